This is an optimization exercise on Yosys and OpenROAD, whose aim is small area and a short achievable clock period, not a production implementation.
Where RTL was checked, it was by simulation tests only, not by an equivalence proof against the original.
Order is by start time. A run may have started before the one above it ended, and the first run may already hold edits.
Not every run is shown, and edits may drop behaviour that the tests do not exercise.
The RTL of runs 3 to 8, 10, 15, 18, 22 and 24 was laid out without a check of its function.
Power is estimated from default activity; no workload was simulated.

$ cat design/flow/constraint.sdc
create_clock -name core_clock -period 11.0 [get_ports {clk}]
set_input_delay 2.2000 -clock core_clock [delete_from_list [all_inputs] [get_ports {clk}]]
set_output_delay 2.2000 -clock core_clock [all_outputs]
set_load 0.01 [all_outputs]
$ cat design/flow/design.v
package alu_32_pkg;
  localparam int DATA_W = 32;
  localparam logic [2:0] OP_ADD  = 3'b000;
  localparam logic [2:0] OP_XOR  = 3'b001;
  localparam logic [2:0] OP_SUB  = 3'b010;
  localparam logic [2:0] OP_MULT = 3'b011;
  localparam logic [2:0] OP_SLT  = 3'b100;
  localparam logic [2:0] OP_NOR  = 3'b101;
  localparam logic [2:0] OP_AND  = 3'b110;
  localparam logic [2:0] OP_OR   = 3'b111;
endpackage
import alu_32_pkg::*;
module alu_32_adder
(
  input  logic [alu_32_pkg::DATA_W-1:0] a_i,
  input  logic [alu_32_pkg::DATA_W-1:0] b_i,
  input  logic              c_i,
  output logic [alu_32_pkg::DATA_W-1:0] sum_o,
  output logic              c_o,
  output logic              ovf_o
);
  assign {c_o, sum_o} = {1'b0, a_i} + {1'b0, b_i} + {{DATA_W{1'b0}}, c_i};
  assign ovf_o = (a_i[DATA_W-1] == b_i[DATA_W-1]) &&
                 (sum_o[DATA_W-1] != a_i[DATA_W-1]);
endmodule
import alu_32_pkg::*;
module alu_32
(
  input  logic              clk,
  input  logic              rst,
  input  logic [2:0]        ALU_OP,
  input  logic [alu_32_pkg::DATA_W-1:0] A,
  input  logic [alu_32_pkg::DATA_W-1:0] B,
  input  logic              C_I,
  output logic [alu_32_pkg::DATA_W-1:0] R,
  output logic              C_O
);
  logic [DATA_W-1:0]   add_b;
  logic                add_ci;
  logic [DATA_W-1:0]   add_sum;
  logic                add_co;
  logic                add_ovf;
  logic [2*DATA_W-1:0] prod;
  logic [DATA_W-1:0]   r_d, r_q;
  logic                c_d, c_q;
  assign add_b  = (ALU_OP == OP_ADD) ? B   : ~B;
  assign add_ci = (ALU_OP == OP_ADD) ? C_I : 1'b1;
  alu_32_adder u_adder (
    .a_i   (A),
    .b_i   (add_b),
    .c_i   (add_ci),
    .sum_o (add_sum),
    .c_o   (add_co),
    .ovf_o (add_ovf)
  );
  assign prod = {{DATA_W{1'b0}}, A} * {{DATA_W{1'b0}}, B};
  always_comb begin
    r_d = '0;
    c_d = 1'b0;
    case (ALU_OP)
      OP_ADD:  begin r_d = add_sum; c_d = add_co; end
      OP_SUB:  begin r_d = add_sum; c_d = add_co; end
      OP_SLT:  r_d = {{(DATA_W-1){1'b0}}, add_sum[DATA_W-1] ^ add_ovf};
      OP_MULT: begin
        r_d = prod[DATA_W-1:0];
        c_d = |prod[2*DATA_W-1:DATA_W];
      end
      OP_XOR:  r_d = A ^ B;
      OP_NOR:  r_d = ~(A | B);
      OP_AND:  r_d = A & B;
      OP_OR:   r_d = A | B;
      default: begin r_d = '0; c_d = 1'b0; end
    endcase
  end
  always_ff @(posedge clk) begin
    if (rst) begin
      r_q <= '0;
      c_q <= 1'b0;
    end else begin
      r_q <= r_d;
      c_q <= c_d;
    end
  end
  assign R   = r_q;
  assign C_O = c_q;
endmodule
$ cat design/flow/config.mk
export PLATFORM = sky130hd
export DESIGN_NAME = alu_32
export DESIGN_NICKNAME = alu_32
export VERILOG_FILES = /design/flow/design.v
export SDC_FILE = /design/flow/constraint.sdc
export NUM_CORES = 4
export LEC_CHECK = 0
export CAP_MARGIN = 20
export CORE_MARGIN = 2
export CORE_UTILIZATION = 40
export SLEW_MARGIN = 20
$ cat design/flow/run.sh
#!/bin/bash
# synth_recipe.tcl (not shown) runs the flow's synth.tcl, then flattens the netlist and writes it again
# the make line also repeats each setting of config.mk as NAME=value (left out here)
make -C /OpenROAD-flow-scripts/flow DESIGN_CONFIG=/design/flow/config.mk WORK_HOME=/design/flow/orfs CLKGATE_MAP_FILE= SYNTH_SCRIPT=/design/flow/synth_recipe.tcl finish
==> impl_metrics.tcl, run 1 <==
set metrics [dict create \
    synth-edff-count 0 \
    vias_per_cell 5.53 \
    areaGrowthSynthToFinish_pct 10.1 \
    dp_slack_ps 92.1 \
    critical_path.top_delay_family "adder cells" \
    post-route-util_pct 44.5 \
    yosysTopAreaCell "fa_1" \
    synthCells 4228 \
    tightestPinTransition_ps 927 \
    finalHoldViolCount 0 \
    ys.flop_type "dfxtp_1" \
    period_share_pct 96.4 \
    drcViolationCount 0 \
    n_antenna_cell 0 \
    portBuffers 102 \
    n_fill_cell 8974 \
    fmax_ghz 0.0943 \
    ys_warn_count 1 \
    worst_path_largest_cell_delay_ps 580 \
    cts_buffer_depth 2 \
    crit_path_max_fanout 10 \
    synth.cell_area_um2 36500 \
    cp.required_ps 11200 \
    startpoint_type "input pin" \
    crit_buf_inv 5 \
    cp.arrival_ps 10800 \
    avgSynthCellArea_um2 8.64 \
    ys_seq_area_share_pct 1.81 \
    drt-initial-drc-count 2679 \
    drv_slew 0 \
    dp_cells 5488 \
    io_pins 103 \
    fin_tns_setup_ps 0 \
    final_cells 5496 \
    die_h_um 306 \
    overflow 0 \
    die_x_um 306 \
    maxCapViolations 0 \
    relSlewSlack_pct 38.1 \
    cts_tree "done" \
    timing_worst_setup_path_type "input pin to register" \
    cp_slowest_cell "clkdlybuf4s50_1" \
    place_congestion 1.02 \
    clk_pin_slew_ps 80 \
    start_util_pct 40.4 \
    coreArea_um2 90300 \
    grtUsageTotal_pct 29.2 \
    fin_crit_ps 10600 \
    htreeDepth 2 \
    status "finished clean" \
    root_buffer "clkbuf_16" \
    numClockSinks 33 \
    crit_path_frequent_cell "fa_1" \
    die_area_um2 93700 \
    ys_ff_latch 33 \
    rsz0062_at_grt "false" \
    post_cts_buffers 0 \
    synthTopCellsByArea "fa_1, ha_1, inv_1" \
    synth_cell_types 73 \
    ctsHoldBuffers 0 \
    synth_top_area_share_pct 49.2 \
    antenna_found_initial 5 \
    layout.nets 5645 \
    dr.pass1.iters 6 \
    final_layout_size_suffix_gt1_share_pct 6.34 \
    grt_pass1_wl_um 203000 \
    hpwl_um 113000 \
    hp-class "input pin to register" \
    drtAntennaViolNets 0 \
    detailroute.via_count 30400 \
    setup_viol 0 \
    numCtsBuffers 5 \
    ys_async_sr_fraction_pct 0 \
    routed_wl_um 134000 \
    grt_pass1_vias 32200 \
    row_count 110 \
    avgRoutedWirePerCell_um 24.3 \
    grt_max_degree 61 \
    worst_slack_ps 396 \
    critPathCaptureType "register" \
]
[final timing paths]
| kind | start | end | slack (ps) | cells after the start |
|---|---|---|---|---|
| min | ALU_OP[2] | r_q[30] | 2480 | 4 |
| max | B[5] | c_q | 400 | 27 |
[area by class of cell]
type	instances	area [um^2]	share of cell area (%)
clock buffer	5	125	0.311
clock inverter	3	46.3	0.115
inverter	790	2970	7.39
multi-input combinational	3156	32000	79.5
sequential	33	661	1.64
tap	1176	1470	3.66
timing repair buffer	333	2970	7.38
[metrics by stage]
stage	area [um^2]	hold WS [ps]
final	40200	2480
after global routing	40200	2510
after CTS	40200	2490
after detailed placement	40000	2820
after global placement	40000	2810
after floorplan	36500	2280
[flip-flops by register name, summed over array words and instances, names as in the netlist]
name / count
c_q: 1
r_q: 32
[timing repair]
item,CTS,global route
endpoints found under the setup margin,0,1
hold endpoints to repair,0,0
resized for setup,0,4
[synthesized netlist by cell type, types with 6 or more instances]
cell      instances
a211o_1           6
a211oi_1         38
a21o_1           40
a21oi_1         117
a221oi_1         19
a222oi_1         12
a22o_1           13
a31oi_1          28
and3_1           10
buf_1            49
clkbuf_1        198
clkinv_1         22
dfxtp_1          33
fa_1            898
ha_1            358
inv_1           761
inv_2             7
mux2i_1          15
nand2_1         518
nand2b_1         21
nand3_1          28
nand3b_1         17
nand4_1          27
nor2_1          649
nor2b_1          17
nor3_1           21
nor4_1            6
o21a_1           10
o21ai_0          69
o21ai_1           7
o21bai_1         18
or3_1             8
xnor2_1          76
xor2_1           27
[cell usage in the layout, fill, tap and decap left out, types with 28 or more instances in the layout]
master,count
a21o_1,40
a211oi_1,37
a21oi_1,117
nor2_1,647
buf_4,213
xnor2_1,76
dfxtp_1,33
a31oi_1,28
nand2_1,518
o21ai_0,69
inv_1,761
fa_1,898
ha_1,358
clkdlybuf4s50_1,98
nand3_1,28
[per-layer routing]
layer / share of wire (%) / wire [um] / vias up / GRT usage (%)
met5: 0.026 / 35 / - / 0
met4: 4.7 / 6220 / 6 / 11.0
met3: 8.8 / 11800 / 272 / 6.11
met2: 45 / 60700 / 1364 / 46.6
met1: 41 / 55000 / 15700 / 39.2
li1: - / - / 13100 / -
[kinds of logic (layout without fill, tap and decap cells)]
kind of cell	Yosys count	after routing	synth area share [%]
xor+xnor	103	103	2.47
flops	33	33	1.81
fa+ha+maj	1256	1256	61.5
simple gates	1342	1342	15.0
buf+inv	1039	1131	10.7
mux	18	18	0.504
compound gates	437	437	8.07
Power of run 1 is left out: the tool's default activity adds up to more than one toggle a clock period on the data nets, which glitch-free logic cannot reach.
--- run 2: outline of the changes from run 1 ---
design/flow/design.v: 86 -> 3030 lines; modules unchanged: 0
  alu_32_adder: edited, 13 -> 465 lines, not shown
  alu_32_fa: new, 11 lines
  alu_32_ha: new, 10 lines
  alu_32_han: new, 10 lines
  alu_32: edited, 60 -> 2521 lines, shown in part
==> module alu_32_fa as of run 2 <==
module alu_32_fa
(
  input  logic a,
  input  logic b,
  input  logic c,
  output logic s,
  output logic co
);
  assign s  = a ^ b ^ c;
  assign co = (a & b) | (a & c) | (b & c);
endmodule
==> module alu_32_ha as of run 2 <==
module alu_32_ha
(
  input  logic a,
  input  logic b,
  output logic s,
  output logic co
);
  assign s  = a ^ b;
  assign co = a & b;
endmodule
==> module alu_32_han as of run 2 <==
module alu_32_han
(
  input  logic a,
  input  logic b,
  output logic s,
  output logic co
);
  assign s  = ~(a ^ b);
  assign co = a | b;
endmodule
==> module alu_32, changes in run 2, first 73 of 2555 lines <==
@@ -9,51 +9,2512 @@
   output logic [alu_32_pkg::DATA_W-1:0] R,
   output logic              C_O
 );
-  logic [DATA_W-1:0]   add_b;
-  logic                add_ci;
-  logic [DATA_W-1:0]   add_sum;
-  logic                add_co;
-  logic                add_ovf;
-  logic [2*DATA_W-1:0] prod;
-  logic [DATA_W-1:0]   r_d, r_q;
-  logic                c_d, c_q;
-  assign add_b  = (ALU_OP == OP_ADD) ? B   : ~B;
-  assign add_ci = (ALU_OP == OP_ADD) ? C_I : 1'b1;
-  alu_32_adder u_adder (
-    .a_i   (A),
-    .b_i   (add_b),
-    .c_i   (add_ci),
-    .sum_o (add_sum),
-    .c_o   (add_co),
-    .ovf_o (add_ovf)
-  );
-  assign prod = {{DATA_W{1'b0}}, A} * {{DATA_W{1'b0}}, B};
+  logic pp_0_0;
+  logic pp_0_1;
+  logic pp_0_2;
+  logic pp_0_3;
+  logic pp_0_4;
+  logic pp_0_5;
+  logic pp_0_6;
+  logic pp_0_7;
+  logic pp_0_8;
+  logic pp_0_9;
+  logic pp_0_10;
+  logic pp_0_11;
+  logic pp_0_12;
+  logic pp_0_13;
+  logic pp_0_14;
+  logic pp_0_15;
+  logic pp_0_16;
+  logic pp_0_17;
+  logic pp_0_18;
+  logic pp_0_19;
+  logic pp_0_20;
+  logic pp_0_21;
+  logic pp_0_22;
+  logic pp_0_23;
+  logic pp_0_24;
+  logic pp_0_25;
+  logic pp_0_26;
+  logic pp_0_27;
+  logic pp_0_28;
+  logic pp_0_29;
+  logic pp_0_30;
+  logic pp_0_31;
+  logic pp_1_0;
+  logic pp_1_1;
+  logic pp_1_2;
+  logic pp_1_3;
+  logic pp_1_4;
+  logic pp_1_5;
+  logic pp_1_6;
+  logic pp_1_7;
+  logic pp_1_8;
+  logic pp_1_9;
+  logic pp_1_10;
+  logic pp_1_11;
+  logic pp_1_12;
+  logic pp_1_13;
+  logic pp_1_14;
+  logic pp_1_15;
+  logic pp_1_16;
+  logic pp_1_17;
--- a/design/flow/config.mk
+++ b/design/flow/config.mk
@@ -9,3 +9,5 @@
 export CORE_MARGIN = 2
 export CORE_UTILIZATION = 40
 export SLEW_MARGIN = 20
+export SYNTH_HIERARCHICAL = 1
+export SYNTH_MINIMUM_KEEP_SIZE = 0
==> run 2 against run 1 <==
Against the previous run: fmax rose by 13%; hold slack improved by 320 ps; first-iteration DRC count fell by 49%; critical path depth fell by 4; still clean on timing, DRC and antenna; critical path type unchanged.
==> impl_metrics.tcl, run 2 <==
set metrics [dict create \
    start_util_pct 40.5 \
    post_cts_buffers 0 \
    crit_path_max_fanout 17 \
    cts_tree "done" \
    timing_worst_setup_path_type "input pin to register" \
    final_cells 2374 \
    coreArea_um2 39700 \
    grt_use_met2_pct 46.8 \
    die_area_um2 41900 \
    whs_ps 2800 \
    fin_tns_setup_ps 0 \
    synth_most_common_cell "nand2_1" \
    dp_cells 2365 \
    worst_slack_ps 1630 \
    dp_slack_ps 1430 \
    reg.largest.list "r_q (32), c_q (1)" \
    drt-initial-drc-count 1363 \
    largest_register_ffs 32 \
    overflow 0 \
    final_cell_mix "nand2_1, fa_1, inv_1" \
    finalPower_mw 3.59 \
    detailroute.via_count 13800 \
    dr.pass1.iters 6 \
    synth_top_area_share_pct 54.8 \
    grtUsageTotal_pct 29.5 \
    cp.arrival_ps 9540 \
    ys_async_sr_fraction_pct 0 \
    n_antenna_cell 0 \
    row_count 73 \
    routed_wl_um 59200 \
    ys.flop_type "dfxtp_1" \
    final_common_cell "nand2_1" \
    htreeDepth 2 \
    fmax_ghz 0.107 \
    yosysTopAreaCell "fa_1" \
    internal_power_mw 1.69 \
    antenna_found_initial 0 \
    ir_drop_mv 0.157 \
    crit_path_end "c_q" \
    numCtsBuffers 5 \
    drv_slew 0 \
    ys_ff_latch 33 \
    multi_input_area_um2 14400 \
    cp.required_ps 11170 \
    dpl_cell_area_um2 17600 \
    hp-class "input pin to register" \
    io_pins 103 \
    top_register "r_q" \
    fin_area_um2 17800 \
    finalHoldViolCount 0 \
    areaGrowthSynthToFinish_pct 10.4 \
    avgRoutedWirePerCell_um 24.9 \
    grt_max_degree 104 \
    portBuffers 102 \
    tightestPinTransition_ps 1280 \
    clk_pin_slew_ps 60 \
    drtAntennaViolNets 0 \
    startpoint_type "input pin" \
    use_met3_pct 6.49 \
    pwr-share-comb_pct 90.6 \
    cts_resized 0 \
    leakage_nw 6.86 \
    synth-edff-count 0 \
    ctsHoldBuffers 0 \
    relSlewSlack_pct 14.7 \
    grt_pass1_vias 15200 \
    avgSynthCellArea_um2 8.75 \
    p_clk_share_pct 4.7 \
    root_buffer "clkbuf_16" \
    ys_warn_count 7 \
    period_share_pct 85.2 \
    startpoint "A[0]" \
    synth.cell_area_um2 16100 \
    n_fill_cell 3825 \
    maxCapViolations 0 \
    numClockSinks 33 \
    synthTopCellsByArea "fa_1, nand2_1, ha_1" \
    die_x_um 205 \
    top_usage_layer "met2" \
    p_per_area_nw_per_um2 202 \
    critPathCaptureType "register" \
    synth_cell_types 66 \
    hpwl_um 44900 \
    power_switching_mw 1.90 \
    grt_pass1_wl_um 91800 \
    place_congestion 0.936 \
    synth_common_cells "nand2_1, fa_1, inv_1, clkbuf_1, o21ai_0" \
    final_layout_size_suffix_gt1_share_pct 4.71 \
    post-route-util_pct 44.8 \
    drcViolationCount 0 \
    rsz0062_at_grt "false" \
    status "finished clean" \
    synthCells 1840 \
    setup_viol 0 \
    layout.nets 2421 \
    p_sw_share_pct 53.0 \
    die_h_um 205 \
    ys_seq_area_share_pct 4.10 \
    fin_crit_ps 9370 \
    power.share.sequential_pct 4.7 \
    cts_buffer_depth 2 \
    seqCellArea_um2 661 \
    gr-usage-met1_pct 38.5 \
    vias_per_cell 5.83 \
]
## run 2: changes by cell type after synthesis, sizes merged, moves of 27 or more
cell / previous run / this run
inv: 768 / 134
nor2: 651 / 27
fa: 898 / 441
ha: 358 / 62
nand2: 518 / 660
a21oi: 118 / 25
clkbuf: 198 / 129
xnor2: 76 / 17
a211oi: 40 / 4
a21o: 40 / 6
a31oi: 28 / 0
o21ai: 77 / 104
## run 2: how the worst min path moves through the flow
stage	slack (ps)	depth (start not counted)	end	from
floorplan	2390	2	c_q	A[28]
CTS	2790	4	r_q[0]	ALU_OP[1]
detailed placement	2930	1	R[9]	r_q[9]
global route	2860	4	r_q[0]	ALU_OP[1]
global placement	2940	1	R[13]	r_q[13]
finish	2800	4	r_q[0]	ALU_OP[1]
## run 2: final cells by class
cell class | count | share of cell area (%)
multi-input combinational | 1519 | 80.8
timing repair buffer | 155 | 7.96
sequential | 33 | 3.71
tap | 525 | 3.69
inverter | 134 | 2.83
clock buffer | 7 | 0.802
clock inverter | 1 | 0.169
## run 2: logic make-up after synthesis
kind of cell               Yosys count  share of synthesized area, %
and+or+nand+nor                    780                          19.6
adders and majority gates          503                          59.6
buffers and inverters              288                          6.81
AOI/OAI and AO/OA                  209                          8.36
DFF                                 33                          4.10
xor gates and xnor gates            25                          1.36
muxes                                2                         0.124
## run 2: modules after synthesis, one instance, submodules excluded
module,flip-flops and latches,copies in the design
alu_32_fa,0,435
alu_32,33,1
alu_32_adder,0,1
alu_32_han,0,30
## run 2: power groups by stage
stage	Combinational [mW]	Clock (mW)	Sequential [mW]
3_3_place_gp	3.17	0	0.171
3_5_place_dp	3.24	0	0.171
6_report	3.25	0.169	0.168
4_1_cts	3.25	0.172	0.168
5_1_grt	3.58	0.176	0.171
2_1_floorplan	1.96	0	0.188
## run 2: critical path, cell delays in order
cell and delay, ps:
clkdlybuf4s50_1 1090, buf_4 380, nand2_1 110, fa_1 600, fa_1 430, fa_1 460, fa_1 390, fa_1 410
fa_1 540, o21ai_0 110, ha_1 410, a21o_1 190, a21o_1 180, a21oi_1 160, o21ai_0 180, o2111ai_2 290
a21oi_2 120, o41a_1 390, or2_1 230, a221oi_1 270, nand4_1 120, nor3_1 190, a21oi_1 90
## run 2: metal layers
layer / wire, um / vias to the layer above
li1: - / 5749
met2: 27500 / 889
met1: 22300 / 7004
met5: 0 / -
met4: 3070 / 0
met3: 6320 / 204
==> run 3: too many edits to list; what changed since run 2 <==
design/flow/design.v: 3030 -> 2047 lines; modules unchanged: 4
  alu_32_bsel: new, 13 lines, not shown
  alu_32_bmux: new, 10 lines, not shown
  alu_32: edited, 2521 -> 1515 lines, not shown
removed: design/flow/run.sh
==> design/flow/flow/run.sh (new file) <==
#!/bin/bash
# Layout flow: the standard synthesis, then every combinational cell set to the
# smallest drive of its family (the layout's repair steps size up again where
# timing, slew or capacitance need it), then the standard layout steps with
# small port buffers. Each step's full output goes to a log file here.
set -euo pipefail
R=$PWD/orfs/results/$FLOW_PLATFORM/alu_32/base
LIB=$FLOW_HOME/platforms/$FLOW_PLATFORM/lib/sky130_fd_sc_hd__tt_025C_1v80.lib
EXTRA=()
[[ -f flow/extra.txt ]] && mapfile -t EXTRA < <(grep -v '^#' flow/extra.txt | grep .)
bash standard.sh "${EXTRA[@]}" "$R/1_2_yosys.v" > synth.log 2>&1
cp "$R/1_2_yosys.v" yosys_std.v
python3 flow/downsize.py "$LIB" yosys_std.v "$R/1_2_yosys.v" > downsize.log 2>&1
bash standard.sh "${EXTRA[@]}" finish > layout.log 2>&1
==> design/flow/flow/downsize.py (new file) <==
#!/usr/bin/env python3
"""Rewrite a mapped netlist so each combinational cell uses the smallest-area
variant of its cell family (same name without the _N drive suffix, same pins).
Flip-flops are left alone. The layout's repair steps upsize again where timing,
slew or capacitance need it.
usage: downsize.py LIBERTY NETLIST_IN NETLIST_OUT [dont_use ...]"""
import re
import sys

lib, src, dst = sys.argv[1:4]
dont = set(sys.argv[4:])
area = {}
pins = {}
cur = None
for line in open(lib):
    m = re.match(r'\s*cell\s*\(\s*"?([\w]+)"?\s*\)', line)
    if m:
        cur = m.group(1)
        pins[cur] = set()
        continue
    m = re.match(r'\s*area\s*:\s*([\d.]+)', line)
    if m and cur and cur not in area:
        area[cur] = float(m.group(1))
    m = re.match(r'\s*pin\s*\(\s*"?(\w+)"?\s*\)', line)
    if m and cur:
        pins[cur].add(m.group(1))

fam = {}
for c in area:
    m = re.match(r'(sky130_fd_sc_hd__\w+?)_(\d+)$', c)
    if m and c not in dont:
        fam.setdefault(m.group(1), []).append(c)

seq = re.compile(r'sky130_fd_sc_hd__(df|dl|sdf|edf|lpflow|probe|clkdly|dly|tap|fill|decap|conb)')
best = {}
for f, cs in fam.items():
    if seq.match(f):
        continue
    for c in cs:
        cands = [x for x in cs if pins[x] == pins[c]]
        best[c] = min(cands, key=lambda x: (area[x], x))

txt = open(src).read()
count = {}


def sub(m):
    c = m.group(1)
    b = best.get(c, c)
    if b != c:
        count[(c, b)] = count.get((c, b), 0) + 1
    return b + m.group(2)


txt = re.sub(r'\b(sky130_fd_sc_hd__\w+)(\s+[\\\w$.\[\]]+\s*\()', sub, txt)
open(dst, 'w').write(txt)
for (c, b), n in sorted(count.items()):
    print(f"{n:5d} {c} -> {b}")
==> design/flow/flow/extra.txt (new file) <==
# extra ORFS make variables, one per line
BUFFER_PORTS_ARGS=-buffer_cell sky130_fd_sc_hd__buf_2
==> design/flow/standard.sh (new file) <==
#!/bin/bash
# synth_recipe.tcl (not shown) runs the flow's synth.tcl, then flattens the netlist and writes it again
# the make line also repeats each setting of config.mk as NAME=value (left out here)
make -C /OpenROAD-flow-scripts/flow DESIGN_CONFIG=/design/flow/config.mk WORK_HOME=/design/flow/orfs CLKGATE_MAP_FILE= SYNTH_SCRIPT=/design/flow/synth_recipe.tcl "${@:-finish}"
==> run 3 against run 2 <==
Against the previous run: critical path depth fell by 3; clock power fell by 3%; first-iteration DRC count rose by 16%; count of clock-buffer cells in the layout fell by 1; core utilization rose by 0.33 points; sequential cell count did not move; still clean; power rose by 17%; via count fell by 4.1%; routed wire length fell by 9.4%; cell count fell by 14%.
==> impl_metrics.tcl, run 3 <==
set metrics [dict create \
    status "finished clean" \
    vias_per_cell 6.48 \
    start_util_pct 40.9 \
    period_share_pct 86.0 \
    dr.pass1.iters 6 \
    post-route-util_pct 45.1 \
    avgRoutedWirePerCell_um 26.2 \
    setup_viol 0 \
    rsz0062_at_grt "false" \
    antenna_found_initial 1 \
    synthCells 1495 \
    n_antenna_cell 0 \
    drcViolationCount 0 \
    coreArea_um2 34700 \
    startpoint_type "input pin" \
    root_buffer "clkbuf_16" \
    internal_power_mw 1.97 \
    fmax_ghz 0.106 \
    p_sw_share_pct 52.9 \
    p_clk_share_pct 3.9 \
    hp-class "input pin to register" \
    leakage_nw 5.74 \
    numClockSinks 33 \
    finalHoldViolCount 0 \
    cp.required_ps 11150 \
    routed_wl_um 53600 \
    final_cells 2049 \
    layout.nets 1956 \
    drt-initial-drc-count 1580 \
    cts_tree "done" \
    cts_buffer_depth 2 \
    final_common_cell "xnor2_1" \
    grt_pass1_vias 14000 \
    drtAntennaViolNets 0 \
    timing_worst_setup_path_type "input pin to register" \
    fin_crit_ps 9460 \
    critPathCaptureType "register" \
    ys_warn_count 7 \
    ir_drop_mv 0.260 \
    pwr-share-comb_pct 92.1 \
    fin_tns_setup_ps 0 \
    drv_slew 0 \
    areaGrowthSynthToFinish_pct 10.4 \
    die_h_um 192 \
    p_per_area_nw_per_um2 268 \
    power_switching_mw 2.22 \
    relSlewSlack_pct 23.8 \
    ctsHoldBuffers 0 \
    overflow 0 \
    cts_resized 0 \
    avgSynthCellArea_um2 9.49 \
    row_count 68 \
    grtUsageTotal_pct 29.4 \
    power.share.sequential_pct 4.0 \
    grt_max_degree 62 \
    grt_pass1_wl_um 82300 \
    final_layout_size_suffix_gt1_share_pct 10.4 \
    top_register "r_q" \
    crit_path_max_fanout 22 \
    die_area_um2 37000 \
    io_pins 103 \
    fin_area_um2 15700 \
    synth.cell_area_um2 14200 \
    largest_register_ffs 32 \
    tightestPinTransition_ps 1140 \
    detailroute.via_count 13300 \
    htreeDepth 2 \
    finalPower_mw 4.19 \
    hpwl_um 38600 \
    cp.arrival_ps 9610 \
    numCtsBuffers 5 \
    final_cell_mix "xnor2_1, a22oi_1, fa_1" \
    portBuffers 102 \
    reg.largest.list "r_q (32), c_q (1)" \
    post_cts_buffers 0 \
    dpl_cell_area_um2 15400 \
    place_congestion 0.907 \
    die_x_um 192 \
    maxCapViolations 0 \
    clk_pin_slew_ps 60 \
    dp_cells 2040 \
]
-- run 3: worst paths after layout --
check | start | to | slack (ps) | cells past startpoint
setup / recovery | B[5] | r_q[27] | 1540 | 20
hold / removal | rst | c_q | 2220 | 2
-- run 3: power groups by stage --
stage | registers, mW | logic [mW] | clock network (mW)
after CTS | 0.169 | 3.85 | 0.169
after global routing | 0.172 | 4.35 | 0.172
final | 0.168 | 3.86 | 0.164
after floorplan | 0.193 | 2.61 | 0
after global placement | 0.171 | 3.75 | 0
after detailed placement | 0.172 | 3.84 | 0
-- run 3: layout make-up --
cell class	instances	area, um^2
clock buffers	6	139
clock inverters	2	37.5
fillers	3431	19100
inverters	17	63.8
multi-input cells	1390	13300
flip-flops and latches	33	661
well taps	455	569
repair buffers	146	861
-- run 3: metrics by stage --
stage	setup WS [ps]	hold slack (ps)
final	1540	2220
after global routing	1160	2250
after CTS	1740	2210
after detailed placement	1470	2510
after global placement	1450	2480
after floorplan	1760	2290
-- run 3: routing by layer --
| layer | track usage, % | share of wire [%] | vias to the layer above |
|---|---|---|---|
| li1 | - | - | 5634 |
| met1 | 37.2 | 39 | 6689 |
| met2 | 50.7 | 48 | 840 |
| met3 | 5.38 | 9.8 | 118 |
| met4 | 9.57 | 3.5 | 0 |
| met5 | 0 | 0 | - |
-- run 3: worst max-delay path, stage by stage --
cell	delay, ps
buf_2	620
nand2_1	140
o21ai_2	820
buf_4	360
a22oi_1	110
xnor2_1	340
fa_1	510
fa_1	460
fa_1	390
fa_1	520
fa_1	420
nor2_1	160
a21oi_1	70
ha_1	430
nand4_1	190
a211o_1	410
a211oi_1	630
o311ai_0	230
a221oi_1	450
nand2_1	100
==> run 4: changes to the inputs <==
--- a/design/flow/config.mk
+++ b/design/flow/config.mk
@@ -8,6 +8,7 @@
 export CAP_MARGIN = 20
 export CORE_MARGIN = 2
 export CORE_UTILIZATION = 40
+export SETUP_SLACK_MARGIN = 3
 export SLEW_MARGIN = 20
 export SYNTH_HIERARCHICAL = 1
 export SYNTH_MINIMUM_KEEP_SIZE = 0
==> run 4 against run 3 <==
Against the previous run: still clean on timing, DRC and antenna; cell area grew 15%; core utilization grew 6.7 points; via count up 8.3%; global-route usage rose by 2.7 points; first-iteration DRC count is 7.4% higher; count of clock-buffer cells in the layout did not move; combinational power grew 9.3%; cell count grew 5.5%; die area is the same; power is 7.7% higher; area after synthesis is the same; critical endpoint is now c_q; largest cell class unchanged.
==> impl_metrics.tcl, run 4 <==
set metrics [dict create \
    status "finished clean" \
    ir_drop_mv 0.310 \
    numCtsBuffers 5 \
    cp.arrival_ps 8230 \
    timing_worst_setup_path_type "input pin to register" \
    avgRoutedWirePerCell_um 28.5 \
    drcViolationCount 0 \
    ctsHoldBuffers 0 \
    clk_pin_slew_ps 50 \
    fin_tns_setup_ps 0 \
    htreeDepth 2 \
    final_cell_mix "xnor2_1, a22oi_1, fa_1" \
    top_register "r_q" \
    maxCapViolations 0 \
    overflow 0 \
    final_layout_size_suffix_gt1_share_pct 20.8 \
    ys_warn_count 7 \
    fin_crit_ps 8090 \
    dr.pass1.iters 6 \
    die_area_um2 37000 \
    grtUsageTotal_pct 32.2 \
    crit_buf_inv 2 \
    numClockSinks 33 \
    cp_slowest_cell "fa_1" \
    die_h_um 192 \
    period_share_pct 73.5 \
    rsz0062_at_grt "true" \
    leakage_nw 6.67 \
    row_count 68 \
    post-route-util_pct 51.7 \
    antenna_found_initial 1 \
    worstHoldStart "rst" \
    drtAntennaViolNets 0 \
    cts_buffer_depth 2 \
    cts_tree "done" \
    setup_viol 0 \
    grt_max_degree 52 \
    final_common_cell "xnor2_1" \
    root_buffer "clkbuf_16" \
    coreArea_um2 34700 \
    relSlewSlack_pct 37.2 \
    layout.nets 2068 \
    io_pins 103 \
    fmax_ghz 0.124 \
    n_fill_cell 3175 \
    largest_register_ffs 32 \
    min_path_cells 2 \
    dp_slack_ps 1650 \
    startpoint_type "input pin" \
    reg.largest.list "r_q (32), c_q (1)" \
    hp-class "input pin to register" \
    synth.cell_area_um2 14200 \
    crit_path_frequent_cell "fa_1" \
    routed_wl_um 61600 \
    vias_per_cell 6.65 \
    critical_path.top_delay_family "adder cells" \
    worst_path_largest_cell_delay_ps 530 \
    critPathCaptureType "register" \
    grt_pass1_vias 14700 \
    cp.required_ps 11140 \
    die_x_um 192 \
    grt_pass1_wl_um 89000 \
    drt-initial-drc-count 1697 \
    detailroute.via_count 14400 \
    areaGrowthSynthToFinish_pct 26.7 \
    whs_endpoint "c_q" \
    tightestPinTransition_ps 938 \
    start_util_pct 40.9 \
    place_congestion 0.916 \
    worst_slack_ps 2910 \
    hpwl_um 38400 \
    finalHoldViolCount 0 \
    finalPower_mw 4.52 \
    avgSynthCellArea_um2 9.49 \
    synthCells 1495 \
    portBuffers 102 \
    p_per_area_nw_per_um2 251 \
    drv_slew 0 \
    crit_path_max_fanout 6 \
]
[run 4: area by class of cell]
class	instances	area, um^2	area share (%)
antenna	1	2.50	0.0139
clock buffer	6	129	0.717
clock inverter	2	10.0	0.0557
inverter	17	66.3	0.369
multi-input combinational	1399	14200	78.9
sequential	33	661	3.68
tap	455	569	3.17
timing repair buffer	249	2360	13.1
[run 4: report_power, final]
| part | leakage [nW] | internal (mW) | switching [mW] | total [mW] |
|---|---|---|---|---|
| clock | 0.0706 | 0.0830 | 0.0492 | 0.132 |
| combinational | 6.32 | 1.91 | 2.31 | 4.22 |
| sequential | 0.274 | 0.160 | 0.00826 | 0.169 |
[run 4: through the flow]
step	hold WS, ps	area, um^2	cells
final	2200	18000	2162
after global routing	2210	18000	2161
after CTS	2200	16900	2097
after detailed placement	2500	15500	2025
after global placement	2490	15500	2025
after floorplan	2290	14400	1495
[run 4: timing repair]
item                                    in CTS  in global routing
setup buffers                               52                 60
pin swaps                                   22                 61
cloned                                      12                  4
resized for setup                           86                103
endpoints found under the setup margin      19                  9
[run 4: worst max-delay path by stage]
| stage | startpoint | depth (start not counted) | to | slack, ps |
|---|---|---|---|---|
| detailed placement | B[3] | 25 | c_q | 1650 |
| floorplan | B[19] | 23 | c_q | 3000 |
| finish | B[2] | 26 | c_q | 2910 |
| global route | B[2] | 26 | c_q | 2610 |
| global placement | B[3] | 25 | c_q | 1730 |
| CTS | B[4] | 23 | r_q[26] | 2980 |
[run 4: layer usage]
metal | track usage, % | up-vias | part of all wire, %
met3 | 7.02 | 246 | 12
li1 | - | 5886 | -
met1 | 39.9 | 7146 | 36
met4 | 16.1 | 0 | 6.0
met2 | 52.8 | 1104 | 46
met5 | 0 | - | 0
==> run 5: changes to the inputs <==
--- a/design/flow/config.mk
+++ b/design/flow/config.mk
@@ -8,7 +8,7 @@
 export CAP_MARGIN = 20
 export CORE_MARGIN = 2
 export CORE_UTILIZATION = 40
-export SETUP_SLACK_MARGIN = 3
+export SETUP_SLACK_MARGIN = 1.5
 export SLEW_MARGIN = 20
 export SYNTH_HIERARCHICAL = 1
 export SYNTH_MINIMUM_KEEP_SIZE = 0
==> run 5 against run 4 <==
Against the previous run: routed wire length down 13%; fmax decreased by 10%; sequential cell count unchanged; global-route usage shrank 2.7 points; still clean; critical path depth fell by 2; largest cell class unchanged; critical path type unchanged; sequential power is essentially flat; clock power up 24%; highest routed layer unchanged; synthesized cell count unchanged.
==> impl_metrics.tcl, run 5 <==
set metrics [dict create \
    status "finished clean" \
    fin_area_um2 15700 \
    maxCapViolations 0 \
    p_per_area_nw_per_um2 267 \
    startpoint_type "input pin" \
    io_pins 103 \
    cts_tree "done" \
    row_count 68 \
    detailroute.via_count 13200 \
    cp.arrival_ps 9130 \
    routed_wl_um 53600 \
    coreArea_um2 34700 \
    final_cells 2049 \
    finalHoldViolCount 0 \
    cp_cell_sequence "clkbuf_4 -> nand2_1 -> o21ai_4 -> buf_4 -> a22oi_1 -> xnor2_1 -> fa_1 -> fa_1 -> fa_1 -> fa_1 -> fa_1 -> nor2_1 -> a21oi_1 -> ha_1 -> nand4_1 -> a211o_1 -> a211o_1 -> a21oi_1 -> a21o_1 -> o211ai_1 -> o21ai_0 -> nand4_1 -> nor4_1 -> a2111oi_0" \
    vias_per_cell 6.45 \
    worstHoldStart "rst" \
    fmax_ghz 0.111 \
    dpl_cell_area_um2 15400 \
    tightestPinTransition_ps 1010 \
    final_cell_mix "xnor2_1, a22oi_1, fa_1" \
    leakage_nw 5.75 \
    die_h_um 192 \
    reg.largest.list "r_q (32), c_q (1)" \
    grtUsageTotal_pct 29.4 \
    final_layout_size_suffix_gt1_share_pct 10.4 \
    layout.nets 1956 \
    min_path_cells 2 \
    period_share_pct 81.6 \
    cts_resized 0 \
    root_buffer "clkbuf_16" \
    top_register "r_q" \
    start_util_pct 40.9 \
    grt_pass1_vias 14000 \
    crit_path_frequent_cell "fa_1" \
    n_antenna_cell 0 \
    timing_worst_setup_path_type "input pin to register" \
    critPathCaptureType "register" \
    worst_path_largest_cell_delay_ps 550 \
    dr.pass1.iters 9 \
    hpwl_um 38600 \
    crit_path_max_fanout 22 \
    fin_tns_setup_ps 0 \
    whs_endpoint "c_q" \
    synth.cell_area_um2 14200 \
    cp_slowest_cell "o21ai_4" \
    synthCells 1495 \
    drt-initial-drc-count 1526 \
    numClockSinks 33 \
    drtAntennaViolNets 0 \
    ys_warn_count 7 \
    grt_pass1_wl_um 82300 \
    final_common_cell "xnor2_1" \
    drv_slew 0 \
    hp-class "input pin to register" \
    clk_pin_slew_ps 60 \
    antenna_found_initial 1 \
    numCtsBuffers 5 \
    avgRoutedWirePerCell_um 26.2 \
    htreeDepth 2 \
    relSlewSlack_pct 32.2 \
    finalPower_mw 4.19 \
    avgSynthCellArea_um2 9.49 \
    dp_slack_ps 1470 \
    post_cts_buffers 0 \
    portBuffers 102 \
    areaGrowthSynthToFinish_pct 10.6 \
    ctsHoldBuffers 0 \
    die_area_um2 37000 \
    rsz0062_at_grt "false" \
    overflow 0 \
    drcViolationCount 0 \
    cp.required_ps 11140 \
    dp_cells 2040 \
    die_x_um 192 \
    grt_max_degree 62 \
    worst_slack_ps 2020 \
    fin_crit_ps 8980 \
    ir_drop_mv 0.264 \
    place_congestion 0.907 \
    largest_register_ffs 32 \
    cts_buffer_depth 2 \
    setup_viol 0 \
]
==> run 5: cell count changes in the layout (fill, tap and decap cells not counted), moves of 9 or more <==
cell / change
buf_4: -64
xor2_1: +9
buf_6: -11
ha_1: +9
nand2_1: +10
buf_12: -33
buf_2: +22
xor2_4: -14
o21ai_4: -12
==> run 5: worst max-delay path: cells and delay by family <==
kind	cells	cell delay, ps
AO/OA/AOI/OAI	10	2190
XOR/XNOR	1	330
adder cells (fa/ha/maj)	6	2730
buffers and inverters	2	770
AND/OR/NAND/NOR	5	870
==> run 5: worst max-delay path by stage <==
stage / from / endpoint / cells past startpoint
global placement: B[5] / c_q / 24
global route: B[17] / c_q / 25
floorplan: B[1] / c_q / 22
detailed placement: B[5] / c_q / 24
finish: B[5] / c_q / 24
CTS: B[5] / c_q / 24
==> run 5: final cells by class <==
type | count | area [um^2]
Tap cell | 455 | 569
Sequential cell | 33 | 661
Fill cell | 3432 | 19000
Timing Repair Buffer | 146 | 866
Multi-Input combinational cell | 1390 | 13400
Clock buffer | 6 | 139
Inverter | 17 | 63.8
Clock inverter | 2 | 37.5
==> run 5: metal layers <==
metal	vias up	part of all wire (%)	GRT usage, %
met1	6650	39	37.2
li1	5635	-	-
met4	0	3.7	9.57
met5	-	0	0
met2	806	48	50.7
met3	130	9.7	5.38
==> run 5: power breakdown <==
part | switching [mW] | internal [mW]
Clock | 0.0513 | 0.113
Combinational | 2.16 | 1.70
Sequential | 0.00811 | 0.160
Total | 2.21 | 1.97
==> run 5: metrics by stage <==
step	hold slack [ps]	utilization, %
5_1_grt	2250	45.2
3_3_place_gp	2480	44.5
3_5_place_dp	2510	44.5
6_report	2220	45.2
4_1_cts	2210	45.0
2_1_floorplan	2290	-
==> run 6: changes to the inputs <==
--- a/design/flow/design.v
+++ b/design/flow/design.v
@@ -17,463 +17,698 @@
   input  logic              c_i,
   output logic [alu_32_pkg::DATA_W-1:0] sum_o,
   output logic [alu_32_pkg::DATA_W-1:0] p_o,
-  output logic [alu_32_pkg::DATA_W-1:0] g_o,
+  output logic [alu_32_pkg::DATA_W-1:0] gn_o,
   output logic              c_o
 );
-  logic [DATA_W-1:0] g0, p0;
-  assign p0 = a_i ^ b_i;
-  assign g0 = a_i & b_i;
-  assign p_o = p0;
-  assign g_o = g0;
-  logic gg0_0, pp0_0;
-  assign gg0_0 = g0[0] | (p0[0] & c_i);
-  assign pp0_0 = p0[0];
-  logic gg0_1, pp0_1;
-  assign gg0_1 = g0[1];
-  assign pp0_1 = p0[1];
-  logic gg0_2, pp0_2;
-  assign gg0_2 = g0[2];
-  assign pp0_2 = p0[2];
-  logic gg0_3, pp0_3;
-  assign gg0_3 = g0[3];
-  assign pp0_3 = p0[3];
-  logic gg0_4, pp0_4;
-  assign gg0_4 = g0[4];
-  assign pp0_4 = p0[4];
-  logic gg0_5, pp0_5;
-  assign gg0_5 = g0[5];
-  assign pp0_5 = p0[5];
-  logic gg0_6, pp0_6;
-  assign gg0_6 = g0[6];
-  assign pp0_6 = p0[6];
-  logic gg0_7, pp0_7;
-  assign gg0_7 = g0[7];
-  assign pp0_7 = p0[7];
-  logic gg0_8, pp0_8;
-  assign gg0_8 = g0[8];
-  assign pp0_8 = p0[8];
-  logic gg0_9, pp0_9;
-  assign gg0_9 = g0[9];
-  assign pp0_9 = p0[9];
-  logic gg0_10, pp0_10;
-  assign gg0_10 = g0[10];
-  assign pp0_10 = p0[10];
-  logic gg0_11, pp0_11;
-  assign gg0_11 = g0[11];
-  assign pp0_11 = p0[11];
-  logic gg0_12, pp0_12;
-  assign gg0_12 = g0[12];
-  assign pp0_12 = p0[12];
-  logic gg0_13, pp0_13;
-  assign gg0_13 = g0[13];
-  assign pp0_13 = p0[13];
-  logic gg0_14, pp0_14;
-  assign gg0_14 = g0[14];
-  assign pp0_14 = p0[14];
-  logic gg0_15, pp0_15;
-  assign gg0_15 = g0[15];
-  assign pp0_15 = p0[15];
-  logic gg0_16, pp0_16;
-  assign gg0_16 = g0[16];
-  assign pp0_16 = p0[16];
-  logic gg0_17, pp0_17;
-  assign gg0_17 = g0[17];
-  assign pp0_17 = p0[17];
-  logic gg0_18, pp0_18;
-  assign gg0_18 = g0[18];
-  assign pp0_18 = p0[18];
-  logic gg0_19, pp0_19;
-  assign gg0_19 = g0[19];
-  assign pp0_19 = p0[19];
-  logic gg0_20, pp0_20;
-  assign gg0_20 = g0[20];
-  assign pp0_20 = p0[20];
-  logic gg0_21, pp0_21;
-  assign gg0_21 = g0[21];
-  assign pp0_21 = p0[21];
-  logic gg0_22, pp0_22;
-  assign gg0_22 = g0[22];
-  assign pp0_22 = p0[22];
-  logic gg0_23, pp0_23;
-  assign gg0_23 = g0[23];
-  assign pp0_23 = p0[23];
-  logic gg0_24, pp0_24;
-  assign gg0_24 = g0[24];
-  assign pp0_24 = p0[24];
-  logic gg0_25, pp0_25;
-  assign gg0_25 = g0[25];
-  assign pp0_25 = p0[25];
-  logic gg0_26, pp0_26;
-  assign gg0_26 = g0[26];
-  assign pp0_26 = p0[26];
-  logic gg0_27, pp0_27;
-  assign gg0_27 = g0[27];
-  assign pp0_27 = p0[27];
-  logic gg0_28, pp0_28;
-  assign gg0_28 = g0[28];
-  assign pp0_28 = p0[28];
-  logic gg0_29, pp0_29;
-  assign gg0_29 = g0[29];
-  assign pp0_29 = p0[29];
-  logic gg0_30, pp0_30;
-  assign gg0_30 = g0[30];
-  assign pp0_30 = p0[30];
-  logic gg0_31, pp0_31;
-  assign gg0_31 = g0[31];
-  assign pp0_31 = p0[31];
-  logic pg_0;
-  assign pg_0 = gg0_1 | (pp0_1 & gg0_0);
-  logic pk_0;
-  assign pk_0 = pp0_1 & pp0_0;
-  logic pg_1;
-  assign pg_1 = gg0_3 | (pp0_3 & gg0_2);
-  logic pk_1;
-  assign pk_1 = pp0_3 & pp0_2;
-  logic pg_2;
-  assign pg_2 = gg0_5 | (pp0_5 & gg0_4);
-  logic pk_2;
-  assign pk_2 = pp0_5 & pp0_4;
-  logic pg_3;
-  assign pg_3 = gg0_7 | (pp0_7 & gg0_6);
-  logic pk_3;
-  assign pk_3 = pp0_7 & pp0_6;
-  logic pg_4;
-  assign pg_4 = gg0_9 | (pp0_9 & gg0_8);
-  logic pk_4;
-  assign pk_4 = pp0_9 & pp0_8;
-  logic pg_5;
-  assign pg_5 = gg0_11 | (pp0_11 & gg0_10);
-  logic pk_5;
-  assign pk_5 = pp0_11 & pp0_10;
-  logic pg_6;
-  assign pg_6 = gg0_13 | (pp0_13 & gg0_12);
-  logic pk_6;
-  assign pk_6 = pp0_13 & pp0_12;
-  logic pg_7;
-  assign pg_7 = gg0_15 | (pp0_15 & gg0_14);
-  logic pk_7;
-  assign pk_7 = pp0_15 & pp0_14;
-  logic pg_8;
-  assign pg_8 = gg0_17 | (pp0_17 & gg0_16);
-  logic pk_8;
-  assign pk_8 = pp0_17 & pp0_16;
-  logic pg_9;
-  assign pg_9 = gg0_19 | (pp0_19 & gg0_18);
-  logic pk_9;
-  assign pk_9 = pp0_19 & pp0_18;
-  logic pg_10;
-  assign pg_10 = gg0_21 | (pp0_21 & gg0_20);
-  logic pk_10;
-  assign pk_10 = pp0_21 & pp0_20;
-  logic pg_11;
-  assign pg_11 = gg0_23 | (pp0_23 & gg0_22);
-  logic pk_11;
-  assign pk_11 = pp0_23 & pp0_22;
-  logic pg_12;
-  assign pg_12 = gg0_25 | (pp0_25 & gg0_24);
-  logic pk_12;
-  assign pk_12 = pp0_25 & pp0_24;
-  logic pg_13;
-  assign pg_13 = gg0_27 | (pp0_27 & gg0_26);
-  logic pk_13;
-  assign pk_13 = pp0_27 & pp0_26;
-  logic pg_14;
-  assign pg_14 = gg0_29 | (pp0_29 & gg0_28);
-  logic pk_14;
-  assign pk_14 = pp0_29 & pp0_28;
-  logic pg_15;
-  assign pg_15 = gg0_31 | (pp0_31 & gg0_30);
-  logic pk_15;
-  assign pk_15 = pp0_31 & pp0_30;
-  logic pg_16;
-  assign pg_16 = gg0_2 | (pp0_2 & pg_0);
-  logic pk_16;
-  assign pk_16 = pp0_2 & pk_0;
-  logic pg_17;
-  assign pg_17 = pg_1 | (pk_1 & pg_0);
-  logic pk_17;
-  assign pk_17 = pk_1 & pk_0;
-  logic pg_18;
-  assign pg_18 = gg0_6 | (pp0_6 & pg_2);
-  logic pk_18;
-  assign pk_18 = pp0_6 & pk_2;
-  logic pg_19;
-  assign pg_19 = pg_3 | (pk_3 & pg_2);
-  logic pk_19;
-  assign pk_19 = pk_3 & pk_2;
-  logic pg_20;
-  assign pg_20 = gg0_10 | (pp0_10 & pg_4);
-  logic pk_20;
-  assign pk_20 = pp0_10 & pk_4;
-  logic pg_21;
-  assign pg_21 = pg_5 | (pk_5 & pg_4);
-  logic pk_21;
-  assign pk_21 = pk_5 & pk_4;
-  logic pg_22;
-  assign pg_22 = gg0_14 | (pp0_14 & pg_6);
-  logic pk_22;
-  assign pk_22 = pp0_14 & pk_6;
-  logic pg_23;
-  assign pg_23 = pg_7 | (pk_7 & pg_6);
-  logic pk_23;
-  assign pk_23 = pk_7 & pk_6;
-  logic pg_24;
-  assign pg_24 = gg0_18 | (pp0_18 & pg_8);
-  logic pk_24;
-  assign pk_24 = pp0_18 & pk_8;
-  logic pg_25;
-  assign pg_25 = pg_9 | (pk_9 & pg_8);
-  logic pk_25;
-  assign pk_25 = pk_9 & pk_8;
-  logic pg_26;
-  assign pg_26 = gg0_22 | (pp0_22 & pg_10);
-  logic pk_26;
-  assign pk_26 = pp0_22 & pk_10;
-  logic pg_27;
-  assign pg_27 = pg_11 | (pk_11 & pg_10);
-  logic pk_27;
-  assign pk_27 = pk_11 & pk_10;
-  logic pg_28;
-  assign pg_28 = gg0_26 | (pp0_26 & pg_12);
-  logic pk_28;
-  assign pk_28 = pp0_26 & pk_12;
-  logic pg_29;
-  assign pg_29 = pg_13 | (pk_13 & pg_12);
-  logic pk_29;
-  assign pk_29 = pk_13 & pk_12;
-  logic pg_30;
-  assign pg_30 = gg0_30 | (pp0_30 & pg_14);
-  logic pk_30;
-  assign pk_30 = pp0_30 & pk_14;
-  logic pg_31;
-  assign pg_31 = pg_15 | (pk_15 & pg_14);
-  logic pk_31;
-  assign pk_31 = pk_15 & pk_14;
-  logic pg_32;
-  assign pg_32 = gg0_4 | (pp0_4 & pg_17);
-  logic pk_32;
-  assign pk_32 = pp0_4 & pk_17;
-  logic pg_33;
-  assign pg_33 = pg_2 | (pk_2 & pg_17);
-  logic pk_33;
-  assign pk_33 = pk_2 & pk_17;
-  logic pg_34;
-  assign pg_34 = pg_18 | (pk_18 & pg_17);
-  logic pk_34;
-  assign pk_34 = pk_18 & pk_17;
-  logic pg_35;
-  assign pg_35 = pg_19 | (pk_19 & pg_17);
-  logic pk_35;
-  assign pk_35 = pk_19 & pk_17;
-  logic pg_36;
-  assign pg_36 = gg0_12 | (pp0_12 & pg_21);
-  logic pk_36;
-  assign pk_36 = pp0_12 & pk_21;
-  logic pg_37;
-  assign pg_37 = pg_6 | (pk_6 & pg_21);
-  logic pk_37;
-  assign pk_37 = pk_6 & pk_21;
-  logic pg_38;
-  assign pg_38 = pg_22 | (pk_22 & pg_21);
-  logic pk_38;
-  assign pk_38 = pk_22 & pk_21;
-  logic pg_39;
-  assign pg_39 = pg_23 | (pk_23 & pg_21);
-  logic pk_39;
-  assign pk_39 = pk_23 & pk_21;
-  logic pg_40;
-  assign pg_40 = gg0_20 | (pp0_20 & pg_25);
-  logic pk_40;
-  assign pk_40 = pp0_20 & pk_25;
-  logic pg_41;
-  assign pg_41 = pg_10 | (pk_10 & pg_25);
-  logic pk_41;
-  assign pk_41 = pk_10 & pk_25;
-  logic pg_42;
-  assign pg_42 = pg_26 | (pk_26 & pg_25);
-  logic pk_42;
-  assign pk_42 = pk_26 & pk_25;
-  logic pg_43;
-  assign pg_43 = pg_27 | (pk_27 & pg_25);
-  logic pk_43;
-  assign pk_43 = pk_27 & pk_25;
-  logic pg_44;
-  assign pg_44 = gg0_28 | (pp0_28 & pg_29);
-  logic pk_44;
-  assign pk_44 = pp0_28 & pk_29;
-  logic pg_45;
-  assign pg_45 = pg_14 | (pk_14 & pg_29);
-  logic pk_45;
-  assign pk_45 = pk_14 & pk_29;
-  logic pg_46;
-  assign pg_46 = pg_30 | (pk_30 & pg_29);
-  logic pk_46;
-  assign pk_46 = pk_30 & pk_29;
-  logic pg_47;
-  assign pg_47 = pg_31 | (pk_31 & pg_29);
-  logic pk_47;
-  assign pk_47 = pk_31 & pk_29;
-  logic pg_48;
-  assign pg_48 = gg0_8 | (pp0_8 & pg_35);
-  logic pk_48;
-  assign pk_48 = pp0_8 & pk_35;
-  logic pg_49;
-  assign pg_49 = pg_4 | (pk_4 & pg_35);
-  logic pk_49;
-  assign pk_49 = pk_4 & pk_35;
-  logic pg_50;
-  assign pg_50 = pg_20 | (pk_20 & pg_35);
-  logic pk_50;
-  assign pk_50 = pk_20 & pk_35;
-  logic pg_51;
-  assign pg_51 = pg_21 | (pk_21 & pg_35);
-  logic pk_51;
-  assign pk_51 = pk_21 & pk_35;
-  logic pg_52;
-  assign pg_52 = pg_36 | (pk_36 & pg_35);
-  logic pk_52;
-  assign pk_52 = pk_36 & pk_35;
-  logic pg_53;
-  assign pg_53 = pg_37 | (pk_37 & pg_35);
-  logic pk_53;
-  assign pk_53 = pk_37 & pk_35;
-  logic pg_54;
-  assign pg_54 = pg_38 | (pk_38 & pg_35);
-  logic pk_54;
-  assign pk_54 = pk_38 & pk_35;
-  logic pg_55;
-  assign pg_55 = pg_39 | (pk_39 & pg_35);
-  logic pk_55;
-  assign pk_55 = pk_39 & pk_35;
-  logic pg_56;
-  assign pg_56 = gg0_24 | (pp0_24 & pg_43);
-  logic pk_56;
-  assign pk_56 = pp0_24 & pk_43;
-  logic pg_57;
-  assign pg_57 = pg_12 | (pk_12 & pg_43);
-  logic pk_57;
-  assign pk_57 = pk_12 & pk_43;
-  logic pg_58;
-  assign pg_58 = pg_28 | (pk_28 & pg_43);
-  logic pk_58;
-  assign pk_58 = pk_28 & pk_43;
-  logic pg_59;
-  assign pg_59 = pg_29 | (pk_29 & pg_43);
-  logic pk_59;
-  assign pk_59 = pk_29 & pk_43;
-  logic pg_60;
-  assign pg_60 = pg_44 | (pk_44 & pg_43);
-  logic pk_60;
-  assign pk_60 = pk_44 & pk_43;
-  logic pg_61;
-  assign pg_61 = pg_45 | (pk_45 & pg_43);
-  logic pk_61;
-  assign pk_61 = pk_45 & pk_43;
-  logic pg_62;
-  assign pg_62 = pg_46 | (pk_46 & pg_43);
-  logic pk_62;
-  assign pk_62 = pk_46 & pk_43;
-  logic pg_63;
-  assign pg_63 = pg_47 | (pk_47 & pg_43);
-  logic pk_63;
-  assign pk_63 = pk_47 & pk_43;
-  logic pg_64;
-  assign pg_64 = gg0_16 | (pp0_16 & pg_55);
-  logic pk_64;
-  assign pk_64 = pp0_16 & pk_55;
-  logic pg_65;
-  assign pg_65 = pg_8 | (pk_8 & pg_55);
-  logic pk_65;
-  assign pk_65 = pk_8 & pk_55;
-  logic pg_66;
-  assign pg_66 = pg_24 | (pk_24 & pg_55);
-  logic pk_66;
-  assign pk_66 = pk_24 & pk_55;
-  logic pg_67;
-  assign pg_67 = pg_25 | (pk_25 & pg_55);
-  logic pk_67;
-  assign pk_67 = pk_25 & pk_55;
-  logic pg_68;
-  assign pg_68 = pg_40 | (pk_40 & pg_55);
-  logic pk_68;
-  assign pk_68 = pk_40 & pk_55;
-  logic pg_69;
-  assign pg_69 = pg_41 | (pk_41 & pg_55);
-  logic pk_69;
-  assign pk_69 = pk_41 & pk_55;
-  logic pg_70;
-  assign pg_70 = pg_42 | (pk_42 & pg_55);
-  logic pk_70;
-  assign pk_70 = pk_42 & pk_55;
-  logic pg_71;
-  assign pg_71 = pg_43 | (pk_43 & pg_55);
-  logic pk_71;
-  assign pk_71 = pk_43 & pk_55;
-  logic pg_72;
-  assign pg_72 = pg_56 | (pk_56 & pg_55);
-  logic pk_72;
-  assign pk_72 = pk_56 & pk_55;
-  logic pg_73;
-  assign pg_73 = pg_57 | (pk_57 & pg_55);
-  logic pk_73;
-  assign pk_73 = pk_57 & pk_55;
-  logic pg_74;
-  assign pg_74 = pg_58 | (pk_58 & pg_55);
-  logic pk_74;
-  assign pk_74 = pk_58 & pk_55;
-  logic pg_75;
-  assign pg_75 = pg_59 | (pk_59 & pg_55);
-  logic pk_75;
-  assign pk_75 = pk_59 & pk_55;
-  logic pg_76;
-  assign pg_76 = pg_60 | (pk_60 & pg_55);
-  logic pk_76;
-  assign pk_76 = pk_60 & pk_55;
-  logic pg_77;
-  assign pg_77 = pg_61 | (pk_61 & pg_55);
-  logic pk_77;
-  assign pk_77 = pk_61 & pk_55;
-  logic pg_78;
-  assign pg_78 = pg_62 | (pk_62 & pg_55);
-  logic pk_78;
-  assign pk_78 = pk_62 & pk_55;
-  logic pg_79;
-  assign pg_79 = pg_63 | (pk_63 & pg_55);
-  logic pk_79;
-  assign pk_79 = pk_63 & pk_55;
-  assign sum_o[0] = p0[0] ^ c_i;
-  assign sum_o[1] = p0[1] ^ gg0_0;
-  assign sum_o[2] = p0[2] ^ pg_0;
-  assign sum_o[3] = p0[3] ^ pg_16;
-  assign sum_o[4] = p0[4] ^ pg_17;
-  assign sum_o[5] = p0[5] ^ pg_32;
-  assign sum_o[6] = p0[6] ^ pg_33;
-  assign sum_o[7] = p0[7] ^ pg_34;
-  assign sum_o[8] = p0[8] ^ pg_35;
-  assign sum_o[9] = p0[9] ^ pg_48;
-  assign sum_o[10] = p0[10] ^ pg_49;
-  assign sum_o[11] = p0[11] ^ pg_50;
-  assign sum_o[12] = p0[12] ^ pg_51;
-  assign sum_o[13] = p0[13] ^ pg_52;
-  assign sum_o[14] = p0[14] ^ pg_53;
-  assign sum_o[15] = p0[15] ^ pg_54;
-  assign sum_o[16] = p0[16] ^ pg_55;
-  assign sum_o[17] = p0[17] ^ pg_64;
-  assign sum_o[18] = p0[18] ^ pg_65;
-  assign sum_o[19] = p0[19] ^ pg_66;
-  assign sum_o[20] = p0[20] ^ pg_67;
-  assign sum_o[21] = p0[21] ^ pg_68;
-  assign sum_o[22] = p0[22] ^ pg_69;
-  assign sum_o[23] = p0[23] ^ pg_70;
-  assign sum_o[24] = p0[24] ^ pg_71;
-  assign sum_o[25] = p0[25] ^ pg_72;
-  assign sum_o[26] = p0[26] ^ pg_73;
-  assign sum_o[27] = p0[27] ^ pg_74;
-  assign sum_o[28] = p0[28] ^ pg_75;
-  assign sum_o[29] = p0[29] ^ pg_76;
-  assign sum_o[30] = p0[30] ^ pg_77;
-  assign sum_o[31] = p0[31] ^ pg_78;
-  assign c_o = pg_79;
+  logic k1;
+  alu_32_c_xor2 u_k1 (.a(a_i[0]), .b(b_i[0]), .y(k1));
+  logic k2;
+  alu_32_c_majn u_k2 (.a(a_i[0]), .b(b_i[0]), .c(c_i), .y(k2));
+  logic k3;
+  alu_32_c_nor2 u_k3 (.a(a_i[0]), .b(b_i[0]), .y(k3));
+  assign p_o[0] = k1;
+  logic k4;
+  alu_32_c_nand2 u_k4 (.a(a_i[0]), .b(b_i[0]), .y(k4));
+  assign gn_o[0] = k4;
+  logic k5;
+  alu_32_c_xor2 u_k5 (.a(a_i[1]), .b(b_i[1]), .y(k5));
+  logic k6;
+  alu_32_c_nand2 u_k6 (.a(a_i[1]), .b(b_i[1]), .y(k6));
+  logic k7;
+  alu_32_c_nor2 u_k7 (.a(a_i[1]), .b(b_i[1]), .y(k7));
+  assign p_o[1] = k5;
+  assign gn_o[1] = k6;
+  logic k8;
+  alu_32_c_xor2 u_k8 (.a(a_i[2]), .b(b_i[2]), .y(k8));
+  logic k9;
+  alu_32_c_nand2 u_k9 (.a(a_i[2]), .b(b_i[2]), .y(k9));
+  logic k10;
+  alu_32_c_nor2 u_k10 (.a(a_i[2]), .b(b_i[2]), .y(k10));
+  assign p_o[2] = k8;
+  assign gn_o[2] = k9;
+  logic k11;
+  alu_32_c_xor2 u_k11 (.a(a_i[3]), .b(b_i[3]), .y(k11));
+  logic k12;
+  alu_32_c_nand2 u_k12 (.a(a_i[3]), .b(b_i[3]), .y(k12));
+  logic k13;
+  alu_32_c_nor2 u_k13 (.a(a_i[3]), .b(b_i[3]), .y(k13));
+  assign p_o[3] = k11;
+  assign gn_o[3] = k12;
+  logic k14;
+  alu_32_c_xor2 u_k14 (.a(a_i[4]), .b(b_i[4]), .y(k14));
+  logic k15;
+  alu_32_c_nand2 u_k15 (.a(a_i[4]), .b(b_i[4]), .y(k15));
+  logic k16;
+  alu_32_c_nor2 u_k16 (.a(a_i[4]), .b(b_i[4]), .y(k16));
+  assign p_o[4] = k14;
+  assign gn_o[4] = k15;
+  logic k17;
+  alu_32_c_xor2 u_k17 (.a(a_i[5]), .b(b_i[5]), .y(k17));
+  logic k18;
+  alu_32_c_nand2 u_k18 (.a(a_i[5]), .b(b_i[5]), .y(k18));
+  logic k19;
+  alu_32_c_nor2 u_k19 (.a(a_i[5]), .b(b_i[5]), .y(k19));
+  assign p_o[5] = k17;
+  assign gn_o[5] = k18;
+  logic k20;
+  alu_32_c_xor2 u_k20 (.a(a_i[6]), .b(b_i[6]), .y(k20));
+  logic k21;
+  alu_32_c_nand2 u_k21 (.a(a_i[6]), .b(b_i[6]), .y(k21));
+  logic k22;
+  alu_32_c_nor2 u_k22 (.a(a_i[6]), .b(b_i[6]), .y(k22));
+  assign p_o[6] = k20;
+  assign gn_o[6] = k21;
+  logic k23;
+  alu_32_c_xor2 u_k23 (.a(a_i[7]), .b(b_i[7]), .y(k23));
+  logic k24;
+  alu_32_c_nand2 u_k24 (.a(a_i[7]), .b(b_i[7]), .y(k24));
+  logic k25;
+  alu_32_c_nor2 u_k25 (.a(a_i[7]), .b(b_i[7]), .y(k25));
+  assign p_o[7] = k23;
+  assign gn_o[7] = k24;
+  logic k26;
+  alu_32_c_xor2 u_k26 (.a(a_i[8]), .b(b_i[8]), .y(k26));
+  logic k27;
+  alu_32_c_nand2 u_k27 (.a(a_i[8]), .b(b_i[8]), .y(k27));
+  logic k28;
+  alu_32_c_nor2 u_k28 (.a(a_i[8]), .b(b_i[8]), .y(k28));
+  assign p_o[8] = k26;
+  assign gn_o[8] = k27;
+  logic k29;
+  alu_32_c_xor2 u_k29 (.a(a_i[9]), .b(b_i[9]), .y(k29));
+  logic k30;
+  alu_32_c_nand2 u_k30 (.a(a_i[9]), .b(b_i[9]), .y(k30));
+  logic k31;
+  alu_32_c_nor2 u_k31 (.a(a_i[9]), .b(b_i[9]), .y(k31));
+  assign p_o[9] = k29;
+  assign gn_o[9] = k30;
+  logic k32;
+  alu_32_c_xor2 u_k32 (.a(a_i[10]), .b(b_i[10]), .y(k32));
+  logic k33;
+  alu_32_c_nand2 u_k33 (.a(a_i[10]), .b(b_i[10]), .y(k33));
+  logic k34;
+  alu_32_c_nor2 u_k34 (.a(a_i[10]), .b(b_i[10]), .y(k34));
+  assign p_o[10] = k32;
+  assign gn_o[10] = k33;
+  logic k35;
+  alu_32_c_xor2 u_k35 (.a(a_i[11]), .b(b_i[11]), .y(k35));
+  logic k36;
+  alu_32_c_nand2 u_k36 (.a(a_i[11]), .b(b_i[11]), .y(k36));
+  logic k37;
+  alu_32_c_nor2 u_k37 (.a(a_i[11]), .b(b_i[11]), .y(k37));
+  assign p_o[11] = k35;
+  assign gn_o[11] = k36;
+  logic k38;
+  alu_32_c_xor2 u_k38 (.a(a_i[12]), .b(b_i[12]), .y(k38));
+  logic k39;
+  alu_32_c_nand2 u_k39 (.a(a_i[12]), .b(b_i[12]), .y(k39));
+  logic k40;
+  alu_32_c_nor2 u_k40 (.a(a_i[12]), .b(b_i[12]), .y(k40));
+  assign p_o[12] = k38;
+  assign gn_o[12] = k39;
+  logic k41;
+  alu_32_c_xor2 u_k41 (.a(a_i[13]), .b(b_i[13]), .y(k41));
+  logic k42;
+  alu_32_c_nand2 u_k42 (.a(a_i[13]), .b(b_i[13]), .y(k42));
+  logic k43;
+  alu_32_c_nor2 u_k43 (.a(a_i[13]), .b(b_i[13]), .y(k43));
+  assign p_o[13] = k41;
+  assign gn_o[13] = k42;
+  logic k44;
+  alu_32_c_xor2 u_k44 (.a(a_i[14]), .b(b_i[14]), .y(k44));
+  logic k45;
+  alu_32_c_nand2 u_k45 (.a(a_i[14]), .b(b_i[14]), .y(k45));
+  logic k46;
+  alu_32_c_nor2 u_k46 (.a(a_i[14]), .b(b_i[14]), .y(k46));
+  assign p_o[14] = k44;
+  assign gn_o[14] = k45;
+  logic k47;
+  alu_32_c_xor2 u_k47 (.a(a_i[15]), .b(b_i[15]), .y(k47));
+  logic k48;
+  alu_32_c_nand2 u_k48 (.a(a_i[15]), .b(b_i[15]), .y(k48));
+  logic k49;
+  alu_32_c_nor2 u_k49 (.a(a_i[15]), .b(b_i[15]), .y(k49));
+  assign p_o[15] = k47;
+  assign gn_o[15] = k48;
+  logic k50;
+  alu_32_c_xor2 u_k50 (.a(a_i[16]), .b(b_i[16]), .y(k50));
+  logic k51;
+  alu_32_c_nand2 u_k51 (.a(a_i[16]), .b(b_i[16]), .y(k51));
+  logic k52;
+  alu_32_c_nor2 u_k52 (.a(a_i[16]), .b(b_i[16]), .y(k52));
+  assign p_o[16] = k50;
+  assign gn_o[16] = k51;
+  logic k53;
+  alu_32_c_xor2 u_k53 (.a(a_i[17]), .b(b_i[17]), .y(k53));
+  logic k54;
+  alu_32_c_nand2 u_k54 (.a(a_i[17]), .b(b_i[17]), .y(k54));
+  logic k55;
+  alu_32_c_nor2 u_k55 (.a(a_i[17]), .b(b_i[17]), .y(k55));
+  assign p_o[17] = k53;
+  assign gn_o[17] = k54;
+  logic k56;
+  alu_32_c_xor2 u_k56 (.a(a_i[18]), .b(b_i[18]), .y(k56));
+  logic k57;
+  alu_32_c_nand2 u_k57 (.a(a_i[18]), .b(b_i[18]), .y(k57));
+  logic k58;
+  alu_32_c_nor2 u_k58 (.a(a_i[18]), .b(b_i[18]), .y(k58));
+  assign p_o[18] = k56;
+  assign gn_o[18] = k57;
+  logic k59;
+  alu_32_c_xor2 u_k59 (.a(a_i[19]), .b(b_i[19]), .y(k59));
+  logic k60;
+  alu_32_c_nand2 u_k60 (.a(a_i[19]), .b(b_i[19]), .y(k60));
+  logic k61;
+  alu_32_c_nor2 u_k61 (.a(a_i[19]), .b(b_i[19]), .y(k61));
+  assign p_o[19] = k59;
+  assign gn_o[19] = k60;
+  logic k62;
+  alu_32_c_xor2 u_k62 (.a(a_i[20]), .b(b_i[20]), .y(k62));
+  logic k63;
+  alu_32_c_nand2 u_k63 (.a(a_i[20]), .b(b_i[20]), .y(k63));
+  logic k64;
+  alu_32_c_nor2 u_k64 (.a(a_i[20]), .b(b_i[20]), .y(k64));
+  assign p_o[20] = k62;
+  assign gn_o[20] = k63;
+  logic k65;
+  alu_32_c_xor2 u_k65 (.a(a_i[21]), .b(b_i[21]), .y(k65));
+  logic k66;
+  alu_32_c_nand2 u_k66 (.a(a_i[21]), .b(b_i[21]), .y(k66));
+  logic k67;
+  alu_32_c_nor2 u_k67 (.a(a_i[21]), .b(b_i[21]), .y(k67));
+  assign p_o[21] = k65;
+  assign gn_o[21] = k66;
+  logic k68;
+  alu_32_c_xor2 u_k68 (.a(a_i[22]), .b(b_i[22]), .y(k68));
+  logic k69;
+  alu_32_c_nand2 u_k69 (.a(a_i[22]), .b(b_i[22]), .y(k69));
+  logic k70;
+  alu_32_c_nor2 u_k70 (.a(a_i[22]), .b(b_i[22]), .y(k70));
+  assign p_o[22] = k68;
+  assign gn_o[22] = k69;
+  logic k71;
+  alu_32_c_xor2 u_k71 (.a(a_i[23]), .b(b_i[23]), .y(k71));
+  logic k72;
+  alu_32_c_nand2 u_k72 (.a(a_i[23]), .b(b_i[23]), .y(k72));
+  logic k73;
+  alu_32_c_nor2 u_k73 (.a(a_i[23]), .b(b_i[23]), .y(k73));
+  assign p_o[23] = k71;
+  assign gn_o[23] = k72;
+  logic k74;
+  alu_32_c_xor2 u_k74 (.a(a_i[24]), .b(b_i[24]), .y(k74));
+  logic k75;
+  alu_32_c_nand2 u_k75 (.a(a_i[24]), .b(b_i[24]), .y(k75));
+  logic k76;
+  alu_32_c_nor2 u_k76 (.a(a_i[24]), .b(b_i[24]), .y(k76));
+  assign p_o[24] = k74;
+  assign gn_o[24] = k75;
+  logic k77;
+  alu_32_c_xor2 u_k77 (.a(a_i[25]), .b(b_i[25]), .y(k77));
+  logic k78;
+  alu_32_c_nand2 u_k78 (.a(a_i[25]), .b(b_i[25]), .y(k78));
+  logic k79;
+  alu_32_c_nor2 u_k79 (.a(a_i[25]), .b(b_i[25]), .y(k79));
+  assign p_o[25] = k77;
+  assign gn_o[25] = k78;
+  logic k80;
+  alu_32_c_xor2 u_k80 (.a(a_i[26]), .b(b_i[26]), .y(k80));
+  logic k81;
+  alu_32_c_nand2 u_k81 (.a(a_i[26]), .b(b_i[26]), .y(k81));
+  logic k82;
+  alu_32_c_nor2 u_k82 (.a(a_i[26]), .b(b_i[26]), .y(k82));
+  assign p_o[26] = k80;
+  assign gn_o[26] = k81;
+  logic k83;
+  alu_32_c_xor2 u_k83 (.a(a_i[27]), .b(b_i[27]), .y(k83));
+  logic k84;
+  alu_32_c_nand2 u_k84 (.a(a_i[27]), .b(b_i[27]), .y(k84));
+  logic k85;
+  alu_32_c_nor2 u_k85 (.a(a_i[27]), .b(b_i[27]), .y(k85));
+  assign p_o[27] = k83;
+  assign gn_o[27] = k84;
+  logic k86;
+  alu_32_c_xor2 u_k86 (.a(a_i[28]), .b(b_i[28]), .y(k86));
+  logic k87;
+  alu_32_c_nand2 u_k87 (.a(a_i[28]), .b(b_i[28]), .y(k87));
+  logic k88;
+  alu_32_c_nor2 u_k88 (.a(a_i[28]), .b(b_i[28]), .y(k88));
+  assign p_o[28] = k86;
+  assign gn_o[28] = k87;
+  logic k89;
+  alu_32_c_xor2 u_k89 (.a(a_i[29]), .b(b_i[29]), .y(k89));
+  logic k90;
+  alu_32_c_nand2 u_k90 (.a(a_i[29]), .b(b_i[29]), .y(k90));
+  logic k91;
+  alu_32_c_nor2 u_k91 (.a(a_i[29]), .b(b_i[29]), .y(k91));
+  assign p_o[29] = k89;
+  assign gn_o[29] = k90;
+  logic k92;
+  alu_32_c_xor2 u_k92 (.a(a_i[30]), .b(b_i[30]), .y(k92));
+  logic k93;
+  alu_32_c_nand2 u_k93 (.a(a_i[30]), .b(b_i[30]), .y(k93));
+  logic k94;
+  alu_32_c_nor2 u_k94 (.a(a_i[30]), .b(b_i[30]), .y(k94));
+  assign p_o[30] = k92;
+  assign gn_o[30] = k93;
+  logic k95;
+  alu_32_c_xor2 u_k95 (.a(a_i[31]), .b(b_i[31]), .y(k95));
+  logic k96;
+  alu_32_c_nand2 u_k96 (.a(a_i[31]), .b(b_i[31]), .y(k96));
+  logic k97;
+  alu_32_c_nor2 u_k97 (.a(a_i[31]), .b(b_i[31]), .y(k97));
+  assign p_o[31] = k95;
+  assign gn_o[31] = k96;
+  logic k98;
+  alu_32_c_oai21 u_k98 (.a(k7), .b(k2), .c(k6), .y(k98));
+  logic k99;
+  alu_32_c_oai21 u_k99 (.a(k13), .b(k9), .c(k12), .y(k99));
+  logic k100;
+  alu_32_c_nor2 u_k100 (.a(k13), .b(k10), .y(k100));
+  logic k101;
+  alu_32_c_oai21 u_k101 (.a(k19), .b(k15), .c(k18), .y(k101));
+  logic k102;
+  alu_32_c_nor2 u_k102 (.a(k19), .b(k16), .y(k102));
+  logic k103;
+  alu_32_c_oai21 u_k103 (.a(k25), .b(k21), .c(k24), .y(k103));
+  logic k104;
+  alu_32_c_nor2 u_k104 (.a(k25), .b(k22), .y(k104));
+  logic k105;
+  alu_32_c_oai21 u_k105 (.a(k31), .b(k27), .c(k30), .y(k105));
+  logic k106;
+  alu_32_c_nor2 u_k106 (.a(k31), .b(k28), .y(k106));
+  logic k107;
+  alu_32_c_oai21 u_k107 (.a(k37), .b(k33), .c(k36), .y(k107));
+  logic k108;
+  alu_32_c_nor2 u_k108 (.a(k37), .b(k34), .y(k108));
+  logic k109;
+  alu_32_c_oai21 u_k109 (.a(k43), .b(k39), .c(k42), .y(k109));
+  logic k110;
+  alu_32_c_nor2 u_k110 (.a(k43), .b(k40), .y(k110));
+  logic k111;
+  alu_32_c_oai21 u_k111 (.a(k49), .b(k45), .c(k48), .y(k111));
+  logic k112;
+  alu_32_c_nor2 u_k112 (.a(k49), .b(k46), .y(k112));
+  logic k113;
+  alu_32_c_oai21 u_k113 (.a(k55), .b(k51), .c(k54), .y(k113));
+  logic k114;
+  alu_32_c_nor2 u_k114 (.a(k55), .b(k52), .y(k114));
+  logic k115;
+  alu_32_c_oai21 u_k115 (.a(k61), .b(k57), .c(k60), .y(k115));
+  logic k116;
+  alu_32_c_nor2 u_k116 (.a(k61), .b(k58), .y(k116));
+  logic k117;
+  alu_32_c_oai21 u_k117 (.a(k67), .b(k63), .c(k66), .y(k117));
+  logic k118;
+  alu_32_c_nor2 u_k118 (.a(k67), .b(k64), .y(k118));
+  logic k119;
+  alu_32_c_oai21 u_k119 (.a(k73), .b(k69), .c(k72), .y(k119));
+  logic k120;
+  alu_32_c_nor2 u_k120 (.a(k73), .b(k70), .y(k120));
+  logic k121;
+  alu_32_c_oai21 u_k121 (.a(k79), .b(k75), .c(k78), .y(k121));
+  logic k122;
+  alu_32_c_nor2 u_k122 (.a(k79), .b(k76), .y(k122));
+  logic k123;
+  alu_32_c_oai21 u_k123 (.a(k85), .b(k81), .c(k84), .y(k123));
+  logic k124;
+  alu_32_c_nor2 u_k124 (.a(k85), .b(k82), .y(k124));
+  logic k125;
+  alu_32_c_oai21 u_k125 (.a(k91), .b(k87), .c(k90), .y(k125));
+  logic k126;
+  alu_32_c_nor2 u_k126 (.a(k91), .b(k88), .y(k126));
+  logic k127;
+  alu_32_c_oai21 u_k127 (.a(k97), .b(k93), .c(k96), .y(k127));
+  logic k128;
+  alu_32_c_nor2 u_k128 (.a(k97), .b(k94), .y(k128));
+  logic k129;
+  alu_32_c_inv u_k129 (.a(k98), .y(k129));
+  logic k130;
+  alu_32_c_oai21 u_k130 (.a(k10), .b(k129), .c(k9), .y(k130));
+  logic k131;
+  alu_32_c_aoi21 u_k131 (.a(k100), .b(k98), .c(k99), .y(k131));
+  logic k132;
+  alu_32_c_inv u_k132 (.a(k101), .y(k132));
+  logic k133;
+  alu_32_c_oai21 u_k133 (.a(k22), .b(k132), .c(k21), .y(k133));
+  logic k134;
+  alu_32_c_inv u_k134 (.a(k102), .y(k134));
+  logic k135;
+  alu_32_c_nor2 u_k135 (.a(k22), .b(k134), .y(k135));
+  logic k136;
+  alu_32_c_aoi21 u_k136 (.a(k104), .b(k101), .c(k103), .y(k136));
+  logic k137;
+  alu_32_c_nand2 u_k137 (.a(k104), .b(k102), .y(k137));
+  logic k138;
+  alu_32_c_inv u_k138 (.a(k105), .y(k138));
+  logic k139;
+  alu_32_c_oai21 u_k139 (.a(k34), .b(k138), .c(k33), .y(k139));
+  logic k140;
+  alu_32_c_inv u_k140 (.a(k106), .y(k140));
+  logic k141;
+  alu_32_c_nor2 u_k141 (.a(k34), .b(k140), .y(k141));
+  logic k142;
+  alu_32_c_aoi21 u_k142 (.a(k108), .b(k105), .c(k107), .y(k142));
+  logic k143;
+  alu_32_c_nand2 u_k143 (.a(k108), .b(k106), .y(k143));
+  logic k144;
+  alu_32_c_inv u_k144 (.a(k109), .y(k144));
+  logic k145;
+  alu_32_c_oai21 u_k145 (.a(k46), .b(k144), .c(k45), .y(k145));
+  logic k146;
+  alu_32_c_inv u_k146 (.a(k110), .y(k146));
+  logic k147;
+  alu_32_c_nor2 u_k147 (.a(k46), .b(k146), .y(k147));
+  logic k148;
+  alu_32_c_aoi21 u_k148 (.a(k112), .b(k109), .c(k111), .y(k148));
+  logic k149;
+  alu_32_c_nand2 u_k149 (.a(k112), .b(k110), .y(k149));
+  logic k150;
+  alu_32_c_inv u_k150 (.a(k113), .y(k150));
+  logic k151;
+  alu_32_c_oai21 u_k151 (.a(k58), .b(k150), .c(k57), .y(k151));
+  logic k152;
+  alu_32_c_inv u_k152 (.a(k114), .y(k152));
+  logic k153;
+  alu_32_c_nor2 u_k153 (.a(k58), .b(k152), .y(k153));
+  logic k154;
+  alu_32_c_aoi21 u_k154 (.a(k116), .b(k113), .c(k115), .y(k154));
+  logic k155;
+  alu_32_c_nand2 u_k155 (.a(k116), .b(k114), .y(k155));
+  logic k156;
+  alu_32_c_inv u_k156 (.a(k117), .y(k156));
+  logic k157;
+  alu_32_c_oai21 u_k157 (.a(k70), .b(k156), .c(k69), .y(k157));
+  logic k158;
+  alu_32_c_inv u_k158 (.a(k118), .y(k158));
+  logic k159;
+  alu_32_c_nor2 u_k159 (.a(k70), .b(k158), .y(k159));
+  logic k160;
+  alu_32_c_aoi21 u_k160 (.a(k120), .b(k117), .c(k119), .y(k160));
+  logic k161;
+  alu_32_c_nand2 u_k161 (.a(k120), .b(k118), .y(k161));
+  logic k162;
+  alu_32_c_inv u_k162 (.a(k121), .y(k162));
+  logic k163;
+  alu_32_c_oai21 u_k163 (.a(k82), .b(k162), .c(k81), .y(k163));
+  logic k164;
+  alu_32_c_inv u_k164 (.a(k122), .y(k164));
+  logic k165;
+  alu_32_c_nor2 u_k165 (.a(k82), .b(k164), .y(k165));
+  logic k166;
+  alu_32_c_aoi21 u_k166 (.a(k124), .b(k121), .c(k123), .y(k166));
+  logic k167;
+  alu_32_c_nand2 u_k167 (.a(k124), .b(k122), .y(k167));
+  logic k168;
+  alu_32_c_inv u_k168 (.a(k125), .y(k168));
+  logic k169;
+  alu_32_c_oai21 u_k169 (.a(k94), .b(k168), .c(k93), .y(k169));
+  logic k170;
+  alu_32_c_inv u_k170 (.a(k126), .y(k170));
+  logic k171;
+  alu_32_c_nor2 u_k171 (.a(k94), .b(k170), .y(k171));
+  logic k172;
+  alu_32_c_aoi21 u_k172 (.a(k128), .b(k125), .c(k127), .y(k172));
+  logic k173;
+  alu_32_c_nand2 u_k173 (.a(k128), .b(k126), .y(k173));
+  logic k174;
+  alu_32_c_oai21 u_k174 (.a(k16), .b(k131), .c(k15), .y(k174));
+  logic k175;
+  alu_32_c_inv u_k175 (.a(k131), .y(k175));
+  logic k176;
+  alu_32_c_aoi21 u_k176 (.a(k102), .b(k175), .c(k101), .y(k176));
+  logic k177;
+  alu_32_c_aoi21 u_k177 (.a(k135), .b(k175), .c(k133), .y(k177));
+  logic k178;
+  alu_32_c_oai21 u_k178 (.a(k137), .b(k131), .c(k136), .y(k178));
+  logic k179;
+  alu_32_c_oai21 u_k179 (.a(k40), .b(k142), .c(k39), .y(k179));
+  logic k180;
+  alu_32_c_nor2 u_k180 (.a(k40), .b(k143), .y(k180));
+  logic k181;
+  alu_32_c_inv u_k181 (.a(k142), .y(k181));
+  logic k182;
+  alu_32_c_aoi21 u_k182 (.a(k110), .b(k181), .c(k109), .y(k182));
+  logic k183;
+  alu_32_c_inv u_k183 (.a(k143), .y(k183));
+  logic k184;
+  alu_32_c_nand2 u_k184 (.a(k110), .b(k183), .y(k184));
+  logic k185;
+  alu_32_c_aoi21 u_k185 (.a(k147), .b(k181), .c(k145), .y(k185));
+  logic k186;
+  alu_32_c_nand2 u_k186 (.a(k147), .b(k183), .y(k186));
+  logic k187;
+  alu_32_c_oai21 u_k187 (.a(k149), .b(k142), .c(k148), .y(k187));
+  logic k188;
+  alu_32_c_nor2 u_k188 (.a(k149), .b(k143), .y(k188));
+  logic k189;
+  alu_32_c_oai21 u_k189 (.a(k64), .b(k154), .c(k63), .y(k189));
+  logic k190;
+  alu_32_c_nor2 u_k190 (.a(k64), .b(k155), .y(k190));
+  logic k191;
+  alu_32_c_inv u_k191 (.a(k154), .y(k191));
+  logic k192;
+  alu_32_c_aoi21 u_k192 (.a(k118), .b(k191), .c(k117), .y(k192));
+  logic k193;
+  alu_32_c_inv u_k193 (.a(k155), .y(k193));
+  logic k194;
+  alu_32_c_nand2 u_k194 (.a(k118), .b(k193), .y(k194));
+  logic k195;
+  alu_32_c_aoi21 u_k195 (.a(k159), .b(k191), .c(k157), .y(k195));
+  logic k196;
+  alu_32_c_nand2 u_k196 (.a(k159), .b(k193), .y(k196));
+  logic k197;
+  alu_32_c_oai21 u_k197 (.a(k161), .b(k154), .c(k160), .y(k197));
+  logic k198;
+  alu_32_c_nor2 u_k198 (.a(k161), .b(k155), .y(k198));
+  logic k199;
+  alu_32_c_oai21 u_k199 (.a(k88), .b(k166), .c(k87), .y(k199));
+  logic k200;
+  alu_32_c_nor2 u_k200 (.a(k88), .b(k167), .y(k200));
+  logic k201;
+  alu_32_c_inv u_k201 (.a(k166), .y(k201));
+  logic k202;
+  alu_32_c_aoi21 u_k202 (.a(k126), .b(k201), .c(k125), .y(k202));
+  logic k203;
+  alu_32_c_inv u_k203 (.a(k167), .y(k203));
+  logic k204;
+  alu_32_c_nand2 u_k204 (.a(k126), .b(k203), .y(k204));
+  logic k205;
+  alu_32_c_aoi21 u_k205 (.a(k171), .b(k201), .c(k169), .y(k205));
+  logic k206;
+  alu_32_c_nand2 u_k206 (.a(k171), .b(k203), .y(k206));
+  logic k207;
+  alu_32_c_oai21 u_k207 (.a(k173), .b(k166), .c(k172), .y(k207));
+  logic k208;
+  alu_32_c_nor2 u_k208 (.a(k173), .b(k167), .y(k208));
+  logic k209;
+  alu_32_c_inv u_k209 (.a(k178), .y(k209));
+  logic k210;
+  alu_32_c_oai21 u_k210 (.a(k28), .b(k209), .c(k27), .y(k210));
+  logic k211;
+  alu_32_c_aoi21 u_k211 (.a(k106), .b(k178), .c(k105), .y(k211));
+  logic k212;
+  alu_32_c_aoi21 u_k212 (.a(k141), .b(k178), .c(k139), .y(k212));
+  logic k213;
+  alu_32_c_oai21 u_k213 (.a(k143), .b(k209), .c(k142), .y(k213));
+  logic k214;
+  alu_32_c_aoi21 u_k214 (.a(k180), .b(k178), .c(k179), .y(k214));
+  logic k215;
+  alu_32_c_oai21 u_k215 (.a(k184), .b(k209), .c(k182), .y(k215));
+  logic k216;
+  alu_32_c_oai21 u_k216 (.a(k186), .b(k209), .c(k185), .y(k216));
+  logic k217;
+  alu_32_c_aoi21 u_k217 (.a(k188), .b(k178), .c(k187), .y(k217));
+  logic k218;
+  alu_32_c_inv u_k218 (.a(k197), .y(k218));
+  logic k219;
+  alu_32_c_oai21 u_k219 (.a(k76), .b(k218), .c(k75), .y(k219));
+  logic k220;
+  alu_32_c_inv u_k220 (.a(k198), .y(k220));
+  logic k221;
+  alu_32_c_nor2 u_k221 (.a(k76), .b(k220), .y(k221));
+  logic k222;
+  alu_32_c_aoi21 u_k222 (.a(k122), .b(k197), .c(k121), .y(k222));
+  logic k223;
+  alu_32_c_nand2 u_k223 (.a(k122), .b(k198), .y(k223));
+  logic k224;
+  alu_32_c_aoi21 u_k224 (.a(k165), .b(k197), .c(k163), .y(k224));
+  logic k225;
+  alu_32_c_nand2 u_k225 (.a(k165), .b(k198), .y(k225));
+  logic k226;
+  alu_32_c_oai21 u_k226 (.a(k167), .b(k218), .c(k166), .y(k226));
+  logic k227;
+  alu_32_c_nor2 u_k227 (.a(k167), .b(k220), .y(k227));
+  logic k228;
+  alu_32_c_aoi21 u_k228 (.a(k200), .b(k197), .c(k199), .y(k228));
+  logic k229;
+  alu_32_c_nand2 u_k229 (.a(k200), .b(k198), .y(k229));
+  logic k230;
+  alu_32_c_oai21 u_k230 (.a(k204), .b(k218), .c(k202), .y(k230));
+  logic k231;
+  alu_32_c_nor2 u_k231 (.a(k204), .b(k220), .y(k231));
+  logic k232;
+  alu_32_c_oai21 u_k232 (.a(k206), .b(k218), .c(k205), .y(k232));
+  logic k233;
+  alu_32_c_nor2 u_k233 (.a(k206), .b(k220), .y(k233));
+  logic k234;
+  alu_32_c_aoi21 u_k234 (.a(k208), .b(k197), .c(k207), .y(k234));
+  logic k235;
+  alu_32_c_nand2 u_k235 (.a(k208), .b(k198), .y(k235));
+  logic k236;
+  alu_32_c_oai21 u_k236 (.a(k52), .b(k217), .c(k51), .y(k236));
+  logic k237;
+  alu_32_c_inv u_k237 (.a(k217), .y(k237));
+  logic k238;
+  alu_32_c_aoi21 u_k238 (.a(k114), .b(k237), .c(k113), .y(k238));
+  logic k239;
+  alu_32_c_aoi21 u_k239 (.a(k153), .b(k237), .c(k151), .y(k239));
+  logic k240;
+  alu_32_c_oai21 u_k240 (.a(k155), .b(k217), .c(k154), .y(k240));
+  logic k241;
+  alu_32_c_aoi21 u_k241 (.a(k190), .b(k237), .c(k189), .y(k241));
+  logic k242;
+  alu_32_c_oai21 u_k242 (.a(k194), .b(k217), .c(k192), .y(k242));
+  logic k243;
+  alu_32_c_oai21 u_k243 (.a(k196), .b(k217), .c(k195), .y(k243));
+  logic k244;
+  alu_32_c_aoi21 u_k244 (.a(k198), .b(k237), .c(k197), .y(k244));
+  logic k245;
+  alu_32_c_aoi21 u_k245 (.a(k221), .b(k237), .c(k219), .y(k245));
+  logic k246;
+  alu_32_c_oai21 u_k246 (.a(k223), .b(k217), .c(k222), .y(k246));
+  logic k247;
+  alu_32_c_oai21 u_k247 (.a(k225), .b(k217), .c(k224), .y(k247));
+  logic k248;
+  alu_32_c_aoi21 u_k248 (.a(k227), .b(k237), .c(k226), .y(k248));
+  logic k249;
+  alu_32_c_oai21 u_k249 (.a(k229), .b(k217), .c(k228), .y(k249));
+  logic k250;
+  alu_32_c_aoi21 u_k250 (.a(k231), .b(k237), .c(k230), .y(k250));
+  logic k251;
+  alu_32_c_aoi21 u_k251 (.a(k233), .b(k237), .c(k232), .y(k251));
+  logic k252;
+  alu_32_c_oai21 u_k252 (.a(k235), .b(k217), .c(k234), .y(k252));
+  logic k253;
+  alu_32_c_xor2 u_k253 (.a(k1), .b(c_i), .y(k253));
+  assign sum_o[0] = k253;
+  logic k254;
+  alu_32_c_xnor2 u_k254 (.a(k5), .b(k2), .y(k254));
+  assign sum_o[1] = k254;
+  logic k255;
+  alu_32_c_xor2 u_k255 (.a(k8), .b(k98), .y(k255));
+  assign sum_o[2] = k255;
+  logic k256;
+  alu_32_c_xor2 u_k256 (.a(k11), .b(k130), .y(k256));
+  assign sum_o[3] = k256;
+  logic k257;
+  alu_32_c_xnor2 u_k257 (.a(k14), .b(k131), .y(k257));
+  assign sum_o[4] = k257;
+  logic k258;
+  alu_32_c_xor2 u_k258 (.a(k17), .b(k174), .y(k258));
+  assign sum_o[5] = k258;
+  logic k259;
+  alu_32_c_xnor2 u_k259 (.a(k20), .b(k176), .y(k259));
+  assign sum_o[6] = k259;
+  logic k260;
+  alu_32_c_xnor2 u_k260 (.a(k23), .b(k177), .y(k260));
+  assign sum_o[7] = k260;
+  logic k261;
+  alu_32_c_xor2 u_k261 (.a(k26), .b(k178), .y(k261));
+  assign sum_o[8] = k261;
+  logic k262;
+  alu_32_c_xor2 u_k262 (.a(k29), .b(k210), .y(k262));
+  assign sum_o[9] = k262;
+  logic k263;
+  alu_32_c_xnor2 u_k263 (.a(k32), .b(k211), .y(k263));
+  assign sum_o[10] = k263;
+  logic k264;
+  alu_32_c_xnor2 u_k264 (.a(k35), .b(k212), .y(k264));
+  assign sum_o[11] = k264;
+  logic k265;
+  alu_32_c_xor2 u_k265 (.a(k38), .b(k213), .y(k265));
+  assign sum_o[12] = k265;
+  logic k266;
+  alu_32_c_xnor2 u_k266 (.a(k41), .b(k214), .y(k266));
+  assign sum_o[13] = k266;
+  logic k267;
+  alu_32_c_xor2 u_k267 (.a(k44), .b(k215), .y(k267));
+  assign sum_o[14] = k267;
+  logic k268;
+  alu_32_c_xor2 u_k268 (.a(k47), .b(k216), .y(k268));
+  assign sum_o[15] = k268;
+  logic k269;
+  alu_32_c_xnor2 u_k269 (.a(k50), .b(k217), .y(k269));
+  assign sum_o[16] = k269;
+  logic k270;
+  alu_32_c_xor2 u_k270 (.a(k53), .b(k236), .y(k270));
+  assign sum_o[17] = k270;
+  logic k271;
+  alu_32_c_xnor2 u_k271 (.a(k56), .b(k238), .y(k271));
+  assign sum_o[18] = k271;
+  logic k272;
+  alu_32_c_xnor2 u_k272 (.a(k59), .b(k239), .y(k272));
+  assign sum_o[19] = k272;
+  logic k273;
+  alu_32_c_xor2 u_k273 (.a(k62), .b(k240), .y(k273));
+  assign sum_o[20] = k273;
+  logic k274;
+  alu_32_c_xnor2 u_k274 (.a(k65), .b(k241), .y(k274));
+  assign sum_o[21] = k274;
+  logic k275;
+  alu_32_c_xor2 u_k275 (.a(k68), .b(k242), .y(k275));
+  assign sum_o[22] = k275;
+  logic k276;
+  alu_32_c_xor2 u_k276 (.a(k71), .b(k243), .y(k276));
+  assign sum_o[23] = k276;
+  logic k277;
+  alu_32_c_xnor2 u_k277 (.a(k74), .b(k244), .y(k277));
+  assign sum_o[24] = k277;
+  logic k278;
+  alu_32_c_xnor2 u_k278 (.a(k77), .b(k245), .y(k278));
+  assign sum_o[25] = k278;
+  logic k279;
+  alu_32_c_xor2 u_k279 (.a(k80), .b(k246), .y(k279));
+  assign sum_o[26] = k279;
+  logic k280;
+  alu_32_c_xor2 u_k280 (.a(k83), .b(k247), .y(k280));
+  assign sum_o[27] = k280;
+  logic k281;
+  alu_32_c_xnor2 u_k281 (.a(k86), .b(k248), .y(k281));
+  assign sum_o[28] = k281;
+  logic k282;
+  alu_32_c_xor2 u_k282 (.a(k89), .b(k249), .y(k282));
+  assign sum_o[29] = k282;
+  logic k283;
+  alu_32_c_xnor2 u_k283 (.a(k92), .b(k250), .y(k283));
+  assign sum_o[30] = k283;
+  logic k284;
+  alu_32_c_xnor2 u_k284 (.a(k95), .b(k251), .y(k284));
+  assign sum_o[31] = k284;
+  assign c_o = k252;
+endmodule
+module alu_32_c_aoi21 (input logic a, input logic b, input logic c, output logic y);
+  assign y = ~((a & b) | c);
+endmodule
+module alu_32_c_inv (input logic a, output logic y);
+  assign y = ~a;
+endmodule
+module alu_32_c_majn (input logic a, input logic b, input logic c, output logic y);
+  assign y = ~((a & b) | (c & (a | b)));
+endmodule
+module alu_32_c_nand2 (input logic a, input logic b, output logic y);
+  assign y = ~(a & b);
+endmodule
+module alu_32_c_nor2 (input logic a, input logic b, output logic y);
+  assign y = ~(a | b);
+endmodule
+module alu_32_c_oai21 (input logic a, input logic b, input logic c, output logic y);
+  assign y = ~((a | b) & c);
+endmodule
+module alu_32_c_xnor2 (input logic a, input logic b, output logic y);
+  assign y = ~(a ^ b);
+endmodule
+module alu_32_c_xor2 (input logic a, input logic b, output logic y);
+  assign y = a ^ b;
 endmodule
 module alu_32_fa
 (
@@ -2028,14 +2263,14 @@
     .c_i   (ci),
     .sum_o (s),
     .p_o   (pr),
-    .g_o   (gn),
+    .gn_o  (gn),
     .c_o   (co)
   );
   assign slt = pr[DATA_W-1] ? s[DATA_W-1] : x[DATA_W-1];
   assign r_d = ({DATA_W{sel_s}} & s)
              | ({DATA_W{sel_p}} & pr)
-             | ({DATA_W{sel_g}} & gn)
-             | ({DATA_W{sel_n}} & ~(pr | gn))
+             | ({DATA_W{sel_g}} & ~gn)
+             | ({DATA_W{sel_n}} & ~(pr | ~gn))
              | {{(DATA_W-1){1'b0}}, sel_slt & slt};
   assign c_d = (sel_c & co) | (sel_ovf & (hi_pp | lo_ovf));
   always_ff @(posedge clk) begin
==> design/flow/flow/extra.txt (replaced) <==
# extra ORFS make variables, one per line
BUFFER_PORTS_ARGS=-buffer_cell sky130_fd_sc_hd__buf_2
REMOVE_ABC_BUFFERS=1
==> run 6 against run 5 <==
Against the previous run: area after synthesis is 3.6% higher; combinational power is 2% lower; sequential power hardly changed; fmax is 2.4% higher; critical endpoint unchanged; largest cell class unchanged.
==> impl_metrics.tcl, run 6 <==
set metrics [dict create \
    leakage_nw 5.60 \
    die_h_um 196 \
    start_util_pct 40.4 \
    crit_path_end "c_q" \
    ir_drop_mv 0.246 \
    avgSynthCellArea_um2 8.62 \
    cts_tree "done" \
    worst_path_largest_cell_delay_ps 850 \
    setup_viol 0 \
    fin_crit_ps 8770 \
    numCtsBuffers 5 \
    numClockSinks 33 \
    drt-initial-drc-count 1576 \
    hp-class "input pin to register" \
    critPathCaptureType "register" \
    synthCells 1704 \
    antenna_found_initial 0 \
    portBuffers 102 \
    cp.arrival_ps 8940 \
    drcViolationCount 0 \
    htreeDepth 2 \
    row_count 70 \
    post-route-util_pct 43.3 \
    root_buffer "clkbuf_16" \
    crit_buf_inv 1 \
    dr.pass1.iters 8 \
    grtUsageTotal_pct 27.5 \
    die_area_um2 38300 \
    coreArea_um2 36300 \
    avgRoutedWirePerCell_um 24.0 \
    io_pins 103 \
    reg.largest.list "r_q (32), c_q (1)" \
    maxCapViolations 0 \
    top_register "r_q" \
    final_cells 2172 \
    drv_slew 0 \
    hpwl_um 38000 \
    vias_per_cell 6.22 \
    clk_pin_slew_ps 60 \
    crit_path_frequent_cell "fa_1" \
    cp_num_cells 23 \
    timing_worst_setup_path_type "input pin to register" \
    status "finished clean" \
    fin_area_um2 15700 \
    grt_pass1_vias 13600 \
    final_cell_mix "xnor2_1, a22oi_1, fa_1" \
    ys_warn_count 7 \
    cts_buffer_depth 2 \
    final_common_cell "xnor2_1" \
    largest_register_ffs 32 \
    post_cts_buffers 0 \
    ctsHoldBuffers 0 \
    worst_slack_ps 2230 \
    n_fill_cell 3612 \
    layout.nets 2028 \
    drtAntennaViolNets 0 \
    tightestPinTransition_ps 1150 \
    fmax_ghz 0.114 \
    finalHoldViolCount 0 \
    dp_cells 2164 \
    cp.required_ps 11170 \
    cts_resized 0 \
    final_layout_size_suffix_gt1_share_pct 9.68 \
    critical_path.top_delay_family "adder cells" \
    routed_wl_um 52100 \
    detailroute.via_count 13500 \
    overflow 0 \
    period_share_pct 79.7 \
    startpoint_type "input pin" \
    fin_tns_setup_ps 0 \
    dpl_cell_area_um2 15600 \
    areaGrowthSynthToFinish_pct 7.21 \
    synth.cell_area_um2 14700 \
    n_antenna_cell 0 \
    die_x_um 196 \
    p_per_area_nw_per_um2 262 \
    whs_ps 2190 \
    crit_path_max_fanout 22 \
    finalPower_mw 4.12 \
    cp_slowest_cell "nor2b_2" \
    cp_cell_sequence "buf_2 -> nor2b_2 -> a22oi_1 -> xnor2_1 -> fa_1 -> fa_1 -> fa_1 -> fa_1 -> fa_1 -> fa_1 -> nor2_1 -> a21oi_1 -> nor2_1 -> nor2_1 -> nand2_1 -> nor2_1 -> nand2_1 -> o21ai_0 -> o211ai_1 -> o21ai_0 -> nand4_1 -> nor4_1 -> a2111oi_0" \
    grt_max_degree 96 \
    startpoint "B[1]" \
    rsz0062_at_grt "false" \
    dp_slack_ps 1880 \
    relSlewSlack_pct 23.2 \
    grt_pass1_wl_um 80500 \
    worstHoldStart "rst" \
    place_congestion 0.941 \
]
[run 6: worst min path at each step]
stage,slack (ps),cells after the start,to
detailed placement,2500,2,c_q
global placement,2490,2,c_q
floorplan,2280,1,c_q
CTS,2180,2,c_q
finish,2190,2,c_q
global route,2190,2,c_q
[run 6: area by class of cell]
cell class / instances / area, um^2 / share of cell area [%]
inverters: 27 / 101 / 0.644
well taps: 468 / 586 / 3.72
repair buffers: 143 / 818 / 5.20
clock buffers: 5 / 125 / 0.795
clock inverters: 3 / 17.5 / 0.111
multi-input cells: 1493 / 13400 / 85.3
flip-flops and latches: 33 / 661 / 4.20
[run 6: report_power, final]
| part | leakage [nW] | internal, mW | switching, mW |
|---|---|---|---|
| clock network | 0.0696 | 0.0833 | 0.0660 |
| registers | 0.274 | 0.161 | 0.00903 |
| logic | 5.26 | 1.63 | 2.17 |
| total | 5.60 | 1.87 | 2.25 |
[run 6: metal layers]
layer | GRT usage, % | up-vias | share of wire (%)
li1 | - | 5907 | -
met1 | 36.9 | 6702 | 41
met2 | 44.3 | 779 | 46
met3 | 5.44 | 124 | 10
met4 | 9.08 | 0 | 3.3
met5 | 0 | - | 0
==> run 7: changes to the inputs <==
==> design/flow/design.v: back to that of run 3 <==
==> run 7 against run 6 <==
Against the previous run: count of clock-buffer cells in the layout up 2; first-iteration DRC count up 2.0%; critical path type unchanged; area after synthesis down 3.4%; synthesized cell count down 12%; via count down 2.7%; critical path depth up 1; power up 1.5%; routed wire length up 2.1%; non-clock buffer count unchanged; core utilization up 1.5 points; hold slack better by 13 ps.
==> impl_metrics.tcl, run 7 <==
set metrics [dict create \
    synthCells 1495 \
    relSlewSlack_pct 25.4 \
    period_share_pct 82.7 \
    leakage_nw 5.70 \
    top_register "r_q" \
    final_layout_size_suffix_gt1_share_pct 10.1 \
    whs_ps 2200 \
    cp.arrival_ps 9270 \
    worst_path_largest_cell_delay_ps 730 \
    root_buffer "clkbuf_16" \
    place_congestion 0.957 \
    critPathCaptureType "register" \
    drt-initial-drc-count 1608 \
    cp.required_ps 11170 \
    fin_tns_setup_ps 0 \
    hp-class "input pin to register" \
    crit_path_frequent_cell "fa_1" \
    antenna_found_initial 1 \
    die_area_um2 37000 \
    vias_per_cell 6.42 \
    drtAntennaViolNets 0 \
    final_cell_mix "xnor2_1, a22oi_1, fa_1" \
    ctsHoldBuffers 0 \
    finalHoldViolCount 0 \
    numClockSinks 33 \
    grt_max_degree 49 \
    grtUsageTotal_pct 29.3 \
    areaGrowthSynthToFinish_pct 9.80 \
    row_count 68 \
    cts_buffer_depth 2 \
    drcViolationCount 0 \
    min_path_cells 2 \
    cts_resized 0 \
    portBuffers 102 \
    tightestPinTransition_ps 1120 \
    die_h_um 192 \
    hpwl_um 37500 \
    maxCapViolations 0 \
    n_fill_cell 3450 \
    worst_slack_ps 1900 \
    avgRoutedWirePerCell_um 26.0 \
    htreeDepth 2 \
    synth.cell_area_um2 14200 \
    fmax_ghz 0.110 \
    ir_drop_mv 0.313 \
    start_util_pct 40.9 \
    final_common_cell "xnor2_1" \
    whs_endpoint "c_q" \
    setup_viol 0 \
    worstHoldStart "rst" \
    timing_worst_setup_path_type "input pin to register" \
    layout.nets 1953 \
    cts_tree "done" \
    ys_warn_count 7 \
    coreArea_um2 34700 \
    dp_slack_ps 1700 \
    routed_wl_um 53200 \
    p_per_area_nw_per_um2 268 \
    cp_cell_sequence "buf_2 -> nand2_1 -> o21ai_2 -> buf_4 -> a22oi_1 -> xnor2_1 -> fa_1 -> fa_1 -> fa_1 -> fa_1 -> fa_1 -> mux2_1 -> ha_1 -> inv_1 -> nor3_1 -> nand3_1 -> a211o_1 -> a21oi_1 -> a21o_1 -> o211ai_1 -> o21ai_0 -> nand4_1 -> nor4_1 -> a2111oi_0" \
    numCtsBuffers 5 \
    status "finished clean" \
    cp_slowest_cell "o21ai_2" \
    startpoint_type "input pin" \
    largest_register_ffs 32 \
    clk_pin_slew_ps 60 \
    grt_pass1_vias 13500 \
    detailroute.via_count 13100 \
    avgSynthCellArea_um2 9.49 \
    drv_slew 0 \
    fin_crit_ps 9100 \
    die_x_um 192 \
    dr.pass1.iters 6 \
    rsz0062_at_grt "false" \
    post_cts_buffers 0 \
    post-route-util_pct 44.9 \
    overflow 0 \
    grt_pass1_wl_um 81500 \
    io_pins 103 \
    reg.largest.list "r_q (32), c_q (1)" \
    crit_path_max_fanout 19 \
]
-- run 7: area by class of cell --
type | instances | area [um^2] | area share [%]
clock buffers | 7 | 143 | 0.916
flip-flops and latches | 33 | 661 | 4.24
well taps | 455 | 569 | 3.66
multi-input cells | 1390 | 13300 | 85.5
inverters | 17 | 63.8 | 0.410
diodes | 1 | 2.50 | 0.0161
repair buffers | 143 | 818 | 5.25
-- run 7: power by group --
part           internal (mW)  total (mW)  switching [mW]
Sequential             0.160       0.170         0.00973
Combinational           1.68        3.86            2.18
Clock                 0.0890       0.147          0.0583
Total                   1.93        4.18            2.25
-- run 7: how the worst max path moves through the flow --
stage               from  endpoint  slack [ps]  depth (start not counted)
finish              B[1]       c_q        1900                         24
global route        B[1]       c_q        1570                         24
CTS                 B[1]       c_q        2000                         24
detailed placement  B[3]       c_q        1700                         25
global placement    B[3]       c_q        1880                         25
floorplan           B[2]       c_q        1940                         22
-- run 7: layer usage --
layer / vias to the layer above / track usage (%) / part of all wire, %
li1: 5627 / - / -
met5: - / 0 / 0
met4: 0 / 11.9 / 4.1
met1: 6537 / 38.7 / 40
met2: 838 / 47.1 / 46
met3: 139 / 5.58 / 10
-- run 7: per-stage QoR --
| stage | power, mW | cell area, um^2 | cells |
|---|---|---|---|
| CTS | 4.14 | 15600 | 2045 |
| global placement | 3.93 | 15400 | 2038 |
| finish | 4.18 | 15600 | 2046 |
| detailed placement | 3.96 | 15400 | 2038 |
| global route | 4.64 | 15600 | 2046 |
| floorplan | 2.80 | 14000 | 1440 |
-- run 7: critical path: cells and delay by family --
kind,cells,cell delay [ps]
AOI/OAI and AO/OA,8,1920
xor gates and xnor gates,1,300
adders and majority gates,6,2750
muxes,1,300
buffers and inverters,3,880
and+or+nand+nor,5,890
==> run 8: too many edits to list; what changed since run 7 <==
design/flow/design.v: 2047 -> 2276 lines; modules unchanged: 5
  alu_32_adder: edited, 465 -> 676 lines, not shown
  alu_32_c_aoi21: new, 3 lines
  alu_32_c_inv: new, 3 lines
  alu_32_c_majn: new, 3 lines
  alu_32_c_nand2: new, 3 lines
  alu_32_c_nor2: new, 3 lines
  alu_32_c_oai21: new, 3 lines
  alu_32_c_xnor2: new, 3 lines
  alu_32_c_xor2: new, 3 lines
  alu_32_x2: new, 8 lines
  alu_32: edited, 1515 -> 1501 lines, shown in part
==> module alu_32_c_aoi21 as of run 8 <==
module alu_32_c_aoi21 (input logic a, input logic b, input logic c, output logic y);
  assign y = ~((a & b) | c);
endmodule
==> module alu_32_c_inv as of run 8 <==
module alu_32_c_inv (input logic a, output logic y);
  assign y = ~a;
endmodule
==> module alu_32_c_majn as of run 8 <==
module alu_32_c_majn (input logic a, input logic b, input logic c, output logic y);
  assign y = ~((a & b) | (c & (a | b)));
endmodule
==> module alu_32_c_nand2 as of run 8 <==
module alu_32_c_nand2 (input logic a, input logic b, output logic y);
  assign y = ~(a & b);
endmodule
==> module alu_32_c_nor2 as of run 8 <==
module alu_32_c_nor2 (input logic a, input logic b, output logic y);
  assign y = ~(a | b);
endmodule
==> module alu_32_c_oai21 as of run 8 <==
module alu_32_c_oai21 (input logic a, input logic b, input logic c, output logic y);
  assign y = ~((a | b) & c);
endmodule
==> module alu_32_c_xnor2 as of run 8 <==
module alu_32_c_xnor2 (input logic a, input logic b, output logic y);
  assign y = ~(a ^ b);
endmodule
==> module alu_32_c_xor2 as of run 8 <==
module alu_32_c_xor2 (input logic a, input logic b, output logic y);
  assign y = a ^ b;
endmodule
==> module alu_32_x2 as of run 8 <==
module alu_32_x2
(
  input  logic a,
  input  logic b,
  output logic y
);
  assign y = a ^ b;
endmodule
==> module alu_32, changes in run 8, first 63 of 836 lines <==
@@ -399,48 +399,40 @@
   logic fc_15;
   logic hs_8;
   logic hc_8;
-  logic hs_9;
-  logic hc_9;
   logic fs_16;
   logic fc_16;
-  logic hs_10;
-  logic hc_10;
   logic fs_17;
   logic fc_17;
-  logic hs_11;
-  logic hc_11;
   logic fs_18;
   logic fc_18;
   logic fs_19;
   logic fc_19;
-  logic hs_12;
-  logic hc_12;
+  logic hs_9;
+  logic hc_9;
   logic fs_20;
   logic fc_20;
   logic fs_21;
   logic fc_21;
-  logic hs_13;
-  logic hc_13;
   logic fs_22;
   logic fc_22;
   logic fs_23;
   logic fc_23;
   logic fs_24;
   logic fc_24;
-  logic hs_14;
-  logic hc_14;
+  logic hs_10;
+  logic hc_10;
   logic fs_25;
   logic fc_25;
   logic fs_26;
   logic fc_26;
   logic fs_27;
   logic fc_27;
-  logic hs_15;
-  logic hc_15;
   logic fs_28;
   logic fc_28;
   logic fs_29;
   logic fc_29;
+  logic hs_11;
+  logic hc_11;
   logic fs_30;
   logic fc_30;
   logic fs_31;
@@ -453,6 +445,8 @@
   logic fc_34;
   logic fs_35;
   logic fc_35;
+  logic hs_12;
+  logic hc_12;
   logic fs_36;
   logic fc_36;
==> run 8 against run 7 <==
Against the previous run: global-route usage decreased by 0.85 points; fmax rose by 1.2%; critical endpoint unchanged; clock power is 4% higher; cell count up 7.3%; largest cell class unchanged; synthesized cell count increased by 15%; sequential cell count stayed put; cell area rose by 1.9%.
==> impl_metrics.tcl, run 8 <==
set metrics [dict create \
    avgSynthCellArea_um2 8.54 \
    detailroute.via_count 13900 \
    dp_cells 2186 \
    hpwl_um 39200 \
    finalPower_mw 5.12 \
    min_path_cells 3 \
    hp-class "input pin to register" \
    post-route-util_pct 43.8 \
    timing_worst_setup_path_type "input pin to register" \
    crit_buf_inv 1 \
    cp.required_ps 11190 \
    n_antenna_cell 0 \
    fin_crit_ps 8990 \
    relSlewSlack_pct 31.3 \
    fin_tns_setup_ps 0 \
    reg.largest.list "r_q (32), c_q (1)" \
    final_cell_mix "xnor2_1, a22oi_1, fa_1" \
    die_h_um 195 \
    final_layout_size_suffix_gt1_share_pct 10.5 \
    ctsHoldBuffers 0 \
    final_common_cell "xnor2_1" \
    ir_drop_mv 0.473 \
    cp_slowest_cell "xor2_2" \
    cp.arrival_ps 9180 \
    portBuffers 102 \
    worst_path_largest_cell_delay_ps 620 \
    antenna_found_initial 1 \
    crit_path_frequent_cell "fa_1" \
    largest_register_ffs 32 \
    die_area_um2 38100 \
    synthCells 1712 \
    overflow 0 \
    drtAntennaViolNets 0 \
    crit_path_max_fanout 25 \
    leakage_nw 5.71 \
    vias_per_cell 6.33 \
    drcViolationCount 0 \
    critPathCaptureType "register" \
    cts_tree "done" \
    period_share_pct 81.8 \
    dr.pass1.iters 8 \
    routed_wl_um 54800 \
    coreArea_um2 36300 \
    fmax_ghz 0.111 \
    avgRoutedWirePerCell_um 25.0 \
    io_pins 103 \
    numClockSinks 33 \
    layout.nets 2037 \
    grt_pass1_wl_um 83000 \
    finalHoldViolCount 0 \
    rsz0062_at_grt "false" \
    synth.cell_area_um2 14600 \
    tightestPinTransition_ps 1030 \
    grtUsageTotal_pct 28.4 \
    htreeDepth 2 \
    top_register "r_q" \
    grt_max_degree 49 \
    critical_path.top_delay_family "adder cells" \
    status "finished clean" \
    drt-initial-drc-count 1800 \
    root_buffer "clkbuf_16" \
    die_x_um 195 \
    cts_buffer_depth 2 \
    row_count 70 \
    maxCapViolations 0 \
    final_cells 2196 \
    clk_pin_slew_ps 60 \
    areaGrowthSynthToFinish_pct 8.52 \
    setup_viol 0 \
    whs_endpoint "c_q" \
    place_congestion 0.936 \
    worstHoldStart "rst" \
    start_util_pct 40.3 \
    ys_warn_count 38 \
    p_per_area_nw_per_um2 322 \
    drv_slew 0 \
    startpoint_type "input pin" \
    grt_pass1_vias 14000 \
    numCtsBuffers 5 \
]
## run 8: worst max path at each step
stage               startpoint  end  slack (ps)  cells after the start
finish                   B[19]  c_q        2010                     25
global route             B[19]  c_q        1520                     25
CTS                       B[1]  c_q        1770                     26
detailed placement        B[1]  c_q        1500                     26
global placement         B[21]  c_q        1390                     26
floorplan                 B[1]  c_q        1710                     25
## run 8: what timing repair did
item	CTS	global route
setup buffers	0	2
setup endpoints to repair	0	1
gates resized for setup	0	7
## run 8: through the flow
step                hold slack, ps  instance area (um^2)  worst slack, ps
global route                  2280                 15900             1520
detailed placement            2590                 15600             1500
global placement              2590                 15600             1390
CTS                           2270                 15800             1770
floorplan                     2360                 14100             1710
finish                        2270                 15900             2010
## run 8: metal layers
layer / up-vias / global-route usage, % / routed length [um]
met5: - / 0 / 0
met4: 0 / 13.1 / 2480
met3: 174 / 5.34 / 5320
met2: 910 / 45.4 / 24800
met1: 6848 / 37.3 / 22200
li1: 5964 / - / -
## run 8: cell type report
class                           count  area, um^2
Clock inverter                      2        13.8
Clock buffer                        6         139
Inverter                           28         105
Tap cell                          468         586
Fill cell                        3671       20400
Sequential cell                    33         661
Timing Repair Buffer              157         955
Multi-Input combinational cell   1502       13400
## run 8: where the power goes
| part | leakage (nW) | switching (mW) | internal (mW) |
|---|---|---|---|
| Sequential | 0.274 | 0.00842 | 0.162 |
| Combinational | 5.36 | 2.75 | 2.04 |
| Clock | 0.0768 | 0.0631 | 0.0902 |
| Total | 5.71 | 2.82 | 2.29 |
==> run 9: changes to the inputs <==
--- a/design/flow/design.v
+++ b/design/flow/design.v
@@ -710,6 +710,15 @@
 module alu_32_c_xor2 (input logic a, input logic b, output logic y);
   assign y = a ^ b;
 endmodule
+module alu_32_mx
+(
+  input  logic s,
+  input  logic a,
+  input  logic b,
+  output logic y
+);
+  assign y = s ? a : b;
+endmodule
 module alu_32_x2
 (
   input  logic a,
@@ -1607,7 +1616,7 @@
   logic [DATA_W-1:0] t1, t2;      
   logic [DATA_W-1:0] sufb;        
   logic              hi_pp;       
-  logic              lo_ovf;
+  logic              c_one, c_zero;
   logic              is_add, is_sub, is_mul, is_slt, inv_b;
   logic              sel_s, sel_p, sel_g, sel_n, sel_slt, sel_c, sel_ovf;
   logic [DATA_W-1:0] x, y, s, pr, gn;
@@ -2235,7 +2244,6 @@
     hi_pp = 1'b0;
     for (int i = 1; i < DATA_W; i++) hi_pp = hi_pp | (A[i] & sufb[DATA_W-i]);
   end
-  assign lo_ovf = px_30 ^ co;
   assign is_add  = (ALU_OP == OP_ADD);
   assign is_sub  = (ALU_OP == OP_SUB);
   assign is_mul  = (ALU_OP == OP_MULT);
@@ -2266,7 +2274,9 @@
              | ({DATA_W{sel_g}} & ~gn)
              | ({DATA_W{sel_n}} & ~(pr | ~gn))
              | {{(DATA_W-1){1'b0}}, sel_slt & slt};
-  assign c_d = (sel_c & co) | (sel_ovf & (hi_pp | lo_ovf));
+  assign c_one  = sel_c | (sel_ovf & (hi_pp | ~px_30));
+  assign c_zero = sel_ovf & (hi_pp | px_30);
+  alu_32_mx u_cmx (.s(co), .a(c_one), .b(c_zero), .y(c_d));
   always_ff @(posedge clk) begin
     r_q <= r_d;
     c_q <= c_d;
==> run 9 against run 8 <==
Against the previous run: still clean on timing, DRC and antenna; non-clock buffer count down 14; clock power up 12%; core utilization down 0.30 points; via count down 1.4%; cell count up 1.2%; power down 1.8%; first-iteration DRC count down 14%; largest cell class unchanged.
==> impl_metrics.tcl, run 9 <==
set metrics [dict create \
    p_clk_share_pct 3.4 \
    portBuffers 102 \
    startpoint_type "input pin" \
    largest_register_ffs 32 \
    start_util_pct 40.4 \
    die_h_um 196 \
    startpoint "B[13]" \
    dp_slack_ps 2150 \
    place_congestion 0.948 \
    numCtsBuffers 5 \
    p_per_area_nw_per_um2 317 \
    setup_viol 0 \
    avgSynthCellArea_um2 8.42 \
    reg.largest.list "r_q (32), c_q (1)" \
    internal_power_mw 2.27 \
    final_layout_size_suffix_gt1_share_pct 9.18 \
    power.share.sequential_pct 3.4 \
    p_sw_share_pct 54.8 \
    relSlewSlack_pct 24.1 \
    die_area_um2 38400 \
    drcViolationCount 0 \
    timing_worst_setup_path_type "input pin to register" \
    ctsHoldBuffers 0 \
    cts_tree "done" \
    pwr-share-comb_pct 93.2 \
    io_pins 103 \
    root_buffer "clkbuf_16" \
    crit_path_end "r_q[0]" \
    crit_path_max_fanout 30 \
    drv_slew 0 \
    period_share_pct 78.4 \
    vias_per_cell 6.16 \
    overflow 0 \
    drtAntennaViolNets 0 \
    ys_warn_count 38 \
    final_common_cell "xnor2_1" \
    ir_drop_mv 0.350 \
    maxCapViolations 0 \
    critPathCaptureType "register" \
    synthCells 1748 \
    final_cell_mix "xnor2_1, a22oi_1, fa_1" \
    hp-class "input pin to register" \
    antenna_found_initial 2 \
    numClockSinks 33 \
    hpwl_um 38100 \
    cts_buffer_depth 2 \
    power_switching_mw 2.75 \
    routed_wl_um 53300 \
    fin_crit_ps 8620 \
    areaGrowthSynthToFinish_pct 7.55 \
    status "finished clean" \
    top_register "r_q" \
    worst_slack_ps 2380 \
    avgRoutedWirePerCell_um 24.0 \
    fmax_ghz 0.116 \
    tightestPinTransition_ps 1140 \
    cts_resized 0 \
    drt-initial-drc-count 1550 \
    die_x_um 196 \
    fin_tns_setup_ps 0 \
    detailroute.via_count 13700 \
    grt_pass1_wl_um 81000 \
    grt_max_degree 50 \
    leakage_nw 5.66 \
    rsz0062_at_grt "false" \
    clk_pin_slew_ps 60 \
    synth.cell_area_um2 14700 \
    dr.pass1.iters 7 \
    cp.arrival_ps 8800 \
    coreArea_um2 36400 \
    layout.nets 2062 \
    grt_pass1_vias 13600 \
    htreeDepth 2 \
    cp.required_ps 11180 \
    row_count 70 \
    grtUsageTotal_pct 27.4 \
    post_cts_buffers 0 \
    n_fill_cell 3679 \
    finalHoldViolCount 0 \
]
## run 9: worst min path at each step
stage | from | to | cells past startpoint
6_report | rst | r_q[0] | 4
4_1_cts | rst | r_q[0] | 4
2_1_floorplan | ALU_OP[0] | r_q[0] | 3
3_3_place_gp | r_q[18] | R[18] | 1
3_5_place_dp | r_q[13] | R[13] | 1
5_1_grt | rst | r_q[0] | 4
## run 9: routing by layer
| metal | vias to the layer above | GRT usage, % | routed length [um] |
|---|---|---|---|
| met5 | - | 0 | 12 |
| met4 | 2 | 7.80 | 1560 |
| met3 | 96 | 4.81 | 4920 |
| met2 | 741 | 45.7 | 24900 |
| met1 | 6831 | 36.6 | 22000 |
| li1 | 6028 | - | - |
## run 9: final cells by class
class | count | area, um^2 | share of cell area (%)
diodes | 1 | 2.50 | 0.0158
flip-flops and latches | 33 | 661 | 4.17
clock buffers | 7 | 143 | 0.901
multi-input cells | 1541 | 13500 | 85.2
clock inverters | 1 | 30.0 | 0.190
repair buffers | 143 | 818 | 5.17
inverters | 28 | 105 | 0.664
well taps | 468 | 586 | 3.70
## run 9: power by group through the flow
| stage | logic (mW) | clock network [mW] | registers (mW) |
|---|---|---|---|
| 2_1_floorplan | 3.21 | 0 | 0.194 |
| 5_1_grt | 5.26 | 0.179 | 0.174 |
| 3_5_place_dp | 4.61 | 0 | 0.174 |
| 6_report | 4.68 | 0.171 | 0.170 |
| 4_1_cts | 4.65 | 0.176 | 0.171 |
| 3_3_place_gp | 4.61 | 0 | 0.173 |
## run 9: per-stage QoR
step                utilization (%)  cell area [um^2]  cells  total power, mW  hold WS (ps)
finish                         43.5             15800   2222             5.03          2310
global route                   43.5             15800   2222             5.61          2340
CTS                            43.4             15800   2221             5.00          2300
detailed placement             43.0             15700   2213             4.78          2590
global placement               43.0             15700   2213             4.78          2590
floorplan                         -             14200   1602             3.40          2400
## run 9: critical path, stage by stage
cell	delay (ps)
buf_2	730
nand2_1	110
o21ai_1	390
buf_4	320
a22oi_1	120
xnor2_1	200
fa_1	520
fa_1	430
fa_1	460
fa_1	390
fa_1	500
fa_1	410
ha_1	300
nor2_1	50
a21oi_1	250
nand2_1	160
o21ai_0	320
inv_1	70
o21ai_0	160
a21oi_1	60
o21ai_0	70
a21oi_1	70
xnor2_1	150
nand2b_1	150
o211ai_1	90
nand2_1	70
==> run 10: changes to the inputs <==
--- a/design/flow/design.v
+++ b/design/flow/design.v
@@ -17,674 +17,674 @@
   input  logic              c_i,
   output logic [alu_32_pkg::DATA_W-1:0] sum_o,
   output logic [alu_32_pkg::DATA_W-1:0] p_o,
-  output logic [alu_32_pkg::DATA_W-1:0] gn_o,
+  output logic [alu_32_pkg::DATA_W-1:0] g_o,
   output logic              c_o
 );
   logic k1;
   alu_32_c_xor2 u_k1 (.a(a_i[0]), .b(b_i[0]), .y(k1));
+  assign p_o[0] = k1;
   logic k2;
-  alu_32_c_majn u_k2 (.a(a_i[0]), .b(b_i[0]), .c(c_i), .y(k2));
+  alu_32_c_majii u_k2 (.a(a_i[0]), .b(b_i[0]), .c(c_i), .y(k2));
   logic k3;
-  alu_32_c_nor2 u_k3 (.a(a_i[0]), .b(b_i[0]), .y(k3));
-  assign p_o[0] = k1;
+  alu_32_c_nand2 u_k3 (.a(a_i[0]), .b(b_i[0]), .y(k3));
   logic k4;
-  alu_32_c_nand2 u_k4 (.a(a_i[0]), .b(b_i[0]), .y(k4));
-  assign gn_o[0] = k4;
+  alu_32_c_nor2 u_k4 (.a(a_i[0]), .b(b_i[0]), .y(k4));
+  assign g_o[0] = k4;
   logic k5;
   alu_32_c_xor2 u_k5 (.a(a_i[1]), .b(b_i[1]), .y(k5));
+  assign p_o[1] = k5;
   logic k6;
-  alu_32_c_nand2 u_k6 (.a(a_i[1]), .b(b_i[1]), .y(k6));
+  alu_32_c_nor2 u_k6 (.a(a_i[1]), .b(b_i[1]), .y(k6));
   logic k7;
-  alu_32_c_nor2 u_k7 (.a(a_i[1]), .b(b_i[1]), .y(k7));
-  assign p_o[1] = k5;
-  assign gn_o[1] = k6;
+  alu_32_c_nand2 u_k7 (.a(a_i[1]), .b(b_i[1]), .y(k7));
+  assign g_o[1] = k6;
   logic k8;
   alu_32_c_xor2 u_k8 (.a(a_i[2]), .b(b_i[2]), .y(k8));
+  assign p_o[2] = k8;
   logic k9;
-  alu_32_c_nand2 u_k9 (.a(a_i[2]), .b(b_i[2]), .y(k9));
+  alu_32_c_nor2 u_k9 (.a(a_i[2]), .b(b_i[2]), .y(k9));
   logic k10;
-  alu_32_c_nor2 u_k10 (.a(a_i[2]), .b(b_i[2]), .y(k10));
-  assign p_o[2] = k8;
-  assign gn_o[2] = k9;
+  alu_32_c_nand2 u_k10 (.a(a_i[2]), .b(b_i[2]), .y(k10));
+  assign g_o[2] = k9;
   logic k11;
   alu_32_c_xor2 u_k11 (.a(a_i[3]), .b(b_i[3]), .y(k11));
+  assign p_o[3] = k11;
   logic k12;
-  alu_32_c_nand2 u_k12 (.a(a_i[3]), .b(b_i[3]), .y(k12));
+  alu_32_c_nor2 u_k12 (.a(a_i[3]), .b(b_i[3]), .y(k12));
   logic k13;
-  alu_32_c_nor2 u_k13 (.a(a_i[3]), .b(b_i[3]), .y(k13));
-  assign p_o[3] = k11;
-  assign gn_o[3] = k12;
+  alu_32_c_nand2 u_k13 (.a(a_i[3]), .b(b_i[3]), .y(k13));
+  assign g_o[3] = k12;
   logic k14;
   alu_32_c_xor2 u_k14 (.a(a_i[4]), .b(b_i[4]), .y(k14));
+  assign p_o[4] = k14;
   logic k15;
-  alu_32_c_nand2 u_k15 (.a(a_i[4]), .b(b_i[4]), .y(k15));
+  alu_32_c_nor2 u_k15 (.a(a_i[4]), .b(b_i[4]), .y(k15));
   logic k16;
-  alu_32_c_nor2 u_k16 (.a(a_i[4]), .b(b_i[4]), .y(k16));
-  assign p_o[4] = k14;
-  assign gn_o[4] = k15;
+  alu_32_c_nand2 u_k16 (.a(a_i[4]), .b(b_i[4]), .y(k16));
+  assign g_o[4] = k15;
   logic k17;
   alu_32_c_xor2 u_k17 (.a(a_i[5]), .b(b_i[5]), .y(k17));
+  assign p_o[5] = k17;
   logic k18;
-  alu_32_c_nand2 u_k18 (.a(a_i[5]), .b(b_i[5]), .y(k18));
+  alu_32_c_nor2 u_k18 (.a(a_i[5]), .b(b_i[5]), .y(k18));
   logic k19;
-  alu_32_c_nor2 u_k19 (.a(a_i[5]), .b(b_i[5]), .y(k19));
-  assign p_o[5] = k17;
-  assign gn_o[5] = k18;
+  alu_32_c_nand2 u_k19 (.a(a_i[5]), .b(b_i[5]), .y(k19));
+  assign g_o[5] = k18;
   logic k20;
   alu_32_c_xor2 u_k20 (.a(a_i[6]), .b(b_i[6]), .y(k20));
+  assign p_o[6] = k20;
   logic k21;
-  alu_32_c_nand2 u_k21 (.a(a_i[6]), .b(b_i[6]), .y(k21));
+  alu_32_c_nor2 u_k21 (.a(a_i[6]), .b(b_i[6]), .y(k21));
   logic k22;
-  alu_32_c_nor2 u_k22 (.a(a_i[6]), .b(b_i[6]), .y(k22));
-  assign p_o[6] = k20;
-  assign gn_o[6] = k21;
+  alu_32_c_nand2 u_k22 (.a(a_i[6]), .b(b_i[6]), .y(k22));
+  assign g_o[6] = k21;
   logic k23;
   alu_32_c_xor2 u_k23 (.a(a_i[7]), .b(b_i[7]), .y(k23));
+  assign p_o[7] = k23;
   logic k24;
-  alu_32_c_nand2 u_k24 (.a(a_i[7]), .b(b_i[7]), .y(k24));
+  alu_32_c_nor2 u_k24 (.a(a_i[7]), .b(b_i[7]), .y(k24));
   logic k25;
-  alu_32_c_nor2 u_k25 (.a(a_i[7]), .b(b_i[7]), .y(k25));
-  assign p_o[7] = k23;
-  assign gn_o[7] = k24;
+  alu_32_c_nand2 u_k25 (.a(a_i[7]), .b(b_i[7]), .y(k25));
+  assign g_o[7] = k24;
   logic k26;
   alu_32_c_xor2 u_k26 (.a(a_i[8]), .b(b_i[8]), .y(k26));
+  assign p_o[8] = k26;
   logic k27;
-  alu_32_c_nand2 u_k27 (.a(a_i[8]), .b(b_i[8]), .y(k27));
+  alu_32_c_nor2 u_k27 (.a(a_i[8]), .b(b_i[8]), .y(k27));
   logic k28;
-  alu_32_c_nor2 u_k28 (.a(a_i[8]), .b(b_i[8]), .y(k28));
-  assign p_o[8] = k26;
-  assign gn_o[8] = k27;
+  alu_32_c_nand2 u_k28 (.a(a_i[8]), .b(b_i[8]), .y(k28));
+  assign g_o[8] = k27;
   logic k29;
   alu_32_c_xor2 u_k29 (.a(a_i[9]), .b(b_i[9]), .y(k29));
+  assign p_o[9] = k29;
   logic k30;
-  alu_32_c_nand2 u_k30 (.a(a_i[9]), .b(b_i[9]), .y(k30));
+  alu_32_c_nor2 u_k30 (.a(a_i[9]), .b(b_i[9]), .y(k30));
   logic k31;
-  alu_32_c_nor2 u_k31 (.a(a_i[9]), .b(b_i[9]), .y(k31));
-  assign p_o[9] = k29;
-  assign gn_o[9] = k30;
+  alu_32_c_nand2 u_k31 (.a(a_i[9]), .b(b_i[9]), .y(k31));
+  assign g_o[9] = k30;
   logic k32;
   alu_32_c_xor2 u_k32 (.a(a_i[10]), .b(b_i[10]), .y(k32));
+  assign p_o[10] = k32;
   logic k33;
-  alu_32_c_nand2 u_k33 (.a(a_i[10]), .b(b_i[10]), .y(k33));
+  alu_32_c_nor2 u_k33 (.a(a_i[10]), .b(b_i[10]), .y(k33));
   logic k34;
-  alu_32_c_nor2 u_k34 (.a(a_i[10]), .b(b_i[10]), .y(k34));
-  assign p_o[10] = k32;
-  assign gn_o[10] = k33;
+  alu_32_c_nand2 u_k34 (.a(a_i[10]), .b(b_i[10]), .y(k34));
+  assign g_o[10] = k33;
   logic k35;
   alu_32_c_xor2 u_k35 (.a(a_i[11]), .b(b_i[11]), .y(k35));
+  assign p_o[11] = k35;
   logic k36;
-  alu_32_c_nand2 u_k36 (.a(a_i[11]), .b(b_i[11]), .y(k36));
+  alu_32_c_nor2 u_k36 (.a(a_i[11]), .b(b_i[11]), .y(k36));
   logic k37;
-  alu_32_c_nor2 u_k37 (.a(a_i[11]), .b(b_i[11]), .y(k37));
-  assign p_o[11] = k35;
-  assign gn_o[11] = k36;
+  alu_32_c_nand2 u_k37 (.a(a_i[11]), .b(b_i[11]), .y(k37));
+  assign g_o[11] = k36;
   logic k38;
   alu_32_c_xor2 u_k38 (.a(a_i[12]), .b(b_i[12]), .y(k38));
+  assign p_o[12] = k38;
   logic k39;
-  alu_32_c_nand2 u_k39 (.a(a_i[12]), .b(b_i[12]), .y(k39));
+  alu_32_c_nor2 u_k39 (.a(a_i[12]), .b(b_i[12]), .y(k39));
   logic k40;
-  alu_32_c_nor2 u_k40 (.a(a_i[12]), .b(b_i[12]), .y(k40));
-  assign p_o[12] = k38;
-  assign gn_o[12] = k39;
+  alu_32_c_nand2 u_k40 (.a(a_i[12]), .b(b_i[12]), .y(k40));
+  assign g_o[12] = k39;
   logic k41;
   alu_32_c_xor2 u_k41 (.a(a_i[13]), .b(b_i[13]), .y(k41));
+  assign p_o[13] = k41;
   logic k42;
-  alu_32_c_nand2 u_k42 (.a(a_i[13]), .b(b_i[13]), .y(k42));
+  alu_32_c_nor2 u_k42 (.a(a_i[13]), .b(b_i[13]), .y(k42));
   logic k43;
-  alu_32_c_nor2 u_k43 (.a(a_i[13]), .b(b_i[13]), .y(k43));
-  assign p_o[13] = k41;
-  assign gn_o[13] = k42;
+  alu_32_c_nand2 u_k43 (.a(a_i[13]), .b(b_i[13]), .y(k43));
+  assign g_o[13] = k42;
   logic k44;
   alu_32_c_xor2 u_k44 (.a(a_i[14]), .b(b_i[14]), .y(k44));
+  assign p_o[14] = k44;
   logic k45;
-  alu_32_c_nand2 u_k45 (.a(a_i[14]), .b(b_i[14]), .y(k45));
+  alu_32_c_nor2 u_k45 (.a(a_i[14]), .b(b_i[14]), .y(k45));
   logic k46;
-  alu_32_c_nor2 u_k46 (.a(a_i[14]), .b(b_i[14]), .y(k46));
-  assign p_o[14] = k44;
-  assign gn_o[14] = k45;
+  alu_32_c_nand2 u_k46 (.a(a_i[14]), .b(b_i[14]), .y(k46));
+  assign g_o[14] = k45;
   logic k47;
   alu_32_c_xor2 u_k47 (.a(a_i[15]), .b(b_i[15]), .y(k47));
+  assign p_o[15] = k47;
   logic k48;
-  alu_32_c_nand2 u_k48 (.a(a_i[15]), .b(b_i[15]), .y(k48));
+  alu_32_c_nor2 u_k48 (.a(a_i[15]), .b(b_i[15]), .y(k48));
   logic k49;
-  alu_32_c_nor2 u_k49 (.a(a_i[15]), .b(b_i[15]), .y(k49));
-  assign p_o[15] = k47;
-  assign gn_o[15] = k48;
+  alu_32_c_nand2 u_k49 (.a(a_i[15]), .b(b_i[15]), .y(k49));
+  assign g_o[15] = k48;
   logic k50;
   alu_32_c_xor2 u_k50 (.a(a_i[16]), .b(b_i[16]), .y(k50));
+  assign p_o[16] = k50;
   logic k51;
-  alu_32_c_nand2 u_k51 (.a(a_i[16]), .b(b_i[16]), .y(k51));
+  alu_32_c_nor2 u_k51 (.a(a_i[16]), .b(b_i[16]), .y(k51));
   logic k52;
-  alu_32_c_nor2 u_k52 (.a(a_i[16]), .b(b_i[16]), .y(k52));
-  assign p_o[16] = k50;
-  assign gn_o[16] = k51;
+  alu_32_c_nand2 u_k52 (.a(a_i[16]), .b(b_i[16]), .y(k52));
+  assign g_o[16] = k51;
   logic k53;
   alu_32_c_xor2 u_k53 (.a(a_i[17]), .b(b_i[17]), .y(k53));
+  assign p_o[17] = k53;
   logic k54;
-  alu_32_c_nand2 u_k54 (.a(a_i[17]), .b(b_i[17]), .y(k54));
+  alu_32_c_nor2 u_k54 (.a(a_i[17]), .b(b_i[17]), .y(k54));
   logic k55;
-  alu_32_c_nor2 u_k55 (.a(a_i[17]), .b(b_i[17]), .y(k55));
-  assign p_o[17] = k53;
-  assign gn_o[17] = k54;
+  alu_32_c_nand2 u_k55 (.a(a_i[17]), .b(b_i[17]), .y(k55));
+  assign g_o[17] = k54;
   logic k56;
   alu_32_c_xor2 u_k56 (.a(a_i[18]), .b(b_i[18]), .y(k56));
+  assign p_o[18] = k56;
   logic k57;
-  alu_32_c_nand2 u_k57 (.a(a_i[18]), .b(b_i[18]), .y(k57));
+  alu_32_c_nor2 u_k57 (.a(a_i[18]), .b(b_i[18]), .y(k57));
   logic k58;
-  alu_32_c_nor2 u_k58 (.a(a_i[18]), .b(b_i[18]), .y(k58));
-  assign p_o[18] = k56;
-  assign gn_o[18] = k57;
+  alu_32_c_nand2 u_k58 (.a(a_i[18]), .b(b_i[18]), .y(k58));
+  assign g_o[18] = k57;
   logic k59;
   alu_32_c_xor2 u_k59 (.a(a_i[19]), .b(b_i[19]), .y(k59));
+  assign p_o[19] = k59;
   logic k60;
-  alu_32_c_nand2 u_k60 (.a(a_i[19]), .b(b_i[19]), .y(k60));
+  alu_32_c_nor2 u_k60 (.a(a_i[19]), .b(b_i[19]), .y(k60));
   logic k61;
-  alu_32_c_nor2 u_k61 (.a(a_i[19]), .b(b_i[19]), .y(k61));
-  assign p_o[19] = k59;
-  assign gn_o[19] = k60;
+  alu_32_c_nand2 u_k61 (.a(a_i[19]), .b(b_i[19]), .y(k61));
+  assign g_o[19] = k60;
   logic k62;
   alu_32_c_xor2 u_k62 (.a(a_i[20]), .b(b_i[20]), .y(k62));
+  assign p_o[20] = k62;
   logic k63;
-  alu_32_c_nand2 u_k63 (.a(a_i[20]), .b(b_i[20]), .y(k63));
+  alu_32_c_nor2 u_k63 (.a(a_i[20]), .b(b_i[20]), .y(k63));
   logic k64;
-  alu_32_c_nor2 u_k64 (.a(a_i[20]), .b(b_i[20]), .y(k64));
-  assign p_o[20] = k62;
-  assign gn_o[20] = k63;
+  alu_32_c_nand2 u_k64 (.a(a_i[20]), .b(b_i[20]), .y(k64));
+  assign g_o[20] = k63;
   logic k65;
   alu_32_c_xor2 u_k65 (.a(a_i[21]), .b(b_i[21]), .y(k65));
+  assign p_o[21] = k65;
   logic k66;
-  alu_32_c_nand2 u_k66 (.a(a_i[21]), .b(b_i[21]), .y(k66));
+  alu_32_c_nor2 u_k66 (.a(a_i[21]), .b(b_i[21]), .y(k66));
   logic k67;
-  alu_32_c_nor2 u_k67 (.a(a_i[21]), .b(b_i[21]), .y(k67));
-  assign p_o[21] = k65;
-  assign gn_o[21] = k66;
+  alu_32_c_nand2 u_k67 (.a(a_i[21]), .b(b_i[21]), .y(k67));
+  assign g_o[21] = k66;
   logic k68;
   alu_32_c_xor2 u_k68 (.a(a_i[22]), .b(b_i[22]), .y(k68));
+  assign p_o[22] = k68;
   logic k69;
-  alu_32_c_nand2 u_k69 (.a(a_i[22]), .b(b_i[22]), .y(k69));
+  alu_32_c_nor2 u_k69 (.a(a_i[22]), .b(b_i[22]), .y(k69));
   logic k70;
-  alu_32_c_nor2 u_k70 (.a(a_i[22]), .b(b_i[22]), .y(k70));
-  assign p_o[22] = k68;
-  assign gn_o[22] = k69;
+  alu_32_c_nand2 u_k70 (.a(a_i[22]), .b(b_i[22]), .y(k70));
+  assign g_o[22] = k69;
   logic k71;
   alu_32_c_xor2 u_k71 (.a(a_i[23]), .b(b_i[23]), .y(k71));
+  assign p_o[23] = k71;
   logic k72;
-  alu_32_c_nand2 u_k72 (.a(a_i[23]), .b(b_i[23]), .y(k72));
+  alu_32_c_nor2 u_k72 (.a(a_i[23]), .b(b_i[23]), .y(k72));
   logic k73;
-  alu_32_c_nor2 u_k73 (.a(a_i[23]), .b(b_i[23]), .y(k73));
-  assign p_o[23] = k71;
-  assign gn_o[23] = k72;
+  alu_32_c_nand2 u_k73 (.a(a_i[23]), .b(b_i[23]), .y(k73));
+  assign g_o[23] = k72;
   logic k74;
   alu_32_c_xor2 u_k74 (.a(a_i[24]), .b(b_i[24]), .y(k74));
+  assign p_o[24] = k74;
   logic k75;
-  alu_32_c_nand2 u_k75 (.a(a_i[24]), .b(b_i[24]), .y(k75));
+  alu_32_c_nor2 u_k75 (.a(a_i[24]), .b(b_i[24]), .y(k75));
   logic k76;
-  alu_32_c_nor2 u_k76 (.a(a_i[24]), .b(b_i[24]), .y(k76));
-  assign p_o[24] = k74;
-  assign gn_o[24] = k75;
+  alu_32_c_nand2 u_k76 (.a(a_i[24]), .b(b_i[24]), .y(k76));
+  assign g_o[24] = k75;
   logic k77;
   alu_32_c_xor2 u_k77 (.a(a_i[25]), .b(b_i[25]), .y(k77));
+  assign p_o[25] = k77;
   logic k78;
-  alu_32_c_nand2 u_k78 (.a(a_i[25]), .b(b_i[25]), .y(k78));
+  alu_32_c_nor2 u_k78 (.a(a_i[25]), .b(b_i[25]), .y(k78));
   logic k79;
-  alu_32_c_nor2 u_k79 (.a(a_i[25]), .b(b_i[25]), .y(k79));
-  assign p_o[25] = k77;
-  assign gn_o[25] = k78;
+  alu_32_c_nand2 u_k79 (.a(a_i[25]), .b(b_i[25]), .y(k79));
+  assign g_o[25] = k78;
   logic k80;
   alu_32_c_xor2 u_k80 (.a(a_i[26]), .b(b_i[26]), .y(k80));
+  assign p_o[26] = k80;
   logic k81;
-  alu_32_c_nand2 u_k81 (.a(a_i[26]), .b(b_i[26]), .y(k81));
+  alu_32_c_nor2 u_k81 (.a(a_i[26]), .b(b_i[26]), .y(k81));
   logic k82;
-  alu_32_c_nor2 u_k82 (.a(a_i[26]), .b(b_i[26]), .y(k82));
-  assign p_o[26] = k80;
-  assign gn_o[26] = k81;
+  alu_32_c_nand2 u_k82 (.a(a_i[26]), .b(b_i[26]), .y(k82));
+  assign g_o[26] = k81;
   logic k83;
   alu_32_c_xor2 u_k83 (.a(a_i[27]), .b(b_i[27]), .y(k83));
+  assign p_o[27] = k83;
   logic k84;
-  alu_32_c_nand2 u_k84 (.a(a_i[27]), .b(b_i[27]), .y(k84));
+  alu_32_c_nor2 u_k84 (.a(a_i[27]), .b(b_i[27]), .y(k84));
   logic k85;
-  alu_32_c_nor2 u_k85 (.a(a_i[27]), .b(b_i[27]), .y(k85));
-  assign p_o[27] = k83;
-  assign gn_o[27] = k84;
+  alu_32_c_nand2 u_k85 (.a(a_i[27]), .b(b_i[27]), .y(k85));
+  assign g_o[27] = k84;
   logic k86;
   alu_32_c_xor2 u_k86 (.a(a_i[28]), .b(b_i[28]), .y(k86));
+  assign p_o[28] = k86;
   logic k87;
-  alu_32_c_nand2 u_k87 (.a(a_i[28]), .b(b_i[28]), .y(k87));
+  alu_32_c_nor2 u_k87 (.a(a_i[28]), .b(b_i[28]), .y(k87));
   logic k88;
-  alu_32_c_nor2 u_k88 (.a(a_i[28]), .b(b_i[28]), .y(k88));
-  assign p_o[28] = k86;
-  assign gn_o[28] = k87;
+  alu_32_c_nand2 u_k88 (.a(a_i[28]), .b(b_i[28]), .y(k88));
+  assign g_o[28] = k87;
   logic k89;
   alu_32_c_xor2 u_k89 (.a(a_i[29]), .b(b_i[29]), .y(k89));
+  assign p_o[29] = k89;
   logic k90;
-  alu_32_c_nand2 u_k90 (.a(a_i[29]), .b(b_i[29]), .y(k90));
+  alu_32_c_nor2 u_k90 (.a(a_i[29]), .b(b_i[29]), .y(k90));
   logic k91;
-  alu_32_c_nor2 u_k91 (.a(a_i[29]), .b(b_i[29]), .y(k91));
-  assign p_o[29] = k89;
-  assign gn_o[29] = k90;
+  alu_32_c_nand2 u_k91 (.a(a_i[29]), .b(b_i[29]), .y(k91));
+  assign g_o[29] = k90;
   logic k92;
   alu_32_c_xor2 u_k92 (.a(a_i[30]), .b(b_i[30]), .y(k92));
+  assign p_o[30] = k92;
   logic k93;
-  alu_32_c_nand2 u_k93 (.a(a_i[30]), .b(b_i[30]), .y(k93));
+  alu_32_c_nor2 u_k93 (.a(a_i[30]), .b(b_i[30]), .y(k93));
   logic k94;
-  alu_32_c_nor2 u_k94 (.a(a_i[30]), .b(b_i[30]), .y(k94));
-  assign p_o[30] = k92;
-  assign gn_o[30] = k93;
+  alu_32_c_nand2 u_k94 (.a(a_i[30]), .b(b_i[30]), .y(k94));
+  assign g_o[30] = k93;
   logic k95;
   alu_32_c_xor2 u_k95 (.a(a_i[31]), .b(b_i[31]), .y(k95));
+  assign p_o[31] = k95;
   logic k96;
-  alu_32_c_nand2 u_k96 (.a(a_i[31]), .b(b_i[31]), .y(k96));
+  alu_32_c_nor2 u_k96 (.a(a_i[31]), .b(b_i[31]), .y(k96));
   logic k97;
-  alu_32_c_nor2 u_k97 (.a(a_i[31]), .b(b_i[31]), .y(k97));
-  assign p_o[31] = k95;
-  assign gn_o[31] = k96;
+  alu_32_c_nand2 u_k97 (.a(a_i[31]), .b(b_i[31]), .y(k97));
+  assign g_o[31] = k96;
   logic k98;
-  alu_32_c_oai21 u_k98 (.a(k7), .b(k2), .c(k6), .y(k98));
+  alu_32_c_aoi21 u_k98 (.a(k7), .b(k2), .c(k6), .y(k98));
   logic k99;
-  alu_32_c_oai21 u_k99 (.a(k13), .b(k9), .c(k12), .y(k99));
+  alu_32_c_aoi21 u_k99 (.a(k13), .b(k9), .c(k12), .y(k99));
   logic k100;
-  alu_32_c_nor2 u_k100 (.a(k13), .b(k10), .y(k100));
+  alu_32_c_nand2 u_k100 (.a(k13), .b(k10), .y(k100));
   logic k101;
-  alu_32_c_oai21 u_k101 (.a(k19), .b(k15), .c(k18), .y(k101));
+  alu_32_c_aoi21 u_k101 (.a(k19), .b(k15), .c(k18), .y(k101));
   logic k102;
-  alu_32_c_nor2 u_k102 (.a(k19), .b(k16), .y(k102));
+  alu_32_c_nand2 u_k102 (.a(k19), .b(k16), .y(k102));
   logic k103;
-  alu_32_c_oai21 u_k103 (.a(k25), .b(k21), .c(k24), .y(k103));
+  alu_32_c_aoi21 u_k103 (.a(k25), .b(k21), .c(k24), .y(k103));
   logic k104;
-  alu_32_c_nor2 u_k104 (.a(k25), .b(k22), .y(k104));
+  alu_32_c_nand2 u_k104 (.a(k25), .b(k22), .y(k104));
   logic k105;
-  alu_32_c_oai21 u_k105 (.a(k31), .b(k27), .c(k30), .y(k105));
+  alu_32_c_aoi21 u_k105 (.a(k31), .b(k27), .c(k30), .y(k105));
   logic k106;
-  alu_32_c_nor2 u_k106 (.a(k31), .b(k28), .y(k106));
+  alu_32_c_nand2 u_k106 (.a(k31), .b(k28), .y(k106));
   logic k107;
-  alu_32_c_oai21 u_k107 (.a(k37), .b(k33), .c(k36), .y(k107));
+  alu_32_c_aoi21 u_k107 (.a(k37), .b(k33), .c(k36), .y(k107));
   logic k108;
-  alu_32_c_nor2 u_k108 (.a(k37), .b(k34), .y(k108));
+  alu_32_c_nand2 u_k108 (.a(k37), .b(k34), .y(k108));
   logic k109;
-  alu_32_c_oai21 u_k109 (.a(k43), .b(k39), .c(k42), .y(k109));
+  alu_32_c_aoi21 u_k109 (.a(k43), .b(k39), .c(k42), .y(k109));
   logic k110;
-  alu_32_c_nor2 u_k110 (.a(k43), .b(k40), .y(k110));
+  alu_32_c_nand2 u_k110 (.a(k43), .b(k40), .y(k110));
   logic k111;
-  alu_32_c_oai21 u_k111 (.a(k49), .b(k45), .c(k48), .y(k111));
+  alu_32_c_aoi21 u_k111 (.a(k49), .b(k45), .c(k48), .y(k111));
   logic k112;
-  alu_32_c_nor2 u_k112 (.a(k49), .b(k46), .y(k112));
+  alu_32_c_nand2 u_k112 (.a(k49), .b(k46), .y(k112));
   logic k113;
-  alu_32_c_oai21 u_k113 (.a(k55), .b(k51), .c(k54), .y(k113));
+  alu_32_c_aoi21 u_k113 (.a(k55), .b(k51), .c(k54), .y(k113));
   logic k114;
-  alu_32_c_nor2 u_k114 (.a(k55), .b(k52), .y(k114));
+  alu_32_c_nand2 u_k114 (.a(k55), .b(k52), .y(k114));
   logic k115;
-  alu_32_c_oai21 u_k115 (.a(k61), .b(k57), .c(k60), .y(k115));
+  alu_32_c_aoi21 u_k115 (.a(k61), .b(k57), .c(k60), .y(k115));
   logic k116;
-  alu_32_c_nor2 u_k116 (.a(k61), .b(k58), .y(k116));
+  alu_32_c_nand2 u_k116 (.a(k61), .b(k58), .y(k116));
   logic k117;
-  alu_32_c_oai21 u_k117 (.a(k67), .b(k63), .c(k66), .y(k117));
+  alu_32_c_aoi21 u_k117 (.a(k67), .b(k63), .c(k66), .y(k117));
   logic k118;
-  alu_32_c_nor2 u_k118 (.a(k67), .b(k64), .y(k118));
+  alu_32_c_nand2 u_k118 (.a(k67), .b(k64), .y(k118));
   logic k119;
-  alu_32_c_oai21 u_k119 (.a(k73), .b(k69), .c(k72), .y(k119));
+  alu_32_c_aoi21 u_k119 (.a(k73), .b(k69), .c(k72), .y(k119));
   logic k120;
-  alu_32_c_nor2 u_k120 (.a(k73), .b(k70), .y(k120));
+  alu_32_c_nand2 u_k120 (.a(k73), .b(k70), .y(k120));
   logic k121;
-  alu_32_c_oai21 u_k121 (.a(k79), .b(k75), .c(k78), .y(k121));
+  alu_32_c_aoi21 u_k121 (.a(k79), .b(k75), .c(k78), .y(k121));
   logic k122;
-  alu_32_c_nor2 u_k122 (.a(k79), .b(k76), .y(k122));
+  alu_32_c_nand2 u_k122 (.a(k79), .b(k76), .y(k122));
   logic k123;
-  alu_32_c_oai21 u_k123 (.a(k85), .b(k81), .c(k84), .y(k123));
+  alu_32_c_aoi21 u_k123 (.a(k85), .b(k81), .c(k84), .y(k123));
   logic k124;
-  alu_32_c_nor2 u_k124 (.a(k85), .b(k82), .y(k124));
+  alu_32_c_nand2 u_k124 (.a(k85), .b(k82), .y(k124));
   logic k125;
-  alu_32_c_oai21 u_k125 (.a(k91), .b(k87), .c(k90), .y(k125));
+  alu_32_c_aoi21 u_k125 (.a(k91), .b(k87), .c(k90), .y(k125));
   logic k126;
-  alu_32_c_nor2 u_k126 (.a(k91), .b(k88), .y(k126));
+  alu_32_c_nand2 u_k126 (.a(k91), .b(k88), .y(k126));
   logic k127;
-  alu_32_c_oai21 u_k127 (.a(k97), .b(k93), .c(k96), .y(k127));
+  alu_32_c_aoi21 u_k127 (.a(k97), .b(k93), .c(k96), .y(k127));
   logic k128;
-  alu_32_c_nor2 u_k128 (.a(k97), .b(k94), .y(k128));
+  alu_32_c_nand2 u_k128 (.a(k97), .b(k94), .y(k128));
   logic k129;
   alu_32_c_inv u_k129 (.a(k98), .y(k129));
   logic k130;
-  alu_32_c_oai21 u_k130 (.a(k10), .b(k129), .c(k9), .y(k130));
+  alu_32_c_aoi21 u_k130 (.a(k10), .b(k129), .c(k9), .y(k130));
   logic k131;
-  alu_32_c_aoi21 u_k131 (.a(k100), .b(k98), .c(k99), .y(k131));
+  alu_32_c_oai21 u_k131 (.a(k100), .b(k98), .c(k99), .y(k131));
   logic k132;
   alu_32_c_inv u_k132 (.a(k101), .y(k132));
   logic k133;
-  alu_32_c_oai21 u_k133 (.a(k22), .b(k132), .c(k21), .y(k133));
+  alu_32_c_aoi21 u_k133 (.a(k22), .b(k132), .c(k21), .y(k133));
   logic k134;
   alu_32_c_inv u_k134 (.a(k102), .y(k134));
   logic k135;
-  alu_32_c_nor2 u_k135 (.a(k22), .b(k134), .y(k135));
+  alu_32_c_nand2 u_k135 (.a(k22), .b(k134), .y(k135));
   logic k136;
-  alu_32_c_aoi21 u_k136 (.a(k104), .b(k101), .c(k103), .y(k136));
+  alu_32_c_oai21 u_k136 (.a(k104), .b(k101), .c(k103), .y(k136));
   logic k137;
-  alu_32_c_nand2 u_k137 (.a(k104), .b(k102), .y(k137));
+  alu_32_c_nor2 u_k137 (.a(k104), .b(k102), .y(k137));
   logic k138;
   alu_32_c_inv u_k138 (.a(k105), .y(k138));
   logic k139;
-  alu_32_c_oai21 u_k139 (.a(k34), .b(k138), .c(k33), .y(k139));
+  alu_32_c_aoi21 u_k139 (.a(k34), .b(k138), .c(k33), .y(k139));
   logic k140;
   alu_32_c_inv u_k140 (.a(k106), .y(k140));
   logic k141;
-  alu_32_c_nor2 u_k141 (.a(k34), .b(k140), .y(k141));
+  alu_32_c_nand2 u_k141 (.a(k34), .b(k140), .y(k141));
   logic k142;
-  alu_32_c_aoi21 u_k142 (.a(k108), .b(k105), .c(k107), .y(k142));
+  alu_32_c_oai21 u_k142 (.a(k108), .b(k105), .c(k107), .y(k142));
   logic k143;
-  alu_32_c_nand2 u_k143 (.a(k108), .b(k106), .y(k143));
+  alu_32_c_nor2 u_k143 (.a(k108), .b(k106), .y(k143));
   logic k144;
   alu_32_c_inv u_k144 (.a(k109), .y(k144));
   logic k145;
-  alu_32_c_oai21 u_k145 (.a(k46), .b(k144), .c(k45), .y(k145));
+  alu_32_c_aoi21 u_k145 (.a(k46), .b(k144), .c(k45), .y(k145));
   logic k146;
   alu_32_c_inv u_k146 (.a(k110), .y(k146));
   logic k147;
-  alu_32_c_nor2 u_k147 (.a(k46), .b(k146), .y(k147));
+  alu_32_c_nand2 u_k147 (.a(k46), .b(k146), .y(k147));
   logic k148;
-  alu_32_c_aoi21 u_k148 (.a(k112), .b(k109), .c(k111), .y(k148));
+  alu_32_c_oai21 u_k148 (.a(k112), .b(k109), .c(k111), .y(k148));
   logic k149;
-  alu_32_c_nand2 u_k149 (.a(k112), .b(k110), .y(k149));
+  alu_32_c_nor2 u_k149 (.a(k112), .b(k110), .y(k149));
   logic k150;
   alu_32_c_inv u_k150 (.a(k113), .y(k150));
   logic k151;
-  alu_32_c_oai21 u_k151 (.a(k58), .b(k150), .c(k57), .y(k151));
+  alu_32_c_aoi21 u_k151 (.a(k58), .b(k150), .c(k57), .y(k151));
   logic k152;
   alu_32_c_inv u_k152 (.a(k114), .y(k152));
   logic k153;
-  alu_32_c_nor2 u_k153 (.a(k58), .b(k152), .y(k153));
+  alu_32_c_nand2 u_k153 (.a(k58), .b(k152), .y(k153));
   logic k154;
-  alu_32_c_aoi21 u_k154 (.a(k116), .b(k113), .c(k115), .y(k154));
+  alu_32_c_oai21 u_k154 (.a(k116), .b(k113), .c(k115), .y(k154));
   logic k155;
-  alu_32_c_nand2 u_k155 (.a(k116), .b(k114), .y(k155));
+  alu_32_c_nor2 u_k155 (.a(k116), .b(k114), .y(k155));
   logic k156;
   alu_32_c_inv u_k156 (.a(k117), .y(k156));
   logic k157;
-  alu_32_c_oai21 u_k157 (.a(k70), .b(k156), .c(k69), .y(k157));
+  alu_32_c_aoi21 u_k157 (.a(k70), .b(k156), .c(k69), .y(k157));
   logic k158;
   alu_32_c_inv u_k158 (.a(k118), .y(k158));
   logic k159;
-  alu_32_c_nor2 u_k159 (.a(k70), .b(k158), .y(k159));
+  alu_32_c_nand2 u_k159 (.a(k70), .b(k158), .y(k159));
   logic k160;
-  alu_32_c_aoi21 u_k160 (.a(k120), .b(k117), .c(k119), .y(k160));
+  alu_32_c_oai21 u_k160 (.a(k120), .b(k117), .c(k119), .y(k160));
   logic k161;
-  alu_32_c_nand2 u_k161 (.a(k120), .b(k118), .y(k161));
+  alu_32_c_nor2 u_k161 (.a(k120), .b(k118), .y(k161));
   logic k162;
   alu_32_c_inv u_k162 (.a(k121), .y(k162));
   logic k163;
-  alu_32_c_oai21 u_k163 (.a(k82), .b(k162), .c(k81), .y(k163));
+  alu_32_c_aoi21 u_k163 (.a(k82), .b(k162), .c(k81), .y(k163));
   logic k164;
   alu_32_c_inv u_k164 (.a(k122), .y(k164));
   logic k165;
-  alu_32_c_nor2 u_k165 (.a(k82), .b(k164), .y(k165));
+  alu_32_c_nand2 u_k165 (.a(k82), .b(k164), .y(k165));
   logic k166;
-  alu_32_c_aoi21 u_k166 (.a(k124), .b(k121), .c(k123), .y(k166));
+  alu_32_c_oai21 u_k166 (.a(k124), .b(k121), .c(k123), .y(k166));
   logic k167;
-  alu_32_c_nand2 u_k167 (.a(k124), .b(k122), .y(k167));
+  alu_32_c_nor2 u_k167 (.a(k124), .b(k122), .y(k167));
   logic k168;
   alu_32_c_inv u_k168 (.a(k125), .y(k168));
   logic k169;
-  alu_32_c_oai21 u_k169 (.a(k94), .b(k168), .c(k93), .y(k169));
+  alu_32_c_aoi21 u_k169 (.a(k94), .b(k168), .c(k93), .y(k169));
   logic k170;
   alu_32_c_inv u_k170 (.a(k126), .y(k170));
   logic k171;
-  alu_32_c_nor2 u_k171 (.a(k94), .b(k170), .y(k171));
+  alu_32_c_nand2 u_k171 (.a(k94), .b(k170), .y(k171));
   logic k172;
-  alu_32_c_aoi21 u_k172 (.a(k128), .b(k125), .c(k127), .y(k172));
+  alu_32_c_oai21 u_k172 (.a(k128), .b(k125), .c(k127), .y(k172));
   logic k173;
-  alu_32_c_nand2 u_k173 (.a(k128), .b(k126), .y(k173));
+  alu_32_c_nor2 u_k173 (.a(k128), .b(k126), .y(k173));
   logic k174;
-  alu_32_c_oai21 u_k174 (.a(k16), .b(k131), .c(k15), .y(k174));
+  alu_32_c_aoi21 u_k174 (.a(k16), .b(k131), .c(k15), .y(k174));
   logic k175;
   alu_32_c_inv u_k175 (.a(k131), .y(k175));
   logic k176;
-  alu_32_c_aoi21 u_k176 (.a(k102), .b(k175), .c(k101), .y(k176));
+  alu_32_c_oai21 u_k176 (.a(k102), .b(k175), .c(k101), .y(k176));
   logic k177;
-  alu_32_c_aoi21 u_k177 (.a(k135), .b(k175), .c(k133), .y(k177));
+  alu_32_c_oai21 u_k177 (.a(k135), .b(k175), .c(k133), .y(k177));
   logic k178;
-  alu_32_c_oai21 u_k178 (.a(k137), .b(k131), .c(k136), .y(k178));
+  alu_32_c_aoi21 u_k178 (.a(k137), .b(k131), .c(k136), .y(k178));
   logic k179;
-  alu_32_c_oai21 u_k179 (.a(k40), .b(k142), .c(k39), .y(k179));
+  alu_32_c_aoi21 u_k179 (.a(k40), .b(k142), .c(k39), .y(k179));
   logic k180;
-  alu_32_c_nor2 u_k180 (.a(k40), .b(k143), .y(k180));
+  alu_32_c_nand2 u_k180 (.a(k40), .b(k143), .y(k180));
   logic k181;
   alu_32_c_inv u_k181 (.a(k142), .y(k181));
   logic k182;
-  alu_32_c_aoi21 u_k182 (.a(k110), .b(k181), .c(k109), .y(k182));
+  alu_32_c_oai21 u_k182 (.a(k110), .b(k181), .c(k109), .y(k182));
   logic k183;
   alu_32_c_inv u_k183 (.a(k143), .y(k183));
   logic k184;
-  alu_32_c_nand2 u_k184 (.a(k110), .b(k183), .y(k184));
+  alu_32_c_nor2 u_k184 (.a(k110), .b(k183), .y(k184));
   logic k185;
-  alu_32_c_aoi21 u_k185 (.a(k147), .b(k181), .c(k145), .y(k185));
+  alu_32_c_oai21 u_k185 (.a(k147), .b(k181), .c(k145), .y(k185));
   logic k186;
-  alu_32_c_nand2 u_k186 (.a(k147), .b(k183), .y(k186));
+  alu_32_c_nor2 u_k186 (.a(k147), .b(k183), .y(k186));
   logic k187;
-  alu_32_c_oai21 u_k187 (.a(k149), .b(k142), .c(k148), .y(k187));
+  alu_32_c_aoi21 u_k187 (.a(k149), .b(k142), .c(k148), .y(k187));
   logic k188;
-  alu_32_c_nor2 u_k188 (.a(k149), .b(k143), .y(k188));
+  alu_32_c_nand2 u_k188 (.a(k149), .b(k143), .y(k188));
   logic k189;
-  alu_32_c_oai21 u_k189 (.a(k64), .b(k154), .c(k63), .y(k189));
+  alu_32_c_aoi21 u_k189 (.a(k64), .b(k154), .c(k63), .y(k189));
   logic k190;
-  alu_32_c_nor2 u_k190 (.a(k64), .b(k155), .y(k190));
+  alu_32_c_nand2 u_k190 (.a(k64), .b(k155), .y(k190));
   logic k191;
   alu_32_c_inv u_k191 (.a(k154), .y(k191));
   logic k192;
-  alu_32_c_aoi21 u_k192 (.a(k118), .b(k191), .c(k117), .y(k192));
+  alu_32_c_oai21 u_k192 (.a(k118), .b(k191), .c(k117), .y(k192));
   logic k193;
   alu_32_c_inv u_k193 (.a(k155), .y(k193));
   logic k194;
-  alu_32_c_nand2 u_k194 (.a(k118), .b(k193), .y(k194));
+  alu_32_c_nor2 u_k194 (.a(k118), .b(k193), .y(k194));
   logic k195;
-  alu_32_c_aoi21 u_k195 (.a(k159), .b(k191), .c(k157), .y(k195));
+  alu_32_c_oai21 u_k195 (.a(k159), .b(k191), .c(k157), .y(k195));
   logic k196;
-  alu_32_c_nand2 u_k196 (.a(k159), .b(k193), .y(k196));
+  alu_32_c_nor2 u_k196 (.a(k159), .b(k193), .y(k196));
   logic k197;
-  alu_32_c_oai21 u_k197 (.a(k161), .b(k154), .c(k160), .y(k197));
+  alu_32_c_aoi21 u_k197 (.a(k161), .b(k154), .c(k160), .y(k197));
   logic k198;
-  alu_32_c_nor2 u_k198 (.a(k161), .b(k155), .y(k198));
+  alu_32_c_nand2 u_k198 (.a(k161), .b(k155), .y(k198));
   logic k199;
-  alu_32_c_oai21 u_k199 (.a(k88), .b(k166), .c(k87), .y(k199));
+  alu_32_c_aoi21 u_k199 (.a(k88), .b(k166), .c(k87), .y(k199));
   logic k200;
-  alu_32_c_nor2 u_k200 (.a(k88), .b(k167), .y(k200));
+  alu_32_c_nand2 u_k200 (.a(k88), .b(k167), .y(k200));
   logic k201;
   alu_32_c_inv u_k201 (.a(k166), .y(k201));
   logic k202;
-  alu_32_c_aoi21 u_k202 (.a(k126), .b(k201), .c(k125), .y(k202));
+  alu_32_c_oai21 u_k202 (.a(k126), .b(k201), .c(k125), .y(k202));
   logic k203;
   alu_32_c_inv u_k203 (.a(k167), .y(k203));
   logic k204;
-  alu_32_c_nand2 u_k204 (.a(k126), .b(k203), .y(k204));
+  alu_32_c_nor2 u_k204 (.a(k126), .b(k203), .y(k204));
   logic k205;
-  alu_32_c_aoi21 u_k205 (.a(k171), .b(k201), .c(k169), .y(k205));
+  alu_32_c_oai21 u_k205 (.a(k171), .b(k201), .c(k169), .y(k205));
   logic k206;
-  alu_32_c_nand2 u_k206 (.a(k171), .b(k203), .y(k206));
+  alu_32_c_nor2 u_k206 (.a(k171), .b(k203), .y(k206));
   logic k207;
-  alu_32_c_oai21 u_k207 (.a(k173), .b(k166), .c(k172), .y(k207));
+  alu_32_c_aoi21 u_k207 (.a(k173), .b(k166), .c(k172), .y(k207));
   logic k208;
-  alu_32_c_nor2 u_k208 (.a(k173), .b(k167), .y(k208));
+  alu_32_c_nand2 u_k208 (.a(k173), .b(k167), .y(k208));
   logic k209;
   alu_32_c_inv u_k209 (.a(k178), .y(k209));
   logic k210;
-  alu_32_c_oai21 u_k210 (.a(k28), .b(k209), .c(k27), .y(k210));
+  alu_32_c_aoi21 u_k210 (.a(k28), .b(k209), .c(k27), .y(k210));
   logic k211;
-  alu_32_c_aoi21 u_k211 (.a(k106), .b(k178), .c(k105), .y(k211));
+  alu_32_c_oai21 u_k211 (.a(k106), .b(k178), .c(k105), .y(k211));
   logic k212;
-  alu_32_c_aoi21 u_k212 (.a(k141), .b(k178), .c(k139), .y(k212));
+  alu_32_c_oai21 u_k212 (.a(k141), .b(k178), .c(k139), .y(k212));
   logic k213;
-  alu_32_c_oai21 u_k213 (.a(k143), .b(k209), .c(k142), .y(k213));
+  alu_32_c_aoi21 u_k213 (.a(k143), .b(k209), .c(k142), .y(k213));
   logic k214;
-  alu_32_c_aoi21 u_k214 (.a(k180), .b(k178), .c(k179), .y(k214));
+  alu_32_c_oai21 u_k214 (.a(k180), .b(k178), .c(k179), .y(k214));
   logic k215;
-  alu_32_c_oai21 u_k215 (.a(k184), .b(k209), .c(k182), .y(k215));
+  alu_32_c_aoi21 u_k215 (.a(k184), .b(k209), .c(k182), .y(k215));
   logic k216;
-  alu_32_c_oai21 u_k216 (.a(k186), .b(k209), .c(k185), .y(k216));
+  alu_32_c_aoi21 u_k216 (.a(k186), .b(k209), .c(k185), .y(k216));
   logic k217;
-  alu_32_c_aoi21 u_k217 (.a(k188), .b(k178), .c(k187), .y(k217));
+  alu_32_c_oai21 u_k217 (.a(k188), .b(k178), .c(k187), .y(k217));
   logic k218;
   alu_32_c_inv u_k218 (.a(k197), .y(k218));
   logic k219;
-  alu_32_c_oai21 u_k219 (.a(k76), .b(k218), .c(k75), .y(k219));
+  alu_32_c_aoi21 u_k219 (.a(k76), .b(k218), .c(k75), .y(k219));
   logic k220;
   alu_32_c_inv u_k220 (.a(k198), .y(k220));
   logic k221;
-  alu_32_c_nor2 u_k221 (.a(k76), .b(k220), .y(k221));
+  alu_32_c_nand2 u_k221 (.a(k76), .b(k220), .y(k221));
   logic k222;
-  alu_32_c_aoi21 u_k222 (.a(k122), .b(k197), .c(k121), .y(k222));
+  alu_32_c_oai21 u_k222 (.a(k122), .b(k197), .c(k121), .y(k222));
   logic k223;
-  alu_32_c_nand2 u_k223 (.a(k122), .b(k198), .y(k223));
+  alu_32_c_nor2 u_k223 (.a(k122), .b(k198), .y(k223));
   logic k224;
-  alu_32_c_aoi21 u_k224 (.a(k165), .b(k197), .c(k163), .y(k224));
+  alu_32_c_oai21 u_k224 (.a(k165), .b(k197), .c(k163), .y(k224));
   logic k225;
-  alu_32_c_nand2 u_k225 (.a(k165), .b(k198), .y(k225));
+  alu_32_c_nor2 u_k225 (.a(k165), .b(k198), .y(k225));
   logic k226;
-  alu_32_c_oai21 u_k226 (.a(k167), .b(k218), .c(k166), .y(k226));
+  alu_32_c_aoi21 u_k226 (.a(k167), .b(k218), .c(k166), .y(k226));
   logic k227;
-  alu_32_c_nor2 u_k227 (.a(k167), .b(k220), .y(k227));
+  alu_32_c_nand2 u_k227 (.a(k167), .b(k220), .y(k227));
   logic k228;
-  alu_32_c_aoi21 u_k228 (.a(k200), .b(k197), .c(k199), .y(k228));
+  alu_32_c_oai21 u_k228 (.a(k200), .b(k197), .c(k199), .y(k228));
   logic k229;
-  alu_32_c_nand2 u_k229 (.a(k200), .b(k198), .y(k229));
+  alu_32_c_nor2 u_k229 (.a(k200), .b(k198), .y(k229));
   logic k230;
-  alu_32_c_oai21 u_k230 (.a(k204), .b(k218), .c(k202), .y(k230));
+  alu_32_c_aoi21 u_k230 (.a(k204), .b(k218), .c(k202), .y(k230));
   logic k231;
-  alu_32_c_nor2 u_k231 (.a(k204), .b(k220), .y(k231));
+  alu_32_c_nand2 u_k231 (.a(k204), .b(k220), .y(k231));
   logic k232;
-  alu_32_c_oai21 u_k232 (.a(k206), .b(k218), .c(k205), .y(k232));
+  alu_32_c_aoi21 u_k232 (.a(k206), .b(k218), .c(k205), .y(k232));
   logic k233;
-  alu_32_c_nor2 u_k233 (.a(k206), .b(k220), .y(k233));
+  alu_32_c_nand2 u_k233 (.a(k206), .b(k220), .y(k233));
   logic k234;
-  alu_32_c_aoi21 u_k234 (.a(k208), .b(k197), .c(k207), .y(k234));
+  alu_32_c_oai21 u_k234 (.a(k208), .b(k197), .c(k207), .y(k234));
   logic k235;
-  alu_32_c_nand2 u_k235 (.a(k208), .b(k198), .y(k235));
+  alu_32_c_nor2 u_k235 (.a(k208), .b(k198), .y(k235));
   logic k236;
-  alu_32_c_oai21 u_k236 (.a(k52), .b(k217), .c(k51), .y(k236));
+  alu_32_c_aoi21 u_k236 (.a(k52), .b(k217), .c(k51), .y(k236));
   logic k237;
   alu_32_c_inv u_k237 (.a(k217), .y(k237));
   logic k238;
-  alu_32_c_aoi21 u_k238 (.a(k114), .b(k237), .c(k113), .y(k238));
+  alu_32_c_oai21 u_k238 (.a(k114), .b(k237), .c(k113), .y(k238));
   logic k239;
-  alu_32_c_aoi21 u_k239 (.a(k153), .b(k237), .c(k151), .y(k239));
+  alu_32_c_oai21 u_k239 (.a(k153), .b(k237), .c(k151), .y(k239));
   logic k240;
-  alu_32_c_oai21 u_k240 (.a(k155), .b(k217), .c(k154), .y(k240));
+  alu_32_c_aoi21 u_k240 (.a(k155), .b(k217), .c(k154), .y(k240));
   logic k241;
-  alu_32_c_aoi21 u_k241 (.a(k190), .b(k237), .c(k189), .y(k241));
+  alu_32_c_oai21 u_k241 (.a(k190), .b(k237), .c(k189), .y(k241));
   logic k242;
-  alu_32_c_oai21 u_k242 (.a(k194), .b(k217), .c(k192), .y(k242));
+  alu_32_c_aoi21 u_k242 (.a(k194), .b(k217), .c(k192), .y(k242));
   logic k243;
-  alu_32_c_oai21 u_k243 (.a(k196), .b(k217), .c(k195), .y(k243));
+  alu_32_c_aoi21 u_k243 (.a(k196), .b(k217), .c(k195), .y(k243));
   logic k244;
-  alu_32_c_aoi21 u_k244 (.a(k198), .b(k237), .c(k197), .y(k244));
+  alu_32_c_oai21 u_k244 (.a(k198), .b(k237), .c(k197), .y(k244));
   logic k245;
-  alu_32_c_aoi21 u_k245 (.a(k221), .b(k237), .c(k219), .y(k245));
+  alu_32_c_oai21 u_k245 (.a(k221), .b(k237), .c(k219), .y(k245));
   logic k246;
-  alu_32_c_oai21 u_k246 (.a(k223), .b(k217), .c(k222), .y(k246));
+  alu_32_c_aoi21 u_k246 (.a(k223), .b(k217), .c(k222), .y(k246));
   logic k247;
-  alu_32_c_oai21 u_k247 (.a(k225), .b(k217), .c(k224), .y(k247));
+  alu_32_c_aoi21 u_k247 (.a(k225), .b(k217), .c(k224), .y(k247));
   logic k248;
-  alu_32_c_aoi21 u_k248 (.a(k227), .b(k237), .c(k226), .y(k248));
+  alu_32_c_oai21 u_k248 (.a(k227), .b(k237), .c(k226), .y(k248));
   logic k249;
-  alu_32_c_oai21 u_k249 (.a(k229), .b(k217), .c(k228), .y(k249));
+  alu_32_c_aoi21 u_k249 (.a(k229), .b(k217), .c(k228), .y(k249));
   logic k250;
-  alu_32_c_aoi21 u_k250 (.a(k231), .b(k237), .c(k230), .y(k250));
+  alu_32_c_oai21 u_k250 (.a(k231), .b(k237), .c(k230), .y(k250));
   logic k251;
-  alu_32_c_aoi21 u_k251 (.a(k233), .b(k237), .c(k232), .y(k251));
+  alu_32_c_oai21 u_k251 (.a(k233), .b(k237), .c(k232), .y(k251));
   logic k252;
-  alu_32_c_oai21 u_k252 (.a(k235), .b(k217), .c(k234), .y(k252));
+  alu_32_c_aoi21 u_k252 (.a(k235), .b(k217), .c(k234), .y(k252));
   logic k253;
   alu_32_c_xor2 u_k253 (.a(k1), .b(c_i), .y(k253));
   assign sum_o[0] = k253;
   logic k254;
-  alu_32_c_xnor2 u_k254 (.a(k5), .b(k2), .y(k254));
+  alu_32_c_xor2 u_k254 (.a(k5), .b(k2), .y(k254));
   assign sum_o[1] = k254;
   logic k255;
-  alu_32_c_xor2 u_k255 (.a(k8), .b(k98), .y(k255));
+  alu_32_c_xnor2 u_k255 (.a(k8), .b(k98), .y(k255));
   assign sum_o[2] = k255;
   logic k256;
-  alu_32_c_xor2 u_k256 (.a(k11), .b(k130), .y(k256));
+  alu_32_c_xnor2 u_k256 (.a(k11), .b(k130), .y(k256));
   assign sum_o[3] = k256;
   logic k257;
-  alu_32_c_xnor2 u_k257 (.a(k14), .b(k131), .y(k257));
+  alu_32_c_xor2 u_k257 (.a(k14), .b(k131), .y(k257));
   assign sum_o[4] = k257;
   logic k258;
-  alu_32_c_xor2 u_k258 (.a(k17), .b(k174), .y(k258));
+  alu_32_c_xnor2 u_k258 (.a(k17), .b(k174), .y(k258));
   assign sum_o[5] = k258;
   logic k259;
-  alu_32_c_xnor2 u_k259 (.a(k20), .b(k176), .y(k259));
+  alu_32_c_xor2 u_k259 (.a(k20), .b(k176), .y(k259));
   assign sum_o[6] = k259;
   logic k260;
-  alu_32_c_xnor2 u_k260 (.a(k23), .b(k177), .y(k260));
+  alu_32_c_xor2 u_k260 (.a(k23), .b(k177), .y(k260));
   assign sum_o[7] = k260;
   logic k261;
-  alu_32_c_xor2 u_k261 (.a(k26), .b(k178), .y(k261));
+  alu_32_c_xnor2 u_k261 (.a(k26), .b(k178), .y(k261));
   assign sum_o[8] = k261;
   logic k262;
-  alu_32_c_xor2 u_k262 (.a(k29), .b(k210), .y(k262));
+  alu_32_c_xnor2 u_k262 (.a(k29), .b(k210), .y(k262));
   assign sum_o[9] = k262;
   logic k263;
-  alu_32_c_xnor2 u_k263 (.a(k32), .b(k211), .y(k263));
+  alu_32_c_xor2 u_k263 (.a(k32), .b(k211), .y(k263));
   assign sum_o[10] = k263;
   logic k264;
-  alu_32_c_xnor2 u_k264 (.a(k35), .b(k212), .y(k264));
+  alu_32_c_xor2 u_k264 (.a(k35), .b(k212), .y(k264));
   assign sum_o[11] = k264;
   logic k265;
-  alu_32_c_xor2 u_k265 (.a(k38), .b(k213), .y(k265));
+  alu_32_c_xnor2 u_k265 (.a(k38), .b(k213), .y(k265));
   assign sum_o[12] = k265;
   logic k266;
-  alu_32_c_xnor2 u_k266 (.a(k41), .b(k214), .y(k266));
+  alu_32_c_xor2 u_k266 (.a(k41), .b(k214), .y(k266));
   assign sum_o[13] = k266;
   logic k267;
-  alu_32_c_xor2 u_k267 (.a(k44), .b(k215), .y(k267));
+  alu_32_c_xnor2 u_k267 (.a(k44), .b(k215), .y(k267));
   assign sum_o[14] = k267;
   logic k268;
-  alu_32_c_xor2 u_k268 (.a(k47), .b(k216), .y(k268));
+  alu_32_c_xnor2 u_k268 (.a(k47), .b(k216), .y(k268));
   assign sum_o[15] = k268;
   logic k269;
-  alu_32_c_xnor2 u_k269 (.a(k50), .b(k217), .y(k269));
+  alu_32_c_xor2 u_k269 (.a(k50), .b(k217), .y(k269));
   assign sum_o[16] = k269;
   logic k270;
-  alu_32_c_xor2 u_k270 (.a(k53), .b(k236), .y(k270));
+  alu_32_c_xnor2 u_k270 (.a(k53), .b(k236), .y(k270));
   assign sum_o[17] = k270;
   logic k271;
-  alu_32_c_xnor2 u_k271 (.a(k56), .b(k238), .y(k271));
+  alu_32_c_xor2 u_k271 (.a(k56), .b(k238), .y(k271));
   assign sum_o[18] = k271;
   logic k272;
-  alu_32_c_xnor2 u_k272 (.a(k59), .b(k239), .y(k272));
+  alu_32_c_xor2 u_k272 (.a(k59), .b(k239), .y(k272));
   assign sum_o[19] = k272;
   logic k273;
-  alu_32_c_xor2 u_k273 (.a(k62), .b(k240), .y(k273));
+  alu_32_c_xnor2 u_k273 (.a(k62), .b(k240), .y(k273));
   assign sum_o[20] = k273;
   logic k274;
-  alu_32_c_xnor2 u_k274 (.a(k65), .b(k241), .y(k274));
+  alu_32_c_xor2 u_k274 (.a(k65), .b(k241), .y(k274));
   assign sum_o[21] = k274;
   logic k275;
-  alu_32_c_xor2 u_k275 (.a(k68), .b(k242), .y(k275));
+  alu_32_c_xnor2 u_k275 (.a(k68), .b(k242), .y(k275));
   assign sum_o[22] = k275;
   logic k276;
-  alu_32_c_xor2 u_k276 (.a(k71), .b(k243), .y(k276));
+  alu_32_c_xnor2 u_k276 (.a(k71), .b(k243), .y(k276));
   assign sum_o[23] = k276;
   logic k277;
-  alu_32_c_xnor2 u_k277 (.a(k74), .b(k244), .y(k277));
+  alu_32_c_xor2 u_k277 (.a(k74), .b(k244), .y(k277));
   assign sum_o[24] = k277;
   logic k278;
-  alu_32_c_xnor2 u_k278 (.a(k77), .b(k245), .y(k278));
+  alu_32_c_xor2 u_k278 (.a(k77), .b(k245), .y(k278));
   assign sum_o[25] = k278;
   logic k279;
-  alu_32_c_xor2 u_k279 (.a(k80), .b(k246), .y(k279));
+  alu_32_c_xnor2 u_k279 (.a(k80), .b(k246), .y(k279));
   assign sum_o[26] = k279;
   logic k280;
-  alu_32_c_xor2 u_k280 (.a(k83), .b(k247), .y(k280));
+  alu_32_c_xnor2 u_k280 (.a(k83), .b(k247), .y(k280));
   assign sum_o[27] = k280;
   logic k281;
-  alu_32_c_xnor2 u_k281 (.a(k86), .b(k248), .y(k281));
+  alu_32_c_xor2 u_k281 (.a(k86), .b(k248), .y(k281));
   assign sum_o[28] = k281;
   logic k282;
-  alu_32_c_xor2 u_k282 (.a(k89), .b(k249), .y(k282));
+  alu_32_c_xnor2 u_k282 (.a(k89), .b(k249), .y(k282));
   assign sum_o[29] = k282;
   logic k283;
-  alu_32_c_xnor2 u_k283 (.a(k92), .b(k250), .y(k283));
+  alu_32_c_xor2 u_k283 (.a(k92), .b(k250), .y(k283));
   assign sum_o[30] = k283;
   logic k284;
-  alu_32_c_xnor2 u_k284 (.a(k95), .b(k251), .y(k284));
+  alu_32_c_xor2 u_k284 (.a(k95), .b(k251), .y(k284));
   assign sum_o[31] = k284;
-  assign c_o = k252;
+  assign c_o = ~k252;
 endmodule
 module alu_32_c_aoi21 (input logic a, input logic b, input logic c, output logic y);
   assign y = ~((a & b) | c);
@@ -692,8 +692,8 @@
 module alu_32_c_inv (input logic a, output logic y);
   assign y = ~a;
 endmodule
-module alu_32_c_majn (input logic a, input logic b, input logic c, output logic y);
-  assign y = ~((a & b) | (c & (a | b)));
+module alu_32_c_majii (input logic a, input logic b, input logic c, output logic y);
+  assign y = (~a & ~b) | (c & (~a | ~b));
 endmodule
 module alu_32_c_nand2 (input logic a, input logic b, output logic y);
   assign y = ~(a & b);
@@ -719,6 +719,15 @@
 );
   assign y = s ? a : b;
 endmodule
+module alu_32_mxi
+(
+  input  logic s,
+  input  logic a,
+  input  logic b,
+  output logic y
+);
+  assign y = ~(s ? a : b);
+endmodule
 module alu_32_x2
 (
   input  logic a,
@@ -1619,7 +1628,7 @@
   logic              c_one, c_zero;
   logic              is_add, is_sub, is_mul, is_slt, inv_b;
   logic              sel_s, sel_p, sel_g, sel_n, sel_slt, sel_c, sel_ovf;
-  logic [DATA_W-1:0] x, y, s, pr, gn;
+  logic [DATA_W-1:0] x, y, s, pr, gn, bx;
   logic              ci, co, slt;
   logic [DATA_W-1:0] r_d, r_q;
   logic              c_d, c_q;
@@ -2256,8 +2265,11 @@
   assign sel_slt = ~rst & is_slt;
   assign sel_c   = ~rst & (is_add | is_sub);
   assign sel_ovf = ~rst & is_mul;
-  assign x  = is_mul ? t1 : A;
-  assign y  = is_mul ? t2 : (B ^ {DATA_W{inv_b}});
+  assign bx = B ^ {DATA_W{inv_b}};
+  for (genvar k = 0; k < DATA_W; k++) begin : g_opmux
+    alu_32_mxi u_xm (.s(is_mul), .a(t1[k]), .b(A[k]), .y(x[k]));
+    alu_32_mxi u_ym (.s(is_mul), .a(t2[k]), .b(bx[k]), .y(y[k]));
+  end
   assign ci = (is_add & C_I) | inv_b;
   alu_32_adder u_adder (
     .a_i   (x),
@@ -2265,14 +2277,14 @@
     .c_i   (ci),
     .sum_o (s),
     .p_o   (pr),
-    .gn_o  (gn),
+    .g_o   (gn),
     .c_o   (co)
   );
-  assign slt = pr[DATA_W-1] ? s[DATA_W-1] : x[DATA_W-1];
+  assign slt = pr[DATA_W-1] ? s[DATA_W-1] : ~x[DATA_W-1];
   assign r_d = ({DATA_W{sel_s}} & s)
              | ({DATA_W{sel_p}} & pr)
-             | ({DATA_W{sel_g}} & ~gn)
-             | ({DATA_W{sel_n}} & ~(pr | ~gn))
+             | ({DATA_W{sel_g}} & gn)
+             | ({DATA_W{sel_n}} & ~(pr | gn))
              | {{(DATA_W-1){1'b0}}, sel_slt & slt};
   assign c_one  = sel_c | (sel_ovf & (hi_pp | ~px_30));
   assign c_zero = sel_ovf & (hi_pp | px_30);
==> run 10 against run 9 <==
Against the previous run: fmax decreased by 3.4%; largest power group unchanged; power increased by 7.9%; routed wire length increased by 1.4%; core utilization increased by 0.66 points; via count decreased by 1.8%; sequential power about the same; sequential share of layout area about the same; area after synthesis decreased by 0.88%; non-clock buffer count decreased by 6.
==> impl_metrics.tcl, run 10 <==
set metrics [dict create \
    status "finished clean" \
    cts_tree "done" \
    final_cell_mix "xnor2_1, a22oi_1, fa_1" \
    ys_warn_count 38 \
    portBuffers 102 \
    vias_per_cell 6.27 \
    avgRoutedWirePerCell_um 25.2 \
    drt-initial-drc-count 1529 \
    hp-class "input pin to register" \
    synth.cell_area_um2 14600 \
    post_cts_buffers 0 \
    critPathCaptureType "register" \
    setup_viol 0 \
    routed_wl_um 54100 \
    overflow 0 \
    avgSynthCellArea_um2 8.72 \
    drcViolationCount 0 \
    post-route-util_pct 44.1 \
    p_per_area_nw_per_um2 344 \
    fmax_ghz 0.112 \
    hpwl_um 38000 \
    antenna_found_initial 2 \
    final_common_cell "xnor2_1" \
    top_register "r_q" \
    layout.nets 1991 \
    final_layout_size_suffix_gt1_share_pct 9.63 \
    tightestPinTransition_ps 1170 \
    fin_area_um2 15800 \
    htreeDepth 2 \
    dr.pass1.iters 8 \
    coreArea_um2 35700 \
    ctsHoldBuffers 0 \
    fin_crit_ps 8930 \
    synthCells 1673 \
    finalHoldViolCount 0 \
    grt_pass1_vias 13800 \
    root_buffer "clkbuf_16" \
    dpl_cell_area_um2 15500 \
    cts_buffer_depth 2 \
    cts_resized 0 \
    rsz0062_at_grt "false" \
    row_count 69 \
    relSlewSlack_pct 22.3 \
    reg.largest.list "r_q (32), c_q (1)" \
    drtAntennaViolNets 0 \
    place_congestion 0.937 \
    dp_cells 2134 \
    fin_tns_setup_ps 0 \
    io_pins 103 \
    die_x_um 195 \
    ir_drop_mv 0.409 \
    start_util_pct 40.8 \
    leakage_nw 5.82 \
    final_cells 2146 \
    die_h_um 195 \
    grt_max_degree 35 \
    numCtsBuffers 5 \
    period_share_pct 81.2 \
    grt_pass1_wl_um 82000 \
    startpoint_type "input pin" \
    areaGrowthSynthToFinish_pct 8.07 \
    grtUsageTotal_pct 28.0 \
    drv_slew 0 \
    numClockSinks 33 \
    timing_worst_setup_path_type "input pin to register" \
    cp.arrival_ps 9090 \
    largest_register_ffs 32 \
    maxCapViolations 0 \
    clk_pin_slew_ps 60 \
    die_area_um2 38000 \
    cp.required_ps 11160 \
    detailroute.via_count 13400 \
    crit_path_max_fanout 30 \
]
run 10: final timing paths:
path	startpoint	to	slack, ps	cells after the start
worst max-delay path	B[11]	r_q[0]	2070	27
worst min-delay path	rst	r_q[0]	2250	2
run 10: critical path, cell delays in order:
cell and delay (ps):
buf_2 140, buf_4 310, nor2_1 200, nand2_1 70, o21ai_1 610, buf_4 370, a22oi_1 120, xnor2_1 220
fa_1 460, fa_1 440, fa_1 390, fa_1 510, fa_1 410, ha_1 290, mux2i_1 260, nor2_1 140
a21oi_1 220, o21ai_0 130, a21oi_1 410, inv_1 190, a21oi_1 150, o21ai_0 120, xor2_1 200, nand2_1 80
o21ai_0 90, a32oi_1 210, o21ai_0 90
run 10: final cells by class:
| cell class | count | area, um^2 |
|---|---|---|
| clock inverters | 3 | 65.1 |
| inverters | 33 | 124 |
| flip-flops and latches | 33 | 661 |
| well taps | 461 | 577 |
| multi-input cells | 1471 | 13400 |
| repair buffers | 137 | 786 |
| fillers | 3552 | 20000 |
| diodes | 3 | 7.51 |
| clock buffers | 5 | 125 |
run 10: metrics by stage:
stage | power (mW) | setup slack (ps) | hold WS (ps)
after floorplan | 3.71 | 1540 | 2310
after global placement | 5.11 | 1750 | 2510
after detailed placement | 5.18 | 1940 | 2540
after CTS | 5.40 | 2200 | 2240
after global routing | 6.04 | 1690 | 2310
final | 5.42 | 2070 | 2250
run 10: layer usage:
layer,GRT usage [%],up-vias,wire [um]
li1,-,5846,-
met1,37.2,6662,21900
met3,5.04,123,5360
met2,45.5,816,25100
met4,10.3,0,1760
met5,0,-,0
run 10: power breakdown:
| part | total (mW) | switching [mW] | internal [mW] |
|---|---|---|---|
| Sequential | 0.173 | 0.00875 | 0.164 |
| Combinational | 5.06 | 2.93 | 2.13 |
| Clock | 0.187 | 0.0571 | 0.129 |
| Total | 5.42 | 3.00 | 2.42 |
==> run 11: changes to the inputs <==
==> design/flow/design.v: back to that of run 9 <==
--- a/design/flow/config.mk
+++ b/design/flow/config.mk
@@ -8,7 +8,8 @@
 export CAP_MARGIN = 20
 export CORE_MARGIN = 2
 export CORE_UTILIZATION = 40
-export SETUP_SLACK_MARGIN = 1.5
+export SETUP_SLACK_MARGIN = 5
 export SLEW_MARGIN = 20
 export SYNTH_HIERARCHICAL = 1
 export SYNTH_MINIMUM_KEEP_SIZE = 0
+export TNS_END_PERCENT = 0
==> run 11 against run 10 <==
Against the previous run: synthesized cell count is 4.5% higher; setup slack better by 1400 ps; count of clock-buffer cells in the layout increased by 2; first-iteration DRC count is 13% higher; sequential power barely moved; power grew 6.4%; combinational power grew 7.3%; largest power group unchanged; sequential share of layout area decreased by 0.41 points; cell count increased by 6.6%.
==> impl_metrics.tcl, run 11 <==
set metrics [dict create \
    relSlewSlack_pct 37.2 \
    crit_buf_inv 7 \
    crit_path_max_fanout 8 \
    reg.largest.list "r_q (32), c_q (1)" \
    critPathCaptureType "register" \
    ir_drop_mv 0.433 \
    grt_pass1_vias 13900 \
    rsz0062_at_grt "true" \
    cp.required_ps 11170 \
    startpoint_type "input pin" \
    setup_viol 0 \
    root_buffer "clkbuf_16" \
    crit_path_frequent_cell "fa_1" \
    top_usage_layer "met2" \
    detailroute.via_count 14300 \
    final_layout_size_suffix_gt1_share_pct 19.4 \
    cts_tree "done" \
    dp_slack_ps 2150 \
    multi_input_area_um2 14200 \
    p_per_area_nw_per_um2 330 \
    post-route-util_pct 48.0 \
    seqCellArea_um2 661 \
    final_common_cell "xnor2_1" \
    final_cell_mix "xnor2_1, a22oi_1, fa_1" \
    avgRoutedWirePerCell_um 24.6 \
    start_util_pct 40.4 \
    finalHoldViolCount 0 \
    drtAntennaViolNets 0 \
    synthCells 1748 \
    period_share_pct 68.0 \
    numCtsBuffers 5 \
    worst_slack_ps 3520 \
    hpwl_um 38100 \
    timing_worst_setup_path_type "input pin to register" \
    status "finished clean" \
    grtUsageTotal_pct 28.1 \
    ys_warn_count 38 \
    routed_wl_um 56400 \
    io_pins 103 \
    ctsHoldBuffers 0 \
    cts_buffer_depth 2 \
    fmax_ghz 0.134 \
    place_congestion 0.948 \
    areaGrowthSynthToFinish_pct 18.7 \
    gr-usage-met1_pct 37.4 \
    largest_register_ffs 32 \
    worst_path_largest_cell_delay_ps 530 \
    top_register "r_q" \
    dp_cells 2213 \
    grt_use_met2_pct 45.9 \
    die_x_um 196 \
    critical_path.top_delay_family "adder cells" \
    use_met3_pct 4.95 \
    cp_slowest_cell "fa_1" \
    drcViolationCount 0 \
    maxCapViolations 0 \
    fin_crit_ps 7480 \
    coreArea_um2 36400 \
    final_cells 2288 \
    synth.cell_area_um2 14700 \
    clk_pin_slew_ps 60 \
    die_h_um 196 \
    grt_pass1_wl_um 83000 \
    whs_ps 2320 \
    overflow 0 \
    portBuffers 102 \
    row_count 70 \
    n_fill_cell 3499 \
    hp-class "input pin to register" \
    vias_per_cell 6.26 \
    avgSynthCellArea_um2 8.42 \
    antenna_found_initial 2 \
    htreeDepth 2 \
    die_area_um2 38400 \
    numClockSinks 33 \
    cp.arrival_ps 7660 \
    tightestPinTransition_ps 943 \
    drt-initial-drc-count 1721 \
    grt_max_degree 50 \
    dr.pass1.iters 6 \
    leakage_nw 6.24 \
    layout.nets 2128 \
    drv_slew 0 \
    fin_tns_setup_ps 0 \
]
## run 11: cell count changes in the layout (fill, tap and decap cells not counted), sizes merged, moves of 13 or more
| cell | before | now |
|---|---|---|
| nor3 | 37 | 9 |
| o211ai | 0 | 32 |
| a21oi | 52 | 96 |
| xnor2 | 303 | 333 |
| xor2 | 127 | 97 |
| mux2 | 1 | 32 |
| a221oi | 32 | 0 |
| nor2 | 67 | 147 |
| mux2i | 64 | 0 |
| clkbuf | 5 | 18 |
| o21ai | 51 | 65 |
| buf | 137 | 196 |
## run 11: layout make-up
type	count	share of cell area, %
Antenna cell	1	0.0143
Clock buffer	7	0.816
Clock inverter	1	0.172
Inverter	28	0.623
Multi-Input combinational cell	1542	81.2
Sequential cell	33	3.78
Tap cell	468	3.35
Timing Repair Buffer	208	10.0
## run 11: worst paths after layout
kind | start | end | depth (start not counted)
worst min-delay path | rst | r_q[0] | 4
worst max-delay path | B[9] | c_q | 25
## run 11: power breakdown
group	leakage, nW	switching [mW]	internal [mW]	total, mW
clock	0.0841	0.0562	0.113	0.169
sequential	0.274	0.00872	0.162	0.170
combinational	5.89	2.99	2.44	5.43
## run 11: timing repair
action                     in CTS  in global routing
setup endpoints to repair      27                 25
gates cloned                    3                  7
resized for setup             120                140
setup buffers                  33                 23
pin swaps                      16                 82
## run 11: routing by layer
metal  wire [um]  share of wire [%]
met2       25900                 46
met1       22200                 39
met3        5780                 10
met5          12              0.021
met4        2420                4.3
## run 11: stage by stage
| stage | instance area (um^2) | power, mW |
|---|---|---|
| 3_5_place_dp | 15700 | 4.78 |
| 2_1_floorplan | 14200 | 3.40 |
| 3_3_place_gp | 15700 | 4.78 |
| 5_1_grt | 17500 | 6.40 |
| 4_1_cts | 16700 | 5.12 |
| 6_report | 17500 | 5.77 |
==> run 12: changes to the inputs <==
--- a/design/flow/config.mk
+++ b/design/flow/config.mk
@@ -8,7 +8,7 @@
 export CAP_MARGIN = 20
 export CORE_MARGIN = 2
 export CORE_UTILIZATION = 40
-export SETUP_SLACK_MARGIN = 5
+export SETUP_SLACK_MARGIN = 3
 export SLEW_MARGIN = 20
 export SYNTH_HIERARCHICAL = 1
 export SYNTH_MINIMUM_KEEP_SIZE = 0
==> run 12 against run 11 <==
Against the previous run: still clean on timing, DRC and antenna; critical path depth down 5; clock power barely moved; sequential power hardly changed; synthesized cell count did not move; cell count fell by 2.1%; non-clock buffer count is 48 lower; critical endpoint unchanged.
==> impl_metrics.tcl, run 12 <==
set metrics [dict create \
    finalHoldViolCount 0 \
    finalPower_mw 5.13 \
    final_layout_size_suffix_gt1_share_pct 12.1 \
    cts_buffer_depth 2 \
    layout.nets 2080 \
    grtUsageTotal_pct 27.6 \
    n_fill_cell 3630 \
    relSlewSlack_pct 37.0 \
    overflow 0 \
    fmax_ghz 0.129 \
    io_pins 103 \
    die_x_um 196 \
    routed_wl_um 54100 \
    vias_per_cell 6.21 \
    drcViolationCount 0 \
    synth.cell_area_um2 14700 \
    status "finished clean" \
    grt_pass1_wl_um 81600 \
    top_register "r_q" \
    largest_register_ffs 32 \
    hp-class "input pin to register" \
    start_util_pct 40.4 \
    ir_drop_mv 0.365 \
    coreArea_um2 36400 \
    htreeDepth 2 \
    cp.arrival_ps 7920 \
    final_cell_mix "xnor2_1, a22oi_1, fa_1" \
    clk_pin_slew_ps 60 \
    avgRoutedWirePerCell_um 24.2 \
    numClockSinks 33 \
    ctsHoldBuffers 0 \
    grt_max_degree 50 \
    hpwl_um 38100 \
    rsz0062_at_grt "true" \
    synthCells 1748 \
    leakage_nw 5.86 \
    avgSynthCellArea_um2 8.42 \
    dr.pass1.iters 7 \
    fin_tns_setup_ps 0 \
    place_congestion 0.948 \
    fin_crit_ps 7750 \
    drtAntennaViolNets 0 \
    portBuffers 102 \
    reg.largest.list "r_q (32), c_q (1)" \
    critPathCaptureType "register" \
    antenna_found_initial 2 \
    crit_path_max_fanout 21 \
    setup_viol 0 \
    die_h_um 196 \
    numCtsBuffers 5 \
    maxCapViolations 0 \
    ys_warn_count 38 \
    die_area_um2 38400 \
    startpoint_type "input pin" \
    cp.required_ps 11180 \
    root_buffer "clkbuf_16" \
    p_per_area_nw_per_um2 313 \
    detailroute.via_count 13900 \
    cts_tree "done" \
    final_common_cell "xnor2_1" \
    drt-initial-drc-count 1552 \
    row_count 70 \
    tightestPinTransition_ps 945 \
    period_share_pct 70.4 \
    timing_worst_setup_path_type "input pin to register" \
    areaGrowthSynthToFinish_pct 11.3 \
    grt_pass1_vias 13600 \
    drv_slew 0 \
]
## run 12: cell types whose count changed in the layout (fill, tap and decap cells not counted), sizes merged
cell / previous run / this run
buf: 196 / 155
bufbuf: 1 / 0
clkbuf: 18 / 12
clkinvlp: 1 / 0
inv: 27 / 28
## run 12: path summary, 6_finish.rpt
| path | start | endpoint | cells past startpoint |
|---|---|---|---|
| worst max-delay path | B[21] | c_q | 20 |
| worst min-delay path | rst | r_q[0] | 4 |
## run 12: area by class of cell
cell class | instances | area (um^2) | area share [%]
diodes | 1 | 2.50 | 0.0153
clock buffers | 7 | 143 | 0.871
clock inverters | 1 | 30.0 | 0.183
inverters | 28 | 105 | 0.642
multi-input cells | 1542 | 13700 | 83.9
flip-flops and latches | 33 | 661 | 4.03
well taps | 468 | 586 | 3.57
repair buffers | 160 | 1110 | 6.80
## run 12: per-stage QoR
stage                     cells  cell area (um^2)  hold WS, ps  utilization [%]  setup WS [ps]
final                      2240             16400         2310             45.0           3250
after global routing       2240             16400         2340             45.0           2980
after CTS                  2227             16000         2300             44.0           2990
after detailed placement   2213             15700         2590             43.0           2150
after global placement     2213             15700         2590             43.0           2180
after floorplan            1602             14200         2400                -           2150
## run 12: repair_timing
action,in CTS,in global routing
setup buffers,5,11
resized for setup,30,65
setup endpoints to repair,15,15
pin swaps,3,9
hold endpoints to repair,0,0
gates cloned,1,1
## run 12: report_power, final
part | total, mW | internal [mW] | leakage, nW | switching [mW]
clock network | 0.171 | 0.113 | 0.0841 | 0.0574
registers | 0.170 | 0.162 | 0.274 | 0.00869
logic | 4.79 | 2.04 | 5.50 | 2.74
total | 5.13 | 2.32 | 5.86 | 2.81
## run 12: worst max-delay path, stage by stage
cell      delay [ps]
clkbuf_4         380
xor2_2           500
a22oi_1          200
xnor2_1          210
fa_1             490
fa_1             470
fa_1             450
fa_1             400
fa_1             510
fa_1             410
ha_1             310
nor2_1           150
a21oi_2           70
nor2_1           220
nor2_1            90
a21oi_1          140
o21ai_0          110
a21oi_1          140
o21ai_0          140
mux2_1           330
## run 12: metal layers
metal | GRT usage [%] | vias up | wire, um
met5 | 0 | - | 12
met2 | 45.7 | 847 | 25100
li1 | - | 6064 | -
met4 | 8.36 | 2 | 1770
met3 | 4.68 | 121 | 5410
met1 | 37.0 | 6886 | 21800
==> run 13: changes to the inputs <==
--- a/design/flow/config.mk
+++ b/design/flow/config.mk
@@ -7,7 +7,8 @@
 export LEC_CHECK = 0
 export CAP_MARGIN = 20
 export CORE_MARGIN = 2
-export CORE_UTILIZATION = 40
+export CORE_UTILIZATION = 60
+export PLACE_DENSITY = 0.7
 export SETUP_SLACK_MARGIN = 3
 export SLEW_MARGIN = 20
 export SYNTH_HIERARCHICAL = 1
==> run 13 against run 12 <==
Against the previous run: critical path depth up 5; sequential share of layout area is essentially flat; routed wire length down 1.1%; setup slack got worse by 79 ps; fmax fell by 1.0%; die area decreased by 33%; cell count down 6.0%; first-iteration DRC count rose by 35%; hold slack better by 22 ps; global-route usage grew 13 points; combinational power shrank 1%; largest power group unchanged.
==> impl_metrics.tcl, run 13 <==
set metrics [dict create \
    final_layout_size_suffix_gt1_share_pct 12.6 \
    cp_slowest_cell "fa_1" \
    antenna_found_initial 1 \
    avgSynthCellArea_um2 8.42 \
    largest_register_ffs 32 \
    power_switching_mw 2.77 \
    crit_path_max_fanout 15 \
    status "finished clean" \
    internal_power_mw 2.32 \
    grt_pass1_vias 14100 \
    die_x_um 161 \
    power.share.sequential_pct 3.4 \
    whs_ps 2330 \
    drv_slew 0 \
    hpwl_um 36000 \
    n_antenna_cell 0 \
    start_util_pct 60.9 \
    final_cell_mix "xnor2_1, a22oi_1, fa_1" \
    post-route-util_pct 68.0 \
    numClockSinks 33 \
    p_per_area_nw_per_um2 309 \
    rsz0062_at_grt "true" \
    die_area_um2 25800 \
    portBuffers 102 \
    p_clk_share_pct 3.4 \
    fmax_ghz 0.128 \
    htreeDepth 2 \
    worst_path_largest_cell_delay_ps 540 \
    areaGrowthSynthToFinish_pct 11.7 \
    synth.cell_area_um2 14700 \
    ir_drop_mv 0.366 \
    timing_worst_setup_path_type "input pin to register" \
    pwr-share-comb_pct 93.3 \
    cts_buffer_depth 2 \
    grt_max_degree 51 \
    finalPower_mw 5.08 \
    routed_wl_um 53500 \
    critPathCaptureType "register" \
    layout.nets 2091 \
    io_pins 103 \
    drt-initial-drc-count 2096 \
    row_count 57 \
    fin_tns_setup_ps 0 \
    leakage_nw 5.97 \
    cp.required_ps 11170 \
    period_share_pct 71.1 \
    n_fill_cell 1991 \
    maxCapViolations 0 \
    dr.pass1.iters 6 \
    coreArea_um2 24200 \
    crit_path_frequent_cell "fa_1" \
    finalHoldViolCount 0 \
    final_common_cell "xnor2_1" \
    grt_pass1_wl_um 80300 \
    drcViolationCount 0 \
    startpoint_type "input pin" \
    synthCells 1748 \
    drtAntennaViolNets 0 \
    root_buffer "clkbuf_16" \
    vias_per_cell 6.77 \
    clk_pin_slew_ps 60 \
    ctsHoldBuffers 0 \
    setup_viol 0 \
    relSlewSlack_pct 36.0 \
    tightestPinTransition_ps 960 \
    top_register "r_q" \
    place_congestion 0.996 \
    grtUsageTotal_pct 40.3 \
    reg.largest.list "r_q (32), c_q (1)" \
    hp-class "input pin to register" \
    numCtsBuffers 5 \
    p_sw_share_pct 54.4 \
    startpoint "B[7]" \
    overflow 0 \
    cp.arrival_ps 8000 \
    ys_warn_count 38 \
    crit_path_end "r_q[0]" \
    detailroute.via_count 14300 \
    cts_tree "done" \
    die_h_um 161 \
    avgRoutedWirePerCell_um 25.4 \
    fin_crit_ps 7820 \
]
-- run 13: how the worst min path moves through the flow --
| stage | startpoint | end | slack, ps | depth (start not counted) |
|---|---|---|---|---|
| 3_5_place_dp | r_q[8] | R[8] | 2590 | 1 |
| 6_report | ALU_OP[1] | r_q[0] | 2330 | 4 |
| 5_1_grt | rst | r_q[0] | 2390 | 4 |
| 3_3_place_gp | r_q[28] | R[28] | 2590 | 1 |
| 4_1_cts | ALU_OP[1] | r_q[0] | 2330 | 4 |
| 2_1_floorplan | ALU_OP[0] | r_q[0] | 2400 | 3 |
-- run 13: area by class of cell --
cell class              instances  area (um^2)  area share (%)
clock buffers                   7          143           0.867
well taps                     324          405            2.47
flip-flops and latches         33          661            4.02
inverters                      28          105           0.639
repair buffers                171         1340            8.14
clock inverters                 1         30.0           0.183
multi-input cells            1542        13800            83.7
-- run 13: worst max-delay path: cells and delay by family --
kind            cells  cell delay (ps)
mux                 1              360
buf+inv             4              620
compound gates      8             1070
simple gates        4              740
xor+xnor            2              410
fa+ha+maj           6             2570
-- run 13: metrics by stage --
step                std cells  instance area, um^2  setup slack [ps]
floorplan                1602                14200              2150
global placement         2070                15500              1900
detailed placement       2070                15500              1890
CTS                      2081                15900              3010
global route             2106                16400              2950
finish                   2106                16400              3180
-- run 13: layer usage --
| metal | vias up | track usage, % | wire length, um |
|---|---|---|---|
| met4 | 2 | 18.2 | 2740 |
| met5 | - | 0 | 10 |
| met3 | 205 | 9.68 | 6890 |
| li1 | 6096 | - | - |
| met2 | 1115 | 64.9 | 24500 |
| met1 | 6833 | 51.7 | 19400 |
-- run 13: power groups by stage --
stage	Clock, mW	Combinational [mW]	Sequential (mW)
after CTS	0.172	4.56	0.172
final	0.171	4.74	0.171
after global routing	0.176	5.35	0.174
after detailed placement	0	4.50	0.174
after global placement	0	4.37	0.173
after floorplan	0	3.21	0.194
-- run 13: what timing repair did --
item | 4_1_cts | 5_1_grt
setup buffers | 3 | 17
pin swaps | 2 | 13
resized for setup | 41 | 67
endpoints found under the setup margin | 17 | 14
cloned | 0 | 8
==> run 14: changes to the inputs <==
--- a/design/flow/config.mk
+++ b/design/flow/config.mk
@@ -7,9 +7,8 @@
 export LEC_CHECK = 0
 export CAP_MARGIN = 20
 export CORE_MARGIN = 2
-export CORE_UTILIZATION = 60
-export PLACE_DENSITY = 0.7
-export SETUP_SLACK_MARGIN = 3
+export CORE_UTILIZATION = 40
+export SETUP_SLACK_MARGIN = 3.5
 export SLEW_MARGIN = 20
 export SYNTH_HIERARCHICAL = 1
 export SYNTH_MINIMUM_KEEP_SIZE = 0
==> run 14 against run 13 <==
Against the previous run: still clean; sequential share of layout area decreased by 0.34 points; die area increased by 49%; fmax increased by 4.5%; clock power about the same; synthesized cell count unchanged; global-route usage decreased by 12 points; sequential cell count unchanged; sequential power about the same; first-iteration DRC count decreased by 9.7%; critical endpoint is now c_q.
==> impl_metrics.tcl, run 14 <==
set metrics [dict create \
    die_h_um 196 \
    drv_slew 0 \
    cp_slowest_cell "fa_1" \
    cp.arrival_ps 7660 \
    power_switching_mw 3.06 \
    pwr-share-comb_pct 94.1 \
    crit_buf_inv 4 \
    grtUsageTotal_pct 28.1 \
    fin_tns_setup_ps 0 \
    fmax_ghz 0.134 \
    htreeDepth 2 \
    tightestPinTransition_ps 873 \
    coreArea_um2 36400 \
    n_fill_cell 3443 \
    grt_pass1_wl_um 83000 \
    die_area_um2 38400 \
    dr.pass1.iters 5 \
    grt_max_degree 50 \
    reg.largest.list "r_q (32), c_q (1)" \
    place_congestion 0.948 \
    grt_pass1_vias 13900 \
    root_buffer "clkbuf_16" \
    post-route-util_pct 49.3 \
    portBuffers 102 \
    final_layout_size_suffix_gt1_share_pct 21.9 \
    top_register "r_q" \
    p_per_area_nw_per_um2 322 \
    vias_per_cell 6.22 \
    routed_wl_um 57400 \
    ir_drop_mv 0.403 \
    synthCells 1748 \
    whs_endpoint "r_q[0]" \
    clk_pin_slew_ps 60 \
    status "finished clean" \
    drcViolationCount 0 \
    antenna_found_initial 2 \
    hpwl_um 38100 \
    p_sw_share_pct 52.9 \
    crit_path_frequent_cell "fa_1" \
    detailroute.via_count 14400 \
    largest_register_ffs 32 \
    startpoint_type "input pin" \
    critical_path.top_delay_family "adder cells" \
    min_path_cells 4 \
    hp-class "input pin to register" \
    multi_input_area_um2 14300 \
    cts_buffer_depth 2 \
    numCtsBuffers 5 \
    maxCapViolations 0 \
    period_share_pct 68.0 \
    die_x_um 196 \
    io_pins 103 \
    worstHoldStart "rst" \
    worst_path_largest_cell_delay_ps 510 \
    seqCellArea_um2 661 \
    cts_tree "done" \
    finalPower_mw 5.78 \
    final_common_cell "xnor2_1" \
    ctsHoldBuffers 0 \
    fin_crit_ps 7480 \
    critPathCaptureType "register" \
    power.share.sequential_pct 2.9 \
    rsz0062_at_grt "true" \
    crit_path_max_fanout 8 \
    cp.required_ps 11180 \
    areaGrowthSynthToFinish_pct 22.0 \
    final_cell_mix "xnor2_1, a22oi_1, fa_1" \
    numClockSinks 33 \
    p_clk_share_pct 3.0 \
    relSlewSlack_pct 41.8 \
    drt-initial-drc-count 1892 \
    setup_viol 0 \
    row_count 70 \
    leakage_nw 6.47 \
    start_util_pct 40.4 \
    n_antenna_cell 0 \
    layout.nets 2157 \
    ys_warn_count 38 \
    drtAntennaViolNets 0 \
    finalHoldViolCount 0 \
    avgRoutedWirePerCell_um 24.8 \
    internal_power_mw 2.72 \
    timing_worst_setup_path_type "input pin to register" \
    avgSynthCellArea_um2 8.42 \
    overflow 0 \
    synth.cell_area_um2 14700 \
]
[run 14: area by class of cell]
cell class                      instances  area share, %
Multi-Input combinational cell       1542           79.7
Timing Repair Buffer                  237           11.8
Sequential cell                        33           3.68
Tap cell                              468           3.26
Clock buffer                            7          0.794
Inverter                               28          0.606
Clock inverter                          1          0.167
[run 14: worst min-delay path: cells and delay by family]
family	cells	cell delay, ps
AOI/OAI and AO/OA	1	80
buffers and inverters	1	150
and+or+nand+nor	2	120
[run 14: metrics by stage]
stage / worst slack [ps] / hold WS [ps] / area [um^2] / instances
6_report: 3520 / 2310 / 18000 / 2316
2_1_floorplan: 2150 / 2400 / 14200 / 1602
3_3_place_gp: 2180 / 2590 / 15700 / 2213
3_5_place_dp: 2150 / 2590 / 15700 / 2213
4_1_cts: 3500 / 2300 / 16600 / 2257
5_1_grt: 3340 / 2340 / 18000 / 2316
[run 14: what timing repair did]
item | in CTS | in global routing
pin swaps | 16 | 98
setup endpoints to repair | 19 | 15
gates cloned | 3 | 9
resized for setup | 117 | 194
hold endpoints to repair | 0 | 0
setup buffers | 33 | 50
[run 14: how the worst max path moves through the flow]
stage	startpoint	to	depth (start not counted)	slack, ps
final	B[9]	c_q	25	3520
after global routing	B[9]	r_q[0]	28	3340
after CTS	B[9]	r_q[0]	27	3500
after detailed placement	B[3]	r_q[0]	26	2150
after global placement	B[13]	r_q[0]	26	2180
after floorplan	B[1]	r_q[0]	24	2150
[run 14: per-layer routing]
metal  vias up  wire length, um  track usage, %
met5         -               57               0
met4         4             2450            10.7
met3       154             6020            4.93
met2       928            26500            45.9
met1      7099            22400            37.4
li1       6223                -               -
[run 14: power by group through the flow]
stage / Sequential, mW / Combinational, mW / Clock (mW)
after detailed placement: 0.174 / 4.61 / 0
after global routing: 0.174 / 6.04 / 0.179
after global placement: 0.173 / 4.61 / 0
final: 0.171 / 5.44 / 0.171
after floorplan: 0.194 / 3.21 / 0
after CTS: 0.171 / 4.77 / 0.176
==> run 15: changes to the inputs <==
--- a/design/flow/design.v
+++ b/design/flow/design.v
@@ -17,674 +17,674 @@
   input  logic              c_i,
   output logic [alu_32_pkg::DATA_W-1:0] sum_o,
   output logic [alu_32_pkg::DATA_W-1:0] p_o,
-  output logic [alu_32_pkg::DATA_W-1:0] gn_o,
+  output logic [alu_32_pkg::DATA_W-1:0] g_o,
   output logic              c_o
 );
   logic k1;
   alu_32_c_xor2 u_k1 (.a(a_i[0]), .b(b_i[0]), .y(k1));
+  assign p_o[0] = k1;
   logic k2;
-  alu_32_c_majn u_k2 (.a(a_i[0]), .b(b_i[0]), .c(c_i), .y(k2));
+  alu_32_c_majii u_k2 (.a(a_i[0]), .b(b_i[0]), .c(c_i), .y(k2));
   logic k3;
-  alu_32_c_nor2 u_k3 (.a(a_i[0]), .b(b_i[0]), .y(k3));
-  assign p_o[0] = k1;
+  alu_32_c_nand2 u_k3 (.a(a_i[0]), .b(b_i[0]), .y(k3));
   logic k4;
-  alu_32_c_nand2 u_k4 (.a(a_i[0]), .b(b_i[0]), .y(k4));
-  assign gn_o[0] = k4;
+  alu_32_c_nor2 u_k4 (.a(a_i[0]), .b(b_i[0]), .y(k4));
+  assign g_o[0] = k4;
   logic k5;
   alu_32_c_xor2 u_k5 (.a(a_i[1]), .b(b_i[1]), .y(k5));
+  assign p_o[1] = k5;
   logic k6;
-  alu_32_c_nand2 u_k6 (.a(a_i[1]), .b(b_i[1]), .y(k6));
+  alu_32_c_nor2 u_k6 (.a(a_i[1]), .b(b_i[1]), .y(k6));
   logic k7;
-  alu_32_c_nor2 u_k7 (.a(a_i[1]), .b(b_i[1]), .y(k7));
-  assign p_o[1] = k5;
-  assign gn_o[1] = k6;
+  alu_32_c_nand2 u_k7 (.a(a_i[1]), .b(b_i[1]), .y(k7));
+  assign g_o[1] = k6;
   logic k8;
   alu_32_c_xor2 u_k8 (.a(a_i[2]), .b(b_i[2]), .y(k8));
+  assign p_o[2] = k8;
   logic k9;
-  alu_32_c_nand2 u_k9 (.a(a_i[2]), .b(b_i[2]), .y(k9));
+  alu_32_c_nor2 u_k9 (.a(a_i[2]), .b(b_i[2]), .y(k9));
   logic k10;
-  alu_32_c_nor2 u_k10 (.a(a_i[2]), .b(b_i[2]), .y(k10));
-  assign p_o[2] = k8;
-  assign gn_o[2] = k9;
+  alu_32_c_nand2 u_k10 (.a(a_i[2]), .b(b_i[2]), .y(k10));
+  assign g_o[2] = k9;
   logic k11;
   alu_32_c_xor2 u_k11 (.a(a_i[3]), .b(b_i[3]), .y(k11));
+  assign p_o[3] = k11;
   logic k12;
-  alu_32_c_nand2 u_k12 (.a(a_i[3]), .b(b_i[3]), .y(k12));
+  alu_32_c_nor2 u_k12 (.a(a_i[3]), .b(b_i[3]), .y(k12));
   logic k13;
-  alu_32_c_nor2 u_k13 (.a(a_i[3]), .b(b_i[3]), .y(k13));
-  assign p_o[3] = k11;
-  assign gn_o[3] = k12;
+  alu_32_c_nand2 u_k13 (.a(a_i[3]), .b(b_i[3]), .y(k13));
+  assign g_o[3] = k12;
   logic k14;
   alu_32_c_xor2 u_k14 (.a(a_i[4]), .b(b_i[4]), .y(k14));
+  assign p_o[4] = k14;
   logic k15;
-  alu_32_c_nand2 u_k15 (.a(a_i[4]), .b(b_i[4]), .y(k15));
+  alu_32_c_nor2 u_k15 (.a(a_i[4]), .b(b_i[4]), .y(k15));
   logic k16;
-  alu_32_c_nor2 u_k16 (.a(a_i[4]), .b(b_i[4]), .y(k16));
-  assign p_o[4] = k14;
-  assign gn_o[4] = k15;
+  alu_32_c_nand2 u_k16 (.a(a_i[4]), .b(b_i[4]), .y(k16));
+  assign g_o[4] = k15;
   logic k17;
   alu_32_c_xor2 u_k17 (.a(a_i[5]), .b(b_i[5]), .y(k17));
+  assign p_o[5] = k17;
   logic k18;
-  alu_32_c_nand2 u_k18 (.a(a_i[5]), .b(b_i[5]), .y(k18));
+  alu_32_c_nor2 u_k18 (.a(a_i[5]), .b(b_i[5]), .y(k18));
   logic k19;
-  alu_32_c_nor2 u_k19 (.a(a_i[5]), .b(b_i[5]), .y(k19));
-  assign p_o[5] = k17;
-  assign gn_o[5] = k18;
+  alu_32_c_nand2 u_k19 (.a(a_i[5]), .b(b_i[5]), .y(k19));
+  assign g_o[5] = k18;
   logic k20;
   alu_32_c_xor2 u_k20 (.a(a_i[6]), .b(b_i[6]), .y(k20));
+  assign p_o[6] = k20;
   logic k21;
-  alu_32_c_nand2 u_k21 (.a(a_i[6]), .b(b_i[6]), .y(k21));
+  alu_32_c_nor2 u_k21 (.a(a_i[6]), .b(b_i[6]), .y(k21));
   logic k22;
-  alu_32_c_nor2 u_k22 (.a(a_i[6]), .b(b_i[6]), .y(k22));
-  assign p_o[6] = k20;
-  assign gn_o[6] = k21;
+  alu_32_c_nand2 u_k22 (.a(a_i[6]), .b(b_i[6]), .y(k22));
+  assign g_o[6] = k21;
   logic k23;
   alu_32_c_xor2 u_k23 (.a(a_i[7]), .b(b_i[7]), .y(k23));
+  assign p_o[7] = k23;
   logic k24;
-  alu_32_c_nand2 u_k24 (.a(a_i[7]), .b(b_i[7]), .y(k24));
+  alu_32_c_nor2 u_k24 (.a(a_i[7]), .b(b_i[7]), .y(k24));
   logic k25;
-  alu_32_c_nor2 u_k25 (.a(a_i[7]), .b(b_i[7]), .y(k25));
-  assign p_o[7] = k23;
-  assign gn_o[7] = k24;
+  alu_32_c_nand2 u_k25 (.a(a_i[7]), .b(b_i[7]), .y(k25));
+  assign g_o[7] = k24;
   logic k26;
   alu_32_c_xor2 u_k26 (.a(a_i[8]), .b(b_i[8]), .y(k26));
+  assign p_o[8] = k26;
   logic k27;
-  alu_32_c_nand2 u_k27 (.a(a_i[8]), .b(b_i[8]), .y(k27));
+  alu_32_c_nor2 u_k27 (.a(a_i[8]), .b(b_i[8]), .y(k27));
   logic k28;
-  alu_32_c_nor2 u_k28 (.a(a_i[8]), .b(b_i[8]), .y(k28));
-  assign p_o[8] = k26;
-  assign gn_o[8] = k27;
+  alu_32_c_nand2 u_k28 (.a(a_i[8]), .b(b_i[8]), .y(k28));
+  assign g_o[8] = k27;
   logic k29;
   alu_32_c_xor2 u_k29 (.a(a_i[9]), .b(b_i[9]), .y(k29));
+  assign p_o[9] = k29;
   logic k30;
-  alu_32_c_nand2 u_k30 (.a(a_i[9]), .b(b_i[9]), .y(k30));
+  alu_32_c_nor2 u_k30 (.a(a_i[9]), .b(b_i[9]), .y(k30));
   logic k31;
-  alu_32_c_nor2 u_k31 (.a(a_i[9]), .b(b_i[9]), .y(k31));
-  assign p_o[9] = k29;
-  assign gn_o[9] = k30;
+  alu_32_c_nand2 u_k31 (.a(a_i[9]), .b(b_i[9]), .y(k31));
+  assign g_o[9] = k30;
   logic k32;
   alu_32_c_xor2 u_k32 (.a(a_i[10]), .b(b_i[10]), .y(k32));
+  assign p_o[10] = k32;
   logic k33;
-  alu_32_c_nand2 u_k33 (.a(a_i[10]), .b(b_i[10]), .y(k33));
+  alu_32_c_nor2 u_k33 (.a(a_i[10]), .b(b_i[10]), .y(k33));
   logic k34;
-  alu_32_c_nor2 u_k34 (.a(a_i[10]), .b(b_i[10]), .y(k34));
-  assign p_o[10] = k32;
-  assign gn_o[10] = k33;
+  alu_32_c_nand2 u_k34 (.a(a_i[10]), .b(b_i[10]), .y(k34));
+  assign g_o[10] = k33;
   logic k35;
   alu_32_c_xor2 u_k35 (.a(a_i[11]), .b(b_i[11]), .y(k35));
+  assign p_o[11] = k35;
   logic k36;
-  alu_32_c_nand2 u_k36 (.a(a_i[11]), .b(b_i[11]), .y(k36));
+  alu_32_c_nor2 u_k36 (.a(a_i[11]), .b(b_i[11]), .y(k36));
   logic k37;
-  alu_32_c_nor2 u_k37 (.a(a_i[11]), .b(b_i[11]), .y(k37));
-  assign p_o[11] = k35;
-  assign gn_o[11] = k36;
+  alu_32_c_nand2 u_k37 (.a(a_i[11]), .b(b_i[11]), .y(k37));
+  assign g_o[11] = k36;
   logic k38;
   alu_32_c_xor2 u_k38 (.a(a_i[12]), .b(b_i[12]), .y(k38));
+  assign p_o[12] = k38;
   logic k39;
-  alu_32_c_nand2 u_k39 (.a(a_i[12]), .b(b_i[12]), .y(k39));
+  alu_32_c_nor2 u_k39 (.a(a_i[12]), .b(b_i[12]), .y(k39));
   logic k40;
-  alu_32_c_nor2 u_k40 (.a(a_i[12]), .b(b_i[12]), .y(k40));
-  assign p_o[12] = k38;
-  assign gn_o[12] = k39;
+  alu_32_c_nand2 u_k40 (.a(a_i[12]), .b(b_i[12]), .y(k40));
+  assign g_o[12] = k39;
   logic k41;
   alu_32_c_xor2 u_k41 (.a(a_i[13]), .b(b_i[13]), .y(k41));
+  assign p_o[13] = k41;
   logic k42;
-  alu_32_c_nand2 u_k42 (.a(a_i[13]), .b(b_i[13]), .y(k42));
+  alu_32_c_nor2 u_k42 (.a(a_i[13]), .b(b_i[13]), .y(k42));
   logic k43;
-  alu_32_c_nor2 u_k43 (.a(a_i[13]), .b(b_i[13]), .y(k43));
-  assign p_o[13] = k41;
-  assign gn_o[13] = k42;
+  alu_32_c_nand2 u_k43 (.a(a_i[13]), .b(b_i[13]), .y(k43));
+  assign g_o[13] = k42;
   logic k44;
   alu_32_c_xor2 u_k44 (.a(a_i[14]), .b(b_i[14]), .y(k44));
+  assign p_o[14] = k44;
   logic k45;
-  alu_32_c_nand2 u_k45 (.a(a_i[14]), .b(b_i[14]), .y(k45));
+  alu_32_c_nor2 u_k45 (.a(a_i[14]), .b(b_i[14]), .y(k45));
   logic k46;
-  alu_32_c_nor2 u_k46 (.a(a_i[14]), .b(b_i[14]), .y(k46));
-  assign p_o[14] = k44;
-  assign gn_o[14] = k45;
+  alu_32_c_nand2 u_k46 (.a(a_i[14]), .b(b_i[14]), .y(k46));
+  assign g_o[14] = k45;
   logic k47;
   alu_32_c_xor2 u_k47 (.a(a_i[15]), .b(b_i[15]), .y(k47));
+  assign p_o[15] = k47;
   logic k48;
-  alu_32_c_nand2 u_k48 (.a(a_i[15]), .b(b_i[15]), .y(k48));
+  alu_32_c_nor2 u_k48 (.a(a_i[15]), .b(b_i[15]), .y(k48));
   logic k49;
-  alu_32_c_nor2 u_k49 (.a(a_i[15]), .b(b_i[15]), .y(k49));
-  assign p_o[15] = k47;
-  assign gn_o[15] = k48;
+  alu_32_c_nand2 u_k49 (.a(a_i[15]), .b(b_i[15]), .y(k49));
+  assign g_o[15] = k48;
   logic k50;
   alu_32_c_xor2 u_k50 (.a(a_i[16]), .b(b_i[16]), .y(k50));
+  assign p_o[16] = k50;
   logic k51;
-  alu_32_c_nand2 u_k51 (.a(a_i[16]), .b(b_i[16]), .y(k51));
+  alu_32_c_nor2 u_k51 (.a(a_i[16]), .b(b_i[16]), .y(k51));
   logic k52;
-  alu_32_c_nor2 u_k52 (.a(a_i[16]), .b(b_i[16]), .y(k52));
-  assign p_o[16] = k50;
-  assign gn_o[16] = k51;
+  alu_32_c_nand2 u_k52 (.a(a_i[16]), .b(b_i[16]), .y(k52));
+  assign g_o[16] = k51;
   logic k53;
   alu_32_c_xor2 u_k53 (.a(a_i[17]), .b(b_i[17]), .y(k53));
+  assign p_o[17] = k53;
   logic k54;
-  alu_32_c_nand2 u_k54 (.a(a_i[17]), .b(b_i[17]), .y(k54));
+  alu_32_c_nor2 u_k54 (.a(a_i[17]), .b(b_i[17]), .y(k54));
   logic k55;
-  alu_32_c_nor2 u_k55 (.a(a_i[17]), .b(b_i[17]), .y(k55));
-  assign p_o[17] = k53;
-  assign gn_o[17] = k54;
+  alu_32_c_nand2 u_k55 (.a(a_i[17]), .b(b_i[17]), .y(k55));
+  assign g_o[17] = k54;
   logic k56;
   alu_32_c_xor2 u_k56 (.a(a_i[18]), .b(b_i[18]), .y(k56));
+  assign p_o[18] = k56;
   logic k57;
-  alu_32_c_nand2 u_k57 (.a(a_i[18]), .b(b_i[18]), .y(k57));
+  alu_32_c_nor2 u_k57 (.a(a_i[18]), .b(b_i[18]), .y(k57));
   logic k58;
-  alu_32_c_nor2 u_k58 (.a(a_i[18]), .b(b_i[18]), .y(k58));
-  assign p_o[18] = k56;
-  assign gn_o[18] = k57;
+  alu_32_c_nand2 u_k58 (.a(a_i[18]), .b(b_i[18]), .y(k58));
+  assign g_o[18] = k57;
   logic k59;
   alu_32_c_xor2 u_k59 (.a(a_i[19]), .b(b_i[19]), .y(k59));
+  assign p_o[19] = k59;
   logic k60;
-  alu_32_c_nand2 u_k60 (.a(a_i[19]), .b(b_i[19]), .y(k60));
+  alu_32_c_nor2 u_k60 (.a(a_i[19]), .b(b_i[19]), .y(k60));
   logic k61;
-  alu_32_c_nor2 u_k61 (.a(a_i[19]), .b(b_i[19]), .y(k61));
-  assign p_o[19] = k59;
-  assign gn_o[19] = k60;
+  alu_32_c_nand2 u_k61 (.a(a_i[19]), .b(b_i[19]), .y(k61));
+  assign g_o[19] = k60;
   logic k62;
   alu_32_c_xor2 u_k62 (.a(a_i[20]), .b(b_i[20]), .y(k62));
+  assign p_o[20] = k62;
   logic k63;
-  alu_32_c_nand2 u_k63 (.a(a_i[20]), .b(b_i[20]), .y(k63));
+  alu_32_c_nor2 u_k63 (.a(a_i[20]), .b(b_i[20]), .y(k63));
   logic k64;
-  alu_32_c_nor2 u_k64 (.a(a_i[20]), .b(b_i[20]), .y(k64));
-  assign p_o[20] = k62;
-  assign gn_o[20] = k63;
+  alu_32_c_nand2 u_k64 (.a(a_i[20]), .b(b_i[20]), .y(k64));
+  assign g_o[20] = k63;
   logic k65;
   alu_32_c_xor2 u_k65 (.a(a_i[21]), .b(b_i[21]), .y(k65));
+  assign p_o[21] = k65;
   logic k66;
-  alu_32_c_nand2 u_k66 (.a(a_i[21]), .b(b_i[21]), .y(k66));
+  alu_32_c_nor2 u_k66 (.a(a_i[21]), .b(b_i[21]), .y(k66));
   logic k67;
-  alu_32_c_nor2 u_k67 (.a(a_i[21]), .b(b_i[21]), .y(k67));
-  assign p_o[21] = k65;
-  assign gn_o[21] = k66;
+  alu_32_c_nand2 u_k67 (.a(a_i[21]), .b(b_i[21]), .y(k67));
+  assign g_o[21] = k66;
   logic k68;
   alu_32_c_xor2 u_k68 (.a(a_i[22]), .b(b_i[22]), .y(k68));
+  assign p_o[22] = k68;
   logic k69;
-  alu_32_c_nand2 u_k69 (.a(a_i[22]), .b(b_i[22]), .y(k69));
+  alu_32_c_nor2 u_k69 (.a(a_i[22]), .b(b_i[22]), .y(k69));
   logic k70;
-  alu_32_c_nor2 u_k70 (.a(a_i[22]), .b(b_i[22]), .y(k70));
-  assign p_o[22] = k68;
-  assign gn_o[22] = k69;
+  alu_32_c_nand2 u_k70 (.a(a_i[22]), .b(b_i[22]), .y(k70));
+  assign g_o[22] = k69;
   logic k71;
   alu_32_c_xor2 u_k71 (.a(a_i[23]), .b(b_i[23]), .y(k71));
+  assign p_o[23] = k71;
   logic k72;
-  alu_32_c_nand2 u_k72 (.a(a_i[23]), .b(b_i[23]), .y(k72));
+  alu_32_c_nor2 u_k72 (.a(a_i[23]), .b(b_i[23]), .y(k72));
   logic k73;
-  alu_32_c_nor2 u_k73 (.a(a_i[23]), .b(b_i[23]), .y(k73));
-  assign p_o[23] = k71;
-  assign gn_o[23] = k72;
+  alu_32_c_nand2 u_k73 (.a(a_i[23]), .b(b_i[23]), .y(k73));
+  assign g_o[23] = k72;
   logic k74;
   alu_32_c_xor2 u_k74 (.a(a_i[24]), .b(b_i[24]), .y(k74));
+  assign p_o[24] = k74;
   logic k75;
-  alu_32_c_nand2 u_k75 (.a(a_i[24]), .b(b_i[24]), .y(k75));
+  alu_32_c_nor2 u_k75 (.a(a_i[24]), .b(b_i[24]), .y(k75));
   logic k76;
-  alu_32_c_nor2 u_k76 (.a(a_i[24]), .b(b_i[24]), .y(k76));
-  assign p_o[24] = k74;
-  assign gn_o[24] = k75;
+  alu_32_c_nand2 u_k76 (.a(a_i[24]), .b(b_i[24]), .y(k76));
+  assign g_o[24] = k75;
   logic k77;
   alu_32_c_xor2 u_k77 (.a(a_i[25]), .b(b_i[25]), .y(k77));
+  assign p_o[25] = k77;
   logic k78;
-  alu_32_c_nand2 u_k78 (.a(a_i[25]), .b(b_i[25]), .y(k78));
+  alu_32_c_nor2 u_k78 (.a(a_i[25]), .b(b_i[25]), .y(k78));
   logic k79;
-  alu_32_c_nor2 u_k79 (.a(a_i[25]), .b(b_i[25]), .y(k79));
-  assign p_o[25] = k77;
-  assign gn_o[25] = k78;
+  alu_32_c_nand2 u_k79 (.a(a_i[25]), .b(b_i[25]), .y(k79));
+  assign g_o[25] = k78;
   logic k80;
   alu_32_c_xor2 u_k80 (.a(a_i[26]), .b(b_i[26]), .y(k80));
+  assign p_o[26] = k80;
   logic k81;
-  alu_32_c_nand2 u_k81 (.a(a_i[26]), .b(b_i[26]), .y(k81));
+  alu_32_c_nor2 u_k81 (.a(a_i[26]), .b(b_i[26]), .y(k81));
   logic k82;
-  alu_32_c_nor2 u_k82 (.a(a_i[26]), .b(b_i[26]), .y(k82));
-  assign p_o[26] = k80;
-  assign gn_o[26] = k81;
+  alu_32_c_nand2 u_k82 (.a(a_i[26]), .b(b_i[26]), .y(k82));
+  assign g_o[26] = k81;
   logic k83;
   alu_32_c_xor2 u_k83 (.a(a_i[27]), .b(b_i[27]), .y(k83));
+  assign p_o[27] = k83;
   logic k84;
-  alu_32_c_nand2 u_k84 (.a(a_i[27]), .b(b_i[27]), .y(k84));
+  alu_32_c_nor2 u_k84 (.a(a_i[27]), .b(b_i[27]), .y(k84));
   logic k85;
-  alu_32_c_nor2 u_k85 (.a(a_i[27]), .b(b_i[27]), .y(k85));
-  assign p_o[27] = k83;
-  assign gn_o[27] = k84;
+  alu_32_c_nand2 u_k85 (.a(a_i[27]), .b(b_i[27]), .y(k85));
+  assign g_o[27] = k84;
   logic k86;
   alu_32_c_xor2 u_k86 (.a(a_i[28]), .b(b_i[28]), .y(k86));
+  assign p_o[28] = k86;
   logic k87;
-  alu_32_c_nand2 u_k87 (.a(a_i[28]), .b(b_i[28]), .y(k87));
+  alu_32_c_nor2 u_k87 (.a(a_i[28]), .b(b_i[28]), .y(k87));
   logic k88;
-  alu_32_c_nor2 u_k88 (.a(a_i[28]), .b(b_i[28]), .y(k88));
-  assign p_o[28] = k86;
-  assign gn_o[28] = k87;
+  alu_32_c_nand2 u_k88 (.a(a_i[28]), .b(b_i[28]), .y(k88));
+  assign g_o[28] = k87;
   logic k89;
   alu_32_c_xor2 u_k89 (.a(a_i[29]), .b(b_i[29]), .y(k89));
+  assign p_o[29] = k89;
   logic k90;
-  alu_32_c_nand2 u_k90 (.a(a_i[29]), .b(b_i[29]), .y(k90));
+  alu_32_c_nor2 u_k90 (.a(a_i[29]), .b(b_i[29]), .y(k90));
   logic k91;
-  alu_32_c_nor2 u_k91 (.a(a_i[29]), .b(b_i[29]), .y(k91));
-  assign p_o[29] = k89;
-  assign gn_o[29] = k90;
+  alu_32_c_nand2 u_k91 (.a(a_i[29]), .b(b_i[29]), .y(k91));
+  assign g_o[29] = k90;
   logic k92;
   alu_32_c_xor2 u_k92 (.a(a_i[30]), .b(b_i[30]), .y(k92));
+  assign p_o[30] = k92;
   logic k93;
-  alu_32_c_nand2 u_k93 (.a(a_i[30]), .b(b_i[30]), .y(k93));
+  alu_32_c_nor2 u_k93 (.a(a_i[30]), .b(b_i[30]), .y(k93));
   logic k94;
-  alu_32_c_nor2 u_k94 (.a(a_i[30]), .b(b_i[30]), .y(k94));
-  assign p_o[30] = k92;
-  assign gn_o[30] = k93;
+  alu_32_c_nand2 u_k94 (.a(a_i[30]), .b(b_i[30]), .y(k94));
+  assign g_o[30] = k93;
   logic k95;
   alu_32_c_xor2 u_k95 (.a(a_i[31]), .b(b_i[31]), .y(k95));
+  assign p_o[31] = k95;
   logic k96;
-  alu_32_c_nand2 u_k96 (.a(a_i[31]), .b(b_i[31]), .y(k96));
+  alu_32_c_nor2 u_k96 (.a(a_i[31]), .b(b_i[31]), .y(k96));
   logic k97;
-  alu_32_c_nor2 u_k97 (.a(a_i[31]), .b(b_i[31]), .y(k97));
-  assign p_o[31] = k95;
-  assign gn_o[31] = k96;
+  alu_32_c_nand2 u_k97 (.a(a_i[31]), .b(b_i[31]), .y(k97));
+  assign g_o[31] = k96;
   logic k98;
-  alu_32_c_oai21 u_k98 (.a(k7), .b(k2), .c(k6), .y(k98));
+  alu_32_c_aoi21 u_k98 (.a(k7), .b(k2), .c(k6), .y(k98));
   logic k99;
-  alu_32_c_oai21 u_k99 (.a(k13), .b(k9), .c(k12), .y(k99));
+  alu_32_c_aoi21 u_k99 (.a(k13), .b(k9), .c(k12), .y(k99));
   logic k100;
-  alu_32_c_nor2 u_k100 (.a(k13), .b(k10), .y(k100));
+  alu_32_c_nand2 u_k100 (.a(k13), .b(k10), .y(k100));
   logic k101;
-  alu_32_c_oai21 u_k101 (.a(k19), .b(k15), .c(k18), .y(k101));
+  alu_32_c_aoi21 u_k101 (.a(k19), .b(k15), .c(k18), .y(k101));
   logic k102;
-  alu_32_c_nor2 u_k102 (.a(k19), .b(k16), .y(k102));
+  alu_32_c_nand2 u_k102 (.a(k19), .b(k16), .y(k102));
   logic k103;
-  alu_32_c_oai21 u_k103 (.a(k25), .b(k21), .c(k24), .y(k103));
+  alu_32_c_aoi21 u_k103 (.a(k25), .b(k21), .c(k24), .y(k103));
   logic k104;
-  alu_32_c_nor2 u_k104 (.a(k25), .b(k22), .y(k104));
+  alu_32_c_nand2 u_k104 (.a(k25), .b(k22), .y(k104));
   logic k105;
-  alu_32_c_oai21 u_k105 (.a(k31), .b(k27), .c(k30), .y(k105));
+  alu_32_c_aoi21 u_k105 (.a(k31), .b(k27), .c(k30), .y(k105));
   logic k106;
-  alu_32_c_nor2 u_k106 (.a(k31), .b(k28), .y(k106));
+  alu_32_c_nand2 u_k106 (.a(k31), .b(k28), .y(k106));
   logic k107;
-  alu_32_c_oai21 u_k107 (.a(k37), .b(k33), .c(k36), .y(k107));
+  alu_32_c_aoi21 u_k107 (.a(k37), .b(k33), .c(k36), .y(k107));
   logic k108;
-  alu_32_c_nor2 u_k108 (.a(k37), .b(k34), .y(k108));
+  alu_32_c_nand2 u_k108 (.a(k37), .b(k34), .y(k108));
   logic k109;
-  alu_32_c_oai21 u_k109 (.a(k43), .b(k39), .c(k42), .y(k109));
+  alu_32_c_aoi21 u_k109 (.a(k43), .b(k39), .c(k42), .y(k109));
   logic k110;
-  alu_32_c_nor2 u_k110 (.a(k43), .b(k40), .y(k110));
+  alu_32_c_nand2 u_k110 (.a(k43), .b(k40), .y(k110));
   logic k111;
-  alu_32_c_oai21 u_k111 (.a(k49), .b(k45), .c(k48), .y(k111));
+  alu_32_c_aoi21 u_k111 (.a(k49), .b(k45), .c(k48), .y(k111));
   logic k112;
-  alu_32_c_nor2 u_k112 (.a(k49), .b(k46), .y(k112));
+  alu_32_c_nand2 u_k112 (.a(k49), .b(k46), .y(k112));
   logic k113;
-  alu_32_c_oai21 u_k113 (.a(k55), .b(k51), .c(k54), .y(k113));
+  alu_32_c_aoi21 u_k113 (.a(k55), .b(k51), .c(k54), .y(k113));
   logic k114;
-  alu_32_c_nor2 u_k114 (.a(k55), .b(k52), .y(k114));
+  alu_32_c_nand2 u_k114 (.a(k55), .b(k52), .y(k114));
   logic k115;
-  alu_32_c_oai21 u_k115 (.a(k61), .b(k57), .c(k60), .y(k115));
+  alu_32_c_aoi21 u_k115 (.a(k61), .b(k57), .c(k60), .y(k115));
   logic k116;
-  alu_32_c_nor2 u_k116 (.a(k61), .b(k58), .y(k116));
+  alu_32_c_nand2 u_k116 (.a(k61), .b(k58), .y(k116));
   logic k117;
-  alu_32_c_oai21 u_k117 (.a(k67), .b(k63), .c(k66), .y(k117));
+  alu_32_c_aoi21 u_k117 (.a(k67), .b(k63), .c(k66), .y(k117));
   logic k118;
-  alu_32_c_nor2 u_k118 (.a(k67), .b(k64), .y(k118));
+  alu_32_c_nand2 u_k118 (.a(k67), .b(k64), .y(k118));
   logic k119;
-  alu_32_c_oai21 u_k119 (.a(k73), .b(k69), .c(k72), .y(k119));
+  alu_32_c_aoi21 u_k119 (.a(k73), .b(k69), .c(k72), .y(k119));
   logic k120;
-  alu_32_c_nor2 u_k120 (.a(k73), .b(k70), .y(k120));
+  alu_32_c_nand2 u_k120 (.a(k73), .b(k70), .y(k120));
   logic k121;
-  alu_32_c_oai21 u_k121 (.a(k79), .b(k75), .c(k78), .y(k121));
+  alu_32_c_aoi21 u_k121 (.a(k79), .b(k75), .c(k78), .y(k121));
   logic k122;
-  alu_32_c_nor2 u_k122 (.a(k79), .b(k76), .y(k122));
+  alu_32_c_nand2 u_k122 (.a(k79), .b(k76), .y(k122));
   logic k123;
-  alu_32_c_oai21 u_k123 (.a(k85), .b(k81), .c(k84), .y(k123));
+  alu_32_c_aoi21 u_k123 (.a(k85), .b(k81), .c(k84), .y(k123));
   logic k124;
-  alu_32_c_nor2 u_k124 (.a(k85), .b(k82), .y(k124));
+  alu_32_c_nand2 u_k124 (.a(k85), .b(k82), .y(k124));
   logic k125;
-  alu_32_c_oai21 u_k125 (.a(k91), .b(k87), .c(k90), .y(k125));
+  alu_32_c_aoi21 u_k125 (.a(k91), .b(k87), .c(k90), .y(k125));
   logic k126;
-  alu_32_c_nor2 u_k126 (.a(k91), .b(k88), .y(k126));
+  alu_32_c_nand2 u_k126 (.a(k91), .b(k88), .y(k126));
   logic k127;
-  alu_32_c_oai21 u_k127 (.a(k97), .b(k93), .c(k96), .y(k127));
+  alu_32_c_aoi21 u_k127 (.a(k97), .b(k93), .c(k96), .y(k127));
   logic k128;
-  alu_32_c_nor2 u_k128 (.a(k97), .b(k94), .y(k128));
+  alu_32_c_nand2 u_k128 (.a(k97), .b(k94), .y(k128));
   logic k129;
   alu_32_c_inv u_k129 (.a(k98), .y(k129));
   logic k130;
-  alu_32_c_oai21 u_k130 (.a(k10), .b(k129), .c(k9), .y(k130));
+  alu_32_c_aoi21 u_k130 (.a(k10), .b(k129), .c(k9), .y(k130));
   logic k131;
-  alu_32_c_aoi21 u_k131 (.a(k100), .b(k98), .c(k99), .y(k131));
+  alu_32_c_oai21 u_k131 (.a(k100), .b(k98), .c(k99), .y(k131));
   logic k132;
   alu_32_c_inv u_k132 (.a(k101), .y(k132));
   logic k133;
-  alu_32_c_oai21 u_k133 (.a(k22), .b(k132), .c(k21), .y(k133));
+  alu_32_c_aoi21 u_k133 (.a(k22), .b(k132), .c(k21), .y(k133));
   logic k134;
   alu_32_c_inv u_k134 (.a(k102), .y(k134));
   logic k135;
-  alu_32_c_nor2 u_k135 (.a(k22), .b(k134), .y(k135));
+  alu_32_c_nand2 u_k135 (.a(k22), .b(k134), .y(k135));
   logic k136;
-  alu_32_c_aoi21 u_k136 (.a(k104), .b(k101), .c(k103), .y(k136));
+  alu_32_c_oai21 u_k136 (.a(k104), .b(k101), .c(k103), .y(k136));
   logic k137;
-  alu_32_c_nand2 u_k137 (.a(k104), .b(k102), .y(k137));
+  alu_32_c_nor2 u_k137 (.a(k104), .b(k102), .y(k137));
   logic k138;
   alu_32_c_inv u_k138 (.a(k105), .y(k138));
   logic k139;
-  alu_32_c_oai21 u_k139 (.a(k34), .b(k138), .c(k33), .y(k139));
+  alu_32_c_aoi21 u_k139 (.a(k34), .b(k138), .c(k33), .y(k139));
   logic k140;
   alu_32_c_inv u_k140 (.a(k106), .y(k140));
   logic k141;
-  alu_32_c_nor2 u_k141 (.a(k34), .b(k140), .y(k141));
+  alu_32_c_nand2 u_k141 (.a(k34), .b(k140), .y(k141));
   logic k142;
-  alu_32_c_aoi21 u_k142 (.a(k108), .b(k105), .c(k107), .y(k142));
+  alu_32_c_oai21 u_k142 (.a(k108), .b(k105), .c(k107), .y(k142));
   logic k143;
-  alu_32_c_nand2 u_k143 (.a(k108), .b(k106), .y(k143));
+  alu_32_c_nor2 u_k143 (.a(k108), .b(k106), .y(k143));
   logic k144;
   alu_32_c_inv u_k144 (.a(k109), .y(k144));
   logic k145;
-  alu_32_c_oai21 u_k145 (.a(k46), .b(k144), .c(k45), .y(k145));
+  alu_32_c_aoi21 u_k145 (.a(k46), .b(k144), .c(k45), .y(k145));
   logic k146;
   alu_32_c_inv u_k146 (.a(k110), .y(k146));
   logic k147;
-  alu_32_c_nor2 u_k147 (.a(k46), .b(k146), .y(k147));
+  alu_32_c_nand2 u_k147 (.a(k46), .b(k146), .y(k147));
   logic k148;
-  alu_32_c_aoi21 u_k148 (.a(k112), .b(k109), .c(k111), .y(k148));
+  alu_32_c_oai21 u_k148 (.a(k112), .b(k109), .c(k111), .y(k148));
   logic k149;
-  alu_32_c_nand2 u_k149 (.a(k112), .b(k110), .y(k149));
+  alu_32_c_nor2 u_k149 (.a(k112), .b(k110), .y(k149));
   logic k150;
   alu_32_c_inv u_k150 (.a(k113), .y(k150));
   logic k151;
-  alu_32_c_oai21 u_k151 (.a(k58), .b(k150), .c(k57), .y(k151));
+  alu_32_c_aoi21 u_k151 (.a(k58), .b(k150), .c(k57), .y(k151));
   logic k152;
   alu_32_c_inv u_k152 (.a(k114), .y(k152));
   logic k153;
-  alu_32_c_nor2 u_k153 (.a(k58), .b(k152), .y(k153));
+  alu_32_c_nand2 u_k153 (.a(k58), .b(k152), .y(k153));
   logic k154;
-  alu_32_c_aoi21 u_k154 (.a(k116), .b(k113), .c(k115), .y(k154));
+  alu_32_c_oai21 u_k154 (.a(k116), .b(k113), .c(k115), .y(k154));
   logic k155;
-  alu_32_c_nand2 u_k155 (.a(k116), .b(k114), .y(k155));
+  alu_32_c_nor2 u_k155 (.a(k116), .b(k114), .y(k155));
   logic k156;
   alu_32_c_inv u_k156 (.a(k117), .y(k156));
   logic k157;
-  alu_32_c_oai21 u_k157 (.a(k70), .b(k156), .c(k69), .y(k157));
+  alu_32_c_aoi21 u_k157 (.a(k70), .b(k156), .c(k69), .y(k157));
   logic k158;
   alu_32_c_inv u_k158 (.a(k118), .y(k158));
   logic k159;
-  alu_32_c_nor2 u_k159 (.a(k70), .b(k158), .y(k159));
+  alu_32_c_nand2 u_k159 (.a(k70), .b(k158), .y(k159));
   logic k160;
-  alu_32_c_aoi21 u_k160 (.a(k120), .b(k117), .c(k119), .y(k160));
+  alu_32_c_oai21 u_k160 (.a(k120), .b(k117), .c(k119), .y(k160));
   logic k161;
-  alu_32_c_nand2 u_k161 (.a(k120), .b(k118), .y(k161));
+  alu_32_c_nor2 u_k161 (.a(k120), .b(k118), .y(k161));
   logic k162;
   alu_32_c_inv u_k162 (.a(k121), .y(k162));
   logic k163;
-  alu_32_c_oai21 u_k163 (.a(k82), .b(k162), .c(k81), .y(k163));
+  alu_32_c_aoi21 u_k163 (.a(k82), .b(k162), .c(k81), .y(k163));
   logic k164;
   alu_32_c_inv u_k164 (.a(k122), .y(k164));
   logic k165;
-  alu_32_c_nor2 u_k165 (.a(k82), .b(k164), .y(k165));
+  alu_32_c_nand2 u_k165 (.a(k82), .b(k164), .y(k165));
   logic k166;
-  alu_32_c_aoi21 u_k166 (.a(k124), .b(k121), .c(k123), .y(k166));
+  alu_32_c_oai21 u_k166 (.a(k124), .b(k121), .c(k123), .y(k166));
   logic k167;
-  alu_32_c_nand2 u_k167 (.a(k124), .b(k122), .y(k167));
+  alu_32_c_nor2 u_k167 (.a(k124), .b(k122), .y(k167));
   logic k168;
   alu_32_c_inv u_k168 (.a(k125), .y(k168));
   logic k169;
-  alu_32_c_oai21 u_k169 (.a(k94), .b(k168), .c(k93), .y(k169));
+  alu_32_c_aoi21 u_k169 (.a(k94), .b(k168), .c(k93), .y(k169));
   logic k170;
   alu_32_c_inv u_k170 (.a(k126), .y(k170));
   logic k171;
-  alu_32_c_nor2 u_k171 (.a(k94), .b(k170), .y(k171));
+  alu_32_c_nand2 u_k171 (.a(k94), .b(k170), .y(k171));
   logic k172;
-  alu_32_c_aoi21 u_k172 (.a(k128), .b(k125), .c(k127), .y(k172));
+  alu_32_c_oai21 u_k172 (.a(k128), .b(k125), .c(k127), .y(k172));
   logic k173;
-  alu_32_c_nand2 u_k173 (.a(k128), .b(k126), .y(k173));
+  alu_32_c_nor2 u_k173 (.a(k128), .b(k126), .y(k173));
   logic k174;
-  alu_32_c_oai21 u_k174 (.a(k16), .b(k131), .c(k15), .y(k174));
+  alu_32_c_aoi21 u_k174 (.a(k16), .b(k131), .c(k15), .y(k174));
   logic k175;
   alu_32_c_inv u_k175 (.a(k131), .y(k175));
   logic k176;
-  alu_32_c_aoi21 u_k176 (.a(k102), .b(k175), .c(k101), .y(k176));
+  alu_32_c_oai21 u_k176 (.a(k102), .b(k175), .c(k101), .y(k176));
   logic k177;
-  alu_32_c_aoi21 u_k177 (.a(k135), .b(k175), .c(k133), .y(k177));
+  alu_32_c_oai21 u_k177 (.a(k135), .b(k175), .c(k133), .y(k177));
   logic k178;
-  alu_32_c_oai21 u_k178 (.a(k137), .b(k131), .c(k136), .y(k178));
+  alu_32_c_aoi21 u_k178 (.a(k137), .b(k131), .c(k136), .y(k178));
   logic k179;
-  alu_32_c_oai21 u_k179 (.a(k40), .b(k142), .c(k39), .y(k179));
+  alu_32_c_aoi21 u_k179 (.a(k40), .b(k142), .c(k39), .y(k179));
   logic k180;
-  alu_32_c_nor2 u_k180 (.a(k40), .b(k143), .y(k180));
+  alu_32_c_nand2 u_k180 (.a(k40), .b(k143), .y(k180));
   logic k181;
   alu_32_c_inv u_k181 (.a(k142), .y(k181));
   logic k182;
-  alu_32_c_aoi21 u_k182 (.a(k110), .b(k181), .c(k109), .y(k182));
+  alu_32_c_oai21 u_k182 (.a(k110), .b(k181), .c(k109), .y(k182));
   logic k183;
   alu_32_c_inv u_k183 (.a(k143), .y(k183));
   logic k184;
-  alu_32_c_nand2 u_k184 (.a(k110), .b(k183), .y(k184));
+  alu_32_c_nor2 u_k184 (.a(k110), .b(k183), .y(k184));
   logic k185;
-  alu_32_c_aoi21 u_k185 (.a(k147), .b(k181), .c(k145), .y(k185));
+  alu_32_c_oai21 u_k185 (.a(k147), .b(k181), .c(k145), .y(k185));
   logic k186;
-  alu_32_c_nand2 u_k186 (.a(k147), .b(k183), .y(k186));
+  alu_32_c_nor2 u_k186 (.a(k147), .b(k183), .y(k186));
   logic k187;
-  alu_32_c_oai21 u_k187 (.a(k149), .b(k142), .c(k148), .y(k187));
+  alu_32_c_aoi21 u_k187 (.a(k149), .b(k142), .c(k148), .y(k187));
   logic k188;
-  alu_32_c_nor2 u_k188 (.a(k149), .b(k143), .y(k188));
+  alu_32_c_nand2 u_k188 (.a(k149), .b(k143), .y(k188));
   logic k189;
-  alu_32_c_oai21 u_k189 (.a(k64), .b(k154), .c(k63), .y(k189));
+  alu_32_c_aoi21 u_k189 (.a(k64), .b(k154), .c(k63), .y(k189));
   logic k190;
-  alu_32_c_nor2 u_k190 (.a(k64), .b(k155), .y(k190));
+  alu_32_c_nand2 u_k190 (.a(k64), .b(k155), .y(k190));
   logic k191;
   alu_32_c_inv u_k191 (.a(k154), .y(k191));
   logic k192;
-  alu_32_c_aoi21 u_k192 (.a(k118), .b(k191), .c(k117), .y(k192));
+  alu_32_c_oai21 u_k192 (.a(k118), .b(k191), .c(k117), .y(k192));
   logic k193;
   alu_32_c_inv u_k193 (.a(k155), .y(k193));
   logic k194;
-  alu_32_c_nand2 u_k194 (.a(k118), .b(k193), .y(k194));
+  alu_32_c_nor2 u_k194 (.a(k118), .b(k193), .y(k194));
   logic k195;
-  alu_32_c_aoi21 u_k195 (.a(k159), .b(k191), .c(k157), .y(k195));
+  alu_32_c_oai21 u_k195 (.a(k159), .b(k191), .c(k157), .y(k195));
   logic k196;
-  alu_32_c_nand2 u_k196 (.a(k159), .b(k193), .y(k196));
+  alu_32_c_nor2 u_k196 (.a(k159), .b(k193), .y(k196));
   logic k197;
-  alu_32_c_oai21 u_k197 (.a(k161), .b(k154), .c(k160), .y(k197));
+  alu_32_c_aoi21 u_k197 (.a(k161), .b(k154), .c(k160), .y(k197));
   logic k198;
-  alu_32_c_nor2 u_k198 (.a(k161), .b(k155), .y(k198));
+  alu_32_c_nand2 u_k198 (.a(k161), .b(k155), .y(k198));
   logic k199;
-  alu_32_c_oai21 u_k199 (.a(k88), .b(k166), .c(k87), .y(k199));
+  alu_32_c_aoi21 u_k199 (.a(k88), .b(k166), .c(k87), .y(k199));
   logic k200;
-  alu_32_c_nor2 u_k200 (.a(k88), .b(k167), .y(k200));
+  alu_32_c_nand2 u_k200 (.a(k88), .b(k167), .y(k200));
   logic k201;
   alu_32_c_inv u_k201 (.a(k166), .y(k201));
   logic k202;
-  alu_32_c_aoi21 u_k202 (.a(k126), .b(k201), .c(k125), .y(k202));
+  alu_32_c_oai21 u_k202 (.a(k126), .b(k201), .c(k125), .y(k202));
   logic k203;
   alu_32_c_inv u_k203 (.a(k167), .y(k203));
   logic k204;
-  alu_32_c_nand2 u_k204 (.a(k126), .b(k203), .y(k204));
+  alu_32_c_nor2 u_k204 (.a(k126), .b(k203), .y(k204));
   logic k205;
-  alu_32_c_aoi21 u_k205 (.a(k171), .b(k201), .c(k169), .y(k205));
+  alu_32_c_oai21 u_k205 (.a(k171), .b(k201), .c(k169), .y(k205));
   logic k206;
-  alu_32_c_nand2 u_k206 (.a(k171), .b(k203), .y(k206));
+  alu_32_c_nor2 u_k206 (.a(k171), .b(k203), .y(k206));
   logic k207;
-  alu_32_c_oai21 u_k207 (.a(k173), .b(k166), .c(k172), .y(k207));
+  alu_32_c_aoi21 u_k207 (.a(k173), .b(k166), .c(k172), .y(k207));
   logic k208;
-  alu_32_c_nor2 u_k208 (.a(k173), .b(k167), .y(k208));
+  alu_32_c_nand2 u_k208 (.a(k173), .b(k167), .y(k208));
   logic k209;
   alu_32_c_inv u_k209 (.a(k178), .y(k209));
   logic k210;
-  alu_32_c_oai21 u_k210 (.a(k28), .b(k209), .c(k27), .y(k210));
+  alu_32_c_aoi21 u_k210 (.a(k28), .b(k209), .c(k27), .y(k210));
   logic k211;
-  alu_32_c_aoi21 u_k211 (.a(k106), .b(k178), .c(k105), .y(k211));
+  alu_32_c_oai21 u_k211 (.a(k106), .b(k178), .c(k105), .y(k211));
   logic k212;
-  alu_32_c_aoi21 u_k212 (.a(k141), .b(k178), .c(k139), .y(k212));
+  alu_32_c_oai21 u_k212 (.a(k141), .b(k178), .c(k139), .y(k212));
   logic k213;
-  alu_32_c_oai21 u_k213 (.a(k143), .b(k209), .c(k142), .y(k213));
+  alu_32_c_aoi21 u_k213 (.a(k143), .b(k209), .c(k142), .y(k213));
   logic k214;
-  alu_32_c_aoi21 u_k214 (.a(k180), .b(k178), .c(k179), .y(k214));
+  alu_32_c_oai21 u_k214 (.a(k180), .b(k178), .c(k179), .y(k214));
   logic k215;
-  alu_32_c_oai21 u_k215 (.a(k184), .b(k209), .c(k182), .y(k215));
+  alu_32_c_aoi21 u_k215 (.a(k184), .b(k209), .c(k182), .y(k215));
   logic k216;
-  alu_32_c_oai21 u_k216 (.a(k186), .b(k209), .c(k185), .y(k216));
+  alu_32_c_aoi21 u_k216 (.a(k186), .b(k209), .c(k185), .y(k216));
   logic k217;
-  alu_32_c_aoi21 u_k217 (.a(k188), .b(k178), .c(k187), .y(k217));
+  alu_32_c_oai21 u_k217 (.a(k188), .b(k178), .c(k187), .y(k217));
   logic k218;
   alu_32_c_inv u_k218 (.a(k197), .y(k218));
   logic k219;
-  alu_32_c_oai21 u_k219 (.a(k76), .b(k218), .c(k75), .y(k219));
+  alu_32_c_aoi21 u_k219 (.a(k76), .b(k218), .c(k75), .y(k219));
   logic k220;
   alu_32_c_inv u_k220 (.a(k198), .y(k220));
   logic k221;
-  alu_32_c_nor2 u_k221 (.a(k76), .b(k220), .y(k221));
+  alu_32_c_nand2 u_k221 (.a(k76), .b(k220), .y(k221));
   logic k222;
-  alu_32_c_aoi21 u_k222 (.a(k122), .b(k197), .c(k121), .y(k222));
+  alu_32_c_oai21 u_k222 (.a(k122), .b(k197), .c(k121), .y(k222));
   logic k223;
-  alu_32_c_nand2 u_k223 (.a(k122), .b(k198), .y(k223));
+  alu_32_c_nor2 u_k223 (.a(k122), .b(k198), .y(k223));
   logic k224;
-  alu_32_c_aoi21 u_k224 (.a(k165), .b(k197), .c(k163), .y(k224));
+  alu_32_c_oai21 u_k224 (.a(k165), .b(k197), .c(k163), .y(k224));
   logic k225;
-  alu_32_c_nand2 u_k225 (.a(k165), .b(k198), .y(k225));
+  alu_32_c_nor2 u_k225 (.a(k165), .b(k198), .y(k225));
   logic k226;
-  alu_32_c_oai21 u_k226 (.a(k167), .b(k218), .c(k166), .y(k226));
+  alu_32_c_aoi21 u_k226 (.a(k167), .b(k218), .c(k166), .y(k226));
   logic k227;
-  alu_32_c_nor2 u_k227 (.a(k167), .b(k220), .y(k227));
+  alu_32_c_nand2 u_k227 (.a(k167), .b(k220), .y(k227));
   logic k228;
-  alu_32_c_aoi21 u_k228 (.a(k200), .b(k197), .c(k199), .y(k228));
+  alu_32_c_oai21 u_k228 (.a(k200), .b(k197), .c(k199), .y(k228));
   logic k229;
-  alu_32_c_nand2 u_k229 (.a(k200), .b(k198), .y(k229));
+  alu_32_c_nor2 u_k229 (.a(k200), .b(k198), .y(k229));
   logic k230;
-  alu_32_c_oai21 u_k230 (.a(k204), .b(k218), .c(k202), .y(k230));
+  alu_32_c_aoi21 u_k230 (.a(k204), .b(k218), .c(k202), .y(k230));
   logic k231;
-  alu_32_c_nor2 u_k231 (.a(k204), .b(k220), .y(k231));
+  alu_32_c_nand2 u_k231 (.a(k204), .b(k220), .y(k231));
   logic k232;
-  alu_32_c_oai21 u_k232 (.a(k206), .b(k218), .c(k205), .y(k232));
+  alu_32_c_aoi21 u_k232 (.a(k206), .b(k218), .c(k205), .y(k232));
   logic k233;
-  alu_32_c_nor2 u_k233 (.a(k206), .b(k220), .y(k233));
+  alu_32_c_nand2 u_k233 (.a(k206), .b(k220), .y(k233));
   logic k234;
-  alu_32_c_aoi21 u_k234 (.a(k208), .b(k197), .c(k207), .y(k234));
+  alu_32_c_oai21 u_k234 (.a(k208), .b(k197), .c(k207), .y(k234));
   logic k235;
-  alu_32_c_nand2 u_k235 (.a(k208), .b(k198), .y(k235));
+  alu_32_c_nor2 u_k235 (.a(k208), .b(k198), .y(k235));
   logic k236;
-  alu_32_c_oai21 u_k236 (.a(k52), .b(k217), .c(k51), .y(k236));
+  alu_32_c_aoi21 u_k236 (.a(k52), .b(k217), .c(k51), .y(k236));
   logic k237;
   alu_32_c_inv u_k237 (.a(k217), .y(k237));
   logic k238;
-  alu_32_c_aoi21 u_k238 (.a(k114), .b(k237), .c(k113), .y(k238));
+  alu_32_c_oai21 u_k238 (.a(k114), .b(k237), .c(k113), .y(k238));
   logic k239;
-  alu_32_c_aoi21 u_k239 (.a(k153), .b(k237), .c(k151), .y(k239));
+  alu_32_c_oai21 u_k239 (.a(k153), .b(k237), .c(k151), .y(k239));
   logic k240;
-  alu_32_c_oai21 u_k240 (.a(k155), .b(k217), .c(k154), .y(k240));
+  alu_32_c_aoi21 u_k240 (.a(k155), .b(k217), .c(k154), .y(k240));
   logic k241;
-  alu_32_c_aoi21 u_k241 (.a(k190), .b(k237), .c(k189), .y(k241));
+  alu_32_c_oai21 u_k241 (.a(k190), .b(k237), .c(k189), .y(k241));
   logic k242;
-  alu_32_c_oai21 u_k242 (.a(k194), .b(k217), .c(k192), .y(k242));
+  alu_32_c_aoi21 u_k242 (.a(k194), .b(k217), .c(k192), .y(k242));
   logic k243;
-  alu_32_c_oai21 u_k243 (.a(k196), .b(k217), .c(k195), .y(k243));
+  alu_32_c_aoi21 u_k243 (.a(k196), .b(k217), .c(k195), .y(k243));
   logic k244;
-  alu_32_c_aoi21 u_k244 (.a(k198), .b(k237), .c(k197), .y(k244));
+  alu_32_c_oai21 u_k244 (.a(k198), .b(k237), .c(k197), .y(k244));
   logic k245;
-  alu_32_c_aoi21 u_k245 (.a(k221), .b(k237), .c(k219), .y(k245));
+  alu_32_c_oai21 u_k245 (.a(k221), .b(k237), .c(k219), .y(k245));
   logic k246;
-  alu_32_c_oai21 u_k246 (.a(k223), .b(k217), .c(k222), .y(k246));
+  alu_32_c_aoi21 u_k246 (.a(k223), .b(k217), .c(k222), .y(k246));
   logic k247;
-  alu_32_c_oai21 u_k247 (.a(k225), .b(k217), .c(k224), .y(k247));
+  alu_32_c_aoi21 u_k247 (.a(k225), .b(k217), .c(k224), .y(k247));
   logic k248;
-  alu_32_c_aoi21 u_k248 (.a(k227), .b(k237), .c(k226), .y(k248));
+  alu_32_c_oai21 u_k248 (.a(k227), .b(k237), .c(k226), .y(k248));
   logic k249;
-  alu_32_c_oai21 u_k249 (.a(k229), .b(k217), .c(k228), .y(k249));
+  alu_32_c_aoi21 u_k249 (.a(k229), .b(k217), .c(k228), .y(k249));
   logic k250;
-  alu_32_c_aoi21 u_k250 (.a(k231), .b(k237), .c(k230), .y(k250));
+  alu_32_c_oai21 u_k250 (.a(k231), .b(k237), .c(k230), .y(k250));
   logic k251;
-  alu_32_c_aoi21 u_k251 (.a(k233), .b(k237), .c(k232), .y(k251));
+  alu_32_c_oai21 u_k251 (.a(k233), .b(k237), .c(k232), .y(k251));
   logic k252;
-  alu_32_c_oai21 u_k252 (.a(k235), .b(k217), .c(k234), .y(k252));
+  alu_32_c_aoi21 u_k252 (.a(k235), .b(k217), .c(k234), .y(k252));
   logic k253;
   alu_32_c_xor2 u_k253 (.a(k1), .b(c_i), .y(k253));
   assign sum_o[0] = k253;
   logic k254;
-  alu_32_c_xnor2 u_k254 (.a(k5), .b(k2), .y(k254));
+  alu_32_c_xor2 u_k254 (.a(k5), .b(k2), .y(k254));
   assign sum_o[1] = k254;
   logic k255;
-  alu_32_c_xor2 u_k255 (.a(k8), .b(k98), .y(k255));
+  alu_32_c_xnor2 u_k255 (.a(k8), .b(k98), .y(k255));
   assign sum_o[2] = k255;
   logic k256;
-  alu_32_c_xor2 u_k256 (.a(k11), .b(k130), .y(k256));
+  alu_32_c_xnor2 u_k256 (.a(k11), .b(k130), .y(k256));
   assign sum_o[3] = k256;
   logic k257;
-  alu_32_c_xnor2 u_k257 (.a(k14), .b(k131), .y(k257));
+  alu_32_c_xor2 u_k257 (.a(k14), .b(k131), .y(k257));
   assign sum_o[4] = k257;
   logic k258;
-  alu_32_c_xor2 u_k258 (.a(k17), .b(k174), .y(k258));
+  alu_32_c_xnor2 u_k258 (.a(k17), .b(k174), .y(k258));
   assign sum_o[5] = k258;
   logic k259;
-  alu_32_c_xnor2 u_k259 (.a(k20), .b(k176), .y(k259));
+  alu_32_c_xor2 u_k259 (.a(k20), .b(k176), .y(k259));
   assign sum_o[6] = k259;
   logic k260;
-  alu_32_c_xnor2 u_k260 (.a(k23), .b(k177), .y(k260));
+  alu_32_c_xor2 u_k260 (.a(k23), .b(k177), .y(k260));
   assign sum_o[7] = k260;
   logic k261;
-  alu_32_c_xor2 u_k261 (.a(k26), .b(k178), .y(k261));
+  alu_32_c_xnor2 u_k261 (.a(k26), .b(k178), .y(k261));
   assign sum_o[8] = k261;
   logic k262;
-  alu_32_c_xor2 u_k262 (.a(k29), .b(k210), .y(k262));
+  alu_32_c_xnor2 u_k262 (.a(k29), .b(k210), .y(k262));
   assign sum_o[9] = k262;
   logic k263;
-  alu_32_c_xnor2 u_k263 (.a(k32), .b(k211), .y(k263));
+  alu_32_c_xor2 u_k263 (.a(k32), .b(k211), .y(k263));
   assign sum_o[10] = k263;
   logic k264;
-  alu_32_c_xnor2 u_k264 (.a(k35), .b(k212), .y(k264));
+  alu_32_c_xor2 u_k264 (.a(k35), .b(k212), .y(k264));
   assign sum_o[11] = k264;
   logic k265;
-  alu_32_c_xor2 u_k265 (.a(k38), .b(k213), .y(k265));
+  alu_32_c_xnor2 u_k265 (.a(k38), .b(k213), .y(k265));
   assign sum_o[12] = k265;
   logic k266;
-  alu_32_c_xnor2 u_k266 (.a(k41), .b(k214), .y(k266));
+  alu_32_c_xor2 u_k266 (.a(k41), .b(k214), .y(k266));
   assign sum_o[13] = k266;
   logic k267;
-  alu_32_c_xor2 u_k267 (.a(k44), .b(k215), .y(k267));
+  alu_32_c_xnor2 u_k267 (.a(k44), .b(k215), .y(k267));
   assign sum_o[14] = k267;
   logic k268;
-  alu_32_c_xor2 u_k268 (.a(k47), .b(k216), .y(k268));
+  alu_32_c_xnor2 u_k268 (.a(k47), .b(k216), .y(k268));
   assign sum_o[15] = k268;
   logic k269;
-  alu_32_c_xnor2 u_k269 (.a(k50), .b(k217), .y(k269));
+  alu_32_c_xor2 u_k269 (.a(k50), .b(k217), .y(k269));
   assign sum_o[16] = k269;
   logic k270;
-  alu_32_c_xor2 u_k270 (.a(k53), .b(k236), .y(k270));
+  alu_32_c_xnor2 u_k270 (.a(k53), .b(k236), .y(k270));
   assign sum_o[17] = k270;
   logic k271;
-  alu_32_c_xnor2 u_k271 (.a(k56), .b(k238), .y(k271));
+  alu_32_c_xor2 u_k271 (.a(k56), .b(k238), .y(k271));
   assign sum_o[18] = k271;
   logic k272;
-  alu_32_c_xnor2 u_k272 (.a(k59), .b(k239), .y(k272));
+  alu_32_c_xor2 u_k272 (.a(k59), .b(k239), .y(k272));
   assign sum_o[19] = k272;
   logic k273;
-  alu_32_c_xor2 u_k273 (.a(k62), .b(k240), .y(k273));
+  alu_32_c_xnor2 u_k273 (.a(k62), .b(k240), .y(k273));
   assign sum_o[20] = k273;
   logic k274;
-  alu_32_c_xnor2 u_k274 (.a(k65), .b(k241), .y(k274));
+  alu_32_c_xor2 u_k274 (.a(k65), .b(k241), .y(k274));
   assign sum_o[21] = k274;
   logic k275;
-  alu_32_c_xor2 u_k275 (.a(k68), .b(k242), .y(k275));
+  alu_32_c_xnor2 u_k275 (.a(k68), .b(k242), .y(k275));
   assign sum_o[22] = k275;
   logic k276;
-  alu_32_c_xor2 u_k276 (.a(k71), .b(k243), .y(k276));
+  alu_32_c_xnor2 u_k276 (.a(k71), .b(k243), .y(k276));
   assign sum_o[23] = k276;
   logic k277;
-  alu_32_c_xnor2 u_k277 (.a(k74), .b(k244), .y(k277));
+  alu_32_c_xor2 u_k277 (.a(k74), .b(k244), .y(k277));
   assign sum_o[24] = k277;
   logic k278;
-  alu_32_c_xnor2 u_k278 (.a(k77), .b(k245), .y(k278));
+  alu_32_c_xor2 u_k278 (.a(k77), .b(k245), .y(k278));
   assign sum_o[25] = k278;
   logic k279;
-  alu_32_c_xor2 u_k279 (.a(k80), .b(k246), .y(k279));
+  alu_32_c_xnor2 u_k279 (.a(k80), .b(k246), .y(k279));
   assign sum_o[26] = k279;
   logic k280;
-  alu_32_c_xor2 u_k280 (.a(k83), .b(k247), .y(k280));
+  alu_32_c_xnor2 u_k280 (.a(k83), .b(k247), .y(k280));
   assign sum_o[27] = k280;
   logic k281;
-  alu_32_c_xnor2 u_k281 (.a(k86), .b(k248), .y(k281));
+  alu_32_c_xor2 u_k281 (.a(k86), .b(k248), .y(k281));
   assign sum_o[28] = k281;
   logic k282;
-  alu_32_c_xor2 u_k282 (.a(k89), .b(k249), .y(k282));
+  alu_32_c_xnor2 u_k282 (.a(k89), .b(k249), .y(k282));
   assign sum_o[29] = k282;
   logic k283;
-  alu_32_c_xnor2 u_k283 (.a(k92), .b(k250), .y(k283));
+  alu_32_c_xor2 u_k283 (.a(k92), .b(k250), .y(k283));
   assign sum_o[30] = k283;
   logic k284;
-  alu_32_c_xnor2 u_k284 (.a(k95), .b(k251), .y(k284));
+  alu_32_c_xor2 u_k284 (.a(k95), .b(k251), .y(k284));
   assign sum_o[31] = k284;
-  assign c_o = k252;
+  assign c_o = ~k252;
 endmodule
 module alu_32_c_aoi21 (input logic a, input logic b, input logic c, output logic y);
   assign y = ~((a & b) | c);
@@ -692,8 +692,8 @@
 module alu_32_c_inv (input logic a, output logic y);
   assign y = ~a;
 endmodule
-module alu_32_c_majn (input logic a, input logic b, input logic c, output logic y);
-  assign y = ~((a & b) | (c & (a | b)));
+module alu_32_c_majii (input logic a, input logic b, input logic c, output logic y);
+  assign y = (~a & ~b) | (c & (~a | ~b));
 endmodule
 module alu_32_c_nand2 (input logic a, input logic b, output logic y);
   assign y = ~(a & b);
@@ -719,6 +719,43 @@
 );
   assign y = s ? a : b;
 endmodule
+module alu_32_rsel
+(
+  input  logic s1,
+  input  logic s2,
+  input  logic sm,
+  input  logic a,
+  input  logic am,
+  input  logic an,
+  output logic ppn
+);
+  assign ppn = ~((s1 & a) | (s2 & am) | (sm & an));
+endmodule
+module alu_32_hxn
+(
+  input  logic a,
+  input  logic b,
+  output logic y
+);
+  assign y = ~(a ^ b);
+endmodule
+module alu_32_hor
+(
+  input  logic a,
+  input  logic b,
+  output logic y
+);
+  assign y = a | b;
+endmodule
+module alu_32_mxi
+(
+  input  logic s,
+  input  logic a,
+  input  logic b,
+  output logic y
+);
+  assign y = ~(s ? a : b);
+endmodule
 module alu_32_x2
 (
   input  logic a,
@@ -1619,7 +1656,7 @@
   logic              c_one, c_zero;
   logic              is_add, is_sub, is_mul, is_slt, inv_b;
   logic              sel_s, sel_p, sel_g, sel_n, sel_slt, sel_c, sel_ovf;
-  logic [DATA_W-1:0] x, y, s, pr, gn;
+  logic [DATA_W-1:0] x, y, s, pr, gn, bx, bxn;
   logic              ci, co, slt;
   logic [DATA_W-1:0] r_d, r_q;
   logic              c_d, c_q;
@@ -2256,8 +2293,11 @@
   assign sel_slt = ~rst & is_slt;
   assign sel_c   = ~rst & (is_add | is_sub);
   assign sel_ovf = ~rst & is_mul;
-  assign x  = is_mul ? t1 : A;
-  assign y  = is_mul ? t2 : (B ^ {DATA_W{inv_b}});
+  assign bx = B ^ {DATA_W{inv_b}};
+  for (genvar k = 0; k < DATA_W; k++) begin : g_opmux
+    alu_32_mxi u_xm (.s(is_mul), .a(t1[k]), .b(A[k]), .y(x[k]));
+    alu_32_mxi u_ym (.s(is_mul), .a(t2[k]), .b(bx[k]), .y(y[k]));
+  end
   assign ci = (is_add & C_I) | inv_b;
   alu_32_adder u_adder (
     .a_i   (x),
@@ -2265,14 +2305,14 @@
     .c_i   (ci),
     .sum_o (s),
     .p_o   (pr),
-    .gn_o  (gn),
+    .g_o   (gn),
     .c_o   (co)
   );
-  assign slt = pr[DATA_W-1] ? s[DATA_W-1] : x[DATA_W-1];
+  assign slt = pr[DATA_W-1] ? s[DATA_W-1] : ~x[DATA_W-1];
   assign r_d = ({DATA_W{sel_s}} & s)
              | ({DATA_W{sel_p}} & pr)
-             | ({DATA_W{sel_g}} & ~gn)
-             | ({DATA_W{sel_n}} & ~(pr | ~gn))
+             | ({DATA_W{sel_g}} & gn)
+             | ({DATA_W{sel_n}} & ~(pr | gn))
              | {{(DATA_W-1){1'b0}}, sel_slt & slt};
   assign c_one  = sel_c | (sel_ovf & (hi_pp | ~px_30));
   assign c_zero = sel_ovf & (hi_pp | px_30);
--- a/design/flow/config.mk
+++ b/design/flow/config.mk
@@ -8,7 +8,7 @@
 export CAP_MARGIN = 20
 export CORE_MARGIN = 2
 export CORE_UTILIZATION = 40
-export SETUP_SLACK_MARGIN = 3.5
+export SETUP_SLACK_MARGIN = 3
 export SLEW_MARGIN = 20
 export SYNTH_HIERARCHICAL = 1
 export SYNTH_MINIMUM_KEEP_SIZE = 0
==> run 15 against run 14 <==
Against the previous run: critical endpoint is now r_q[0]; still clean on timing, DRC and antenna; first-iteration DRC count fell by 7.0%; sequential share of layout area up 0.20 points; non-clock buffer count down 40.
==> impl_metrics.tcl, run 15 <==
set metrics [dict create \
    row_count 69 \
    ctsHoldBuffers 0 \
    cp.required_ps 11160 \
    min_path_cells 2 \
    final_cell_mix "xnor2_1, a22oi_1, fa_1" \
    startpoint_type "input pin" \
    cp.arrival_ps 7970 \
    period_share_pct 71.1 \
    routed_wl_um 56600 \
    power.share.sequential_pct 2.9 \
    portBuffers 102 \
    power_switching_mw 3.22 \
    drv_slew 0 \
    fin_crit_ps 7820 \
    hpwl_um 38000 \
    pwr-share-comb_pct 93.9 \
    rsz0062_at_grt "true" \
    die_x_um 195 \
    internal_power_mw 2.65 \
    final_layout_size_suffix_gt1_share_pct 15.1 \
    leakage_nw 6.33 \
    cts_buffer_depth 2 \
    numClockSinks 33 \
    p_per_area_nw_per_um2 345 \
    seqCellArea_um2 661 \
    dr.pass1.iters 19 \
    grt_pass1_vias 14100 \
    setup_viol 0 \
    vias_per_cell 6.32 \
    die_area_um2 38000 \
    drcViolationCount 0 \
    numCtsBuffers 5 \
    areaGrowthSynthToFinish_pct 16.7 \
    top_register "r_q" \
    relSlewSlack_pct 30.3 \
    final_common_cell "xnor2_1" \
    ir_drop_mv 0.431 \
    synth.cell_area_um2 14600 \
    place_congestion 0.937 \
    fin_tns_setup_ps 0 \
    drt-initial-drc-count 1760 \
    overflow 0 \
    dp_slack_ps 1940 \
    worst_slack_ps 3180 \
    cts_tree "done" \
    reg.largest.list "r_q (32), c_q (1)" \
    final_cells 2206 \
    fmax_ghz 0.128 \
    critPathCaptureType "register" \
    synthCells 1673 \
    hp-class "input pin to register" \
    coreArea_um2 35700 \
    drtAntennaViolNets 0 \
    dp_cells 2134 \
    detailroute.via_count 13900 \
    layout.nets 2052 \
    largest_register_ffs 32 \
    grt_max_degree 35 \
    avgRoutedWirePerCell_um 25.7 \
    status "finished clean" \
    clk_pin_slew_ps 60 \
    grtUsageTotal_pct 28.7 \
    p_clk_share_pct 3.2 \
    maxCapViolations 0 \
    p_sw_share_pct 54.9 \
    finalHoldViolCount 0 \
    grt_pass1_wl_um 83900 \
    start_util_pct 40.8 \
    multi_input_area_um2 13800 \
    whs_ps 2250 \
    n_fill_cell 3433 \
    root_buffer "clkbuf_16" \
    crit_path_max_fanout 22 \
    htreeDepth 2 \
    io_pins 103 \
    avgSynthCellArea_um2 8.72 \
    antenna_found_initial 2 \
    timing_worst_setup_path_type "input pin to register" \
    tightestPinTransition_ps 1020 \
    ys_warn_count 38 \
    die_h_um 195 \
]
-- run 15: worst max-delay path, stage by stage --
cell and delay, ps:
buf_2 190, buf_12 180, nand2_1 60, o21ai_1 100, buf_6 260, a22oi_1 130, xnor2_1 200, fa_1 460
fa_2 390, fa_1 450, fa_1 390, fa_1 510, fa_1 440, ha_1 310, mux2i_2 210, nand2_1 130
a21oi_2 180, inv_1 50, a21oi_1 110, o21ai_0 90, a21oi_1 100, o21ai_0 120, xor2_1 200, nand2_1 80
o21ai_0 100, a32oi_1 210, o21ai_0 100
-- run 15: cell type report --
class | instances | share of cell area (%)
Timing Repair Buffer | 197 | 9.81
Antenna cell | 2 | 0.0294
Multi-Input combinational cell | 1472 | 81.0
Clock inverter | 3 | 0.382
Clock buffer | 5 | 0.735
Tap cell | 461 | 3.39
Sequential cell | 33 | 3.88
Inverter | 33 | 0.727
-- run 15: power by group through the flow --
| stage | registers, mW | logic [mW] | clock network [mW] |
|---|---|---|---|
| floorplan | 0.196 | 3.51 | 0 |
| global placement | 0.175 | 4.94 | 0 |
| detailed placement | 0.176 | 5.01 | 0 |
| CTS | 0.173 | 5.14 | 0.191 |
| global route | 0.176 | 6.11 | 0.195 |
| finish | 0.173 | 5.51 | 0.187 |
-- run 15: final timing paths --
kind,start,endpoint
worst max-delay path,B[11],r_q[0]
worst min-delay path,rst,r_q[0]
-- run 15: layer usage --
metal  vias up  track usage [%]  part of all wire [%]  wire length [um]
met3       170             5.28                    11              6220
met2       926             46.4                    46             26100
met1      6875             38.2                    39             22000
met5         -                0                     0                 0
li1       5974                -                     -                 -
met4         0             11.4                   3.9              2210
-- run 15: timing repair --
action / 4_1_cts / 5_1_grt
gates cloned: 4 / 3
endpoints found under the setup margin: 10 / 3
gates resized for setup: 64 / 72
setup buffers: 22 / 32
pin swaps: 6 / 17
hold endpoints to repair: 0 / 0
-- run 15: metrics by stage --
stage / total power [mW] / utilization, % / instance area, um^2
floorplan: 3.71 / - / 14100
global placement: 5.11 / 43.5 / 15500
detailed placement: 5.18 / 43.5 / 15500
CTS: 5.50 / 45.7 / 16300
global route: 6.49 / 47.7 / 17000
finish: 5.87 / 47.7 / 17000
==> run 16: changes to the inputs <==
==> design/flow/design.v: back to that of run 9 <==
--- a/design/flow/config.mk
+++ b/design/flow/config.mk
@@ -8,7 +8,7 @@
 export CAP_MARGIN = 20
 export CORE_MARGIN = 2
 export CORE_UTILIZATION = 40
-export SETUP_SLACK_MARGIN = 3
+export SETUP_SLACK_MARGIN = 2.5
 export SLEW_MARGIN = 20
 export SYNTH_HIERARCHICAL = 1
 export SYNTH_MINIMUM_KEEP_SIZE = 0
==> run 16 against run 15 <==
Against the previous run: count of clock-buffer cells in the layout grew 2; largest power group unchanged; combinational power shrank 15%; synthesized cell count grew 4.5%; fmax shrank 5.0%; first-iteration DRC count shrank 9.8%; still clean on timing, DRC and antenna; routed wire length shrank 5.5%; power shrank 14%; setup slack lost 420 ps; sequential cell count is the same.
==> impl_metrics.tcl, run 16 <==
set metrics [dict create \
    p_per_area_nw_per_um2 315 \
    clk_pin_slew_ps 60 \
    reg.largest.list "r_q (32), c_q (1)" \
    fin_area_um2 16000 \
    drtAntennaViolNets 0 \
    grt_pass1_wl_um 81000 \
    htreeDepth 2 \
    fin_tns_setup_ps 0 \
    drcViolationCount 0 \
    io_pins 103 \
    grtUsageTotal_pct 27.4 \
    ir_drop_mv 0.348 \
    drt-initial-drc-count 1588 \
    tightestPinTransition_ps 946 \
    hpwl_um 38100 \
    row_count 70 \
    synthCells 1748 \
    relSlewSlack_pct 36.9 \
    hp-class "input pin to register" \
    grt_max_degree 50 \
    synth.cell_area_um2 14700 \
    numCtsBuffers 5 \
    numClockSinks 33 \
    maxCapViolations 0 \
    startpoint_type "input pin" \
    final_cell_mix "xnor2_1, a22oi_1, fa_1" \
    areaGrowthSynthToFinish_pct 8.60 \
    crit_path_max_fanout 21 \
    coreArea_um2 36400 \
    cts_buffer_depth 2 \
    critPathCaptureType "register" \
    top_register "r_q" \
    grt_pass1_vias 13600 \
    fmax_ghz 0.121 \
    avgSynthCellArea_um2 8.42 \
    seqCellArea_um2 661 \
    worstHoldStart "rst" \
    n_fill_cell 3664 \
    die_h_um 196 \
    leakage_nw 5.71 \
    die_x_um 196 \
    multi_input_area_um2 13600 \
    dpl_cell_area_um2 15700 \
    die_area_um2 38400 \
    overflow 0 \
    final_layout_size_suffix_gt1_share_pct 9.68 \
    avgRoutedWirePerCell_um 24.0 \
    place_congestion 0.948 \
    dr.pass1.iters 8 \
    final_common_cell "xnor2_1" \
    layout.nets 2065 \
    cp.required_ps 11170 \
    cts_tree "done" \
    routed_wl_um 53500 \
    largest_register_ffs 32 \
    status "finished clean" \
    antenna_found_initial 2 \
    finalHoldViolCount 0 \
    vias_per_cell 6.20 \
    drv_slew 0 \
    ys_warn_count 38 \
    period_share_pct 74.8 \
    cp.arrival_ps 8410 \
    start_util_pct 40.4 \
    min_path_cells 4 \
    whs_endpoint "r_q[0]" \
    fin_crit_ps 8230 \
    portBuffers 102 \
    detailroute.via_count 13800 \
    timing_worst_setup_path_type "input pin to register" \
    ctsHoldBuffers 0 \
    setup_viol 0 \
    root_buffer "clkbuf_16" \
    rsz0062_at_grt "true" \
]
## run 16: cell types whose count changed in the layout (fill, tap and decap cells not counted), moves of 30 or more
cell	delta
mux2i_1	-52
o211ai_1	+32
nor2_1	+87
xnor2_1	+30
a21oi_1	+48
a221oi_1	-32
mux2_1	+31
## run 16: how the worst max path moves through the flow
stage	from	depth (start not counted)	to
2_1_floorplan	B[1]	24	r_q[0]
3_3_place_gp	B[13]	26	r_q[0]
3_5_place_dp	B[3]	26	r_q[0]
4_1_cts	B[1]	24	r_q[0]
5_1_grt	B[21]	21	c_q
6_report	B[21]	21	c_q
## run 16: power breakdown
part	internal [mW]	leakage (nW)	total [mW]	switching [mW]
logic	2.01	5.35	4.69	2.68
registers	0.162	0.274	0.170	0.00879
clock network	0.113	0.0841	0.170	0.0571
## run 16: layout make-up
type | instances | share of cell area (%)
diodes | 1 | 0.0157
well taps | 468 | 3.66
flip-flops and latches | 33 | 4.13
multi-input cells | 1542 | 85.0
clock buffers | 7 | 0.892
inverters | 28 | 0.657
clock inverters | 1 | 0.188
repair buffers | 145 | 5.48
## run 16: per-stage QoR
step	power [mW]	hold WS [ps]	util (%)	setup WS (ps)	std cells
global placement	4.78	2590	43.0	2180	2213
floorplan	3.40	2400	-	2150	1602
finish	5.03	2310	43.9	2770	2225
global route	5.62	2340	43.9	2500	2225
detailed placement	4.78	2590	43.0	2150	2213
CTS	5.00	2300	43.5	2550	2221
## run 16: critical path: stages
cell and delay, ps:
buf_2 510, nand2_1 110, o21ai_1 650, a22oi_1 180
xnor2_1 210, fa_1 500, fa_1 470, fa_1 450
fa_1 410, fa_1 510, fa_1 410, ha_1 320
nor2_1 50, a21oi_1 260, nor2_1 120, nor2_1 160
nand2_1 80, nor2_1 140, nand2_1 60, o21ai_0 240
mux2_1 350
## run 16: timing repair
action / 4_1_cts / 5_1_grt
gates resized for setup: 2 / 29
setup endpoints to repair: 2 / 11
pin swaps: 0 / 2
gates cloned: 0 / 1
setup buffers: 0 / 2
## run 16: layer usage
metal  track usage (%)  vias to the layer above  wire, um
li1                  -                     6032         -
met1              36.6                     6862     22100
met2              45.7                      792     24900
met3              4.81                      106      4860
met4              7.80                        2      1670
met5                 0                        -        12
==> run 17: changes to the inputs <==
==> design/flow/flow/extra.txt (replaced) <==
# extra ORFS make variables, one per line
BUFFER_PORTS_ARGS=-buffer_cell sky130_fd_sc_hd__buf_1
REMOVE_ABC_BUFFERS=1
--- a/design/flow/config.mk
+++ b/design/flow/config.mk
@@ -8,7 +8,7 @@
 export CAP_MARGIN = 20
 export CORE_MARGIN = 2
 export CORE_UTILIZATION = 40
-export SETUP_SLACK_MARGIN = 2.5
+export SETUP_SLACK_MARGIN = 3
 export SLEW_MARGIN = 20
 export SYNTH_HIERARCHICAL = 1
 export SYNTH_MINIMUM_KEEP_SIZE = 0
==> run 17 against run 16 <==
Against the previous run: critical path depth grew 7; count of clock-buffer cells in the layout is the same; non-clock buffer count grew 59; cell count grew 2.7%; power grew 0.85%; combinational power grew 0.9%; synthesized cell count is the same; routed wire length grew 3.6%; hold slack gained 120 ps; die area is the same; via count grew 1.2%; setup slack gained 470 ps.
==> impl_metrics.tcl, run 17 <==
set metrics [dict create \
    status "finished clean" \
    hp-class "input pin to register" \
    critPathCaptureType "register" \
    row_count 70 \
    largest_register_ffs 32 \
    grt_pass1_wl_um 83700 \
    start_util_pct 40.4 \
    p_per_area_nw_per_um2 304 \
    portBuffers 102 \
    multi_input_area_um2 13800 \
    leakage_nw 5.85 \
    period_share_pct 70.6 \
    grtUsageTotal_pct 28.3 \
    relSlewSlack_pct 43.3 \
    ys_warn_count 38 \
    timing_worst_setup_path_type "input pin to register" \
    drcViolationCount 0 \
    maxCapViolations 0 \
    die_x_um 196 \
    fin_tns_setup_ps 0 \
    routed_wl_um 55400 \
    avgRoutedWirePerCell_um 24.3 \
    dr.pass1.iters 6 \
    die_area_um2 38400 \
    crit_path_max_fanout 11 \
    die_h_um 196 \
    final_layout_size_suffix_gt1_share_pct 10.7 \
    seqCellArea_um2 661 \
    htreeDepth 2 \
    coreArea_um2 36400 \
    detailroute.via_count 14000 \
    place_congestion 0.948 \
    tightestPinTransition_ps 850 \
    synth.cell_area_um2 14700 \
    drt-initial-drc-count 1813 \
    synthCells 1748 \
    numClockSinks 33 \
    startpoint_type "input pin" \
    worst_path_largest_cell_delay_ps 510 \
    root_buffer "clkbuf_16" \
    cp_slowest_cell "fa_1" \
    n_fill_cell 3560 \
    areaGrowthSynthToFinish_pct 13.3 \
    ir_drop_mv 0.415 \
    min_path_cells 4 \
    whs_endpoint "r_q[0]" \
    top_register "r_q" \
    worstHoldStart "rst" \
    avgSynthCellArea_um2 8.42 \
    cp.required_ps 11180 \
    setup_viol 0 \
    cts_buffer_depth 2 \
    crit_path_frequent_cell "fa_1" \
    antenna_found_initial 1 \
    numCtsBuffers 5 \
    finalHoldViolCount 0 \
    cp.arrival_ps 7940 \
    cts_tree "done" \
    dpl_cell_area_um2 15700 \
    vias_per_cell 6.11 \
    final_common_cell "xnor2_1" \
    fin_crit_ps 7760 \
    rsz0062_at_grt "false" \
    reg.largest.list "r_q (32), c_q (1)" \
    final_cell_mix "xnor2_1, a22oi_1, fa_1" \
    drtAntennaViolNets 0 \
    clk_pin_slew_ps 60 \
    fmax_ghz 0.129 \
    layout.nets 2124 \
    fin_area_um2 16700 \
    overflow 0 \
    drv_slew 0 \
    io_pins 103 \
    grt_pass1_vias 14100 \
    grt_max_degree 56 \
    hpwl_um 38500 \
]
## run 17: how the worst max path moves through the flow
stage / start / endpoint / slack [ps]
6_report: B[9] / r_q[0] / 3240
5_1_grt: B[26] / r_q[0] / 3000
4_1_cts: B[5] / r_q[0] / 3010
3_5_place_dp: B[1] / r_q[0] / 2190
3_3_place_gp: B[1] / r_q[0] / 2200
2_1_floorplan: B[1] / r_q[0] / 2150
## run 17: cell type report
cell class | count | share of cell area [%]
Multi-Input combinational cell | 1542 | 82.5
Timing Repair Buffer | 204 | 8.35
Sequential cell | 33 | 3.96
Tap cell | 468 | 3.51
Clock buffer | 7 | 0.855
Inverter | 28 | 0.630
Clock inverter | 1 | 0.180
Antenna cell | 1 | 0.0150
## run 17: where the power goes
| group | switching, mW | internal, mW |
|---|---|---|
| Clock | 0.0571 | 0.113 |
| Sequential | 0.00997 | 0.162 |
| Combinational | 2.70 | 2.03 |
| Total | 2.77 | 2.30 |
## run 17: what timing repair did
| action | in CTS | in global routing |
|---|---|---|
| cloned | 2 | 3 |
| setup buffers | 18 | 16 |
| setup endpoints to repair | 11 | 13 |
| pin swaps | 4 | 12 |
| hold buffers | 0 | 0 |
| resized for setup | 40 | 82 |
## run 17: layer usage
metal | vias to the layer above | global-route usage (%) | part of all wire (%)
met3 | 136 | 4.54 | 9.5
met1 | 6839 | 37.7 | 40
met4 | 0 | 12.1 | 4.0
met2 | 833 | 45.7 | 46
met5 | - | 0 | 0
li1 | 6156 | - | -
## run 17: critical path: cells and delay by family
| family | cells | cell delay (ps) |
|---|---|---|
| compound gates | 8 | 1130 |
| xor+xnor | 2 | 340 |
| fa+ha+maj | 6 | 2430 |
| buf+inv | 6 | 860 |
| simple gates | 6 | 980 |
## run 17: stage by stage
step,hold WS (ps),setup WS (ps),instances,power (mW),utilization (%)
finish,2430,3240,2284,5.07,45.8
global route,2470,3000,2284,5.69,45.8
CTS,2430,3010,2264,4.96,44.6
detailed placement,2580,2190,2236,4.72,43.1
global placement,2590,2200,2236,4.70,43.1
floorplan,2400,2150,1602,3.40,-
--- run 18: outline of the changes from run 17 ---
design/flow/design.v: 2286 -> 2341 lines; modules unchanged: 14
  alu_32_adder: edited, 676 -> 676 lines, not shown
  alu_32_c_majii: new, 3 lines
  alu_32_rsel: new, 12 lines
  alu_32_hxn: new, 8 lines
  alu_32_hor: new, 8 lines
  alu_32_mxi: new, 9 lines
  alu_32: edited, 1502 -> 1520 lines, shown in part
  removed: alu_32_c_majn
==> module alu_32_c_majii as of run 18 <==
module alu_32_c_majii (input logic a, input logic b, input logic c, output logic y);
  assign y = (~a & ~b) | (c & (~a | ~b));
endmodule
==> module alu_32_rsel as of run 18 <==
module alu_32_rsel
(
  input  logic s1,
  input  logic s2,
  input  logic sm,
  input  logic a,
  input  logic am,
  input  logic an,
  output logic ppn
);
  assign ppn = ~((s1 & a) | (s2 & am) | (sm & an));
endmodule
==> module alu_32_hxn as of run 18 <==
module alu_32_hxn
(
  input  logic a,
  input  logic b,
  output logic y
);
  assign y = ~(a ^ b);
endmodule
==> module alu_32_hor as of run 18 <==
module alu_32_hor
(
  input  logic a,
  input  logic b,
  output logic y
);
  assign y = a | b;
endmodule
==> module alu_32_mxi as of run 18 <==
module alu_32_mxi
(
  input  logic s,
  input  logic a,
  input  logic b,
  output logic y
);
  assign y = ~(s ? a : b);
endmodule
==> module alu_32, changes in run 18, first 82 of 856 lines <==
@@ -399,40 +399,48 @@
   logic fc_15;
   logic hs_8;
   logic hc_8;
+  logic hs_9;
+  logic hc_9;
   logic fs_16;
   logic fc_16;
+  logic hs_10;
+  logic hc_10;
   logic fs_17;
   logic fc_17;
+  logic hs_11;
+  logic hc_11;
   logic fs_18;
   logic fc_18;
   logic fs_19;
   logic fc_19;
-  logic hs_9;
-  logic hc_9;
+  logic hs_12;
+  logic hc_12;
   logic fs_20;
   logic fc_20;
   logic fs_21;
   logic fc_21;
+  logic hs_13;
+  logic hc_13;
   logic fs_22;
   logic fc_22;
   logic fs_23;
   logic fc_23;
   logic fs_24;
   logic fc_24;
-  logic hs_10;
-  logic hc_10;
+  logic hs_14;
+  logic hc_14;
   logic fs_25;
   logic fc_25;
   logic fs_26;
   logic fc_26;
   logic fs_27;
   logic fc_27;
+  logic hs_15;
+  logic hc_15;
   logic fs_28;
   logic fc_28;
   logic fs_29;
   logic fc_29;
-  logic hs_11;
-  logic hc_11;
   logic fs_30;
   logic fc_30;
   logic fs_31;
@@ -445,8 +453,6 @@
   logic fc_34;
   logic fs_35;
   logic fc_35;
-  logic hs_12;
-  logic hc_12;
   logic fs_36;
   logic fc_36;
   logic fs_37;
@@ -459,8 +465,6 @@
   logic fc_40;
   logic fs_41;
   logic fc_41;
-  logic hs_13;
-  logic hc_13;
   logic fs_42;
   logic fc_42;
   logic fs_43;
@@ -475,8 +479,6 @@
   logic fc_47;
   logic fs_48;
   logic fc_48;
-  logic hs_14;
-  logic hc_14;
   logic fs_49;
   logic fc_49;
   logic fs_50;
==> design/flow/flow/extra.txt (replaced) <==
# extra ORFS make variables, one per line
BUFFER_PORTS_ARGS=-buffer_cell sky130_fd_sc_hd__buf_2
REMOVE_ABC_BUFFERS=1
==> run 18 against run 17 <==
Against the previous run: critical path depth is 3 lower; via count is 3.7% lower; fmax is 0.30% higher; first-iteration DRC count is 21% lower; highest routed layer unchanged; global-route usage is 0.82 points lower; largest cell class unchanged; power is 9.3% lower; sequential cell count stayed put; cell area is 3.1% lower; area after synthesis is 0.63% lower; synthesized cell count is 5.1% lower; clock power hardly changed; combinational power is 9.9% lower.
==> impl_metrics.tcl, run 18 <==
set metrics [dict create \
    drtAntennaViolNets 0 \
    cp_slowest_cell "fa_1" \
    fmax_ghz 0.129 \
    cp.required_ps 11180 \
    critical_path.top_delay_family "adder cells" \
    worstHoldStart "rst" \
    io_pins 103 \
    grt_max_degree 43 \
    crit_buf_inv 4 \
    n_fill_cell 3561 \
    cts_tree "done" \
    die_x_um 195 \
    ir_drop_mv 0.188 \
    root_buffer "clkbuf_16" \
    dpl_cell_area_um2 15600 \
    htreeDepth 2 \
    cp.arrival_ps 7920 \
    rsz0062_at_grt "false" \
    areaGrowthSynthToFinish_pct 10.5 \
    startpoint_type "input pin" \
    avgRoutedWirePerCell_um 24.6 \
    hp-class "input pin to register" \
    period_share_pct 70.4 \
    reg.largest.list "r_q (32), c_q (1)" \
    relSlewSlack_pct 34.3 \
    status "finished clean" \
    drt-initial-drc-count 1424 \
    largest_register_ffs 32 \
    drv_slew 0 \
    post-route-util_pct 44.5 \
    grt_pass1_wl_um 80400 \
    die_h_um 195 \
    hpwl_um 37800 \
    row_count 70 \
    start_util_pct 40.2 \
    numClockSinks 33 \
    dr.pass1.iters 7 \
    crit_path_frequent_cell "fa_1" \
    fin_tns_setup_ps 0 \
    seqCellArea_um2 661 \
    routed_wl_um 53200 \
    vias_per_cell 6.22 \
    setup_viol 0 \
    coreArea_um2 36300 \
    multi_input_area_um2 13600 \
    final_cell_mix "xnor2_1, a22oi_1, fa_1" \
    top_register "r_q" \
    detailroute.via_count 13500 \
    worst_path_largest_cell_delay_ps 540 \
    clk_pin_slew_ps 60 \
    ys_warn_count 8 \
    grtUsageTotal_pct 27.5 \
    final_common_cell "xnor2_1" \
    leakage_nw 5.99 \
    numCtsBuffers 5 \
    synth.cell_area_um2 14600 \
    die_area_um2 38100 \
    whs_endpoint "r_q[0]" \
    overflow 0 \
    avgSynthCellArea_um2 8.82 \
    whs_ps 2210 \
    cts_buffer_depth 2 \
    grt_pass1_vias 13300 \
    finalHoldViolCount 0 \
    portBuffers 102 \
    place_congestion 0.949 \
    tightestPinTransition_ps 986 \
    fin_crit_ps 7740 \
    critPathCaptureType "register" \
    fin_area_um2 16200 \
    synthCells 1658 \
    min_path_cells 2 \
    crit_path_max_fanout 26 \
    layout.nets 2018 \
    p_per_area_nw_per_um2 285 \
    antenna_found_initial 0 \
    final_layout_size_suffix_gt1_share_pct 11.7 \
    drcViolationCount 0 \
    maxCapViolations 0 \
    timing_worst_setup_path_type "input pin to register" \
]
run 18: how the worst max path moves through the flow:
stage                    from      to  slack (ps)  depth (start not counted)
finish                  B[17]  r_q[0]        3260                         25
floorplan           ALU_OP[1]  r_q[0]        1540                         16
CTS                      B[1]  r_q[0]        3080                         24
global placement        B[17]  r_q[0]        1990                         23
global route             B[2]  r_q[0]        2980                         24
detailed placement       B[1]  r_q[0]        2140                         24
run 18: layout make-up:
type                            count  share of cell area (%)
Multi-Input combinational cell   1457                    83.9
Timing Repair Buffer              163                    6.67
Sequential cell                    33                    4.09
Tap cell                          468                    3.62
Clock buffer                        5                   0.774
Inverter                           33                   0.766
Clock inverter                      2                   0.217
Antenna cell                        1                  0.0155
run 18: stage by stage:
stage	setup WS (ps)	std cells	total power, mW
after floorplan	1540	1522	3.03
after global placement	1990	2135	4.23
after detailed placement	2140	2136	4.29
after CTS	3080	2143	4.49
after global routing	2980	2161	5.02
final	3260	2162	4.60
run 18: what timing repair did:
item | 4_1_cts | 5_1_grt
hold buffers | 0 | 0
endpoints found under the setup margin | 10 | 3
pin swaps | 0 | 6
gates resized for setup | 19 | 36
cloned | 0 | 1
setup buffers | 0 | 17
run 18: report_power, final:
group / switching, mW / internal [mW]
combinational: 2.46 / 1.80
sequential: 0.00768 / 0.162
clock: 0.0614 / 0.105
total: 2.53 / 2.07
run 18: metal layers:
layer	vias up	wire length, um	GRT usage (%)
met5	-	0	0
met4	0	2070	11.9
met3	129	4790	4.66
met2	768	24900	44.9
met1	6715	21400	36.0
li1	5841	-	-
==> run 19: changes to the inputs <==
--- a/design/flow/design.v
+++ b/design/flow/design.v
@@ -17,674 +17,674 @@
   input  logic              c_i,
   output logic [alu_32_pkg::DATA_W-1:0] sum_o,
   output logic [alu_32_pkg::DATA_W-1:0] p_o,
-  output logic [alu_32_pkg::DATA_W-1:0] g_o,
+  output logic [alu_32_pkg::DATA_W-1:0] gn_o,
   output logic              c_o
 );
   logic k1;
   alu_32_c_xor2 u_k1 (.a(a_i[0]), .b(b_i[0]), .y(k1));
-  assign p_o[0] = k1;
   logic k2;
-  alu_32_c_majii u_k2 (.a(a_i[0]), .b(b_i[0]), .c(c_i), .y(k2));
+  alu_32_c_majn u_k2 (.a(a_i[0]), .b(b_i[0]), .c(c_i), .y(k2));
   logic k3;
-  alu_32_c_nand2 u_k3 (.a(a_i[0]), .b(b_i[0]), .y(k3));
+  alu_32_c_nor2 u_k3 (.a(a_i[0]), .b(b_i[0]), .y(k3));
+  assign p_o[0] = k1;
   logic k4;
-  alu_32_c_nor2 u_k4 (.a(a_i[0]), .b(b_i[0]), .y(k4));
-  assign g_o[0] = k4;
+  alu_32_c_nand2 u_k4 (.a(a_i[0]), .b(b_i[0]), .y(k4));
+  assign gn_o[0] = k4;
   logic k5;
   alu_32_c_xor2 u_k5 (.a(a_i[1]), .b(b_i[1]), .y(k5));
-  assign p_o[1] = k5;
   logic k6;
-  alu_32_c_nor2 u_k6 (.a(a_i[1]), .b(b_i[1]), .y(k6));
+  alu_32_c_nand2 u_k6 (.a(a_i[1]), .b(b_i[1]), .y(k6));
   logic k7;
-  alu_32_c_nand2 u_k7 (.a(a_i[1]), .b(b_i[1]), .y(k7));
-  assign g_o[1] = k6;
+  alu_32_c_nor2 u_k7 (.a(a_i[1]), .b(b_i[1]), .y(k7));
+  assign p_o[1] = k5;
+  assign gn_o[1] = k6;
   logic k8;
   alu_32_c_xor2 u_k8 (.a(a_i[2]), .b(b_i[2]), .y(k8));
-  assign p_o[2] = k8;
   logic k9;
-  alu_32_c_nor2 u_k9 (.a(a_i[2]), .b(b_i[2]), .y(k9));
+  alu_32_c_nand2 u_k9 (.a(a_i[2]), .b(b_i[2]), .y(k9));
   logic k10;
-  alu_32_c_nand2 u_k10 (.a(a_i[2]), .b(b_i[2]), .y(k10));
-  assign g_o[2] = k9;
+  alu_32_c_nor2 u_k10 (.a(a_i[2]), .b(b_i[2]), .y(k10));
+  assign p_o[2] = k8;
+  assign gn_o[2] = k9;
   logic k11;
   alu_32_c_xor2 u_k11 (.a(a_i[3]), .b(b_i[3]), .y(k11));
-  assign p_o[3] = k11;
   logic k12;
-  alu_32_c_nor2 u_k12 (.a(a_i[3]), .b(b_i[3]), .y(k12));
+  alu_32_c_nand2 u_k12 (.a(a_i[3]), .b(b_i[3]), .y(k12));
   logic k13;
-  alu_32_c_nand2 u_k13 (.a(a_i[3]), .b(b_i[3]), .y(k13));
-  assign g_o[3] = k12;
+  alu_32_c_nor2 u_k13 (.a(a_i[3]), .b(b_i[3]), .y(k13));
+  assign p_o[3] = k11;
+  assign gn_o[3] = k12;
   logic k14;
   alu_32_c_xor2 u_k14 (.a(a_i[4]), .b(b_i[4]), .y(k14));
-  assign p_o[4] = k14;
   logic k15;
-  alu_32_c_nor2 u_k15 (.a(a_i[4]), .b(b_i[4]), .y(k15));
+  alu_32_c_nand2 u_k15 (.a(a_i[4]), .b(b_i[4]), .y(k15));
   logic k16;
-  alu_32_c_nand2 u_k16 (.a(a_i[4]), .b(b_i[4]), .y(k16));
-  assign g_o[4] = k15;
+  alu_32_c_nor2 u_k16 (.a(a_i[4]), .b(b_i[4]), .y(k16));
+  assign p_o[4] = k14;
+  assign gn_o[4] = k15;
   logic k17;
   alu_32_c_xor2 u_k17 (.a(a_i[5]), .b(b_i[5]), .y(k17));
-  assign p_o[5] = k17;
   logic k18;
-  alu_32_c_nor2 u_k18 (.a(a_i[5]), .b(b_i[5]), .y(k18));
+  alu_32_c_nand2 u_k18 (.a(a_i[5]), .b(b_i[5]), .y(k18));
   logic k19;
-  alu_32_c_nand2 u_k19 (.a(a_i[5]), .b(b_i[5]), .y(k19));
-  assign g_o[5] = k18;
+  alu_32_c_nor2 u_k19 (.a(a_i[5]), .b(b_i[5]), .y(k19));
+  assign p_o[5] = k17;
+  assign gn_o[5] = k18;
   logic k20;
   alu_32_c_xor2 u_k20 (.a(a_i[6]), .b(b_i[6]), .y(k20));
-  assign p_o[6] = k20;
   logic k21;
-  alu_32_c_nor2 u_k21 (.a(a_i[6]), .b(b_i[6]), .y(k21));
+  alu_32_c_nand2 u_k21 (.a(a_i[6]), .b(b_i[6]), .y(k21));
   logic k22;
-  alu_32_c_nand2 u_k22 (.a(a_i[6]), .b(b_i[6]), .y(k22));
-  assign g_o[6] = k21;
+  alu_32_c_nor2 u_k22 (.a(a_i[6]), .b(b_i[6]), .y(k22));
+  assign p_o[6] = k20;
+  assign gn_o[6] = k21;
   logic k23;
   alu_32_c_xor2 u_k23 (.a(a_i[7]), .b(b_i[7]), .y(k23));
-  assign p_o[7] = k23;
   logic k24;
-  alu_32_c_nor2 u_k24 (.a(a_i[7]), .b(b_i[7]), .y(k24));
+  alu_32_c_nand2 u_k24 (.a(a_i[7]), .b(b_i[7]), .y(k24));
   logic k25;
-  alu_32_c_nand2 u_k25 (.a(a_i[7]), .b(b_i[7]), .y(k25));
-  assign g_o[7] = k24;
+  alu_32_c_nor2 u_k25 (.a(a_i[7]), .b(b_i[7]), .y(k25));
+  assign p_o[7] = k23;
+  assign gn_o[7] = k24;
   logic k26;
   alu_32_c_xor2 u_k26 (.a(a_i[8]), .b(b_i[8]), .y(k26));
-  assign p_o[8] = k26;
   logic k27;
-  alu_32_c_nor2 u_k27 (.a(a_i[8]), .b(b_i[8]), .y(k27));
+  alu_32_c_nand2 u_k27 (.a(a_i[8]), .b(b_i[8]), .y(k27));
   logic k28;
-  alu_32_c_nand2 u_k28 (.a(a_i[8]), .b(b_i[8]), .y(k28));
-  assign g_o[8] = k27;
+  alu_32_c_nor2 u_k28 (.a(a_i[8]), .b(b_i[8]), .y(k28));
+  assign p_o[8] = k26;
+  assign gn_o[8] = k27;
   logic k29;
   alu_32_c_xor2 u_k29 (.a(a_i[9]), .b(b_i[9]), .y(k29));
-  assign p_o[9] = k29;
   logic k30;
-  alu_32_c_nor2 u_k30 (.a(a_i[9]), .b(b_i[9]), .y(k30));
+  alu_32_c_nand2 u_k30 (.a(a_i[9]), .b(b_i[9]), .y(k30));
   logic k31;
-  alu_32_c_nand2 u_k31 (.a(a_i[9]), .b(b_i[9]), .y(k31));
-  assign g_o[9] = k30;
+  alu_32_c_nor2 u_k31 (.a(a_i[9]), .b(b_i[9]), .y(k31));
+  assign p_o[9] = k29;
+  assign gn_o[9] = k30;
   logic k32;
   alu_32_c_xor2 u_k32 (.a(a_i[10]), .b(b_i[10]), .y(k32));
-  assign p_o[10] = k32;
   logic k33;
-  alu_32_c_nor2 u_k33 (.a(a_i[10]), .b(b_i[10]), .y(k33));
+  alu_32_c_nand2 u_k33 (.a(a_i[10]), .b(b_i[10]), .y(k33));
   logic k34;
-  alu_32_c_nand2 u_k34 (.a(a_i[10]), .b(b_i[10]), .y(k34));
-  assign g_o[10] = k33;
+  alu_32_c_nor2 u_k34 (.a(a_i[10]), .b(b_i[10]), .y(k34));
+  assign p_o[10] = k32;
+  assign gn_o[10] = k33;
   logic k35;
   alu_32_c_xor2 u_k35 (.a(a_i[11]), .b(b_i[11]), .y(k35));
-  assign p_o[11] = k35;
   logic k36;
-  alu_32_c_nor2 u_k36 (.a(a_i[11]), .b(b_i[11]), .y(k36));
+  alu_32_c_nand2 u_k36 (.a(a_i[11]), .b(b_i[11]), .y(k36));
   logic k37;
-  alu_32_c_nand2 u_k37 (.a(a_i[11]), .b(b_i[11]), .y(k37));
-  assign g_o[11] = k36;
+  alu_32_c_nor2 u_k37 (.a(a_i[11]), .b(b_i[11]), .y(k37));
+  assign p_o[11] = k35;
+  assign gn_o[11] = k36;
   logic k38;
   alu_32_c_xor2 u_k38 (.a(a_i[12]), .b(b_i[12]), .y(k38));
-  assign p_o[12] = k38;
   logic k39;
-  alu_32_c_nor2 u_k39 (.a(a_i[12]), .b(b_i[12]), .y(k39));
+  alu_32_c_nand2 u_k39 (.a(a_i[12]), .b(b_i[12]), .y(k39));
   logic k40;
-  alu_32_c_nand2 u_k40 (.a(a_i[12]), .b(b_i[12]), .y(k40));
-  assign g_o[12] = k39;
+  alu_32_c_nor2 u_k40 (.a(a_i[12]), .b(b_i[12]), .y(k40));
+  assign p_o[12] = k38;
+  assign gn_o[12] = k39;
   logic k41;
   alu_32_c_xor2 u_k41 (.a(a_i[13]), .b(b_i[13]), .y(k41));
-  assign p_o[13] = k41;
   logic k42;
-  alu_32_c_nor2 u_k42 (.a(a_i[13]), .b(b_i[13]), .y(k42));
+  alu_32_c_nand2 u_k42 (.a(a_i[13]), .b(b_i[13]), .y(k42));
   logic k43;
-  alu_32_c_nand2 u_k43 (.a(a_i[13]), .b(b_i[13]), .y(k43));
-  assign g_o[13] = k42;
+  alu_32_c_nor2 u_k43 (.a(a_i[13]), .b(b_i[13]), .y(k43));
+  assign p_o[13] = k41;
+  assign gn_o[13] = k42;
   logic k44;
   alu_32_c_xor2 u_k44 (.a(a_i[14]), .b(b_i[14]), .y(k44));
-  assign p_o[14] = k44;
   logic k45;
-  alu_32_c_nor2 u_k45 (.a(a_i[14]), .b(b_i[14]), .y(k45));
+  alu_32_c_nand2 u_k45 (.a(a_i[14]), .b(b_i[14]), .y(k45));
   logic k46;
-  alu_32_c_nand2 u_k46 (.a(a_i[14]), .b(b_i[14]), .y(k46));
-  assign g_o[14] = k45;
+  alu_32_c_nor2 u_k46 (.a(a_i[14]), .b(b_i[14]), .y(k46));
+  assign p_o[14] = k44;
+  assign gn_o[14] = k45;
   logic k47;
   alu_32_c_xor2 u_k47 (.a(a_i[15]), .b(b_i[15]), .y(k47));
-  assign p_o[15] = k47;
   logic k48;
-  alu_32_c_nor2 u_k48 (.a(a_i[15]), .b(b_i[15]), .y(k48));
+  alu_32_c_nand2 u_k48 (.a(a_i[15]), .b(b_i[15]), .y(k48));
   logic k49;
-  alu_32_c_nand2 u_k49 (.a(a_i[15]), .b(b_i[15]), .y(k49));
-  assign g_o[15] = k48;
+  alu_32_c_nor2 u_k49 (.a(a_i[15]), .b(b_i[15]), .y(k49));
+  assign p_o[15] = k47;
+  assign gn_o[15] = k48;
   logic k50;
   alu_32_c_xor2 u_k50 (.a(a_i[16]), .b(b_i[16]), .y(k50));
-  assign p_o[16] = k50;
   logic k51;
-  alu_32_c_nor2 u_k51 (.a(a_i[16]), .b(b_i[16]), .y(k51));
+  alu_32_c_nand2 u_k51 (.a(a_i[16]), .b(b_i[16]), .y(k51));
   logic k52;
-  alu_32_c_nand2 u_k52 (.a(a_i[16]), .b(b_i[16]), .y(k52));
-  assign g_o[16] = k51;
+  alu_32_c_nor2 u_k52 (.a(a_i[16]), .b(b_i[16]), .y(k52));
+  assign p_o[16] = k50;
+  assign gn_o[16] = k51;
   logic k53;
   alu_32_c_xor2 u_k53 (.a(a_i[17]), .b(b_i[17]), .y(k53));
-  assign p_o[17] = k53;
   logic k54;
-  alu_32_c_nor2 u_k54 (.a(a_i[17]), .b(b_i[17]), .y(k54));
+  alu_32_c_nand2 u_k54 (.a(a_i[17]), .b(b_i[17]), .y(k54));
   logic k55;
-  alu_32_c_nand2 u_k55 (.a(a_i[17]), .b(b_i[17]), .y(k55));
-  assign g_o[17] = k54;
+  alu_32_c_nor2 u_k55 (.a(a_i[17]), .b(b_i[17]), .y(k55));
+  assign p_o[17] = k53;
+  assign gn_o[17] = k54;
   logic k56;
   alu_32_c_xor2 u_k56 (.a(a_i[18]), .b(b_i[18]), .y(k56));
-  assign p_o[18] = k56;
   logic k57;
-  alu_32_c_nor2 u_k57 (.a(a_i[18]), .b(b_i[18]), .y(k57));
+  alu_32_c_nand2 u_k57 (.a(a_i[18]), .b(b_i[18]), .y(k57));
   logic k58;
-  alu_32_c_nand2 u_k58 (.a(a_i[18]), .b(b_i[18]), .y(k58));
-  assign g_o[18] = k57;
+  alu_32_c_nor2 u_k58 (.a(a_i[18]), .b(b_i[18]), .y(k58));
+  assign p_o[18] = k56;
+  assign gn_o[18] = k57;
   logic k59;
   alu_32_c_xor2 u_k59 (.a(a_i[19]), .b(b_i[19]), .y(k59));
-  assign p_o[19] = k59;
   logic k60;
-  alu_32_c_nor2 u_k60 (.a(a_i[19]), .b(b_i[19]), .y(k60));
+  alu_32_c_nand2 u_k60 (.a(a_i[19]), .b(b_i[19]), .y(k60));
   logic k61;
-  alu_32_c_nand2 u_k61 (.a(a_i[19]), .b(b_i[19]), .y(k61));
-  assign g_o[19] = k60;
+  alu_32_c_nor2 u_k61 (.a(a_i[19]), .b(b_i[19]), .y(k61));
+  assign p_o[19] = k59;
+  assign gn_o[19] = k60;
   logic k62;
   alu_32_c_xor2 u_k62 (.a(a_i[20]), .b(b_i[20]), .y(k62));
-  assign p_o[20] = k62;
   logic k63;
-  alu_32_c_nor2 u_k63 (.a(a_i[20]), .b(b_i[20]), .y(k63));
+  alu_32_c_nand2 u_k63 (.a(a_i[20]), .b(b_i[20]), .y(k63));
   logic k64;
-  alu_32_c_nand2 u_k64 (.a(a_i[20]), .b(b_i[20]), .y(k64));
-  assign g_o[20] = k63;
+  alu_32_c_nor2 u_k64 (.a(a_i[20]), .b(b_i[20]), .y(k64));
+  assign p_o[20] = k62;
+  assign gn_o[20] = k63;
   logic k65;
   alu_32_c_xor2 u_k65 (.a(a_i[21]), .b(b_i[21]), .y(k65));
-  assign p_o[21] = k65;
   logic k66;
-  alu_32_c_nor2 u_k66 (.a(a_i[21]), .b(b_i[21]), .y(k66));
+  alu_32_c_nand2 u_k66 (.a(a_i[21]), .b(b_i[21]), .y(k66));
   logic k67;
-  alu_32_c_nand2 u_k67 (.a(a_i[21]), .b(b_i[21]), .y(k67));
-  assign g_o[21] = k66;
+  alu_32_c_nor2 u_k67 (.a(a_i[21]), .b(b_i[21]), .y(k67));
+  assign p_o[21] = k65;
+  assign gn_o[21] = k66;
   logic k68;
   alu_32_c_xor2 u_k68 (.a(a_i[22]), .b(b_i[22]), .y(k68));
-  assign p_o[22] = k68;
   logic k69;
-  alu_32_c_nor2 u_k69 (.a(a_i[22]), .b(b_i[22]), .y(k69));
+  alu_32_c_nand2 u_k69 (.a(a_i[22]), .b(b_i[22]), .y(k69));
   logic k70;
-  alu_32_c_nand2 u_k70 (.a(a_i[22]), .b(b_i[22]), .y(k70));
-  assign g_o[22] = k69;
+  alu_32_c_nor2 u_k70 (.a(a_i[22]), .b(b_i[22]), .y(k70));
+  assign p_o[22] = k68;
+  assign gn_o[22] = k69;
   logic k71;
   alu_32_c_xor2 u_k71 (.a(a_i[23]), .b(b_i[23]), .y(k71));
-  assign p_o[23] = k71;
   logic k72;
-  alu_32_c_nor2 u_k72 (.a(a_i[23]), .b(b_i[23]), .y(k72));
+  alu_32_c_nand2 u_k72 (.a(a_i[23]), .b(b_i[23]), .y(k72));
   logic k73;
-  alu_32_c_nand2 u_k73 (.a(a_i[23]), .b(b_i[23]), .y(k73));
-  assign g_o[23] = k72;
+  alu_32_c_nor2 u_k73 (.a(a_i[23]), .b(b_i[23]), .y(k73));
+  assign p_o[23] = k71;
+  assign gn_o[23] = k72;
   logic k74;
   alu_32_c_xor2 u_k74 (.a(a_i[24]), .b(b_i[24]), .y(k74));
-  assign p_o[24] = k74;
   logic k75;
-  alu_32_c_nor2 u_k75 (.a(a_i[24]), .b(b_i[24]), .y(k75));
+  alu_32_c_nand2 u_k75 (.a(a_i[24]), .b(b_i[24]), .y(k75));
   logic k76;
-  alu_32_c_nand2 u_k76 (.a(a_i[24]), .b(b_i[24]), .y(k76));
-  assign g_o[24] = k75;
+  alu_32_c_nor2 u_k76 (.a(a_i[24]), .b(b_i[24]), .y(k76));
+  assign p_o[24] = k74;
+  assign gn_o[24] = k75;
   logic k77;
   alu_32_c_xor2 u_k77 (.a(a_i[25]), .b(b_i[25]), .y(k77));
-  assign p_o[25] = k77;
   logic k78;
-  alu_32_c_nor2 u_k78 (.a(a_i[25]), .b(b_i[25]), .y(k78));
+  alu_32_c_nand2 u_k78 (.a(a_i[25]), .b(b_i[25]), .y(k78));
   logic k79;
-  alu_32_c_nand2 u_k79 (.a(a_i[25]), .b(b_i[25]), .y(k79));
-  assign g_o[25] = k78;
+  alu_32_c_nor2 u_k79 (.a(a_i[25]), .b(b_i[25]), .y(k79));
+  assign p_o[25] = k77;
+  assign gn_o[25] = k78;
   logic k80;
   alu_32_c_xor2 u_k80 (.a(a_i[26]), .b(b_i[26]), .y(k80));
-  assign p_o[26] = k80;
   logic k81;
-  alu_32_c_nor2 u_k81 (.a(a_i[26]), .b(b_i[26]), .y(k81));
+  alu_32_c_nand2 u_k81 (.a(a_i[26]), .b(b_i[26]), .y(k81));
   logic k82;
-  alu_32_c_nand2 u_k82 (.a(a_i[26]), .b(b_i[26]), .y(k82));
-  assign g_o[26] = k81;
+  alu_32_c_nor2 u_k82 (.a(a_i[26]), .b(b_i[26]), .y(k82));
+  assign p_o[26] = k80;
+  assign gn_o[26] = k81;
   logic k83;
   alu_32_c_xor2 u_k83 (.a(a_i[27]), .b(b_i[27]), .y(k83));
-  assign p_o[27] = k83;
   logic k84;
-  alu_32_c_nor2 u_k84 (.a(a_i[27]), .b(b_i[27]), .y(k84));
+  alu_32_c_nand2 u_k84 (.a(a_i[27]), .b(b_i[27]), .y(k84));
   logic k85;
-  alu_32_c_nand2 u_k85 (.a(a_i[27]), .b(b_i[27]), .y(k85));
-  assign g_o[27] = k84;
+  alu_32_c_nor2 u_k85 (.a(a_i[27]), .b(b_i[27]), .y(k85));
+  assign p_o[27] = k83;
+  assign gn_o[27] = k84;
   logic k86;
   alu_32_c_xor2 u_k86 (.a(a_i[28]), .b(b_i[28]), .y(k86));
-  assign p_o[28] = k86;
   logic k87;
-  alu_32_c_nor2 u_k87 (.a(a_i[28]), .b(b_i[28]), .y(k87));
+  alu_32_c_nand2 u_k87 (.a(a_i[28]), .b(b_i[28]), .y(k87));
   logic k88;
-  alu_32_c_nand2 u_k88 (.a(a_i[28]), .b(b_i[28]), .y(k88));
-  assign g_o[28] = k87;
+  alu_32_c_nor2 u_k88 (.a(a_i[28]), .b(b_i[28]), .y(k88));
+  assign p_o[28] = k86;
+  assign gn_o[28] = k87;
   logic k89;
   alu_32_c_xor2 u_k89 (.a(a_i[29]), .b(b_i[29]), .y(k89));
-  assign p_o[29] = k89;
   logic k90;
-  alu_32_c_nor2 u_k90 (.a(a_i[29]), .b(b_i[29]), .y(k90));
+  alu_32_c_nand2 u_k90 (.a(a_i[29]), .b(b_i[29]), .y(k90));
   logic k91;
-  alu_32_c_nand2 u_k91 (.a(a_i[29]), .b(b_i[29]), .y(k91));
-  assign g_o[29] = k90;
+  alu_32_c_nor2 u_k91 (.a(a_i[29]), .b(b_i[29]), .y(k91));
+  assign p_o[29] = k89;
+  assign gn_o[29] = k90;
   logic k92;
   alu_32_c_xor2 u_k92 (.a(a_i[30]), .b(b_i[30]), .y(k92));
-  assign p_o[30] = k92;
   logic k93;
-  alu_32_c_nor2 u_k93 (.a(a_i[30]), .b(b_i[30]), .y(k93));
+  alu_32_c_nand2 u_k93 (.a(a_i[30]), .b(b_i[30]), .y(k93));
   logic k94;
-  alu_32_c_nand2 u_k94 (.a(a_i[30]), .b(b_i[30]), .y(k94));
-  assign g_o[30] = k93;
+  alu_32_c_nor2 u_k94 (.a(a_i[30]), .b(b_i[30]), .y(k94));
+  assign p_o[30] = k92;
+  assign gn_o[30] = k93;
   logic k95;
   alu_32_c_xor2 u_k95 (.a(a_i[31]), .b(b_i[31]), .y(k95));
-  assign p_o[31] = k95;
   logic k96;
-  alu_32_c_nor2 u_k96 (.a(a_i[31]), .b(b_i[31]), .y(k96));
+  alu_32_c_nand2 u_k96 (.a(a_i[31]), .b(b_i[31]), .y(k96));
   logic k97;
-  alu_32_c_nand2 u_k97 (.a(a_i[31]), .b(b_i[31]), .y(k97));
-  assign g_o[31] = k96;
+  alu_32_c_nor2 u_k97 (.a(a_i[31]), .b(b_i[31]), .y(k97));
+  assign p_o[31] = k95;
+  assign gn_o[31] = k96;
   logic k98;
-  alu_32_c_aoi21 u_k98 (.a(k7), .b(k2), .c(k6), .y(k98));
+  alu_32_c_oai21 u_k98 (.a(k7), .b(k2), .c(k6), .y(k98));
   logic k99;
-  alu_32_c_aoi21 u_k99 (.a(k13), .b(k9), .c(k12), .y(k99));
+  alu_32_c_oai21 u_k99 (.a(k13), .b(k9), .c(k12), .y(k99));
   logic k100;
-  alu_32_c_nand2 u_k100 (.a(k13), .b(k10), .y(k100));
+  alu_32_c_nor2 u_k100 (.a(k13), .b(k10), .y(k100));
   logic k101;
-  alu_32_c_aoi21 u_k101 (.a(k19), .b(k15), .c(k18), .y(k101));
+  alu_32_c_oai21 u_k101 (.a(k19), .b(k15), .c(k18), .y(k101));
   logic k102;
-  alu_32_c_nand2 u_k102 (.a(k19), .b(k16), .y(k102));
+  alu_32_c_nor2 u_k102 (.a(k19), .b(k16), .y(k102));
   logic k103;
-  alu_32_c_aoi21 u_k103 (.a(k25), .b(k21), .c(k24), .y(k103));
+  alu_32_c_oai21 u_k103 (.a(k25), .b(k21), .c(k24), .y(k103));
   logic k104;
-  alu_32_c_nand2 u_k104 (.a(k25), .b(k22), .y(k104));
+  alu_32_c_nor2 u_k104 (.a(k25), .b(k22), .y(k104));
   logic k105;
-  alu_32_c_aoi21 u_k105 (.a(k31), .b(k27), .c(k30), .y(k105));
+  alu_32_c_oai21 u_k105 (.a(k31), .b(k27), .c(k30), .y(k105));
   logic k106;
-  alu_32_c_nand2 u_k106 (.a(k31), .b(k28), .y(k106));
+  alu_32_c_nor2 u_k106 (.a(k31), .b(k28), .y(k106));
   logic k107;
-  alu_32_c_aoi21 u_k107 (.a(k37), .b(k33), .c(k36), .y(k107));
+  alu_32_c_oai21 u_k107 (.a(k37), .b(k33), .c(k36), .y(k107));
   logic k108;
-  alu_32_c_nand2 u_k108 (.a(k37), .b(k34), .y(k108));
+  alu_32_c_nor2 u_k108 (.a(k37), .b(k34), .y(k108));
   logic k109;
-  alu_32_c_aoi21 u_k109 (.a(k43), .b(k39), .c(k42), .y(k109));
+  alu_32_c_oai21 u_k109 (.a(k43), .b(k39), .c(k42), .y(k109));
   logic k110;
-  alu_32_c_nand2 u_k110 (.a(k43), .b(k40), .y(k110));
+  alu_32_c_nor2 u_k110 (.a(k43), .b(k40), .y(k110));
   logic k111;
-  alu_32_c_aoi21 u_k111 (.a(k49), .b(k45), .c(k48), .y(k111));
+  alu_32_c_oai21 u_k111 (.a(k49), .b(k45), .c(k48), .y(k111));
   logic k112;
-  alu_32_c_nand2 u_k112 (.a(k49), .b(k46), .y(k112));
+  alu_32_c_nor2 u_k112 (.a(k49), .b(k46), .y(k112));
   logic k113;
-  alu_32_c_aoi21 u_k113 (.a(k55), .b(k51), .c(k54), .y(k113));
+  alu_32_c_oai21 u_k113 (.a(k55), .b(k51), .c(k54), .y(k113));
   logic k114;
-  alu_32_c_nand2 u_k114 (.a(k55), .b(k52), .y(k114));
+  alu_32_c_nor2 u_k114 (.a(k55), .b(k52), .y(k114));
   logic k115;
-  alu_32_c_aoi21 u_k115 (.a(k61), .b(k57), .c(k60), .y(k115));
+  alu_32_c_oai21 u_k115 (.a(k61), .b(k57), .c(k60), .y(k115));
   logic k116;
-  alu_32_c_nand2 u_k116 (.a(k61), .b(k58), .y(k116));
+  alu_32_c_nor2 u_k116 (.a(k61), .b(k58), .y(k116));
   logic k117;
-  alu_32_c_aoi21 u_k117 (.a(k67), .b(k63), .c(k66), .y(k117));
+  alu_32_c_oai21 u_k117 (.a(k67), .b(k63), .c(k66), .y(k117));
   logic k118;
-  alu_32_c_nand2 u_k118 (.a(k67), .b(k64), .y(k118));
+  alu_32_c_nor2 u_k118 (.a(k67), .b(k64), .y(k118));
   logic k119;
-  alu_32_c_aoi21 u_k119 (.a(k73), .b(k69), .c(k72), .y(k119));
+  alu_32_c_oai21 u_k119 (.a(k73), .b(k69), .c(k72), .y(k119));
   logic k120;
-  alu_32_c_nand2 u_k120 (.a(k73), .b(k70), .y(k120));
+  alu_32_c_nor2 u_k120 (.a(k73), .b(k70), .y(k120));
   logic k121;
-  alu_32_c_aoi21 u_k121 (.a(k79), .b(k75), .c(k78), .y(k121));
+  alu_32_c_oai21 u_k121 (.a(k79), .b(k75), .c(k78), .y(k121));
   logic k122;
-  alu_32_c_nand2 u_k122 (.a(k79), .b(k76), .y(k122));
+  alu_32_c_nor2 u_k122 (.a(k79), .b(k76), .y(k122));
   logic k123;
-  alu_32_c_aoi21 u_k123 (.a(k85), .b(k81), .c(k84), .y(k123));
+  alu_32_c_oai21 u_k123 (.a(k85), .b(k81), .c(k84), .y(k123));
   logic k124;
-  alu_32_c_nand2 u_k124 (.a(k85), .b(k82), .y(k124));
+  alu_32_c_nor2 u_k124 (.a(k85), .b(k82), .y(k124));
   logic k125;
-  alu_32_c_aoi21 u_k125 (.a(k91), .b(k87), .c(k90), .y(k125));
+  alu_32_c_oai21 u_k125 (.a(k91), .b(k87), .c(k90), .y(k125));
   logic k126;
-  alu_32_c_nand2 u_k126 (.a(k91), .b(k88), .y(k126));
+  alu_32_c_nor2 u_k126 (.a(k91), .b(k88), .y(k126));
   logic k127;
-  alu_32_c_aoi21 u_k127 (.a(k97), .b(k93), .c(k96), .y(k127));
+  alu_32_c_oai21 u_k127 (.a(k97), .b(k93), .c(k96), .y(k127));
   logic k128;
-  alu_32_c_nand2 u_k128 (.a(k97), .b(k94), .y(k128));
+  alu_32_c_nor2 u_k128 (.a(k97), .b(k94), .y(k128));
   logic k129;
   alu_32_c_inv u_k129 (.a(k98), .y(k129));
   logic k130;
-  alu_32_c_aoi21 u_k130 (.a(k10), .b(k129), .c(k9), .y(k130));
+  alu_32_c_oai21 u_k130 (.a(k10), .b(k129), .c(k9), .y(k130));
   logic k131;
-  alu_32_c_oai21 u_k131 (.a(k100), .b(k98), .c(k99), .y(k131));
+  alu_32_c_aoi21 u_k131 (.a(k100), .b(k98), .c(k99), .y(k131));
   logic k132;
   alu_32_c_inv u_k132 (.a(k101), .y(k132));
   logic k133;
-  alu_32_c_aoi21 u_k133 (.a(k22), .b(k132), .c(k21), .y(k133));
+  alu_32_c_oai21 u_k133 (.a(k22), .b(k132), .c(k21), .y(k133));
   logic k134;
   alu_32_c_inv u_k134 (.a(k102), .y(k134));
   logic k135;
-  alu_32_c_nand2 u_k135 (.a(k22), .b(k134), .y(k135));
+  alu_32_c_nor2 u_k135 (.a(k22), .b(k134), .y(k135));
   logic k136;
-  alu_32_c_oai21 u_k136 (.a(k104), .b(k101), .c(k103), .y(k136));
+  alu_32_c_aoi21 u_k136 (.a(k104), .b(k101), .c(k103), .y(k136));
   logic k137;
-  alu_32_c_nor2 u_k137 (.a(k104), .b(k102), .y(k137));
+  alu_32_c_nand2 u_k137 (.a(k104), .b(k102), .y(k137));
   logic k138;
   alu_32_c_inv u_k138 (.a(k105), .y(k138));
   logic k139;
-  alu_32_c_aoi21 u_k139 (.a(k34), .b(k138), .c(k33), .y(k139));
+  alu_32_c_oai21 u_k139 (.a(k34), .b(k138), .c(k33), .y(k139));
   logic k140;
   alu_32_c_inv u_k140 (.a(k106), .y(k140));
   logic k141;
-  alu_32_c_nand2 u_k141 (.a(k34), .b(k140), .y(k141));
+  alu_32_c_nor2 u_k141 (.a(k34), .b(k140), .y(k141));
   logic k142;
-  alu_32_c_oai21 u_k142 (.a(k108), .b(k105), .c(k107), .y(k142));
+  alu_32_c_aoi21 u_k142 (.a(k108), .b(k105), .c(k107), .y(k142));
   logic k143;
-  alu_32_c_nor2 u_k143 (.a(k108), .b(k106), .y(k143));
+  alu_32_c_nand2 u_k143 (.a(k108), .b(k106), .y(k143));
   logic k144;
   alu_32_c_inv u_k144 (.a(k109), .y(k144));
   logic k145;
-  alu_32_c_aoi21 u_k145 (.a(k46), .b(k144), .c(k45), .y(k145));
+  alu_32_c_oai21 u_k145 (.a(k46), .b(k144), .c(k45), .y(k145));
   logic k146;
   alu_32_c_inv u_k146 (.a(k110), .y(k146));
   logic k147;
-  alu_32_c_nand2 u_k147 (.a(k46), .b(k146), .y(k147));
+  alu_32_c_nor2 u_k147 (.a(k46), .b(k146), .y(k147));
   logic k148;
-  alu_32_c_oai21 u_k148 (.a(k112), .b(k109), .c(k111), .y(k148));
+  alu_32_c_aoi21 u_k148 (.a(k112), .b(k109), .c(k111), .y(k148));
   logic k149;
-  alu_32_c_nor2 u_k149 (.a(k112), .b(k110), .y(k149));
+  alu_32_c_nand2 u_k149 (.a(k112), .b(k110), .y(k149));
   logic k150;
   alu_32_c_inv u_k150 (.a(k113), .y(k150));
   logic k151;
-  alu_32_c_aoi21 u_k151 (.a(k58), .b(k150), .c(k57), .y(k151));
+  alu_32_c_oai21 u_k151 (.a(k58), .b(k150), .c(k57), .y(k151));
   logic k152;
   alu_32_c_inv u_k152 (.a(k114), .y(k152));
   logic k153;
-  alu_32_c_nand2 u_k153 (.a(k58), .b(k152), .y(k153));
+  alu_32_c_nor2 u_k153 (.a(k58), .b(k152), .y(k153));
   logic k154;
-  alu_32_c_oai21 u_k154 (.a(k116), .b(k113), .c(k115), .y(k154));
+  alu_32_c_aoi21 u_k154 (.a(k116), .b(k113), .c(k115), .y(k154));
   logic k155;
-  alu_32_c_nor2 u_k155 (.a(k116), .b(k114), .y(k155));
+  alu_32_c_nand2 u_k155 (.a(k116), .b(k114), .y(k155));
   logic k156;
   alu_32_c_inv u_k156 (.a(k117), .y(k156));
   logic k157;
-  alu_32_c_aoi21 u_k157 (.a(k70), .b(k156), .c(k69), .y(k157));
+  alu_32_c_oai21 u_k157 (.a(k70), .b(k156), .c(k69), .y(k157));
   logic k158;
   alu_32_c_inv u_k158 (.a(k118), .y(k158));
   logic k159;
-  alu_32_c_nand2 u_k159 (.a(k70), .b(k158), .y(k159));
+  alu_32_c_nor2 u_k159 (.a(k70), .b(k158), .y(k159));
   logic k160;
-  alu_32_c_oai21 u_k160 (.a(k120), .b(k117), .c(k119), .y(k160));
+  alu_32_c_aoi21 u_k160 (.a(k120), .b(k117), .c(k119), .y(k160));
   logic k161;
-  alu_32_c_nor2 u_k161 (.a(k120), .b(k118), .y(k161));
+  alu_32_c_nand2 u_k161 (.a(k120), .b(k118), .y(k161));
   logic k162;
   alu_32_c_inv u_k162 (.a(k121), .y(k162));
   logic k163;
-  alu_32_c_aoi21 u_k163 (.a(k82), .b(k162), .c(k81), .y(k163));
+  alu_32_c_oai21 u_k163 (.a(k82), .b(k162), .c(k81), .y(k163));
   logic k164;
   alu_32_c_inv u_k164 (.a(k122), .y(k164));
   logic k165;
-  alu_32_c_nand2 u_k165 (.a(k82), .b(k164), .y(k165));
+  alu_32_c_nor2 u_k165 (.a(k82), .b(k164), .y(k165));
   logic k166;
-  alu_32_c_oai21 u_k166 (.a(k124), .b(k121), .c(k123), .y(k166));
+  alu_32_c_aoi21 u_k166 (.a(k124), .b(k121), .c(k123), .y(k166));
   logic k167;
-  alu_32_c_nor2 u_k167 (.a(k124), .b(k122), .y(k167));
+  alu_32_c_nand2 u_k167 (.a(k124), .b(k122), .y(k167));
   logic k168;
   alu_32_c_inv u_k168 (.a(k125), .y(k168));
   logic k169;
-  alu_32_c_aoi21 u_k169 (.a(k94), .b(k168), .c(k93), .y(k169));
+  alu_32_c_oai21 u_k169 (.a(k94), .b(k168), .c(k93), .y(k169));
   logic k170;
   alu_32_c_inv u_k170 (.a(k126), .y(k170));
   logic k171;
-  alu_32_c_nand2 u_k171 (.a(k94), .b(k170), .y(k171));
+  alu_32_c_nor2 u_k171 (.a(k94), .b(k170), .y(k171));
   logic k172;
-  alu_32_c_oai21 u_k172 (.a(k128), .b(k125), .c(k127), .y(k172));
+  alu_32_c_aoi21 u_k172 (.a(k128), .b(k125), .c(k127), .y(k172));
   logic k173;
-  alu_32_c_nor2 u_k173 (.a(k128), .b(k126), .y(k173));
+  alu_32_c_nand2 u_k173 (.a(k128), .b(k126), .y(k173));
   logic k174;
-  alu_32_c_aoi21 u_k174 (.a(k16), .b(k131), .c(k15), .y(k174));
+  alu_32_c_oai21 u_k174 (.a(k16), .b(k131), .c(k15), .y(k174));
   logic k175;
   alu_32_c_inv u_k175 (.a(k131), .y(k175));
   logic k176;
-  alu_32_c_oai21 u_k176 (.a(k102), .b(k175), .c(k101), .y(k176));
+  alu_32_c_aoi21 u_k176 (.a(k102), .b(k175), .c(k101), .y(k176));
   logic k177;
-  alu_32_c_oai21 u_k177 (.a(k135), .b(k175), .c(k133), .y(k177));
+  alu_32_c_aoi21 u_k177 (.a(k135), .b(k175), .c(k133), .y(k177));
   logic k178;
-  alu_32_c_aoi21 u_k178 (.a(k137), .b(k131), .c(k136), .y(k178));
+  alu_32_c_oai21 u_k178 (.a(k137), .b(k131), .c(k136), .y(k178));
   logic k179;
-  alu_32_c_aoi21 u_k179 (.a(k40), .b(k142), .c(k39), .y(k179));
+  alu_32_c_oai21 u_k179 (.a(k40), .b(k142), .c(k39), .y(k179));
   logic k180;
-  alu_32_c_nand2 u_k180 (.a(k40), .b(k143), .y(k180));
+  alu_32_c_nor2 u_k180 (.a(k40), .b(k143), .y(k180));
   logic k181;
   alu_32_c_inv u_k181 (.a(k142), .y(k181));
   logic k182;
-  alu_32_c_oai21 u_k182 (.a(k110), .b(k181), .c(k109), .y(k182));
+  alu_32_c_aoi21 u_k182 (.a(k110), .b(k181), .c(k109), .y(k182));
   logic k183;
   alu_32_c_inv u_k183 (.a(k143), .y(k183));
   logic k184;
-  alu_32_c_nor2 u_k184 (.a(k110), .b(k183), .y(k184));
+  alu_32_c_nand2 u_k184 (.a(k110), .b(k183), .y(k184));
   logic k185;
-  alu_32_c_oai21 u_k185 (.a(k147), .b(k181), .c(k145), .y(k185));
+  alu_32_c_aoi21 u_k185 (.a(k147), .b(k181), .c(k145), .y(k185));
   logic k186;
-  alu_32_c_nor2 u_k186 (.a(k147), .b(k183), .y(k186));
+  alu_32_c_nand2 u_k186 (.a(k147), .b(k183), .y(k186));
   logic k187;
-  alu_32_c_aoi21 u_k187 (.a(k149), .b(k142), .c(k148), .y(k187));
+  alu_32_c_oai21 u_k187 (.a(k149), .b(k142), .c(k148), .y(k187));
   logic k188;
-  alu_32_c_nand2 u_k188 (.a(k149), .b(k143), .y(k188));
+  alu_32_c_nor2 u_k188 (.a(k149), .b(k143), .y(k188));
   logic k189;
-  alu_32_c_aoi21 u_k189 (.a(k64), .b(k154), .c(k63), .y(k189));
+  alu_32_c_oai21 u_k189 (.a(k64), .b(k154), .c(k63), .y(k189));
   logic k190;
-  alu_32_c_nand2 u_k190 (.a(k64), .b(k155), .y(k190));
+  alu_32_c_nor2 u_k190 (.a(k64), .b(k155), .y(k190));
   logic k191;
   alu_32_c_inv u_k191 (.a(k154), .y(k191));
   logic k192;
-  alu_32_c_oai21 u_k192 (.a(k118), .b(k191), .c(k117), .y(k192));
+  alu_32_c_aoi21 u_k192 (.a(k118), .b(k191), .c(k117), .y(k192));
   logic k193;
   alu_32_c_inv u_k193 (.a(k155), .y(k193));
   logic k194;
-  alu_32_c_nor2 u_k194 (.a(k118), .b(k193), .y(k194));
+  alu_32_c_nand2 u_k194 (.a(k118), .b(k193), .y(k194));
   logic k195;
-  alu_32_c_oai21 u_k195 (.a(k159), .b(k191), .c(k157), .y(k195));
+  alu_32_c_aoi21 u_k195 (.a(k159), .b(k191), .c(k157), .y(k195));
   logic k196;
-  alu_32_c_nor2 u_k196 (.a(k159), .b(k193), .y(k196));
+  alu_32_c_nand2 u_k196 (.a(k159), .b(k193), .y(k196));
   logic k197;
-  alu_32_c_aoi21 u_k197 (.a(k161), .b(k154), .c(k160), .y(k197));
+  alu_32_c_oai21 u_k197 (.a(k161), .b(k154), .c(k160), .y(k197));
   logic k198;
-  alu_32_c_nand2 u_k198 (.a(k161), .b(k155), .y(k198));
+  alu_32_c_nor2 u_k198 (.a(k161), .b(k155), .y(k198));
   logic k199;
-  alu_32_c_aoi21 u_k199 (.a(k88), .b(k166), .c(k87), .y(k199));
+  alu_32_c_oai21 u_k199 (.a(k88), .b(k166), .c(k87), .y(k199));
   logic k200;
-  alu_32_c_nand2 u_k200 (.a(k88), .b(k167), .y(k200));
+  alu_32_c_nor2 u_k200 (.a(k88), .b(k167), .y(k200));
   logic k201;
   alu_32_c_inv u_k201 (.a(k166), .y(k201));
   logic k202;
-  alu_32_c_oai21 u_k202 (.a(k126), .b(k201), .c(k125), .y(k202));
+  alu_32_c_aoi21 u_k202 (.a(k126), .b(k201), .c(k125), .y(k202));
   logic k203;
   alu_32_c_inv u_k203 (.a(k167), .y(k203));
   logic k204;
-  alu_32_c_nor2 u_k204 (.a(k126), .b(k203), .y(k204));
+  alu_32_c_nand2 u_k204 (.a(k126), .b(k203), .y(k204));
   logic k205;
-  alu_32_c_oai21 u_k205 (.a(k171), .b(k201), .c(k169), .y(k205));
+  alu_32_c_aoi21 u_k205 (.a(k171), .b(k201), .c(k169), .y(k205));
   logic k206;
-  alu_32_c_nor2 u_k206 (.a(k171), .b(k203), .y(k206));
+  alu_32_c_nand2 u_k206 (.a(k171), .b(k203), .y(k206));
   logic k207;
-  alu_32_c_aoi21 u_k207 (.a(k173), .b(k166), .c(k172), .y(k207));
+  alu_32_c_oai21 u_k207 (.a(k173), .b(k166), .c(k172), .y(k207));
   logic k208;
-  alu_32_c_nand2 u_k208 (.a(k173), .b(k167), .y(k208));
+  alu_32_c_nor2 u_k208 (.a(k173), .b(k167), .y(k208));
   logic k209;
   alu_32_c_inv u_k209 (.a(k178), .y(k209));
   logic k210;
-  alu_32_c_aoi21 u_k210 (.a(k28), .b(k209), .c(k27), .y(k210));
+  alu_32_c_oai21 u_k210 (.a(k28), .b(k209), .c(k27), .y(k210));
   logic k211;
-  alu_32_c_oai21 u_k211 (.a(k106), .b(k178), .c(k105), .y(k211));
+  alu_32_c_aoi21 u_k211 (.a(k106), .b(k178), .c(k105), .y(k211));
   logic k212;
-  alu_32_c_oai21 u_k212 (.a(k141), .b(k178), .c(k139), .y(k212));
+  alu_32_c_aoi21 u_k212 (.a(k141), .b(k178), .c(k139), .y(k212));
   logic k213;
-  alu_32_c_aoi21 u_k213 (.a(k143), .b(k209), .c(k142), .y(k213));
+  alu_32_c_oai21 u_k213 (.a(k143), .b(k209), .c(k142), .y(k213));
   logic k214;
-  alu_32_c_oai21 u_k214 (.a(k180), .b(k178), .c(k179), .y(k214));
+  alu_32_c_aoi21 u_k214 (.a(k180), .b(k178), .c(k179), .y(k214));
   logic k215;
-  alu_32_c_aoi21 u_k215 (.a(k184), .b(k209), .c(k182), .y(k215));
+  alu_32_c_oai21 u_k215 (.a(k184), .b(k209), .c(k182), .y(k215));
   logic k216;
-  alu_32_c_aoi21 u_k216 (.a(k186), .b(k209), .c(k185), .y(k216));
+  alu_32_c_oai21 u_k216 (.a(k186), .b(k209), .c(k185), .y(k216));
   logic k217;
-  alu_32_c_oai21 u_k217 (.a(k188), .b(k178), .c(k187), .y(k217));
+  alu_32_c_aoi21 u_k217 (.a(k188), .b(k178), .c(k187), .y(k217));
   logic k218;
   alu_32_c_inv u_k218 (.a(k197), .y(k218));
   logic k219;
-  alu_32_c_aoi21 u_k219 (.a(k76), .b(k218), .c(k75), .y(k219));
+  alu_32_c_oai21 u_k219 (.a(k76), .b(k218), .c(k75), .y(k219));
   logic k220;
   alu_32_c_inv u_k220 (.a(k198), .y(k220));
   logic k221;
-  alu_32_c_nand2 u_k221 (.a(k76), .b(k220), .y(k221));
+  alu_32_c_nor2 u_k221 (.a(k76), .b(k220), .y(k221));
   logic k222;
-  alu_32_c_oai21 u_k222 (.a(k122), .b(k197), .c(k121), .y(k222));
+  alu_32_c_aoi21 u_k222 (.a(k122), .b(k197), .c(k121), .y(k222));
   logic k223;
-  alu_32_c_nor2 u_k223 (.a(k122), .b(k198), .y(k223));
+  alu_32_c_nand2 u_k223 (.a(k122), .b(k198), .y(k223));
   logic k224;
-  alu_32_c_oai21 u_k224 (.a(k165), .b(k197), .c(k163), .y(k224));
+  alu_32_c_aoi21 u_k224 (.a(k165), .b(k197), .c(k163), .y(k224));
   logic k225;
-  alu_32_c_nor2 u_k225 (.a(k165), .b(k198), .y(k225));
+  alu_32_c_nand2 u_k225 (.a(k165), .b(k198), .y(k225));
   logic k226;
-  alu_32_c_aoi21 u_k226 (.a(k167), .b(k218), .c(k166), .y(k226));
+  alu_32_c_oai21 u_k226 (.a(k167), .b(k218), .c(k166), .y(k226));
   logic k227;
-  alu_32_c_nand2 u_k227 (.a(k167), .b(k220), .y(k227));
+  alu_32_c_nor2 u_k227 (.a(k167), .b(k220), .y(k227));
   logic k228;
-  alu_32_c_oai21 u_k228 (.a(k200), .b(k197), .c(k199), .y(k228));
+  alu_32_c_aoi21 u_k228 (.a(k200), .b(k197), .c(k199), .y(k228));
   logic k229;
-  alu_32_c_nor2 u_k229 (.a(k200), .b(k198), .y(k229));
+  alu_32_c_nand2 u_k229 (.a(k200), .b(k198), .y(k229));
   logic k230;
-  alu_32_c_aoi21 u_k230 (.a(k204), .b(k218), .c(k202), .y(k230));
+  alu_32_c_oai21 u_k230 (.a(k204), .b(k218), .c(k202), .y(k230));
   logic k231;
-  alu_32_c_nand2 u_k231 (.a(k204), .b(k220), .y(k231));
+  alu_32_c_nor2 u_k231 (.a(k204), .b(k220), .y(k231));
   logic k232;
-  alu_32_c_aoi21 u_k232 (.a(k206), .b(k218), .c(k205), .y(k232));
+  alu_32_c_oai21 u_k232 (.a(k206), .b(k218), .c(k205), .y(k232));
   logic k233;
-  alu_32_c_nand2 u_k233 (.a(k206), .b(k220), .y(k233));
+  alu_32_c_nor2 u_k233 (.a(k206), .b(k220), .y(k233));
   logic k234;
-  alu_32_c_oai21 u_k234 (.a(k208), .b(k197), .c(k207), .y(k234));
+  alu_32_c_aoi21 u_k234 (.a(k208), .b(k197), .c(k207), .y(k234));
   logic k235;
-  alu_32_c_nor2 u_k235 (.a(k208), .b(k198), .y(k235));
+  alu_32_c_nand2 u_k235 (.a(k208), .b(k198), .y(k235));
   logic k236;
-  alu_32_c_aoi21 u_k236 (.a(k52), .b(k217), .c(k51), .y(k236));
+  alu_32_c_oai21 u_k236 (.a(k52), .b(k217), .c(k51), .y(k236));
   logic k237;
   alu_32_c_inv u_k237 (.a(k217), .y(k237));
   logic k238;
-  alu_32_c_oai21 u_k238 (.a(k114), .b(k237), .c(k113), .y(k238));
+  alu_32_c_aoi21 u_k238 (.a(k114), .b(k237), .c(k113), .y(k238));
   logic k239;
-  alu_32_c_oai21 u_k239 (.a(k153), .b(k237), .c(k151), .y(k239));
+  alu_32_c_aoi21 u_k239 (.a(k153), .b(k237), .c(k151), .y(k239));
   logic k240;
-  alu_32_c_aoi21 u_k240 (.a(k155), .b(k217), .c(k154), .y(k240));
+  alu_32_c_oai21 u_k240 (.a(k155), .b(k217), .c(k154), .y(k240));
   logic k241;
-  alu_32_c_oai21 u_k241 (.a(k190), .b(k237), .c(k189), .y(k241));
+  alu_32_c_aoi21 u_k241 (.a(k190), .b(k237), .c(k189), .y(k241));
   logic k242;
-  alu_32_c_aoi21 u_k242 (.a(k194), .b(k217), .c(k192), .y(k242));
+  alu_32_c_oai21 u_k242 (.a(k194), .b(k217), .c(k192), .y(k242));
   logic k243;
-  alu_32_c_aoi21 u_k243 (.a(k196), .b(k217), .c(k195), .y(k243));
+  alu_32_c_oai21 u_k243 (.a(k196), .b(k217), .c(k195), .y(k243));
   logic k244;
-  alu_32_c_oai21 u_k244 (.a(k198), .b(k237), .c(k197), .y(k244));
+  alu_32_c_aoi21 u_k244 (.a(k198), .b(k237), .c(k197), .y(k244));
   logic k245;
-  alu_32_c_oai21 u_k245 (.a(k221), .b(k237), .c(k219), .y(k245));
+  alu_32_c_aoi21 u_k245 (.a(k221), .b(k237), .c(k219), .y(k245));
   logic k246;
-  alu_32_c_aoi21 u_k246 (.a(k223), .b(k217), .c(k222), .y(k246));
+  alu_32_c_oai21 u_k246 (.a(k223), .b(k217), .c(k222), .y(k246));
   logic k247;
-  alu_32_c_aoi21 u_k247 (.a(k225), .b(k217), .c(k224), .y(k247));
+  alu_32_c_oai21 u_k247 (.a(k225), .b(k217), .c(k224), .y(k247));
   logic k248;
-  alu_32_c_oai21 u_k248 (.a(k227), .b(k237), .c(k226), .y(k248));
+  alu_32_c_aoi21 u_k248 (.a(k227), .b(k237), .c(k226), .y(k248));
   logic k249;
-  alu_32_c_aoi21 u_k249 (.a(k229), .b(k217), .c(k228), .y(k249));
+  alu_32_c_oai21 u_k249 (.a(k229), .b(k217), .c(k228), .y(k249));
   logic k250;
-  alu_32_c_oai21 u_k250 (.a(k231), .b(k237), .c(k230), .y(k250));
+  alu_32_c_aoi21 u_k250 (.a(k231), .b(k237), .c(k230), .y(k250));
   logic k251;
-  alu_32_c_oai21 u_k251 (.a(k233), .b(k237), .c(k232), .y(k251));
+  alu_32_c_aoi21 u_k251 (.a(k233), .b(k237), .c(k232), .y(k251));
   logic k252;
-  alu_32_c_aoi21 u_k252 (.a(k235), .b(k217), .c(k234), .y(k252));
+  alu_32_c_oai21 u_k252 (.a(k235), .b(k217), .c(k234), .y(k252));
   logic k253;
   alu_32_c_xor2 u_k253 (.a(k1), .b(c_i), .y(k253));
   assign sum_o[0] = k253;
   logic k254;
-  alu_32_c_xor2 u_k254 (.a(k5), .b(k2), .y(k254));
+  alu_32_c_xnor2 u_k254 (.a(k5), .b(k2), .y(k254));
   assign sum_o[1] = k254;
   logic k255;
-  alu_32_c_xnor2 u_k255 (.a(k8), .b(k98), .y(k255));
+  alu_32_c_xor2 u_k255 (.a(k8), .b(k98), .y(k255));
   assign sum_o[2] = k255;
   logic k256;
-  alu_32_c_xnor2 u_k256 (.a(k11), .b(k130), .y(k256));
+  alu_32_c_xor2 u_k256 (.a(k11), .b(k130), .y(k256));
   assign sum_o[3] = k256;
   logic k257;
-  alu_32_c_xor2 u_k257 (.a(k14), .b(k131), .y(k257));
+  alu_32_c_xnor2 u_k257 (.a(k14), .b(k131), .y(k257));
   assign sum_o[4] = k257;
   logic k258;
-  alu_32_c_xnor2 u_k258 (.a(k17), .b(k174), .y(k258));
+  alu_32_c_xor2 u_k258 (.a(k17), .b(k174), .y(k258));
   assign sum_o[5] = k258;
   logic k259;
-  alu_32_c_xor2 u_k259 (.a(k20), .b(k176), .y(k259));
+  alu_32_c_xnor2 u_k259 (.a(k20), .b(k176), .y(k259));
   assign sum_o[6] = k259;
   logic k260;
-  alu_32_c_xor2 u_k260 (.a(k23), .b(k177), .y(k260));
+  alu_32_c_xnor2 u_k260 (.a(k23), .b(k177), .y(k260));
   assign sum_o[7] = k260;
   logic k261;
-  alu_32_c_xnor2 u_k261 (.a(k26), .b(k178), .y(k261));
+  alu_32_c_xor2 u_k261 (.a(k26), .b(k178), .y(k261));
   assign sum_o[8] = k261;
   logic k262;
-  alu_32_c_xnor2 u_k262 (.a(k29), .b(k210), .y(k262));
+  alu_32_c_xor2 u_k262 (.a(k29), .b(k210), .y(k262));
   assign sum_o[9] = k262;
   logic k263;
-  alu_32_c_xor2 u_k263 (.a(k32), .b(k211), .y(k263));
+  alu_32_c_xnor2 u_k263 (.a(k32), .b(k211), .y(k263));
   assign sum_o[10] = k263;
   logic k264;
-  alu_32_c_xor2 u_k264 (.a(k35), .b(k212), .y(k264));
+  alu_32_c_xnor2 u_k264 (.a(k35), .b(k212), .y(k264));
   assign sum_o[11] = k264;
   logic k265;
-  alu_32_c_xnor2 u_k265 (.a(k38), .b(k213), .y(k265));
+  alu_32_c_xor2 u_k265 (.a(k38), .b(k213), .y(k265));
   assign sum_o[12] = k265;
   logic k266;
-  alu_32_c_xor2 u_k266 (.a(k41), .b(k214), .y(k266));
+  alu_32_c_xnor2 u_k266 (.a(k41), .b(k214), .y(k266));
   assign sum_o[13] = k266;
   logic k267;
-  alu_32_c_xnor2 u_k267 (.a(k44), .b(k215), .y(k267));
+  alu_32_c_xor2 u_k267 (.a(k44), .b(k215), .y(k267));
   assign sum_o[14] = k267;
   logic k268;
-  alu_32_c_xnor2 u_k268 (.a(k47), .b(k216), .y(k268));
+  alu_32_c_xor2 u_k268 (.a(k47), .b(k216), .y(k268));
   assign sum_o[15] = k268;
   logic k269;
-  alu_32_c_xor2 u_k269 (.a(k50), .b(k217), .y(k269));
+  alu_32_c_xnor2 u_k269 (.a(k50), .b(k217), .y(k269));
   assign sum_o[16] = k269;
   logic k270;
-  alu_32_c_xnor2 u_k270 (.a(k53), .b(k236), .y(k270));
+  alu_32_c_xor2 u_k270 (.a(k53), .b(k236), .y(k270));
   assign sum_o[17] = k270;
   logic k271;
-  alu_32_c_xor2 u_k271 (.a(k56), .b(k238), .y(k271));
+  alu_32_c_xnor2 u_k271 (.a(k56), .b(k238), .y(k271));
   assign sum_o[18] = k271;
   logic k272;
-  alu_32_c_xor2 u_k272 (.a(k59), .b(k239), .y(k272));
+  alu_32_c_xnor2 u_k272 (.a(k59), .b(k239), .y(k272));
   assign sum_o[19] = k272;
   logic k273;
-  alu_32_c_xnor2 u_k273 (.a(k62), .b(k240), .y(k273));
+  alu_32_c_xor2 u_k273 (.a(k62), .b(k240), .y(k273));
   assign sum_o[20] = k273;
   logic k274;
-  alu_32_c_xor2 u_k274 (.a(k65), .b(k241), .y(k274));
+  alu_32_c_xnor2 u_k274 (.a(k65), .b(k241), .y(k274));
   assign sum_o[21] = k274;
   logic k275;
-  alu_32_c_xnor2 u_k275 (.a(k68), .b(k242), .y(k275));
+  alu_32_c_xor2 u_k275 (.a(k68), .b(k242), .y(k275));
   assign sum_o[22] = k275;
   logic k276;
-  alu_32_c_xnor2 u_k276 (.a(k71), .b(k243), .y(k276));
+  alu_32_c_xor2 u_k276 (.a(k71), .b(k243), .y(k276));
   assign sum_o[23] = k276;
   logic k277;
-  alu_32_c_xor2 u_k277 (.a(k74), .b(k244), .y(k277));
+  alu_32_c_xnor2 u_k277 (.a(k74), .b(k244), .y(k277));
   assign sum_o[24] = k277;
   logic k278;
-  alu_32_c_xor2 u_k278 (.a(k77), .b(k245), .y(k278));
+  alu_32_c_xnor2 u_k278 (.a(k77), .b(k245), .y(k278));
   assign sum_o[25] = k278;
   logic k279;
-  alu_32_c_xnor2 u_k279 (.a(k80), .b(k246), .y(k279));
+  alu_32_c_xor2 u_k279 (.a(k80), .b(k246), .y(k279));
   assign sum_o[26] = k279;
   logic k280;
-  alu_32_c_xnor2 u_k280 (.a(k83), .b(k247), .y(k280));
+  alu_32_c_xor2 u_k280 (.a(k83), .b(k247), .y(k280));
   assign sum_o[27] = k280;
   logic k281;
-  alu_32_c_xor2 u_k281 (.a(k86), .b(k248), .y(k281));
+  alu_32_c_xnor2 u_k281 (.a(k86), .b(k248), .y(k281));
   assign sum_o[28] = k281;
   logic k282;
-  alu_32_c_xnor2 u_k282 (.a(k89), .b(k249), .y(k282));
+  alu_32_c_xor2 u_k282 (.a(k89), .b(k249), .y(k282));
   assign sum_o[29] = k282;
   logic k283;
-  alu_32_c_xor2 u_k283 (.a(k92), .b(k250), .y(k283));
+  alu_32_c_xnor2 u_k283 (.a(k92), .b(k250), .y(k283));
   assign sum_o[30] = k283;
   logic k284;
-  alu_32_c_xor2 u_k284 (.a(k95), .b(k251), .y(k284));
+  alu_32_c_xnor2 u_k284 (.a(k95), .b(k251), .y(k284));
   assign sum_o[31] = k284;
-  assign c_o = ~k252;
+  assign c_o = k252;
 endmodule
 module alu_32_c_aoi21 (input logic a, input logic b, input logic c, output logic y);
   assign y = ~((a & b) | c);
@@ -692,8 +692,8 @@
 module alu_32_c_inv (input logic a, output logic y);
   assign y = ~a;
 endmodule
-module alu_32_c_majii (input logic a, input logic b, input logic c, output logic y);
-  assign y = (~a & ~b) | (c & (~a | ~b));
+module alu_32_c_majn (input logic a, input logic b, input logic c, output logic y);
+  assign y = ~((a & b) | (c & (a | b)));
 endmodule
 module alu_32_c_nand2 (input logic a, input logic b, output logic y);
   assign y = ~(a & b);
@@ -719,43 +719,6 @@
 );
   assign y = s ? a : b;
 endmodule
-module alu_32_rsel
-(
-  input  logic s1,
-  input  logic s2,
-  input  logic sm,
-  input  logic a,
-  input  logic am,
-  input  logic an,
-  output logic ppn
-);
-  assign ppn = ~((s1 & a) | (s2 & am) | (sm & an));
-endmodule
-module alu_32_hxn
-(
-  input  logic a,
-  input  logic b,
-  output logic y
-);
-  assign y = ~(a ^ b);
-endmodule
-module alu_32_hor
-(
-  input  logic a,
-  input  logic b,
-  output logic y
-);
-  assign y = a | b;
-endmodule
-module alu_32_mxi
-(
-  input  logic s,
-  input  logic a,
-  input  logic b,
-  output logic y
-);
-  assign y = ~(s ? a : b);
-endmodule
 module alu_32_x2
 (
   input  logic a,
@@ -1686,7 +1649,7 @@
   logic              c_one, c_zero;
   logic              is_add, is_sub, is_mul, is_slt, inv_b;
   logic              sel_s, sel_p, sel_g, sel_n, sel_slt, sel_c, sel_ovf;
-  logic [DATA_W-1:0] x, y, s, pr, gn, bx, bxn;
+  logic [DATA_W-1:0] x, y, s, pr, gn;
   logic              ci, co, slt;
   logic [DATA_W-1:0] r_d, r_q;
   logic              c_d, c_q;
@@ -2308,11 +2271,8 @@
   assign sel_slt = ~rst & is_slt;
   assign sel_c   = ~rst & (is_add | is_sub);
   assign sel_ovf = ~rst & is_mul;
-  assign bx = B ^ {DATA_W{inv_b}};
-  for (genvar k = 0; k < DATA_W; k++) begin : g_opmux
-    alu_32_mxi u_xm (.s(is_mul), .a(t1[k]), .b(A[k]), .y(x[k]));
-    alu_32_mxi u_ym (.s(is_mul), .a(t2[k]), .b(bx[k]), .y(y[k]));
-  end
+  assign x  = is_mul ? t1 : A;
+  assign y  = is_mul ? t2 : (B ^ {DATA_W{inv_b}});
   assign ci = (is_add & C_I) | inv_b;
   alu_32_adder u_adder (
     .a_i   (x),
@@ -2320,14 +2280,14 @@
     .c_i   (ci),
     .sum_o (s),
     .p_o   (pr),
-    .g_o   (gn),
+    .gn_o  (gn),
     .c_o   (co)
   );
-  assign slt = pr[DATA_W-1] ? s[DATA_W-1] : ~x[DATA_W-1];
+  assign slt = pr[DATA_W-1] ? s[DATA_W-1] : x[DATA_W-1];
   assign r_d = ({DATA_W{sel_s}} & s)
              | ({DATA_W{sel_p}} & pr)
-             | ({DATA_W{sel_g}} & gn)
-             | ({DATA_W{sel_n}} & ~(pr | gn))
+             | ({DATA_W{sel_g}} & ~gn)
+             | ({DATA_W{sel_n}} & ~(pr | ~gn))
              | {{(DATA_W-1){1'b0}}, sel_slt & slt};
   assign c_one  = sel_c | (sel_ovf & (hi_pp | ~px_0));
   assign c_zero = sel_ovf & (hi_pp | px_0);
==> run 19 against run 18 <==
Against the previous run: via count is 0.65% higher; die area grew 0.89%; core utilization fell by 0.40 points; global-route usage increased by 0.42 points; sequential power hardly changed; clock power down about 10%; fmax shrank 0.82%; synthesized cell count up 4.5%; sequential cell count is the same; sequential share of layout area hardly changed; area after synthesis increased by 0.91%; critical endpoint is now c_q.
==> impl_metrics.tcl, run 19 <==
set metrics [dict create \
    status "finished clean" \
    finalPower_mw 4.20 \
    worst_slack_ps 3200 \
    dr.pass1.iters 7 \
    io_pins 103 \
    overflow 0 \
    numClockSinks 33 \
    portBuffers 102 \
    crit_path_max_fanout 18 \
    final_cell_mix "xnor2_1, a22oi_1, fa_1" \
    root_buffer "clkbuf_16" \
    drv_slew 0 \
    reg.largest.list "r_q (32), c_q (1)" \
    gr-usage-met1_pct 37.8 \
    top_register "r_q" \
    numCtsBuffers 5 \
    final_common_cell "xnor2_1" \
    fmax_ghz 0.128 \
    worstHoldStart "rst" \
    areaGrowthSynthToFinish_pct 8.78 \
    dp_slack_ps 2260 \
    timing_worst_setup_path_type "input pin to register" \
    grtUsageTotal_pct 27.9 \
    largest_register_ffs 32 \
    routed_wl_um 53900 \
    startpoint "B[5]" \
    drcViolationCount 0 \
    avgRoutedWirePerCell_um 24.4 \
    critPathCaptureType "register" \
    vias_per_cell 6.14 \
    startpoint_type "input pin" \
    p_per_area_nw_per_um2 262 \
    top_usage_layer "met2" \
    relSlewSlack_pct 37.1 \
    n_antenna_cell 0 \
    synth.cell_area_um2 14800 \
    htreeDepth 2 \
    use_met3_pct 5.09 \
    final_cells 2207 \
    place_congestion 0.932 \
    clk_pin_slew_ps 50 \
    drtAntennaViolNets 0 \
    hpwl_um 38200 \
    fin_tns_setup_ps 0 \
    layout.nets 2064 \
    die_x_um 196 \
    ys_warn_count 8 \
    fin_crit_ps 7800 \
    leakage_nw 5.71 \
    cp.required_ps 11180 \
    avgSynthCellArea_um2 8.52 \
    start_util_pct 40.5 \
    dpl_cell_area_um2 15700 \
    cts_tree "done" \
    setup_viol 0 \
    die_h_um 196 \
    maxCapViolations 0 \
    cp.arrival_ps 7990 \
    cts_buffer_depth 2 \
    grt_use_met2_pct 44.7 \
    grt_pass1_wl_um 82100 \
    grt_pass1_vias 13400 \
    ctsHoldBuffers 0 \
    fin_area_um2 16100 \
    detailroute.via_count 13500 \
    finalHoldViolCount 0 \
    row_count 70 \
    rsz0062_at_grt "true" \
    tightestPinTransition_ps 943 \
    grt_max_degree 57 \
    synthCells 1732 \
    ir_drop_mv 0.226 \
    hp-class "input pin to register" \
    final_layout_size_suffix_gt1_share_pct 10.2 \
    antenna_found_initial 1 \
    dp_cells 2195 \
    die_area_um2 38500 \
    period_share_pct 70.9 \
    coreArea_um2 36400 \
    drt-initial-drc-count 1431 \
]
run 19: changes by cell type in the layout (fill, tap and decap cells not counted), sizes merged, moves of 5 or more:
cell / before / now
inv: 33 / 28
nand2: 171 / 160
nor3: 37 / 9
xor2: 97 / 66
nor2: 67 / 147
a21oi: 52 / 96
xnor2: 303 / 334
mux2: 1 / 33
buf: 158 / 140
o21ai: 51 / 63
a221oi: 32 / 0
o211ai: 0 / 32
mux2i: 64 / 0
run 19: worst max-delay path, stage by stage:
cell and delay (ps):
buf_4 320, xor2_4 450, buf_4 330, a22oi_1 140, xnor2_1 250, fa_1 490
fa_1 520, fa_1 430, fa_1 390, fa_1 450, fa_1 500, nor2_1 50
a21oi_1 350, nor2_1 110, nor2_1 160, nand2_1 100, nor2_1 130, nand2_1 70
o21ai_0 190, mux2_1 330
run 19: report_power, final:
part	leakage [nW]	internal, mW	switching, mW
sequential	0.274	0.161	0.00894
combinational	5.36	1.65	2.23
clock	0.0700	0.0891	0.0606
run 19: repair_timing:
action / CTS / global route
setup buffers: 0 / 5
resized for setup: 10 / 37
pin swaps: 0 / 3
cloned: 0 / 0
hold endpoints to repair: 0 / 0
endpoints found under the setup margin: 11 / 10
run 19: layout make-up:
cell class	count	area, um^2
Multi-Input combinational cell	1525	13700
Inverter	28	105
Timing Repair Buffer	146	908
Sequential cell	33	661
Tap cell	468	586
Clock buffer	7	143
Fill cell	3664	20400
run 19: layer usage:
metal  part of all wire [%]  wire length, um
met5                      0                0
met4                    3.7             2010
met3                    8.8             4760
met2                     45            24500
met1                     42            22700
run 19: through the flow:
step                      hold WS [ps]  util [%]
after floorplan                   2400         -
after global placement            2600      43.0
after detailed placement          2590      43.0
after CTS                         2290      43.6
after global routing              2330      44.1
final                             2290      44.1
run 19: path summary, 6_finish.rpt:
| check | endpoint | slack (ps) | cells past startpoint |
|---|---|---|---|
| min | r_q[0] | 2290 | 4 |
| max | c_q | 3200 | 20 |
==> run 20: changes to the inputs <==
--- a/design/flow/config.mk
+++ b/design/flow/config.mk
@@ -8,7 +8,7 @@
 export CAP_MARGIN = 20
 export CORE_MARGIN = 2
 export CORE_UTILIZATION = 40
-export SETUP_SLACK_MARGIN = 3
+export SETUP_SLACK_MARGIN = 3.25
 export SLEW_MARGIN = 20
 export SYNTH_HIERARCHICAL = 1
 export SYNTH_MINIMUM_KEEP_SIZE = 0
==> run 20 against run 19 <==
Against the previous run: still clean; core utilization rose by 1.1 points; critical path depth rose by 4; sequential share of layout area fell by 0.10 points; global-route usage rose by 0.087 points; sequential cell count did not move; count of clock-buffer cells in the layout did not move; synthesized cell count did not move; cell area rose by 2.5%; via count rose by 1.6%; largest power group unchanged; highest routed layer is now met5.
==> impl_metrics.tcl, run 20 <==
set metrics [dict create \
    status "finished clean" \
    dpl_cell_area_um2 15700 \
    synth.cell_area_um2 14800 \
    io_pins 103 \
    place_congestion 0.932 \
    dr.pass1.iters 8 \
    tightestPinTransition_ps 963 \
    layout.nets 2087 \
    maxCapViolations 0 \
    crit_path_max_fanout 27 \
    fmax_ghz 0.133 \
    finalHoldViolCount 0 \
    avgSynthCellArea_um2 8.52 \
    cp.arrival_ps 7690 \
    startpoint_type "input pin" \
    cts_buffer_depth 2 \
    htreeDepth 2 \
    p_sw_share_pct 54.7 \
    routed_wl_um 55300 \
    cts_tree "done" \
    timing_worst_setup_path_type "input pin to register" \
    rsz0062_at_grt "true" \
    cp_slowest_cell "fa_1" \
    n_fill_cell 3651 \
    ctsHoldBuffers 0 \
    largest_register_ffs 32 \
    die_h_um 196 \
    numClockSinks 33 \
    ir_drop_mv 0.227 \
    leakage_nw 5.88 \
    grtUsageTotal_pct 28.0 \
    overflow 0 \
    cp.required_ps 11190 \
    multi_input_area_um2 13800 \
    worst_path_largest_cell_delay_ps 500 \
    drt-initial-drc-count 1709 \
    seqCellArea_um2 661 \
    grt_pass1_vias 13500 \
    antenna_found_initial 2 \
    final_common_cell "xnor2_1" \
    row_count 70 \
    n_antenna_cell 0 \
    final_cells 2230 \
    fin_crit_ps 7500 \
    die_area_um2 38500 \
    final_cell_mix "xnor2_1, a22oi_1, fa_1" \
    pwr-share-comb_pct 92.5 \
    relSlewSlack_pct 35.8 \
    areaGrowthSynthToFinish_pct 11.5 \
    detailroute.via_count 13800 \
    drv_slew 0 \
    reg.largest.list "r_q (32), c_q (1)" \
    numCtsBuffers 5 \
    synthCells 1732 \
    start_util_pct 40.5 \
    drtAntennaViolNets 0 \
    vias_per_cell 6.17 \
    portBuffers 102 \
    top_register "r_q" \
    ys_warn_count 8 \
    dp_cells 2195 \
    clk_pin_slew_ps 50 \
    coreArea_um2 36400 \
    drcViolationCount 0 \
    setup_viol 0 \
    final_layout_size_suffix_gt1_share_pct 12.3 \
    die_x_um 196 \
    power.share.sequential_pct 4.0 \
    period_share_pct 68.2 \
    grt_pass1_wl_um 82300 \
    root_buffer "clkbuf_16" \
    hp-class "input pin to register" \
    p_per_area_nw_per_um2 259 \
    grt_max_degree 57 \
    internal_power_mw 1.93 \
    p_clk_share_pct 3.5 \
    crit_path_frequent_cell "fa_1" \
    power_switching_mw 2.33 \
    avgRoutedWirePerCell_um 24.8 \
    hpwl_um 38200 \
    fin_area_um2 16500 \
    critPathCaptureType "register" \
    cp_cell_sequence "buf_8 -> nand2_1 -> o21ai_4 -> buf_6 -> a22oi_1 -> xnor2_1 -> fa_1 -> fa_1 -> fa_1 -> fa_1 -> fa_1 -> nor2_1 -> a21oi_1 -> nor2_1 -> nor2_2 -> nand2_1 -> nor2_2 -> inv_1 -> nor2_1 -> a21oi_1 -> xnor2_1 -> nand2b_1 -> o211ai_1 -> nand2_1" \
    fin_tns_setup_ps 0 \
]
==> run 20: critical path: cells and delay by family <==
kind	cells	cell delay, ps
buffers and inverters	3	650
XOR/XNOR	2	380
AO/OA/AOI/OAI	5	780
AND/OR/NAND/NOR	9	1350
adder cells (fa/ha/maj)	5	2260
==> run 20: layer usage <==
metal / part of all wire [%] / GRT usage (%) / wire length, um
met1: 41 / 38.0 / 22700
met2: 45 / 45.0 / 25100
met3: 9.8 / 4.90 / 5420
met4: 3.7 / 9.79 / 2050
met5: 0.014 / 0 / 8
==> run 20: final timing paths <==
path / startpoint / endpoint / slack (ps) / cells after the start
worst min-delay path: rst / r_q[0] / 2300 / 4
worst max-delay path: B[3] / r_q[0] / 3500 / 24
==> run 20: timing repair <==
action	4_1_cts	5_1_grt
resized for setup	30	69
endpoints found under the setup margin	12	10
pin swaps	3	13
setup buffers	5	20
gates cloned	0	3
==> run 20: power groups by stage <==
stage / Clock [mW] / Sequential, mW / Combinational, mW
CTS: 0.156 / 0.171 / 3.84
global placement: 0 / 0.172 / 3.78
finish: 0.150 / 0.170 / 3.94
detailed placement: 0 / 0.173 / 3.81
global route: 0.158 / 0.173 / 4.40
floorplan: 0 / 0.194 / 2.61
==> run 20: layout make-up <==
cell class                      instances  area share [%]
Multi-Input combinational cell       1525            83.7
Timing Repair Buffer                  169            7.25
Sequential cell                        33            4.01
Tap cell                              468            3.56
Clock buffer                            7           0.867
Inverter                               28           0.639
==> run 20: per-stage QoR <==
stage / setup slack (ps) / power [mW] / hold slack [ps] / utilization [%]
2_1_floorplan: 2390 / 2.80 / 2400 / -
3_3_place_gp: 2260 / 3.95 / 2600 / 43.0
3_5_place_dp: 2260 / 3.99 / 2590 / 43.0
4_1_cts: 3240 / 4.17 / 2290 / 43.9
5_1_grt: 3200 / 4.73 / 2330 / 45.2
6_report: 3500 / 4.26 / 2300 / 45.2
==> run 21: changes to the inputs <==
--- a/design/flow/config.mk
+++ b/design/flow/config.mk
@@ -8,7 +8,7 @@
 export CAP_MARGIN = 20
 export CORE_MARGIN = 2
 export CORE_UTILIZATION = 40
-export SETUP_SLACK_MARGIN = 3.25
+export SETUP_SLACK_MARGIN = 3.4
 export SLEW_MARGIN = 20
 export SYNTH_HIERARCHICAL = 1
 export SYNTH_MINIMUM_KEEP_SIZE = 0
==> run 21 against run 20 <==
Against the previous run: still clean; cell area rose by 2.3%; via count rose by 1.5%; synthesized cell count stayed put; sequential cell count is the same; cell count is 1.1% higher; clock power barely moved; global-route usage up 0.083 points; critical path type unchanged; largest cell class unchanged.
==> impl_metrics.tcl, run 21 <==
set metrics [dict create \
    fmax_ghz 0.135 \
    ir_drop_mv 0.237 \
    critPathCaptureType "register" \
    detailroute.via_count 14000 \
    routed_wl_um 55800 \
    top_register "r_q" \
    fin_crit_ps 7430 \
    hp-class "input pin to register" \
    startpoint "B[9]" \
    cts_tree "done" \
    portBuffers 102 \
    reg.largest.list "r_q (32), c_q (1)" \
    crit_buf_inv 5 \
    period_share_pct 67.6 \
    place_congestion 0.932 \
    leakage_nw 6.03 \
    cp.required_ps 11190 \
    ctsHoldBuffers 0 \
    maxCapViolations 0 \
    n_fill_cell 3598 \
    p_per_area_nw_per_um2 262 \
    dpl_cell_area_um2 15700 \
    numCtsBuffers 5 \
    finalPower_mw 4.40 \
    largest_register_ffs 32 \
    avgRoutedWirePerCell_um 24.7 \
    layout.nets 2111 \
    n_antenna_cell 0 \
    die_x_um 196 \
    setup_viol 0 \
    tightestPinTransition_ps 967 \
    grtUsageTotal_pct 28.1 \
    cp_slowest_cell "fa_1" \
    coreArea_um2 36400 \
    final_cell_mix "xnor2_1, a22oi_1, fa_1" \
    clk_pin_slew_ps 50 \
    cp_num_cells 26 \
    rsz0062_at_grt "true" \
    final_layout_size_suffix_gt1_share_pct 15.1 \
    hpwl_um 38200 \
    startpoint_type "input pin" \
    fin_tns_setup_ps 0 \
    start_util_pct 40.5 \
    cts_buffer_depth 2 \
    root_buffer "clkbuf_16" \
    die_h_um 196 \
    overflow 0 \
    timing_worst_setup_path_type "input pin to register" \
    crit_path_max_fanout 15 \
    drtAntennaViolNets 0 \
    grt_pass1_wl_um 82700 \
    crit_path_end "r_q[0]" \
    row_count 70 \
    ys_warn_count 8 \
    final_common_cell "xnor2_1" \
    cp.arrival_ps 7620 \
    numClockSinks 33 \
    io_pins 103 \
    synth.cell_area_um2 14800 \
    vias_per_cell 6.19 \
    relSlewSlack_pct 35.6 \
    drv_slew 0 \
    status "finished clean" \
    antenna_found_initial 1 \
    grt_pass1_vias 13500 \
    grt_max_degree 57 \
    finalHoldViolCount 0 \
    die_area_um2 38500 \
    worst_path_largest_cell_delay_ps 500 \
    htreeDepth 2 \
    crit_path_frequent_cell "fa_1" \
    synthCells 1732 \
    dr.pass1.iters 6 \
    critical_path.top_delay_family "adder cells" \
    areaGrowthSynthToFinish_pct 14.1 \
    drt-initial-drc-count 1654 \
    drcViolationCount 0 \
    avgSynthCellArea_um2 8.52 \
    fin_area_um2 16800 \
]
[run 21: changes by cell type in the layout (fill, tap and decap cells not counted), moves of 3 or more]
cell | before | now
buf_4 | 52 | 72
fa_1 | 225 | 219
nand2_2 | 0 | 6
nor2_2 | 4 | 10
nand2_1 | 160 | 154
nor2_1 | 143 | 133
a21oi_2 | 13 | 16
nor2_4 | 0 | 4
buf_12 | 4 | 7
fa_2 | 0 | 6
a21oi_1 | 83 | 80
[run 21: where the power goes]
group | leakage (nW) | internal, mW | switching (mW)
clock network | 0.0700 | 0.0891 | 0.0600
registers | 0.274 | 0.161 | 0.00901
logic | 5.69 | 1.76 | 2.33
total | 6.03 | 2.01 | 2.39
[run 21: timing repair]
item	in CTS	in global routing
setup buffers	8	39
cloned	0	5
endpoints found under the setup margin	17	12
resized for setup	42	106
pin swaps	4	35
[run 21: cell type report]
type                       instances  area (um^2)  share of cell area, %
sequential                        33          661                   3.92
timing repair buffer             193         1460                   8.70
clock buffer                       7          143                  0.847
inverter                          28          105                  0.624
multi-input combinational       1525        13900                   82.4
tap                              468          586                   3.48
[run 21: per-stage QoR]
stage	std cells	setup slack [ps]	hold slack (ps)	utilization [%]
6_report	2254	3570	2300	46.2
5_1_grt	2254	3370	2330	46.2
4_1_cts	2210	3360	2290	44.1
3_5_place_dp	2195	2260	2590	43.0
3_3_place_gp	2195	2260	2600	43.0
2_1_floorplan	1586	2390	2400	-
[run 21: worst min-delay path by stage]
stage	from	to	slack, ps	depth (start not counted)
after CTS	rst	r_q[0]	2290	4
after global placement	r_q[27]	R[27]	2600	1
after global routing	rst	r_q[0]	2330	4
after floorplan	ALU_OP[0]	r_q[0]	2400	3
final	rst	r_q[0]	2300	4
after detailed placement	r_q[6]	R[6]	2590	1
[run 21: layer usage]
| layer | GRT usage [%] | share of wire [%] | wire [um] | up-vias |
|---|---|---|---|---|
| met5 | 0 | 0 | 0 | - |
| met4 | 9.96 | 3.6 | 2000 | 0 |
| met3 | 4.66 | 9.5 | 5290 | 136 |
| met2 | 45.2 | 46 | 25500 | 836 |
| met1 | 38.3 | 41 | 23000 | 6929 |
| li1 | - | - | - | 6060 |
[run 21: worst min-delay path, stage by stage]
cell,delay [ps]
buf_2,150
nor4b_1,70
o211ai_1,80
nand2_1,50
==> run 22: changes to the inputs <==
==> design/flow/design.v: back to that of run 18 <==
--- a/design/flow/config.mk
+++ b/design/flow/config.mk
@@ -8,7 +8,7 @@
 export CAP_MARGIN = 20
 export CORE_MARGIN = 2
 export CORE_UTILIZATION = 40
-export SETUP_SLACK_MARGIN = 3.4
+export SETUP_SLACK_MARGIN = 3.25
 export SLEW_MARGIN = 20
 export SYNTH_HIERARCHICAL = 1
 export SYNTH_MINIMUM_KEEP_SIZE = 0
==> run 22 against run 21 <==
Against the previous run: cell area fell by 1.4%; area after synthesis shrank 0.90%; critical path depth shrank 2; global-route usage shrank 0.56 points; still clean on timing, DRC and antenna; sequential power about the same; setup slack got worse by 98 ps; cell count is 3.2% lower; sequential share of layout area rose by 0.054 points; highest routed layer unchanged; combinational power increased by 8.6%; non-clock buffer count shrank 10; power is 8.2% higher; first-iteration DRC count rose by 2.5%.
==> impl_metrics.tcl, run 22 <==
set metrics [dict create \
    finalHoldViolCount 0 \
    drv_slew 0 \
    p_sw_share_pct 55.0 \
    avgRoutedWirePerCell_um 25.1 \
    fin_tns_setup_ps 0 \
    avgSynthCellArea_um2 8.82 \
    place_congestion 0.949 \
    final_layout_size_suffix_gt1_share_pct 14.4 \
    post-route-util_pct 45.7 \
    relSlewSlack_pct 25.4 \
    cp.required_ps 11180 \
    whs_ps 2210 \
    min_path_cells 2 \
    timing_worst_setup_path_type "input pin to register" \
    antenna_found_initial 0 \
    overflow 0 \
    io_pins 103 \
    die_area_um2 38100 \
    portBuffers 102 \
    die_x_um 195 \
    grt_max_degree 43 \
    startpoint "B[2]" \
    ir_drop_mv 0.187 \
    coreArea_um2 36300 \
    die_h_um 195 \
    drcViolationCount 0 \
    whs_endpoint "r_q[0]" \
    rsz0062_at_grt "false" \
    row_count 70 \
    worstHoldStart "rst" \
    vias_per_cell 6.23 \
    fin_crit_ps 7530 \
    layout.nets 2038 \
    power.share.sequential_pct 3.6 \
    top_register "r_q" \
    areaGrowthSynthToFinish_pct 13.5 \
    p_clk_share_pct 3.5 \
    fmax_ghz 0.133 \
    dr.pass1.iters 8 \
    largest_register_ffs 32 \
    cts_tree "done" \
    detailroute.via_count 13600 \
    routed_wl_um 54700 \
    leakage_nw 6.18 \
    reg.largest.list "r_q (32), c_q (1)" \
    cts_buffer_depth 2 \
    p_per_area_nw_per_um2 287 \
    power_switching_mw 2.62 \
    numCtsBuffers 5 \
    tightestPinTransition_ps 1120 \
    synthCells 1658 \
    hpwl_um 37800 \
    htreeDepth 2 \
    clk_pin_slew_ps 60 \
    n_fill_cell 3503 \
    final_common_cell "xnor2_1" \
    ys_warn_count 8 \
    period_share_pct 68.5 \
    crit_path_max_fanout 5 \
    drtAntennaViolNets 0 \
    critPathCaptureType "register" \
    root_buffer "clkbuf_16" \
    setup_viol 0 \
    gr-usage-met1_pct 35.8 \
    start_util_pct 40.2 \
    n_antenna_cell 0 \
    maxCapViolations 0 \
    top_usage_layer "met2" \
    grtUsageTotal_pct 27.5 \
    grt_pass1_vias 13300 \
    grt_use_met2_pct 45.3 \
    hp-class "input pin to register" \
    pwr-share-comb_pct 92.9 \
    grt_pass1_wl_um 80500 \
    internal_power_mw 2.14 \
    drt-initial-drc-count 1696 \
    startpoint_type "input pin" \
    use_met3_pct 4.80 \
    synth.cell_area_um2 14600 \
    status "finished clean" \
    numClockSinks 33 \
    cp.arrival_ps 7710 \
    final_cell_mix "xnor2_1, a22oi_1, fa_1" \
]
[run 22: how the worst max path moves through the flow]
stage / end / slack (ps) / cells past startpoint
floorplan: r_q[0] / 1540 / 16
global placement: r_q[0] / 1990 / 23
detailed placement: r_q[0] / 2140 / 24
CTS: r_q[0] / 3250 / 22
global route: r_q[0] / 3210 / 27
finish: r_q[0] / 3470 / 24
[run 22: per-layer routing]
| metal | vias up | wire (um) | share of wire [%] |
|---|---|---|---|
| met2 | 800 | 25800 | 47 |
| met4 | 0 | 1800 | 3.3 |
| li1 | 5874 | - | - |
| met1 | 6789 | 21900 | 40 |
| met3 | 126 | 5150 | 9.4 |
| met5 | - | 0 | 0 |
[run 22: layout make-up]
class | instances | area, um^2 | area share, %
tap | 468 | 586 | 3.53
clock inverter | 2 | 35.0 | 0.211
sequential | 33 | 661 | 3.98
clock buffer | 5 | 125 | 0.754
multi-input combinational | 1457 | 13700 | 82.6
inverter | 33 | 124 | 0.746
timing repair buffer | 183 | 1350 | 8.15
[run 22: worst max-delay path, stage by stage]
cell,delay [ps]
buf_2,180
nand2b_4,180
o22ai_4,260
buf_4,160
a22oi_1,80
xnor2_1,360
fa_1,520
fa_1,450
fa_1,430
fa_1,570
fa_1,460
mux2i_4,240
nand2_1,100
a21oi_1,240
o21ai_1,180
inv_1,90
o21ai_0,100
a21oi_1,120
o21ai_0,110
xor2_1,190
nand2_1,80
o21ai_0,90
a32oi_1,200
o21ai_0,90
[run 22: per-stage QoR]
stage	instances	setup slack [ps]	cell area (um^2)	power, mW
CTS	2147	3250	16000	4.51
floorplan	1522	1540	14100	3.03
finish	2181	3470	16600	4.76
global route	2181	3210	16600	5.17
global placement	2135	1990	15600	4.23
detailed placement	2136	2140	15600	4.29
[run 22: timing repair]
item | CTS | global route
resized for setup | 31 | 79
endpoints found under the setup margin | 13 | 6
hold buffers | 0 | 0
cloned | 0 | 7
setup buffers | 4 | 27
pin swaps | 1 | 20
[run 22: power by group through the flow]
| stage | clock network (mW) | logic, mW | registers (mW) |
|---|---|---|---|
| after floorplan | 0 | 2.84 | 0.195 |
| after CTS | 0.172 | 4.17 | 0.171 |
| after detailed placement | 0 | 4.12 | 0.174 |
| after global placement | 0 | 4.05 | 0.173 |
| final | 0.168 | 4.43 | 0.170 |
| after global routing | 0.175 | 4.82 | 0.174 |
==> run 23: changes to the inputs <==
==> design/flow/design.v: back to that of run 19 <==
--- a/design/flow/config.mk
+++ b/design/flow/config.mk
@@ -8,7 +8,7 @@
 export CAP_MARGIN = 20
 export CORE_MARGIN = 2
 export CORE_UTILIZATION = 40
-export SETUP_SLACK_MARGIN = 3.25
+export SETUP_SLACK_MARGIN = 3.15
 export SLEW_MARGIN = 20
 export SYNTH_HIERARCHICAL = 1
 export SYNTH_MINIMUM_KEEP_SIZE = 0
==> run 23 against run 22 <==
Against the previous run: sequential power barely moved; via count rose by 0.91%; hold slack improved by 82 ps; combinational power fell by 12%; synthesized cell count rose by 4.5%; core utilization fell by 0.87 points; routed wire length rose by 0.29%; die area rose by 0.89%; power fell by 11%; highest routed layer unchanged.
==> impl_metrics.tcl, run 23 <==
set metrics [dict create \
    status "finished clean" \
    grt_pass1_wl_um 82100 \
    avgRoutedWirePerCell_um 24.7 \
    drv_slew 0 \
    vias_per_cell 6.17 \
    portBuffers 102 \
    finalHoldViolCount 0 \
    hpwl_um 38200 \
    period_share_pct 69.1 \
    routed_wl_um 54900 \
    grt_max_degree 57 \
    ctsHoldBuffers 0 \
    relSlewSlack_pct 37.5 \
    avgSynthCellArea_um2 8.52 \
    grt_pass1_vias 13500 \
    cts_buffer_depth 2 \
    place_congestion 0.932 \
    dr.pass1.iters 6 \
    die_h_um 196 \
    htreeDepth 2 \
    final_cell_mix "xnor2_1, a22oi_1, fa_1" \
    drtAntennaViolNets 0 \
    fmax_ghz 0.132 \
    ys_warn_count 8 \
    rsz0062_at_grt "false" \
    critPathCaptureType "register" \
    n_fill_cell 3649 \
    cp.arrival_ps 7790 \
    die_area_um2 38500 \
    fin_crit_ps 7600 \
    detailroute.via_count 13700 \
    cp_slowest_cell "fa_1" \
    leakage_nw 5.82 \
    synth.cell_area_um2 14800 \
    final_common_cell "xnor2_1" \
    whs_ps 2290 \
    final_layout_size_suffix_gt1_share_pct 11.9 \
    crit_path_frequent_cell "fa_1" \
    n_antenna_cell 0 \
    crit_path_max_fanout 16 \
    reg.largest.list "r_q (32), c_q (1)" \
    io_pins 103 \
    ir_drop_mv 0.220 \
    start_util_pct 40.5 \
    synthCells 1732 \
    fin_tns_setup_ps 0 \
    cp.required_ps 11190 \
    largest_register_ffs 32 \
    p_per_area_nw_per_um2 259 \
    die_x_um 196 \
    startpoint_type "input pin" \
    root_buffer "clkbuf_16" \
    areaGrowthSynthToFinish_pct 10.6 \
    row_count 70 \
    numCtsBuffers 5 \
    setup_viol 0 \
    antenna_found_initial 1 \
    top_register "r_q" \
    timing_worst_setup_path_type "input pin to register" \
    cts_tree "done" \
    drcViolationCount 0 \
    tightestPinTransition_ps 937 \
    drt-initial-drc-count 1597 \
    grtUsageTotal_pct 27.9 \
    clk_pin_slew_ps 50 \
    numClockSinks 33 \
    worst_path_largest_cell_delay_ps 530 \
    maxCapViolations 0 \
    overflow 0 \
    hp-class "input pin to register" \
    layout.nets 2079 \
    coreArea_um2 36400 \
]
[run 23: changes by cell type in the layout (fill, tap and decap cells not counted), sizes merged, moves of 12 or more]
| cell | change |
|---|---|
| nor3 | -28 |
| nor2 | +80 |
| buf | -17 |
| o21ai | +12 |
| mux2 | +32 |
| o211ai | +32 |
| a221oi | -32 |
| a21oi | +44 |
| mux2i | -64 |
| xnor2 | +31 |
| xor2 | -31 |
[run 23: final cells by class]
class                   instances  area [um^2]  area share (%)
clock buffers                   7          143           0.874
inverters                      28          105           0.644
multi-input cells            1525        13700            84.2
flip-flops and latches         33          661            4.05
well taps                     468          586            3.59
repair buffers                161         1090            6.70
[run 23: repair_timing]
action                                 4_1_cts  5_1_grt
setup endpoints to repair                   12       10
setup buffers                                2       15
endpoints found under the hold margin        0        0
pin swaps                                    1       12
gates resized for setup                     24       61
gates cloned                                 0        3
[run 23: path summary, 6_finish.rpt]
| path | startpoint | end | slack, ps | cells past startpoint |
|---|---|---|---|---|
| setup / recovery | B[11] | r_q[0] | 3400 | 26 |
| hold / removal | rst | r_q[0] | 2290 | 4 |
[run 23: stage by stage]
stage               area (um^2)  instances  total power, mW  setup slack, ps  utilization [%]
detailed placement        15700       2195             3.99             2260             43.0
floorplan                 14200       1586             2.80             2390                -
global placement          15700       2195             3.95             2260             43.0
CTS                       15900       2204             4.16             3150             43.8
global route              16300       2222             4.72             3150             44.8
finish                    16300       2222             4.23             3400             44.8
[run 23: layer usage]
metal / track usage, % / vias up / share of wire (%)
li1: - / 6001 / -
met3: 5.24 / 141 / 9.7
met1: 37.6 / 6764 / 41
met5: 0 / - / 0
met2: 44.9 / 807 / 45
met4: 9.90 / 0 / 3.8
[run 23: critical path, delay by kind of cell]
kind,cells,cell delay [ps]
and+or+nand+nor,7,890
xor gates and xnor gates,2,430
adders and majority gates,4,1940
AOI/OAI and AO/OA,7,1130
buffers and inverters,6,1180
[run 23: power breakdown]
part,internal [mW],switching [mW]
registers,0.161,0.00898
clock network,0.0891,0.0608
logic,1.66,2.25
total,1.91,2.32
==> run 24: too many edits to list; what changed since run 23 <==
design/flow/design.v: 2301 -> 2498 lines; modules unchanged: 15
  alu_32_adder: edited, 676 -> 836 lines, not shown
  alu_32_rsel: new, 12 lines
  alu_32_hxn: new, 8 lines
  alu_32_hor: new, 8 lines
  alu_32_mxi: new, 9 lines
  alu_32: edited, 1517 -> 1517 lines
==> module alu_32_rsel as of run 24 <==
module alu_32_rsel
(
  input  logic s1,
  input  logic s2,
  input  logic sm,
  input  logic a,
  input  logic am,
  input  logic an,
  output logic ppn
);
  assign ppn = ~((s1 & a) | (s2 & am) | (sm & an));
endmodule
==> module alu_32_hxn as of run 24 <==
module alu_32_hxn
(
  input  logic a,
  input  logic b,
  output logic y
);
  assign y = ~(a ^ b);
endmodule
==> module alu_32_hor as of run 24 <==
module alu_32_hor
(
  input  logic a,
  input  logic b,
  output logic y
);
  assign y = a | b;
endmodule
==> module alu_32_mxi as of run 24 <==
module alu_32_mxi
(
  input  logic s,
  input  logic a,
  input  logic b,
  output logic y
);
  assign y = ~(s ? a : b);
endmodule
==> module alu_32, changes in run 24 <==
@@ -865,7 +865,7 @@
   logic              c_one, c_zero;
   logic              is_add, is_sub, is_mul, is_slt, inv_b;
   logic              sel_s, sel_p, sel_g, sel_n, sel_slt, sel_c, sel_ovf;
-  logic [DATA_W-1:0] x, y, s, pr, gn;
+  logic [DATA_W-1:0] x, y, s, pr, gn, bx, bxn;
   logic              ci, co, slt;
   logic [DATA_W-1:0] r_d, r_q;
   logic              c_d, c_q;
--- a/design/flow/config.mk
+++ b/design/flow/config.mk
@@ -8,7 +8,7 @@
 export CAP_MARGIN = 20
 export CORE_MARGIN = 2
 export CORE_UTILIZATION = 40
-export SETUP_SLACK_MARGIN = 3.15
+export SETUP_SLACK_MARGIN = 3.25
 export SLEW_MARGIN = 20
 export SYNTH_HIERARCHICAL = 1
 export SYNTH_MINIMUM_KEEP_SIZE = 0
==> run 24 against run 23 <==
Against the previous run: fmax fell by 0.51%; sequential share of layout area fell by 0.15 points; largest cell class unchanged; sequential cell count did not move; first-iteration DRC count rose by 8.4%; largest power group unchanged; cell count rose by 5.9%; power rose by 5.2%; hold slack improved by 28 ps; highest routed layer is now met5; die area rose by 2.4%; core utilization rose by 0.37 points; routed wire length rose by 11%; still clean on timing, DRC and antenna; area after synthesis rose by 2.4%; sequential power barely moved.
==> impl_metrics.tcl, run 24 <==
set metrics [dict create \
    status "finished clean" \
    die_area_um2 39400 \
    rsz0062_at_grt "true" \
    n_antenna_cell 0 \
    drcViolationCount 0 \
    reg.largest.list "r_q (32), c_q (1)" \
    fmax_ghz 0.131 \
    drv_slew 0 \
    root_buffer "clkbuf_16" \
    finalHoldViolCount 0 \
    fin_crit_ps 7640 \
    overflow 0 \
    cp.required_ps 11190 \
    cts_tree "done" \
    grt_max_degree 56 \
    final_common_cell "xnor2_1" \
    portBuffers 102 \
    ir_drop_mv 0.186 \
    maxCapViolations 0 \
    vias_per_cell 6.25 \
    place_congestion 0.949 \
    top_register "r_q" \
    hpwl_um 42400 \
    setup_viol 0 \
    critPathCaptureType "register" \
    cts_buffer_depth 2 \
    coreArea_um2 37500 \
    avgRoutedWirePerCell_um 26.0 \
    startpoint_type "input pin" \
    period_share_pct 69.5 \
    grtUsageTotal_pct 30.4 \
    htreeDepth 2 \
    row_count 71 \
    numClockSinks 33 \
    grt_pass1_vias 14600 \
    routed_wl_um 61100 \
    drt-initial-drc-count 1731 \
    final_layout_size_suffix_gt1_share_pct 12.0 \
    ys_warn_count 8 \
    synth.cell_area_um2 15100 \
    dp_slack_ps 2350 \
    worst_slack_ps 3360 \
    detailroute.via_count 14700 \
    tightestPinTransition_ps 939 \
    numCtsBuffers 5 \
    leakage_nw 6.00 \
    clk_pin_slew_ps 70 \
    start_util_pct 40.3 \
    hp-class "input pin to register" \
    die_h_um 198 \
    layout.nets 2165 \
    fin_tns_setup_ps 0 \
    relSlewSlack_pct 37.4 \
    final_cell_mix "xnor2_1, a22oi_1, fa_1" \
    p_per_area_nw_per_um2 263 \
    io_pins 103 \
    areaGrowthSynthToFinish_pct 12.0 \
    timing_worst_setup_path_type "input pin to register" \
    drtAntennaViolNets 0 \
    antenna_found_initial 3 \
    crit_path_max_fanout 16 \
    grt_pass1_wl_um 90200 \
    dr.pass1.iters 6 \
    synthCells 1812 \
    cp.arrival_ps 7840 \
    largest_register_ffs 32 \
    avgSynthCellArea_um2 8.35 \
    die_x_um 198 \
]
run 24: path summary, 6_finish.rpt:
path / start / endpoint / slack (ps) / cells after the start
worst min-delay path: rst / r_q[0] / 2320 / 4
worst max-delay path: B[11] / r_q[0] / 3360 / 24
run 24: routing by layer:
metal,global-route usage [%],up-vias,wire length (um)
met5,0,-,7
met4,11.1,2,2220
met3,4.80,158,6250
met2,50.9,942,28800
met1,39.7,7274,23900
li1,-,6319,-
run 24: critical path: stages:
cell and delay [ps]:
clkbuf_4 210, buf_12 210, nand2_1 90, o21ai_2 230, buf_6 210, a22oi_1 120, xnor2_2 320, ha_1 310
fa_1 560, fa_1 420, fa_1 380, fa_1 470, fa_1 420, mux2_2 340, nor2_4 160, o21ai_0 110
a21oi_1 160, o21ai_0 110, a21oi_1 160, o21ai_2 100, xor2_1 180, nand2b_1 160, o211ai_1 90, nand2_1 60
run 24: area by class of cell:
type / instances / area [um^2]
timing repair buffer: 167 / 1290
inverter: 10 / 37.5
sequential: 33 / 661
multi-input combinational: 1623 / 14200
clock buffer: 5 / 125
fill: 3744 / 20600
clock inverter: 3 / 17.5
tap: 511 / 639
run 24: timing repair:
| item | 4_1_cts | 5_1_grt |
|---|---|---|
| cloned | 0 | 8 |
| endpoints found under the hold margin | 0 | 0 |
| endpoints found under the setup margin | 15 | 18 |
| setup buffers | 0 | 16 |
| hold buffers | 0 | 0 |
| gates resized for setup | 28 | 75 |
| pin swaps | 0 | 12 |
run 24: through the flow:
stage	instances	hold WS, ps	area (um^2)	utilization [%]	total power, mW
2_1_floorplan	1666	2400	14600	-	2.89
3_3_place_gp	2320	2590	16100	42.9	4.14
3_5_place_dp	2320	2590	16100	43.0	4.18
4_1_cts	2328	2300	16400	43.6	4.35
5_1_grt	2352	2340	16900	45.2	4.93
6_report	2352	2320	16900	45.2	4.45
run 24: power by group:
group | internal, mW | switching [mW] | total (mW)
clock network | 0.0832 | 0.0623 | 0.145
registers | 0.161 | 0.0106 | 0.172
logic | 1.71 | 2.42 | 4.13
==> run 25: changes to the inputs <==
==> design/flow/design.v: back to that of run 9 <==
==> run 25 against run 24 <==
Against the previous run: still clean; largest power group unchanged; cell count shrank 3.9%; synthesized cell count decreased by 3.5%; clock power rose by 18%; routed wire length shrank 10%; sequential power about the same; first-iteration DRC count rose by 4.1%; combinational power up 18%; area after synthesis is 2.7% lower; power rose by 18%; die area shrank 2.6%; via count down 4.5%.
==> impl_metrics.tcl, run 25 <==
set metrics [dict create \
    place_congestion 0.948 \
    finalPower_mw 5.23 \
    ir_drop_mv 0.363 \
    use_met3_pct 5.14 \
    finalHoldViolCount 0 \
    largest_register_ffs 32 \
    grt_max_degree 50 \
    final_common_cell "xnor2_1" \
    numCtsBuffers 5 \
    p_per_area_nw_per_um2 310 \
    synthCells 1748 \
    io_pins 103 \
    hp-class "input pin to register" \
    maxCapViolations 0 \
    critPathCaptureType "register" \
    top_register "r_q" \
    detailroute.via_count 14000 \
    startpoint_type "input pin" \
    hpwl_um 38100 \
    final_layout_size_suffix_gt1_share_pct 15.1 \
    vias_per_cell 6.21 \
    portBuffers 102 \
    synth.cell_area_um2 14700 \
    ys_warn_count 38 \
    layout.nets 2101 \
    crit_path_max_fanout 12 \
    die_h_um 196 \
    period_share_pct 69.0 \
    relSlewSlack_pct 36.0 \
    dp_slack_ps 2150 \
    root_buffer "clkbuf_16" \
    antenna_found_initial 2 \
    row_count 70 \
    cp.required_ps 11180 \
    leakage_nw 6.03 \
    areaGrowthSynthToFinish_pct 14.6 \
    die_area_um2 38400 \
    overflow 0 \
    coreArea_um2 36400 \
    die_x_um 196 \
    gr-usage-met1_pct 36.8 \
    dr.pass1.iters 6 \
    avgRoutedWirePerCell_um 24.3 \
    grt_use_met2_pct 45.8 \
    grt_pass1_vias 13800 \
    drt-initial-drc-count 1802 \
    avgSynthCellArea_um2 8.42 \
    cts_buffer_depth 2 \
    drv_slew 0 \
    top_usage_layer "met2" \
    cts_tree "done" \
    setup_viol 0 \
    clk_pin_slew_ps 60 \
    worst_slack_ps 3410 \
    fin_tns_setup_ps 0 \
    cp.arrival_ps 7760 \
    final_cell_mix "xnor2_1, a22oi_1, fa_1" \
    start_util_pct 40.4 \
    tightestPinTransition_ps 960 \
    reg.largest.list "r_q (32), c_q (1)" \
    grt_pass1_wl_um 81800 \
    grtUsageTotal_pct 27.7 \
    drcViolationCount 0 \
    drtAntennaViolNets 0 \
    routed_wl_um 54900 \
    htreeDepth 2 \
    status "finished clean" \
    timing_worst_setup_path_type "input pin to register" \
    rsz0062_at_grt "true" \
    ctsHoldBuffers 0 \
    fin_crit_ps 7590 \
    fmax_ghz 0.132 \
    numClockSinks 33 \
]
==> run 25: critical path, stage by stage <==
cell      delay, ps
buf_16          140
inv_1            60
or3_1           410
o21ai_4         110
buf_6           160
a22oi_1          80
xnor2_1         290
fa_2            510
fa_1            510
fa_1            410
fa_1            570
fa_1            450
ha_1            200
mux2_1          360
nand2_1         140
o21ai_0         120
a21oi_2         180
inv_1            80
a21oi_1         130
o21ai_1          70
a21oi_1         150
xnor2_1         100
nand2b_1        150
o211ai_1         90
nand2_1          60
==> run 25: cell type report <==
cell class	instances	area (um^2)
Fill cell	3586	19600
Multi-Input combinational cell	1542	13900
Timing Repair Buffer	181	1410
Sequential cell	33	661
Tap cell	468	586
Clock buffer	7	143
Inverter	28	105
Clock inverter	1	30.0
Antenna cell	1	2.50
==> run 25: path summary, 6_finish.rpt <==
kind | start | endpoint | slack (ps) | cells after the start
min | rst | r_q[0] | 2310 | 4
max | B[9] | r_q[0] | 3410 | 25
==> run 25: report_power, final <==
group / internal, mW / switching [mW] / total, mW
combinational: 2.10 / 2.79 / 4.89
clock: 0.113 / 0.0576 / 0.171
sequential: 0.162 / 0.00847 / 0.170
==> run 25: per-stage QoR <==
stage	std cells	hold slack, ps	utilization [%]	instance area (um^2)
after floorplan	1602	2400	-	14200
after global routing	2261	2340	46.3	16900
after detailed placement	2213	2590	43.0	15700
after CTS	2235	2300	44.5	16200
final	2261	2310	46.3	16900
after global placement	2213	2590	43.0	15700
==> run 25: layer usage <==
layer	share of wire, %	vias up
met5	0.022	-
met1	41	6983
met4	3.4	2
met2	46	822
li1	-	6110
met3	9.8	124
==> run 25: repair_timing <==
item	in CTS	in global routing
gates cloned	1	5
pin swaps	10	26
setup endpoints to repair	17	13
setup buffers	13	20
resized for setup	57	113
==> run 26: changes to the inputs <==
==> design/flow/design.v: back to that of run 19 <==
--- a/design/flow/config.mk
+++ b/design/flow/config.mk
@@ -12,4 +12,4 @@
 export SLEW_MARGIN = 20
 export SYNTH_HIERARCHICAL = 1
 export SYNTH_MINIMUM_KEEP_SIZE = 0
-export TNS_END_PERCENT = 0
+export TNS_END_PERCENT = 5
==> run 26 against run 25 <==
Against the previous run: combinational power decreased by 19%; critical endpoint unchanged; first-iteration DRC count decreased by 5.2%; non-clock buffer count decreased by 12.
==> impl_metrics.tcl, run 26 <==
set metrics [dict create \
    status "finished clean" \
    ir_drop_mv 0.227 \
    areaGrowthSynthToFinish_pct 11.5 \
    cts_tree "done" \
    die_h_um 196 \
    die_area_um2 38500 \
    timing_worst_setup_path_type "input pin to register" \
    dr.pass1.iters 8 \
    period_share_pct 68.2 \
    overflow 0 \
    io_pins 103 \
    fin_tns_setup_ps 0 \
    drtAntennaViolNets 0 \
    final_cells 2230 \
    avgSynthCellArea_um2 8.52 \
    numCtsBuffers 5 \
    cts_buffer_depth 2 \
    final_layout_size_suffix_gt1_share_pct 12.3 \
    ctsHoldBuffers 0 \
    finalPower_mw 4.26 \
    top_register "r_q" \
    startpoint_type "input pin" \
    grt_max_degree 57 \
    p_per_area_nw_per_um2 259 \
    n_fill_cell 3651 \
    routed_wl_um 55300 \
    clk_pin_slew_ps 50 \
    hpwl_um 38200 \
    rsz0062_at_grt "true" \
    vias_per_cell 6.17 \
    cp.arrival_ps 7690 \
    grtUsageTotal_pct 28.0 \
    n_antenna_cell 0 \
    whs_ps 2300 \
    cp.required_ps 11190 \
    tightestPinTransition_ps 963 \
    largest_register_ffs 32 \
    htreeDepth 2 \
    relSlewSlack_pct 35.8 \
    top_usage_layer "met2" \
    worst_slack_ps 3500 \
    final_common_cell "xnor2_1" \
    fin_crit_ps 7500 \
    dp_slack_ps 2260 \
    synth.cell_area_um2 14800 \
    reg.largest.list "r_q (32), c_q (1)" \
    grt_pass1_wl_um 82300 \
    setup_viol 0 \
    maxCapViolations 0 \
    place_congestion 0.932 \
    hp-class "input pin to register" \
    antenna_found_initial 2 \
    layout.nets 2087 \
    avgRoutedWirePerCell_um 24.8 \
    use_met3_pct 4.90 \
    finalHoldViolCount 0 \
    crit_path_max_fanout 27 \
    numClockSinks 33 \
    dp_cells 2195 \
    row_count 70 \
    die_x_um 196 \
    drcViolationCount 0 \
    final_cell_mix "xnor2_1, a22oi_1, fa_1" \
    portBuffers 102 \
    synthCells 1732 \
    grt_pass1_vias 13500 \
    drv_slew 0 \
    grt_use_met2_pct 45.0 \
    detailroute.via_count 13800 \
    critPathCaptureType "register" \
    ys_warn_count 8 \
    drt-initial-drc-count 1709 \
    coreArea_um2 36400 \
    start_util_pct 40.5 \
    root_buffer "clkbuf_16" \
    fmax_ghz 0.133 \
    gr-usage-met1_pct 38.0 \
    leakage_nw 5.88 \
]
run 26: layer usage:
layer  vias up  wire length [um]
met1      6808             22700
met5         -                 8
met2       804             25100
met4         2              2050
met3       134              5420
li1       6012                 -
run 26: area by class of cell:
cell class,instances,area [um^2],share of cell area [%]
clock buffers,7,143,0.867
inverters,28,105,0.639
well taps,468,586,3.56
multi-input cells,1525,13800,83.7
repair buffers,169,1190,7.25
flip-flops and latches,33,661,4.01
run 26: repair_timing:
action / CTS / global route
cloned: 0 / 3
setup buffers: 5 / 20
setup endpoints to repair: 12 / 10
pin swaps: 3 / 13
gates resized for setup: 30 / 69
run 26: through the flow:
| step | area [um^2] | util [%] |
|---|---|---|
| after global routing | 16500 | 45.2 |
| final | 16500 | 45.2 |
| after floorplan | 14200 | - |
| after CTS | 16000 | 43.9 |
| after detailed placement | 15700 | 43.0 |
| after global placement | 15700 | 43.0 |
run 26: worst paths after layout:
| check | from | to | slack (ps) | cells past startpoint |
|---|---|---|---|---|
| worst max-delay path | B[3] | r_q[0] | 3500 | 24 |
| worst min-delay path | rst | r_q[0] | 2300 | 4 |
run 26: report_power, final:
part | switching [mW] | internal, mW | total, mW | leakage (nW)
logic | 2.26 | 1.68 | 3.94 | 5.53
registers | 0.00902 | 0.161 | 0.170 | 0.274
clock network | 0.0612 | 0.0892 | 0.150 | 0.0700
total | 2.33 | 1.93 | 4.26 | 5.88
run 26: worst max-delay path: stages:
cell	delay (ps)
buf_8	260
nand2_1	150
o21ai_4	220
buf_6	230
a22oi_1	110
xnor2_1	210
fa_1	450
fa_1	450
fa_1	400
fa_1	460
fa_1	500
nor2_1	50
a21oi_1	280
nor2_1	140
nor2_2	250
nand2_1	120
nor2_2	300
inv_1	160
nor2_1	130
a21oi_1	80
xnor2_1	170
nand2b_1	150
o211ai_1	90
nand2_1	60
==> run 27: changes to the inputs <==
--- a/design/flow/config.mk
+++ b/design/flow/config.mk
@@ -8,8 +8,9 @@
 export CAP_MARGIN = 20
 export CORE_MARGIN = 2
 export CORE_UTILIZATION = 40
+export PLACE_DENSITY = 0.7
 export SETUP_SLACK_MARGIN = 3.25
 export SLEW_MARGIN = 20
 export SYNTH_HIERARCHICAL = 1
 export SYNTH_MINIMUM_KEEP_SIZE = 0
-export TNS_END_PERCENT = 5
+export TNS_END_PERCENT = 0
==> run 27 against run 26 <==
Against the previous run: count of clock-buffer cells in the layout stayed put; sequential power hardly changed; combinational power up 3%; core utilization rose by 0.18 points; critical path depth shrank 2; area after synthesis did not move; die area is the same; global-route usage fell by 0.71 points; critical path type unchanged; largest power group unchanged.
==> impl_metrics.tcl, run 27 <==
set metrics [dict create \
    status "finished clean" \
    dr.pass1.iters 6 \
    cts_buffer_depth 2 \
    use_met3_pct 7.37 \
    p_sw_share_pct 54.4 \
    htreeDepth 2 \
    top_register "r_q" \
    n_fill_cell 3549 \
    power_switching_mw 2.40 \
    cp_slowest_cell "fa_1" \
    layout.nets 2085 \
    top_usage_layer "met2" \
    ctsHoldBuffers 0 \
    internal_power_mw 2.01 \
    startpoint_type "input pin" \
    worstHoldStart "ALU_OP[1]" \
    period_share_pct 69.0 \
    drt-initial-drc-count 1684 \
    grt_use_met2_pct 42.8 \
    place_congestion 0.974 \
    finalPower_mw 4.40 \
    synth.cell_area_um2 14800 \
    avgRoutedWirePerCell_um 23.9 \
    gr-usage-met1_pct 35.8 \
    portBuffers 102 \
    hp-class "input pin to register" \
    min_path_cells 4 \
    final_common_cell "xnor2_1" \
    setup_viol 0 \
    tightestPinTransition_ps 851 \
    crit_path_frequent_cell "fa_1" \
    fin_area_um2 16500 \
    final_cells 2230 \
    fmax_ghz 0.132 \
    detailroute.via_count 13800 \
    fin_crit_ps 7590 \
    leakage_nw 5.89 \
    critPathCaptureType "register" \
    drtAntennaViolNets 0 \
    dp_cells 2199 \
    synthCells 1732 \
    fin_tns_setup_ps 0 \
    numCtsBuffers 5 \
    numClockSinks 33 \
    io_pins 103 \
    cp.arrival_ps 7760 \
    drv_slew 0 \
    relSlewSlack_pct 42.7 \
    hpwl_um 37300 \
    rsz0062_at_grt "true" \
    clk_pin_slew_ps 50 \
    timing_worst_setup_path_type "input pin to register" \
    antenna_found_initial 4 \
    die_h_um 196 \
    grt_max_degree 52 \
    finalHoldViolCount 0 \
    avgSynthCellArea_um2 8.52 \
    row_count 70 \
    cts_tree "done" \
    final_cell_mix "xnor2_1, a22oi_1, fa_1" \
    pwr-share-comb_pct 92.3 \
    die_area_um2 38500 \
    cp_cell_sequence "clkbuf_4 -> inv_2 -> or3_1 -> o21ai_4 -> buf_12 -> a22oi_1 -> xnor2_1 -> fa_1 -> fa_1 -> fa_1 -> fa_1 -> fa_1 -> fa_1 -> nor2_1 -> a21oi_2 -> nor2_1 -> nor2_1 -> nand2_1 -> o21ai_0 -> a21oi_1 -> o21ai_1 -> mux2_1" \
    vias_per_cell 6.20 \
    startpoint "B[9]" \
    worst_path_largest_cell_delay_ps 530 \
    final_layout_size_suffix_gt1_share_pct 13.3 \
    reg.largest.list "r_q (32), c_q (1)" \
    cp.required_ps 11170 \
    root_buffer "clkbuf_16" \
    coreArea_um2 36400 \
    grt_pass1_vias 13800 \
    die_x_um 196 \
    ys_warn_count 8 \
    crit_buf_inv 3 \
    start_util_pct 40.5 \
    dpl_cell_area_um2 15700 \
    p_per_area_nw_per_um2 267 \
    p_clk_share_pct 3.9 \
    grt_pass1_wl_um 80800 \
    largest_register_ffs 32 \
    maxCapViolations 0 \
    cp_num_cells 22 \
    critical_path.top_delay_family "adder cells" \
    overflow 0 \
    areaGrowthSynthToFinish_pct 11.9 \
    routed_wl_um 53300 \
    ir_drop_mv 0.281 \
    crit_path_max_fanout 8 \
    drcViolationCount 0 \
    power.share.sequential_pct 3.8 \
    grtUsageTotal_pct 27.3 \
]
run 27: layout make-up:
class	count	area, um^2	area share [%]
inverters	28	105	0.636
clock inverters	1	30.0	0.182
flip-flops and latches	33	661	4.00
clock buffers	7	143	0.863
well taps	468	586	3.54
multi-input cells	1525	13800	83.6
diodes	1	2.50	0.0151
repair buffers	167	1180	7.12
run 27: timing repair:
item                                   4_1_cts  5_1_grt
pin swaps                                    3       14
setup buffers                                4       14
gates resized for setup                     30       75
setup endpoints to repair                   14       12
gates cloned                                 0        4
endpoints found under the hold margin        0        0
run 27: path summary, 6_finish.rpt:
kind                 end  slack, ps
setup / recovery     c_q       3410
hold / removal    r_q[0]       2320
run 27: through the flow:
step	utilization [%]	setup slack [ps]	hold WS (ps)
3_5_place_dp	43.1	2000	2590
5_1_grt	45.3	3230	2350
3_3_place_gp	43.1	2140	2590
4_1_cts	44.0	3200	2320
2_1_floorplan	-	2390	2400
6_report	45.3	3410	2320
run 27: metal layers:
layer  up-vias  share of wire (%)
met5         -              0.047
met4         4                4.0
met3       149                 12
met2       935                 45
met1      6735                 39
li1       6011                  -
run 27: tightest hold or removal path, cell delays in order:
cell and delay (ps):
buf_2 150, nor4b_1 70, o211ai_1 90, nand2_1 50
run 27: power by group through the flow:
stage               registers [mW]  clock network, mW  logic, mW
floorplan                    0.194                  0       2.61
detailed placement           0.171                  0       3.86
global placement             0.170                  0       3.77
CTS                          0.168              0.177       3.89
global route                 0.172              0.182       4.50
finish                       0.168              0.171       4.06
==> run 28: changes to the inputs <==
--- a/design/flow/config.mk
+++ b/design/flow/config.mk
@@ -8,7 +8,7 @@
 export CAP_MARGIN = 20
 export CORE_MARGIN = 2
 export CORE_UTILIZATION = 40
-export PLACE_DENSITY = 0.7
+export PLACE_DENSITY = 0.5
 export SETUP_SLACK_MARGIN = 3.25
 export SLEW_MARGIN = 20
 export SYNTH_HIERARCHICAL = 1
==> run 28 against run 27 <==
Against the previous run: area after synthesis unchanged; hold slack got worse by 15 ps; sequential power about the same; largest power group unchanged.
==> impl_metrics.tcl, run 28 <==
set metrics [dict create \
    synthCells 1732 \
    drt-initial-drc-count 1338 \
    hpwl_um 39800 \
    avgSynthCellArea_um2 8.52 \
    vias_per_cell 6.02 \
    power_switching_mw 2.33 \
    fmax_ghz 0.133 \
    die_h_um 196 \
    dr.pass1.iters 5 \
    drcViolationCount 0 \
    die_area_um2 38500 \
    ys_warn_count 8 \
    worst_slack_ps 3470 \
    tightestPinTransition_ps 986 \
    crit_path_max_fanout 15 \
    final_common_cell "xnor2_1" \
    startpoint_type "input pin" \
    grtUsageTotal_pct 28.9 \
    hp-class "input pin to register" \
    crit_path_frequent_cell "fa_1" \
    grt_max_degree 65 \
    portBuffers 102 \
    drtAntennaViolNets 0 \
    drv_slew 0 \
    antenna_found_initial 2 \
    leakage_nw 5.86 \
    multi_input_area_um2 13700 \
    ctsHoldBuffers 0 \
    largest_register_ffs 32 \
    clk_pin_slew_ps 60 \
    row_count 70 \
    status "finished clean" \
    final_layout_size_suffix_gt1_share_pct 12.0 \
    routed_wl_um 55500 \
    place_congestion 0.917 \
    synth.cell_area_um2 14800 \
    layout.nets 2080 \
    cp_slowest_cell "fa_1" \
    htreeDepth 2 \
    critPathCaptureType "register" \
    pwr-share-comb_pct 91.9 \
    ir_drop_mv 0.332 \
    cp_cell_sequence "buf_4 -> nand2_1 -> o21ai_2 -> buf_6 -> a22oi_1 -> xnor2_1 -> fa_1 -> fa_1 -> fa_1 -> fa_1 -> fa_1 -> mux2_1 -> nand2_1 -> o21ai_1 -> a21oi_2 -> inv_1 -> a21oi_1 -> o21ai_0 -> a21oi_1 -> xnor2_1 -> nand2b_1 -> o211ai_1 -> nand2_1" \
    reg.largest.list "r_q (32), c_q (1)" \
    start_util_pct 40.5 \
    setup_viol 0 \
    numClockSinks 33 \
    finalHoldViolCount 0 \
    root_buffer "clkbuf_16" \
    numCtsBuffers 5 \
    n_antenna_cell 0 \
    relSlewSlack_pct 33.6 \
    dp_slack_ps 2320 \
    p_per_area_nw_per_um2 260 \
    grt_pass1_wl_um 84100 \
    n_fill_cell 3614 \
    p_sw_share_pct 54.6 \
    period_share_pct 68.5 \
    crit_buf_inv 3 \
    power.share.sequential_pct 3.9 \
    overflow 0 \
    areaGrowthSynthToFinish_pct 11.2 \
    timing_worst_setup_path_type "input pin to register" \
    fin_crit_ps 7530 \
    detailroute.via_count 13400 \
    coreArea_um2 36400 \
    io_pins 103 \
    final_cell_mix "xnor2_1, a22oi_1, fa_1" \
    critical_path.top_delay_family "adder cells" \
    grt_pass1_vias 13500 \
    seqCellArea_um2 661 \
    p_clk_share_pct 4.2 \
    rsz0062_at_grt "true" \
    top_register "r_q" \
    dpl_cell_area_um2 15700 \
    cts_buffer_depth 2 \
    avgRoutedWirePerCell_um 24.9 \
    cp.required_ps 11200 \
    cp.arrival_ps 7730 \
    fin_area_um2 16400 \
    whs_ps 2310 \
    cts_tree "done" \
    die_x_um 196 \
    worst_path_largest_cell_delay_ps 520 \
    maxCapViolations 0 \
    internal_power_mw 1.94 \
    fin_tns_setup_ps 0 \
]
## run 28: metrics by stage
step | util [%] | power [mW] | cells
after floorplan | - | 2.80 | 1586
after global placement | 43.1 | 4.02 | 2201
after detailed placement | 43.1 | 4.05 | 2201
after CTS | 44.1 | 4.26 | 2211
after global routing | 45.0 | 4.79 | 2224
final | 45.0 | 4.27 | 2224
## run 28: power groups by stage
| stage | clock network (mW) | registers (mW) | logic [mW] |
|---|---|---|---|
| detailed placement | 0 | 0.171 | 3.88 |
| CTS | 0.186 | 0.169 | 3.90 |
| global route | 0.189 | 0.172 | 4.43 |
| floorplan | 0 | 0.194 | 2.61 |
| finish | 0.179 | 0.168 | 3.92 |
| global placement | 0 | 0.171 | 3.85 |
## run 28: path summary, 6_finish.rpt
check                 slack (ps)  endpoint  cells after the start   from
worst max-delay path        3470    r_q[0]                     23  B[11]
worst min-delay path        2310    r_q[0]                      4    rst
## run 28: cell type report
cell class	instances	share of cell area, %
Inverter	28	0.663
Sequential cell	33	4.03
Multi-Input combinational cell	1525	83.7
Tap cell	468	3.57
Clock buffer	7	0.869
Clock inverter	1	0.183
Timing Repair Buffer	162	6.98
## run 28: timing repair
item,in CTS,in global routing
gates cloned,0,2
setup buffers,2,11
resized for setup,32,47
setup endpoints to repair,14,13
pin swaps,0,7
## run 28: layer usage
layer	global-route usage (%)	wire, um
met1	39.2	24000
met2	48.3	26400
met3	3.18	3240
met4	9.34	1820
met5	0	0
==> run 29: changes to the inputs <==
--- a/design/flow/config.mk
+++ b/design/flow/config.mk
@@ -7,8 +7,7 @@
 export LEC_CHECK = 0
 export CAP_MARGIN = 20
 export CORE_MARGIN = 2
-export CORE_UTILIZATION = 40
-export PLACE_DENSITY = 0.5
+export CORE_UTILIZATION = 50
 export SETUP_SLACK_MARGIN = 3.25
 export SLEW_MARGIN = 20
 export SYNTH_HIERARCHICAL = 1
==> run 29 against run 28 <==
Against the previous run: core utilization grew 12 points; non-clock buffer count up 2; highest routed layer is now met5; setup slack got worse by 16 ps; synthesized cell count unchanged; die area fell by 20%; power increased by 3.8%; area after synthesis did not move; cell count down 3.7%; fmax shrank 0.21%; count of clock-buffer cells in the layout unchanged.
==> impl_metrics.tcl, run 29 <==
set metrics [dict create \
    status "finished clean" \
    hpwl_um 38400 \
    critPathCaptureType "register" \
    drtAntennaViolNets 0 \
    hp-class "input pin to register" \
    p_per_area_nw_per_um2 269 \
    dp_cells 2117 \
    worst_path_largest_cell_delay_ps 520 \
    relSlewSlack_pct 39.4 \
    htreeDepth 2 \
    critical_path.top_delay_family "adder cells" \
    avgRoutedWirePerCell_um 25.3 \
    clk_pin_slew_ps 50 \
    row_count 62 \
    drv_slew 0 \
    numCtsBuffers 5 \
    fin_tns_setup_ps 0 \
    synthCells 1732 \
    areaGrowthSynthToFinish_pct 11.5 \
    cp.required_ps 11170 \
    maxCapViolations 0 \
    cts_buffer_depth 2 \
    setup_viol 0 \
    crit_path_max_fanout 19 \
    cp_slowest_cell "fa_1" \
    top_register "r_q" \
    die_x_um 176 \
    dr.pass1.iters 8 \
    crit_path_frequent_cell "fa_1" \
    overflow 0 \
    cts_tree "done" \
    startpoint_type "input pin" \
    io_pins 103 \
    coreArea_um2 28900 \
    largest_register_ffs 32 \
    n_antenna_cell 0 \
    detailroute.via_count 13700 \
    portBuffers 102 \
    final_common_cell "xnor2_1" \
    fmax_ghz 0.132 \
    crit_buf_inv 2 \
    post-route-util_pct 57.0 \
    layout.nets 2082 \
    vias_per_cell 6.40 \
    n_fill_cell 2709 \
    ir_drop_mv 0.307 \
    rsz0062_at_grt "true" \
    period_share_pct 68.6 \
    cp_cell_sequence "clkbuf_4 -> xor2_1 -> buf_4 -> a22oi_1 -> xnor2_1 -> ha_1 -> fa_1 -> fa_1 -> fa_1 -> fa_1 -> fa_1 -> nor2_1 -> a21oi_2 -> nor2_1 -> nor2_1 -> nand2_1 -> nor2_1 -> nand2_1 -> o21ai_1 -> mux2_1" \
    antenna_found_initial 3 \
    finalHoldViolCount 0 \
    ctsHoldBuffers 0 \
    grt_max_degree 50 \
    seqCellArea_um2 661 \
    final_cells 2142 \
    cp.arrival_ps 7720 \
    final_layout_size_suffix_gt1_share_pct 12.5 \
    drt-initial-drc-count 1521 \
    grt_pass1_wl_um 82300 \
    drcViolationCount 0 \
    numClockSinks 33 \
    place_congestion 0.948 \
    leakage_nw 5.93 \
    synth.cell_area_um2 14800 \
    grtUsageTotal_pct 35.0 \
    multi_input_area_um2 13800 \
    grt_pass1_vias 13900 \
    tightestPinTransition_ps 909 \
    routed_wl_um 54100 \
    start_util_pct 51.1 \
    reg.largest.list "r_q (32), c_q (1)" \
    final_cell_mix "xnor2_1, a22oi_1, fa_1" \
    fin_crit_ps 7550 \
    die_h_um 176 \
    root_buffer "clkbuf_16" \
    die_area_um2 30900 \
    timing_worst_setup_path_type "input pin to register" \
    avgSynthCellArea_um2 8.52 \
    ys_warn_count 8 \
]
run 29: repair_timing:
item	CTS	global route
resized for setup	47	54
setup buffers	1	11
cloned	0	5
pin swaps	2	14
setup endpoints to repair	13	13
run 29: cell type report:
type	count	area share, %
clock buffer	7	0.867
clock inverter	1	0.182
inverter	28	0.638
multi-input combinational	1525	83.8
sequential	33	4.01
tap	384	2.92
timing repair buffer	164	7.56
run 29: report_power, final:
group          switching [mW]  internal, mW  leakage (nW)  total, mW
clock                  0.0598         0.113        0.0841      0.173
combinational            2.35          1.74          5.57       4.09
sequential            0.00801         0.161         0.274      0.169
total                    2.42          2.01          5.93       4.43
run 29: stage by stage:
step	setup slack (ps)	instance area, um^2	hold slack [ps]	power [mW]
after global routing	3160	16500	2360	4.87
final	3450	16500	2330	4.43
after detailed placement	1920	15600	2590	4.12
after CTS	3220	16000	2320	4.35
after global placement	1770	15600	2590	4.07
after floorplan	2390	14200	2400	2.80
run 29: layer usage:
layer	global-route usage, %	wire length [um]	vias to the layer above	part of all wire (%)
li1	-	-	5998	-
met1	45.0	20600	6737	38
met2	58.2	25700	811	48
met3	5.26	5180	157	9.6
met4	16.3	2610	2	4.8
met5	0	7	-	0.013
run 29: path summary, 6_finish.rpt:
kind / startpoint / end / cells past startpoint
min: ALU_OP[1] / r_q[0] / 4
max: B[13] / c_q / 20
==> run 30: changes to the inputs <==
--- a/design/flow/config.mk
+++ b/design/flow/config.mk
@@ -7,7 +7,7 @@
 export LEC_CHECK = 0
 export CAP_MARGIN = 20
 export CORE_MARGIN = 2
-export CORE_UTILIZATION = 50
+export CORE_UTILIZATION = 35
 export SETUP_SLACK_MARGIN = 3.25
 export SLEW_MARGIN = 20
 export SYNTH_HIERARCHICAL = 1
==> run 30 against run 29 <==
Against the previous run: non-clock buffer count increased by 9; first-iteration DRC count grew 10%; clock power down 17%; critical path depth rose by 5; count of clock-buffer cells in the layout fell by 1; die area increased by 42%; setup slack worse by 34 ps; combinational power shrank 4.9%; hold slack worse by 15 ps; global-route usage down 10 points; core utilization down 17 points; sequential cell count did not move; critical path type unchanged.
==> impl_metrics.tcl, run 30 <==
set metrics [dict create \
    finalHoldViolCount 0 \
    final_layout_size_suffix_gt1_share_pct 12.7 \
    dr_wl_met2_um 25000 \
    areaGrowthSynthToFinish_pct 13.0 \
    maxCapViolations 0 \
    numCtsBuffers 5 \
    top_register "r_q" \
    relSlewSlack_pct 39.7 \
    htreeDepth 2 \
    fin_crit_ps 7580 \
    die_h_um 209 \
    root_buffer "clkbuf_16" \
    drcViolationCount 0 \
    layout.nets 2092 \
    coreArea_um2 41800 \
    synth.cell_area_um2 14800 \
    die_x_um 209 \
    grt_pass1_wl_um 83900 \
    grt_pass1_vias 14100 \
    timing_worst_setup_path_type "input pin to register" \
    startpoint_type "input pin" \
    start_util_pct 35.3 \
    grt_max_degree 51 \
    drtAntennaViolNets 0 \
    fin_area_um2 16700 \
    crit_path_max_fanout 17 \
    top_layer "met4" \
    dpl_cell_area_um2 15800 \
    worst_path_largest_cell_delay_ps 500 \
    leakage_nw 5.95 \
    status "finished clean" \
    routed_wl_um 56900 \
    final_cell_mix "xnor2_1, a22oi_1, fa_1" \
    fin_tns_setup_ps 0 \
    rsz0062_at_grt "true" \
    die_area_um2 43800 \
    overflow 0 \
    cp.arrival_ps 7760 \
    ys_warn_count 8 \
    crit_buf_inv 4 \
    numClockSinks 33 \
    period_share_pct 68.9 \
    final_common_cell "xnor2_1" \
    setup_viol 0 \
    crit_path_end "r_q[0]" \
    n_fill_cell 4142 \
    hp-class "input pin to register" \
    vias_per_cell 6.04 \
    crit_path_frequent_cell "fa_1" \
    place_congestion 0.930 \
    grtUsageTotal_pct 25.0 \
    p_per_area_nw_per_um2 252 \
    drt-met1-wl_um 22900 \
    row_count 75 \
    cts_buffer_depth 2 \
    drv_slew 0 \
    pwr-share-comb_pct 92.5 \
    internal_power_mw 1.90 \
    power.share.sequential_pct 4.1 \
    portBuffers 102 \
    p_sw_share_pct 54.7 \
    antenna_found_initial 3 \
    ir_drop_mv 0.304 \
    p_clk_share_pct 3.4 \
    avgSynthCellArea_um2 8.52 \
    cp.required_ps 11180 \
    tightestPinTransition_ps 904 \
    avgRoutedWirePerCell_um 24.6 \
    drt-initial-drc-count 1678 \
    cts_tree "done" \
    fmax_ghz 0.132 \
    io_pins 103 \
    wl_met3_um 6450 \
    dr.pass1.iters 7 \
    critical_path.top_delay_family "adder cells" \
    power_switching_mw 2.30 \
    clk_pin_slew_ps 50 \
    critPathCaptureType "register" \
    startpoint "B[1]" \
    detailroute.via_count 13900 \
    hpwl_um 38700 \
    cp_slowest_cell "fa_1" \
    cp_num_cells 25 \
    largest_register_ffs 32 \
    reg.largest.list "r_q (32), c_q (1)" \
    synthCells 1732 \
]
[run 30: per-stage QoR]
| step | util (%) | hold slack (ps) | cells | worst slack, ps | total power, mW |
|---|---|---|---|---|---|
| after floorplan | - | 2400 | 1586 | 2390 | 2.80 |
| after global placement | 37.9 | 2600 | 2270 | 1980 | 3.90 |
| after detailed placement | 37.9 | 2600 | 2271 | 2060 | 3.95 |
| after CTS | 38.7 | 2310 | 2286 | 3220 | 4.13 |
| after global routing | 39.9 | 2350 | 2308 | 3250 | 4.69 |
| final | 39.9 | 2320 | 2309 | 3420 | 4.21 |
[run 30: worst min path at each step]
stage               startpoint      to  slack, ps  depth (start not counted)
floorplan            ALU_OP[0]  r_q[0]       2400                          3
CTS                        rst  r_q[0]       2310                          4
detailed placement     r_q[24]   R[24]       2600                          1
finish                     rst  r_q[0]       2320                          4
global route               rst  r_q[0]       2350                          4
global placement       r_q[29]   R[29]       2600                          1
[run 30: final cells by class]
cell class              instances  area (um^2)  area share (%)
inverters                      28          105           0.630
repair buffers                173         1300            7.81
well taps                     539          674            4.04
flip-flops and latches         33          661            3.96
clock buffers                   6          129           0.773
multi-input cells            1526        13800            82.7
diodes                          2         5.00          0.0300
clock inverters                 2         10.0          0.0600
[run 30: metal layers]
metal / GRT usage, % / up-vias
met5: 0 / -
met4: 11.1 / 0
met3: 7.09 / 165
met2: 39.0 / 888
met1: 32.4 / 6864
li1: - / 6032
[run 30: power groups by stage]
stage | sequential (mW) | clock (mW) | combinational [mW]
after floorplan | 0.194 | 0 | 2.61
final | 0.171 | 0.144 | 3.89
after global placement | 0.172 | 0 | 3.73
after global routing | 0.174 | 0.152 | 4.36
after CTS | 0.171 | 0.147 | 3.81
after detailed placement | 0.174 | 0 | 3.77
[run 30: worst min-delay path: stages]
cell and delay [ps]:
buf_2 150, nor4b_1 70, o211ai_1 90, nand2_1 50
[run 30: what timing repair did]
item	in CTS	in global routing
resized for setup	28	61
hold buffers	0	0
gates cloned	1	6
pin swaps	2	9
setup endpoints to repair	11	12
setup buffers	6	15
hold endpoints to repair	0	0

==> re-timing with driven ports <==
Ports are ideal in the flow. The routed layouts listed here were re-timed in OpenROAD.
Step 1, drivers: a clkbuf_16 drives clk and a buf_2 each remaining input, both assumed.
Step 2 moves the port delays by t, midway between the first and last clock arrival at a register: inputs arrive t later, outputs are due t later. That takes back most of the time a late clock gives input paths.
Slacks: no drivers / after step 1 / after step 2; pairs: no drivers / after step 1.
run	shift t [ns]	slack for setup (ns)	worst register clock-pin slew, ns	worst slew at a driven data input, ns	pins driven straight from the clock port
run 1	0.356	0.396 / 0.417 / 0.061	0.08 / 0.08	0.05	1
run 2	0.322	1.633 / 1.644 / 1.322	0.06 / 0.06	0.05	1
run 3	0.311	1.544 / 1.549 / 1.238	0.06 / 0.06	0.07	1
run 4	0.304	2.914 / 2.793 / 2.488	0.05 / 0.05	0.21	1
run 5	0.311	2.019 / 2.022 / 1.711	0.06 / 0.06	0.07	1
run 6	0.347	2.233 / 2.237 / 1.889	0.06 / 0.06	0.08	1
run 7	0.339	1.900 / 1.918 / 1.580	0.06 / 0.06	0.12	1
run 8	0.340	2.007 / 2.021 / 1.681	0.07 / 0.07	0.05	1
run 9	0.321	2.378 / 2.309 / 1.988	0.06 / 0.06	0.10	1
run 10	0.320	2.070 / 2.074 / 1.755	0.07 / 0.07	0.11	1
run 11	0.321	3.517 / 3.399 / 3.079	0.06 / 0.06	0.21	1
run 12	0.322	3.255 / 3.243 / 2.922	0.06 / 0.06	0.12	1
run 13	0.330	3.176 / 3.187 / 2.857	0.06 / 0.06	0.14	1
run 14	0.322	3.516 / 3.412 / 3.091	0.06 / 0.06	0.27	1
run 15	0.322	3.184 / 3.107 / 2.785	0.07 / 0.07	0.11	1
run 16	0.321	2.769 / 2.785 / 2.465	0.06 / 0.06	0.12	1
run 17	0.329	3.236 / 3.237 / 2.909	0.06 / 0.06	0.08	1
run 18	0.349	3.259 / 3.272 / 2.922	0.06 / 0.06	0.09	1
run 19	0.344	3.196 / 3.215 / 2.871	0.06 / 0.06	0.06	1
run 20	0.343	3.500 / 3.484 / 3.141	0.07 / 0.07	0.06	1
run 21	0.343	3.567 / 3.521 / 3.178	0.06 / 0.06	0.09	1
run 22	0.353	3.469 / 3.470 / 3.117	0.06 / 0.06	0.10	1
run 23	0.343	3.396 / 3.394 / 3.051	0.06 / 0.06	0.06	1
run 24	0.327	3.357 / 3.348 / 3.021	0.07 / 0.07	0.06	1
run 25	0.321	3.414 / 3.275 / 2.955	0.06 / 0.06	0.18	1
run 26	0.343	3.500 / 3.484 / 3.141	0.07 / 0.07	0.06	1
run 27	0.334	3.411 / 3.432 / 3.098	0.06 / 0.06	0.09	1
run 28	0.357	3.468 / 3.485 / 3.127	0.06 / 0.06	0.06	1
run 29	0.336	3.452 / 3.453 / 3.118	0.06 / 0.06	0.09	1
run 30	0.338	3.418 / 3.434 / 3.096	0.07 / 0.07	0.11	1
After both steps every run listed still meets setup and hold. For run 25, which loses most, drivers alone change the setup slack by -0.139 ns; drivers and shift together by -0.459 ns.
